Context: an optimization exercise on an open-source flow, tuned for small area, a short achievable clock period and few clock cycles per item. The choices shown serve that exercise and are no tape-out recipe. Where RTL was checked, it was by simulation tests only, not by an equivalence proof against the original. Order is by start time. A run may have started before the one above it ended, and the first run may already hold edits. Some runs may be left out. An edit can pass the tests and still lose a function that they never use. The RTL of runs 3 to 5, 7 and 8 was laid out without a check of its function. No activity file was given, so power comes from the tool's default toggle rates.

### config.mk
export PLATFORM = sky130hd
export DESIGN_NAME = adsr_envelope_generator_unit
export DESIGN_NICKNAME = adsr_envelope_generator_unit
export VERILOG_FILES = /design/flow/design.v
export SDC_FILE = /design/flow/constraint.sdc
export NUM_CORES = 4
export LEC_CHECK = 0
export CAP_MARGIN = 20
export CORE_MARGIN = 2
export CORE_UTILIZATION = 40
export SLEW_MARGIN = 20
### constraint.sdc
create_clock -name core_clock -period 16.0 [get_ports {clk}]
set_input_delay 3.2000 -clock core_clock [delete_from_list [all_inputs] [get_ports {clk}]]
set_output_delay 3.2000 -clock core_clock [all_outputs]
set_load 0.01 [all_outputs]
### design.v
package adsr_eg_pkg;
  localparam int unsigned LEVEL_W = 24;
  localparam int unsigned COEF_W  = 24;
  localparam int unsigned OUT_W   = 23;
  localparam logic signed [LEVEL_W-1:0] ONE_Q22       = 24'sd4194304;
  localparam logic signed [LEVEL_W-1:0] HALF_Q22      = 24'sd2097152;
  localparam logic signed [LEVEL_W-1:0] RELEASE_FLOOR = 24'sd419;
  localparam logic [OUT_W-1:0]          ONE_Q22_U     = 23'd4194304;
  typedef enum logic [2:0] {
    STAGE_IDLE    = 3'd0,
    STAGE_ATTACK  = 3'd1,
    STAGE_DECAY   = 3'd2,
    STAGE_SUSTAIN = 3'd3,
    STAGE_RELEASE = 3'd4
  } stage_t;
  typedef enum logic [2:0] {
    REG_ATTACK_COEF  = 3'd0,
    REG_ATTACK_BASE  = 3'd1,
    REG_DECAY_COEF   = 3'd2,
    REG_DECAY_BASE   = 3'd3,
    REG_SUSTAIN      = 3'd4,
    REG_RELEASE_COEF = 3'd5,
    REG_RELEASE_BASE = 3'd6
  } reg_index_t;
  typedef struct packed {
    logic signed [23:0] gate_sample;
    logic               last_in_block;
  } in_item_t;
  typedef struct packed {
    logic [22:0] envelope_level;
    logic [2:0]  envelope_stage;
    logic        block_end;
  } out_item_t;
  typedef struct packed {
    logic [COEF_W-1:0]         attack_coef;
    logic signed [LEVEL_W-1:0] attack_base;
    logic [COEF_W-1:0]         decay_coef;
    logic signed [LEVEL_W-1:0] decay_base;
    logic [OUT_W-1:0]          sustain_level;
    logic [COEF_W-1:0]         release_coef;
    logic signed [LEVEL_W-1:0] release_base;
  } cfg_t;
endpackage
module adsr_eg_cfg
(
  input  logic        clk,
  input  logic        rst_n,
  input  logic        cfg_we,
  input  logic [2:0]  cfg_index,
  input  logic [23:0] cfg_wdata,
  output adsr_eg_pkg::cfg_t cfg
);
  adsr_eg_pkg::cfg_t             cfg_r;
  logic [adsr_eg_pkg::OUT_W-1:0] sustain_wr;
  always_comb begin
    sustain_wr = cfg_wdata[adsr_eg_pkg::OUT_W-1:0];
    if (sustain_wr > adsr_eg_pkg::ONE_Q22_U) begin
      sustain_wr = adsr_eg_pkg::ONE_Q22_U;
    end
  end
  always_ff @(posedge clk) begin
    if (!rst_n) begin
      cfg_r.attack_coef   <= '0;
      cfg_r.attack_base   <= adsr_eg_pkg::ONE_Q22;
      cfg_r.decay_coef    <= '0;
      cfg_r.decay_base    <= '0;
      cfg_r.sustain_level <= adsr_eg_pkg::ONE_Q22_U;
      cfg_r.release_coef  <= '0;
      cfg_r.release_base  <= '0;
    end else if (cfg_we) begin
      case (cfg_index)
        adsr_eg_pkg::REG_ATTACK_COEF:  cfg_r.attack_coef   <= cfg_wdata;
        adsr_eg_pkg::REG_ATTACK_BASE:  cfg_r.attack_base   <= signed'(cfg_wdata);
        adsr_eg_pkg::REG_DECAY_COEF:   cfg_r.decay_coef    <= cfg_wdata;
        adsr_eg_pkg::REG_DECAY_BASE:   cfg_r.decay_base    <= signed'(cfg_wdata);
        adsr_eg_pkg::REG_SUSTAIN:      cfg_r.sustain_level <= sustain_wr;
        adsr_eg_pkg::REG_RELEASE_COEF: cfg_r.release_coef  <= cfg_wdata;
        adsr_eg_pkg::REG_RELEASE_BASE: cfg_r.release_base  <= signed'(cfg_wdata);
        default: begin
        end
      endcase
    end
  end
  assign cfg = cfg_r;
endmodule
module adsr_eg_one_pole
(
  input  logic signed [adsr_eg_pkg::LEVEL_W-1:0] base,
  input  logic signed [adsr_eg_pkg::LEVEL_W-1:0] level,
  input  logic [adsr_eg_pkg::COEF_W-1:0]         coef,
  output logic signed [adsr_eg_pkg::LEVEL_W-1:0] result
);
  logic signed [adsr_eg_pkg::LEVEL_W+adsr_eg_pkg::COEF_W:0]   prod;
  logic signed [adsr_eg_pkg::LEVEL_W:0]          prod_q;
  logic signed [adsr_eg_pkg::LEVEL_W+1:0]        sum;
  assign prod   = level * signed'({1'b0, coef});
  assign prod_q = prod[adsr_eg_pkg::LEVEL_W+adsr_eg_pkg::COEF_W:adsr_eg_pkg::COEF_W];
  assign sum    = {{2{base[adsr_eg_pkg::LEVEL_W-1]}}, base} + {prod_q[adsr_eg_pkg::LEVEL_W], prod_q};
  always_comb begin
    if (sum > 26'sd8388607) begin
      result = 24'sd8388607;
    end else if (sum < -26'sd8388608) begin
      result = -24'sd8388608;
    end else begin
      result = sum[adsr_eg_pkg::LEVEL_W-1:0];
    end
  end
endmodule
module adsr_eg_core
(
  input  logic      clk,
  input  logic      rst_n,
  input  adsr_eg_pkg::cfg_t      cfg,
  input  logic      req_valid,
  input  adsr_eg_pkg::in_item_t  req_data,
  output logic      core_ready,
  output logic      out_valid,
  input  logic      out_stall,
  output adsr_eg_pkg::out_item_t out_data
);
  adsr_eg_pkg::stage_t                    stage_r, stage_nxt, stage_entry;
  logic signed [adsr_eg_pkg::LEVEL_W-1:0] level_r, level_nxt;
  logic                      gate_was_r;
  logic                      out_valid_r;
  adsr_eg_pkg::out_item_t                 out_data_r;
  logic                      gate_high;
  logic                      take;
  logic signed [adsr_eg_pkg::LEVEL_W-1:0] pole_base;
  logic [adsr_eg_pkg::COEF_W-1:0]         pole_coef;
  logic signed [adsr_eg_pkg::LEVEL_W-1:0] pole_res;
  logic signed [adsr_eg_pkg::LEVEL_W-1:0] sustain_s;
  logic [adsr_eg_pkg::OUT_W-1:0]          shown;
  assign core_ready = !out_valid_r || !out_stall;
  assign take       = req_valid && core_ready;
  assign gate_high  = req_data.gate_sample > adsr_eg_pkg::HALF_Q22;
  assign sustain_s  = signed'({1'b0, cfg.sustain_level});
  always_comb begin
    stage_entry = stage_r;
    if (gate_high && !gate_was_r) begin
      stage_entry = adsr_eg_pkg::STAGE_ATTACK;
    end else if (!gate_high && gate_was_r && stage_r != adsr_eg_pkg::STAGE_IDLE) begin
      stage_entry = adsr_eg_pkg::STAGE_RELEASE;
    end
  end
  always_comb begin
    case (stage_entry)
      adsr_eg_pkg::STAGE_ATTACK: begin
        pole_base = cfg.attack_base;
        pole_coef = cfg.attack_coef;
      end
      adsr_eg_pkg::STAGE_DECAY: begin
        pole_base = cfg.decay_base;
        pole_coef = cfg.decay_coef;
      end
      default: begin
        pole_base = cfg.release_base;
        pole_coef = cfg.release_coef;
      end
    endcase
  end
  adsr_eg_one_pole u_one_pole (
    .base   (pole_base),
    .level  (level_r),
    .coef   (pole_coef),
    .result (pole_res)
  );
  always_comb begin
    case (stage_entry)
      adsr_eg_pkg::STAGE_ATTACK:  stage_nxt = (pole_res >= adsr_eg_pkg::ONE_Q22) ? adsr_eg_pkg::STAGE_DECAY : adsr_eg_pkg::STAGE_ATTACK;
      adsr_eg_pkg::STAGE_DECAY:   stage_nxt = (pole_res <= sustain_s) ? adsr_eg_pkg::STAGE_SUSTAIN : adsr_eg_pkg::STAGE_DECAY;
      adsr_eg_pkg::STAGE_SUSTAIN: stage_nxt = adsr_eg_pkg::STAGE_SUSTAIN;
      adsr_eg_pkg::STAGE_RELEASE: stage_nxt = (pole_res <= adsr_eg_pkg::RELEASE_FLOOR) ? adsr_eg_pkg::STAGE_IDLE : adsr_eg_pkg::STAGE_RELEASE;
      default:       stage_nxt = adsr_eg_pkg::STAGE_IDLE;
    endcase
  end
  always_comb begin
    case (stage_entry)
      adsr_eg_pkg::STAGE_ATTACK:  level_nxt = (pole_res >= adsr_eg_pkg::ONE_Q22) ? adsr_eg_pkg::ONE_Q22 : pole_res;
      adsr_eg_pkg::STAGE_DECAY:   level_nxt = (pole_res <= sustain_s) ? sustain_s : pole_res;
      adsr_eg_pkg::STAGE_SUSTAIN: level_nxt = sustain_s;
      adsr_eg_pkg::STAGE_RELEASE: level_nxt = (pole_res <= adsr_eg_pkg::RELEASE_FLOOR) ? '0 : pole_res;
      default:       level_nxt = '0;
    endcase
  end
  always_comb begin
    if (level_nxt[adsr_eg_pkg::LEVEL_W-1]) begin
      shown = '0;
    end else if (level_nxt > adsr_eg_pkg::ONE_Q22) begin
      shown = adsr_eg_pkg::ONE_Q22_U;
    end else begin
      shown = level_nxt[adsr_eg_pkg::OUT_W-1:0];
    end
  end
  always_ff @(posedge clk) begin
    if (!rst_n) begin
      stage_r     <= adsr_eg_pkg::STAGE_IDLE;
      level_r     <= '0;
      gate_was_r  <= 1'b0;
      out_valid_r <= 1'b0;
    end else begin
      if (core_ready) begin
        out_valid_r <= req_valid;
      end
      if (take) begin
        stage_r    <= stage_nxt;
        level_r    <= level_nxt;
        gate_was_r <= gate_high;
      end
    end
  end
  always_ff @(posedge clk) begin
    if (take) begin
      out_data_r.envelope_level <= shown;
      out_data_r.envelope_stage <= stage_nxt;
      out_data_r.block_end      <= req_data.last_in_block;
    end
  end
  assign out_valid = out_valid_r;
  assign out_data  = out_data_r;
endmodule
module adsr_envelope_generator_unit
(
  input  logic        clk,
  input  logic        rst_n,
  input  logic        in_valid,
  output logic        in_stall,
  input  logic [24:0] in_data,
  output logic        out_valid,
  input  logic        out_stall,
  output logic [26:0] out_data,
  input  logic        cfg_we,
  input  logic [2:0]  cfg_index,
  input  logic [23:0] cfg_wdata
);
  adsr_eg_pkg::cfg_t     cfg;
  logic     s1_valid_r;
  adsr_eg_pkg::in_item_t s1_data_r;
  logic     core_ready;
  adsr_eg_cfg u_cfg (
    .clk       (clk),
    .rst_n     (rst_n),
    .cfg_we    (cfg_we),
    .cfg_index (cfg_index),
    .cfg_wdata (cfg_wdata),
    .cfg       (cfg)
  );
  assign in_stall = s1_valid_r && !core_ready;
  always_ff @(posedge clk) begin
    if (!rst_n) begin
      s1_valid_r <= 1'b0;
    end else if (!in_stall) begin
      s1_valid_r <= in_valid;
    end
  end
  always_ff @(posedge clk) begin
    if (in_valid && !in_stall) begin
      s1_data_r <= in_data;
    end
  end
  adsr_eg_core u_core (
    .clk        (clk),
    .rst_n      (rst_n),
    .cfg        (cfg),
    .req_valid  (s1_valid_r),
    .req_data   (s1_data_r),
    .core_ready (core_ready),
    .out_valid  (out_valid),
    .out_stall  (out_stall),
    .out_data   (out_data)
  );
endmodule
### run.sh
#!/bin/bash
# synth_recipe.tcl (not shown) runs the flow's synth.tcl, then flattens the netlist and writes it again
# the make line also repeats each setting of config.mk as NAME=value (left out here)
make -C /OpenROAD-flow-scripts/flow DESIGN_CONFIG=/design/flow/config.mk WORK_HOME=/design/flow/orfs CLKGATE_MAP_FILE= SYNTH_SCRIPT=/design/flow/synth_recipe.tcl finish
==> flow_summary.yaml, run 1 <==
sta:
  finalMaxSlewViolations: 0
  fin_skew_ns: 0.0179
  setup_violations: 0
  max_freq_mhz: 65.9
  whs_ns: 0.436
  finalHoldViolations: 0
  period_needed_ns: 15.16
  period_share: 0.948
  timing.slew.headroom: 0.219
  worstMarginPinSlew_ns: 1.17
  setup_tns_ns: 0
floorplanning:
  die_y_um: 280
  die_area_mm2: 0.0786
  initial_utilization: 0.403
  core-area_mm2: 0.0758
  ioPinCount: 86
  rows: 101
  die_w_um: 280
setup_path:
  required_ns: 16.31
  startpoint_type: "flop"
  r2r_setup_slack_ns: 0.84
  r2r_end: "u_core.out_data_r[16]$_SDFFCE_PP0P_"
  endpoint_kind: "flop"
  cp_data_arrival_time_ns: 15.47
  path_max_fanout: 33
  r2r_start: "s1_data_r[1]$_DFFE_PP_"
  crit_type: "flop to flop"
  reg2reg_depth: 52
  critPathSlowestCell: "or4_1"
  crit_path_frequent_cell: "fa_1"
  cp_slowest_stage_delay_ns: 0.56
synth:
  synth_ff_type: "dfxtp_1"
  ys_seq_area_frac: 0.180
  synth_top_area_cell: "fa_1"
  synth_nets: 4315
  ys.warnings.count: 4
  syn_avg_cell_area_um2: 8.65
  async_reset_ff_frac: 0
  yosysUniqueCellTypes: 75
  ys_ff_latch: 249
  syn_inst: 3530
  synth_top_area_frac: 0.316
  synth_edf_count: 52
  synthTopCellsByArea: "fa_1, dfxtp_1, ha_1"
  netlist_area_mm2: 0.0305
global_route:
  grt_max_degree: 91
  grt_first_pass_wirelength_um: 145000
  grt_pass1_vias: 24690
  grt_usage: 0.239
  antenna_found_initial: 2
  gr-total-overflow: 0
drt:
  finalWirelength_um: 92300
  via_per_inst: 5.39
  wire_per_inst_um: 20.4
  ant_nets: 0
  drt-initial-drc-count: 1893
  dr.pass1.iters: 6
  dr_total_vias: 24340
  drc: 0
cells_and_area:
  final_cell_area_mm2: 0.0335
  layout_commonest_cell: "nand2_1"
  finish.net_count: 4303
  final_cell_mix: "nand2_1, inv_1, fa_1"
  final_util: 0.442
  diodes: 0
  num-fill-cells: 7496
  syn2layout_area_growth_pct: 9.65
  drive_above_1_share: 0.0458
clock_network:
  cts_buffer_depth: 3
  clock_latency_ns: 0.57
  tritoncts.num_buffers: 28
  postCtsHoldBufs: 0
  h-tree-depth: 1
  clk_pin_slew_worst_paths_ns: 0.06
  cts_setup_buffers: 0
  cts_root_buf: "clkbuf_16"
  cts.sinks: 249
  cts_tree: "done"
power:
  irDropWorstVdd_v: 0.0000756
  p_clk_frac: 0.371
  p_comb_frac: 0.245
  seq_power_share: 0.384
  p_int_w: 0.00120
  power_density_mw_per_mm2: 53.1
  leakagePower_nw: 15.7
  switching_power_w: 0.000579
  switching_share: 0.325
place:
  place_area_mm2: 0.0325
  gp_congestion: 0.932
  hpwl_um: 71800
  port_buffers: 85
job:
  maxCapViolCount: 0
run_status:
  outcome: "no timing/DRC/antenna violations"
min_path:
  min_path_type: "flop to flop"
  holdPathEnd: "u_core.out_data_r[0]$_DFFE_PP_"
  min_path_cells: 0
  hold_start: "s1_data_r[0]$_DFFE_PP_"
[cell type report]
class,count,area (µm²),share of cell area
clock inverter,6,65.1,0.00194
inverter,576,2160,0.0646
tap,978,1220,0.0365
timing repair buffer,168,1480,0.0441
multi-input combinational,2495,22200,0.662
clock buffer,46,882,0.0263
sequential,249,5510,0.164
[how the worst max path moves through the flow]
stage,slack [ns],startpoint,to,depth (start not counted)
2_1_floorplan,2.18,s1_data_r[1]$_DFFE_PP_,u_core.out_data_r[17]$_SDFFCE_PP0P_,56
3_3_place_gp,0.93,s1_data_r[1]$_DFFE_PP_,u_core.out_data_r[20]$_SDFFCE_PP0P_,51
5_1_grt,-0.005,s1_data_r[12]$_DFFE_PP_,u_core.out_data_r[4]$_SDFFCE_PP0P_,52
6_report,0.84,s1_data_r[1]$_DFFE_PP_,u_core.out_data_r[16]$_SDFFCE_PP0P_,52
3_5_place_dp,0.64,s1_data_r[1]$_DFFE_PP_,u_core.out_data_r[16]$_SDFFCE_PP0P_,53
4_1_cts,0.59,s1_data_r[1]$_DFFE_PP_,u_core.out_data_r[16]$_SDFFCE_PP0P_,53
[critical path: cells and delay by family, from the launching register on]
kind | cells | cell delay (ns)
flops | 1 | 0.35
compound gates | 25 | 6.09
xor+xnor | 2 | 0.43
simple gates | 8 | 2.31
buf+inv | 7 | 1.15
fa+ha+maj | 10 | 4.52
[stage by stage]
| stage | instances | worst slack, ns | power, W |
|---|---|---|---|
| after floorplan | 3530 | 2.18 | 0.000955 |
| after global placement | 4465 | 0.934 | 0.00112 |
| after detailed placement | 4465 | 0.635 | 0.00112 |
| after CTS | 4517 | 0.594 | 0.00178 |
| after global routing | 4518 | -0.00531 | 0.00185 |
| final | 4518 | 0.836 | 0.00178 |
[metal layers]
layer  up-vias  part of all wire  GRT usage
li1      11124                 -          -
met1     12305              0.44      0.328
met3       138             0.060     0.0265
met4         2             0.026     0.0566
met5         -           0.00014          0
met2       771              0.48      0.403
[cells in the mapped netlist (3+ instances only)]
cell type,n
fa_1,482
nor3b_1,5
nor2_1,90
nand3_1,37
xnor2_1,27
a32oi_1,22
edfxtp_1,52
nand2_1,667
a21oi_1,252
a22oi_1,44
or4_1,6
mux2i_1,4
a21o_1,40
a2111oi_0,3
inv_1,576
nor3_1,15
nand2b_1,8
buf_2,9
o21a_1,9
o211ai_1,4
xor2_1,24
nand4_1,21
ha_1,246
a31oi_1,10
o21bai_1,11
nor2b_1,10
a222oi_1,25
dfxtp_1,197
and2_1,267
or3_1,3
o21ai_0,71
nor4_1,17
and4_1,4
and3_1,11
clkbuf_1,196
a211oi_1,11
[registers in the layout, indices dropped and copies added (netlist names)]
signal,flops
u_core.gate_was_r,1
u_core.level_r,24
u_core.out_valid_r,1
s1_valid_r,1
u_core.out_data_r,27
u_cfg.cfg_r,167
u_core.stage_r,3
s1_data_r,25
[cell families (layout without fill, tap and decap cells)]
family,count (synthesis),count (layout),synth area share
buffers and inverters,786,796,0.0972
flip-flops,249,249,0.180
adder cells (fa/ha/maj),728,728,0.417
AND/OR/NAND/NOR,1170,1170,0.177
XOR/XNOR,51,51,0.0146
multiplexers,5,5,0.00168
AO/OA/AOI/OAI,541,541,0.112
[timing repair]
item | in CTS | in global routing
gates resized for setup | 0 | 12
setup endpoints to repair | 0 | 46
hold endpoints to repair | 0 | 0
[power by group through the flow]
stage	Sequential, W	Combinational, W	Clock (W)
after floorplan	0.000688	0.000267	0
after global placement	0.000696	0.000428	0
after detailed placement	0.000696	0.000428	0
after CTS	0.000683	0.000431	0.000669
after global routing	0.000685	0.000474	0.000693
final	0.000683	0.000435	0.000660
Testbench counts, summed over its fixed seeds: cycles 106,617, items 96,000.
==> run 2: changes to the inputs <==
==> design.v (replaced) <==
package adsr_eg_pkg;
  localparam int unsigned LEVEL_W = 24;
  localparam int unsigned COEF_W  = 24;
  localparam int unsigned OUT_W   = 23;
  localparam logic signed [LEVEL_W-1:0] ONE_Q22       = 24'sd4194304;
  localparam logic signed [LEVEL_W-1:0] HALF_Q22      = 24'sd2097152;
  localparam logic signed [LEVEL_W-1:0] RELEASE_FLOOR = 24'sd419;
  localparam logic [OUT_W-1:0]          ONE_Q22_U     = 23'd4194304;
  typedef enum logic [2:0] {
    STAGE_IDLE    = 3'd0,
    STAGE_ATTACK  = 3'd1,
    STAGE_DECAY   = 3'd2,
    STAGE_SUSTAIN = 3'd3,
    STAGE_RELEASE = 3'd4
  } stage_t;
  typedef enum logic [2:0] {
    REG_ATTACK_COEF  = 3'd0,
    REG_ATTACK_BASE  = 3'd1,
    REG_DECAY_COEF   = 3'd2,
    REG_DECAY_BASE   = 3'd3,
    REG_SUSTAIN      = 3'd4,
    REG_RELEASE_COEF = 3'd5,
    REG_RELEASE_BASE = 3'd6
  } reg_index_t;
  typedef struct packed {
    logic signed [23:0] gate_sample;
    logic               last_in_block;
  } in_item_t;
  typedef struct packed {
    logic [22:0] envelope_level;
    logic [2:0]  envelope_stage;
    logic        block_end;
  } out_item_t;
  typedef struct packed {
    logic [COEF_W-1:0]         attack_coef;
    logic signed [LEVEL_W-1:0] attack_base;
    logic [COEF_W-1:0]         decay_coef;
    logic signed [LEVEL_W-1:0] decay_base;
    logic [OUT_W-1:0]          sustain_level;
    logic [COEF_W-1:0]         release_coef;
    logic signed [LEVEL_W-1:0] release_base;
  } cfg_t;
endpackage
module adsr_eg_cfg
(
  input  logic        clk,
  input  logic        rst_n,
  input  logic        cfg_we,
  input  logic [2:0]  cfg_index,
  input  logic [23:0] cfg_wdata,
  output adsr_eg_pkg::cfg_t cfg
);
  adsr_eg_pkg::cfg_t             cfg_r;
  logic [adsr_eg_pkg::OUT_W-1:0] sustain_wr;
  logic [23:0]                   wd;
  logic [6:0]                    we;
  always_comb begin
    sustain_wr = cfg_wdata[adsr_eg_pkg::OUT_W-1:0];
    if (sustain_wr > adsr_eg_pkg::ONE_Q22_U) begin
      sustain_wr = adsr_eg_pkg::ONE_Q22_U;
    end
  end
  assign wd = rst_n ? cfg_wdata : 24'd0;
  always_comb begin
    for (int i = 0; i < 7; i++) begin
      we[i] = !rst_n || (cfg_we && cfg_index == 3'(i));
    end
  end
  always_ff @(posedge clk) begin
    if (we[0]) cfg_r.attack_coef   <= wd;
    if (we[1]) cfg_r.attack_base   <= rst_n ? signed'(cfg_wdata) : adsr_eg_pkg::ONE_Q22;
    if (we[2]) cfg_r.decay_coef    <= wd;
    if (we[3]) cfg_r.decay_base    <= signed'(wd);
    if (we[4]) cfg_r.sustain_level <= rst_n ? sustain_wr : adsr_eg_pkg::ONE_Q22_U;
    if (we[5]) cfg_r.release_coef  <= wd;
    if (we[6]) cfg_r.release_base  <= signed'(wd);
  end
  assign cfg = cfg_r;
endmodule
module adsr_eg_one_pole
(
  input  logic signed [23:0] base,
  input  logic signed [23:0] level,
  input  logic [23:0]        coef,
  input  logic [22:0]        sustain,
  output logic signed [23:0] result,
  output logic               ge_one,     
  output logic               le_sus,     
  output logic               le_floor    
);
  logic [49:0] va, vb;
  logic [24:0] ls;
  logic bo0, bt0, bn0;
  logic [24:0] px0, py0;
  logic bo1, bt1, bn1;
  logic [24:0] px1, py1;
  logic bo2, bt2, bn2;
  logic [24:0] px2, py2;
  logic bo3, bt3, bn3;
  logic [24:0] px3, py3;
  logic bo4, bt4, bn4;
  logic [24:0] px4, py4;
  logic bo5, bt5, bn5;
  logic [24:0] px5, py5;
  logic bo6, bt6, bn6;
  logic [24:0] px6, py6;
  logic bo7, bt7, bn7;
  logic [24:0] px7, py7;
  logic bo8, bt8, bn8;
  logic [24:0] px8, py8;
  logic bo9, bt9, bn9;
  logic [24:0] px9, py9;
  logic bo10, bt10, bn10;
  logic [24:0] px10, py10;
  logic bo11, bt11, bn11;
  logic [24:0] px11, py11;
  logic hs1, hc2;
  logic hs3, hc4;
  logic fs5, fc6;
  logic hs7, hc8;
  logic fs9, fc10;
  logic hs11, hc12;
  logic fs13, fc14;
  logic fs15, fc16;
  logic hs17, hc18;
  logic fs19, fc20;
  logic fs21, fc22;
  logic hs23, hc24;
  logic fs25, fc26;
  logic fs27, fc28;
  logic fs29, fc30;
  logic hs31, hc32;
  logic fs33, fc34;
  logic fs35, fc36;
  logic fs37, fc38;
  logic hs39, hc40;
  logic fs41, fc42;
  logic fs43, fc44;
  logic fs45, fc46;
  logic fs47, fc48;
  logic hs49, hc50;
  logic fs51, fc52;
  logic fs53, fc54;
  logic fs55, fc56;
  logic fs57, fc58;
  logic hs59, hc60;
  logic fs61, fc62;
  logic fs63, fc64;
  logic fs65, fc66;
  logic fs67, fc68;
  logic fs69, fc70;
  logic hs71, hc72;
  logic fs73, fc74;
  logic fs75, fc76;
  logic fs77, fc78;
  logic fs79, fc80;
  logic fs81, fc82;
  logic hs83, hc84;
  logic fs85, fc86;
  logic fs87, fc88;
  logic fs89, fc90;
  logic fs91, fc92;
  logic fs93, fc94;
  logic fs95, fc96;
  logic hs97, hc98;
  logic fs99, fc100;
  logic fs101, fc102;
  logic fs103, fc104;
  logic fs105, fc106;
  logic fs107, fc108;
  logic fs109, fc110;
  logic hs111, hc112;
  logic fs113, fc114;
  logic fs115, fc116;
  logic fs117, fc118;
  logic fs119, fc120;
  logic fs121, fc122;
  logic fs123, fc124;
  logic fs125, fc126;
  logic hs127, hc128;
  logic fs129, fc130;
  logic fs131, fc132;
  logic fs133, fc134;
  logic fs135, fc136;
  logic fs137, fc138;
  logic fs139, fc140;
  logic fs141, fc142;
  logic hs143, hc144;
  logic fs145, fc146;
  logic fs147, fc148;
  logic fs149, fc150;
  logic fs151, fc152;
  logic fs153, fc154;
  logic fs155, fc156;
  logic fs157, fc158;
  logic fs159, fc160;
  logic hs161, hc162;
  logic fs163, fc164;
  logic fs165, fc166;
  logic fs167, fc168;
  logic fs169, fc170;
  logic fs171, fc172;
  logic fs173, fc174;
  logic fs175, fc176;
  logic fs177, fc178;
  logic hs179, hc180;
  logic fs181, fc182;
  logic fs183, fc184;
  logic fs185, fc186;
  logic fs187, fc188;
  logic fs189, fc190;
  logic fs191, fc192;
  logic fs193, fc194;
  logic fs195, fc196;
  logic fs197, fc198;
  logic hs199, hc200;
  logic fs201, fc202;
  logic fs203, fc204;
  logic fs205, fc206;
  logic fs207, fc208;
  logic fs209, fc210;
  logic fs211, fc212;
  logic fs213, fc214;
  logic fs215, fc216;
  logic fs217, fc218;
  logic hs219, hc220;
  logic fs221, fc222;
  logic fs223, fc224;
  logic fs225, fc226;
  logic fs227, fc228;
  logic fs229, fc230;
  logic fs231, fc232;
  logic fs233, fc234;
  logic fs235, fc236;
  logic fs237, fc238;
  logic fs239, fc240;
  logic hs241, hc242;
  logic fs243, fc244;
  logic fs245, fc246;
  logic fs247, fc248;
  logic fs249, fc250;
  logic fs251, fc252;
  logic fs253, fc254;
  logic fs255, fc256;
  logic fs257, fc258;
  logic fs259, fc260;
  logic fs261, fc262;
  logic hs263, hc264;
  logic fs265, fc266;
  logic fs267, fc268;
  logic fs269, fc270;
  logic fs271, fc272;
  logic fs273, fc274;
  logic fs275, fc276;
  logic fs277, fc278;
  logic fs279, fc280;
  logic fs281, fc282;
  logic fs283, fc284;
  logic fs285, fc286;
  logic fs287, fc288;
  logic fs289, fc290;
  logic fs291, fc292;
  logic fs293, fc294;
  logic fs295, fc296;
  logic fs297, fc298;
  logic fs299, fc300;
  logic fs301, fc302;
  logic fs303, fc304;
  logic fs305, fc306;
  logic fs307, fc308;
  logic hs309, hc310;
  logic fs311, fc312;
  logic fs313, fc314;
  logic fs315, fc316;
  logic fs317, fc318;
  logic fs319, fc320;
  logic fs321, fc322;
  logic fs323, fc324;
  logic fs325, fc326;
  logic fs327, fc328;
  logic fs329, fc330;
  logic fs331, fc332;
  logic hs333, hc334;
  logic fs335, fc336;
  logic fs337, fc338;
  logic fs339, fc340;
  logic fs341, fc342;
  logic fs343, fc344;
  logic fs345, fc346;
  logic fs347, fc348;
  logic fs349, fc350;
  logic fs351, fc352;
  logic fs353, fc354;
  logic fs355, fc356;
  logic fs357, fc358;
  logic fs359, fc360;
  logic fs361, fc362;
  logic fs363, fc364;
  logic fs365, fc366;
  logic fs367, fc368;
  logic fs369, fc370;
  logic fs371, fc372;
  logic fs373, fc374;
  logic fs375, fc376;
  logic hs377, hc378;
  logic fs379, fc380;
  logic fs381, fc382;
  logic fs383, fc384;
  logic fs385, fc386;
  logic fs387, fc388;
  logic fs389, fc390;
  logic fs391, fc392;
  logic fs393, fc394;
  logic fs395, fc396;
  logic fs397, fc398;
  logic fs399, fc400;
  logic fs401, fc402;
  logic fs403, fc404;
  logic fs405, fc406;
  logic fs407, fc408;
  logic fs409, fc410;
  logic fs411, fc412;
  logic fs413, fc414;
  logic fs415, fc416;
  logic hs417, hc418;
  logic fs419, fc420;
  logic fs421, fc422;
  logic fs423, fc424;
  logic fs425, fc426;
  logic fs427, fc428;
  logic fs429, fc430;
  logic fs431, fc432;
  logic fs433, fc434;
  logic fs435, fc436;
  logic fs437, fc438;
  logic fs439, fc440;
  logic fs441, fc442;
  logic fs443, fc444;
  logic fs445, fc446;
  logic fs447, fc448;
  logic fs449, fc450;
  logic fs451, fc452;
  logic hs453, hc454;
  logic fs455, fc456;
  logic fs457, fc458;
  logic fs459, fc460;
  logic fs461, fc462;
  logic fs463, fc464;
  logic fs465, fc466;
  logic fs467, fc468;
  logic fs469, fc470;
  logic fs471, fc472;
  logic fs473, fc474;
  logic fs475, fc476;
  logic fs477, fc478;
  logic fs479, fc480;
  logic fs481, fc482;
  logic fs483, fc484;
  logic hs485, hc486;
  logic fs487, fc488;
  logic fs489, fc490;
  logic fs491, fc492;
  logic fs493, fc494;
  logic fs495, fc496;
  logic fs497, fc498;
  logic fs499, fc500;
  logic fs501, fc502;
  logic fs503, fc504;
  logic fs505, fc506;
  logic fs507, fc508;
  logic fs509, fc510;
  logic fs511, fc512;
  logic hs513, hc514;
  logic fs515, fc516;
  logic fs517, fc518;
  logic fs519, fc520;
  logic fs521, fc522;
  logic fs523, fc524;
  logic fs525, fc526;
  logic fs527, fc528;
  logic fs529, fc530;
  logic fs531, fc532;
  logic fs533, fc534;
  logic fs535, fc536;
  logic hs537, hc538;
  logic fs539, fc540;
  logic fs541, fc542;
  logic fs543, fc544;
  logic fs545, fc546;
  logic fs547, fc548;
  logic fs549, fc550;
  logic fs551, fc552;
  logic fs553, fc554;
  logic fs555, fc556;
  logic hs557, hc558;
  logic fs559, fc560;
  logic fs561, fc562;
  logic fs563, fc564;
  logic fs565, fc566;
  logic fs567, fc568;
  logic fs569, fc570;
  logic fs571, fc572;
  logic hs573, hc574;
  logic fs575, fc576;
  logic fs577, fc578;
  logic fs579, fc580;
  logic fs581, fc582;
  logic fs583, fc584;
  logic hs585, hc586;
  logic fs587, fc588;
  logic fs589, fc590;
  logic fs591, fc592;
  logic hs593, hc594;
  logic fs595, fc596;
  logic hs597, hc598;
  assign ls = {level[23], level};
  assign bo0 = level[0] ^ 1'b0;
  assign bt0 = (level[1] & ~level[0] & ~1'b0) | (~level[1] & level[0] & 1'b0);
  assign bn0 = level[1];
  assign px0[0] = (bo0 & coef[0]) | (bt0 & 1'b0);
  assign px0[1] = (bo0 & coef[1]) | (bt0 & coef[0]);
  assign px0[2] = (bo0 & coef[2]) | (bt0 & coef[1]);
  assign px0[3] = (bo0 & coef[3]) | (bt0 & coef[2]);
  assign px0[4] = (bo0 & coef[4]) | (bt0 & coef[3]);
  assign px0[5] = (bo0 & coef[5]) | (bt0 & coef[4]);
  assign px0[6] = (bo0 & coef[6]) | (bt0 & coef[5]);
  assign px0[7] = (bo0 & coef[7]) | (bt0 & coef[6]);
  assign px0[8] = (bo0 & coef[8]) | (bt0 & coef[7]);
  assign px0[9] = (bo0 & coef[9]) | (bt0 & coef[8]);
  assign px0[10] = (bo0 & coef[10]) | (bt0 & coef[9]);
  assign px0[11] = (bo0 & coef[11]) | (bt0 & coef[10]);
  assign px0[12] = (bo0 & coef[12]) | (bt0 & coef[11]);
  assign px0[13] = (bo0 & coef[13]) | (bt0 & coef[12]);
  assign px0[14] = (bo0 & coef[14]) | (bt0 & coef[13]);
  assign px0[15] = (bo0 & coef[15]) | (bt0 & coef[14]);
  assign px0[16] = (bo0 & coef[16]) | (bt0 & coef[15]);
  assign px0[17] = (bo0 & coef[17]) | (bt0 & coef[16]);
  assign px0[18] = (bo0 & coef[18]) | (bt0 & coef[17]);
  assign px0[19] = (bo0 & coef[19]) | (bt0 & coef[18]);
  assign px0[20] = (bo0 & coef[20]) | (bt0 & coef[19]);
  assign px0[21] = (bo0 & coef[21]) | (bt0 & coef[20]);
  assign px0[22] = (bo0 & coef[22]) | (bt0 & coef[21]);
  assign px0[23] = (bo0 & coef[23]) | (bt0 & coef[22]);
  assign px0[24] = (bo0 & 1'b0) | (bt0 & coef[23]);
  assign py0 = px0 ^ {25{bn0}};
  assign bo1 = level[2] ^ level[1];
  assign bt1 = (level[3] & ~level[2] & ~level[1]) | (~level[3] & level[2] & level[1]);
  assign bn1 = level[3];
  assign px1[0] = (bo1 & coef[0]) | (bt1 & 1'b0);
  assign px1[1] = (bo1 & coef[1]) | (bt1 & coef[0]);
  assign px1[2] = (bo1 & coef[2]) | (bt1 & coef[1]);
  assign px1[3] = (bo1 & coef[3]) | (bt1 & coef[2]);
  assign px1[4] = (bo1 & coef[4]) | (bt1 & coef[3]);
  assign px1[5] = (bo1 & coef[5]) | (bt1 & coef[4]);
  assign px1[6] = (bo1 & coef[6]) | (bt1 & coef[5]);
  assign px1[7] = (bo1 & coef[7]) | (bt1 & coef[6]);
  assign px1[8] = (bo1 & coef[8]) | (bt1 & coef[7]);
  assign px1[9] = (bo1 & coef[9]) | (bt1 & coef[8]);
  assign px1[10] = (bo1 & coef[10]) | (bt1 & coef[9]);
  assign px1[11] = (bo1 & coef[11]) | (bt1 & coef[10]);
  assign px1[12] = (bo1 & coef[12]) | (bt1 & coef[11]);
  assign px1[13] = (bo1 & coef[13]) | (bt1 & coef[12]);
  assign px1[14] = (bo1 & coef[14]) | (bt1 & coef[13]);
  assign px1[15] = (bo1 & coef[15]) | (bt1 & coef[14]);
  assign px1[16] = (bo1 & coef[16]) | (bt1 & coef[15]);
  assign px1[17] = (bo1 & coef[17]) | (bt1 & coef[16]);
  assign px1[18] = (bo1 & coef[18]) | (bt1 & coef[17]);
  assign px1[19] = (bo1 & coef[19]) | (bt1 & coef[18]);
  assign px1[20] = (bo1 & coef[20]) | (bt1 & coef[19]);
  assign px1[21] = (bo1 & coef[21]) | (bt1 & coef[20]);
  assign px1[22] = (bo1 & coef[22]) | (bt1 & coef[21]);
  assign px1[23] = (bo1 & coef[23]) | (bt1 & coef[22]);
  assign px1[24] = (bo1 & 1'b0) | (bt1 & coef[23]);
  assign py1 = px1 ^ {25{bn1}};
  assign bo2 = level[4] ^ level[3];
  assign bt2 = (level[5] & ~level[4] & ~level[3]) | (~level[5] & level[4] & level[3]);
  assign bn2 = level[5];
  assign px2[0] = (bo2 & coef[0]) | (bt2 & 1'b0);
  assign px2[1] = (bo2 & coef[1]) | (bt2 & coef[0]);
  assign px2[2] = (bo2 & coef[2]) | (bt2 & coef[1]);
  assign px2[3] = (bo2 & coef[3]) | (bt2 & coef[2]);
  assign px2[4] = (bo2 & coef[4]) | (bt2 & coef[3]);
  assign px2[5] = (bo2 & coef[5]) | (bt2 & coef[4]);
  assign px2[6] = (bo2 & coef[6]) | (bt2 & coef[5]);
  assign px2[7] = (bo2 & coef[7]) | (bt2 & coef[6]);
  assign px2[8] = (bo2 & coef[8]) | (bt2 & coef[7]);
  assign px2[9] = (bo2 & coef[9]) | (bt2 & coef[8]);
  assign px2[10] = (bo2 & coef[10]) | (bt2 & coef[9]);
  assign px2[11] = (bo2 & coef[11]) | (bt2 & coef[10]);
  assign px2[12] = (bo2 & coef[12]) | (bt2 & coef[11]);
  assign px2[13] = (bo2 & coef[13]) | (bt2 & coef[12]);
  assign px2[14] = (bo2 & coef[14]) | (bt2 & coef[13]);
  assign px2[15] = (bo2 & coef[15]) | (bt2 & coef[14]);
  assign px2[16] = (bo2 & coef[16]) | (bt2 & coef[15]);
  assign px2[17] = (bo2 & coef[17]) | (bt2 & coef[16]);
  assign px2[18] = (bo2 & coef[18]) | (bt2 & coef[17]);
  assign px2[19] = (bo2 & coef[19]) | (bt2 & coef[18]);
  assign px2[20] = (bo2 & coef[20]) | (bt2 & coef[19]);
  assign px2[21] = (bo2 & coef[21]) | (bt2 & coef[20]);
  assign px2[22] = (bo2 & coef[22]) | (bt2 & coef[21]);
  assign px2[23] = (bo2 & coef[23]) | (bt2 & coef[22]);
  assign px2[24] = (bo2 & 1'b0) | (bt2 & coef[23]);
  assign py2 = px2 ^ {25{bn2}};
  assign bo3 = level[6] ^ level[5];
  assign bt3 = (level[7] & ~level[6] & ~level[5]) | (~level[7] & level[6] & level[5]);
  assign bn3 = level[7];
  assign px3[0] = (bo3 & coef[0]) | (bt3 & 1'b0);
  assign px3[1] = (bo3 & coef[1]) | (bt3 & coef[0]);
  assign px3[2] = (bo3 & coef[2]) | (bt3 & coef[1]);
  assign px3[3] = (bo3 & coef[3]) | (bt3 & coef[2]);
  assign px3[4] = (bo3 & coef[4]) | (bt3 & coef[3]);
  assign px3[5] = (bo3 & coef[5]) | (bt3 & coef[4]);
  assign px3[6] = (bo3 & coef[6]) | (bt3 & coef[5]);
  assign px3[7] = (bo3 & coef[7]) | (bt3 & coef[6]);
  assign px3[8] = (bo3 & coef[8]) | (bt3 & coef[7]);
  assign px3[9] = (bo3 & coef[9]) | (bt3 & coef[8]);
  assign px3[10] = (bo3 & coef[10]) | (bt3 & coef[9]);
  assign px3[11] = (bo3 & coef[11]) | (bt3 & coef[10]);
  assign px3[12] = (bo3 & coef[12]) | (bt3 & coef[11]);
  assign px3[13] = (bo3 & coef[13]) | (bt3 & coef[12]);
  assign px3[14] = (bo3 & coef[14]) | (bt3 & coef[13]);
  assign px3[15] = (bo3 & coef[15]) | (bt3 & coef[14]);
  assign px3[16] = (bo3 & coef[16]) | (bt3 & coef[15]);
  assign px3[17] = (bo3 & coef[17]) | (bt3 & coef[16]);
  assign px3[18] = (bo3 & coef[18]) | (bt3 & coef[17]);
  assign px3[19] = (bo3 & coef[19]) | (bt3 & coef[18]);
  assign px3[20] = (bo3 & coef[20]) | (bt3 & coef[19]);
  assign px3[21] = (bo3 & coef[21]) | (bt3 & coef[20]);
  assign px3[22] = (bo3 & coef[22]) | (bt3 & coef[21]);
  assign px3[23] = (bo3 & coef[23]) | (bt3 & coef[22]);
  assign px3[24] = (bo3 & 1'b0) | (bt3 & coef[23]);
  assign py3 = px3 ^ {25{bn3}};
  assign bo4 = level[8] ^ level[7];
  assign bt4 = (level[9] & ~level[8] & ~level[7]) | (~level[9] & level[8] & level[7]);
  assign bn4 = level[9];
  assign px4[0] = (bo4 & coef[0]) | (bt4 & 1'b0);
  assign px4[1] = (bo4 & coef[1]) | (bt4 & coef[0]);
  assign px4[2] = (bo4 & coef[2]) | (bt4 & coef[1]);
  assign px4[3] = (bo4 & coef[3]) | (bt4 & coef[2]);
  assign px4[4] = (bo4 & coef[4]) | (bt4 & coef[3]);
  assign px4[5] = (bo4 & coef[5]) | (bt4 & coef[4]);
  assign px4[6] = (bo4 & coef[6]) | (bt4 & coef[5]);
  assign px4[7] = (bo4 & coef[7]) | (bt4 & coef[6]);
  assign px4[8] = (bo4 & coef[8]) | (bt4 & coef[7]);
  assign px4[9] = (bo4 & coef[9]) | (bt4 & coef[8]);
  assign px4[10] = (bo4 & coef[10]) | (bt4 & coef[9]);
  assign px4[11] = (bo4 & coef[11]) | (bt4 & coef[10]);
  assign px4[12] = (bo4 & coef[12]) | (bt4 & coef[11]);
  assign px4[13] = (bo4 & coef[13]) | (bt4 & coef[12]);
  assign px4[14] = (bo4 & coef[14]) | (bt4 & coef[13]);
  assign px4[15] = (bo4 & coef[15]) | (bt4 & coef[14]);
  assign px4[16] = (bo4 & coef[16]) | (bt4 & coef[15]);
  assign px4[17] = (bo4 & coef[17]) | (bt4 & coef[16]);
  assign px4[18] = (bo4 & coef[18]) | (bt4 & coef[17]);
  assign px4[19] = (bo4 & coef[19]) | (bt4 & coef[18]);
  assign px4[20] = (bo4 & coef[20]) | (bt4 & coef[19]);
  assign px4[21] = (bo4 & coef[21]) | (bt4 & coef[20]);
  assign px4[22] = (bo4 & coef[22]) | (bt4 & coef[21]);
  assign px4[23] = (bo4 & coef[23]) | (bt4 & coef[22]);
  assign px4[24] = (bo4 & 1'b0) | (bt4 & coef[23]);
  assign py4 = px4 ^ {25{bn4}};
  assign bo5 = level[10] ^ level[9];
  assign bt5 = (level[11] & ~level[10] & ~level[9]) | (~level[11] & level[10] & level[9]);
  assign bn5 = level[11];
  assign px5[0] = (bo5 & coef[0]) | (bt5 & 1'b0);
  assign px5[1] = (bo5 & coef[1]) | (bt5 & coef[0]);
  assign px5[2] = (bo5 & coef[2]) | (bt5 & coef[1]);
  assign px5[3] = (bo5 & coef[3]) | (bt5 & coef[2]);
  assign px5[4] = (bo5 & coef[4]) | (bt5 & coef[3]);
  assign px5[5] = (bo5 & coef[5]) | (bt5 & coef[4]);
  assign px5[6] = (bo5 & coef[6]) | (bt5 & coef[5]);
  assign px5[7] = (bo5 & coef[7]) | (bt5 & coef[6]);
  assign px5[8] = (bo5 & coef[8]) | (bt5 & coef[7]);
  assign px5[9] = (bo5 & coef[9]) | (bt5 & coef[8]);
  assign px5[10] = (bo5 & coef[10]) | (bt5 & coef[9]);
  assign px5[11] = (bo5 & coef[11]) | (bt5 & coef[10]);
  assign px5[12] = (bo5 & coef[12]) | (bt5 & coef[11]);
  assign px5[13] = (bo5 & coef[13]) | (bt5 & coef[12]);
  assign px5[14] = (bo5 & coef[14]) | (bt5 & coef[13]);
  assign px5[15] = (bo5 & coef[15]) | (bt5 & coef[14]);
  assign px5[16] = (bo5 & coef[16]) | (bt5 & coef[15]);
  assign px5[17] = (bo5 & coef[17]) | (bt5 & coef[16]);
  assign px5[18] = (bo5 & coef[18]) | (bt5 & coef[17]);
  assign px5[19] = (bo5 & coef[19]) | (bt5 & coef[18]);
  assign px5[20] = (bo5 & coef[20]) | (bt5 & coef[19]);
  assign px5[21] = (bo5 & coef[21]) | (bt5 & coef[20]);
  assign px5[22] = (bo5 & coef[22]) | (bt5 & coef[21]);
  assign px5[23] = (bo5 & coef[23]) | (bt5 & coef[22]);
  assign px5[24] = (bo5 & 1'b0) | (bt5 & coef[23]);
  assign py5 = px5 ^ {25{bn5}};
  assign bo6 = level[12] ^ level[11];
  assign bt6 = (level[13] & ~level[12] & ~level[11]) | (~level[13] & level[12] & level[11]);
  assign bn6 = level[13];
  assign px6[0] = (bo6 & coef[0]) | (bt6 & 1'b0);
  assign px6[1] = (bo6 & coef[1]) | (bt6 & coef[0]);
  assign px6[2] = (bo6 & coef[2]) | (bt6 & coef[1]);
  assign px6[3] = (bo6 & coef[3]) | (bt6 & coef[2]);
  assign px6[4] = (bo6 & coef[4]) | (bt6 & coef[3]);
  assign px6[5] = (bo6 & coef[5]) | (bt6 & coef[4]);
  assign px6[6] = (bo6 & coef[6]) | (bt6 & coef[5]);
  assign px6[7] = (bo6 & coef[7]) | (bt6 & coef[6]);
  assign px6[8] = (bo6 & coef[8]) | (bt6 & coef[7]);
  assign px6[9] = (bo6 & coef[9]) | (bt6 & coef[8]);
  assign px6[10] = (bo6 & coef[10]) | (bt6 & coef[9]);
  assign px6[11] = (bo6 & coef[11]) | (bt6 & coef[10]);
  assign px6[12] = (bo6 & coef[12]) | (bt6 & coef[11]);
  assign px6[13] = (bo6 & coef[13]) | (bt6 & coef[12]);
  assign px6[14] = (bo6 & coef[14]) | (bt6 & coef[13]);
  assign px6[15] = (bo6 & coef[15]) | (bt6 & coef[14]);
  assign px6[16] = (bo6 & coef[16]) | (bt6 & coef[15]);
  assign px6[17] = (bo6 & coef[17]) | (bt6 & coef[16]);
  assign px6[18] = (bo6 & coef[18]) | (bt6 & coef[17]);
  assign px6[19] = (bo6 & coef[19]) | (bt6 & coef[18]);
  assign px6[20] = (bo6 & coef[20]) | (bt6 & coef[19]);
  assign px6[21] = (bo6 & coef[21]) | (bt6 & coef[20]);
  assign px6[22] = (bo6 & coef[22]) | (bt6 & coef[21]);
  assign px6[23] = (bo6 & coef[23]) | (bt6 & coef[22]);
  assign px6[24] = (bo6 & 1'b0) | (bt6 & coef[23]);
  assign py6 = px6 ^ {25{bn6}};
  assign bo7 = level[14] ^ level[13];
  assign bt7 = (level[15] & ~level[14] & ~level[13]) | (~level[15] & level[14] & level[13]);
  assign bn7 = level[15];
  assign px7[0] = (bo7 & coef[0]) | (bt7 & 1'b0);
  assign px7[1] = (bo7 & coef[1]) | (bt7 & coef[0]);
  assign px7[2] = (bo7 & coef[2]) | (bt7 & coef[1]);
  assign px7[3] = (bo7 & coef[3]) | (bt7 & coef[2]);
  assign px7[4] = (bo7 & coef[4]) | (bt7 & coef[3]);
  assign px7[5] = (bo7 & coef[5]) | (bt7 & coef[4]);
  assign px7[6] = (bo7 & coef[6]) | (bt7 & coef[5]);
  assign px7[7] = (bo7 & coef[7]) | (bt7 & coef[6]);
  assign px7[8] = (bo7 & coef[8]) | (bt7 & coef[7]);
  assign px7[9] = (bo7 & coef[9]) | (bt7 & coef[8]);
  assign px7[10] = (bo7 & coef[10]) | (bt7 & coef[9]);
  assign px7[11] = (bo7 & coef[11]) | (bt7 & coef[10]);
  assign px7[12] = (bo7 & coef[12]) | (bt7 & coef[11]);
  assign px7[13] = (bo7 & coef[13]) | (bt7 & coef[12]);
  assign px7[14] = (bo7 & coef[14]) | (bt7 & coef[13]);
  assign px7[15] = (bo7 & coef[15]) | (bt7 & coef[14]);
  assign px7[16] = (bo7 & coef[16]) | (bt7 & coef[15]);
  assign px7[17] = (bo7 & coef[17]) | (bt7 & coef[16]);
  assign px7[18] = (bo7 & coef[18]) | (bt7 & coef[17]);
  assign px7[19] = (bo7 & coef[19]) | (bt7 & coef[18]);
  assign px7[20] = (bo7 & coef[20]) | (bt7 & coef[19]);
  assign px7[21] = (bo7 & coef[21]) | (bt7 & coef[20]);
  assign px7[22] = (bo7 & coef[22]) | (bt7 & coef[21]);
  assign px7[23] = (bo7 & coef[23]) | (bt7 & coef[22]);
  assign px7[24] = (bo7 & 1'b0) | (bt7 & coef[23]);
  assign py7 = px7 ^ {25{bn7}};
  assign bo8 = level[16] ^ level[15];
  assign bt8 = (level[17] & ~level[16] & ~level[15]) | (~level[17] & level[16] & level[15]);
  assign bn8 = level[17];
  assign px8[0] = (bo8 & coef[0]) | (bt8 & 1'b0);
  assign px8[1] = (bo8 & coef[1]) | (bt8 & coef[0]);
  assign px8[2] = (bo8 & coef[2]) | (bt8 & coef[1]);
  assign px8[3] = (bo8 & coef[3]) | (bt8 & coef[2]);
  assign px8[4] = (bo8 & coef[4]) | (bt8 & coef[3]);
  assign px8[5] = (bo8 & coef[5]) | (bt8 & coef[4]);
  assign px8[6] = (bo8 & coef[6]) | (bt8 & coef[5]);
  assign px8[7] = (bo8 & coef[7]) | (bt8 & coef[6]);
  assign px8[8] = (bo8 & coef[8]) | (bt8 & coef[7]);
  assign px8[9] = (bo8 & coef[9]) | (bt8 & coef[8]);
  assign px8[10] = (bo8 & coef[10]) | (bt8 & coef[9]);
  assign px8[11] = (bo8 & coef[11]) | (bt8 & coef[10]);
  assign px8[12] = (bo8 & coef[12]) | (bt8 & coef[11]);
  assign px8[13] = (bo8 & coef[13]) | (bt8 & coef[12]);
  assign px8[14] = (bo8 & coef[14]) | (bt8 & coef[13]);
  assign px8[15] = (bo8 & coef[15]) | (bt8 & coef[14]);
  assign px8[16] = (bo8 & coef[16]) | (bt8 & coef[15]);
  assign px8[17] = (bo8 & coef[17]) | (bt8 & coef[16]);
  assign px8[18] = (bo8 & coef[18]) | (bt8 & coef[17]);
  assign px8[19] = (bo8 & coef[19]) | (bt8 & coef[18]);
  assign px8[20] = (bo8 & coef[20]) | (bt8 & coef[19]);
  assign px8[21] = (bo8 & coef[21]) | (bt8 & coef[20]);
  assign px8[22] = (bo8 & coef[22]) | (bt8 & coef[21]);
  assign px8[23] = (bo8 & coef[23]) | (bt8 & coef[22]);
  assign px8[24] = (bo8 & 1'b0) | (bt8 & coef[23]);
  assign py8 = px8 ^ {25{bn8}};
  assign bo9 = level[18] ^ level[17];
  assign bt9 = (level[19] & ~level[18] & ~level[17]) | (~level[19] & level[18] & level[17]);
  assign bn9 = level[19];
  assign px9[0] = (bo9 & coef[0]) | (bt9 & 1'b0);
  assign px9[1] = (bo9 & coef[1]) | (bt9 & coef[0]);
  assign px9[2] = (bo9 & coef[2]) | (bt9 & coef[1]);
  assign px9[3] = (bo9 & coef[3]) | (bt9 & coef[2]);
  assign px9[4] = (bo9 & coef[4]) | (bt9 & coef[3]);
  assign px9[5] = (bo9 & coef[5]) | (bt9 & coef[4]);
  assign px9[6] = (bo9 & coef[6]) | (bt9 & coef[5]);
  assign px9[7] = (bo9 & coef[7]) | (bt9 & coef[6]);
  assign px9[8] = (bo9 & coef[8]) | (bt9 & coef[7]);
  assign px9[9] = (bo9 & coef[9]) | (bt9 & coef[8]);
  assign px9[10] = (bo9 & coef[10]) | (bt9 & coef[9]);
  assign px9[11] = (bo9 & coef[11]) | (bt9 & coef[10]);
  assign px9[12] = (bo9 & coef[12]) | (bt9 & coef[11]);
  assign px9[13] = (bo9 & coef[13]) | (bt9 & coef[12]);
  assign px9[14] = (bo9 & coef[14]) | (bt9 & coef[13]);
  assign px9[15] = (bo9 & coef[15]) | (bt9 & coef[14]);
  assign px9[16] = (bo9 & coef[16]) | (bt9 & coef[15]);
  assign px9[17] = (bo9 & coef[17]) | (bt9 & coef[16]);
  assign px9[18] = (bo9 & coef[18]) | (bt9 & coef[17]);
  assign px9[19] = (bo9 & coef[19]) | (bt9 & coef[18]);
  assign px9[20] = (bo9 & coef[20]) | (bt9 & coef[19]);
  assign px9[21] = (bo9 & coef[21]) | (bt9 & coef[20]);
  assign px9[22] = (bo9 & coef[22]) | (bt9 & coef[21]);
  assign px9[23] = (bo9 & coef[23]) | (bt9 & coef[22]);
  assign px9[24] = (bo9 & 1'b0) | (bt9 & coef[23]);
  assign py9 = px9 ^ {25{bn9}};
  assign bo10 = level[20] ^ level[19];
  assign bt10 = (level[21] & ~level[20] & ~level[19]) | (~level[21] & level[20] & level[19]);
  assign bn10 = level[21];
  assign px10[0] = (bo10 & coef[0]) | (bt10 & 1'b0);
  assign px10[1] = (bo10 & coef[1]) | (bt10 & coef[0]);
  assign px10[2] = (bo10 & coef[2]) | (bt10 & coef[1]);
  assign px10[3] = (bo10 & coef[3]) | (bt10 & coef[2]);
  assign px10[4] = (bo10 & coef[4]) | (bt10 & coef[3]);
  assign px10[5] = (bo10 & coef[5]) | (bt10 & coef[4]);
  assign px10[6] = (bo10 & coef[6]) | (bt10 & coef[5]);
  assign px10[7] = (bo10 & coef[7]) | (bt10 & coef[6]);
  assign px10[8] = (bo10 & coef[8]) | (bt10 & coef[7]);
  assign px10[9] = (bo10 & coef[9]) | (bt10 & coef[8]);
  assign px10[10] = (bo10 & coef[10]) | (bt10 & coef[9]);
  assign px10[11] = (bo10 & coef[11]) | (bt10 & coef[10]);
  assign px10[12] = (bo10 & coef[12]) | (bt10 & coef[11]);
  assign px10[13] = (bo10 & coef[13]) | (bt10 & coef[12]);
  assign px10[14] = (bo10 & coef[14]) | (bt10 & coef[13]);
  assign px10[15] = (bo10 & coef[15]) | (bt10 & coef[14]);
  assign px10[16] = (bo10 & coef[16]) | (bt10 & coef[15]);
  assign px10[17] = (bo10 & coef[17]) | (bt10 & coef[16]);
  assign px10[18] = (bo10 & coef[18]) | (bt10 & coef[17]);
  assign px10[19] = (bo10 & coef[19]) | (bt10 & coef[18]);
  assign px10[20] = (bo10 & coef[20]) | (bt10 & coef[19]);
  assign px10[21] = (bo10 & coef[21]) | (bt10 & coef[20]);
  assign px10[22] = (bo10 & coef[22]) | (bt10 & coef[21]);
  assign px10[23] = (bo10 & coef[23]) | (bt10 & coef[22]);
  assign px10[24] = (bo10 & 1'b0) | (bt10 & coef[23]);
  assign py10 = px10 ^ {25{bn10}};
  assign bo11 = level[22] ^ level[21];
  assign bt11 = (level[23] & ~level[22] & ~level[21]) | (~level[23] & level[22] & level[21]);
  assign bn11 = level[23];
  assign px11[0] = (bo11 & coef[0]) | (bt11 & 1'b0);
  assign px11[1] = (bo11 & coef[1]) | (bt11 & coef[0]);
  assign px11[2] = (bo11 & coef[2]) | (bt11 & coef[1]);
  assign px11[3] = (bo11 & coef[3]) | (bt11 & coef[2]);
  assign px11[4] = (bo11 & coef[4]) | (bt11 & coef[3]);
  assign px11[5] = (bo11 & coef[5]) | (bt11 & coef[4]);
  assign px11[6] = (bo11 & coef[6]) | (bt11 & coef[5]);
  assign px11[7] = (bo11 & coef[7]) | (bt11 & coef[6]);
  assign px11[8] = (bo11 & coef[8]) | (bt11 & coef[7]);
  assign px11[9] = (bo11 & coef[9]) | (bt11 & coef[8]);
  assign px11[10] = (bo11 & coef[10]) | (bt11 & coef[9]);
  assign px11[11] = (bo11 & coef[11]) | (bt11 & coef[10]);
  assign px11[12] = (bo11 & coef[12]) | (bt11 & coef[11]);
  assign px11[13] = (bo11 & coef[13]) | (bt11 & coef[12]);
  assign px11[14] = (bo11 & coef[14]) | (bt11 & coef[13]);
  assign px11[15] = (bo11 & coef[15]) | (bt11 & coef[14]);
  assign px11[16] = (bo11 & coef[16]) | (bt11 & coef[15]);
  assign px11[17] = (bo11 & coef[17]) | (bt11 & coef[16]);
  assign px11[18] = (bo11 & coef[18]) | (bt11 & coef[17]);
  assign px11[19] = (bo11 & coef[19]) | (bt11 & coef[18]);
  assign px11[20] = (bo11 & coef[20]) | (bt11 & coef[19]);
  assign px11[21] = (bo11 & coef[21]) | (bt11 & coef[20]);
  assign px11[22] = (bo11 & coef[22]) | (bt11 & coef[21]);
  assign px11[23] = (bo11 & coef[23]) | (bt11 & coef[22]);
  assign px11[24] = (bo11 & 1'b0) | (bt11 & coef[23]);
  assign py11 = px11 ^ {25{bn11}};
  assign hs1 = bn1 ^ py0[2];
  assign hc2 = bn1 & py0[2];
  assign hs3 = py0[3] ^ py1[1];
  assign hc4 = py0[3] & py1[1];
  assign fs5 = bn2 ^ py0[4] ^ py1[2];
  assign fc6 = (bn2 & py0[4]) | (py1[2] & (bn2 ^ py0[4]));
  assign hs7 = py2[0] ^ hc4;
  assign hc8 = py2[0] & hc4;
  assign fs9 = py0[5] ^ py1[3] ^ py2[1];
  assign fc10 = (py0[5] & py1[3]) | (py2[1] & (py0[5] ^ py1[3]));
  assign hs11 = hc8 ^ fc6;
  assign hc12 = hc8 & fc6;
  assign fs13 = bn3 ^ py0[6] ^ py1[4];
  assign fc14 = (bn3 & py0[6]) | (py1[4] & (bn3 ^ py0[6]));
  assign fs15 = py2[2] ^ py3[0] ^ fc10;
  assign fc16 = (py2[2] & py3[0]) | (fc10 & (py2[2] ^ py3[0]));
  assign hs17 = fs13 ^ hc12;
  assign hc18 = fs13 & hc12;
  assign fs19 = py0[7] ^ py1[5] ^ py2[3];
  assign fc20 = (py0[7] & py1[5]) | (py2[3] & (py0[7] ^ py1[5]));
  assign fs21 = py3[1] ^ fc14 ^ fs19;
  assign fc22 = (py3[1] & fc14) | (fs19 & (py3[1] ^ fc14));
  assign hs23 = fc16 ^ hc18;
  assign hc24 = fc16 & hc18;
  assign fs25 = bn4 ^ py0[8] ^ py1[6];
  assign fc26 = (bn4 & py0[8]) | (py1[6] & (bn4 ^ py0[8]));
  assign fs27 = py2[4] ^ py3[2] ^ py4[0];
  assign fc28 = (py2[4] & py3[2]) | (py4[0] & (py2[4] ^ py3[2]));
  assign fs29 = fc20 ^ fs25 ^ fs27;
  assign fc30 = (fc20 & fs25) | (fs27 & (fc20 ^ fs25));
  assign hs31 = fc22 ^ hc24;
  assign hc32 = fc22 & hc24;
  assign fs33 = py0[9] ^ py1[7] ^ py2[5];
  assign fc34 = (py0[9] & py1[7]) | (py2[5] & (py0[9] ^ py1[7]));
  assign fs35 = py3[3] ^ py4[1] ^ fc26;
  assign fc36 = (py3[3] & py4[1]) | (fc26 & (py3[3] ^ py4[1]));
  assign fs37 = fc28 ^ fs33 ^ fc30;
  assign fc38 = (fc28 & fs33) | (fc30 & (fc28 ^ fs33));
  assign hs39 = fs35 ^ hc32;
  assign hc40 = fs35 & hc32;
  assign fs41 = bn5 ^ py0[10] ^ py1[8];
  assign fc42 = (bn5 & py0[10]) | (py1[8] & (bn5 ^ py0[10]));
  assign fs43 = py2[6] ^ py3[4] ^ py4[2];
  assign fc44 = (py2[6] & py3[4]) | (py4[2] & (py2[6] ^ py3[4]));
  assign fs45 = py5[0] ^ fc34 ^ fs41;
  assign fc46 = (py5[0] & fc34) | (fs41 & (py5[0] ^ fc34));
  assign fs47 = fs43 ^ fc36 ^ fs45;
  assign fc48 = (fs43 & fc36) | (fs45 & (fs43 ^ fc36));
  assign hs49 = fc38 ^ hc40;
  assign hc50 = fc38 & hc40;
  assign fs51 = py0[11] ^ py1[9] ^ py2[7];
  assign fc52 = (py0[11] & py1[9]) | (py2[7] & (py0[11] ^ py1[9]));
  assign fs53 = py3[5] ^ py4[3] ^ py5[1];
  assign fc54 = (py3[5] & py4[3]) | (py5[1] & (py3[5] ^ py4[3]));
  assign fs55 = fc42 ^ fc44 ^ fs51;
  assign fc56 = (fc42 & fc44) | (fs51 & (fc42 ^ fc44));
  assign fs57 = fs53 ^ fc46 ^ fs55;
  assign fc58 = (fs53 & fc46) | (fs55 & (fs53 ^ fc46));
  assign hs59 = fc48 ^ fs57;
  assign hc60 = fc48 & fs57;
  assign fs61 = bn6 ^ py0[12] ^ py1[10];
  assign fc62 = (bn6 & py0[12]) | (py1[10] & (bn6 ^ py0[12]));
  assign fs63 = py2[8] ^ py3[6] ^ py4[4];
  assign fc64 = (py2[8] & py3[6]) | (py4[4] & (py2[8] ^ py3[6]));
  assign fs65 = py5[2] ^ py6[0] ^ fc52;
  assign fc66 = (py5[2] & py6[0]) | (fc52 & (py5[2] ^ py6[0]));
  assign fs67 = fc54 ^ fs61 ^ fs63;
  assign fc68 = (fc54 & fs61) | (fs63 & (fc54 ^ fs61));
  assign fs69 = fc56 ^ fs65 ^ fs67;
  assign fc70 = (fc56 & fs65) | (fs67 & (fc56 ^ fs65));
  assign hs71 = fc58 ^ fs69;
  assign hc72 = fc58 & fs69;
  assign fs73 = py0[13] ^ py1[11] ^ py2[9];
  assign fc74 = (py0[13] & py1[11]) | (py2[9] & (py0[13] ^ py1[11]));
  assign fs75 = py3[7] ^ py4[5] ^ py5[3];
  assign fc76 = (py3[7] & py4[5]) | (py5[3] & (py3[7] ^ py4[5]));
  assign fs77 = py6[1] ^ fc62 ^ fc64;
  assign fc78 = (py6[1] & fc62) | (fc64 & (py6[1] ^ fc62));
  assign fs79 = fs73 ^ fs75 ^ fc66;
  assign fc80 = (fs73 & fs75) | (fc66 & (fs73 ^ fs75));
  assign fs81 = fc68 ^ fs77 ^ fs79;
  assign fc82 = (fc68 & fs77) | (fs79 & (fc68 ^ fs77));
  assign hs83 = fc70 ^ hc72;
  assign hc84 = fc70 & hc72;
  assign fs85 = bn7 ^ py0[14] ^ py1[12];
  assign fc86 = (bn7 & py0[14]) | (py1[12] & (bn7 ^ py0[14]));
  assign fs87 = py2[10] ^ py3[8] ^ py4[6];
  assign fc88 = (py2[10] & py3[8]) | (py4[6] & (py2[10] ^ py3[8]));
  assign fs89 = py5[4] ^ py6[2] ^ py7[0];
  assign fc90 = (py5[4] & py6[2]) | (py7[0] & (py5[4] ^ py6[2]));
  assign fs91 = fc74 ^ fc76 ^ fs85;
  assign fc92 = (fc74 & fc76) | (fs85 & (fc74 ^ fc76));
  assign fs93 = fs87 ^ fs89 ^ fc78;
  assign fc94 = (fs87 & fs89) | (fc78 & (fs87 ^ fs89));
  assign fs95 = fs91 ^ fc80 ^ fs93;
  assign fc96 = (fs91 & fc80) | (fs93 & (fs91 ^ fc80));
  assign hs97 = fc82 ^ fs95;
  assign hc98 = fc82 & fs95;
  assign fs99 = py0[15] ^ py1[13] ^ py2[11];
  assign fc100 = (py0[15] & py1[13]) | (py2[11] & (py0[15] ^ py1[13]));
  assign fs101 = py3[9] ^ py4[7] ^ py5[5];
  assign fc102 = (py3[9] & py4[7]) | (py5[5] & (py3[9] ^ py4[7]));
  assign fs103 = py6[3] ^ py7[1] ^ fc86;
  assign fc104 = (py6[3] & py7[1]) | (fc86 & (py6[3] ^ py7[1]));
  assign fs105 = fc88 ^ fc90 ^ fs99;
  assign fc106 = (fc88 & fc90) | (fs99 & (fc88 ^ fc90));
  assign fs107 = fs101 ^ fc92 ^ fs103;
  assign fc108 = (fs101 & fc92) | (fs103 & (fs101 ^ fc92));
  assign fs109 = fs105 ^ fc94 ^ fs107;
  assign fc110 = (fs105 & fc94) | (fs107 & (fs105 ^ fc94));
  assign hs111 = fc96 ^ fs109;
  assign hc112 = fc96 & fs109;
  assign fs113 = bn8 ^ py0[16] ^ py1[14];
  assign fc114 = (bn8 & py0[16]) | (py1[14] & (bn8 ^ py0[16]));
  assign fs115 = py2[12] ^ py3[10] ^ py4[8];
  assign fc116 = (py2[12] & py3[10]) | (py4[8] & (py2[12] ^ py3[10]));
  assign fs117 = py5[6] ^ py6[4] ^ py7[2];
  assign fc118 = (py5[6] & py6[4]) | (py7[2] & (py5[6] ^ py6[4]));
  assign fs119 = py8[0] ^ fc100 ^ fc102;
  assign fc120 = (py8[0] & fc100) | (fc102 & (py8[0] ^ fc100));
  assign fs121 = fs113 ^ fs115 ^ fs117;
  assign fc122 = (fs113 & fs115) | (fs117 & (fs113 ^ fs115));
  assign fs123 = fc104 ^ fc106 ^ fs119;
  assign fc124 = (fc104 & fc106) | (fs119 & (fc104 ^ fc106));
  assign fs125 = fs121 ^ fc108 ^ fs123;
  assign fc126 = (fs121 & fc108) | (fs123 & (fs121 ^ fc108));
  assign hs127 = fc110 ^ fs125;
  assign hc128 = fc110 & fs125;
  assign fs129 = py0[17] ^ py1[15] ^ py2[13];
  assign fc130 = (py0[17] & py1[15]) | (py2[13] & (py0[17] ^ py1[15]));
  assign fs131 = py3[11] ^ py4[9] ^ py5[7];
  assign fc132 = (py3[11] & py4[9]) | (py5[7] & (py3[11] ^ py4[9]));
  assign fs133 = py6[5] ^ py7[3] ^ py8[1];
  assign fc134 = (py6[5] & py7[3]) | (py8[1] & (py6[5] ^ py7[3]));
  assign fs135 = fc114 ^ fc116 ^ fc118;
  assign fc136 = (fc114 & fc116) | (fc118 & (fc114 ^ fc116));
  assign fs137 = fs129 ^ fs131 ^ fs133;
  assign fc138 = (fs129 & fs131) | (fs133 & (fs129 ^ fs131));
  assign fs139 = fc120 ^ fc122 ^ fs135;
  assign fc140 = (fc120 & fc122) | (fs135 & (fc120 ^ fc122));
  assign fs141 = fs137 ^ fc124 ^ fs139;
  assign fc142 = (fs137 & fc124) | (fs139 & (fs137 ^ fc124));
  assign hs143 = fc126 ^ fs141;
  assign hc144 = fc126 & fs141;
  assign fs145 = bn9 ^ py0[18] ^ py1[16];
  assign fc146 = (bn9 & py0[18]) | (py1[16] & (bn9 ^ py0[18]));
  assign fs147 = py2[14] ^ py3[12] ^ py4[10];
  assign fc148 = (py2[14] & py3[12]) | (py4[10] & (py2[14] ^ py3[12]));
  assign fs149 = py5[8] ^ py6[6] ^ py7[4];
  assign fc150 = (py5[8] & py6[6]) | (py7[4] & (py5[8] ^ py6[6]));
  assign fs151 = py8[2] ^ py9[0] ^ fc130;
  assign fc152 = (py8[2] & py9[0]) | (fc130 & (py8[2] ^ py9[0]));
  assign fs153 = fc132 ^ fc134 ^ fs145;
  assign fc154 = (fc132 & fc134) | (fs145 & (fc132 ^ fc134));
  assign fs155 = fs147 ^ fs149 ^ fc136;
  assign fc156 = (fs147 & fs149) | (fc136 & (fs147 ^ fs149));
  assign fs157 = fc138 ^ fs151 ^ fs153;
  assign fc158 = (fc138 & fs151) | (fs153 & (fc138 ^ fs151));
  assign fs159 = fc140 ^ fs155 ^ fs157;
  assign fc160 = (fc140 & fs155) | (fs157 & (fc140 ^ fs155));
  assign hs161 = fc142 ^ fs159;
  assign hc162 = fc142 & fs159;
  assign fs163 = py0[19] ^ py1[17] ^ py2[15];
  assign fc164 = (py0[19] & py1[17]) | (py2[15] & (py0[19] ^ py1[17]));
  assign fs165 = py3[13] ^ py4[11] ^ py5[9];
  assign fc166 = (py3[13] & py4[11]) | (py5[9] & (py3[13] ^ py4[11]));
  assign fs167 = py6[7] ^ py7[5] ^ py8[3];
  assign fc168 = (py6[7] & py7[5]) | (py8[3] & (py6[7] ^ py7[5]));
  assign fs169 = py9[1] ^ fc146 ^ fc148;
  assign fc170 = (py9[1] & fc146) | (fc148 & (py9[1] ^ fc146));
  assign fs171 = fc150 ^ fs163 ^ fs165;
  assign fc172 = (fc150 & fs163) | (fs165 & (fc150 ^ fs163));
  assign fs173 = fs167 ^ fc152 ^ fc154;
  assign fc174 = (fs167 & fc152) | (fc154 & (fs167 ^ fc152));
  assign fs175 = fs169 ^ fs171 ^ fc156;
  assign fc176 = (fs169 & fs171) | (fc156 & (fs169 ^ fs171));
  assign fs177 = fc158 ^ fs173 ^ fs175;
  assign fc178 = (fc158 & fs173) | (fs175 & (fc158 ^ fs173));
  assign hs179 = fc160 ^ fs177;
  assign hc180 = fc160 & fs177;
  assign fs181 = bn10 ^ py0[20] ^ py1[18];
  assign fc182 = (bn10 & py0[20]) | (py1[18] & (bn10 ^ py0[20]));
  assign fs183 = py2[16] ^ py3[14] ^ py4[12];
  assign fc184 = (py2[16] & py3[14]) | (py4[12] & (py2[16] ^ py3[14]));
  assign fs185 = py5[10] ^ py6[8] ^ py7[6];
  assign fc186 = (py5[10] & py6[8]) | (py7[6] & (py5[10] ^ py6[8]));
  assign fs187 = py8[4] ^ py9[2] ^ py10[0];
  assign fc188 = (py8[4] & py9[2]) | (py10[0] & (py8[4] ^ py9[2]));
  assign fs189 = fc164 ^ fc166 ^ fc168;
  assign fc190 = (fc164 & fc166) | (fc168 & (fc164 ^ fc166));
  assign fs191 = fs181 ^ fs183 ^ fs185;
  assign fc192 = (fs181 & fs183) | (fs185 & (fs181 ^ fs183));
  assign fs193 = fs187 ^ fc170 ^ fc172;
  assign fc194 = (fs187 & fc170) | (fc172 & (fs187 ^ fc170));
  assign fs195 = fs189 ^ fs191 ^ fc174;
  assign fc196 = (fs189 & fs191) | (fc174 & (fs189 ^ fs191));
  assign fs197 = fs193 ^ fc176 ^ fs195;
  assign fc198 = (fs193 & fc176) | (fs195 & (fs193 ^ fc176));
  assign hs199 = fc178 ^ fs197;
  assign hc200 = fc178 & fs197;
  assign fs201 = py0[21] ^ py1[19] ^ py2[17];
  assign fc202 = (py0[21] & py1[19]) | (py2[17] & (py0[21] ^ py1[19]));
  assign fs203 = py3[15] ^ py4[13] ^ py5[11];
  assign fc204 = (py3[15] & py4[13]) | (py5[11] & (py3[15] ^ py4[13]));
  assign fs205 = py6[9] ^ py7[7] ^ py8[5];
  assign fc206 = (py6[9] & py7[7]) | (py8[5] & (py6[9] ^ py7[7]));
  assign fs207 = py9[3] ^ py10[1] ^ fc182;
  assign fc208 = (py9[3] & py10[1]) | (fc182 & (py9[3] ^ py10[1]));
  assign fs209 = fc184 ^ fc186 ^ fc188;
  assign fc210 = (fc184 & fc186) | (fc188 & (fc184 ^ fc186));
  assign fs211 = fs201 ^ fs203 ^ fs205;
  assign fc212 = (fs201 & fs203) | (fs205 & (fs201 ^ fs203));
  assign fs213 = fc190 ^ fc192 ^ fs207;
  assign fc214 = (fc190 & fc192) | (fs207 & (fc190 ^ fc192));
  assign fs215 = fs209 ^ fs211 ^ fc194;
  assign fc216 = (fs209 & fs211) | (fc194 & (fs209 ^ fs211));
  assign fs217 = fs213 ^ fc196 ^ fs215;
  assign fc218 = (fs213 & fc196) | (fs215 & (fs213 ^ fc196));
  assign hs219 = fc198 ^ fs217;
  assign hc220 = fc198 & fs217;
  assign fs221 = bn11 ^ py0[22] ^ py1[20];
  assign fc222 = (bn11 & py0[22]) | (py1[20] & (bn11 ^ py0[22]));
  assign fs223 = py2[18] ^ py3[16] ^ py4[14];
  assign fc224 = (py2[18] & py3[16]) | (py4[14] & (py2[18] ^ py3[16]));
  assign fs225 = py5[12] ^ py6[10] ^ py7[8];
  assign fc226 = (py5[12] & py6[10]) | (py7[8] & (py5[12] ^ py6[10]));
  assign fs227 = py8[6] ^ py9[4] ^ py10[2];
  assign fc228 = (py8[6] & py9[4]) | (py10[2] & (py8[6] ^ py9[4]));
  assign fs229 = py11[0] ^ fc202 ^ fc204;
  assign fc230 = (py11[0] & fc202) | (fc204 & (py11[0] ^ fc202));
  assign fs231 = fc206 ^ fs221 ^ fs223;
  assign fc232 = (fc206 & fs221) | (fs223 & (fc206 ^ fs221));
  assign fs233 = fs225 ^ fs227 ^ fc208;
  assign fc234 = (fs225 & fs227) | (fc208 & (fs225 ^ fs227));
  assign fs235 = fc210 ^ fc212 ^ fs229;
  assign fc236 = (fc210 & fc212) | (fs229 & (fc210 ^ fc212));
  assign fs237 = fs231 ^ fc214 ^ fs233;
  assign fc238 = (fs231 & fc214) | (fs233 & (fs231 ^ fc214));
  assign fs239 = fs235 ^ fc216 ^ fs237;
  assign fc240 = (fs235 & fc216) | (fs237 & (fs235 ^ fc216));
  assign hs241 = fc218 ^ fs239;
  assign hc242 = fc218 & fs239;
  assign fs243 = py0[23] ^ py1[21] ^ py2[19];
  assign fc244 = (py0[23] & py1[21]) | (py2[19] & (py0[23] ^ py1[21]));
  assign fs245 = py3[17] ^ py4[15] ^ py5[13];
  assign fc246 = (py3[17] & py4[15]) | (py5[13] & (py3[17] ^ py4[15]));
  assign fs247 = py6[11] ^ py7[9] ^ py8[7];
  assign fc248 = (py6[11] & py7[9]) | (py8[7] & (py6[11] ^ py7[9]));
  assign fs249 = py9[5] ^ py10[3] ^ py11[1];
  assign fc250 = (py9[5] & py10[3]) | (py11[1] & (py9[5] ^ py10[3]));
  assign fs251 = fc222 ^ fc224 ^ fc226;
  assign fc252 = (fc222 & fc224) | (fc226 & (fc222 ^ fc224));
  assign fs253 = fc228 ^ fs243 ^ fs245;
  assign fc254 = (fc228 & fs243) | (fs245 & (fc228 ^ fs243));
  assign fs255 = fs247 ^ fs249 ^ fc230;
  assign fc256 = (fs247 & fs249) | (fc230 & (fs247 ^ fs249));
  assign fs257 = fc232 ^ fs251 ^ fs253;
  assign fc258 = (fc232 & fs251) | (fs253 & (fc232 ^ fs251));
  assign fs259 = fc234 ^ fc236 ^ fs255;
  assign fc260 = (fc234 & fc236) | (fs255 & (fc234 ^ fc236));
  assign fs261 = fs257 ^ fc238 ^ fs259;
  assign fc262 = (fs257 & fc238) | (fs259 & (fs257 ^ fc238));
  assign hs263 = fc240 ^ fs261;
  assign hc264 = fc240 & fs261;
  assign fs265 = base[0] ^ py0[24] ^ py1[22];
  assign fc266 = (base[0] & py0[24]) | (py1[22] & (base[0] ^ py0[24]));
  assign fs267 = py2[20] ^ py3[18] ^ py4[16];
  assign fc268 = (py2[20] & py3[18]) | (py4[16] & (py2[20] ^ py3[18]));
  assign fs269 = py5[14] ^ py6[12] ^ py7[10];
  assign fc270 = (py5[14] & py6[12]) | (py7[10] & (py5[14] ^ py6[12]));
  assign fs271 = py8[8] ^ py9[6] ^ py10[4];
  assign fc272 = (py8[8] & py9[6]) | (py10[4] & (py8[8] ^ py9[6]));
  assign fs273 = py11[2] ^ fc244 ^ fc246;
  assign fc274 = (py11[2] & fc244) | (fc246 & (py11[2] ^ fc244));
  assign fs275 = fc248 ^ fc250 ^ fs265;
  assign fc276 = (fc248 & fc250) | (fs265 & (fc248 ^ fc250));
  assign fs277 = fs267 ^ fs269 ^ fs271;
  assign fc278 = (fs267 & fs269) | (fs271 & (fs267 ^ fs269));
  assign fs279 = fc252 ^ fc254 ^ fs273;
  assign fc280 = (fc252 & fc254) | (fs273 & (fc252 ^ fc254));
  assign fs281 = fs275 ^ fs277 ^ fc256;
  assign fc282 = (fs275 & fs277) | (fc256 & (fs275 ^ fs277));
  assign fs283 = fc258 ^ fs279 ^ fc260;
  assign fc284 = (fc258 & fs279) | (fc260 & (fc258 ^ fs279));
  assign fs285 = fs281 ^ fc262 ^ fs283;
  assign fc286 = (fs281 & fc262) | (fs283 & (fs281 ^ fc262));
  assign fs287 = 1'b1 ^ base[1] ^ ~bn0;
  assign fc288 = (1'b1 & base[1]) | (~bn0 & (1'b1 ^ base[1]));
  assign fs289 = py1[23] ^ py2[21] ^ py3[19];
  assign fc290 = (py1[23] & py2[21]) | (py3[19] & (py1[23] ^ py2[21]));
  assign fs291 = py4[17] ^ py5[15] ^ py6[13];
  assign fc292 = (py4[17] & py5[15]) | (py6[13] & (py4[17] ^ py5[15]));
  assign fs293 = py7[11] ^ py8[9] ^ py9[7];
  assign fc294 = (py7[11] & py8[9]) | (py9[7] & (py7[11] ^ py8[9]));
  assign fs295 = py10[5] ^ py11[3] ^ fs287;
  assign fc296 = (py10[5] & py11[3]) | (fs287 & (py10[5] ^ py11[3]));
  assign fs297 = fc266 ^ fc268 ^ fc270;
  assign fc298 = (fc266 & fc268) | (fc270 & (fc266 ^ fc268));
  assign fs299 = fc272 ^ fs289 ^ fs291;
  assign fc300 = (fc272 & fs289) | (fs291 & (fc272 ^ fs289));
  assign fs301 = fs293 ^ fs295 ^ fc274;
  assign fc302 = (fs293 & fs295) | (fc274 & (fs293 ^ fs295));
  assign fs303 = fc276 ^ fc278 ^ fs297;
  assign fc304 = (fc276 & fc278) | (fs297 & (fc276 ^ fc278));
  assign fs305 = fs299 ^ fc280 ^ fs301;
  assign fc306 = (fs299 & fc280) | (fs301 & (fs299 ^ fc280));
  assign fs307 = fs303 ^ fc282 ^ fs305;
  assign fc308 = (fs303 & fc282) | (fs305 & (fs303 ^ fc282));
  assign hs309 = fc284 ^ fs307;
  assign hc310 = fc284 & fs307;
  assign fs311 = 1'b1 ^ base[2] ^ py1[24];
  assign fc312 = (1'b1 & base[2]) | (py1[24] & (1'b1 ^ base[2]));
  assign fs313 = py2[22] ^ py3[20] ^ py4[18];
  assign fc314 = (py2[22] & py3[20]) | (py4[18] & (py2[22] ^ py3[20]));
  assign fs315 = py5[16] ^ py6[14] ^ py7[12];
  assign fc316 = (py5[16] & py6[14]) | (py7[12] & (py5[16] ^ py6[14]));
  assign fs317 = py8[10] ^ py9[8] ^ py10[6];
  assign fc318 = (py8[10] & py9[8]) | (py10[6] & (py8[10] ^ py9[8]));
  assign fs319 = py11[4] ^ fc288 ^ fc290;
  assign fc320 = (py11[4] & fc288) | (fc290 & (py11[4] ^ fc288));
  assign fs321 = fc292 ^ fc294 ^ fs311;
  assign fc322 = (fc292 & fc294) | (fs311 & (fc292 ^ fc294));
  assign fs323 = fs313 ^ fs315 ^ fs317;
  assign fc324 = (fs313 & fs315) | (fs317 & (fs313 ^ fs315));
  assign fs325 = fc296 ^ fc298 ^ fc300;
  assign fc326 = (fc296 & fc298) | (fc300 & (fc296 ^ fc298));
  assign fs327 = fs319 ^ fs321 ^ fs323;
  assign fc328 = (fs319 & fs321) | (fs323 & (fs319 ^ fs321));
  assign fs329 = fc302 ^ fc304 ^ fs325;
  assign fc330 = (fc302 & fc304) | (fs325 & (fc302 ^ fc304));
  assign fs331 = fs327 ^ fc306 ^ fs329;
  assign fc332 = (fs327 & fc306) | (fs329 & (fs327 ^ fc306));
  assign hs333 = fc308 ^ fs331;
  assign hc334 = fc308 & fs331;
  assign fs335 = base[3] ^ ~bn1 ^ py2[23];
  assign fc336 = (base[3] & ~bn1) | (py2[23] & (base[3] ^ ~bn1));
  assign fs337 = py3[21] ^ py4[19] ^ py5[17];
  assign fc338 = (py3[21] & py4[19]) | (py5[17] & (py3[21] ^ py4[19]));
  assign fs339 = py6[15] ^ py7[13] ^ py8[11];
  assign fc340 = (py6[15] & py7[13]) | (py8[11] & (py6[15] ^ py7[13]));
  assign fs341 = py9[9] ^ py10[7] ^ py11[5];
  assign fc342 = (py9[9] & py10[7]) | (py11[5] & (py9[9] ^ py10[7]));
  assign fs343 = fc312 ^ fc314 ^ fc316;
  assign fc344 = (fc312 & fc314) | (fc316 & (fc312 ^ fc314));
  assign fs345 = fc318 ^ fs335 ^ fs337;
  assign fc346 = (fc318 & fs335) | (fs337 & (fc318 ^ fs335));
  assign fs347 = fs339 ^ fs341 ^ fc320;
  assign fc348 = (fs339 & fs341) | (fc320 & (fs339 ^ fs341));
  assign fs349 = fc322 ^ fc324 ^ fs343;
  assign fc350 = (fc322 & fc324) | (fs343 & (fc322 ^ fc324));
  assign fs351 = fs345 ^ fc326 ^ fs347;
  assign fc352 = (fs345 & fc326) | (fs347 & (fs345 ^ fc326));
  assign fs353 = fc328 ^ fs349 ^ fc330;
  assign fc354 = (fc328 & fs349) | (fc330 & (fc328 ^ fs349));
  assign fs355 = fs351 ^ fc332 ^ fs353;
  assign fc356 = (fs351 & fc332) | (fs353 & (fs351 ^ fc332));
  assign fs357 = 1'b1 ^ base[4] ^ py2[24];
  assign fc358 = (1'b1 & base[4]) | (py2[24] & (1'b1 ^ base[4]));
  assign fs359 = py3[22] ^ py4[20] ^ py5[18];
  assign fc360 = (py3[22] & py4[20]) | (py5[18] & (py3[22] ^ py4[20]));
  assign fs361 = py6[16] ^ py7[14] ^ py8[12];
  assign fc362 = (py6[16] & py7[14]) | (py8[12] & (py6[16] ^ py7[14]));
  assign fs363 = py9[10] ^ py10[8] ^ py11[6];
  assign fc364 = (py9[10] & py10[8]) | (py11[6] & (py9[10] ^ py10[8]));
  assign fs365 = fc336 ^ fc338 ^ fc340;
  assign fc366 = (fc336 & fc338) | (fc340 & (fc336 ^ fc338));
  assign fs367 = fc342 ^ fs357 ^ fs359;
  assign fc368 = (fc342 & fs357) | (fs359 & (fc342 ^ fs357));
  assign fs369 = fs361 ^ fs363 ^ fc344;
  assign fc370 = (fs361 & fs363) | (fc344 & (fs361 ^ fs363));
  assign fs371 = fc346 ^ fs365 ^ fs367;
  assign fc372 = (fc346 & fs365) | (fs367 & (fc346 ^ fs365));
  assign fs373 = fc348 ^ fc350 ^ fs369;
  assign fc374 = (fc348 & fc350) | (fs369 & (fc348 ^ fc350));
  assign fs375 = fs371 ^ fc352 ^ fs373;
  assign fc376 = (fs371 & fc352) | (fs373 & (fs371 ^ fc352));
  assign hs377 = fc354 ^ fs375;
  assign hc378 = fc354 & fs375;
  assign fs379 = base[5] ^ ~bn2 ^ py3[23];
  assign fc380 = (base[5] & ~bn2) | (py3[23] & (base[5] ^ ~bn2));
  assign fs381 = py4[21] ^ py5[19] ^ py6[17];
  assign fc382 = (py4[21] & py5[19]) | (py6[17] & (py4[21] ^ py5[19]));
  assign fs383 = py7[15] ^ py8[13] ^ py9[11];
  assign fc384 = (py7[15] & py8[13]) | (py9[11] & (py7[15] ^ py8[13]));
  assign fs385 = py10[9] ^ py11[7] ^ fc358;
  assign fc386 = (py10[9] & py11[7]) | (fc358 & (py10[9] ^ py11[7]));
  assign fs387 = fc360 ^ fc362 ^ fc364;
  assign fc388 = (fc360 & fc362) | (fc364 & (fc360 ^ fc362));
  assign fs389 = fs379 ^ fs381 ^ fs383;
  assign fc390 = (fs379 & fs381) | (fs383 & (fs379 ^ fs381));
  assign fs391 = fc366 ^ fc368 ^ fs385;
  assign fc392 = (fc366 & fc368) | (fs385 & (fc366 ^ fc368));
  assign fs393 = fs387 ^ fs389 ^ fc370;
  assign fc394 = (fs387 & fs389) | (fc370 & (fs387 ^ fs389));
  assign fs395 = fc372 ^ fs391 ^ fc374;
  assign fc396 = (fc372 & fs391) | (fc374 & (fc372 ^ fs391));
  assign fs397 = fs393 ^ fc376 ^ fs395;
  assign fc398 = (fs393 & fc376) | (fs395 & (fs393 ^ fc376));
  assign fs399 = 1'b1 ^ base[6] ^ py3[24];
  assign fc400 = (1'b1 & base[6]) | (py3[24] & (1'b1 ^ base[6]));
  assign fs401 = py4[22] ^ py5[20] ^ py6[18];
  assign fc402 = (py4[22] & py5[20]) | (py6[18] & (py4[22] ^ py5[20]));
  assign fs403 = py7[16] ^ py8[14] ^ py9[12];
  assign fc404 = (py7[16] & py8[14]) | (py9[12] & (py7[16] ^ py8[14]));
  assign fs405 = py10[10] ^ py11[8] ^ fc380;
  assign fc406 = (py10[10] & py11[8]) | (fc380 & (py10[10] ^ py11[8]));
  assign fs407 = fc382 ^ fc384 ^ fs399;
  assign fc408 = (fc382 & fc384) | (fs399 & (fc382 ^ fc384));
  assign fs409 = fs401 ^ fs403 ^ fc386;
  assign fc410 = (fs401 & fs403) | (fc386 & (fs401 ^ fs403));
  assign fs411 = fc388 ^ fc390 ^ fs405;
  assign fc412 = (fc388 & fc390) | (fs405 & (fc388 ^ fc390));
  assign fs413 = fs407 ^ fc392 ^ fs409;
  assign fc414 = (fs407 & fc392) | (fs409 & (fs407 ^ fc392));
  assign fs415 = fs411 ^ fc394 ^ fs413;
  assign fc416 = (fs411 & fc394) | (fs413 & (fs411 ^ fc394));
  assign hs417 = fc396 ^ fs415;
  assign hc418 = fc396 & fs415;
  assign fs419 = base[7] ^ ~bn3 ^ py4[23];
  assign fc420 = (base[7] & ~bn3) | (py4[23] & (base[7] ^ ~bn3));
  assign fs421 = py5[21] ^ py6[19] ^ py7[17];
  assign fc422 = (py5[21] & py6[19]) | (py7[17] & (py5[21] ^ py6[19]));
  assign fs423 = py8[15] ^ py9[13] ^ py10[11];
  assign fc424 = (py8[15] & py9[13]) | (py10[11] & (py8[15] ^ py9[13]));
  assign fs425 = py11[9] ^ fc400 ^ fc402;
  assign fc426 = (py11[9] & fc400) | (fc402 & (py11[9] ^ fc400));
  assign fs427 = fc404 ^ fs419 ^ fs421;
  assign fc428 = (fc404 & fs419) | (fs421 & (fc404 ^ fs419));
  assign fs429 = fs423 ^ fc406 ^ fc408;
  assign fc430 = (fs423 & fc406) | (fc408 & (fs423 ^ fc406));
  assign fs431 = fs425 ^ fs427 ^ fc410;
  assign fc432 = (fs425 & fs427) | (fc410 & (fs425 ^ fs427));
  assign fs433 = fc412 ^ fs429 ^ fc414;
  assign fc434 = (fc412 & fs429) | (fc414 & (fc412 ^ fs429));
  assign fs435 = fs431 ^ fc416 ^ fs433;
  assign fc436 = (fs431 & fc416) | (fs433 & (fs431 ^ fc416));
  assign fs437 = 1'b1 ^ base[8] ^ py4[24];
  assign fc438 = (1'b1 & base[8]) | (py4[24] & (1'b1 ^ base[8]));
  assign fs439 = py5[22] ^ py6[20] ^ py7[18];
  assign fc440 = (py5[22] & py6[20]) | (py7[18] & (py5[22] ^ py6[20]));
  assign fs441 = py8[16] ^ py9[14] ^ py10[12];
  assign fc442 = (py8[16] & py9[14]) | (py10[12] & (py8[16] ^ py9[14]));
  assign fs443 = py11[10] ^ fc420 ^ fc422;
  assign fc444 = (py11[10] & fc420) | (fc422 & (py11[10] ^ fc420));
  assign fs445 = fc424 ^ fs437 ^ fs439;
  assign fc446 = (fc424 & fs437) | (fs439 & (fc424 ^ fs437));
  assign fs447 = fs441 ^ fc426 ^ fc428;
  assign fc448 = (fs441 & fc426) | (fc428 & (fs441 ^ fc426));
  assign fs449 = fs443 ^ fs445 ^ fc430;
  assign fc450 = (fs443 & fs445) | (fc430 & (fs443 ^ fs445));
  assign fs451 = fs447 ^ fc432 ^ fs449;
  assign fc452 = (fs447 & fc432) | (fs449 & (fs447 ^ fc432));
  assign hs453 = fc434 ^ fs451;
  assign hc454 = fc434 & fs451;
  assign fs455 = base[9] ^ ~bn4 ^ py5[23];
  assign fc456 = (base[9] & ~bn4) | (py5[23] & (base[9] ^ ~bn4));
  assign fs457 = py6[21] ^ py7[19] ^ py8[17];
  assign fc458 = (py6[21] & py7[19]) | (py8[17] & (py6[21] ^ py7[19]));
  assign fs459 = py9[15] ^ py10[13] ^ py11[11];
  assign fc460 = (py9[15] & py10[13]) | (py11[11] & (py9[15] ^ py10[13]));
  assign fs461 = fc438 ^ fc440 ^ fc442;
  assign fc462 = (fc438 & fc440) | (fc442 & (fc438 ^ fc440));
  assign fs463 = fs455 ^ fs457 ^ fs459;
  assign fc464 = (fs455 & fs457) | (fs459 & (fs455 ^ fs457));
  assign fs465 = fc444 ^ fc446 ^ fs461;
  assign fc466 = (fc444 & fc446) | (fs461 & (fc444 ^ fc446));
  assign fs467 = fs463 ^ fc448 ^ fs465;
  assign fc468 = (fs463 & fc448) | (fs465 & (fs463 ^ fc448));
  assign fs469 = fc450 ^ fs467 ^ fc452;
  assign fc470 = (fc450 & fs467) | (fc452 & (fc450 ^ fs467));
  assign fs471 = 1'b1 ^ base[10] ^ py5[24];
  assign fc472 = (1'b1 & base[10]) | (py5[24] & (1'b1 ^ base[10]));
  assign fs473 = py6[22] ^ py7[20] ^ py8[18];
  assign fc474 = (py6[22] & py7[20]) | (py8[18] & (py6[22] ^ py7[20]));
  assign fs475 = py9[16] ^ py10[14] ^ py11[12];
  assign fc476 = (py9[16] & py10[14]) | (py11[12] & (py9[16] ^ py10[14]));
  assign fs477 = fc456 ^ fc458 ^ fc460;
  assign fc478 = (fc456 & fc458) | (fc460 & (fc456 ^ fc458));
  assign fs479 = fs471 ^ fs473 ^ fs475;
  assign fc480 = (fs471 & fs473) | (fs475 & (fs471 ^ fs473));
  assign fs481 = fc462 ^ fc464 ^ fs477;
  assign fc482 = (fc462 & fc464) | (fs477 & (fc462 ^ fc464));
  assign fs483 = fs479 ^ fc466 ^ fs481;
  assign fc484 = (fs479 & fc466) | (fs481 & (fs479 ^ fc466));
  assign hs485 = fc468 ^ fs483;
  assign hc486 = fc468 & fs483;
  assign fs487 = base[11] ^ ~bn5 ^ py6[23];
  assign fc488 = (base[11] & ~bn5) | (py6[23] & (base[11] ^ ~bn5));
  assign fs489 = py7[21] ^ py8[19] ^ py9[17];
  assign fc490 = (py7[21] & py8[19]) | (py9[17] & (py7[21] ^ py8[19]));
  assign fs491 = py10[15] ^ py11[13] ^ fc472;
  assign fc492 = (py10[15] & py11[13]) | (fc472 & (py10[15] ^ py11[13]));
  assign fs493 = fc474 ^ fc476 ^ fs487;
  assign fc494 = (fc474 & fc476) | (fs487 & (fc474 ^ fc476));
  assign fs495 = fs489 ^ fc478 ^ fc480;
  assign fc496 = (fs489 & fc478) | (fc480 & (fs489 ^ fc478));
  assign fs497 = fs491 ^ fs493 ^ fc482;
  assign fc498 = (fs491 & fs493) | (fc482 & (fs491 ^ fs493));
  assign fs499 = fs495 ^ fc484 ^ fs497;
  assign fc500 = (fs495 & fc484) | (fs497 & (fs495 ^ fc484));
  assign fs501 = 1'b1 ^ base[12] ^ py6[24];
  assign fc502 = (1'b1 & base[12]) | (py6[24] & (1'b1 ^ base[12]));
  assign fs503 = py7[22] ^ py8[20] ^ py9[18];
  assign fc504 = (py7[22] & py8[20]) | (py9[18] & (py7[22] ^ py8[20]));
  assign fs505 = py10[16] ^ py11[14] ^ fc488;
  assign fc506 = (py10[16] & py11[14]) | (fc488 & (py10[16] ^ py11[14]));
  assign fs507 = fc490 ^ fs501 ^ fs503;
  assign fc508 = (fc490 & fs501) | (fs503 & (fc490 ^ fs501));
  assign fs509 = fc492 ^ fc494 ^ fs505;
  assign fc510 = (fc492 & fc494) | (fs505 & (fc492 ^ fc494));
  assign fs511 = fs507 ^ fc496 ^ fs509;
  assign fc512 = (fs507 & fc496) | (fs509 & (fs507 ^ fc496));
  assign hs513 = fc498 ^ fs511;
  assign hc514 = fc498 & fs511;
  assign fs515 = base[13] ^ ~bn6 ^ py7[23];
  assign fc516 = (base[13] & ~bn6) | (py7[23] & (base[13] ^ ~bn6));
  assign fs517 = py8[21] ^ py9[19] ^ py10[17];
  assign fc518 = (py8[21] & py9[19]) | (py10[17] & (py8[21] ^ py9[19]));
  assign fs519 = py11[15] ^ fc502 ^ fc504;
  assign fc520 = (py11[15] & fc502) | (fc504 & (py11[15] ^ fc502));
  assign fs521 = fs515 ^ fs517 ^ fc506;
  assign fc522 = (fs515 & fs517) | (fc506 & (fs515 ^ fs517));
  assign fs523 = fc508 ^ fs519 ^ fc510;
  assign fc524 = (fc508 & fs519) | (fc510 & (fc508 ^ fs519));
  assign fs525 = fs521 ^ fc512 ^ fs523;
  assign fc526 = (fs521 & fc512) | (fs523 & (fs521 ^ fc512));
  assign fs527 = 1'b1 ^ base[14] ^ py7[24];
  assign fc528 = (1'b1 & base[14]) | (py7[24] & (1'b1 ^ base[14]));
  assign fs529 = py8[22] ^ py9[20] ^ py10[18];
  assign fc530 = (py8[22] & py9[20]) | (py10[18] & (py8[22] ^ py9[20]));
  assign fs531 = py11[16] ^ fc516 ^ fc518;
  assign fc532 = (py11[16] & fc516) | (fc518 & (py11[16] ^ fc516));
  assign fs533 = fs527 ^ fs529 ^ fc520;
  assign fc534 = (fs527 & fs529) | (fc520 & (fs527 ^ fs529));
  assign fs535 = fs531 ^ fc522 ^ fs533;
  assign fc536 = (fs531 & fc522) | (fs533 & (fs531 ^ fc522));
  assign hs537 = fc524 ^ fs535;
  assign hc538 = fc524 & fs535;
  assign fs539 = base[15] ^ ~bn7 ^ py8[23];
  assign fc540 = (base[15] & ~bn7) | (py8[23] & (base[15] ^ ~bn7));
  assign fs541 = py9[21] ^ py10[19] ^ py11[17];
  assign fc542 = (py9[21] & py10[19]) | (py11[17] & (py9[21] ^ py10[19]));
  assign fs543 = fc528 ^ fc530 ^ fs539;
  assign fc544 = (fc528 & fc530) | (fs539 & (fc528 ^ fc530));
  assign fs545 = fs541 ^ fc532 ^ fs543;
  assign fc546 = (fs541 & fc532) | (fs543 & (fs541 ^ fc532));
  assign fs547 = fc534 ^ fs545 ^ fc536;
  assign fc548 = (fc534 & fs545) | (fc536 & (fc534 ^ fs545));
  assign fs549 = 1'b1 ^ base[16] ^ py8[24];
  assign fc550 = (1'b1 & base[16]) | (py8[24] & (1'b1 ^ base[16]));
  assign fs551 = py9[22] ^ py10[20] ^ py11[18];
  assign fc552 = (py9[22] & py10[20]) | (py11[18] & (py9[22] ^ py10[20]));
  assign fs553 = fc540 ^ fc542 ^ fs549;
  assign fc554 = (fc540 & fc542) | (fs549 & (fc540 ^ fc542));
  assign fs555 = fs551 ^ fc544 ^ fs553;
  assign fc556 = (fs551 & fc544) | (fs553 & (fs551 ^ fc544));
  assign hs557 = fc546 ^ fs555;
  assign hc558 = fc546 & fs555;
  assign fs559 = base[17] ^ ~bn8 ^ py9[23];
  assign fc560 = (base[17] & ~bn8) | (py9[23] & (base[17] ^ ~bn8));
  assign fs561 = py10[21] ^ py11[19] ^ fc550;
  assign fc562 = (py10[21] & py11[19]) | (fc550 & (py10[21] ^ py11[19]));
  assign fs563 = fc552 ^ fs559 ^ fc554;
  assign fc564 = (fc552 & fs559) | (fc554 & (fc552 ^ fs559));
  assign fs565 = fs561 ^ fc556 ^ fs563;
  assign fc566 = (fs561 & fc556) | (fs563 & (fs561 ^ fc556));
  assign fs567 = 1'b1 ^ base[18] ^ py9[24];
  assign fc568 = (1'b1 & base[18]) | (py9[24] & (1'b1 ^ base[18]));
  assign fs569 = py10[22] ^ py11[20] ^ fc560;
  assign fc570 = (py10[22] & py11[20]) | (fc560 & (py10[22] ^ py11[20]));
  assign fs571 = fs567 ^ fc562 ^ fs569;
  assign fc572 = (fs567 & fc562) | (fs569 & (fs567 ^ fc562));
  assign hs573 = fc564 ^ fs571;
  assign hc574 = fc564 & fs571;
  assign fs575 = base[19] ^ ~bn9 ^ py10[23];
  assign fc576 = (base[19] & ~bn9) | (py10[23] & (base[19] ^ ~bn9));
  assign fs577 = py11[21] ^ fc568 ^ fs575;
  assign fc578 = (py11[21] & fc568) | (fs575 & (py11[21] ^ fc568));
  assign fs579 = fc570 ^ fs577 ^ fc572;
  assign fc580 = (fc570 & fs577) | (fc572 & (fc570 ^ fs577));
  assign fs581 = 1'b1 ^ base[20] ^ py10[24];
  assign fc582 = (1'b1 & base[20]) | (py10[24] & (1'b1 ^ base[20]));
  assign fs583 = py11[22] ^ fc576 ^ fs581;
  assign fc584 = (py11[22] & fc576) | (fs581 & (py11[22] ^ fc576));
  assign hs585 = fc578 ^ fs583;
  assign hc586 = fc578 & fs583;
  assign fs587 = base[21] ^ ~bn10 ^ py11[23];
  assign fc588 = (base[21] & ~bn10) | (py11[23] & (base[21] ^ ~bn10));
  assign fs589 = fc582 ^ fs587 ^ fc584;
  assign fc590 = (fc582 & fs587) | (fc584 & (fc582 ^ fs587));
  assign fs591 = 1'b1 ^ base[22] ^ py11[24];
  assign fc592 = (1'b1 & base[22]) | (py11[24] & (1'b1 ^ base[22]));
  assign hs593 = fc588 ^ fs591;
  assign hc594 = fc588 & fs591;
  assign fs595 = 1'b1 ^ ~base[23] ^ ~bn11;
  assign fc596 = (1'b1 & ~base[23]) | (~bn11 & (1'b1 ^ ~base[23]));
  assign hs597 = fs595 ^ fc592;
  assign hc598 = fs595 & fc592;
  assign va[0] = py0[0];
  assign vb[0] = bn0;
  assign va[1] = py0[1];
  assign vb[1] = 1'b0;
  assign va[2] = py1[0];
  assign vb[2] = hs1;
  assign va[3] = hc2;
  assign vb[3] = hs3;
  assign va[4] = fs5;
  assign vb[4] = hs7;
  assign va[5] = fs9;
  assign vb[5] = hs11;
  assign va[6] = fs15;
  assign vb[6] = hs17;
  assign va[7] = fs21;
  assign vb[7] = hs23;
  assign va[8] = fs29;
  assign vb[8] = hs31;
  assign va[9] = fs37;
  assign vb[9] = hs39;
  assign va[10] = fs47;
  assign vb[10] = hs49;
  assign va[11] = hc50;
  assign vb[11] = hs59;
  assign va[12] = hc60;
  assign vb[12] = hs71;
  assign va[13] = fs81;
  assign vb[13] = hs83;
  assign va[14] = hc84;
  assign vb[14] = hs97;
  assign va[15] = hc98;
  assign vb[15] = hs111;
  assign va[16] = hc112;
  assign vb[16] = hs127;
  assign va[17] = hc128;
  assign vb[17] = hs143;
  assign va[18] = hc144;
  assign vb[18] = hs161;
  assign va[19] = hc162;
  assign vb[19] = hs179;
  assign va[20] = hc180;
  assign vb[20] = hs199;
  assign va[21] = hc200;
  assign vb[21] = hs219;
  assign va[22] = hc220;
  assign vb[22] = hs241;
  assign va[23] = hc242;
  assign vb[23] = hs263;
  assign va[24] = hc264;
  assign vb[24] = fs285;
  assign va[25] = fc286;
  assign vb[25] = hs309;
  assign va[26] = hc310;
  assign vb[26] = hs333;
  assign va[27] = hc334;
  assign vb[27] = fs355;
  assign va[28] = fc356;
  assign vb[28] = hs377;
  assign va[29] = hc378;
  assign vb[29] = fs397;
  assign va[30] = fc398;
  assign vb[30] = hs417;
  assign va[31] = hc418;
  assign vb[31] = fs435;
  assign va[32] = fc436;
  assign vb[32] = hs453;
  assign va[33] = hc454;
  assign vb[33] = fs469;
  assign va[34] = fc470;
  assign vb[34] = hs485;
  assign va[35] = hc486;
  assign vb[35] = fs499;
  assign va[36] = fc500;
  assign vb[36] = hs513;
  assign va[37] = hc514;
  assign vb[37] = fs525;
  assign va[38] = fc526;
  assign vb[38] = hs537;
  assign va[39] = hc538;
  assign vb[39] = fs547;
  assign va[40] = fc548;
  assign vb[40] = hs557;
  assign va[41] = hc558;
  assign vb[41] = fs565;
  assign va[42] = fc566;
  assign vb[42] = hs573;
  assign va[43] = hc574;
  assign vb[43] = fs579;
  assign va[44] = fc580;
  assign vb[44] = hs585;
  assign va[45] = hc586;
  assign vb[45] = fs589;
  assign va[46] = fc590;
  assign vb[46] = hs593;
  assign va[47] = hc594;
  assign vb[47] = hs597;
  assign va[48] = fc596;
  assign vb[48] = hc598;
  assign va[49] = 1'b1;
  assign vb[49] = 1'b0;
  logic [49:0] sum_full;
  logic [25:0] sum;
  assign sum_full = va + vb;
  assign sum      = sum_full[49:24];
  logic ov_hi, ov_lo;
  logic [25:0] le_floor_k, le_floor_x, le_floor_y;
  logic [49:0] le_floor_t;
  assign le_floor_k = -26'sd420;
  assign le_floor_x = va[49:24] ^ vb[49:24] ^ le_floor_k;
  assign le_floor_y = (va[49:24] & vb[49:24]) | (le_floor_k & (va[49:24] ^ vb[49:24]));
  assign le_floor_t = {le_floor_x, va[23:0]} + {le_floor_y[24:0], 1'b0, vb[23:0]};
  assign le_floor = le_floor_t[49];
  logic [25:0] le_sus_k, le_sus_x, le_sus_y;
  logic [49:0] le_sus_t;
  assign le_sus_k = ~{{3'd0, sustain}};
  assign le_sus_x = va[49:24] ^ vb[49:24] ^ le_sus_k;
  assign le_sus_y = (va[49:24] & vb[49:24]) | (le_sus_k & (va[49:24] ^ vb[49:24]));
  assign le_sus_t = {le_sus_x, va[23:0]} + {le_sus_y[24:0], 1'b0, vb[23:0]};
  assign le_sus = le_sus_t[49];
  assign ov_hi  = !sum[25] && (sum[24] || sum[23]);
  assign ov_lo  =  sum[25] && !(sum[24] && sum[23]);
  assign ge_one = !sum[25] && (sum[24] || sum[23] || sum[22]);
  always_comb begin
    if (ov_hi) begin
      result = 24'sd8388607;
    end else if (ov_lo) begin
      result = -24'sd8388608;
    end else begin
      result = sum[23:0];
    end
  end
endmodule
module adsr_eg_core
(
  input  logic      clk,
  input  logic      rst_n,
  input  adsr_eg_pkg::cfg_t      cfg,
  input  logic      req_valid,
  input  logic      req_rise,
  input  logic      req_fall,
  input  logic      req_last,
  output logic      core_ready,
  output logic      out_valid,
  input  logic      out_stall,
  output adsr_eg_pkg::out_item_t out_data
);
  logic st_idl_r, st_att_r, st_dec_r, st_sus_r, st_rel_r;
  logic st_idl_n, st_att_n, st_dec_n, st_sus_n, st_rel_n;
  logic en_idl, en_att, en_dec, en_sus, en_rel;
  logic signed [adsr_eg_pkg::LEVEL_W-1:0] level_r, level_nxt;
  logic                      out_valid_r;
  logic                      last_r;
  logic                      take;
  logic signed [adsr_eg_pkg::LEVEL_W-1:0] pole_base;
  logic [adsr_eg_pkg::COEF_W-1:0]         pole_coef;
  logic signed [adsr_eg_pkg::LEVEL_W-1:0] pole_res;
  logic                      ge_one, le_sus, le_floor;
  logic signed [adsr_eg_pkg::LEVEL_W-1:0] sustain_s;
  logic [adsr_eg_pkg::OUT_W-1:0]          shown;
  assign core_ready = !out_valid_r || !out_stall;
  assign take       = req_valid && core_ready;
  assign sustain_s  = signed'({1'b0, cfg.sustain_level});
  assign en_att = req_rise || (st_att_r && !req_fall);
  assign en_rel = !req_rise && (st_rel_r || (req_fall && !st_idl_r));
  assign en_dec = st_dec_r && !req_rise && !req_fall;
  assign en_sus = st_sus_r && !req_rise && !req_fall;
  assign en_idl = st_idl_r && !req_rise;
  always_comb begin
    pole_base = ({24{en_att}} & cfg.attack_base) |
                ({24{en_dec}} & cfg.decay_base) |
                ({24{!en_att && !en_dec}} & cfg.release_base);
    pole_coef = ({24{en_att}} & cfg.attack_coef) |
                ({24{en_dec}} & cfg.decay_coef) |
                ({24{!en_att && !en_dec}} & cfg.release_coef);
  end
  adsr_eg_one_pole u_one_pole (
    .base     (pole_base),
    .level    (level_r),
    .coef     (pole_coef),
    .sustain  (cfg.sustain_level),
    .result   (pole_res),
    .ge_one   (ge_one),
    .le_sus   (le_sus),
    .le_floor (le_floor)
  );
  assign st_att_n = en_att && !ge_one;
  assign st_dec_n = (en_att && ge_one) || (en_dec && !le_sus);
  assign st_sus_n = (en_dec && le_sus) || en_sus;
  assign st_rel_n = en_rel && !le_floor;
  assign st_idl_n = (en_rel && le_floor) || en_idl;
  always_comb begin
    if ((en_att && !ge_one) || (en_dec && !le_sus) || (en_rel && !le_floor)) begin
      level_nxt = pole_res;
    end else if (en_att) begin
      level_nxt = adsr_eg_pkg::ONE_Q22;
    end else if (en_dec || en_sus) begin
      level_nxt = sustain_s;
    end else begin
      level_nxt = '0;
    end
  end
  always_ff @(posedge clk) begin
    if (!rst_n) begin
      st_idl_r    <= 1'b1;
      st_att_r    <= 1'b0;
      st_dec_r    <= 1'b0;
      st_sus_r    <= 1'b0;
      st_rel_r    <= 1'b0;
      level_r     <= '0;
      out_valid_r <= 1'b0;
    end else begin
      if (core_ready) begin
        out_valid_r <= req_valid;
      end
      if (take) begin
        st_idl_r <= st_idl_n;
        st_att_r <= st_att_n;
        st_dec_r <= st_dec_n;
        st_sus_r <= st_sus_n;
        st_rel_r <= st_rel_n;
        level_r  <= level_nxt;
      end
    end
  end
  always_ff @(posedge clk) begin
    if (take) begin
      last_r <= req_last;
    end
  end
  always_comb begin
    if (level_r[adsr_eg_pkg::LEVEL_W-1]) begin
      shown = '0;
    end else if (level_r[22] && |level_r[21:0]) begin
      shown = adsr_eg_pkg::ONE_Q22_U;
    end else begin
      shown = level_r[adsr_eg_pkg::OUT_W-1:0];
    end
  end
  assign out_valid               = out_valid_r;
  assign out_data.envelope_level = shown;
  assign out_data.envelope_stage = {st_rel_r, st_dec_r || st_sus_r, st_att_r || st_sus_r};
  assign out_data.block_end      = last_r;
endmodule
module adsr_envelope_generator_unit
(
  input  logic        clk,
  input  logic        rst_n,
  input  logic        in_valid,
  output logic        in_stall,
  input  logic [24:0] in_data,
  output logic        out_valid,
  input  logic        out_stall,
  output logic [26:0] out_data,
  input  logic        cfg_we,
  input  logic [2:0]  cfg_index,
  input  logic [23:0] cfg_wdata
);
  adsr_eg_pkg::cfg_t     cfg;
  adsr_eg_pkg::in_item_t in_item;
  logic     in_hi;
  logic     accept;
  logic     in_rise, in_fall;
  logic     gate_r;
  logic     s1_valid_r, s1_rise_r, s1_fall_r, s1_last_r;
  logic     sk_valid_r, sk_rise_r, sk_fall_r, sk_last_r;
  logic     core_ready;
  logic     pop;
  adsr_eg_cfg u_cfg (
    .clk       (clk),
    .rst_n     (rst_n),
    .cfg_we    (cfg_we),
    .cfg_index (cfg_index),
    .cfg_wdata (cfg_wdata),
    .cfg       (cfg)
  );
  assign in_item  = in_data;
  assign in_hi    = in_item.gate_sample > adsr_eg_pkg::HALF_Q22;
  assign in_rise  = in_hi && !gate_r;
  assign in_fall  = !in_hi && gate_r;
  assign in_stall = sk_valid_r;
  assign accept   = in_valid && !sk_valid_r;
  assign pop      = s1_valid_r && core_ready;
  always_ff @(posedge clk) begin
    if (!rst_n) begin
      s1_valid_r <= 1'b0;
      sk_valid_r <= 1'b0;
      gate_r     <= 1'b0;
    end else begin
      if (accept) begin
        gate_r <= in_hi;
      end
      if (sk_valid_r) begin
        if (pop) begin
          sk_valid_r <= 1'b0;
        end
      end else if (!s1_valid_r || pop) begin
        s1_valid_r <= accept;
      end else if (accept) begin
        sk_valid_r <= 1'b1;
      end
    end
  end
  always_ff @(posedge clk) begin
    if (sk_valid_r) begin
      if (pop) begin
        s1_rise_r <= sk_rise_r;
        s1_fall_r <= sk_fall_r;
        s1_last_r <= sk_last_r;
      end
    end else if (!s1_valid_r || pop) begin
      if (accept) begin
        s1_rise_r <= in_rise;
        s1_fall_r <= in_fall;
        s1_last_r <= in_item.last_in_block;
      end
    end else if (accept) begin
      sk_rise_r <= in_rise;
      sk_fall_r <= in_fall;
      sk_last_r <= in_item.last_in_block;
    end
  end
  adsr_eg_core u_core (
    .clk           (clk),
    .rst_n         (rst_n),
    .cfg           (cfg),
    .req_valid     (s1_valid_r),
    .req_rise      (s1_rise_r),
    .req_fall      (s1_fall_r),
    .req_last      (s1_last_r),
    .core_ready    (core_ready),
    .out_valid     (out_valid),
    .out_stall     (out_stall),
    .out_data      (out_data)
  );
endmodule
==> flow_summary.yaml, run 2 <==
setup_path:
  reg2reg_depth: 35
  crit_end: "u_core.level_r[22]$_SDFFE_PN0P_"
  cp_slowest_stage_delay_ns: 0.62
  path_buf_inv: 8
  cp-startpoint: "s1_rise_r$_DFFE_PP_"
  crit_type: "flop to flop"
  r2r_setup_slack_ns: 5.85
  r2r_start: "s1_rise_r$_DFFE_PP_"
  endpoint_kind: "flop"
  startpoint_type: "flop"
  path_max_fanout: 51
  cp_data_arrival_time_ns: 10.62
  required_ns: 16.48
  critPathSlowestCell: "o32ai_1"
  critPathTopFamily: "adder cells"
  cp.depth: 35
  r2r_end: "u_core.level_r[22]$_SDFFE_PN0P_"
  crit_path_frequent_cell: "fa_1"
clock_network:
  tritoncts.num_buffers: 22
  postCtsHoldBufs: 0
  cts_tree: "done"
  h-tree-depth: 1
  cts_resized: 0
  cts.sinks: 207
  cts_setup_buffers: 0
  cts_root_buf: "clkbuf_16"
  clock_latency_ns: 0.54
  clk_pin_slew_worst_paths_ns: 0.07
  cts_buffer_depth: 3
cells_and_area:
  diodes: 0
  finish.net_count: 4718
  regMostFlops: "u_cfg.cfg_r"
  reg_top3: "u_cfg.cfg_r (167), u_core.level_r (24)"
  final_cell_mix: "nand2_1, o21ai_0, inv_1"
  layout_commonest_cell: "nand2_1"
  largest_reg_flops: 167
  syn2layout_area_growth_pct: 5.39
  drive_above_1_share: 0.0458
floorplanning:
  core-area_mm2: 0.0838
  initial_utilization: 0.404
  die_w_um: 295
  die_area_mm2: 0.0871
  rows: 106
  die_y_um: 295
  ioPinCount: 86
synth:
  synthSimpleGateAreaFrac: 0.172
  ys_seq_area_frac: 0.174
  synthTopCellsByArea: "fa_1, edfxtp_1, o21ai_0"
  synth_common_cells: "nand2_1, o21ai_0, inv_1"
  synth_compound_area_frac: 0.239
  ys_ff_latch: 207
  synth_fa_ha_area_frac: 0.297
  netlist_area_mm2: 0.0339
  yosysUniqueCellTypes: 87
  syn_inst: 4509
  synth_top_area_frac: 0.165
  async_reset_ff_frac: 0
  ys.warnings.count: 4
  syn_avg_cell_area_um2: 7.52
  synth_nets: 5007
  synth_top_area_cell: "fa_1"
  muxShareOfSynthArea: 0.00159
  synth_most_common_cell: "nand2_1"
  synth_comb_area_leader: "adder cells"
  synthXorXnorAreaFrac: 0.0173
  synth_ff_type: "edfxtp_1"
  synth_edf_count: 174
global_route:
  grt_max_degree: 91
  grt_first_pass_wirelength_um: 179000
  grt_pass1_vias: 28858
  grt_usage: 0.267
  antenna_found_initial: 2
  gr-total-overflow: 0
job:
  maxCapViolCount: 0
place:
  port_buffers: 85
  gp_congestion: 0.949
  dp_slack_ns: 5.92
  hpwl_um: 84100
sta:
  fin_skew_ns: 0.0449
  setup_ws_ns: 5.85
  max_freq_mhz: 98.5
  rsz0062_at_grt: "no"
  setup_tns_ns: 0
  worstMarginPinSlew_ns: 1.29
  finalHoldViolations: 0
  timing.slew.headroom: 0.140
  period_needed_ns: 10.15
  setup_violations: 0
  period_share: 0.634
  finalMaxSlewViolations: 0
drt:
  dr.pass1.iters: 9
  drc: 0
  finalWirelength_um: 118000
  drt-initial-drc-count: 3660
  dr_total_vias: 32004
  via_per_inst: 5.96
  ant_nets: 0
  wire_per_inst_um: 21.9
run_status:
  outcome: "no timing/DRC/antenna violations"
min_path:
  min_path_type: "flop to flop"
  hold_start: "s1_last_r$_DFFE_PP_"
-- run 2: changes by cell type in the layout (fill, tap and decap cells not counted), sizes merged, moves of 164 or more --
cell and change:
dfxtp -164, o22ai +192, maj3 +246, inv -193, fa -203, and2 -171
o21ai +475
-- run 2: worst min path at each step --
stage                               to  slack (ns)  depth (start not counted)
2_1_floorplan  u_core.last_r$_DFFE_PP_        0.40                          0
3_3_place_gp   u_core.last_r$_DFFE_PP_        0.41                          0
3_5_place_dp   u_core.last_r$_DFFE_PP_        0.42                          0
4_1_cts        u_core.last_r$_DFFE_PP_        0.44                          0
5_1_grt        u_core.last_r$_DFFE_PP_        0.44                          0
6_report       u_core.last_r$_DFFE_PP_        0.43                          0
-- run 2: worst reg2reg max path, delay by kind of cell (launching register included) --
| family | cells | cell delay [ns] |
|---|---|---|
| buffers and inverters | 8 | 1.98 |
| flip-flops | 1 | 0.52 |
| AO/OA/AOI/OAI | 7 | 1.62 |
| adder cells (fa/ha/maj) | 8 | 3.50 |
| AND/OR/NAND/NOR | 11 | 2.22 |
| XOR/XNOR | 1 | 0.24 |
-- run 2: cells by family (layout without fill, tap and decap cells) --
family                   Yosys count  in the layout
XOR/XNOR                          66             66
flip-flops                       207            207
adder cells (fa/ha/maj)          687            687
AND/OR/NAND/NOR                 1329           1329
buffers and inverters            864            591
multiplexers                       5              5
AO/OA/AOI/OAI                   1351           1351
-- run 2: per-stage QoR --
step           hold WS (ns)  instances  instance area, µm²   util
6_report              0.432       5370               35700  0.426
5_1_grt               0.435       5370               35700  0.426
4_1_cts               0.436       5369               35700  0.426
3_5_place_dp          0.422       5329               35000  0.418
3_3_place_gp          0.411       5329               35000  0.418
2_1_floorplan         0.400       4509               33900      -
-- run 2: final cells by class --
cell class	count	area, µm²
Sequential cell	207	5970
Timing Repair Buffer	166	1460
Fill cell	8559	48100
Clock buffer	28	594
Inverter	385	1450
Clock inverter	12	76.3
Multi-Input combinational cell	3438	24700
Tap cell	1134	1420
-- run 2: routing by layer --
layer  wire [µm]  GRT usage  up-vias  share of wire
met2       53900      0.431     1381           0.46
met1       49700      0.368    15369           0.42
met5           0          0        -              0
met3        9490     0.0314      191          0.081
li1            -          -    15063              -
met4        4530     0.0932        0          0.038
Testbench counts for the RTL of run 2, summed over its fixed seeds: cycles 106,689, items 96,000.
Power of run 2 is not shown: default switching activity piles up to over one toggle a cycle in this logic, so the estimate is an artifact.
## Run 3: large edit since run 2, in outline
design.v: 1697 -> 1718 lines; modules unchanged: 3
  adsr_eg_one_pole: edited, 1415 -> 1436 lines, shown in part
==> module adsr_eg_one_pole, changes in run 3, first 79 of 1649 lines <==
@@ -190,5 +190,5 @@
   logic fs305, fc306;
   logic fs307, fc308;
-  logic hs309, hc310;
+  logic fs309, fc310;
   logic fs311, fc312;
   logic fs313, fc314;
@@ -202,6 +202,6 @@
   logic fs329, fc330;
   logic fs331, fc332;
-  logic hs333, hc334;
-  logic fs335, fc336;
+  logic fs333, fc334;
+  logic hs335, hc336;
   logic fs337, fc338;
   logic fs339, fc340;
@@ -215,5 +215,5 @@
   logic fs355, fc356;
   logic fs357, fc358;
-  logic fs359, fc360;
+  logic hs359, hc360;
   logic fs361, fc362;
   logic fs363, fc364;
@@ -224,5 +224,5 @@
   logic fs373, fc374;
   logic fs375, fc376;
-  logic hs377, hc378;
+  logic fs377, fc378;
   logic fs379, fc380;
   logic fs381, fc382;
@@ -237,5 +237,5 @@
   logic fs399, fc400;
   logic fs401, fc402;
-  logic fs403, fc404;
+  logic hs403, hc404;
   logic fs405, fc406;
   logic fs407, fc408;
@@ -244,5 +244,5 @@
   logic fs413, fc414;
   logic fs415, fc416;
-  logic hs417, hc418;
+  logic fs417, fc418;
   logic fs419, fc420;
   logic fs421, fc422;
@@ -257,10 +257,10 @@
   logic fs439, fc440;
   logic fs441, fc442;
-  logic fs443, fc444;
+  logic hs443, hc444;
   logic fs445, fc446;
   logic fs447, fc448;
   logic fs449, fc450;
   logic fs451, fc452;
-  logic hs453, hc454;
+  logic fs453, fc454;
   logic fs455, fc456;
   logic fs457, fc458;
@@ -275,8 +275,8 @@
   logic fs475, fc476;
   logic fs477, fc478;
-  logic fs479, fc480;
+  logic hs479, hc480;
   logic fs481, fc482;
   logic fs483, fc484;
-  logic hs485, hc486;
+  logic fs485, fc486;
   logic fs487, fc488;
   logic fs489, fc490;
@@ -291,6 +291,6 @@
   logic fs507, fc508;
   logic fs509, fc510;
-  logic fs511, fc512;
-  logic hs513, hc514;
+  logic hs511, hc512;
+  logic fs513, fc514;
   logic fs515, fc516;
   logic fs517, fc518;
@@ -304,6 +304,6 @@
   logic fs533, fc534;
--- a/config.mk
+++ b/config.mk
@@ -6,6 +6,7 @@
 export NUM_CORES = 4
 export LEC_CHECK = 0
+export ABC_AREA = 1
 export CAP_MARGIN = 20
 export CORE_MARGIN = 2
-export CORE_UTILIZATION = 40
+export CORE_UTILIZATION = 65
 export SLEW_MARGIN = 20
==> flow_summary.yaml, run 3 <==
run_status:
  outcome: "no timing/DRC/antenna violations"
cells_and_area:
  regMostFlops: "u_cfg.cfg_r"
  syn2layout_area_growth_pct: 7.39
  largest_reg_flops: 167
  final_cell_mix: "inv_1, nand2_1, o22ai_1"
  finish.net_count: 3443
  layout_commonest_cell: "inv_1"
  diodes: 0
  reg_top3: "u_cfg.cfg_r (167), u_core.level_r (24)"
  num-fill-cells: 2944
  drive_above_1_share: 0.0464
min_path:
  min_path_cells: 0
  hold_start: "s1_last_r$_DFFE_PP_"
  holdPathEnd: "u_core.last_r$_DFFE_PP_"
  min_path_type: "flop to flop"
global_route:
  gr-total-overflow: 0
  grt_max_degree: 49
  antenna_found_initial: 0
  grt_pass1_vias: 22581
  grt_usage: 0.418
  grt_first_pass_wirelength_um: 129000
floorplanning:
  die_w_um: 200
  core-area_mm2: 0.0378
  die_y_um: 200
  ioPinCount: 86
  die_area_mm2: 0.0401
  initial_utilization: 0.663
  rows: 71
job:
  maxCapViolCount: 0
clock_network:
  cts_setup_buffers: 0
  postCtsHoldBufs: 0
  clock_latency_ns: 0.49
  tritoncts.num_buffers: 19
  h-tree-depth: 1
  clk_pin_slew_worst_paths_ns: 0.07
  cts_tree: "done"
  cts.sinks: 207
  cts_root_buf: "clkbuf_16"
  cts_resized: 0
  cts_buffer_depth: 3
setup_path:
  r2r_setup_slack_ns: 5.06
  r2r_start: "s1_fall_r$_DFFE_PP_"
  startpoint_type: "flop"
  required_ns: 16.38
  crit_type: "flop to flop"
  crit_path_frequent_cell: "nand2_1"
  path_max_fanout: 48
  endpoint_kind: "flop"
  cp_data_arrival_time_ns: 11.32
  r2r_end: "u_core.level_r[11]$_SDFFE_PN0P_"
  cp_slowest_stage_delay_ns: 0.85
  reg2reg_depth: 50
  critPathSlowestCell: "inv_1"
drt:
  finalWirelength_um: 85300
  wl_met2_um: 38200
  dr.pass1.iters: 8
  drt-initial-drc-count: 2922
  highest_layer: "met4"
  wl_met1_um: 29800
  dr_total_vias: 22728
  met3_length_um: 10900
  wire_per_inst_um: 24.2
  drc: 0
  ant_nets: 0
  via_per_inst: 6.44
synth:
  synth_top_area_cell: "fa_1"
  synth_nets: 3459
  synth_edf_count: 174
  synth_most_common_cell: "inv_1"
  yosysUniqueCellTypes: 53
  netlist_area_mm2: 0.0250
  async_reset_ff_frac: 0
  ys.warnings.count: 4
  syn_avg_cell_area_um2: 8.28
  synthTopCellsByArea: "fa_1, edfxtp_1, xor2_1"
  syn_inst: 3022
  synth_ff_type: "edfxtp_1"
  ys_ff_latch: 207
  ys_seq_area_frac: 0.235
  synth_common_cells: "inv_1, nand2_1, o22ai_1"
  synth_top_area_frac: 0.210
sta:
  timing.slew.headroom: 0.167
  setup_tns_ns: 0
  finalHoldViolations: 0
  period_needed_ns: 10.94
  finalMaxSlewViolations: 0
  worstMarginPinSlew_ns: 1.24
  period_share: 0.684
  max_freq_mhz: 91.4
  rsz0062_at_grt: "no"
  fin_skew_ns: 0.0159
  setup_violations: 0
  setup_ws_ns: 5.06
place:
  gp_congestion: 1.04
  dp_slack_ns: 5.11
  port_buffers: 85
  hpwl_um: 61900
-- run 3: cell families after synthesis --
family                   synth area share
XOR/XNOR                            0.104
adder cells (fa/ha/maj)             0.269
multiplexers                     0.000900
AND/OR/NAND/NOR                     0.136
flip-flops                          0.235
AO/OA/AOI/OAI                       0.146
buffers and inverters               0.109
-- run 3: metal layers --
metal,up-vias,GRT usage
met2,1828,0.661
met4,0,0.243
met5,-,0.00476
li1,9792,-
met3,474,0.110
met1,10634,0.519
-- run 3: per-stage QoR --
| step | hold slack, ns | util | cells | area [µm²] |
|---|---|---|---|---|
| 2_1_floorplan | 0.400 | - | 3022 | 25000 |
| 3_3_place_gp | 0.403 | 0.696 | 3495 | 26300 |
| 3_5_place_dp | 0.405 | 0.696 | 3495 | 26300 |
| 4_1_cts | 0.420 | 0.711 | 3528 | 26900 |
| 5_1_grt | 0.428 | 0.712 | 3529 | 26900 |
| 6_report | 0.419 | 0.712 | 3529 | 26900 |
-- run 3: layout make-up --
| class | count | area [µm²] | share of cell area |
|---|---|---|---|
| multi-input combinational | 2101 | 16500 | 0.613 |
| clock buffer | 23 | 512 | 0.0190 |
| sequential | 207 | 5890 | 0.219 |
| tap | 511 | 639 | 0.0238 |
| clock inverter | 10 | 78.8 | 0.00293 |
| timing repair buffer | 137 | 1250 | 0.0465 |
| inverter | 540 | 2030 | 0.0754 |
-- run 3: worst max-delay path: cells and delay by family, from the launching register on --
kind / cells / cell delay (ns)
xor+xnor: 2 / 0.63
compound gates: 8 / 1.31
fa+ha+maj: 8 / 3.53
flops: 1 / 0.39
buf+inv: 12 / 2.02
simple gates: 20 / 2.90
-- run 3: worst max path at each step --
stage | start | to | cells past startpoint
3_3_place_gp | s1_rise_r$_DFFE_PP_ | u_core.level_r[11]$_SDFFE_PN0P_ | 54
5_1_grt | s1_rise_r$_DFFE_PP_ | u_core.level_r[16]$_SDFFE_PN0P_ | 54
6_report | s1_fall_r$_DFFE_PP_ | u_core.level_r[11]$_SDFFE_PN0P_ | 50
3_5_place_dp | s1_fall_r$_DFFE_PP_ | u_core.level_r[16]$_SDFFE_PN0P_ | 50
2_1_floorplan | s1_rise_r$_DFFE_PP_ | u_core.level_r[14]$_SDFFE_PN0P_ | 55
4_1_cts | s1_fall_r$_DFFE_PP_ | u_core.level_r[11]$_SDFFE_PN0P_ | 50
Power of run 3 is left out for the same reason.
==> run 4: changes to the inputs <==
--- a/design.v
+++ b/design.v
@@ -82,7 +82,11 @@
   input  logic signed [23:0] base,
   input  logic signed [23:0] level,
-  input  logic [23:0]        coef,
+  input  logic [12:0]        b_one,
+  input  logic [12:0]        b_two,
+  input  logic [12:0]        b_neg,
   input  logic [22:0]        sustain,
-  output logic signed [23:0] result,
+  output logic signed [23:0] sum,        
+  output logic               ov_hi,      
+  output logic               ov_lo,      
   output logic               ge_one,     
   output logic               le_sus,     
@@ -91,27 +95,15 @@
   logic [49:0] va, vb;
   logic [24:0] ls;
-  logic bo0, bt0, bn0;
   logic [24:0] px0, py0;
-  logic bo1, bt1, bn1;
   logic [24:0] px1, py1;
-  logic bo2, bt2, bn2;
   logic [24:0] px2, py2;
-  logic bo3, bt3, bn3;
   logic [24:0] px3, py3;
-  logic bo4, bt4, bn4;
   logic [24:0] px4, py4;
-  logic bo5, bt5, bn5;
   logic [24:0] px5, py5;
-  logic bo6, bt6, bn6;
   logic [24:0] px6, py6;
-  logic bo7, bt7, bn7;
   logic [24:0] px7, py7;
-  logic bo8, bt8, bn8;
   logic [24:0] px8, py8;
-  logic bo9, bt9, bn9;
   logic [24:0] px9, py9;
-  logic bo10, bt10, bn10;
   logic [24:0] px10, py10;
-  logic bo11, bt11, bn11;
   logic [24:0] px11, py11;
   logic hs1, hc2;
@@ -426,358 +418,322 @@
   logic hs619, hc620;
   assign ls = {level[23], level};
-  assign bo0 = coef[0] ^ 1'b0;
-  assign bt0 = (coef[1] & ~coef[0] & ~1'b0) | (~coef[1] & coef[0] & 1'b0);
-  assign bn0 = coef[1];
-  assign px0[0] = (bo0 & ls[0]) | (bt0 & 1'b0);
-  assign px0[1] = (bo0 & ls[1]) | (bt0 & ls[0]);
-  assign px0[2] = (bo0 & ls[2]) | (bt0 & ls[1]);
-  assign px0[3] = (bo0 & ls[3]) | (bt0 & ls[2]);
-  assign px0[4] = (bo0 & ls[4]) | (bt0 & ls[3]);
-  assign px0[5] = (bo0 & ls[5]) | (bt0 & ls[4]);
-  assign px0[6] = (bo0 & ls[6]) | (bt0 & ls[5]);
-  assign px0[7] = (bo0 & ls[7]) | (bt0 & ls[6]);
-  assign px0[8] = (bo0 & ls[8]) | (bt0 & ls[7]);
-  assign px0[9] = (bo0 & ls[9]) | (bt0 & ls[8]);
-  assign px0[10] = (bo0 & ls[10]) | (bt0 & ls[9]);
-  assign px0[11] = (bo0 & ls[11]) | (bt0 & ls[10]);
-  assign px0[12] = (bo0 & ls[12]) | (bt0 & ls[11]);
-  assign px0[13] = (bo0 & ls[13]) | (bt0 & ls[12]);
-  assign px0[14] = (bo0 & ls[14]) | (bt0 & ls[13]);
-  assign px0[15] = (bo0 & ls[15]) | (bt0 & ls[14]);
-  assign px0[16] = (bo0 & ls[16]) | (bt0 & ls[15]);
-  assign px0[17] = (bo0 & ls[17]) | (bt0 & ls[16]);
-  assign px0[18] = (bo0 & ls[18]) | (bt0 & ls[17]);
-  assign px0[19] = (bo0 & ls[19]) | (bt0 & ls[18]);
-  assign px0[20] = (bo0 & ls[20]) | (bt0 & ls[19]);
-  assign px0[21] = (bo0 & ls[21]) | (bt0 & ls[20]);
-  assign px0[22] = (bo0 & ls[22]) | (bt0 & ls[21]);
-  assign px0[23] = (bo0 & ls[23]) | (bt0 & ls[22]);
-  assign px0[24] = (bo0 & ls[24]) | (bt0 & ls[23]);
-  assign py0 = px0 ^ {25{bn0}};
-  assign bo1 = coef[2] ^ coef[1];
-  assign bt1 = (coef[3] & ~coef[2] & ~coef[1]) | (~coef[3] & coef[2] & coef[1]);
-  assign bn1 = coef[3];
-  assign px1[0] = (bo1 & ls[0]) | (bt1 & 1'b0);
-  assign px1[1] = (bo1 & ls[1]) | (bt1 & ls[0]);
-  assign px1[2] = (bo1 & ls[2]) | (bt1 & ls[1]);
-  assign px1[3] = (bo1 & ls[3]) | (bt1 & ls[2]);
-  assign px1[4] = (bo1 & ls[4]) | (bt1 & ls[3]);
-  assign px1[5] = (bo1 & ls[5]) | (bt1 & ls[4]);
-  assign px1[6] = (bo1 & ls[6]) | (bt1 & ls[5]);
-  assign px1[7] = (bo1 & ls[7]) | (bt1 & ls[6]);
-  assign px1[8] = (bo1 & ls[8]) | (bt1 & ls[7]);
-  assign px1[9] = (bo1 & ls[9]) | (bt1 & ls[8]);
-  assign px1[10] = (bo1 & ls[10]) | (bt1 & ls[9]);
-  assign px1[11] = (bo1 & ls[11]) | (bt1 & ls[10]);
-  assign px1[12] = (bo1 & ls[12]) | (bt1 & ls[11]);
-  assign px1[13] = (bo1 & ls[13]) | (bt1 & ls[12]);
-  assign px1[14] = (bo1 & ls[14]) | (bt1 & ls[13]);
-  assign px1[15] = (bo1 & ls[15]) | (bt1 & ls[14]);
-  assign px1[16] = (bo1 & ls[16]) | (bt1 & ls[15]);
-  assign px1[17] = (bo1 & ls[17]) | (bt1 & ls[16]);
-  assign px1[18] = (bo1 & ls[18]) | (bt1 & ls[17]);
-  assign px1[19] = (bo1 & ls[19]) | (bt1 & ls[18]);
-  assign px1[20] = (bo1 & ls[20]) | (bt1 & ls[19]);
-  assign px1[21] = (bo1 & ls[21]) | (bt1 & ls[20]);
-  assign px1[22] = (bo1 & ls[22]) | (bt1 & ls[21]);
-  assign px1[23] = (bo1 & ls[23]) | (bt1 & ls[22]);
-  assign px1[24] = (bo1 & ls[24]) | (bt1 & ls[23]);
-  assign py1 = px1 ^ {25{bn1}};
-  assign bo2 = coef[4] ^ coef[3];
-  assign bt2 = (coef[5] & ~coef[4] & ~coef[3]) | (~coef[5] & coef[4] & coef[3]);
-  assign bn2 = coef[5];
-  assign px2[0] = (bo2 & ls[0]) | (bt2 & 1'b0);
-  assign px2[1] = (bo2 & ls[1]) | (bt2 & ls[0]);
-  assign px2[2] = (bo2 & ls[2]) | (bt2 & ls[1]);
-  assign px2[3] = (bo2 & ls[3]) | (bt2 & ls[2]);
-  assign px2[4] = (bo2 & ls[4]) | (bt2 & ls[3]);
-  assign px2[5] = (bo2 & ls[5]) | (bt2 & ls[4]);
-  assign px2[6] = (bo2 & ls[6]) | (bt2 & ls[5]);
-  assign px2[7] = (bo2 & ls[7]) | (bt2 & ls[6]);
-  assign px2[8] = (bo2 & ls[8]) | (bt2 & ls[7]);
-  assign px2[9] = (bo2 & ls[9]) | (bt2 & ls[8]);
-  assign px2[10] = (bo2 & ls[10]) | (bt2 & ls[9]);
-  assign px2[11] = (bo2 & ls[11]) | (bt2 & ls[10]);
-  assign px2[12] = (bo2 & ls[12]) | (bt2 & ls[11]);
-  assign px2[13] = (bo2 & ls[13]) | (bt2 & ls[12]);
-  assign px2[14] = (bo2 & ls[14]) | (bt2 & ls[13]);
-  assign px2[15] = (bo2 & ls[15]) | (bt2 & ls[14]);
-  assign px2[16] = (bo2 & ls[16]) | (bt2 & ls[15]);
-  assign px2[17] = (bo2 & ls[17]) | (bt2 & ls[16]);
-  assign px2[18] = (bo2 & ls[18]) | (bt2 & ls[17]);
-  assign px2[19] = (bo2 & ls[19]) | (bt2 & ls[18]);
-  assign px2[20] = (bo2 & ls[20]) | (bt2 & ls[19]);
-  assign px2[21] = (bo2 & ls[21]) | (bt2 & ls[20]);
-  assign px2[22] = (bo2 & ls[22]) | (bt2 & ls[21]);
-  assign px2[23] = (bo2 & ls[23]) | (bt2 & ls[22]);
-  assign px2[24] = (bo2 & ls[24]) | (bt2 & ls[23]);
-  assign py2 = px2 ^ {25{bn2}};
-  assign bo3 = coef[6] ^ coef[5];
-  assign bt3 = (coef[7] & ~coef[6] & ~coef[5]) | (~coef[7] & coef[6] & coef[5]);
-  assign bn3 = coef[7];
-  assign px3[0] = (bo3 & ls[0]) | (bt3 & 1'b0);
-  assign px3[1] = (bo3 & ls[1]) | (bt3 & ls[0]);
-  assign px3[2] = (bo3 & ls[2]) | (bt3 & ls[1]);
-  assign px3[3] = (bo3 & ls[3]) | (bt3 & ls[2]);
-  assign px3[4] = (bo3 & ls[4]) | (bt3 & ls[3]);
-  assign px3[5] = (bo3 & ls[5]) | (bt3 & ls[4]);
-  assign px3[6] = (bo3 & ls[6]) | (bt3 & ls[5]);
-  assign px3[7] = (bo3 & ls[7]) | (bt3 & ls[6]);
-  assign px3[8] = (bo3 & ls[8]) | (bt3 & ls[7]);
-  assign px3[9] = (bo3 & ls[9]) | (bt3 & ls[8]);
-  assign px3[10] = (bo3 & ls[10]) | (bt3 & ls[9]);
-  assign px3[11] = (bo3 & ls[11]) | (bt3 & ls[10]);
-  assign px3[12] = (bo3 & ls[12]) | (bt3 & ls[11]);
-  assign px3[13] = (bo3 & ls[13]) | (bt3 & ls[12]);
-  assign px3[14] = (bo3 & ls[14]) | (bt3 & ls[13]);
-  assign px3[15] = (bo3 & ls[15]) | (bt3 & ls[14]);
-  assign px3[16] = (bo3 & ls[16]) | (bt3 & ls[15]);
-  assign px3[17] = (bo3 & ls[17]) | (bt3 & ls[16]);
-  assign px3[18] = (bo3 & ls[18]) | (bt3 & ls[17]);
-  assign px3[19] = (bo3 & ls[19]) | (bt3 & ls[18]);
-  assign px3[20] = (bo3 & ls[20]) | (bt3 & ls[19]);
-  assign px3[21] = (bo3 & ls[21]) | (bt3 & ls[20]);
-  assign px3[22] = (bo3 & ls[22]) | (bt3 & ls[21]);
-  assign px3[23] = (bo3 & ls[23]) | (bt3 & ls[22]);
-  assign px3[24] = (bo3 & ls[24]) | (bt3 & ls[23]);
-  assign py3 = px3 ^ {25{bn3}};
-  assign bo4 = coef[8] ^ coef[7];
-  assign bt4 = (coef[9] & ~coef[8] & ~coef[7]) | (~coef[9] & coef[8] & coef[7]);
-  assign bn4 = coef[9];
-  assign px4[0] = (bo4 & ls[0]) | (bt4 & 1'b0);
-  assign px4[1] = (bo4 & ls[1]) | (bt4 & ls[0]);
-  assign px4[2] = (bo4 & ls[2]) | (bt4 & ls[1]);
-  assign px4[3] = (bo4 & ls[3]) | (bt4 & ls[2]);
-  assign px4[4] = (bo4 & ls[4]) | (bt4 & ls[3]);
-  assign px4[5] = (bo4 & ls[5]) | (bt4 & ls[4]);
-  assign px4[6] = (bo4 & ls[6]) | (bt4 & ls[5]);
-  assign px4[7] = (bo4 & ls[7]) | (bt4 & ls[6]);
-  assign px4[8] = (bo4 & ls[8]) | (bt4 & ls[7]);
-  assign px4[9] = (bo4 & ls[9]) | (bt4 & ls[8]);
-  assign px4[10] = (bo4 & ls[10]) | (bt4 & ls[9]);
-  assign px4[11] = (bo4 & ls[11]) | (bt4 & ls[10]);
-  assign px4[12] = (bo4 & ls[12]) | (bt4 & ls[11]);
-  assign px4[13] = (bo4 & ls[13]) | (bt4 & ls[12]);
-  assign px4[14] = (bo4 & ls[14]) | (bt4 & ls[13]);
-  assign px4[15] = (bo4 & ls[15]) | (bt4 & ls[14]);
-  assign px4[16] = (bo4 & ls[16]) | (bt4 & ls[15]);
-  assign px4[17] = (bo4 & ls[17]) | (bt4 & ls[16]);
-  assign px4[18] = (bo4 & ls[18]) | (bt4 & ls[17]);
-  assign px4[19] = (bo4 & ls[19]) | (bt4 & ls[18]);
-  assign px4[20] = (bo4 & ls[20]) | (bt4 & ls[19]);
-  assign px4[21] = (bo4 & ls[21]) | (bt4 & ls[20]);
-  assign px4[22] = (bo4 & ls[22]) | (bt4 & ls[21]);
-  assign px4[23] = (bo4 & ls[23]) | (bt4 & ls[22]);
-  assign px4[24] = (bo4 & ls[24]) | (bt4 & ls[23]);
-  assign py4 = px4 ^ {25{bn4}};
-  assign bo5 = coef[10] ^ coef[9];
-  assign bt5 = (coef[11] & ~coef[10] & ~coef[9]) | (~coef[11] & coef[10] & coef[9]);
-  assign bn5 = coef[11];
-  assign px5[0] = (bo5 & ls[0]) | (bt5 & 1'b0);
-  assign px5[1] = (bo5 & ls[1]) | (bt5 & ls[0]);
-  assign px5[2] = (bo5 & ls[2]) | (bt5 & ls[1]);
-  assign px5[3] = (bo5 & ls[3]) | (bt5 & ls[2]);
-  assign px5[4] = (bo5 & ls[4]) | (bt5 & ls[3]);
-  assign px5[5] = (bo5 & ls[5]) | (bt5 & ls[4]);
-  assign px5[6] = (bo5 & ls[6]) | (bt5 & ls[5]);
-  assign px5[7] = (bo5 & ls[7]) | (bt5 & ls[6]);
-  assign px5[8] = (bo5 & ls[8]) | (bt5 & ls[7]);
-  assign px5[9] = (bo5 & ls[9]) | (bt5 & ls[8]);
-  assign px5[10] = (bo5 & ls[10]) | (bt5 & ls[9]);
-  assign px5[11] = (bo5 & ls[11]) | (bt5 & ls[10]);
-  assign px5[12] = (bo5 & ls[12]) | (bt5 & ls[11]);
-  assign px5[13] = (bo5 & ls[13]) | (bt5 & ls[12]);
-  assign px5[14] = (bo5 & ls[14]) | (bt5 & ls[13]);
-  assign px5[15] = (bo5 & ls[15]) | (bt5 & ls[14]);
-  assign px5[16] = (bo5 & ls[16]) | (bt5 & ls[15]);
-  assign px5[17] = (bo5 & ls[17]) | (bt5 & ls[16]);
-  assign px5[18] = (bo5 & ls[18]) | (bt5 & ls[17]);
-  assign px5[19] = (bo5 & ls[19]) | (bt5 & ls[18]);
-  assign px5[20] = (bo5 & ls[20]) | (bt5 & ls[19]);
-  assign px5[21] = (bo5 & ls[21]) | (bt5 & ls[20]);
-  assign px5[22] = (bo5 & ls[22]) | (bt5 & ls[21]);
-  assign px5[23] = (bo5 & ls[23]) | (bt5 & ls[22]);
-  assign px5[24] = (bo5 & ls[24]) | (bt5 & ls[23]);
-  assign py5 = px5 ^ {25{bn5}};
-  assign bo6 = coef[12] ^ coef[11];
-  assign bt6 = (coef[13] & ~coef[12] & ~coef[11]) | (~coef[13] & coef[12] & coef[11]);
-  assign bn6 = coef[13];
-  assign px6[0] = (bo6 & ls[0]) | (bt6 & 1'b0);
-  assign px6[1] = (bo6 & ls[1]) | (bt6 & ls[0]);
-  assign px6[2] = (bo6 & ls[2]) | (bt6 & ls[1]);
-  assign px6[3] = (bo6 & ls[3]) | (bt6 & ls[2]);
-  assign px6[4] = (bo6 & ls[4]) | (bt6 & ls[3]);
-  assign px6[5] = (bo6 & ls[5]) | (bt6 & ls[4]);
-  assign px6[6] = (bo6 & ls[6]) | (bt6 & ls[5]);
-  assign px6[7] = (bo6 & ls[7]) | (bt6 & ls[6]);
-  assign px6[8] = (bo6 & ls[8]) | (bt6 & ls[7]);
-  assign px6[9] = (bo6 & ls[9]) | (bt6 & ls[8]);
-  assign px6[10] = (bo6 & ls[10]) | (bt6 & ls[9]);
-  assign px6[11] = (bo6 & ls[11]) | (bt6 & ls[10]);
-  assign px6[12] = (bo6 & ls[12]) | (bt6 & ls[11]);
-  assign px6[13] = (bo6 & ls[13]) | (bt6 & ls[12]);
-  assign px6[14] = (bo6 & ls[14]) | (bt6 & ls[13]);
-  assign px6[15] = (bo6 & ls[15]) | (bt6 & ls[14]);
-  assign px6[16] = (bo6 & ls[16]) | (bt6 & ls[15]);
-  assign px6[17] = (bo6 & ls[17]) | (bt6 & ls[16]);
-  assign px6[18] = (bo6 & ls[18]) | (bt6 & ls[17]);
-  assign px6[19] = (bo6 & ls[19]) | (bt6 & ls[18]);
-  assign px6[20] = (bo6 & ls[20]) | (bt6 & ls[19]);
-  assign px6[21] = (bo6 & ls[21]) | (bt6 & ls[20]);
-  assign px6[22] = (bo6 & ls[22]) | (bt6 & ls[21]);
-  assign px6[23] = (bo6 & ls[23]) | (bt6 & ls[22]);
-  assign px6[24] = (bo6 & ls[24]) | (bt6 & ls[23]);
-  assign py6 = px6 ^ {25{bn6}};
-  assign bo7 = coef[14] ^ coef[13];
-  assign bt7 = (coef[15] & ~coef[14] & ~coef[13]) | (~coef[15] & coef[14] & coef[13]);
-  assign bn7 = coef[15];
-  assign px7[0] = (bo7 & ls[0]) | (bt7 & 1'b0);
-  assign px7[1] = (bo7 & ls[1]) | (bt7 & ls[0]);
-  assign px7[2] = (bo7 & ls[2]) | (bt7 & ls[1]);
-  assign px7[3] = (bo7 & ls[3]) | (bt7 & ls[2]);
-  assign px7[4] = (bo7 & ls[4]) | (bt7 & ls[3]);
-  assign px7[5] = (bo7 & ls[5]) | (bt7 & ls[4]);
-  assign px7[6] = (bo7 & ls[6]) | (bt7 & ls[5]);
-  assign px7[7] = (bo7 & ls[7]) | (bt7 & ls[6]);
-  assign px7[8] = (bo7 & ls[8]) | (bt7 & ls[7]);
-  assign px7[9] = (bo7 & ls[9]) | (bt7 & ls[8]);
-  assign px7[10] = (bo7 & ls[10]) | (bt7 & ls[9]);
-  assign px7[11] = (bo7 & ls[11]) | (bt7 & ls[10]);
-  assign px7[12] = (bo7 & ls[12]) | (bt7 & ls[11]);
-  assign px7[13] = (bo7 & ls[13]) | (bt7 & ls[12]);
-  assign px7[14] = (bo7 & ls[14]) | (bt7 & ls[13]);
-  assign px7[15] = (bo7 & ls[15]) | (bt7 & ls[14]);
-  assign px7[16] = (bo7 & ls[16]) | (bt7 & ls[15]);
-  assign px7[17] = (bo7 & ls[17]) | (bt7 & ls[16]);
-  assign px7[18] = (bo7 & ls[18]) | (bt7 & ls[17]);
-  assign px7[19] = (bo7 & ls[19]) | (bt7 & ls[18]);
-  assign px7[20] = (bo7 & ls[20]) | (bt7 & ls[19]);
-  assign px7[21] = (bo7 & ls[21]) | (bt7 & ls[20]);
-  assign px7[22] = (bo7 & ls[22]) | (bt7 & ls[21]);
-  assign px7[23] = (bo7 & ls[23]) | (bt7 & ls[22]);
-  assign px7[24] = (bo7 & ls[24]) | (bt7 & ls[23]);
-  assign py7 = px7 ^ {25{bn7}};
-  assign bo8 = coef[16] ^ coef[15];
-  assign bt8 = (coef[17] & ~coef[16] & ~coef[15]) | (~coef[17] & coef[16] & coef[15]);
-  assign bn8 = coef[17];
-  assign px8[0] = (bo8 & ls[0]) | (bt8 & 1'b0);
-  assign px8[1] = (bo8 & ls[1]) | (bt8 & ls[0]);
-  assign px8[2] = (bo8 & ls[2]) | (bt8 & ls[1]);
-  assign px8[3] = (bo8 & ls[3]) | (bt8 & ls[2]);
-  assign px8[4] = (bo8 & ls[4]) | (bt8 & ls[3]);
-  assign px8[5] = (bo8 & ls[5]) | (bt8 & ls[4]);
-  assign px8[6] = (bo8 & ls[6]) | (bt8 & ls[5]);
-  assign px8[7] = (bo8 & ls[7]) | (bt8 & ls[6]);
-  assign px8[8] = (bo8 & ls[8]) | (bt8 & ls[7]);
-  assign px8[9] = (bo8 & ls[9]) | (bt8 & ls[8]);
-  assign px8[10] = (bo8 & ls[10]) | (bt8 & ls[9]);
-  assign px8[11] = (bo8 & ls[11]) | (bt8 & ls[10]);
-  assign px8[12] = (bo8 & ls[12]) | (bt8 & ls[11]);
-  assign px8[13] = (bo8 & ls[13]) | (bt8 & ls[12]);
-  assign px8[14] = (bo8 & ls[14]) | (bt8 & ls[13]);
-  assign px8[15] = (bo8 & ls[15]) | (bt8 & ls[14]);
-  assign px8[16] = (bo8 & ls[16]) | (bt8 & ls[15]);
-  assign px8[17] = (bo8 & ls[17]) | (bt8 & ls[16]);
-  assign px8[18] = (bo8 & ls[18]) | (bt8 & ls[17]);
-  assign px8[19] = (bo8 & ls[19]) | (bt8 & ls[18]);
-  assign px8[20] = (bo8 & ls[20]) | (bt8 & ls[19]);
-  assign px8[21] = (bo8 & ls[21]) | (bt8 & ls[20]);
-  assign px8[22] = (bo8 & ls[22]) | (bt8 & ls[21]);
-  assign px8[23] = (bo8 & ls[23]) | (bt8 & ls[22]);
-  assign px8[24] = (bo8 & ls[24]) | (bt8 & ls[23]);
-  assign py8 = px8 ^ {25{bn8}};
-  assign bo9 = coef[18] ^ coef[17];
-  assign bt9 = (coef[19] & ~coef[18] & ~coef[17]) | (~coef[19] & coef[18] & coef[17]);
-  assign bn9 = coef[19];
-  assign px9[0] = (bo9 & ls[0]) | (bt9 & 1'b0);
-  assign px9[1] = (bo9 & ls[1]) | (bt9 & ls[0]);
-  assign px9[2] = (bo9 & ls[2]) | (bt9 & ls[1]);
-  assign px9[3] = (bo9 & ls[3]) | (bt9 & ls[2]);
-  assign px9[4] = (bo9 & ls[4]) | (bt9 & ls[3]);
-  assign px9[5] = (bo9 & ls[5]) | (bt9 & ls[4]);
-  assign px9[6] = (bo9 & ls[6]) | (bt9 & ls[5]);
-  assign px9[7] = (bo9 & ls[7]) | (bt9 & ls[6]);
-  assign px9[8] = (bo9 & ls[8]) | (bt9 & ls[7]);
-  assign px9[9] = (bo9 & ls[9]) | (bt9 & ls[8]);
-  assign px9[10] = (bo9 & ls[10]) | (bt9 & ls[9]);
-  assign px9[11] = (bo9 & ls[11]) | (bt9 & ls[10]);
-  assign px9[12] = (bo9 & ls[12]) | (bt9 & ls[11]);
-  assign px9[13] = (bo9 & ls[13]) | (bt9 & ls[12]);
-  assign px9[14] = (bo9 & ls[14]) | (bt9 & ls[13]);
-  assign px9[15] = (bo9 & ls[15]) | (bt9 & ls[14]);
-  assign px9[16] = (bo9 & ls[16]) | (bt9 & ls[15]);
-  assign px9[17] = (bo9 & ls[17]) | (bt9 & ls[16]);
-  assign px9[18] = (bo9 & ls[18]) | (bt9 & ls[17]);
-  assign px9[19] = (bo9 & ls[19]) | (bt9 & ls[18]);
-  assign px9[20] = (bo9 & ls[20]) | (bt9 & ls[19]);
-  assign px9[21] = (bo9 & ls[21]) | (bt9 & ls[20]);
-  assign px9[22] = (bo9 & ls[22]) | (bt9 & ls[21]);
-  assign px9[23] = (bo9 & ls[23]) | (bt9 & ls[22]);
-  assign px9[24] = (bo9 & ls[24]) | (bt9 & ls[23]);
-  assign py9 = px9 ^ {25{bn9}};
-  assign bo10 = coef[20] ^ coef[19];
-  assign bt10 = (coef[21] & ~coef[20] & ~coef[19]) | (~coef[21] & coef[20] & coef[19]);
-  assign bn10 = coef[21];
-  assign px10[0] = (bo10 & ls[0]) | (bt10 & 1'b0);
-  assign px10[1] = (bo10 & ls[1]) | (bt10 & ls[0]);
-  assign px10[2] = (bo10 & ls[2]) | (bt10 & ls[1]);
-  assign px10[3] = (bo10 & ls[3]) | (bt10 & ls[2]);
-  assign px10[4] = (bo10 & ls[4]) | (bt10 & ls[3]);
-  assign px10[5] = (bo10 & ls[5]) | (bt10 & ls[4]);
-  assign px10[6] = (bo10 & ls[6]) | (bt10 & ls[5]);
-  assign px10[7] = (bo10 & ls[7]) | (bt10 & ls[6]);
-  assign px10[8] = (bo10 & ls[8]) | (bt10 & ls[7]);
-  assign px10[9] = (bo10 & ls[9]) | (bt10 & ls[8]);
-  assign px10[10] = (bo10 & ls[10]) | (bt10 & ls[9]);
-  assign px10[11] = (bo10 & ls[11]) | (bt10 & ls[10]);
-  assign px10[12] = (bo10 & ls[12]) | (bt10 & ls[11]);
-  assign px10[13] = (bo10 & ls[13]) | (bt10 & ls[12]);
-  assign px10[14] = (bo10 & ls[14]) | (bt10 & ls[13]);
-  assign px10[15] = (bo10 & ls[15]) | (bt10 & ls[14]);
-  assign px10[16] = (bo10 & ls[16]) | (bt10 & ls[15]);
-  assign px10[17] = (bo10 & ls[17]) | (bt10 & ls[16]);
-  assign px10[18] = (bo10 & ls[18]) | (bt10 & ls[17]);
-  assign px10[19] = (bo10 & ls[19]) | (bt10 & ls[18]);
-  assign px10[20] = (bo10 & ls[20]) | (bt10 & ls[19]);
-  assign px10[21] = (bo10 & ls[21]) | (bt10 & ls[20]);
-  assign px10[22] = (bo10 & ls[22]) | (bt10 & ls[21]);
-  assign px10[23] = (bo10 & ls[23]) | (bt10 & ls[22]);
-  assign px10[24] = (bo10 & ls[24]) | (bt10 & ls[23]);
-  assign py10 = px10 ^ {25{bn10}};
-  assign bo11 = coef[22] ^ coef[21];
-  assign bt11 = (coef[23] & ~coef[22] & ~coef[21]) | (~coef[23] & coef[22] & coef[21]);
-  assign bn11 = coef[23];
-  assign px11[0] = (bo11 & ls[0]) | (bt11 & 1'b0);
-  assign px11[1] = (bo11 & ls[1]) | (bt11 & ls[0]);
-  assign px11[2] = (bo11 & ls[2]) | (bt11 & ls[1]);
-  assign px11[3] = (bo11 & ls[3]) | (bt11 & ls[2]);
-  assign px11[4] = (bo11 & ls[4]) | (bt11 & ls[3]);
-  assign px11[5] = (bo11 & ls[5]) | (bt11 & ls[4]);
-  assign px11[6] = (bo11 & ls[6]) | (bt11 & ls[5]);
-  assign px11[7] = (bo11 & ls[7]) | (bt11 & ls[6]);
-  assign px11[8] = (bo11 & ls[8]) | (bt11 & ls[7]);
-  assign px11[9] = (bo11 & ls[9]) | (bt11 & ls[8]);
-  assign px11[10] = (bo11 & ls[10]) | (bt11 & ls[9]);
-  assign px11[11] = (bo11 & ls[11]) | (bt11 & ls[10]);
-  assign px11[12] = (bo11 & ls[12]) | (bt11 & ls[11]);
-  assign px11[13] = (bo11 & ls[13]) | (bt11 & ls[12]);
-  assign px11[14] = (bo11 & ls[14]) | (bt11 & ls[13]);
-  assign px11[15] = (bo11 & ls[15]) | (bt11 & ls[14]);
-  assign px11[16] = (bo11 & ls[16]) | (bt11 & ls[15]);
-  assign px11[17] = (bo11 & ls[17]) | (bt11 & ls[16]);
-  assign px11[18] = (bo11 & ls[18]) | (bt11 & ls[17]);
-  assign px11[19] = (bo11 & ls[19]) | (bt11 & ls[18]);
-  assign px11[20] = (bo11 & ls[20]) | (bt11 & ls[19]);
-  assign px11[21] = (bo11 & ls[21]) | (bt11 & ls[20]);
-  assign px11[22] = (bo11 & ls[22]) | (bt11 & ls[21]);
-  assign px11[23] = (bo11 & ls[23]) | (bt11 & ls[22]);
-  assign px11[24] = (bo11 & ls[24]) | (bt11 & ls[23]);
-  assign py11 = px11 ^ {25{bn11}};
-  assign hs1 = bn1 ^ py0[2];
-  assign hc2 = bn1 & py0[2];
+  assign px0[0] = (b_one[0] & ls[0]) | (b_two[0] & 1'b0);
+  assign px0[1] = (b_one[0] & ls[1]) | (b_two[0] & ls[0]);
+  assign px0[2] = (b_one[0] & ls[2]) | (b_two[0] & ls[1]);
+  assign px0[3] = (b_one[0] & ls[3]) | (b_two[0] & ls[2]);
+  assign px0[4] = (b_one[0] & ls[4]) | (b_two[0] & ls[3]);
+  assign px0[5] = (b_one[0] & ls[5]) | (b_two[0] & ls[4]);
+  assign px0[6] = (b_one[0] & ls[6]) | (b_two[0] & ls[5]);
+  assign px0[7] = (b_one[0] & ls[7]) | (b_two[0] & ls[6]);
+  assign px0[8] = (b_one[0] & ls[8]) | (b_two[0] & ls[7]);
+  assign px0[9] = (b_one[0] & ls[9]) | (b_two[0] & ls[8]);
+  assign px0[10] = (b_one[0] & ls[10]) | (b_two[0] & ls[9]);
+  assign px0[11] = (b_one[0] & ls[11]) | (b_two[0] & ls[10]);
+  assign px0[12] = (b_one[0] & ls[12]) | (b_two[0] & ls[11]);
+  assign px0[13] = (b_one[0] & ls[13]) | (b_two[0] & ls[12]);
+  assign px0[14] = (b_one[0] & ls[14]) | (b_two[0] & ls[13]);
+  assign px0[15] = (b_one[0] & ls[15]) | (b_two[0] & ls[14]);
+  assign px0[16] = (b_one[0] & ls[16]) | (b_two[0] & ls[15]);
+  assign px0[17] = (b_one[0] & ls[17]) | (b_two[0] & ls[16]);
+  assign px0[18] = (b_one[0] & ls[18]) | (b_two[0] & ls[17]);
+  assign px0[19] = (b_one[0] & ls[19]) | (b_two[0] & ls[18]);
+  assign px0[20] = (b_one[0] & ls[20]) | (b_two[0] & ls[19]);
+  assign px0[21] = (b_one[0] & ls[21]) | (b_two[0] & ls[20]);
+  assign px0[22] = (b_one[0] & ls[22]) | (b_two[0] & ls[21]);
+  assign px0[23] = (b_one[0] & ls[23]) | (b_two[0] & ls[22]);
+  assign px0[24] = (b_one[0] & ls[24]) | (b_two[0] & ls[23]);
+  assign py0 = px0 ^ {25{b_neg[0]}};
+  assign px1[0] = (b_one[1] & ls[0]) | (b_two[1] & 1'b0);
+  assign px1[1] = (b_one[1] & ls[1]) | (b_two[1] & ls[0]);
+  assign px1[2] = (b_one[1] & ls[2]) | (b_two[1] & ls[1]);
+  assign px1[3] = (b_one[1] & ls[3]) | (b_two[1] & ls[2]);
+  assign px1[4] = (b_one[1] & ls[4]) | (b_two[1] & ls[3]);
+  assign px1[5] = (b_one[1] & ls[5]) | (b_two[1] & ls[4]);
+  assign px1[6] = (b_one[1] & ls[6]) | (b_two[1] & ls[5]);
+  assign px1[7] = (b_one[1] & ls[7]) | (b_two[1] & ls[6]);
+  assign px1[8] = (b_one[1] & ls[8]) | (b_two[1] & ls[7]);
+  assign px1[9] = (b_one[1] & ls[9]) | (b_two[1] & ls[8]);
+  assign px1[10] = (b_one[1] & ls[10]) | (b_two[1] & ls[9]);
+  assign px1[11] = (b_one[1] & ls[11]) | (b_two[1] & ls[10]);
+  assign px1[12] = (b_one[1] & ls[12]) | (b_two[1] & ls[11]);
+  assign px1[13] = (b_one[1] & ls[13]) | (b_two[1] & ls[12]);
+  assign px1[14] = (b_one[1] & ls[14]) | (b_two[1] & ls[13]);
+  assign px1[15] = (b_one[1] & ls[15]) | (b_two[1] & ls[14]);
+  assign px1[16] = (b_one[1] & ls[16]) | (b_two[1] & ls[15]);
+  assign px1[17] = (b_one[1] & ls[17]) | (b_two[1] & ls[16]);
+  assign px1[18] = (b_one[1] & ls[18]) | (b_two[1] & ls[17]);
+  assign px1[19] = (b_one[1] & ls[19]) | (b_two[1] & ls[18]);
+  assign px1[20] = (b_one[1] & ls[20]) | (b_two[1] & ls[19]);
+  assign px1[21] = (b_one[1] & ls[21]) | (b_two[1] & ls[20]);
+  assign px1[22] = (b_one[1] & ls[22]) | (b_two[1] & ls[21]);
+  assign px1[23] = (b_one[1] & ls[23]) | (b_two[1] & ls[22]);
+  assign px1[24] = (b_one[1] & ls[24]) | (b_two[1] & ls[23]);
+  assign py1 = px1 ^ {25{b_neg[1]}};
+  assign px2[0] = (b_one[2] & ls[0]) | (b_two[2] & 1'b0);
+  assign px2[1] = (b_one[2] & ls[1]) | (b_two[2] & ls[0]);
+  assign px2[2] = (b_one[2] & ls[2]) | (b_two[2] & ls[1]);
+  assign px2[3] = (b_one[2] & ls[3]) | (b_two[2] & ls[2]);
+  assign px2[4] = (b_one[2] & ls[4]) | (b_two[2] & ls[3]);
+  assign px2[5] = (b_one[2] & ls[5]) | (b_two[2] & ls[4]);
+  assign px2[6] = (b_one[2] & ls[6]) | (b_two[2] & ls[5]);
+  assign px2[7] = (b_one[2] & ls[7]) | (b_two[2] & ls[6]);
+  assign px2[8] = (b_one[2] & ls[8]) | (b_two[2] & ls[7]);
+  assign px2[9] = (b_one[2] & ls[9]) | (b_two[2] & ls[8]);
+  assign px2[10] = (b_one[2] & ls[10]) | (b_two[2] & ls[9]);
+  assign px2[11] = (b_one[2] & ls[11]) | (b_two[2] & ls[10]);
+  assign px2[12] = (b_one[2] & ls[12]) | (b_two[2] & ls[11]);
+  assign px2[13] = (b_one[2] & ls[13]) | (b_two[2] & ls[12]);
+  assign px2[14] = (b_one[2] & ls[14]) | (b_two[2] & ls[13]);
+  assign px2[15] = (b_one[2] & ls[15]) | (b_two[2] & ls[14]);
+  assign px2[16] = (b_one[2] & ls[16]) | (b_two[2] & ls[15]);
+  assign px2[17] = (b_one[2] & ls[17]) | (b_two[2] & ls[16]);
+  assign px2[18] = (b_one[2] & ls[18]) | (b_two[2] & ls[17]);
+  assign px2[19] = (b_one[2] & ls[19]) | (b_two[2] & ls[18]);
+  assign px2[20] = (b_one[2] & ls[20]) | (b_two[2] & ls[19]);
+  assign px2[21] = (b_one[2] & ls[21]) | (b_two[2] & ls[20]);
+  assign px2[22] = (b_one[2] & ls[22]) | (b_two[2] & ls[21]);
+  assign px2[23] = (b_one[2] & ls[23]) | (b_two[2] & ls[22]);
+  assign px2[24] = (b_one[2] & ls[24]) | (b_two[2] & ls[23]);
+  assign py2 = px2 ^ {25{b_neg[2]}};
+  assign px3[0] = (b_one[3] & ls[0]) | (b_two[3] & 1'b0);
+  assign px3[1] = (b_one[3] & ls[1]) | (b_two[3] & ls[0]);
+  assign px3[2] = (b_one[3] & ls[2]) | (b_two[3] & ls[1]);
+  assign px3[3] = (b_one[3] & ls[3]) | (b_two[3] & ls[2]);
+  assign px3[4] = (b_one[3] & ls[4]) | (b_two[3] & ls[3]);
+  assign px3[5] = (b_one[3] & ls[5]) | (b_two[3] & ls[4]);
+  assign px3[6] = (b_one[3] & ls[6]) | (b_two[3] & ls[5]);
+  assign px3[7] = (b_one[3] & ls[7]) | (b_two[3] & ls[6]);
+  assign px3[8] = (b_one[3] & ls[8]) | (b_two[3] & ls[7]);
+  assign px3[9] = (b_one[3] & ls[9]) | (b_two[3] & ls[8]);
+  assign px3[10] = (b_one[3] & ls[10]) | (b_two[3] & ls[9]);
+  assign px3[11] = (b_one[3] & ls[11]) | (b_two[3] & ls[10]);
+  assign px3[12] = (b_one[3] & ls[12]) | (b_two[3] & ls[11]);
+  assign px3[13] = (b_one[3] & ls[13]) | (b_two[3] & ls[12]);
+  assign px3[14] = (b_one[3] & ls[14]) | (b_two[3] & ls[13]);
+  assign px3[15] = (b_one[3] & ls[15]) | (b_two[3] & ls[14]);
+  assign px3[16] = (b_one[3] & ls[16]) | (b_two[3] & ls[15]);
+  assign px3[17] = (b_one[3] & ls[17]) | (b_two[3] & ls[16]);
+  assign px3[18] = (b_one[3] & ls[18]) | (b_two[3] & ls[17]);
+  assign px3[19] = (b_one[3] & ls[19]) | (b_two[3] & ls[18]);
+  assign px3[20] = (b_one[3] & ls[20]) | (b_two[3] & ls[19]);
+  assign px3[21] = (b_one[3] & ls[21]) | (b_two[3] & ls[20]);
+  assign px3[22] = (b_one[3] & ls[22]) | (b_two[3] & ls[21]);
+  assign px3[23] = (b_one[3] & ls[23]) | (b_two[3] & ls[22]);
+  assign px3[24] = (b_one[3] & ls[24]) | (b_two[3] & ls[23]);
+  assign py3 = px3 ^ {25{b_neg[3]}};
+  assign px4[0] = (b_one[4] & ls[0]) | (b_two[4] & 1'b0);
+  assign px4[1] = (b_one[4] & ls[1]) | (b_two[4] & ls[0]);
+  assign px4[2] = (b_one[4] & ls[2]) | (b_two[4] & ls[1]);
+  assign px4[3] = (b_one[4] & ls[3]) | (b_two[4] & ls[2]);
+  assign px4[4] = (b_one[4] & ls[4]) | (b_two[4] & ls[3]);
+  assign px4[5] = (b_one[4] & ls[5]) | (b_two[4] & ls[4]);
+  assign px4[6] = (b_one[4] & ls[6]) | (b_two[4] & ls[5]);
+  assign px4[7] = (b_one[4] & ls[7]) | (b_two[4] & ls[6]);
+  assign px4[8] = (b_one[4] & ls[8]) | (b_two[4] & ls[7]);
+  assign px4[9] = (b_one[4] & ls[9]) | (b_two[4] & ls[8]);
+  assign px4[10] = (b_one[4] & ls[10]) | (b_two[4] & ls[9]);
+  assign px4[11] = (b_one[4] & ls[11]) | (b_two[4] & ls[10]);
+  assign px4[12] = (b_one[4] & ls[12]) | (b_two[4] & ls[11]);
+  assign px4[13] = (b_one[4] & ls[13]) | (b_two[4] & ls[12]);
+  assign px4[14] = (b_one[4] & ls[14]) | (b_two[4] & ls[13]);
+  assign px4[15] = (b_one[4] & ls[15]) | (b_two[4] & ls[14]);
+  assign px4[16] = (b_one[4] & ls[16]) | (b_two[4] & ls[15]);
+  assign px4[17] = (b_one[4] & ls[17]) | (b_two[4] & ls[16]);
+  assign px4[18] = (b_one[4] & ls[18]) | (b_two[4] & ls[17]);
+  assign px4[19] = (b_one[4] & ls[19]) | (b_two[4] & ls[18]);
+  assign px4[20] = (b_one[4] & ls[20]) | (b_two[4] & ls[19]);
+  assign px4[21] = (b_one[4] & ls[21]) | (b_two[4] & ls[20]);
+  assign px4[22] = (b_one[4] & ls[22]) | (b_two[4] & ls[21]);
+  assign px4[23] = (b_one[4] & ls[23]) | (b_two[4] & ls[22]);
+  assign px4[24] = (b_one[4] & ls[24]) | (b_two[4] & ls[23]);
+  assign py4 = px4 ^ {25{b_neg[4]}};
+  assign px5[0] = (b_one[5] & ls[0]) | (b_two[5] & 1'b0);
+  assign px5[1] = (b_one[5] & ls[1]) | (b_two[5] & ls[0]);
+  assign px5[2] = (b_one[5] & ls[2]) | (b_two[5] & ls[1]);
+  assign px5[3] = (b_one[5] & ls[3]) | (b_two[5] & ls[2]);
+  assign px5[4] = (b_one[5] & ls[4]) | (b_two[5] & ls[3]);
+  assign px5[5] = (b_one[5] & ls[5]) | (b_two[5] & ls[4]);
+  assign px5[6] = (b_one[5] & ls[6]) | (b_two[5] & ls[5]);
+  assign px5[7] = (b_one[5] & ls[7]) | (b_two[5] & ls[6]);
+  assign px5[8] = (b_one[5] & ls[8]) | (b_two[5] & ls[7]);
+  assign px5[9] = (b_one[5] & ls[9]) | (b_two[5] & ls[8]);
+  assign px5[10] = (b_one[5] & ls[10]) | (b_two[5] & ls[9]);
+  assign px5[11] = (b_one[5] & ls[11]) | (b_two[5] & ls[10]);
+  assign px5[12] = (b_one[5] & ls[12]) | (b_two[5] & ls[11]);
+  assign px5[13] = (b_one[5] & ls[13]) | (b_two[5] & ls[12]);
+  assign px5[14] = (b_one[5] & ls[14]) | (b_two[5] & ls[13]);
+  assign px5[15] = (b_one[5] & ls[15]) | (b_two[5] & ls[14]);
+  assign px5[16] = (b_one[5] & ls[16]) | (b_two[5] & ls[15]);
+  assign px5[17] = (b_one[5] & ls[17]) | (b_two[5] & ls[16]);
+  assign px5[18] = (b_one[5] & ls[18]) | (b_two[5] & ls[17]);
+  assign px5[19] = (b_one[5] & ls[19]) | (b_two[5] & ls[18]);
+  assign px5[20] = (b_one[5] & ls[20]) | (b_two[5] & ls[19]);
+  assign px5[21] = (b_one[5] & ls[21]) | (b_two[5] & ls[20]);
+  assign px5[22] = (b_one[5] & ls[22]) | (b_two[5] & ls[21]);
+  assign px5[23] = (b_one[5] & ls[23]) | (b_two[5] & ls[22]);
+  assign px5[24] = (b_one[5] & ls[24]) | (b_two[5] & ls[23]);
+  assign py5 = px5 ^ {25{b_neg[5]}};
+  assign px6[0] = (b_one[6] & ls[0]) | (b_two[6] & 1'b0);
+  assign px6[1] = (b_one[6] & ls[1]) | (b_two[6] & ls[0]);
+  assign px6[2] = (b_one[6] & ls[2]) | (b_two[6] & ls[1]);
+  assign px6[3] = (b_one[6] & ls[3]) | (b_two[6] & ls[2]);
+  assign px6[4] = (b_one[6] & ls[4]) | (b_two[6] & ls[3]);
+  assign px6[5] = (b_one[6] & ls[5]) | (b_two[6] & ls[4]);
+  assign px6[6] = (b_one[6] & ls[6]) | (b_two[6] & ls[5]);
+  assign px6[7] = (b_one[6] & ls[7]) | (b_two[6] & ls[6]);
+  assign px6[8] = (b_one[6] & ls[8]) | (b_two[6] & ls[7]);
+  assign px6[9] = (b_one[6] & ls[9]) | (b_two[6] & ls[8]);
+  assign px6[10] = (b_one[6] & ls[10]) | (b_two[6] & ls[9]);
+  assign px6[11] = (b_one[6] & ls[11]) | (b_two[6] & ls[10]);
+  assign px6[12] = (b_one[6] & ls[12]) | (b_two[6] & ls[11]);
+  assign px6[13] = (b_one[6] & ls[13]) | (b_two[6] & ls[12]);
+  assign px6[14] = (b_one[6] & ls[14]) | (b_two[6] & ls[13]);
+  assign px6[15] = (b_one[6] & ls[15]) | (b_two[6] & ls[14]);
+  assign px6[16] = (b_one[6] & ls[16]) | (b_two[6] & ls[15]);
+  assign px6[17] = (b_one[6] & ls[17]) | (b_two[6] & ls[16]);
+  assign px6[18] = (b_one[6] & ls[18]) | (b_two[6] & ls[17]);
+  assign px6[19] = (b_one[6] & ls[19]) | (b_two[6] & ls[18]);
+  assign px6[20] = (b_one[6] & ls[20]) | (b_two[6] & ls[19]);
+  assign px6[21] = (b_one[6] & ls[21]) | (b_two[6] & ls[20]);
+  assign px6[22] = (b_one[6] & ls[22]) | (b_two[6] & ls[21]);
+  assign px6[23] = (b_one[6] & ls[23]) | (b_two[6] & ls[22]);
+  assign px6[24] = (b_one[6] & ls[24]) | (b_two[6] & ls[23]);
+  assign py6 = px6 ^ {25{b_neg[6]}};
+  assign px7[0] = (b_one[7] & ls[0]) | (b_two[7] & 1'b0);
+  assign px7[1] = (b_one[7] & ls[1]) | (b_two[7] & ls[0]);
+  assign px7[2] = (b_one[7] & ls[2]) | (b_two[7] & ls[1]);
+  assign px7[3] = (b_one[7] & ls[3]) | (b_two[7] & ls[2]);
+  assign px7[4] = (b_one[7] & ls[4]) | (b_two[7] & ls[3]);
+  assign px7[5] = (b_one[7] & ls[5]) | (b_two[7] & ls[4]);
+  assign px7[6] = (b_one[7] & ls[6]) | (b_two[7] & ls[5]);
+  assign px7[7] = (b_one[7] & ls[7]) | (b_two[7] & ls[6]);
+  assign px7[8] = (b_one[7] & ls[8]) | (b_two[7] & ls[7]);
+  assign px7[9] = (b_one[7] & ls[9]) | (b_two[7] & ls[8]);
+  assign px7[10] = (b_one[7] & ls[10]) | (b_two[7] & ls[9]);
+  assign px7[11] = (b_one[7] & ls[11]) | (b_two[7] & ls[10]);
+  assign px7[12] = (b_one[7] & ls[12]) | (b_two[7] & ls[11]);
+  assign px7[13] = (b_one[7] & ls[13]) | (b_two[7] & ls[12]);
+  assign px7[14] = (b_one[7] & ls[14]) | (b_two[7] & ls[13]);
+  assign px7[15] = (b_one[7] & ls[15]) | (b_two[7] & ls[14]);
+  assign px7[16] = (b_one[7] & ls[16]) | (b_two[7] & ls[15]);
+  assign px7[17] = (b_one[7] & ls[17]) | (b_two[7] & ls[16]);
+  assign px7[18] = (b_one[7] & ls[18]) | (b_two[7] & ls[17]);
+  assign px7[19] = (b_one[7] & ls[19]) | (b_two[7] & ls[18]);
+  assign px7[20] = (b_one[7] & ls[20]) | (b_two[7] & ls[19]);
+  assign px7[21] = (b_one[7] & ls[21]) | (b_two[7] & ls[20]);
+  assign px7[22] = (b_one[7] & ls[22]) | (b_two[7] & ls[21]);
+  assign px7[23] = (b_one[7] & ls[23]) | (b_two[7] & ls[22]);
+  assign px7[24] = (b_one[7] & ls[24]) | (b_two[7] & ls[23]);
+  assign py7 = px7 ^ {25{b_neg[7]}};
+  assign px8[0] = (b_one[8] & ls[0]) | (b_two[8] & 1'b0);
+  assign px8[1] = (b_one[8] & ls[1]) | (b_two[8] & ls[0]);
+  assign px8[2] = (b_one[8] & ls[2]) | (b_two[8] & ls[1]);
+  assign px8[3] = (b_one[8] & ls[3]) | (b_two[8] & ls[2]);
+  assign px8[4] = (b_one[8] & ls[4]) | (b_two[8] & ls[3]);
+  assign px8[5] = (b_one[8] & ls[5]) | (b_two[8] & ls[4]);
+  assign px8[6] = (b_one[8] & ls[6]) | (b_two[8] & ls[5]);
+  assign px8[7] = (b_one[8] & ls[7]) | (b_two[8] & ls[6]);
+  assign px8[8] = (b_one[8] & ls[8]) | (b_two[8] & ls[7]);
+  assign px8[9] = (b_one[8] & ls[9]) | (b_two[8] & ls[8]);
+  assign px8[10] = (b_one[8] & ls[10]) | (b_two[8] & ls[9]);
+  assign px8[11] = (b_one[8] & ls[11]) | (b_two[8] & ls[10]);
+  assign px8[12] = (b_one[8] & ls[12]) | (b_two[8] & ls[11]);
+  assign px8[13] = (b_one[8] & ls[13]) | (b_two[8] & ls[12]);
+  assign px8[14] = (b_one[8] & ls[14]) | (b_two[8] & ls[13]);
+  assign px8[15] = (b_one[8] & ls[15]) | (b_two[8] & ls[14]);
+  assign px8[16] = (b_one[8] & ls[16]) | (b_two[8] & ls[15]);
+  assign px8[17] = (b_one[8] & ls[17]) | (b_two[8] & ls[16]);
+  assign px8[18] = (b_one[8] & ls[18]) | (b_two[8] & ls[17]);
+  assign px8[19] = (b_one[8] & ls[19]) | (b_two[8] & ls[18]);
+  assign px8[20] = (b_one[8] & ls[20]) | (b_two[8] & ls[19]);
+  assign px8[21] = (b_one[8] & ls[21]) | (b_two[8] & ls[20]);
+  assign px8[22] = (b_one[8] & ls[22]) | (b_two[8] & ls[21]);
+  assign px8[23] = (b_one[8] & ls[23]) | (b_two[8] & ls[22]);
+  assign px8[24] = (b_one[8] & ls[24]) | (b_two[8] & ls[23]);
+  assign py8 = px8 ^ {25{b_neg[8]}};
+  assign px9[0] = (b_one[9] & ls[0]) | (b_two[9] & 1'b0);
+  assign px9[1] = (b_one[9] & ls[1]) | (b_two[9] & ls[0]);
+  assign px9[2] = (b_one[9] & ls[2]) | (b_two[9] & ls[1]);
+  assign px9[3] = (b_one[9] & ls[3]) | (b_two[9] & ls[2]);
+  assign px9[4] = (b_one[9] & ls[4]) | (b_two[9] & ls[3]);
+  assign px9[5] = (b_one[9] & ls[5]) | (b_two[9] & ls[4]);
+  assign px9[6] = (b_one[9] & ls[6]) | (b_two[9] & ls[5]);
+  assign px9[7] = (b_one[9] & ls[7]) | (b_two[9] & ls[6]);
+  assign px9[8] = (b_one[9] & ls[8]) | (b_two[9] & ls[7]);
+  assign px9[9] = (b_one[9] & ls[9]) | (b_two[9] & ls[8]);
+  assign px9[10] = (b_one[9] & ls[10]) | (b_two[9] & ls[9]);
+  assign px9[11] = (b_one[9] & ls[11]) | (b_two[9] & ls[10]);
+  assign px9[12] = (b_one[9] & ls[12]) | (b_two[9] & ls[11]);
+  assign px9[13] = (b_one[9] & ls[13]) | (b_two[9] & ls[12]);
+  assign px9[14] = (b_one[9] & ls[14]) | (b_two[9] & ls[13]);
+  assign px9[15] = (b_one[9] & ls[15]) | (b_two[9] & ls[14]);
+  assign px9[16] = (b_one[9] & ls[16]) | (b_two[9] & ls[15]);
+  assign px9[17] = (b_one[9] & ls[17]) | (b_two[9] & ls[16]);
+  assign px9[18] = (b_one[9] & ls[18]) | (b_two[9] & ls[17]);
+  assign px9[19] = (b_one[9] & ls[19]) | (b_two[9] & ls[18]);
+  assign px9[20] = (b_one[9] & ls[20]) | (b_two[9] & ls[19]);
+  assign px9[21] = (b_one[9] & ls[21]) | (b_two[9] & ls[20]);
+  assign px9[22] = (b_one[9] & ls[22]) | (b_two[9] & ls[21]);
+  assign px9[23] = (b_one[9] & ls[23]) | (b_two[9] & ls[22]);
+  assign px9[24] = (b_one[9] & ls[24]) | (b_two[9] & ls[23]);
+  assign py9 = px9 ^ {25{b_neg[9]}};
+  assign px10[0] = (b_one[10] & ls[0]) | (b_two[10] & 1'b0);
+  assign px10[1] = (b_one[10] & ls[1]) | (b_two[10] & ls[0]);
+  assign px10[2] = (b_one[10] & ls[2]) | (b_two[10] & ls[1]);
+  assign px10[3] = (b_one[10] & ls[3]) | (b_two[10] & ls[2]);
+  assign px10[4] = (b_one[10] & ls[4]) | (b_two[10] & ls[3]);
+  assign px10[5] = (b_one[10] & ls[5]) | (b_two[10] & ls[4]);
+  assign px10[6] = (b_one[10] & ls[6]) | (b_two[10] & ls[5]);
+  assign px10[7] = (b_one[10] & ls[7]) | (b_two[10] & ls[6]);
+  assign px10[8] = (b_one[10] & ls[8]) | (b_two[10] & ls[7]);
+  assign px10[9] = (b_one[10] & ls[9]) | (b_two[10] & ls[8]);
+  assign px10[10] = (b_one[10] & ls[10]) | (b_two[10] & ls[9]);
+  assign px10[11] = (b_one[10] & ls[11]) | (b_two[10] & ls[10]);
+  assign px10[12] = (b_one[10] & ls[12]) | (b_two[10] & ls[11]);
+  assign px10[13] = (b_one[10] & ls[13]) | (b_two[10] & ls[12]);
+  assign px10[14] = (b_one[10] & ls[14]) | (b_two[10] & ls[13]);
+  assign px10[15] = (b_one[10] & ls[15]) | (b_two[10] & ls[14]);
+  assign px10[16] = (b_one[10] & ls[16]) | (b_two[10] & ls[15]);
+  assign px10[17] = (b_one[10] & ls[17]) | (b_two[10] & ls[16]);
+  assign px10[18] = (b_one[10] & ls[18]) | (b_two[10] & ls[17]);
+  assign px10[19] = (b_one[10] & ls[19]) | (b_two[10] & ls[18]);
+  assign px10[20] = (b_one[10] & ls[20]) | (b_two[10] & ls[19]);
+  assign px10[21] = (b_one[10] & ls[21]) | (b_two[10] & ls[20]);
+  assign px10[22] = (b_one[10] & ls[22]) | (b_two[10] & ls[21]);
+  assign px10[23] = (b_one[10] & ls[23]) | (b_two[10] & ls[22]);
+  assign px10[24] = (b_one[10] & ls[24]) | (b_two[10] & ls[23]);
+  assign py10 = px10 ^ {25{b_neg[10]}};
+  assign px11[0] = (b_one[11] & ls[0]) | (b_two[11] & 1'b0);
+  assign px11[1] = (b_one[11] & ls[1]) | (b_two[11] & ls[0]);
+  assign px11[2] = (b_one[11] & ls[2]) | (b_two[11] & ls[1]);
+  assign px11[3] = (b_one[11] & ls[3]) | (b_two[11] & ls[2]);
+  assign px11[4] = (b_one[11] & ls[4]) | (b_two[11] & ls[3]);
+  assign px11[5] = (b_one[11] & ls[5]) | (b_two[11] & ls[4]);
+  assign px11[6] = (b_one[11] & ls[6]) | (b_two[11] & ls[5]);
+  assign px11[7] = (b_one[11] & ls[7]) | (b_two[11] & ls[6]);
+  assign px11[8] = (b_one[11] & ls[8]) | (b_two[11] & ls[7]);
+  assign px11[9] = (b_one[11] & ls[9]) | (b_two[11] & ls[8]);
+  assign px11[10] = (b_one[11] & ls[10]) | (b_two[11] & ls[9]);
+  assign px11[11] = (b_one[11] & ls[11]) | (b_two[11] & ls[10]);
+  assign px11[12] = (b_one[11] & ls[12]) | (b_two[11] & ls[11]);
+  assign px11[13] = (b_one[11] & ls[13]) | (b_two[11] & ls[12]);
+  assign px11[14] = (b_one[11] & ls[14]) | (b_two[11] & ls[13]);
+  assign px11[15] = (b_one[11] & ls[15]) | (b_two[11] & ls[14]);
+  assign px11[16] = (b_one[11] & ls[16]) | (b_two[11] & ls[15]);
+  assign px11[17] = (b_one[11] & ls[17]) | (b_two[11] & ls[16]);
+  assign px11[18] = (b_one[11] & ls[18]) | (b_two[11] & ls[17]);
+  assign px11[19] = (b_one[11] & ls[19]) | (b_two[11] & ls[18]);
+  assign px11[20] = (b_one[11] & ls[20]) | (b_two[11] & ls[19]);
+  assign px11[21] = (b_one[11] & ls[21]) | (b_two[11] & ls[20]);
+  assign px11[22] = (b_one[11] & ls[22]) | (b_two[11] & ls[21]);
+  assign px11[23] = (b_one[11] & ls[23]) | (b_two[11] & ls[22]);
+  assign px11[24] = (b_one[11] & ls[24]) | (b_two[11] & ls[23]);
+  assign py11 = px11 ^ {25{b_neg[11]}};
+  assign hs1 = b_neg[1] ^ py0[2];
+  assign hc2 = b_neg[1] & py0[2];
   assign hs3 = py0[3] ^ py1[1];
   assign hc4 = py0[3] & py1[1];
-  assign fs5 = bn2 ^ py0[4] ^ py1[2];
-  assign fc6 = (bn2 & py0[4]) | (py1[2] & (bn2 ^ py0[4]));
+  assign fs5 = b_neg[2] ^ py0[4] ^ py1[2];
+  assign fc6 = (b_neg[2] & py0[4]) | (py1[2] & (b_neg[2] ^ py0[4]));
   assign hs7 = py2[0] ^ hc4;
   assign hc8 = py2[0] & hc4;
@@ -786,6 +742,6 @@
   assign hs11 = hc8 ^ fc6;
   assign hc12 = hc8 & fc6;
-  assign fs13 = bn3 ^ py0[6] ^ py1[4];
-  assign fc14 = (bn3 & py0[6]) | (py1[4] & (bn3 ^ py0[6]));
+  assign fs13 = b_neg[3] ^ py0[6] ^ py1[4];
+  assign fc14 = (b_neg[3] & py0[6]) | (py1[4] & (b_neg[3] ^ py0[6]));
   assign fs15 = py2[2] ^ py3[0] ^ fc10;
   assign fc16 = (py2[2] & py3[0]) | (fc10 & (py2[2] ^ py3[0]));
@@ -798,6 +754,6 @@
   assign hs23 = fc16 ^ hc18;
   assign hc24 = fc16 & hc18;
-  assign fs25 = bn4 ^ py0[8] ^ py1[6];
-  assign fc26 = (bn4 & py0[8]) | (py1[6] & (bn4 ^ py0[8]));
+  assign fs25 = b_neg[4] ^ py0[8] ^ py1[6];
+  assign fc26 = (b_neg[4] & py0[8]) | (py1[6] & (b_neg[4] ^ py0[8]));
   assign fs27 = py2[4] ^ py3[2] ^ py4[0];
   assign fc28 = (py2[4] & py3[2]) | (py4[0] & (py2[4] ^ py3[2]));
@@ -814,6 +770,6 @@
   assign hs39 = fs35 ^ hc32;
   assign hc40 = fs35 & hc32;
-  assign fs41 = bn5 ^ py0[10] ^ py1[8];
-  assign fc42 = (bn5 & py0[10]) | (py1[8] & (bn5 ^ py0[10]));
+  assign fs41 = b_neg[5] ^ py0[10] ^ py1[8];
+  assign fc42 = (b_neg[5] & py0[10]) | (py1[8] & (b_neg[5] ^ py0[10]));
   assign fs43 = py2[6] ^ py3[4] ^ py4[2];
   assign fc44 = (py2[6] & py3[4]) | (py4[2] & (py2[6] ^ py3[4]));
@@ -834,6 +790,6 @@
   assign hs59 = fc48 ^ fs57;
   assign hc60 = fc48 & fs57;
-  assign fs61 = bn6 ^ py0[12] ^ py1[10];
-  assign fc62 = (bn6 & py0[12]) | (py1[10] & (bn6 ^ py0[12]));
+  assign fs61 = b_neg[6] ^ py0[12] ^ py1[10];
+  assign fc62 = (b_neg[6] & py0[12]) | (py1[10] & (b_neg[6] ^ py0[12]));
   assign fs63 = py2[8] ^ py3[6] ^ py4[4];
   assign fc64 = (py2[8] & py3[6]) | (py4[4] & (py2[8] ^ py3[6]));
@@ -858,6 +814,6 @@
   assign hs83 = fc70 ^ hc72;
   assign hc84 = fc70 & hc72;
-  assign fs85 = bn7 ^ py0[14] ^ py1[12];
-  assign fc86 = (bn7 & py0[14]) | (py1[12] & (bn7 ^ py0[14]));
+  assign fs85 = b_neg[7] ^ py0[14] ^ py1[12];
+  assign fc86 = (b_neg[7] & py0[14]) | (py1[12] & (b_neg[7] ^ py0[14]));
   assign fs87 = py2[10] ^ py3[8] ^ py4[6];
   assign fc88 = (py2[10] & py3[8]) | (py4[6] & (py2[10] ^ py3[8]));
@@ -886,6 +842,6 @@
   assign hs111 = fc96 ^ fs109;
   assign hc112 = fc96 & fs109;
-  assign fs113 = bn8 ^ py0[16] ^ py1[14];
-  assign fc114 = (bn8 & py0[16]) | (py1[14] & (bn8 ^ py0[16]));
+  assign fs113 = b_neg[8] ^ py0[16] ^ py1[14];
+  assign fc114 = (b_neg[8] & py0[16]) | (py1[14] & (b_neg[8] ^ py0[16]));
   assign fs115 = py2[12] ^ py3[10] ^ py4[8];
   assign fc116 = (py2[12] & py3[10]) | (py4[8] & (py2[12] ^ py3[10]));
@@ -918,6 +874,6 @@
   assign hs143 = fc126 ^ fs141;
   assign hc144 = fc126 & fs141;
-  assign fs145 = bn9 ^ py0[18] ^ py1[16];
-  assign fc146 = (bn9 & py0[18]) | (py1[16] & (bn9 ^ py0[18]));
+  assign fs145 = b_neg[9] ^ py0[18] ^ py1[16];
+  assign fc146 = (b_neg[9] & py0[18]) | (py1[16] & (b_neg[9] ^ py0[18]));
   assign fs147 = py2[14] ^ py3[12] ^ py4[10];
   assign fc148 = (py2[14] & py3[12]) | (py4[10] & (py2[14] ^ py3[12]));
@@ -954,6 +910,6 @@
   assign hs179 = fc160 ^ hc162;
   assign hc180 = fc160 & hc162;
-  assign fs181 = bn10 ^ py0[20] ^ py1[18];
-  assign fc182 = (bn10 & py0[20]) | (py1[18] & (bn10 ^ py0[20]));
+  assign fs181 = b_neg[10] ^ py0[20] ^ py1[18];
+  assign fc182 = (b_neg[10] & py0[20]) | (py1[18] & (b_neg[10] ^ py0[20]));
   assign fs183 = py2[16] ^ py3[14] ^ py4[12];
   assign fc184 = (py2[16] & py3[14]) | (py4[12] & (py2[16] ^ py3[14]));
@@ -994,6 +950,6 @@
   assign hs219 = fc198 ^ fs217;
   assign hc220 = fc198 & fs217;
-  assign fs221 = bn11 ^ py0[22] ^ py1[20];
-  assign fc222 = (bn11 & py0[22]) | (py1[20] & (bn11 ^ py0[22]));
+  assign fs221 = b_neg[11] ^ py0[22] ^ py1[20];
+  assign fc222 = (b_neg[11] & py0[22]) | (py1[20] & (b_neg[11] ^ py0[22]));
   assign fs223 = py2[18] ^ py3[16] ^ py4[14];
   assign fc224 = (py2[18] & py3[16]) | (py4[14] & (py2[18] ^ py3[16]));
@@ -1038,6 +994,6 @@
   assign hs263 = fc240 ^ fs261;
   assign hc264 = fc240 & fs261;
-  assign fs265 = 1'b1 ^ (level[0] & coef[23]) ^ base[0];
-  assign fc266 = (1'b1 & (level[0] & coef[23])) | (base[0] & (1'b1 ^ (level[0] & coef[23])));
+  assign fs265 = 1'b1 ^ base[0] ^ (level[0] & b_one[12]);
+  assign fc266 = (1'b1 & base[0]) | ((level[0] & b_one[12]) & (1'b1 ^ base[0]));
   assign fs267 = ~py0[24] ^ py1[22] ^ py2[20];
   assign fc268 = (~py0[24] & py1[22]) | (py2[20] & (~py0[24] ^ py1[22]));
@@ -1062,6 +1018,6 @@
   assign fs287 = fs283 ^ fc262 ^ fs285;
   assign fc288 = (fs283 & fc262) | (fs285 & (fs283 ^ fc262));
-  assign fs289 = 1'b1 ^ (level[1] & coef[23]) ^ base[1];
-  assign fc290 = (1'b1 & (level[1] & coef[23])) | (base[1] & (1'b1 ^ (level[1] & coef[23])));
+  assign fs289 = 1'b1 ^ base[1] ^ (level[1] & b_one[12]);
+  assign fc290 = (1'b1 & base[1]) | ((level[1] & b_one[12]) & (1'b1 ^ base[1]));
   assign fs291 = py1[23] ^ py2[21] ^ py3[19];
   assign fc292 = (py1[23] & py2[21]) | (py3[19] & (py1[23] ^ py2[21]));
@@ -1086,6 +1042,6 @@
   assign fs311 = fs307 ^ fc286 ^ fs309;
   assign fc312 = (fs307 & fc286) | (fs309 & (fs307 ^ fc286));
-  assign fs313 = (level[2] & coef[23]) ^ base[2] ^ ~py1[24];
-  assign fc314 = ((level[2] & coef[23]) & base[2]) | (~py1[24] & ((level[2] & coef[23]) ^ base[2]));
+  assign fs313 = base[2] ^ (level[2] & b_one[12]) ^ ~py1[24];
+  assign fc314 = (base[2] & (level[2] & b_one[12])) | (~py1[24] & (base[2] ^ (level[2] & b_one[12])));
   assign fs315 = py2[22] ^ py3[20] ^ py4[18];
   assign fc316 = (py2[22] & py3[20]) | (py4[18] & (py2[22] ^ py3[20]));
@@ -1110,6 +1066,6 @@
   assign hs335 = fc310 ^ fs333;
   assign hc336 = fc310 & fs333;
-  assign fs337 = 1'b1 ^ (level[3] & coef[23]) ^ base[3];
-  assign fc338 = (1'b1 & (level[3] & coef[23])) | (base[3] & (1'b1 ^ (level[3] & coef[23])));
+  assign fs337 = 1'b1 ^ base[3] ^ (level[3] & b_one[12]);
+  assign fc338 = (1'b1 & base[3]) | ((level[3] & b_one[12]) & (1'b1 ^ base[3]));
   assign fs339 = py2[23] ^ py3[21] ^ py4[19];
   assign fc340 = (py2[23] & py3[21]) | (py4[19] & (py2[23] ^ py3[21]));
@@ -1134,6 +1090,6 @@
   assign hs359 = fc334 ^ fs357;
   assign hc360 = fc334 & fs357;
-  assign fs361 = (level[4] & coef[23]) ^ base[4] ^ ~py2[24];
-  assign fc362 = ((level[4] & coef[23]) & base[4]) | (~py2[24] & ((level[4] & coef[23]) ^ base[4]));
+  assign fs361 = base[4] ^ (level[4] & b_one[12]) ^ ~py2[24];
+  assign fc362 = (base[4] & (level[4] & b_one[12])) | (~py2[24] & (base[4] ^ (level[4] & b_one[12])));
   assign fs363 = py3[22] ^ py4[20] ^ py5[18];
   assign fc364 = (py3[22] & py4[20]) | (py5[18] & (py3[22] ^ py4[20]));
@@ -1156,6 +1112,6 @@
   assign fs381 = fs377 ^ fc358 ^ fs379;
   assign fc382 = (fs377 & fc358) | (fs379 & (fs377 ^ fc358));
-  assign fs383 = 1'b1 ^ (level[5] & coef[23]) ^ base[5];
-  assign fc384 = (1'b1 & (level[5] & coef[23])) | (base[5] & (1'b1 ^ (level[5] & coef[23])));
+  assign fs383 = 1'b1 ^ base[5] ^ (level[5] & b_one[12]);
+  assign fc384 = (1'b1 & base[5]) | ((level[5] & b_one[12]) & (1'b1 ^ base[5]));
   assign fs385 = py3[23] ^ py4[21] ^ py5[19];
   assign fc386 = (py3[23] & py4[21]) | (py5[19] & (py3[23] ^ py4[21]));
@@ -1178,6 +1134,6 @@
   assign hs403 = fc380 ^ fs401;
   assign hc404 = fc380 & fs401;
-  assign fs405 = (level[6] & coef[23]) ^ base[6] ^ ~py3[24];
-  assign fc406 = ((level[6] & coef[23]) & base[6]) | (~py3[24] & ((level[6] & coef[23]) ^ base[6]));
+  assign fs405 = base[6] ^ (level[6] & b_one[12]) ^ ~py3[24];
+  assign fc406 = (base[6] & (level[6] & b_one[12])) | (~py3[24] & (base[6] ^ (level[6] & b_one[12])));
   assign fs407 = py4[22] ^ py5[20] ^ py6[18];
   assign fc408 = (py4[22] & py5[20]) | (py6[18] & (py4[22] ^ py5[20]));
@@ -1198,6 +1154,6 @@
   assign fs423 = fs419 ^ fc402 ^ fs421;
   assign fc424 = (fs419 & fc402) | (fs421 & (fs419 ^ fc402));
-  assign fs425 = 1'b1 ^ (level[7] & coef[23]) ^ base[7];
-  assign fc426 = (1'b1 & (level[7] & coef[23])) | (base[7] & (1'b1 ^ (level[7] & coef[23])));
+  assign fs425 = 1'b1 ^ base[7] ^ (level[7] & b_one[12]);
+  assign fc426 = (1'b1 & base[7]) | ((level[7] & b_one[12]) & (1'b1 ^ base[7]));
   assign fs427 = py4[23] ^ py5[21] ^ py6[19];
   assign fc428 = (py4[23] & py5[21]) | (py6[19] & (py4[23] ^ py5[21]));
@@ -1210,6 +1166,6 @@
   assign fs435 = fs427 ^ fs429 ^ fc412;
   assign fc436 = (fs427 & fs429) | (fc412 & (fs427 ^ fs429));
-  assign fs437 = fs431 ^ fc414 ^ fc416;
-  assign fc438 = (fs431 & fc414) | (fc416 & (fs431 ^ fc414));
+  assign fs437 = fc414 ^ fs431 ^ fc416;
+  assign fc438 = (fc414 & fs431) | (fc416 & (fc414 ^ fs431));
   assign fs439 = fs433 ^ fs435 ^ fc418;
   assign fc440 = (fs433 & fs435) | (fc418 & (fs433 ^ fs435));
@@ -1218,6 +1174,6 @@
   assign hs443 = fc422 ^ fs441;
   assign hc444 = fc422 & fs441;
-  assign fs445 = (level[8] & coef[23]) ^ base[8] ^ ~py4[24];
-  assign fc446 = ((level[8] & coef[23]) & base[8]) | (~py4[24] & ((level[8] & coef[23]) ^ base[8]));
+  assign fs445 = base[8] ^ (level[8] & b_one[12]) ^ ~py4[24];
+  assign fc446 = (base[8] & (level[8] & b_one[12])) | (~py4[24] & (base[8] ^ (level[8] & b_one[12])));
   assign fs447 = py5[22] ^ py6[20] ^ py7[18];
   assign fc448 = (py5[22] & py6[20]) | (py7[18] & (py5[22] ^ py6[20]));
@@ -1236,6 +1192,6 @@
   assign fs461 = fc440 ^ fs459 ^ fc442;
   assign fc462 = (fc440 & fs459) | (fc442 & (fc440 ^ fs459));
-  assign fs463 = 1'b1 ^ (level[9] & coef[23]) ^ base[9];
-  assign fc464 = (1'b1 & (level[9] & coef[23])) | (base[9] & (1'b1 ^ (level[9] & coef[23])));
+  assign fs463 = 1'b1 ^ base[9] ^ (level[9] & b_one[12]);
+  assign fc464 = (1'b1 & base[9]) | ((level[9] & b_one[12]) & (1'b1 ^ base[9]));
   assign fs465 = py5[23] ^ py6[21] ^ py7[19];
   assign fc466 = (py5[23] & py6[21]) | (py7[19] & (py5[23] ^ py6[21]));
@@ -1254,6 +1210,6 @@
   assign hs479 = fc460 ^ fs477;
   assign hc480 = fc460 & fs477;
-  assign fs481 = (level[10] & coef[23]) ^ base[10] ^ ~py5[24];
-  assign fc482 = ((level[10] & coef[23]) & base[10]) | (~py5[24] & ((level[10] & coef[23]) ^ base[10]));
+  assign fs481 = base[10] ^ (level[10] & b_one[12]) ^ ~py5[24];
+  assign fc482 = (base[10] & (level[10] & b_one[12])) | (~py5[24] & (base[10] ^ (level[10] & b_one[12])));
   assign fs483 = py6[22] ^ py7[20] ^ py8[18];
   assign fc484 = (py6[22] & py7[20]) | (py8[18] & (py6[22] ^ py7[20]));
@@ -1270,6 +1226,6 @@
   assign fs495 = fc476 ^ fs493 ^ fc478;
   assign fc496 = (fc476 & fs493) | (fc478 & (fc476 ^ fs493));
-  assign fs497 = 1'b1 ^ (level[11] & coef[23]) ^ base[11];
-  assign fc498 = (1'b1 & (level[11] & coef[23])) | (base[11] & (1'b1 ^ (level[11] & coef[23])));
+  assign fs497 = 1'b1 ^ base[11] ^ (level[11] & b_one[12]);
+  assign fc498 = (1'b1 & base[11]) | ((level[11] & b_one[12]) & (1'b1 ^ base[11]));
   assign fs499 = py6[23] ^ py7[21] ^ py8[19];
   assign fc500 = (py6[23] & py7[21]) | (py8[19] & (py6[23] ^ py7[21]));
@@ -1286,6 +1242,6 @@
   assign hs511 = fc494 ^ fs509;
   assign hc512 = fc494 & fs509;
-  assign fs513 = (level[12] & coef[23]) ^ base[12] ^ ~py6[24];
-  assign fc514 = ((level[12] & coef[23]) & base[12]) | (~py6[24] & ((level[12] & coef[23]) ^ base[12]));
+  assign fs513 = base[12] ^ (level[12] & b_one[12]) ^ ~py6[24];
+  assign fc514 = (base[12] & (level[12] & b_one[12])) | (~py6[24] & (base[12] ^ (level[12] & b_one[12])));
   assign fs515 = py7[22] ^ py8[20] ^ py9[18];
   assign fc516 = (py7[22] & py8[20]) | (py9[18] & (py7[22] ^ py8[20]));
@@ -1300,6 +1256,6 @@
   assign fs525 = fs521 ^ fc510 ^ fs523;
   assign fc526 = (fs521 & fc510) | (fs523 & (fs521 ^ fc510));
-  assign fs527 = 1'b1 ^ (level[13] & coef[23]) ^ base[13];
-  assign fc528 = (1'b1 & (level[13] & coef[23])) | (base[13] & (1'b1 ^ (level[13] & coef[23])));
+  assign fs527 = 1'b1 ^ base[13] ^ (level[13] & b_one[12]);
+  assign fc528 = (1'b1 & base[13]) | ((level[13] & b_one[12]) & (1'b1 ^ base[13]));
   assign fs529 = py7[23] ^ py8[21] ^ py9[19];
   assign fc530 = (py7[23] & py8[21]) | (py9[19] & (py7[23] ^ py8[21]));
@@ -1314,6 +1270,6 @@
   assign hs539 = fc524 ^ fs537;
   assign hc540 = fc524 & fs537;
-  assign fs541 = (level[14] & coef[23]) ^ base[14] ^ ~py7[24];
-  assign fc542 = ((level[14] & coef[23]) & base[14]) | (~py7[24] & ((level[14] & coef[23]) ^ base[14]));
+  assign fs541 = base[14] ^ (level[14] & b_one[12]) ^ ~py7[24];
+  assign fc542 = (base[14] & (level[14] & b_one[12])) | (~py7[24] & (base[14] ^ (level[14] & b_one[12])));
   assign fs543 = py8[22] ^ py9[20] ^ py10[18];
   assign fc544 = (py8[22] & py9[20]) | (py10[18] & (py8[22] ^ py9[20]));
@@ -1326,6 +1282,6 @@
   assign fs551 = fc536 ^ fs549 ^ fc538;
   assign fc552 = (fc536 & fs549) | (fc538 & (fc536 ^ fs549));
-  assign fs553 = 1'b1 ^ (level[15] & coef[23]) ^ base[15];
-  assign fc554 = (1'b1 & (level[15] & coef[23])) | (base[15] & (1'b1 ^ (level[15] & coef[23])));
+  assign fs553 = 1'b1 ^ base[15] ^ (level[15] & b_one[12]);
+  assign fc554 = (1'b1 & base[15]) | ((level[15] & b_one[12]) & (1'b1 ^ base[15]));
   assign fs555 = py8[23] ^ py9[21] ^ py10[19];
   assign fc556 = (py8[23] & py9[21]) | (py10[19] & (py8[23] ^ py9[21]));
@@ -1338,6 +1294,6 @@
   assign hs563 = fc550 ^ fs561;
   assign hc564 = fc550 & fs561;
-  assign fs565 = (level[16] & coef[23]) ^ base[16] ^ ~py8[24];
-  assign fc566 = ((level[16] & coef[23]) & base[16]) | (~py8[24] & ((level[16] & coef[23]) ^ base[16]));
+  assign fs565 = base[16] ^ (level[16] & b_one[12]) ^ ~py8[24];
+  assign fc566 = (base[16] & (level[16] & b_one[12])) | (~py8[24] & (base[16] ^ (level[16] & b_one[12])));
   assign fs567 = py9[22] ^ py10[20] ^ py11[18];
   assign fc568 = (py9[22] & py10[20]) | (py11[18] & (py9[22] ^ py10[20]));
@@ -1348,6 +1304,6 @@
   assign fs573 = fc560 ^ fs571 ^ fc562;
   assign fc574 = (fc560 & fs571) | (fc562 & (fc560 ^ fs571));
-  assign fs575 = 1'b1 ^ (level[17] & coef[23]) ^ base[17];
-  assign fc576 = (1'b1 & (level[17] & coef[23])) | (base[17] & (1'b1 ^ (level[17] & coef[23])));
+  assign fs575 = 1'b1 ^ base[17] ^ (level[17] & b_one[12]);
+  assign fc576 = (1'b1 & base[17]) | ((level[17] & b_one[12]) & (1'b1 ^ base[17]));
   assign fs577 = py9[23] ^ py10[21] ^ py11[19];
   assign fc578 = (py9[23] & py10[21]) | (py11[19] & (py9[23] ^ py10[21]));
@@ -1358,6 +1314,6 @@
   assign hs583 = fc572 ^ fs581;
   assign hc584 = fc572 & fs581;
-  assign fs585 = (level[18] & coef[23]) ^ base[18] ^ ~py9[24];
-  assign fc586 = ((level[18] & coef[23]) & base[18]) | (~py9[24] & ((level[18] & coef[23]) ^ base[18]));
+  assign fs585 = base[18] ^ (level[18] & b_one[12]) ^ ~py9[24];
+  assign fc586 = (base[18] & (level[18] & b_one[12])) | (~py9[24] & (base[18] ^ (level[18] & b_one[12])));
   assign fs587 = py10[22] ^ py11[20] ^ fc576;
   assign fc588 = (py10[22] & py11[20]) | (fc576 & (py10[22] ^ py11[20]));
@@ -1366,6 +1322,6 @@
   assign fs591 = fc580 ^ fs589 ^ fc582;
   assign fc592 = (fc580 & fs589) | (fc582 & (fc580 ^ fs589));
-  assign fs593 = 1'b1 ^ (level[19] & coef[23]) ^ base[19];
-  assign fc594 = (1'b1 & (level[19] & coef[23])) | (base[19] & (1'b1 ^ (level[19] & coef[23])));
+  assign fs593 = 1'b1 ^ base[19] ^ (level[19] & b_one[12]);
+  assign fc594 = (1'b1 & base[19]) | ((level[19] & b_one[12]) & (1'b1 ^ base[19]));
   assign fs595 = py10[23] ^ py11[21] ^ fs593;
   assign fc596 = (py10[23] & py11[21]) | (fs593 & (py10[23] ^ py11[21]));
@@ -1374,26 +1330,26 @@
   assign hs599 = fc590 ^ fs597;
   assign hc600 = fc590 & fs597;
-  assign fs601 = (level[20] & coef[23]) ^ base[20] ^ ~py10[24];
-  assign fc602 = ((level[20] & coef[23]) & base[20]) | (~py10[24] & ((level[20] & coef[23]) ^ base[20]));
+  assign fs601 = base[20] ^ (level[20] & b_one[12]) ^ ~py10[24];
+  assign fc602 = (base[20] & (level[20] & b_one[12])) | (~py10[24] & (base[20] ^ (level[20] & b_one[12])));
   assign fs603 = py11[22] ^ fc594 ^ fs601;
   assign fc604 = (py11[22] & fc594) | (fs601 & (py11[22] ^ fc594));
   assign fs605 = fc596 ^ fs603 ^ fc598;
   assign fc606 = (fc596 & fs603) | (fc598 & (fc596 ^ fs603));
-  assign fs607 = 1'b1 ^ (level[21] & coef[23]) ^ base[21];
-  assign fc608 = (1'b1 & (level[21] & coef[23])) | (base[21] & (1'b1 ^ (level[21] & coef[23])));
+  assign fs607 = 1'b1 ^ base[21] ^ (level[21] & b_one[12]);
+  assign fc608 = (1'b1 & base[21]) | ((level[21] & b_one[12]) & (1'b1 ^ base[21]));
   assign fs609 = py11[23] ^ fs607 ^ fc602;
   assign fc610 = (py11[23] & fs607) | (fc602 & (py11[23] ^ fs607));
   assign hs611 = fc604 ^ fs609;
   assign hc612 = fc604 & fs609;
-  assign fs613 = (level[22] & coef[23]) ^ base[22] ^ ~py11[24];
-  assign fc614 = ((level[22] & coef[23]) & base[22]) | (~py11[24] & ((level[22] & coef[23]) ^ base[22]));
+  assign fs613 = base[22] ^ (level[22] & b_one[12]) ^ ~py11[24];
+  assign fc614 = (base[22] & (level[22] & b_one[12])) | (~py11[24] & (base[22] ^ (level[22] & b_one[12])));
   assign fs615 = fc608 ^ fs613 ^ fc610;
   assign fc616 = (fc608 & fs613) | (fc610 & (fc608 ^ fs613));
-  assign fs617 = 1'b1 ^ ~(level[23] & coef[23]) ^ ~base[23];
-  assign fc618 = (1'b1 & ~(level[23] & coef[23])) | (~base[23] & (1'b1 ^ ~(level[23] & coef[23])));
+  assign fs617 = 1'b1 ^ ~base[23] ^ ~(level[23] & b_one[12]);
+  assign fc618 = (1'b1 & ~base[23]) | (~(level[23] & b_one[12]) & (1'b1 ^ ~base[23]));
   assign hs619 = fs617 ^ fc614;
   assign hc620 = fs617 & fc614;
   assign va[0] = py0[0];
-  assign vb[0] = bn0;
+  assign vb[0] = b_neg[0];
   assign va[1] = py0[1];
   assign vb[1] = 1'b0;
@@ -1495,22 +1451,19 @@
   assign vb[49] = 1'b0;
   logic [49:0] sum_full;
-  logic [25:0] sum;
+  logic [25:0] s;
   assign sum_full = va + vb;
-  assign sum      = sum_full[49:24];
-  logic ov_hi, ov_lo;
-  assign le_floor = $signed(sum) <= 26'sd419;
-  assign le_sus   = $signed(sum) <= $signed({3'd0, sustain});
-  assign ov_hi  = !sum[25] && (sum[24] || sum[23]);
-  assign ov_lo  =  sum[25] && !(sum[24] && sum[23]);
-  assign ge_one = !sum[25] && (sum[24] || sum[23] || sum[22]);
-  always_comb begin
-    if (ov_hi) begin
-      result = 24'sd8388607;
-    end else if (ov_lo) begin
-      result = -24'sd8388608;
-    end else begin
-      result = sum[23:0];
-    end
-  end
+  assign s        = sum_full[49:24];
+  assign sum      = s[23:0];
+  assign ov_hi    = !s[25] && (s[24] || s[23]);
+  assign ov_lo    =  s[25] && !(s[24] && s[23]);
+  assign ge_one   = !s[25] && (s[24] || s[23] || s[22]);
+  assign le_floor =  s[25] || (s[24:9] == 16'd0 && s[8:0] <= 9'd419);
+  logic [25:0] sk, sx, sy;
+  logic [49:0]  st;
+  assign sk = ~{3'd0, sustain};
+  assign sx = va[49:24] ^ vb[49:24] ^ sk;
+  assign sy = (va[49:24] & vb[49:24]) | (sk & (va[49:24] ^ vb[49:24]));
+  assign st = {sx, va[23:0]} + {sy[24:0], 1'b0, vb[23:0]};
+  assign le_sus = st[49];
 endmodule
 module adsr_eg_core
@@ -1536,7 +1489,10 @@
   logic                      take;
   logic signed [adsr_eg_pkg::LEVEL_W-1:0] pole_base;
-  logic [adsr_eg_pkg::COEF_W-1:0]         pole_coef;
-  logic signed [adsr_eg_pkg::LEVEL_W-1:0] pole_res;
-  logic                      ge_one, le_sus, le_floor;
+  logic [12:0]               att_one, att_two, att_neg;
+  logic [12:0]               dec_one, dec_two, dec_neg;
+  logic [12:0]               rel_one, rel_two, rel_neg;
+  logic [12:0]               b_one, b_two, b_neg;
+  logic signed [adsr_eg_pkg::LEVEL_W-1:0] pole_sum, pole_res;
+  logic                      ov_hi, ov_lo, ge_one, le_sus, le_floor;
   logic signed [adsr_eg_pkg::LEVEL_W-1:0] sustain_s;
   logic [adsr_eg_pkg::OUT_W-1:0]          shown;
@@ -1550,21 +1506,59 @@
   assign en_idl = st_idl_r && !req_rise;
   always_comb begin
+    for (int j = 0; j < 12; j++) begin
+      att_one[j] = cfg.attack_coef[2*j] ^ ((j > 0) ? cfg.attack_coef[(j > 0) ? 2*j-1 : 0] : 1'b0);
+      att_two[j] = (cfg.attack_coef[2*j+1] && !cfg.attack_coef[2*j] && !((j > 0) ? cfg.attack_coef[(j > 0) ? 2*j-1 : 0] : 1'b0)) ||
+                   (!cfg.attack_coef[2*j+1] && cfg.attack_coef[2*j] && ((j > 0) ? cfg.attack_coef[(j > 0) ? 2*j-1 : 0] : 1'b0));
+      att_neg[j] = cfg.attack_coef[2*j+1];
+      dec_one[j] = cfg.decay_coef[2*j] ^ ((j > 0) ? cfg.decay_coef[(j > 0) ? 2*j-1 : 0] : 1'b0);
+      dec_two[j] = (cfg.decay_coef[2*j+1] && !cfg.decay_coef[2*j] && !((j > 0) ? cfg.decay_coef[(j > 0) ? 2*j-1 : 0] : 1'b0)) ||
+                   (!cfg.decay_coef[2*j+1] && cfg.decay_coef[2*j] && ((j > 0) ? cfg.decay_coef[(j > 0) ? 2*j-1 : 0] : 1'b0));
+      dec_neg[j] = cfg.decay_coef[2*j+1];
+      rel_one[j] = cfg.release_coef[2*j] ^ ((j > 0) ? cfg.release_coef[(j > 0) ? 2*j-1 : 0] : 1'b0);
+      rel_two[j] = (cfg.release_coef[2*j+1] && !cfg.release_coef[2*j] && !((j > 0) ? cfg.release_coef[(j > 0) ? 2*j-1 : 0] : 1'b0)) ||
+                   (!cfg.release_coef[2*j+1] && cfg.release_coef[2*j] && ((j > 0) ? cfg.release_coef[(j > 0) ? 2*j-1 : 0] : 1'b0));
+      rel_neg[j] = cfg.release_coef[2*j+1];
+    end
+    att_one[12] = cfg.attack_coef[23];
+    att_two[12] = 1'b0;
+    att_neg[12] = 1'b0;
+    dec_one[12] = cfg.decay_coef[23];
+    dec_two[12] = 1'b0;
+    dec_neg[12] = 1'b0;
+    rel_one[12] = cfg.release_coef[23];
+    rel_two[12] = 1'b0;
+    rel_neg[12] = 1'b0;
+  end
+  always_comb begin
     pole_base = ({24{en_att}} & cfg.attack_base) |
                 ({24{en_dec}} & cfg.decay_base) |
                 ({24{!en_att && !en_dec}} & cfg.release_base);
-    pole_coef = ({24{en_att}} & cfg.attack_coef) |
-                ({24{en_dec}} & cfg.decay_coef) |
-                ({24{!en_att && !en_dec}} & cfg.release_coef);
+    b_one     = ({13{en_att}} & att_one) | ({13{en_dec}} & dec_one) | ({13{!en_att && !en_dec}} & rel_one);
+    b_two     = ({13{en_att}} & att_two) | ({13{en_dec}} & dec_two) | ({13{!en_att && !en_dec}} & rel_two);
+    b_neg     = ({13{en_att}} & att_neg) | ({13{en_dec}} & dec_neg) | ({13{!en_att && !en_dec}} & rel_neg);
   end
   adsr_eg_one_pole u_one_pole (
     .base     (pole_base),
     .level    (level_r),
-    .coef     (pole_coef),
+    .b_one    (b_one),
+    .b_two    (b_two),
+    .b_neg    (b_neg),
     .sustain  (cfg.sustain_level),
-    .result   (pole_res),
+    .sum      (pole_sum),
+    .ov_hi    (ov_hi),
+    .ov_lo    (ov_lo),
     .ge_one   (ge_one),
     .le_sus   (le_sus),
     .le_floor (le_floor)
   );
+  always_comb begin
+    if (ov_hi) begin
+      pole_res = 24'sd8388607;
+    end else if (ov_lo) begin
+      pole_res = -24'sd8388608;
+    end else begin
+      pole_res = pole_sum;
+    end
+  end
   assign st_att_n = en_att && !ge_one;
   assign st_dec_n = (en_att && ge_one) || (en_dec && !le_sus);
--- a/config.mk
+++ b/config.mk
@@ -6,5 +6,4 @@
 export NUM_CORES = 4
 export LEC_CHECK = 0
-export ABC_AREA = 1
 export CAP_MARGIN = 20
 export CORE_MARGIN = 2
==> flow_summary.yaml, run 4 <==
synth:
  yosysUniqueCellTypes: 87
  synthTopCellsByArea: "fa_1, edfxtp_1, a22oi_1"
  syn_inst: 2830
  synth_most_common_cell: "inv_1"
  async_reset_ff_frac: 0
  synth_nets: 3293
  synth_top_area_frac: 0.216
  ys_ff_latch: 207
  netlist_area_mm2: 0.0265
  ys_seq_area_frac: 0.222
  synth_edf_count: 174
  synth_top_area_cell: "fa_1"
  synth_common_cells: "inv_1, fa_1, a22oi_1"
  syn_avg_cell_area_um2: 9.37
  synth_ff_type: "edfxtp_1"
  ys.warnings.count: 3
floorplanning:
  rows: 73
  core-area_mm2: 0.0400
  die_w_um: 206
  initial_utilization: 0.663
  ioPinCount: 86
  die_y_um: 206
  die_area_mm2: 0.0424
setup_path:
  crit_end: "u_core.level_r[18]$_SDFFE_PN0P_"
  required_ns: 16.37
  reg2reg_depth: 29
  endpoint_kind: "flop"
  path_max_fanout: 58
  r2r_start: "s1_rise_r$_DFFE_PP_"
  cp-startpoint: "s1_rise_r$_DFFE_PP_"
  cp_slowest_stage_delay_ns: 0.63
  startpoint_type: "flop"
  crit_type: "flop to flop"
  cp_data_arrival_time_ns: 10.19
  critPathSlowestCell: "buf_4"
  crit_path_frequent_cell: "fa_1"
  r2r_setup_slack_ns: 6.18
  r2r_end: "u_core.level_r[18]$_SDFFE_PN0P_"
drt:
  finalWirelength_um: 92200
  ant_nets: 0
  drc: 0
  dr_total_vias: 23499
  wire_per_inst_um: 27.8
  highest_layer: "met4"
  drt-initial-drc-count: 3413
  wl_met2_um: 41000
  met3_length_um: 12500
  via_per_inst: 7.07
  dr.pass1.iters: 10
  wl_met1_um: 32200
sta:
  setup_tns_ns: 0
  timing.slew.headroom: 0.261
  finalHoldViolations: 0
  worstMarginPinSlew_ns: 1.11
  rsz0062_at_grt: "no"
  fin_skew_ns: 0.0210
  period_needed_ns: 9.82
  setup_violations: 0
  finalMaxSlewViolations: 0
  period_share: 0.614
  max_freq_mhz: 102
job:
  maxCapViolCount: 0
clock_network:
  cts_tree: "done"
  tritoncts.num_buffers: 19
  cts_buffer_depth: 3
  cts_resized: 0
  cts_root_buf: "clkbuf_16"
  cts_setup_buffers: 0
  cts.sinks: 207
  h-tree-depth: 1
  postCtsHoldBufs: 0
  clk_pin_slew_worst_paths_ns: 0.07
  clock_latency_ns: 0.52
cells_and_area:
  num-fill-cells: 3021
  final_cell_mix: "inv_1, fa_1, a22oi_1"
  syn2layout_area_growth_pct: 7.53
  reg_top3: "u_cfg.cfg_r (167), u_core.level_r (24)"
  finish.net_count: 3249
  layout_commonest_cell: "inv_1"
  drive_above_1_share: 0.0675
  largest_reg_flops: 167
  regMostFlops: "u_cfg.cfg_r"
global_route:
  grt_usage: 0.440
  gr-total-overflow: 0
  antenna_found_initial: 1
  grt_first_pass_wirelength_um: 140000
  grt_pass1_vias: 23733
  grt_max_degree: 82
run_status:
  outcome: "no timing/DRC/antenna violations"
min_path:
  min_path_type: "flop to flop"
  min_path_cells: 0
place:
  hpwl_um: 65400
  port_buffers: 85
  gp_congestion: 0.980
run 4: area by class of cell:
class                           instances  area [µm²]  share of cell area
Sequential cell                       207        5890               0.206
Tap cell                              525         657              0.0230
Multi-Input combinational cell       2073       18700               0.657
Antenna cell                            1        2.50           0.0000878
Timing Repair Buffer                  161        1410              0.0496
Clock inverter                         11         113             0.00395
Inverter                              324        1220              0.0426
Clock buffer                           22         487              0.0171
run 4: cell families (layout without fill, tap and decap cells):
| logic type | count (synthesis) | after routing | share of synthesized area |
|---|---|---|---|
| XOR/XNOR | 343 | 343 | 0.113 |
| AND/OR/NAND/NOR | 583 | 583 | 0.112 |
| flip-flops | 207 | 207 | 0.222 |
| buffers and inverters | 550 | 518 | 0.0794 |
| AO/OA/AOI/OAI | 735 | 735 | 0.199 |
| other | 0 | 1 | 0 |
| adder cells (fa/ha/maj) | 406 | 406 | 0.273 |
| multiplexers | 6 | 6 | 0.00241 |
run 4: worst min path at each step:
stage,startpoint,end,slack [ns]
2_1_floorplan,s1_last_r$_DFFE_PP_,u_core.last_r$_DFFE_PP_,0.40
3_3_place_gp,s1_last_r$_DFFE_PP_,u_core.last_r$_DFFE_PP_,0.40
3_5_place_dp,s1_last_r$_DFFE_PP_,u_core.last_r$_DFFE_PP_,0.44
4_1_cts,s1_last_r$_DFFE_PP_,u_core.last_r$_DFFE_PP_,0.45
5_1_grt,s1_last_r$_DFFE_PP_,u_core.last_r$_DFFE_PP_,0.46
6_report,s1_last_r$_DFFE_PP_,u_core.last_r$_DFFE_PP_,0.44
run 4: critical path, delay by kind of cell (launching register included):
kind	cells	cell delay, ns
AOI/OAI and AO/OA	5	1.41
xor gates and xnor gates	1	0.21
and+or+nand+nor	9	2.85
DFF	1	0.56
buffers and inverters	7	1.61
adders and majority gates	7	2.95
run 4: per-stage QoR:
stage	hold slack [ns]	setup slack [ns]	util	instance area, µm²	instances
4_1_cts	0.446	6.31	0.712	28500	3322
3_3_place_gp	0.402	6.53	0.697	27900	3289
3_5_place_dp	0.443	6.34	0.697	27900	3289
5_1_grt	0.455	5.81	0.713	28500	3323
2_1_floorplan	0.400	7.77	-	26500	2830
6_report	0.441	6.18	0.713	28500	3324
run 4: metal layers:
metal  up-vias  global-route usage
li1       9742                   -
met1     11283               0.559
met2      1954               0.683
met3       520               0.117
met4         0               0.251
met5         -                   0
Power of run 4 is left out for the same reason.
==> run 5: changes to the inputs <==
--- a/config.mk
+++ b/config.mk
@@ -6,4 +6,5 @@
 export NUM_CORES = 4
 export LEC_CHECK = 0
+export ABC_AREA = 1
 export CAP_MARGIN = 20
 export CORE_MARGIN = 2
==> flow_summary.yaml, run 5 <==
run_status:
  outcome: "no timing/DRC/antenna violations"
min_path:
  min_path_type: "flop to flop"
clock_network:
  tritoncts.num_buffers: 19
  clk_pin_slew_worst_paths_ns: 0.07
  postCtsHoldBufs: 0
  cts_setup_buffers: 0
  h-tree-depth: 1
  cts_root_buf: "clkbuf_16"
  cts_tree: "done"
  cts.sinks: 207
  clock_latency_ns: 0.50
  cts_resized: 0
  cts_buffer_depth: 3
sta:
  worstMarginPinSlew_ns: 1.19
  finalMaxSlewViolations: 0
  max_freq_mhz: 103
  finalHoldViolations: 0
  period_needed_ns: 9.69
  setup_violations: 0
  rsz0062_at_grt: "no"
  fin_skew_ns: 0.0206
  timing.slew.headroom: 0.207
  period_share: 0.606
  setup_ws_ns: 6.31
  setup_tns_ns: 0
drt:
  via_per_inst: 6.61
  dr_total_vias: 24373
  drc: 0
  finalWirelength_um: 92800
  ant_nets: 0
  wire_per_inst_um: 25.2
  drt-initial-drc-count: 3459
  dr.pass1.iters: 14
cells_and_area:
  regMostFlops: "u_cfg.cfg_r"
  layout_commonest_cell: "inv_1"
  final_cell_area_mm2: 0.0283
  final_util: 0.710
  diodes: 0
  largest_reg_flops: 167
  reg_top3: "u_cfg.cfg_r (167), u_core.level_r (24)"
  num-fill-cells: 3204
  finish.net_count: 3617
  syn2layout_area_growth_pct: 7.67
  final_cell_mix: "inv_1, nand2_1, fa_1"
  drive_above_1_share: 0.0455
synth:
  synth_most_common_cell: "inv_1"
  synth_top_area_cell: "fa_1"
  synth_nets: 3626
  synth_compound_area_frac: 0.156
  async_reset_ff_frac: 0
  yosysUniqueCellTypes: 54
  ys.warnings.count: 3
  syn_inst: 3163
  netlist_area_mm2: 0.0263
  synth_edf_count: 174
  synthSimpleGateAreaFrac: 0.131
  synth_ff_type: "edfxtp_1"
  synth_common_cells: "inv_1, nand2_1, fa_1"
  syn_avg_cell_area_um2: 8.30
  synth_fa_ha_area_frac: 0.275
  synthTopCellsByArea: "fa_1, edfxtp_1, xor2_1"
  ys_seq_area_frac: 0.224
  muxShareOfSynthArea: 0
  synthXorXnorAreaFrac: 0.103
  ys_ff_latch: 207
  synth_top_area_frac: 0.218
  synth_comb_area_leader: "adder cells"
place:
  gp_congestion: 1.04
  dp_slack_ns: 6.53
  place_area_mm2: 0.0277
  port_buffers: 85
  hpwl_um: 66600
global_route:
  grt_pass1_vias: 24247
  grt_first_pass_wirelength_um: 140000
  grt_max_degree: 46
  gr-total-overflow: 0
  antenna_found_initial: 0
  grt_usage: 0.445
setup_path:
  critPathSlowestCell: "and2_1"
  startpoint_type: "flop"
  path_max_fanout: 31
  cp_slowest_stage_delay_ns: 0.78
  crit_path_frequent_cell: "fa_1"
  crit_type: "flop to flop"
  endpoint_kind: "flop"
  required_ns: 16.41
  cp_data_arrival_time_ns: 10.10
floorplanning:
  die_area_mm2: 0.0420
  die_w_um: 205
  initial_utilization: 0.660
  die_y_um: 205
  ioPinCount: 86
  rows: 73
  core-area_mm2: 0.0398
job:
  maxCapViolCount: 0
## run 5: cell count changes after synthesis, sizes merged, moves of 42 or more
cell	change
o22ai	+276
a22oi	-273
inv	+229
nand2	+185
xnor2	-177
xor2	+144
nor2	+119
nand3	+97
and2	-87
a21oi	+68
clkbuf	-50
and3	-42
## run 5: per-layer routing
metal | wire, µm | global-route usage | part of all wire
met5 | 0 | 0 | 0
met4 | 7810 | 0.280 | 0.084
met1 | 33100 | 0.568 | 0.36
met2 | 40100 | 0.668 | 0.43
met3 | 11900 | 0.126 | 0.13
## run 5: per-stage QoR
stage               hold slack (ns)  std cells
finish                        0.434       3690
global route                  0.454       3690
CTS                           0.433       3690
detailed placement            0.418       3658
global placement              0.402       3658
floorplan                     0.400       3163
## run 5: path summary, 6_finish.rpt
path                       start                              end  slack (ns)  depth (start not counted)
max          s1_rise_r$_DFFE_PP_  u_core.level_r[10]$_SDFFE_PN0P_        6.31                         33
min reg2reg  s1_last_r$_DFFE_PP_          u_core.last_r$_DFFE_PP_        0.43                          0
max reg2reg  s1_rise_r$_DFFE_PP_  u_core.level_r[10]$_SDFFE_PN0P_        6.31                         33
min          s1_last_r$_DFFE_PP_          u_core.last_r$_DFFE_PP_        0.43                          0
## run 5: worst max-delay path, delay by kind of cell (launching register included)
family,cells,cell delay (ns)
adder cells (fa/ha/maj),8,3.55
AND/OR/NAND/NOR,11,2.42
buffers and inverters,7,2.24
AO/OA/AOI/OAI,5,0.65
flip-flops,1,0.44
XOR/XNOR,2,0.24
## run 5: area by class of cell
cell class                 count  area, µm²  share of cell area
multi-input combinational   2203      17600               0.623
sequential                   207       5890               0.208
inverter                     572       2150              0.0760
timing repair buffer         151       1350              0.0476
tap                          525        657              0.0232
clock buffer                  23        512              0.0181
clock inverter                 9        101             0.00358
## run 5: kinds of logic (layout without fill, tap and decap cells)
kind of cell / Yosys count / after routing
AND/OR/NAND/NOR: 800 / 800
AO/OA/AOI/OAI: 687 / 687
XOR/XNOR: 310 / 310
buffers and inverters: 753 / 755
flip-flops: 207 / 207
adder cells (fa/ha/maj): 406 / 406
Power of run 5 is left out for the same reason.
==> run 6: changes to the inputs <==
--- a/design.v
+++ b/design.v
@@ -734,618 +734,342 @@
   assign hs3 = py0[3] ^ py1[1];
   assign hc4 = py0[3] & py1[1];
-  assign fs5 = b_neg[2] ^ py0[4] ^ py1[2];
-  assign fc6 = (b_neg[2] & py0[4]) | (py1[2] & (b_neg[2] ^ py0[4]));
+  assign {fc6, fs5} = {1'b0, b_neg[2]} + {1'b0, py0[4]} + {1'b0, py1[2]};
   assign hs7 = py2[0] ^ hc4;
   assign hc8 = py2[0] & hc4;
-  assign fs9 = py0[5] ^ py1[3] ^ py2[1];
-  assign fc10 = (py0[5] & py1[3]) | (py2[1] & (py0[5] ^ py1[3]));
+  assign {fc10, fs9} = {1'b0, py0[5]} + {1'b0, py1[3]} + {1'b0, py2[1]};
   assign hs11 = hc8 ^ fc6;
   assign hc12 = hc8 & fc6;
-  assign fs13 = b_neg[3] ^ py0[6] ^ py1[4];
-  assign fc14 = (b_neg[3] & py0[6]) | (py1[4] & (b_neg[3] ^ py0[6]));
-  assign fs15 = py2[2] ^ py3[0] ^ fc10;
-  assign fc16 = (py2[2] & py3[0]) | (fc10 & (py2[2] ^ py3[0]));
+  assign {fc14, fs13} = {1'b0, b_neg[3]} + {1'b0, py0[6]} + {1'b0, py1[4]};
+  assign {fc16, fs15} = {1'b0, py2[2]} + {1'b0, py3[0]} + {1'b0, fc10};
   assign hs17 = fs13 ^ hc12;
   assign hc18 = fs13 & hc12;
-  assign fs19 = py0[7] ^ py1[5] ^ py2[3];
-  assign fc20 = (py0[7] & py1[5]) | (py2[3] & (py0[7] ^ py1[5]));
-  assign fs21 = py3[1] ^ fc14 ^ fs19;
-  assign fc22 = (py3[1] & fc14) | (fs19 & (py3[1] ^ fc14));
+  assign {fc20, fs19} = {1'b0, py0[7]} + {1'b0, py1[5]} + {1'b0, py2[3]};
+  assign {fc22, fs21} = {1'b0, py3[1]} + {1'b0, fc14} + {1'b0, fs19};
   assign hs23 = fc16 ^ hc18;
   assign hc24 = fc16 & hc18;
-  assign fs25 = b_neg[4] ^ py0[8] ^ py1[6];
-  assign fc26 = (b_neg[4] & py0[8]) | (py1[6] & (b_neg[4] ^ py0[8]));
-  assign fs27 = py2[4] ^ py3[2] ^ py4[0];
-  assign fc28 = (py2[4] & py3[2]) | (py4[0] & (py2[4] ^ py3[2]));
-  assign fs29 = fc20 ^ fs25 ^ fs27;
-  assign fc30 = (fc20 & fs25) | (fs27 & (fc20 ^ fs25));
+  assign {fc26, fs25} = {1'b0, b_neg[4]} + {1'b0, py0[8]} + {1'b0, py1[6]};
+  assign {fc28, fs27} = {1'b0, py2[4]} + {1'b0, py3[2]} + {1'b0, py4[0]};
+  assign {fc30, fs29} = {1'b0, fc20} + {1'b0, fs25} + {1'b0, fs27};
   assign hs31 = fc22 ^ hc24;
   assign hc32 = fc22 & hc24;
-  assign fs33 = py0[9] ^ py1[7] ^ py2[5];
-  assign fc34 = (py0[9] & py1[7]) | (py2[5] & (py0[9] ^ py1[7]));
-  assign fs35 = py3[3] ^ py4[1] ^ fc26;
-  assign fc36 = (py3[3] & py4[1]) | (fc26 & (py3[3] ^ py4[1]));
-  assign fs37 = fc28 ^ fs33 ^ fc30;
-  assign fc38 = (fc28 & fs33) | (fc30 & (fc28 ^ fs33));
+  assign {fc34, fs33} = {1'b0, py0[9]} + {1'b0, py1[7]} + {1'b0, py2[5]};
+  assign {fc36, fs35} = {1'b0, py3[3]} + {1'b0, py4[1]} + {1'b0, fc26};
+  assign {fc38, fs37} = {1'b0, fc28} + {1'b0, fs33} + {1'b0, fc30};
   assign hs39 = fs35 ^ hc32;
   assign hc40 = fs35 & hc32;
-  assign fs41 = b_neg[5] ^ py0[10] ^ py1[8];
-  assign fc42 = (b_neg[5] & py0[10]) | (py1[8] & (b_neg[5] ^ py0[10]));
-  assign fs43 = py2[6] ^ py3[4] ^ py4[2];
-  assign fc44 = (py2[6] & py3[4]) | (py4[2] & (py2[6] ^ py3[4]));
-  assign fs45 = py5[0] ^ fc34 ^ fs41;
-  assign fc46 = (py5[0] & fc34) | (fs41 & (py5[0] ^ fc34));
-  assign fs47 = fs43 ^ fc36 ^ fs45;
-  assign fc48 = (fs43 & fc36) | (fs45 & (fs43 ^ fc36));
+  assign {fc42, fs41} = {1'b0, b_neg[5]} + {1'b0, py0[10]} + {1'b0, py1[8]};
+  assign {fc44, fs43} = {1'b0, py2[6]} + {1'b0, py3[4]} + {1'b0, py4[2]};
+  assign {fc46, fs45} = {1'b0, py5[0]} + {1'b0, fc34} + {1'b0, fs41};
+  assign {fc48, fs47} = {1'b0, fs43} + {1'b0, fc36} + {1'b0, fs45};
   assign hs49 = fc38 ^ hc40;
   assign hc50 = fc38 & hc40;
-  assign fs51 = py0[11] ^ py1[9] ^ py2[7];
-  assign fc52 = (py0[11] & py1[9]) | (py2[7] & (py0[11] ^ py1[9]));
-  assign fs53 = py3[5] ^ py4[3] ^ py5[1];
-  assign fc54 = (py3[5] & py4[3]) | (py5[1] & (py3[5] ^ py4[3]));
-  assign fs55 = fc42 ^ fc44 ^ fs51;
-  assign fc56 = (fc42 & fc44) | (fs51 & (fc42 ^ fc44));
-  assign fs57 = fs53 ^ fc46 ^ fs55;
-  assign fc58 = (fs53 & fc46) | (fs55 & (fs53 ^ fc46));
+  assign {fc52, fs51} = {1'b0, py0[11]} + {1'b0, py1[9]} + {1'b0, py2[7]};
+  assign {fc54, fs53} = {1'b0, py3[5]} + {1'b0, py4[3]} + {1'b0, py5[1]};
+  assign {fc56, fs55} = {1'b0, fc42} + {1'b0, fc44} + {1'b0, fs51};
+  assign {fc58, fs57} = {1'b0, fs53} + {1'b0, fc46} + {1'b0, fs55};
   assign hs59 = fc48 ^ fs57;
   assign hc60 = fc48 & fs57;
-  assign fs61 = b_neg[6] ^ py0[12] ^ py1[10];
-  assign fc62 = (b_neg[6] & py0[12]) | (py1[10] & (b_neg[6] ^ py0[12]));
-  assign fs63 = py2[8] ^ py3[6] ^ py4[4];
-  assign fc64 = (py2[8] & py3[6]) | (py4[4] & (py2[8] ^ py3[6]));
-  assign fs65 = py5[2] ^ py6[0] ^ fc52;
-  assign fc66 = (py5[2] & py6[0]) | (fc52 & (py5[2] ^ py6[0]));
-  assign fs67 = fc54 ^ fs61 ^ fs63;
-  assign fc68 = (fc54 & fs61) | (fs63 & (fc54 ^ fs61));
-  assign fs69 = fc56 ^ fs65 ^ fs67;
-  assign fc70 = (fc56 & fs65) | (fs67 & (fc56 ^ fs65));
+  assign {fc62, fs61} = {1'b0, b_neg[6]} + {1'b0, py0[12]} + {1'b0, py1[10]};
+  assign {fc64, fs63} = {1'b0, py2[8]} + {1'b0, py3[6]} + {1'b0, py4[4]};
+  assign {fc66, fs65} = {1'b0, py5[2]} + {1'b0, py6[0]} + {1'b0, fc52};
+  assign {fc68, fs67} = {1'b0, fc54} + {1'b0, fs61} + {1'b0, fs63};
+  assign {fc70, fs69} = {1'b0, fc56} + {1'b0, fs65} + {1'b0, fs67};
   assign hs71 = fc58 ^ fs69;
   assign hc72 = fc58 & fs69;
-  assign fs73 = py0[13] ^ py1[11] ^ py2[9];
-  assign fc74 = (py0[13] & py1[11]) | (py2[9] & (py0[13] ^ py1[11]));
-  assign fs75 = py3[7] ^ py4[5] ^ py5[3];
-  assign fc76 = (py3[7] & py4[5]) | (py5[3] & (py3[7] ^ py4[5]));
-  assign fs77 = py6[1] ^ fc62 ^ fc64;
-  assign fc78 = (py6[1] & fc62) | (fc64 & (py6[1] ^ fc62));
-  assign fs79 = fs73 ^ fs75 ^ fc66;
-  assign fc80 = (fs73 & fs75) | (fc66 & (fs73 ^ fs75));
-  assign fs81 = fc68 ^ fs77 ^ fs79;
-  assign fc82 = (fc68 & fs77) | (fs79 & (fc68 ^ fs77));
+  assign {fc74, fs73} = {1'b0, py0[13]} + {1'b0, py1[11]} + {1'b0, py2[9]};
+  assign {fc76, fs75} = {1'b0, py3[7]} + {1'b0, py4[5]} + {1'b0, py5[3]};
+  assign {fc78, fs77} = {1'b0, py6[1]} + {1'b0, fc62} + {1'b0, fc64};
+  assign {fc80, fs79} = {1'b0, fs73} + {1'b0, fs75} + {1'b0, fc66};
+  assign {fc82, fs81} = {1'b0, fc68} + {1'b0, fs77} + {1'b0, fs79};
   assign hs83 = fc70 ^ hc72;
   assign hc84 = fc70 & hc72;
-  assign fs85 = b_neg[7] ^ py0[14] ^ py1[12];
-  assign fc86 = (b_neg[7] & py0[14]) | (py1[12] & (b_neg[7] ^ py0[14]));
-  assign fs87 = py2[10] ^ py3[8] ^ py4[6];
-  assign fc88 = (py2[10] & py3[8]) | (py4[6] & (py2[10] ^ py3[8]));
-  assign fs89 = py5[4] ^ py6[2] ^ py7[0];
-  assign fc90 = (py5[4] & py6[2]) | (py7[0] & (py5[4] ^ py6[2]));
-  assign fs91 = fc74 ^ fc76 ^ fs85;
-  assign fc92 = (fc74 & fc76) | (fs85 & (fc74 ^ fc76));
-  assign fs93 = fs87 ^ fs89 ^ fc78;
-  assign fc94 = (fs87 & fs89) | (fc78 & (fs87 ^ fs89));
-  assign fs95 = fs91 ^ fc80 ^ fs93;
-  assign fc96 = (fs91 & fc80) | (fs93 & (fs91 ^ fc80));
+  assign {fc86, fs85} = {1'b0, b_neg[7]} + {1'b0, py0[14]} + {1'b0, py1[12]};
+  assign {fc88, fs87} = {1'b0, py2[10]} + {1'b0, py3[8]} + {1'b0, py4[6]};
+  assign {fc90, fs89} = {1'b0, py5[4]} + {1'b0, py6[2]} + {1'b0, py7[0]};
+  assign {fc92, fs91} = {1'b0, fc74} + {1'b0, fc76} + {1'b0, fs85};
+  assign {fc94, fs93} = {1'b0, fs87} + {1'b0, fs89} + {1'b0, fc78};
+  assign {fc96, fs95} = {1'b0, fs91} + {1'b0, fc80} + {1'b0, fs93};
   assign hs97 = fc82 ^ fs95;
   assign hc98 = fc82 & fs95;
-  assign fs99 = py0[15] ^ py1[13] ^ py2[11];
-  assign fc100 = (py0[15] & py1[13]) | (py2[11] & (py0[15] ^ py1[13]));
-  assign fs101 = py3[9] ^ py4[7] ^ py5[5];
-  assign fc102 = (py3[9] & py4[7]) | (py5[5] & (py3[9] ^ py4[7]));
-  assign fs103 = py6[3] ^ py7[1] ^ fc86;
-  assign fc104 = (py6[3] & py7[1]) | (fc86 & (py6[3] ^ py7[1]));
-  assign fs105 = fc88 ^ fc90 ^ fs99;
-  assign fc106 = (fc88 & fc90) | (fs99 & (fc88 ^ fc90));
-  assign fs107 = fs101 ^ fc92 ^ fs103;
-  assign fc108 = (fs101 & fc92) | (fs103 & (fs101 ^ fc92));
-  assign fs109 = fs105 ^ fc94 ^ fs107;
-  assign fc110 = (fs105 & fc94) | (fs107 & (fs105 ^ fc94));
+  assign {fc100, fs99} = {1'b0, py0[15]} + {1'b0, py1[13]} + {1'b0, py2[11]};
+  assign {fc102, fs101} = {1'b0, py3[9]} + {1'b0, py4[7]} + {1'b0, py5[5]};
+  assign {fc104, fs103} = {1'b0, py6[3]} + {1'b0, py7[1]} + {1'b0, fc86};
+  assign {fc106, fs105} = {1'b0, fc88} + {1'b0, fc90} + {1'b0, fs99};
+  assign {fc108, fs107} = {1'b0, fs101} + {1'b0, fc92} + {1'b0, fs103};
+  assign {fc110, fs109} = {1'b0, fs105} + {1'b0, fc94} + {1'b0, fs107};
   assign hs111 = fc96 ^ fs109;
   assign hc112 = fc96 & fs109;
-  assign fs113 = b_neg[8] ^ py0[16] ^ py1[14];
-  assign fc114 = (b_neg[8] & py0[16]) | (py1[14] & (b_neg[8] ^ py0[16]));
-  assign fs115 = py2[12] ^ py3[10] ^ py4[8];
-  assign fc116 = (py2[12] & py3[10]) | (py4[8] & (py2[12] ^ py3[10]));
-  assign fs117 = py5[6] ^ py6[4] ^ py7[2];
-  assign fc118 = (py5[6] & py6[4]) | (py7[2] & (py5[6] ^ py6[4]));
-  assign fs119 = py8[0] ^ fc100 ^ fc102;
-  assign fc120 = (py8[0] & fc100) | (fc102 & (py8[0] ^ fc100));
-  assign fs121 = fs113 ^ fs115 ^ fs117;
-  assign fc122 = (fs113 & fs115) | (fs117 & (fs113 ^ fs115));
-  assign fs123 = fc104 ^ fc106 ^ fs119;
-  assign fc124 = (fc104 & fc106) | (fs119 & (fc104 ^ fc106));
-  assign fs125 = fs121 ^ fc108 ^ fs123;
-  assign fc126 = (fs121 & fc108) | (fs123 & (fs121 ^ fc108));
+  assign {fc114, fs113} = {1'b0, b_neg[8]} + {1'b0, py0[16]} + {1'b0, py1[14]};
+  assign {fc116, fs115} = {1'b0, py2[12]} + {1'b0, py3[10]} + {1'b0, py4[8]};
+  assign {fc118, fs117} = {1'b0, py5[6]} + {1'b0, py6[4]} + {1'b0, py7[2]};
+  assign {fc120, fs119} = {1'b0, py8[0]} + {1'b0, fc100} + {1'b0, fc102};
+  assign {fc122, fs121} = {1'b0, fs113} + {1'b0, fs115} + {1'b0, fs117};
+  assign {fc124, fs123} = {1'b0, fc104} + {1'b0, fc106} + {1'b0, fs119};
+  assign {fc126, fs125} = {1'b0, fs121} + {1'b0, fc108} + {1'b0, fs123};
   assign hs127 = fc110 ^ fs125;
   assign hc128 = fc110 & fs125;
-  assign fs129 = py0[17] ^ py1[15] ^ py2[13];
-  assign fc130 = (py0[17] & py1[15]) | (py2[13] & (py0[17] ^ py1[15]));
-  assign fs131 = py3[11] ^ py4[9] ^ py5[7];
-  assign fc132 = (py3[11] & py4[9]) | (py5[7] & (py3[11] ^ py4[9]));
-  assign fs133 = py6[5] ^ py7[3] ^ py8[1];
-  assign fc134 = (py6[5] & py7[3]) | (py8[1] & (py6[5] ^ py7[3]));
-  assign fs135 = fc114 ^ fc116 ^ fc118;
-  assign fc136 = (fc114 & fc116) | (fc118 & (fc114 ^ fc116));
-  assign fs137 = fs129 ^ fs131 ^ fs133;
-  assign fc138 = (fs129 & fs131) | (fs133 & (fs129 ^ fs131));
-  assign fs139 = fc120 ^ fc122 ^ fs135;
-  assign fc140 = (fc120 & fc122) | (fs135 & (fc120 ^ fc122));
-  assign fs141 = fs137 ^ fc124 ^ fs139;
-  assign fc142 = (fs137 & fc124) | (fs139 & (fs137 ^ fc124));
+  assign {fc130, fs129} = {1'b0, py0[17]} + {1'b0, py1[15]} + {1'b0, py2[13]};
+  assign {fc132, fs131} = {1'b0, py3[11]} + {1'b0, py4[9]} + {1'b0, py5[7]};
+  assign {fc134, fs133} = {1'b0, py6[5]} + {1'b0, py7[3]} + {1'b0, py8[1]};
+  assign {fc136, fs135} = {1'b0, fc114} + {1'b0, fc116} + {1'b0, fc118};
+  assign {fc138, fs137} = {1'b0, fs129} + {1'b0, fs131} + {1'b0, fs133};
+  assign {fc140, fs139} = {1'b0, fc120} + {1'b0, fc122} + {1'b0, fs135};
+  assign {fc142, fs141} = {1'b0, fs137} + {1'b0, fc124} + {1'b0, fs139};
   assign hs143 = fc126 ^ fs141;
   assign hc144 = fc126 & fs141;
-  assign fs145 = b_neg[9] ^ py0[18] ^ py1[16];
-  assign fc146 = (b_neg[9] & py0[18]) | (py1[16] & (b_neg[9] ^ py0[18]));
-  assign fs147 = py2[14] ^ py3[12] ^ py4[10];
-  assign fc148 = (py2[14] & py3[12]) | (py4[10] & (py2[14] ^ py3[12]));
-  assign fs149 = py5[8] ^ py6[6] ^ py7[4];
-  assign fc150 = (py5[8] & py6[6]) | (py7[4] & (py5[8] ^ py6[6]));
-  assign fs151 = py8[2] ^ py9[0] ^ fc130;
-  assign fc152 = (py8[2] & py9[0]) | (fc130 & (py8[2] ^ py9[0]));
-  assign fs153 = fc132 ^ fc134 ^ fs145;
-  assign fc154 = (fc132 & fc134) | (fs145 & (fc132 ^ fc134));
-  assign fs155 = fs147 ^ fs149 ^ fc136;
-  assign fc156 = (fs147 & fs149) | (fc136 & (fs147 ^ fs149));
-  assign fs157 = fc138 ^ fs151 ^ fs153;
-  assign fc158 = (fc138 & fs151) | (fs153 & (fc138 ^ fs151));
-  assign fs159 = fc140 ^ fs155 ^ fs157;
-  assign fc160 = (fc140 & fs155) | (fs157 & (fc140 ^ fs155));
+  assign {fc146, fs145} = {1'b0, b_neg[9]} + {1'b0, py0[18]} + {1'b0, py1[16]};
+  assign {fc148, fs147} = {1'b0, py2[14]} + {1'b0, py3[12]} + {1'b0, py4[10]};
+  assign {fc150, fs149} = {1'b0, py5[8]} + {1'b0, py6[6]} + {1'b0, py7[4]};
+  assign {fc152, fs151} = {1'b0, py8[2]} + {1'b0, py9[0]} + {1'b0, fc130};
+  assign {fc154, fs153} = {1'b0, fc132} + {1'b0, fc134} + {1'b0, fs145};
+  assign {fc156, fs155} = {1'b0, fs147} + {1'b0, fs149} + {1'b0, fc136};
+  assign {fc158, fs157} = {1'b0, fc138} + {1'b0, fs151} + {1'b0, fs153};
+  assign {fc160, fs159} = {1'b0, fc140} + {1'b0, fs155} + {1'b0, fs157};
   assign hs161 = fc142 ^ fs159;
   assign hc162 = fc142 & fs159;
-  assign fs163 = py0[19] ^ py1[17] ^ py2[15];
-  assign fc164 = (py0[19] & py1[17]) | (py2[15] & (py0[19] ^ py1[17]));
-  assign fs165 = py3[13] ^ py4[11] ^ py5[9];
-  assign fc166 = (py3[13] & py4[11]) | (py5[9] & (py3[13] ^ py4[11]));
-  assign fs167 = py6[7] ^ py7[5] ^ py8[3];
-  assign fc168 = (py6[7] & py7[5]) | (py8[3] & (py6[7] ^ py7[5]));
-  assign fs169 = py9[1] ^ fc146 ^ fc148;
-  assign fc170 = (py9[1] & fc146) | (fc148 & (py9[1] ^ fc146));
-  assign fs171 = fc150 ^ fs163 ^ fs165;
-  assign fc172 = (fc150 & fs163) | (fs165 & (fc150 ^ fs163));
-  assign fs173 = fs167 ^ fc152 ^ fc154;
-  assign fc174 = (fs167 & fc152) | (fc154 & (fs167 ^ fc152));
-  assign fs175 = fs169 ^ fs171 ^ fc156;
-  assign fc176 = (fs169 & fs171) | (fc156 & (fs169 ^ fs171));
-  assign fs177 = fc158 ^ fs173 ^ fs175;
-  assign fc178 = (fc158 & fs173) | (fs175 & (fc158 ^ fs173));
+  assign {fc164, fs163} = {1'b0, py0[19]} + {1'b0, py1[17]} + {1'b0, py2[15]};
+  assign {fc166, fs165} = {1'b0, py3[13]} + {1'b0, py4[11]} + {1'b0, py5[9]};
+  assign {fc168, fs167} = {1'b0, py6[7]} + {1'b0, py7[5]} + {1'b0, py8[3]};
+  assign {fc170, fs169} = {1'b0, py9[1]} + {1'b0, fc146} + {1'b0, fc148};
+  assign {fc172, fs171} = {1'b0, fc150} + {1'b0, fs163} + {1'b0, fs165};
+  assign {fc174, fs173} = {1'b0, fs167} + {1'b0, fc152} + {1'b0, fc154};
+  assign {fc176, fs175} = {1'b0, fs169} + {1'b0, fs171} + {1'b0, fc156};
+  assign {fc178, fs177} = {1'b0, fc158} + {1'b0, fs173} + {1'b0, fs175};
   assign hs179 = fc160 ^ hc162;
   assign hc180 = fc160 & hc162;
-  assign fs181 = b_neg[10] ^ py0[20] ^ py1[18];
-  assign fc182 = (b_neg[10] & py0[20]) | (py1[18] & (b_neg[10] ^ py0[20]));
-  assign fs183 = py2[16] ^ py3[14] ^ py4[12];
-  assign fc184 = (py2[16] & py3[14]) | (py4[12] & (py2[16] ^ py3[14]));
-  assign fs185 = py5[10] ^ py6[8] ^ py7[6];
-  assign fc186 = (py5[10] & py6[8]) | (py7[6] & (py5[10] ^ py6[8]));
-  assign fs187 = py8[4] ^ py9[2] ^ py10[0];
-  assign fc188 = (py8[4] & py9[2]) | (py10[0] & (py8[4] ^ py9[2]));
-  assign fs189 = fc164 ^ fc166 ^ fc168;
-  assign fc190 = (fc164 & fc166) | (fc168 & (fc164 ^ fc166));
-  assign fs191 = fs181 ^ fs183 ^ fs185;
-  assign fc192 = (fs181 & fs183) | (fs185 & (fs181 ^ fs183));
-  assign fs193 = fs187 ^ fc170 ^ fc172;
-  assign fc194 = (fs187 & fc170) | (fc172 & (fs187 ^ fc170));
-  assign fs195 = fs189 ^ fs191 ^ fc174;
-  assign fc196 = (fs189 & fs191) | (fc174 & (fs189 ^ fs191));
-  assign fs197 = fs193 ^ fc176 ^ fs195;
-  assign fc198 = (fs193 & fc176) | (fs195 & (fs193 ^ fc176));
+  assign {fc182, fs181} = {1'b0, b_neg[10]} + {1'b0, py0[20]} + {1'b0, py1[18]};
+  assign {fc184, fs183} = {1'b0, py2[16]} + {1'b0, py3[14]} + {1'b0, py4[12]};
+  assign {fc186, fs185} = {1'b0, py5[10]} + {1'b0, py6[8]} + {1'b0, py7[6]};
+  assign {fc188, fs187} = {1'b0, py8[4]} + {1'b0, py9[2]} + {1'b0, py10[0]};
+  assign {fc190, fs189} = {1'b0, fc164} + {1'b0, fc166} + {1'b0, fc168};
+  assign {fc192, fs191} = {1'b0, fs181} + {1'b0, fs183} + {1'b0, fs185};
+  assign {fc194, fs193} = {1'b0, fs187} + {1'b0, fc170} + {1'b0, fc172};
+  assign {fc196, fs195} = {1'b0, fs189} + {1'b0, fs191} + {1'b0, fc174};
+  assign {fc198, fs197} = {1'b0, fs193} + {1'b0, fc176} + {1'b0, fs195};
   assign hs199 = fc178 ^ fs197;
   assign hc200 = fc178 & fs197;
-  assign fs201 = py0[21] ^ py1[19] ^ py2[17];
-  assign fc202 = (py0[21] & py1[19]) | (py2[17] & (py0[21] ^ py1[19]));
-  assign fs203 = py3[15] ^ py4[13] ^ py5[11];
-  assign fc204 = (py3[15] & py4[13]) | (py5[11] & (py3[15] ^ py4[13]));
-  assign fs205 = py6[9] ^ py7[7] ^ py8[5];
-  assign fc206 = (py6[9] & py7[7]) | (py8[5] & (py6[9] ^ py7[7]));
-  assign fs207 = py9[3] ^ py10[1] ^ fc182;
-  assign fc208 = (py9[3] & py10[1]) | (fc182 & (py9[3] ^ py10[1]));
-  assign fs209 = fc184 ^ fc186 ^ fc188;
-  assign fc210 = (fc184 & fc186) | (fc188 & (fc184 ^ fc186));
-  assign fs211 = fs201 ^ fs203 ^ fs205;
-  assign fc212 = (fs201 & fs203) | (fs205 & (fs201 ^ fs203));
-  assign fs213 = fc190 ^ fc192 ^ fs207;
-  assign fc214 = (fc190 & fc192) | (fs207 & (fc190 ^ fc192));
-  assign fs215 = fs209 ^ fs211 ^ fc194;
-  assign fc216 = (fs209 & fs211) | (fc194 & (fs209 ^ fs211));
-  assign fs217 = fs213 ^ fc196 ^ fs215;
-  assign fc218 = (fs213 & fc196) | (fs215 & (fs213 ^ fc196));
+  assign {fc202, fs201} = {1'b0, py0[21]} + {1'b0, py1[19]} + {1'b0, py2[17]};
+  assign {fc204, fs203} = {1'b0, py3[15]} + {1'b0, py4[13]} + {1'b0, py5[11]};
+  assign {fc206, fs205} = {1'b0, py6[9]} + {1'b0, py7[7]} + {1'b0, py8[5]};
+  assign {fc208, fs207} = {1'b0, py9[3]} + {1'b0, py10[1]} + {1'b0, fc182};
+  assign {fc210, fs209} = {1'b0, fc184} + {1'b0, fc186} + {1'b0, fc188};
+  assign {fc212, fs211} = {1'b0, fs201} + {1'b0, fs203} + {1'b0, fs205};
+  assign {fc214, fs213} = {1'b0, fc190} + {1'b0, fc192} + {1'b0, fs207};
+  assign {fc216, fs215} = {1'b0, fs209} + {1'b0, fs211} + {1'b0, fc194};
+  assign {fc218, fs217} = {1'b0, fs213} + {1'b0, fc196} + {1'b0, fs215};
   assign hs219 = fc198 ^ fs217;
   assign hc220 = fc198 & fs217;
-  assign fs221 = b_neg[11] ^ py0[22] ^ py1[20];
-  assign fc222 = (b_neg[11] & py0[22]) | (py1[20] & (b_neg[11] ^ py0[22]));
-  assign fs223 = py2[18] ^ py3[16] ^ py4[14];
-  assign fc224 = (py2[18] & py3[16]) | (py4[14] & (py2[18] ^ py3[16]));
-  assign fs225 = py5[12] ^ py6[10] ^ py7[8];
-  assign fc226 = (py5[12] & py6[10]) | (py7[8] & (py5[12] ^ py6[10]));
-  assign fs227 = py8[6] ^ py9[4] ^ py10[2];
-  assign fc228 = (py8[6] & py9[4]) | (py10[2] & (py8[6] ^ py9[4]));
-  assign fs229 = py11[0] ^ fc202 ^ fc204;
-  assign fc230 = (py11[0] & fc202) | (fc204 & (py11[0] ^ fc202));
-  assign fs231 = fc206 ^ fs221 ^ fs223;
-  assign fc232 = (fc206 & fs221) | (fs223 & (fc206 ^ fs221));
-  assign fs233 = fs225 ^ fs227 ^ fc208;
-  assign fc234 = (fs225 & fs227) | (fc208 & (fs225 ^ fs227));
-  assign fs235 = fc210 ^ fc212 ^ fs229;
-  assign fc236 = (fc210 & fc212) | (fs229 & (fc210 ^ fc212));
-  assign fs237 = fs231 ^ fc214 ^ fs233;
-  assign fc238 = (fs231 & fc214) | (fs233 & (fs231 ^ fc214));
-  assign fs239 = fs235 ^ fc216 ^ fs237;
-  assign fc240 = (fs235 & fc216) | (fs237 & (fs235 ^ fc216));
+  assign {fc222, fs221} = {1'b0, b_neg[11]} + {1'b0, py0[22]} + {1'b0, py1[20]};
+  assign {fc224, fs223} = {1'b0, py2[18]} + {1'b0, py3[16]} + {1'b0, py4[14]};
+  assign {fc226, fs225} = {1'b0, py5[12]} + {1'b0, py6[10]} + {1'b0, py7[8]};
+  assign {fc228, fs227} = {1'b0, py8[6]} + {1'b0, py9[4]} + {1'b0, py10[2]};
+  assign {fc230, fs229} = {1'b0, py11[0]} + {1'b0, fc202} + {1'b0, fc204};
+  assign {fc232, fs231} = {1'b0, fc206} + {1'b0, fs221} + {1'b0, fs223};
+  assign {fc234, fs233} = {1'b0, fs225} + {1'b0, fs227} + {1'b0, fc208};
+  assign {fc236, fs235} = {1'b0, fc210} + {1'b0, fc212} + {1'b0, fs229};
+  assign {fc238, fs237} = {1'b0, fs231} + {1'b0, fc214} + {1'b0, fs233};
+  assign {fc240, fs239} = {1'b0, fs235} + {1'b0, fc216} + {1'b0, fs237};
   assign hs241 = fc218 ^ fs239;
   assign hc242 = fc218 & fs239;
-  assign fs243 = py0[23] ^ py1[21] ^ py2[19];
-  assign fc244 = (py0[23] & py1[21]) | (py2[19] & (py0[23] ^ py1[21]));
-  assign fs245 = py3[17] ^ py4[15] ^ py5[13];
-  assign fc246 = (py3[17] & py4[15]) | (py5[13] & (py3[17] ^ py4[15]));
-  assign fs247 = py6[11] ^ py7[9] ^ py8[7];
-  assign fc248 = (py6[11] & py7[9]) | (py8[7] & (py6[11] ^ py7[9]));
-  assign fs249 = py9[5] ^ py10[3] ^ py11[1];
-  assign fc250 = (py9[5] & py10[3]) | (py11[1] & (py9[5] ^ py10[3]));
-  assign fs251 = fc222 ^ fc224 ^ fc226;
-  assign fc252 = (fc222 & fc224) | (fc226 & (fc222 ^ fc224));
-  assign fs253 = fc228 ^ fs243 ^ fs245;
-  assign fc254 = (fc228 & fs243) | (fs245 & (fc228 ^ fs243));
-  assign fs255 = fs247 ^ fs249 ^ fc230;
-  assign fc256 = (fs247 & fs249) | (fc230 & (fs247 ^ fs249));
-  assign fs257 = fc232 ^ fs251 ^ fs253;
-  assign fc258 = (fc232 & fs251) | (fs253 & (fc232 ^ fs251));
-  assign fs259 = fc234 ^ fc236 ^ fs255;
-  assign fc260 = (fc234 & fc236) | (fs255 & (fc234 ^ fc236));
-  assign fs261 = fs257 ^ fc238 ^ fs259;
-  assign fc262 = (fs257 & fc238) | (fs259 & (fs257 ^ fc238));
+  assign {fc244, fs243} = {1'b0, py0[23]} + {1'b0, py1[21]} + {1'b0, py2[19]};
+  assign {fc246, fs245} = {1'b0, py3[17]} + {1'b0, py4[15]} + {1'b0, py5[13]};
+  assign {fc248, fs247} = {1'b0, py6[11]} + {1'b0, py7[9]} + {1'b0, py8[7]};
+  assign {fc250, fs249} = {1'b0, py9[5]} + {1'b0, py10[3]} + {1'b0, py11[1]};
+  assign {fc252, fs251} = {1'b0, fc222} + {1'b0, fc224} + {1'b0, fc226};
+  assign {fc254, fs253} = {1'b0, fc228} + {1'b0, fs243} + {1'b0, fs245};
+  assign {fc256, fs255} = {1'b0, fs247} + {1'b0, fs249} + {1'b0, fc230};
+  assign {fc258, fs257} = {1'b0, fc232} + {1'b0, fs251} + {1'b0, fs253};
+  assign {fc260, fs259} = {1'b0, fc234} + {1'b0, fc236} + {1'b0, fs255};
+  assign {fc262, fs261} = {1'b0, fs257} + {1'b0, fc238} + {1'b0, fs259};
   assign hs263 = fc240 ^ fs261;
   assign hc264 = fc240 & fs261;
-  assign fs265 = 1'b1 ^ base[0] ^ (level[0] & b_one[12]);
-  assign fc266 = (1'b1 & base[0]) | ((level[0] & b_one[12]) & (1'b1 ^ base[0]));
-  assign fs267 = ~py0[24] ^ py1[22] ^ py2[20];
-  assign fc268 = (~py0[24] & py1[22]) | (py2[20] & (~py0[24] ^ py1[22]));
-  assign fs269 = py3[18] ^ py4[16] ^ py5[14];
-  assign fc270 = (py3[18] & py4[16]) | (py5[14] & (py3[18] ^ py4[16]));
-  assign fs271 = py6[12] ^ py7[10] ^ py8[8];
-  assign fc272 = (py6[12] & py7[10]) | (py8[8] & (py6[12] ^ py7[10]));
-  assign fs273 = py9[6] ^ py10[4] ^ py11[2];
-  assign fc274 = (py9[6] & py10[4]) | (py11[2] & (py9[6] ^ py10[4]));
-  assign fs275 = fs265 ^ fc244 ^ fc246;
-  assign fc276 = (fs265 & fc244) | (fc246 & (fs265 ^ fc244));
-  assign fs277 = fc248 ^ fc250 ^ fs267;
-  assign fc278 = (fc248 & fc250) | (fs267 & (fc248 ^ fc250));
-  assign fs279 = fs269 ^ fs271 ^ fs273;
-  assign fc280 = (fs269 & fs271) | (fs273 & (fs269 ^ fs271));
-  assign fs281 = fc252 ^ fc254 ^ fs275;
-  assign fc282 = (fc252 & fc254) | (fs275 & (fc252 ^ fc254));
-  assign fs283 = fs277 ^ fs279 ^ fc256;
-  assign fc284 = (fs277 & fs279) | (fc256 & (fs277 ^ fs279));
-  assign fs285 = fc258 ^ fs281 ^ fc260;
-  assign fc286 = (fc258 & fs281) | (fc260 & (fc258 ^ fs281));
-  assign fs287 = fs283 ^ fc262 ^ fs285;
-  assign fc288 = (fs283 & fc262) | (fs285 & (fs283 ^ fc262));
-  assign fs289 = 1'b1 ^ base[1] ^ (level[1] & b_one[12]);
-  assign fc290 = (1'b1 & base[1]) | ((level[1] & b_one[12]) & (1'b1 ^ base[1]));
-  assign fs291 = py1[23] ^ py2[21] ^ py3[19];
-  assign fc292 = (py1[23] & py2[21]) | (py3[19] & (py1[23] ^ py2[21]));
-  assign fs293 = py4[17] ^ py5[15] ^ py6[13];
-  assign fc294 = (py4[17] & py5[15]) | (py6[13] & (py4[17] ^ py5[15]));
-  assign fs295 = py7[11] ^ py8[9] ^ py9[7];
-  assign fc296 = (py7[11] & py8[9]) | (py9[7] & (py7[11] ^ py8[9]));
-  assign fs297 = py10[5] ^ py11[3] ^ fc266;
-  assign fc298 = (py10[5] & py11[3]) | (fc266 & (py10[5] ^ py11[3]));
-  assign fs299 = fs289 ^ fc268 ^ fc270;
-  assign fc300 = (fs289 & fc268) | (fc270 & (fs289 ^ fc268));
-  assign fs301 = fc272 ^ fc274 ^ fs291;
-  assign fc302 = (fc272 & fc274) | (fs291 & (fc272 ^ fc274));
-  assign fs303 = fs293 ^ fs295 ^ fs297;
-  assign fc304 = (fs293 & fs295) | (fs297 & (fs293 ^ fs295));
-  assign fs305 = fc276 ^ fc278 ^ fc280;
-  assign fc306 = (fc276 & fc278) | (fc280 & (fc276 ^ fc278));
-  assign fs307 = fs299 ^ fs301 ^ fs303;
-  assign fc308 = (fs299 & fs301) | (fs303 & (fs299 ^ fs301));
-  assign fs309 = fc282 ^ fs305 ^ fc284;
-  assign fc310 = (fc282 & fs305) | (fc284 & (fc282 ^ fs305));
-  assign fs311 = fs307 ^ fc286 ^ fs309;
-  assign fc312 = (fs307 & fc286) | (fs309 & (fs307 ^ fc286));
-  assign fs313 = base[2] ^ (level[2] & b_one[12]) ^ ~py1[24];
-  assign fc314 = (base[2] & (level[2] & b_one[12])) | (~py1[24] & (base[2] ^ (level[2] & b_one[12])));
-  assign fs315 = py2[22] ^ py3[20] ^ py4[18];
-  assign fc316 = (py2[22] & py3[20]) | (py4[18] & (py2[22] ^ py3[20]));
-  assign fs317 = py5[16] ^ py6[14] ^ py7[12];
-  assign fc318 = (py5[16] & py6[14]) | (py7[12] & (py5[16] ^ py6[14]));
-  assign fs319 = py8[10] ^ py9[8] ^ py10[6];
-  assign fc320 = (py8[10] & py9[8]) | (py10[6] & (py8[10] ^ py9[8]));
-  assign fs321 = py11[4] ^ fc290 ^ fc292;
-  assign fc322 = (py11[4] & fc290) | (fc292 & (py11[4] ^ fc290));
-  assign fs323 = fc294 ^ fc296 ^ fs313;
-  assign fc324 = (fc294 & fc296) | (fs313 & (fc294 ^ fc296));
-  assign fs325 = fs315 ^ fs317 ^ fs319;
-  assign fc326 = (fs315 & fs317) | (fs319 & (fs315 ^ fs317));
-  assign fs327 = fc298 ^ fc300 ^ fc302;
-  assign fc328 = (fc298 & fc300) | (fc302 & (fc298 ^ fc300));
-  assign fs329 = fs321 ^ fs323 ^ fs325;
-  assign fc330 = (fs321 & fs323) | (fs325 & (fs321 ^ fs323));
-  assign fs331 = fc304 ^ fc306 ^ fs327;
-  assign fc332 = (fc304 & fc306) | (fs327 & (fc304 ^ fc306));
-  assign fs333 = fs329 ^ fc308 ^ fs331;
-  assign fc334 = (fs329 & fc308) | (fs331 & (fs329 ^ fc308));
+  assign {fc266, fs265} = {1'b0, 1'b1} + {1'b0, base[0]} + {1'b0, (level[0] & b_one[12])};
+  assign {fc268, fs267} = {1'b0, ~py0[24]} + {1'b0, py1[22]} + {1'b0, py2[20]};
+  assign {fc270, fs269} = {1'b0, py3[18]} + {1'b0, py4[16]} + {1'b0, py5[14]};
+  assign {fc272, fs271} = {1'b0, py6[12]} + {1'b0, py7[10]} + {1'b0, py8[8]};
+  assign {fc274, fs273} = {1'b0, py9[6]} + {1'b0, py10[4]} + {1'b0, py11[2]};
+  assign {fc276, fs275} = {1'b0, fs265} + {1'b0, fc244} + {1'b0, fc246};
+  assign {fc278, fs277} = {1'b0, fc248} + {1'b0, fc250} + {1'b0, fs267};
+  assign {fc280, fs279} = {1'b0, fs269} + {1'b0, fs271} + {1'b0, fs273};
+  assign {fc282, fs281} = {1'b0, fc252} + {1'b0, fc254} + {1'b0, fs275};
+  assign {fc284, fs283} = {1'b0, fs277} + {1'b0, fs279} + {1'b0, fc256};
+  assign {fc286, fs285} = {1'b0, fc258} + {1'b0, fs281} + {1'b0, fc260};
+  assign {fc288, fs287} = {1'b0, fs283} + {1'b0, fc262} + {1'b0, fs285};
+  assign {fc290, fs289} = {1'b0, 1'b1} + {1'b0, base[1]} + {1'b0, (level[1] & b_one[12])};
+  assign {fc292, fs291} = {1'b0, py1[23]} + {1'b0, py2[21]} + {1'b0, py3[19]};
+  assign {fc294, fs293} = {1'b0, py4[17]} + {1'b0, py5[15]} + {1'b0, py6[13]};
+  assign {fc296, fs295} = {1'b0, py7[11]} + {1'b0, py8[9]} + {1'b0, py9[7]};
+  assign {fc298, fs297} = {1'b0, py10[5]} + {1'b0, py11[3]} + {1'b0, fc266};
+  assign {fc300, fs299} = {1'b0, fs289} + {1'b0, fc268} + {1'b0, fc270};
+  assign {fc302, fs301} = {1'b0, fc272} + {1'b0, fc274} + {1'b0, fs291};
+  assign {fc304, fs303} = {1'b0, fs293} + {1'b0, fs295} + {1'b0, fs297};
+  assign {fc306, fs305} = {1'b0, fc276} + {1'b0, fc278} + {1'b0, fc280};
+  assign {fc308, fs307} = {1'b0, fs299} + {1'b0, fs301} + {1'b0, fs303};
+  assign {fc310, fs309} = {1'b0, fc282} + {1'b0, fs305} + {1'b0, fc284};
+  assign {fc312, fs311} = {1'b0, fs307} + {1'b0, fc286} + {1'b0, fs309};
+  assign {fc314, fs313} = {1'b0, base[2]} + {1'b0, (level[2] & b_one[12])} + {1'b0, ~py1[24]};
+  assign {fc316, fs315} = {1'b0, py2[22]} + {1'b0, py3[20]} + {1'b0, py4[18]};
+  assign {fc318, fs317} = {1'b0, py5[16]} + {1'b0, py6[14]} + {1'b0, py7[12]};
+  assign {fc320, fs319} = {1'b0, py8[10]} + {1'b0, py9[8]} + {1'b0, py10[6]};
+  assign {fc322, fs321} = {1'b0, py11[4]} + {1'b0, fc290} + {1'b0, fc292};
+  assign {fc324, fs323} = {1'b0, fc294} + {1'b0, fc296} + {1'b0, fs313};
+  assign {fc326, fs325} = {1'b0, fs315} + {1'b0, fs317} + {1'b0, fs319};
+  assign {fc328, fs327} = {1'b0, fc298} + {1'b0, fc300} + {1'b0, fc302};
+  assign {fc330, fs329} = {1'b0, fs321} + {1'b0, fs323} + {1'b0, fs325};
+  assign {fc332, fs331} = {1'b0, fc304} + {1'b0, fc306} + {1'b0, fs327};
+  assign {fc334, fs333} = {1'b0, fs329} + {1'b0, fc308} + {1'b0, fs331};
   assign hs335 = fc310 ^ fs333;
   assign hc336 = fc310 & fs333;
-  assign fs337 = 1'b1 ^ base[3] ^ (level[3] & b_one[12]);
-  assign fc338 = (1'b1 & base[3]) | ((level[3] & b_one[12]) & (1'b1 ^ base[3]));
-  assign fs339 = py2[23] ^ py3[21] ^ py4[19];
-  assign fc340 = (py2[23] & py3[21]) | (py4[19] & (py2[23] ^ py3[21]));
-  assign fs341 = py5[17] ^ py6[15] ^ py7[13];
-  assign fc342 = (py5[17] & py6[15]) | (py7[13] & (py5[17] ^ py6[15]));
-  assign fs343 = py8[11] ^ py9[9] ^ py10[7];
-  assign fc344 = (py8[11] & py9[9]) | (py10[7] & (py8[11] ^ py9[9]));
-  assign fs345 = py11[5] ^ fs337 ^ fc314;
-  assign fc346 = (py11[5] & fs337) | (fc314 & (py11[5] ^ fs337));
-  assign fs347 = fc316 ^ fc318 ^ fc320;
-  assign fc348 = (fc316 & fc318) | (fc320 & (fc316 ^ fc318));
-  assign fs349 = fs339 ^ fs341 ^ fs343;
-  assign fc350 = (fs339 & fs341) | (fs343 & (fs339 ^ fs341));
-  assign fs351 = fc322 ^ fc324 ^ fc326;
-  assign fc352 = (fc322 & fc324) | (fc326 & (fc322 ^ fc324));
-  assign fs353 = fs345 ^ fs347 ^ fs349;
-  assign fc354 = (fs345 & fs347) | (fs349 & (fs345 ^ fs347));
-  assign fs355 = fc328 ^ fc330 ^ fs351;
-  assign fc356 = (fc328 & fc330) | (fs351 & (fc328 ^ fc330));
-  assign fs357 = fs353 ^ fc332 ^ fs355;
-  assign fc358 = (fs353 & fc332) | (fs355 & (fs353 ^ fc332));
+  assign {fc338, fs337} = {1'b0, 1'b1} + {1'b0, base[3]} + {1'b0, (level[3] & b_one[12])};
+  assign {fc340, fs339} = {1'b0, py2[23]} + {1'b0, py3[21]} + {1'b0, py4[19]};
+  assign {fc342, fs341} = {1'b0, py5[17]} + {1'b0, py6[15]} + {1'b0, py7[13]};
+  assign {fc344, fs343} = {1'b0, py8[11]} + {1'b0, py9[9]} + {1'b0, py10[7]};
+  assign {fc346, fs345} = {1'b0, py11[5]} + {1'b0, fs337} + {1'b0, fc314};
+  assign {fc348, fs347} = {1'b0, fc316} + {1'b0, fc318} + {1'b0, fc320};
+  assign {fc350, fs349} = {1'b0, fs339} + {1'b0, fs341} + {1'b0, fs343};
+  assign {fc352, fs351} = {1'b0, fc322} + {1'b0, fc324} + {1'b0, fc326};
+  assign {fc354, fs353} = {1'b0, fs345} + {1'b0, fs347} + {1'b0, fs349};
+  assign {fc356, fs355} = {1'b0, fc328} + {1'b0, fc330} + {1'b0, fs351};
+  assign {fc358, fs357} = {1'b0, fs353} + {1'b0, fc332} + {1'b0, fs355};
   assign hs359 = fc334 ^ fs357;
   assign hc360 = fc334 & fs357;
-  assign fs361 = base[4] ^ (level[4] & b_one[12]) ^ ~py2[24];
-  assign fc362 = (base[4] & (level[4] & b_one[12])) | (~py2[24] & (base[4] ^ (level[4] & b_one[12])));
-  assign fs363 = py3[22] ^ py4[20] ^ py5[18];
-  assign fc364 = (py3[22] & py4[20]) | (py5[18] & (py3[22] ^ py4[20]));
-  assign fs365 = py6[16] ^ py7[14] ^ py8[12];
-  assign fc366 = (py6[16] & py7[14]) | (py8[12] & (py6[16] ^ py7[14]));
-  assign fs367 = py9[10] ^ py10[8] ^ py11[6];
-  assign fc368 = (py9[10] & py10[8]) | (py11[6] & (py9[10] ^ py10[8]));
-  assign fs369 = fc338 ^ fc340 ^ fc342;
-  assign fc370 = (fc338 & fc340) | (fc342 & (fc338 ^ fc340));
-  assign fs371 = fc344 ^ fs361 ^ fs363;
-  assign fc372 = (fc344 & fs361) | (fs363 & (fc344 ^ fs361));
-  assign fs373 = fs365 ^ fs367 ^ fc346;
-  assign fc374 = (fs365 & fs367) | (fc346 & (fs365 ^ fs367));
-  assign fs375 = fc348 ^ fc350 ^ fs369;
-  assign fc376 = (fc348 & fc350) | (fs369 & (fc348 ^ fc350));
-  assign fs377 = fs371 ^ fc352 ^ fs373;
-  assign fc378 = (fs371 & fc352) | (fs373 & (fs371 ^ fc352));
-  assign fs379 = fc354 ^ fs375 ^ fc356;
-  assign fc380 = (fc354 & fs375) | (fc356 & (fc354 ^ fs375));
-  assign fs381 = fs377 ^ fc358 ^ fs379;
-  assign fc382 = (fs377 & fc358) | (fs379 & (fs377 ^ fc358));
-  assign fs383 = 1'b1 ^ base[5] ^ (level[5] & b_one[12]);
-  assign fc384 = (1'b1 & base[5]) | ((level[5] & b_one[12]) & (1'b1 ^ base[5]));
-  assign fs385 = py3[23] ^ py4[21] ^ py5[19];
-  assign fc386 = (py3[23] & py4[21]) | (py5[19] & (py3[23] ^ py4[21]));
-  assign fs387 = py6[17] ^ py7[15] ^ py8[13];
-  assign fc388 = (py6[17] & py7[15]) | (py8[13] & (py6[17] ^ py7[15]));
-  assign fs389 = py9[11] ^ py10[9] ^ py11[7];
-  assign fc390 = (py9[11] & py10[9]) | (py11[7] & (py9[11] ^ py10[9]));
-  assign fs391 = fs383 ^ fc362 ^ fc364;
-  assign fc392 = (fs383 & fc362) | (fc364 & (fs383 ^ fc362));
-  assign fs393 = fc366 ^ fc368 ^ fs385;
-  assign fc394 = (fc366 & fc368) | (fs385 & (fc366 ^ fc368));
-  assign fs395 = fs387 ^ fs389 ^ fc370;
-  assign fc396 = (fs387 & fs389) | (fc370 & (fs387 ^ fs389));
-  assign fs397 = fc372 ^ fs391 ^ fs393;
-  assign fc398 = (fc372 & fs391) | (fs393 & (fc372 ^ fs391));
-  assign fs399 = fc374 ^ fc376 ^ fs395;
-  assign fc400 = (fc374 & fc376) | (fs395 & (fc374 ^ fc376));
-  assign fs401 = fs397 ^ fc378 ^ fs399;
-  assign fc402 = (fs397 & fc378) | (fs399 & (fs397 ^ fc378));
+  assign {fc362, fs361} = {1'b0, base[4]} + {1'b0, (level[4] & b_one[12])} + {1'b0, ~py2[24]};
+  assign {fc364, fs363} = {1'b0, py3[22]} + {1'b0, py4[20]} + {1'b0, py5[18]};
+  assign {fc366, fs365} = {1'b0, py6[16]} + {1'b0, py7[14]} + {1'b0, py8[12]};
+  assign {fc368, fs367} = {1'b0, py9[10]} + {1'b0, py10[8]} + {1'b0, py11[6]};
+  assign {fc370, fs369} = {1'b0, fc338} + {1'b0, fc340} + {1'b0, fc342};
+  assign {fc372, fs371} = {1'b0, fc344} + {1'b0, fs361} + {1'b0, fs363};
+  assign {fc374, fs373} = {1'b0, fs365} + {1'b0, fs367} + {1'b0, fc346};
+  assign {fc376, fs375} = {1'b0, fc348} + {1'b0, fc350} + {1'b0, fs369};
+  assign {fc378, fs377} = {1'b0, fs371} + {1'b0, fc352} + {1'b0, fs373};
+  assign {fc380, fs379} = {1'b0, fc354} + {1'b0, fs375} + {1'b0, fc356};
+  assign {fc382, fs381} = {1'b0, fs377} + {1'b0, fc358} + {1'b0, fs379};
+  assign {fc384, fs383} = {1'b0, 1'b1} + {1'b0, base[5]} + {1'b0, (level[5] & b_one[12])};
+  assign {fc386, fs385} = {1'b0, py3[23]} + {1'b0, py4[21]} + {1'b0, py5[19]};
+  assign {fc388, fs387} = {1'b0, py6[17]} + {1'b0, py7[15]} + {1'b0, py8[13]};
+  assign {fc390, fs389} = {1'b0, py9[11]} + {1'b0, py10[9]} + {1'b0, py11[7]};
+  assign {fc392, fs391} = {1'b0, fs383} + {1'b0, fc362} + {1'b0, fc364};
+  assign {fc394, fs393} = {1'b0, fc366} + {1'b0, fc368} + {1'b0, fs385};
+  assign {fc396, fs395} = {1'b0, fs387} + {1'b0, fs389} + {1'b0, fc370};
+  assign {fc398, fs397} = {1'b0, fc372} + {1'b0, fs391} + {1'b0, fs393};
+  assign {fc400, fs399} = {1'b0, fc374} + {1'b0, fc376} + {1'b0, fs395};
+  assign {fc402, fs401} = {1'b0, fs397} + {1'b0, fc378} + {1'b0, fs399};
   assign hs403 = fc380 ^ fs401;
   assign hc404 = fc380 & fs401;
-  assign fs405 = base[6] ^ (level[6] & b_one[12]) ^ ~py3[24];
-  assign fc406 = (base[6] & (level[6] & b_one[12])) | (~py3[24] & (base[6] ^ (level[6] & b_one[12])));
-  assign fs407 = py4[22] ^ py5[20] ^ py6[18];
-  assign fc408 = (py4[22] & py5[20]) | (py6[18] & (py4[22] ^ py5[20]));
-  assign fs409 = py7[16] ^ py8[14] ^ py9[12];
-  assign fc410 = (py7[16] & py8[14]) | (py9[12] & (py7[16] ^ py8[14]));
-  assign fs411 = py10[10] ^ py11[8] ^ fc384;
-  assign fc412 = (py10[10] & py11[8]) | (fc384 & (py10[10] ^ py11[8]));
-  assign fs413 = fc386 ^ fc388 ^ fc390;
-  assign fc414 = (fc386 & fc388) | (fc390 & (fc386 ^ fc388));
-  assign fs415 = fs405 ^ fs407 ^ fs409;
-  assign fc416 = (fs405 & fs407) | (fs409 & (fs405 ^ fs407));
-  assign fs417 = fs411 ^ fc392 ^ fc394;
-  assign fc418 = (fs411 & fc392) | (fc394 & (fs411 ^ fc392));
-  assign fs419 = fs413 ^ fs415 ^ fc396;
-  assign fc420 = (fs413 & fs415) | (fc396 & (fs413 ^ fs415));
-  assign fs421 = fc398 ^ fs417 ^ fc400;
-  assign fc422 = (fc398 & fs417) | (fc400 & (fc398 ^ fs417));
-  assign fs423 = fs419 ^ fc402 ^ fs421;
-  assign fc424 = (fs419 & fc402) | (fs421 & (fs419 ^ fc402));
-  assign fs425 = 1'b1 ^ base[7] ^ (level[7] & b_one[12]);
-  assign fc426 = (1'b1 & base[7]) | ((level[7] & b_one[12]) & (1'b1 ^ base[7]));
-  assign fs427 = py4[23] ^ py5[21] ^ py6[19];
-  assign fc428 = (py4[23] & py5[21]) | (py6[19] & (py4[23] ^ py5[21]));
-  assign fs429 = py7[17] ^ py8[15] ^ py9[13];
-  assign fc430 = (py7[17] & py8[15]) | (py9[13] & (py7[17] ^ py8[15]));
-  assign fs431 = py10[11] ^ py11[9] ^ fs425;
-  assign fc432 = (py10[11] & py11[9]) | (fs425 & (py10[11] ^ py11[9]));
-  assign fs433 = fc406 ^ fc408 ^ fc410;
-  assign fc434 = (fc406 & fc408) | (fc410 & (fc406 ^ fc408));
-  assign fs435 = fs427 ^ fs429 ^ fc412;
-  assign fc436 = (fs427 & fs429) | (fc412 & (fs427 ^ fs429));
-  assign fs437 = fc414 ^ fs431 ^ fc416;
-  assign fc438 = (fc414 & fs431) | (fc416 & (fc414 ^ fs431));
-  assign fs439 = fs433 ^ fs435 ^ fc418;
-  assign fc440 = (fs433 & fs435) | (fc418 & (fs433 ^ fs435));
-  assign fs441 = fs437 ^ fc420 ^ fs439;
-  assign fc442 = (fs437 & fc420) | (fs439 & (fs437 ^ fc420));
+  assign {fc406, fs405} = {1'b0, base[6]} + {1'b0, (level[6] & b_one[12])} + {1'b0, ~py3[24]};
+  assign {fc408, fs407} = {1'b0, py4[22]} + {1'b0, py5[20]} + {1'b0, py6[18]};
+  assign {fc410, fs409} = {1'b0, py7[16]} + {1'b0, py8[14]} + {1'b0, py9[12]};
+  assign {fc412, fs411} = {1'b0, py10[10]} + {1'b0, py11[8]} + {1'b0, fc384};
+  assign {fc414, fs413} = {1'b0, fc386} + {1'b0, fc388} + {1'b0, fc390};
+  assign {fc416, fs415} = {1'b0, fs405} + {1'b0, fs407} + {1'b0, fs409};
+  assign {fc418, fs417} = {1'b0, fs411} + {1'b0, fc392} + {1'b0, fc394};
+  assign {fc420, fs419} = {1'b0, fs413} + {1'b0, fs415} + {1'b0, fc396};
+  assign {fc422, fs421} = {1'b0, fc398} + {1'b0, fs417} + {1'b0, fc400};
+  assign {fc424, fs423} = {1'b0, fs419} + {1'b0, fc402} + {1'b0, fs421};
+  assign {fc426, fs425} = {1'b0, 1'b1} + {1'b0, base[7]} + {1'b0, (level[7] & b_one[12])};
+  assign {fc428, fs427} = {1'b0, py4[23]} + {1'b0, py5[21]} + {1'b0, py6[19]};
+  assign {fc430, fs429} = {1'b0, py7[17]} + {1'b0, py8[15]} + {1'b0, py9[13]};
+  assign {fc432, fs431} = {1'b0, py10[11]} + {1'b0, py11[9]} + {1'b0, fs425};
+  assign {fc434, fs433} = {1'b0, fc406} + {1'b0, fc408} + {1'b0, fc410};
+  assign {fc436, fs435} = {1'b0, fs427} + {1'b0, fs429} + {1'b0, fc412};
+  assign {fc438, fs437} = {1'b0, fc414} + {1'b0, fs431} + {1'b0, fc416};
+  assign {fc440, fs439} = {1'b0, fs433} + {1'b0, fs435} + {1'b0, fc418};
+  assign {fc442, fs441} = {1'b0, fs437} + {1'b0, fc420} + {1'b0, fs439};
   assign hs443 = fc422 ^ fs441;
   assign hc444 = fc422 & fs441;
-  assign fs445 = base[8] ^ (level[8] & b_one[12]) ^ ~py4[24];
-  assign fc446 = (base[8] & (level[8] & b_one[12])) | (~py4[24] & (base[8] ^ (level[8] & b_one[12])));
-  assign fs447 = py5[22] ^ py6[20] ^ py7[18];
-  assign fc448 = (py5[22] & py6[20]) | (py7[18] & (py5[22] ^ py6[20]));
-  assign fs449 = py8[16] ^ py9[14] ^ py10[12];
-  assign fc450 = (py8[16] & py9[14]) | (py10[12] & (py8[16] ^ py9[14]));
-  assign fs451 = py11[10] ^ fc426 ^ fc428;
-  assign fc452 = (py11[10] & fc426) | (fc428 & (py11[10] ^ fc426));
-  assign fs453 = fc430 ^ fs445 ^ fs447;
-  assign fc454 = (fc430 & fs445) | (fs447 & (fc430 ^ fs445));
-  assign fs455 = fs449 ^ fc432 ^ fc434;
-  assign fc456 = (fs449 & fc432) | (fc434 & (fs449 ^ fc432));
-  assign fs457 = fs451 ^ fc436 ^ fs453;
-  assign fc458 = (fs451 & fc436) | (fs453 & (fs451 ^ fc436));
-  assign fs459 = fc438 ^ fs455 ^ fs457;
-  assign fc460 = (fc438 & fs455) | (fs457 & (fc438 ^ fs455));
-  assign fs461 = fc440 ^ fs459 ^ fc442;
-  assign fc462 = (fc440 & fs459) | (fc442 & (fc440 ^ fs459));
-  assign fs463 = 1'b1 ^ base[9] ^ (level[9] & b_one[12]);
-  assign fc464 = (1'b1 & base[9]) | ((level[9] & b_one[12]) & (1'b1 ^ base[9]));
-  assign fs465 = py5[23] ^ py6[21] ^ py7[19];
-  assign fc466 = (py5[23] & py6[21]) | (py7[19] & (py5[23] ^ py6[21]));
-  assign fs467 = py8[17] ^ py9[15] ^ py10[13];
-  assign fc468 = (py8[17] & py9[15]) | (py10[13] & (py8[17] ^ py9[15]));
-  assign fs469 = py11[11] ^ fs463 ^ fc446;
-  assign fc470 = (py11[11] & fs463) | (fc446 & (py11[11] ^ fs463));
-  assign fs471 = fc448 ^ fc450 ^ fs465;
-  assign fc472 = (fc448 & fc450) | (fs465 & (fc448 ^ fc450));
-  assign fs473 = fs467 ^ fc452 ^ fc454;
-  assign fc474 = (fs467 & fc452) | (fc454 & (fs467 ^ fc452));
-  assign fs475 = fs469 ^ fs471 ^ fc456;
-  assign fc476 = (fs469 & fs471) | (fc456 & (fs469 ^ fs471));
-  assign fs477 = fc458 ^ fs473 ^ fs475;
-  assign fc478 = (fc458 & fs473) | (fs475 & (fc458 ^ fs473));
+  assign {fc446, fs445} = {1'b0, base[8]} + {1'b0, (level[8] & b_one[12])} + {1'b0, ~py4[24]};
+  assign {fc448, fs447} = {1'b0, py5[22]} + {1'b0, py6[20]} + {1'b0, py7[18]};
+  assign {fc450, fs449} = {1'b0, py8[16]} + {1'b0, py9[14]} + {1'b0, py10[12]};
+  assign {fc452, fs451} = {1'b0, py11[10]} + {1'b0, fc426} + {1'b0, fc428};
+  assign {fc454, fs453} = {1'b0, fc430} + {1'b0, fs445} + {1'b0, fs447};
+  assign {fc456, fs455} = {1'b0, fs449} + {1'b0, fc432} + {1'b0, fc434};
+  assign {fc458, fs457} = {1'b0, fs451} + {1'b0, fc436} + {1'b0, fs453};
+  assign {fc460, fs459} = {1'b0, fc438} + {1'b0, fs455} + {1'b0, fs457};
+  assign {fc462, fs461} = {1'b0, fc440} + {1'b0, fs459} + {1'b0, fc442};
+  assign {fc464, fs463} = {1'b0, 1'b1} + {1'b0, base[9]} + {1'b0, (level[9] & b_one[12])};
+  assign {fc466, fs465} = {1'b0, py5[23]} + {1'b0, py6[21]} + {1'b0, py7[19]};
+  assign {fc468, fs467} = {1'b0, py8[17]} + {1'b0, py9[15]} + {1'b0, py10[13]};
+  assign {fc470, fs469} = {1'b0, py11[11]} + {1'b0, fs463} + {1'b0, fc446};
+  assign {fc472, fs471} = {1'b0, fc448} + {1'b0, fc450} + {1'b0, fs465};
+  assign {fc474, fs473} = {1'b0, fs467} + {1'b0, fc452} + {1'b0, fc454};
+  assign {fc476, fs475} = {1'b0, fs469} + {1'b0, fs471} + {1'b0, fc456};
+  assign {fc478, fs477} = {1'b0, fc458} + {1'b0, fs473} + {1'b0, fs475};
   assign hs479 = fc460 ^ fs477;
   assign hc480 = fc460 & fs477;
-  assign fs481 = base[10] ^ (level[10] & b_one[12]) ^ ~py5[24];
-  assign fc482 = (base[10] & (level[10] & b_one[12])) | (~py5[24] & (base[10] ^ (level[10] & b_one[12])));
-  assign fs483 = py6[22] ^ py7[20] ^ py8[18];
-  assign fc484 = (py6[22] & py7[20]) | (py8[18] & (py6[22] ^ py7[20]));
-  assign fs485 = py9[16] ^ py10[14] ^ py11[12];
-  assign fc486 = (py9[16] & py10[14]) | (py11[12] & (py9[16] ^ py10[14]));
-  assign fs487 = fc464 ^ fc466 ^ fc468;
-  assign fc488 = (fc464 & fc466) | (fc468 & (fc464 ^ fc466));
-  assign fs489 = fs481 ^ fs483 ^ fs485;
-  assign fc490 = (fs481 & fs483) | (fs485 & (fs481 ^ fs483));
-  assign fs491 = fc470 ^ fc472 ^ fs487;
-  assign fc492 = (fc470 & fc472) | (fs487 & (fc470 ^ fc472));
-  assign fs493 = fs489 ^ fc474 ^ fs491;
-  assign fc494 = (fs489 & fc474) | (fs491 & (fs489 ^ fc474));
-  assign fs495 = fc476 ^ fs493 ^ fc478;
-  assign fc496 = (fc476 & fs493) | (fc478 & (fc476 ^ fs493));
-  assign fs497 = 1'b1 ^ base[11] ^ (level[11] & b_one[12]);
-  assign fc498 = (1'b1 & base[11]) | ((level[11] & b_one[12]) & (1'b1 ^ base[11]));
-  assign fs499 = py6[23] ^ py7[21] ^ py8[19];
-  assign fc500 = (py6[23] & py7[21]) | (py8[19] & (py6[23] ^ py7[21]));
-  assign fs501 = py9[17] ^ py10[15] ^ py11[13];
-  assign fc502 = (py9[17] & py10[15]) | (py11[13] & (py9[17] ^ py10[15]));
-  assign fs503 = fs497 ^ fc482 ^ fc484;
-  assign fc504 = (fs497 & fc482) | (fc484 & (fs497 ^ fc482));
-  assign fs505 = fc486 ^ fs499 ^ fs501;
-  assign fc506 = (fc486 & fs499) | (fs501 & (fc486 ^ fs499));
-  assign fs507 = fc488 ^ fc490 ^ fs503;
-  assign fc508 = (fc488 & fc490) | (fs503 & (fc488 ^ fc490));
-  assign fs509 = fs505 ^ fc492 ^ fs507;
-  assign fc510 = (fs505 & fc492) | (fs507 & (fs505 ^ fc492));
+  assign {fc482, fs481} = {1'b0, base[10]} + {1'b0, (level[10] & b_one[12])} + {1'b0, ~py5[24]};
+  assign {fc484, fs483} = {1'b0, py6[22]} + {1'b0, py7[20]} + {1'b0, py8[18]};
+  assign {fc486, fs485} = {1'b0, py9[16]} + {1'b0, py10[14]} + {1'b0, py11[12]};
+  assign {fc488, fs487} = {1'b0, fc464} + {1'b0, fc466} + {1'b0, fc468};
+  assign {fc490, fs489} = {1'b0, fs481} + {1'b0, fs483} + {1'b0, fs485};
+  assign {fc492, fs491} = {1'b0, fc470} + {1'b0, fc472} + {1'b0, fs487};
+  assign {fc494, fs493} = {1'b0, fs489} + {1'b0, fc474} + {1'b0, fs491};
+  assign {fc496, fs495} = {1'b0, fc476} + {1'b0, fs493} + {1'b0, fc478};
+  assign {fc498, fs497} = {1'b0, 1'b1} + {1'b0, base[11]} + {1'b0, (level[11] & b_one[12])};
+  assign {fc500, fs499} = {1'b0, py6[23]} + {1'b0, py7[21]} + {1'b0, py8[19]};
+  assign {fc502, fs501} = {1'b0, py9[17]} + {1'b0, py10[15]} + {1'b0, py11[13]};
+  assign {fc504, fs503} = {1'b0, fs497} + {1'b0, fc482} + {1'b0, fc484};
+  assign {fc506, fs505} = {1'b0, fc486} + {1'b0, fs499} + {1'b0, fs501};
+  assign {fc508, fs507} = {1'b0, fc488} + {1'b0, fc490} + {1'b0, fs503};
+  assign {fc510, fs509} = {1'b0, fs505} + {1'b0, fc492} + {1'b0, fs507};
   assign hs511 = fc494 ^ fs509;
   assign hc512 = fc494 & fs509;
-  assign fs513 = base[12] ^ (level[12] & b_one[12]) ^ ~py6[24];
-  assign fc514 = (base[12] & (level[12] & b_one[12])) | (~py6[24] & (base[12] ^ (level[12] & b_one[12])));
-  assign fs515 = py7[22] ^ py8[20] ^ py9[18];
-  assign fc516 = (py7[22] & py8[20]) | (py9[18] & (py7[22] ^ py8[20]));
-  assign fs517 = py10[16] ^ py11[14] ^ fc498;
-  assign fc518 = (py10[16] & py11[14]) | (fc498 & (py10[16] ^ py11[14]));
-  assign fs519 = fc500 ^ fc502 ^ fs513;
-  assign fc520 = (fc500 & fc502) | (fs513 & (fc500 ^ fc502));
-  assign fs521 = fs515 ^ fs517 ^ fc504;
-  assign fc522 = (fs515 & fs517) | (fc504 & (fs515 ^ fs517));
-  assign fs523 = fc506 ^ fs519 ^ fc508;
-  assign fc524 = (fc506 & fs519) | (fc508 & (fc506 ^ fs519));
-  assign fs525 = fs521 ^ fc510 ^ fs523;
-  assign fc526 = (fs521 & fc510) | (fs523 & (fs521 ^ fc510));
-  assign fs527 = 1'b1 ^ base[13] ^ (level[13] & b_one[12]);
-  assign fc528 = (1'b1 & base[13]) | ((level[13] & b_one[12]) & (1'b1 ^ base[13]));
-  assign fs529 = py7[23] ^ py8[21] ^ py9[19];
-  assign fc530 = (py7[23] & py8[21]) | (py9[19] & (py7[23] ^ py8[21]));
-  assign fs531 = py10[17] ^ py11[15] ^ fs527;
-  assign fc532 = (py10[17] & py11[15]) | (fs527 & (py10[17] ^ py11[15]));
-  assign fs533 = fc514 ^ fc516 ^ fs529;
-  assign fc534 = (fc514 & fc516) | (fs529 & (fc514 ^ fc516));
-  assign fs535 = fc518 ^ fs531 ^ fc520;
-  assign fc536 = (fc518 & fs531) | (fc520 & (fc518 ^ fs531));
-  assign fs537 = fs533 ^ fc522 ^ fs535;
-  assign fc538 = (fs533 & fc522) | (fs535 & (fs533 ^ fc522));
+  assign {fc514, fs513} = {1'b0, base[12]} + {1'b0, (level[12] & b_one[12])} + {1'b0, ~py6[24]};
+  assign {fc516, fs515} = {1'b0, py7[22]} + {1'b0, py8[20]} + {1'b0, py9[18]};
+  assign {fc518, fs517} = {1'b0, py10[16]} + {1'b0, py11[14]} + {1'b0, fc498};
+  assign {fc520, fs519} = {1'b0, fc500} + {1'b0, fc502} + {1'b0, fs513};
+  assign {fc522, fs521} = {1'b0, fs515} + {1'b0, fs517} + {1'b0, fc504};
+  assign {fc524, fs523} = {1'b0, fc506} + {1'b0, fs519} + {1'b0, fc508};
+  assign {fc526, fs525} = {1'b0, fs521} + {1'b0, fc510} + {1'b0, fs523};
+  assign {fc528, fs527} = {1'b0, 1'b1} + {1'b0, base[13]} + {1'b0, (level[13] & b_one[12])};
+  assign {fc530, fs529} = {1'b0, py7[23]} + {1'b0, py8[21]} + {1'b0, py9[19]};
+  assign {fc532, fs531} = {1'b0, py10[17]} + {1'b0, py11[15]} + {1'b0, fs527};
+  assign {fc534, fs533} = {1'b0, fc514} + {1'b0, fc516} + {1'b0, fs529};
+  assign {fc536, fs535} = {1'b0, fc518} + {1'b0, fs531} + {1'b0, fc520};
+  assign {fc538, fs537} = {1'b0, fs533} + {1'b0, fc522} + {1'b0, fs535};
   assign hs539 = fc524 ^ fs537;
   assign hc540 = fc524 & fs537;
-  assign fs541 = base[14] ^ (level[14] & b_one[12]) ^ ~py7[24];
-  assign fc542 = (base[14] & (level[14] & b_one[12])) | (~py7[24] & (base[14] ^ (level[14] & b_one[12])));
-  assign fs543 = py8[22] ^ py9[20] ^ py10[18];
-  assign fc544 = (py8[22] & py9[20]) | (py10[18] & (py8[22] ^ py9[20]));
-  assign fs545 = py11[16] ^ fc528 ^ fc530;
-  assign fc546 = (py11[16] & fc528) | (fc530 & (py11[16] ^ fc528));
-  assign fs547 = fs541 ^ fs543 ^ fc532;
-  assign fc548 = (fs541 & fs543) | (fc532 & (fs541 ^ fs543));
-  assign fs549 = fc534 ^ fs545 ^ fs547;
-  assign fc550 = (fc534 & fs545) | (fs547 & (fc534 ^ fs545));
-  assign fs551 = fc536 ^ fs549 ^ fc538;
-  assign fc552 = (fc536 & fs549) | (fc538 & (fc536 ^ fs549));
-  assign fs553 = 1'b1 ^ base[15] ^ (level[15] & b_one[12]);
-  assign fc554 = (1'b1 & base[15]) | ((level[15] & b_one[12]) & (1'b1 ^ base[15]));
-  assign fs555 = py8[23] ^ py9[21] ^ py10[19];
-  assign fc556 = (py8[23] & py9[21]) | (py10[19] & (py8[23] ^ py9[21]));
-  assign fs557 = py11[17] ^ fs553 ^ fc542;
-  assign fc558 = (py11[17] & fs553) | (fc542 & (py11[17] ^ fs553));
-  assign fs559 = fc544 ^ fs555 ^ fc546;
-  assign fc560 = (fc544 & fs555) | (fc546 & (fc544 ^ fs555));
-  assign fs561 = fs557 ^ fc548 ^ fs559;
-  assign fc562 = (fs557 & fc548) | (fs559 & (fs557 ^ fc548));
+  assign {fc542, fs541} = {1'b0, base[14]} + {1'b0, (level[14] & b_one[12])} + {1'b0, ~py7[24]};
+  assign {fc544, fs543} = {1'b0, py8[22]} + {1'b0, py9[20]} + {1'b0, py10[18]};
+  assign {fc546, fs545} = {1'b0, py11[16]} + {1'b0, fc528} + {1'b0, fc530};
+  assign {fc548, fs547} = {1'b0, fs541} + {1'b0, fs543} + {1'b0, fc532};
+  assign {fc550, fs549} = {1'b0, fc534} + {1'b0, fs545} + {1'b0, fs547};
+  assign {fc552, fs551} = {1'b0, fc536} + {1'b0, fs549} + {1'b0, fc538};
+  assign {fc554, fs553} = {1'b0, 1'b1} + {1'b0, base[15]} + {1'b0, (level[15] & b_one[12])};
+  assign {fc556, fs555} = {1'b0, py8[23]} + {1'b0, py9[21]} + {1'b0, py10[19]};
+  assign {fc558, fs557} = {1'b0, py11[17]} + {1'b0, fs553} + {1'b0, fc542};
+  assign {fc560, fs559} = {1'b0, fc544} + {1'b0, fs555} + {1'b0, fc546};
+  assign {fc562, fs561} = {1'b0, fs557} + {1'b0, fc548} + {1'b0, fs559};
   assign hs563 = fc550 ^ fs561;
   assign hc564 = fc550 & fs561;
-  assign fs565 = base[16] ^ (level[16] & b_one[12]) ^ ~py8[24];
-  assign fc566 = (base[16] & (level[16] & b_one[12])) | (~py8[24] & (base[16] ^ (level[16] & b_one[12])));
-  assign fs567 = py9[22] ^ py10[20] ^ py11[18];
-  assign fc568 = (py9[22] & py10[20]) | (py11[18] & (py9[22] ^ py10[20]));
-  assign fs569 = fc554 ^ fc556 ^ fs565;
-  assign fc570 = (fc554 & fc556) | (fs565 & (fc554 ^ fc556));
-  assign fs571 = fs567 ^ fc558 ^ fs569;
-  assign fc572 = (fs567 & fc558) | (fs569 & (fs567 ^ fc558));
-  assign fs573 = fc560 ^ fs571 ^ fc562;
-  assign fc574 = (fc560 & fs571) | (fc562 & (fc560 ^ fs571));
-  assign fs575 = 1'b1 ^ base[17] ^ (level[17] & b_one[12]);
-  assign fc576 = (1'b1 & base[17]) | ((level[17] & b_one[12]) & (1'b1 ^ base[17]));
-  assign fs577 = py9[23] ^ py10[21] ^ py11[19];
-  assign fc578 = (py9[23] & py10[21]) | (py11[19] & (py9[23] ^ py10[21]));
-  assign fs579 = fs575 ^ fc566 ^ fc568;
-  assign fc580 = (fs575 & fc566) | (fc568 & (fs575 ^ fc566));
-  assign fs581 = fs577 ^ fc570 ^ fs579;
-  assign fc582 = (fs577 & fc570) | (fs579 & (fs577 ^ fc570));
+  assign {fc566, fs565} = {1'b0, base[16]} + {1'b0, (level[16] & b_one[12])} + {1'b0, ~py8[24]};
+  assign {fc568, fs567} = {1'b0, py9[22]} + {1'b0, py10[20]} + {1'b0, py11[18]};
+  assign {fc570, fs569} = {1'b0, fc554} + {1'b0, fc556} + {1'b0, fs565};
+  assign {fc572, fs571} = {1'b0, fs567} + {1'b0, fc558} + {1'b0, fs569};
+  assign {fc574, fs573} = {1'b0, fc560} + {1'b0, fs571} + {1'b0, fc562};
+  assign {fc576, fs575} = {1'b0, 1'b1} + {1'b0, base[17]} + {1'b0, (level[17] & b_one[12])};
+  assign {fc578, fs577} = {1'b0, py9[23]} + {1'b0, py10[21]} + {1'b0, py11[19]};
+  assign {fc580, fs579} = {1'b0, fs575} + {1'b0, fc566} + {1'b0, fc568};
+  assign {fc582, fs581} = {1'b0, fs577} + {1'b0, fc570} + {1'b0, fs579};
   assign hs583 = fc572 ^ fs581;
   assign hc584 = fc572 & fs581;
-  assign fs585 = base[18] ^ (level[18] & b_one[12]) ^ ~py9[24];
-  assign fc586 = (base[18] & (level[18] & b_one[12])) | (~py9[24] & (base[18] ^ (level[18] & b_one[12])));
-  assign fs587 = py10[22] ^ py11[20] ^ fc576;
-  assign fc588 = (py10[22] & py11[20]) | (fc576 & (py10[22] ^ py11[20]));
-  assign fs589 = fc578 ^ fs585 ^ fs587;
-  assign fc590 = (fc578 & fs585) | (fs587 & (fc578 ^ fs585));
-  assign fs591 = fc580 ^ fs589 ^ fc582;
-  assign fc592 = (fc580 & fs589) | (fc582 & (fc580 ^ fs589));
-  assign fs593 = 1'b1 ^ base[19] ^ (level[19] & b_one[12]);
-  assign fc594 = (1'b1 & base[19]) | ((level[19] & b_one[12]) & (1'b1 ^ base[19]));
-  assign fs595 = py10[23] ^ py11[21] ^ fs593;
-  assign fc596 = (py10[23] & py11[21]) | (fs593 & (py10[23] ^ py11[21]));
-  assign fs597 = fc586 ^ fc588 ^ fs595;
-  assign fc598 = (fc586 & fc588) | (fs595 & (fc586 ^ fc588));
+  assign {fc586, fs585} = {1'b0, base[18]} + {1'b0, (level[18] & b_one[12])} + {1'b0, ~py9[24]};
+  assign {fc588, fs587} = {1'b0, py10[22]} + {1'b0, py11[20]} + {1'b0, fc576};
+  assign {fc590, fs589} = {1'b0, fc578} + {1'b0, fs585} + {1'b0, fs587};
+  assign {fc592, fs591} = {1'b0, fc580} + {1'b0, fs589} + {1'b0, fc582};
+  assign {fc594, fs593} = {1'b0, 1'b1} + {1'b0, base[19]} + {1'b0, (level[19] & b_one[12])};
+  assign {fc596, fs595} = {1'b0, py10[23]} + {1'b0, py11[21]} + {1'b0, fs593};
+  assign {fc598, fs597} = {1'b0, fc586} + {1'b0, fc588} + {1'b0, fs595};
   assign hs599 = fc590 ^ fs597;
   assign hc600 = fc590 & fs597;
-  assign fs601 = base[20] ^ (level[20] & b_one[12]) ^ ~py10[24];
-  assign fc602 = (base[20] & (level[20] & b_one[12])) | (~py10[24] & (base[20] ^ (level[20] & b_one[12])));
-  assign fs603 = py11[22] ^ fc594 ^ fs601;
-  assign fc604 = (py11[22] & fc594) | (fs601 & (py11[22] ^ fc594));
-  assign fs605 = fc596 ^ fs603 ^ fc598;
-  assign fc606 = (fc596 & fs603) | (fc598 & (fc596 ^ fs603));
-  assign fs607 = 1'b1 ^ base[21] ^ (level[21] & b_one[12]);
-  assign fc608 = (1'b1 & base[21]) | ((level[21] & b_one[12]) & (1'b1 ^ base[21]));
-  assign fs609 = py11[23] ^ fs607 ^ fc602;
-  assign fc610 = (py11[23] & fs607) | (fc602 & (py11[23] ^ fs607));
+  assign {fc602, fs601} = {1'b0, base[20]} + {1'b0, (level[20] & b_one[12])} + {1'b0, ~py10[24]};
+  assign {fc604, fs603} = {1'b0, py11[22]} + {1'b0, fc594} + {1'b0, fs601};
+  assign {fc606, fs605} = {1'b0, fc596} + {1'b0, fs603} + {1'b0, fc598};
+  assign {fc608, fs607} = {1'b0, 1'b1} + {1'b0, base[21]} + {1'b0, (level[21] & b_one[12])};
+  assign {fc610, fs609} = {1'b0, py11[23]} + {1'b0, fs607} + {1'b0, fc602};
   assign hs611 = fc604 ^ fs609;
   assign hc612 = fc604 & fs609;
-  assign fs613 = base[22] ^ (level[22] & b_one[12]) ^ ~py11[24];
-  assign fc614 = (base[22] & (level[22] & b_one[12])) | (~py11[24] & (base[22] ^ (level[22] & b_one[12])));
-  assign fs615 = fc608 ^ fs613 ^ fc610;
-  assign fc616 = (fc608 & fs613) | (fc610 & (fc608 ^ fs613));
-  assign fs617 = 1'b1 ^ ~base[23] ^ ~(level[23] & b_one[12]);
-  assign fc618 = (1'b1 & ~base[23]) | (~(level[23] & b_one[12]) & (1'b1 ^ ~base[23]));
+  assign {fc614, fs613} = {1'b0, base[22]} + {1'b0, (level[22] & b_one[12])} + {1'b0, ~py11[24]};
+  assign {fc616, fs615} = {1'b0, fc608} + {1'b0, fs613} + {1'b0, fc610};
+  assign {fc618, fs617} = {1'b0, 1'b1} + {1'b0, ~base[23]} + {1'b0, ~(level[23] & b_one[12])};
   assign hs619 = fs617 ^ fc614;
   assign hc620 = fs617 & fc614;
==> flow/run.sh (new file) <==
#!/bin/bash
# Standard layout, with timing repair aiming at a setup slack margin of 7 ns
# (the constraints and clock period are the standard flow's own, unchanged).
set -euo pipefail
bash standard.sh SETUP_SLACK_MARGIN=7 finish > standard_flow.log 2>&1
==> standard.sh (new file) <==
#!/bin/bash
# synth_recipe.tcl (not shown) runs the flow's synth.tcl, then flattens the netlist and writes it again
# the make line also repeats each setting of config.mk as NAME=value (left out here)
make -C /OpenROAD-flow-scripts/flow DESIGN_CONFIG=/design/flow/config.mk WORK_HOME=/design/flow/orfs CLKGATE_MAP_FILE= SYNTH_SCRIPT=/design/flow/synth_recipe.tcl "${@:-finish}"
--- a/config.mk
+++ b/config.mk
@@ -6,7 +6,6 @@
 export NUM_CORES = 4
 export LEC_CHECK = 0
-export ABC_AREA = 1
 export CAP_MARGIN = 20
 export CORE_MARGIN = 2
-export CORE_UTILIZATION = 65
+export CORE_UTILIZATION = 55
 export SLEW_MARGIN = 20
removed: run.sh
==> flow_summary.yaml, run 6 <==
sta:
  worstMarginPinSlew_ns: 1.07
  finalHoldViolations: 0
  max_freq_mhz: 114
  rsz0062_at_grt: "yes"
  finalMaxSlewViolations: 0
  period_share: 0.549
  setup_violations: 0
  whs_ns: 0.427
  fin_skew_ns: 0.0360
  period_needed_ns: 8.78
  setup_ws_ns: 7.22
  setup_tns_ns: 0
  timing.slew.headroom: 0.287
synth:
  synth_edf_count: 174
  ys_ff_latch: 207
  synth_ff_type: "edfxtp_1"
  synth_nets: 3145
  synth_top_area_frac: 0.222
  synth_comb_area_leader: "adder cells"
  netlist_area_mm2: 0.0258
  synthSimpleGateAreaFrac: 0.118
  syn_avg_cell_area_um2: 9.63
  ys_seq_area_frac: 0.228
  synth_fa_ha_area_frac: 0.280
  synth_top_area_cell: "fa_1"
  synth_common_cells: "a22oi_1, fa_1, nand2_1"
  muxShareOfSynthArea: 0.00247
  synthTopCellsByArea: "fa_1, edfxtp_1, a22oi_1"
  synth_most_common_cell: "a22oi_1"
  synth_compound_area_frac: 0.194
  async_reset_ff_frac: 0
  yosysUniqueCellTypes: 91
  synthXorXnorAreaFrac: 0.116
  syn_inst: 2682
  ys.warnings.count: 3
cells_and_area:
  reg_top3: "u_cfg.cfg_r (167), u_core.level_r (24)"
  drive_above_1_share: 0.0914
  finish.net_count: 3133
  seq_area_mm2: 0.00589
  syn2layout_area_growth_pct: 11.0
  final_cell_mix: "a22oi_1, fa_1, nand2_1"
  final_cell_area_mm2: 0.0287
  layout_commonest_cell: "a22oi_1"
  multi_input_area_mm2: 0.0188
  largest_reg_flops: 167
  regMostFlops: "u_cfg.cfg_r"
  num-fill-cells: 3953
setup_path:
  critPathSlowestCell: "a211oi_1"
  cp-startpoint: "s1_fall_r$_DFFE_PP_"
  cp_slowest_stage_delay_ns: 0.63
  path_buf_inv: 4
  reg2reg_depth: 28
  path_max_fanout: 28
  r2r_end: "u_core.level_r[22]$_SDFFE_PN0P_"
  cp_data_arrival_time_ns: 9.18
  crit_path_frequent_cell: "fa_1"
  critPathTopFamily: "adder cells"
  endpoint_kind: "flop"
  required_ns: 16.39
  crit_type: "flop to flop"
  r2r_setup_slack_ns: 7.22
  r2r_start: "s1_fall_r$_DFFE_PP_"
  startpoint_type: "flop"
clock_network:
  clk_pin_slew_worst_paths_ns: 0.07
  cts_root_buf: "clkbuf_16"
  cts_buffer_depth: 3
  cts.sinks: 207
  h-tree-depth: 1
  cts_tree: "done"
  clock_latency_ns: 0.52
  tritoncts.num_buffers: 20
  postCtsHoldBufs: 0
min_path:
  hold_start: "s1_last_r$_DFFE_PP_"
  holdPathEnd: "u_core.last_r$_DFFE_PP_"
  min_path_type: "flop to flop"
  min_path_cells: 0
global_route:
  antenna_found_initial: 2
  grt_first_pass_wirelength_um: 140000
  grt_usage: 0.389
  grt_pass1_vias: 22385
  grt_max_degree: 114
  gr-total-overflow: 0
drt:
  wire_per_inst_um: 28.9
  dr_total_vias: 22320
  drc: 0
  drt-initial-drc-count: 2445
  ant_nets: 0
  dr.pass1.iters: 6
  via_per_inst: 6.79
  finalWirelength_um: 94900
floorplanning:
  initial_utilization: 0.556
  rows: 79
  die_area_mm2: 0.0487
  core-area_mm2: 0.0465
  die_y_um: 221
  ioPinCount: 86
  die_w_um: 221
run_status:
  outcome: "no timing/DRC/antenna violations"
place:
  port_buffers: 85
  place_area_mm2: 0.0273
  dp_slack_ns: 5.75
  hpwl_um: 66900
  gp_congestion: 0.948
job:
  maxCapViolCount: 0
==> run 6: metal layers <==
metal  track usage  wire length [µm]  vias to the layer above
li1              -                 -                     9473
met1         0.489             34600                    11032
met5             0                13                        -
met2         0.625             44000                     1436
met4         0.236              6610                        2
met3        0.0730              9620                      377
==> run 6: metrics by stage <==
stage	cells	util
floorplan	2682	-
global placement	3227	0.588
detailed placement	3227	0.588
CTS	3275	0.608
global route	3288	0.617
finish	3289	0.617
==> run 6: area by class of cell <==
class	instances	share of cell area
Sequential cell	207	0.205
Tap cell	607	0.0265
Multi-Input combinational cell	2057	0.657
Timing Repair Buffer	182	0.0619
Clock inverter	10	0.00371
Clock buffer	23	0.0186
Antenna cell	1	0.0000873
Inverter	202	0.0272
==> run 6: timing repair <==
item / CTS / global route
endpoints found under the setup margin: 28 / 27
setup buffers: 15 / 12
gates resized for setup: 35 / 82
gates cloned: 0 / 1
pin swaps: 4 / 13
==> run 6: kinds of logic after synthesis <==
kind of cell               count (synthesis)
xor gates and xnor gates                 342
and+or+nand+nor                          606
adders and majority gates                406
AOI/OAI and AO/OA                        697
buffers and inverters                    418
DFF                                      207
muxes                                      6
==> run 6: worst max-delay path by stage <==
stage	to	cells past startpoint
2_1_floorplan	u_core.level_r[13]$_SDFFE_PN0P_	31
4_1_cts	u_core.level_r[2]$_SDFFE_PN0P_	28
5_1_grt	u_core.level_r[5]$_SDFFE_PN0P_	29
3_5_place_dp	u_core.level_r[2]$_SDFFE_PN0P_	28
3_3_place_gp	u_core.level_r[21]$_SDFFE_PN0P_	28
6_report	u_core.level_r[22]$_SDFFE_PN0P_	28
Testbench counts for the RTL of run 6, summed over its fixed seeds: cycles 106,689, items 96,000.
Power of run 6 is left out for the same reason.
==> run 7: changes to the inputs <==
--- a/design.v
+++ b/design.v
@@ -1174,20 +1174,41 @@
   assign va[49] = 1'b1;
   assign vb[49] = 1'b0;
-  logic [49:0] sum_full;
+  logic [24:0] lo;
+  logic        c24;
+  assign lo  = {1'b0, va[23:0]} + {1'b0, vb[23:0]};
+  assign c24 = lo[24];
   logic [25:0] s;
-  assign sum_full = va + vb;
-  assign s        = sum_full[49:24];
-  assign sum      = s[23:0];
-  assign ov_hi    = !s[25] && (s[24] || s[23]);
-  assign ov_lo    =  s[25] && !(s[24] && s[23]);
-  assign ge_one   = !s[25] && (s[24] || s[23] || s[22]);
-  assign le_floor =  s[25] || (s[24:9] == 16'd0 && s[8:0] <= 9'd419);
-  logic [25:0] sk, sx, sy;
-  logic [49:0]  st;
-  assign sk = ~{3'd0, sustain};
-  assign sx = va[49:24] ^ vb[49:24] ^ sk;
-  assign sy = (va[49:24] & vb[49:24]) | (sk & (va[49:24] ^ vb[49:24]));
-  assign st = {sx, va[23:0]} + {sy[24:0], 1'b0, vb[23:0]};
-  assign le_sus = st[49];
+  assign s   = va[49:24] + vb[49:24] + {25'd0, c24};
+  assign sum = s[23:0];
+  logic [25:0] ov_hi_k, ov_hi_x, ov_hi_y, ov_hi_t;
+  assign ov_hi_k = -26'sd8388608;
+  assign ov_hi_x = va[49:24] ^ vb[49:24] ^ ov_hi_k;
+  assign ov_hi_y = (va[49:24] & vb[49:24]) | (ov_hi_k & (va[49:24] ^ vb[49:24]));
+  assign ov_hi_t = ov_hi_x + {ov_hi_y[24:0], 1'b0} + {25'd0, c24};
+  assign ov_hi = !ov_hi_t[25];
+  logic [25:0] ov_lo_k, ov_lo_x, ov_lo_y, ov_lo_t;
+  assign ov_lo_k = 26'sd8388608;
+  assign ov_lo_x = va[49:24] ^ vb[49:24] ^ ov_lo_k;
+  assign ov_lo_y = (va[49:24] & vb[49:24]) | (ov_lo_k & (va[49:24] ^ vb[49:24]));
+  assign ov_lo_t = ov_lo_x + {ov_lo_y[24:0], 1'b0} + {25'd0, c24};
+  assign ov_lo = ov_lo_t[25];
+  logic [25:0] ge_one_k, ge_one_x, ge_one_y, ge_one_t;
+  assign ge_one_k = -26'sd4194304;
+  assign ge_one_x = va[49:24] ^ vb[49:24] ^ ge_one_k;
+  assign ge_one_y = (va[49:24] & vb[49:24]) | (ge_one_k & (va[49:24] ^ vb[49:24]));
+  assign ge_one_t = ge_one_x + {ge_one_y[24:0], 1'b0} + {25'd0, c24};
+  assign ge_one = !ge_one_t[25];
+  logic [25:0] le_floor_k, le_floor_x, le_floor_y, le_floor_t;
+  assign le_floor_k = -26'sd420;
+  assign le_floor_x = va[49:24] ^ vb[49:24] ^ le_floor_k;
+  assign le_floor_y = (va[49:24] & vb[49:24]) | (le_floor_k & (va[49:24] ^ vb[49:24]));
+  assign le_floor_t = le_floor_x + {le_floor_y[24:0], 1'b0} + {25'd0, c24};
+  assign le_floor = le_floor_t[25];
+  logic [25:0] le_sus_k, le_sus_x, le_sus_y, le_sus_t;
+  assign le_sus_k = ~{3'd0, sustain};
+  assign le_sus_x = va[49:24] ^ vb[49:24] ^ le_sus_k;
+  assign le_sus_y = (va[49:24] & vb[49:24]) | (le_sus_k & (va[49:24] ^ vb[49:24]));
+  assign le_sus_t = le_sus_x + {le_sus_y[24:0], 1'b0} + {25'd0, c24};
+  assign le_sus = le_sus_t[25];
 endmodule
 module adsr_eg_core
==> flow_summary.yaml, run 7 <==
run_status:
  outcome: "no timing/DRC/antenna violations"
synth:
  netlist_area_mm2: 0.0260
  synth_edf_count: 174
  synth_nets: 3072
  ys.warnings.count: 3
  syn_inst: 2521
  syn_avg_cell_area_um2: 10.3
  ys_seq_area_frac: 0.226
  synthTopCellsByArea: "fa_1, edfxtp_1, xnor2_1"
  synth_most_common_cell: "xnor2_1"
  synth_top_area_frac: 0.239
  ys_ff_latch: 207
  synth_ff_type: "edfxtp_1"
  synth_top_area_cell: "fa_1"
  synth_common_cells: "xnor2_1, a22oi_1, fa_1"
  async_reset_ff_frac: 0
  yosysUniqueCellTypes: 77
drt:
  wire_per_inst_um: 28.0
  finalWirelength_um: 89600
  via_per_inst: 6.56
  drc: 0
  drt-initial-drc-count: 2596
  dr_total_vias: 20985
  dr.pass1.iters: 19
  ant_nets: 0
clock_network:
  cts_buffer_depth: 3
  h-tree-depth: 1
  postCtsHoldBufs: 0
  clk_pin_slew_worst_paths_ns: 0.06
  cts_tree: "done"
  clock_latency_ns: 0.56
  cts_root_buf: "clkbuf_16"
  cts.sinks: 207
  tritoncts.num_buffers: 23
setup_path:
  required_ns: 16.42
  critPathSlowestCell: "or4_4"
  cp_slowest_stage_delay_ns: 0.61
  endpoint_kind: "flop"
  startpoint_type: "flop"
  path_max_fanout: 44
  crit_type: "flop to flop"
  crit_path_frequent_cell: "fa_1"
  cp_data_arrival_time_ns: 9.26
sta:
  max_freq_mhz: 113
  setup_violations: 0
  period_needed_ns: 8.84
  finalMaxSlewViolations: 0
  finalHoldViolations: 0
  whs_ns: 0.411
  fin_skew_ns: 0.0676
  rsz0062_at_grt: "no"
  setup_tns_ns: 0
  timing.slew.headroom: 0.251
  period_share: 0.553
  worstMarginPinSlew_ns: 1.12
global_route:
  gr-total-overflow: 0
  grt_usage: 0.347
  grt_max_degree: 86
  grt_pass1_vias: 20759
  grt_first_pass_wirelength_um: 130000
  antenna_found_initial: 0
cells_and_area:
  drive_above_1_share: 0.121
  finish.net_count: 3127
  final_cell_mix: "xnor2_1, a22oi_1, fa_1"
  syn2layout_area_growth_pct: 14.1
  layout_commonest_cell: "xnor2_1"
  num-fill-cells: 3815
  fin_cells: 3200
  reg_top3: "u_cfg.cfg_r (167), u_core.level_r (24)"
  largest_reg_flops: 167
  regMostFlops: "u_cfg.cfg_r"
floorplanning:
  rows: 79
  initial_utilization: 0.558
  ioPinCount: 86
  die_w_um: 221
  die_area_mm2: 0.0491
  core-area_mm2: 0.0467
  die_y_um: 221
place:
  place_inst: 3085
  gp_congestion: 0.901
  port_buffers: 85
  hpwl_um: 61800
job:
  maxCapViolCount: 0
min_path:
  min_path_type: "flop to flop"
[run 7: changes by cell type after synthesis, sizes merged, moves of 24 or more]
cell / change
a21oi: -26
ha: +64
xor2: -150
o21ai: -53
fa: +24
nor2: -27
nand2: -100
inv: +46
xnor2: +159
[run 7: metrics by stage]
step | instance area, µm² | setup slack (ns) | util
after global routing | 29700 | 6.92 | 0.636
after global placement | 27600 | 6.25 | 0.591
after floorplan | 26000 | 7.42 | -
after CTS | 28600 | 7.00 | 0.614
final | 29700 | 7.16 | 0.636
after detailed placement | 27600 | 6.12 | 0.591
[run 7: critical path: cells and delay by family (launching register included)]
kind / cells / cell delay (ns)
compound gates: 10 / 2.12
flops: 1 / 0.52
simple gates: 5 / 1.67
xor+xnor: 1 / 0.10
buf+inv: 6 / 1.05
fa+ha+maj: 8 / 3.18
[run 7: cell families after synthesis]
| group | share of synthesized area |
|---|---|
| xor gates and xnor gates | 0.118 |
| adders and majority gates | 0.327 |
| and+or+nand+nor | 0.0836 |
| buffers and inverters | 0.0675 |
| AOI/OAI and AO/OA | 0.175 |
| muxes | 0.00207 |
| DFF | 0.226 |
[run 7: worst paths after layout]
check,startpoint,end,slack [ns],depth (start not counted)
max,s1_fall_r$_DFFE_PP_,u_core.level_r[3]$_SDFFE_PN0P_,7.16,30
min,s1_last_r$_DFFE_PP_,u_core.last_r$_DFFE_PP_,0.41,0
max reg2reg,s1_fall_r$_DFFE_PP_,u_core.level_r[3]$_SDFFE_PN0P_,7.16,30
min reg2reg,s1_last_r$_DFFE_PP_,u_core.last_r$_DFFE_PP_,0.41,0
[run 7: what timing repair did]
item / 4_1_cts / 5_1_grt
pin swaps: 1 / 25
gates cloned: 1 / 14
endpoints found under the setup margin: 24 / 24
setup buffers: 9 / 49
resized for setup: 33 / 96
[run 7: per-layer routing]
metal | part of all wire | up-vias | GRT usage
met4 | 0.038 | 0 | 0.123
met5 | 0 | - | 0
met2 | 0.45 | 1400 | 0.550
li1 | - | 8965 | -
met3 | 0.12 | 250 | 0.0716
met1 | 0.39 | 10370 | 0.477
[run 7: final cells by class]
type                    instances  area, µm²  area share
clock buffers                  31        626      0.0211
diodes                          1       2.50   0.0000843
flip-flops and latches        207       5890       0.198
repair buffers                234       2460      0.0828
inverters                     248        937      0.0316
clock inverters                10        166     0.00561
well taps                     607        759      0.0256
multi-input cells            1862      18800       0.635
Power of run 7 is left out for the same reason.
==> run 8: changes to the inputs <==
==> flow/run.sh (replaced) <==
#!/bin/bash
# Standard layout, with timing repair aiming at a setup slack margin of 8 ns
# (the constraints and clock period are the standard flow's own, unchanged).
set -euo pipefail
bash standard.sh SETUP_SLACK_MARGIN=8 finish > standard_flow.log 2>&1
==> flow_summary.yaml, run 8 <==
global_route:
  gr-total-overflow: 0
  grt_usage: 0.398
  antenna_found_initial: 2
  grt_max_degree: 86
  grt_pass1_vias: 22792
  grt_first_pass_wirelength_um: 145000
synth:
  synth_compound_area_frac: 0.175
  netlist_area_mm2: 0.0260
  synthSimpleGateAreaFrac: 0.0836
  synth_ff_type: "edfxtp_1"
  synth_fa_ha_area_frac: 0.327
  ys_ff_latch: 207
  synth_edf_count: 174
  synth_nets: 3072
  ys.warnings.count: 3
  synth_top_area_frac: 0.239
  syn_inst: 2521
  syn_avg_cell_area_um2: 10.3
  synthTopCellsByArea: "fa_1, edfxtp_1, xnor2_1"
  ys_seq_area_frac: 0.226
  synth_most_common_cell: "xnor2_1"
  async_reset_ff_frac: 0
  yosysUniqueCellTypes: 77
  synth_comb_area_leader: "adder cells"
  synthXorXnorAreaFrac: 0.118
  synth_top_area_cell: "fa_1"
  muxShareOfSynthArea: 0.00207
  synth_common_cells: "xnor2_1, a22oi_1, fa_1"
setup_path:
  cp_slowest_stage_delay_ns: 0.58
  startpoint_type: "flop"
  required_ns: 16.44
  r2r_end: "u_core.level_r[11]$_SDFFE_PN0P_"
  cp-startpoint: "s1_fall_r$_DFFE_PP_"
  reg2reg_depth: 34
  r2r_setup_slack_ns: 7.37
  cp_data_arrival_time_ns: 9.07
  crit_path_frequent_cell: "buf_6"
  cp.depth: 34
  path_max_fanout: 11
  crit_type: "flop to flop"
  r2r_start: "s1_fall_r$_DFFE_PP_"
  path_buf_inv: 10
  endpoint_kind: "flop"
  critPathTopFamily: "adder cells"
  crit_end: "u_core.level_r[11]$_SDFFE_PN0P_"
  critPathSlowestCell: "or4_4"
cells_and_area:
  final_cell_mix: "xnor2_1, a22oi_1, fa_1"
  diodes: 0
  reg_top3: "u_cfg.cfg_r (167), u_core.level_r (24)"
  layout_commonest_cell: "xnor2_1"
  largest_reg_flops: 167
  seq_area_mm2: 0.00589
  drive_above_1_share: 0.206
  finish.net_count: 3243
  final_cell_area_mm2: 0.0323
  syn2layout_area_growth_pct: 24.0
  regMostFlops: "u_cfg.cfg_r"
  num-fill-cells: 3535
  multi_input_area_mm2: 0.0197
floorplanning:
  die_area_mm2: 0.0491
  core-area_mm2: 0.0467
  ioPinCount: 86
  rows: 79
  die_w_um: 221
  initial_utilization: 0.558
  die_y_um: 221
drt:
  via_per_inst: 6.66
  wire_per_inst_um: 29.6
  dr.pass1.iters: 19
  drc: 0
  drt-initial-drc-count: 2976
  finalWirelength_um: 98100
  ant_nets: 0
  dr_total_vias: 22080
clock_network:
  clk_pin_slew_worst_paths_ns: 0.06
  tritoncts.num_buffers: 23
  clock_latency_ns: 0.53
  cts_tree: "done"
  cts_buffer_depth: 3
  postCtsHoldBufs: 0
  h-tree-depth: 1
  cts.sinks: 207
  cts_root_buf: "clkbuf_16"
job:
  maxCapViolCount: 0
sta:
  finalMaxSlewViolations: 0
  rsz0062_at_grt: "yes"
  period_needed_ns: 8.63
  finalHoldViolations: 0
  setup_tns_ns: 0
  fin_skew_ns: 0.0210
  period_share: 0.539
  timing.slew.headroom: 0.225
  worstMarginPinSlew_ns: 1.16
  max_freq_mhz: 116
  setup_violations: 0
place:
  gp_congestion: 0.911
  hpwl_um: 60800
  port_buffers: 85
  place_area_mm2: 0.0276
run_status:
  outcome: "no timing/DRC/antenna violations"
min_path:
  min_path_type: "flop to flop"
-- run 8: cell types whose count changed in the layout (fill, tap and decap cells not counted), moves of 7 or more --
cell,delta
ha_1,-18
buf_4,+55
xnor2_1,-24
a21oi_1,-7
buf_12,+33
ha_4,+13
bufbuf_16,+9
fa_2,+46
fa_1,-46
a22oi_1,-8
a22oi_2,+8
buf_16,+8
buf_8,+7
xnor2_2,+20
-- run 8: metrics by stage --
stage               hold WS, ns  instances  utilization  worst slack (ns)
floorplan                 0.400       2521            -              8.02
CTS                       0.430       3279        0.673              7.61
global placement          0.408       3081        0.591              6.20
finish                    0.428       3315        0.691              7.37
detailed placement        0.415       3081        0.591              5.98
global route              0.439       3315        0.691              7.18
-- run 8: per-layer routing --
| metal | part of all wire | global-route usage | routed length [µm] | vias up |
|---|---|---|---|---|
| li1 | - | - | - | 9225 |
| met1 | 0.37 | 0.517 | 36400 | 10934 |
| met2 | 0.44 | 0.609 | 43400 | 1527 |
| met3 | 0.13 | 0.118 | 12600 | 392 |
| met4 | 0.058 | 0.198 | 5720 | 2 |
| met5 | 0.00012 | 0 | 12 | - |
-- run 8: what timing repair did --
action	CTS	global route
setup buffers	125	33
setup endpoints to repair	29	29
pin swaps	84	91
gates cloned	32	2
resized for setup	258	95
-- run 8: cell type report --
| class | count | area share |
|---|---|---|
| clock inverters | 11 | 0.00551 |
| inverters | 248 | 0.0291 |
| flip-flops and latches | 207 | 0.183 |
| repair buffers | 348 | 0.129 |
| well taps | 607 | 0.0235 |
| clock buffers | 30 | 0.0196 |
| multi-input cells | 1864 | 0.611 |
-- run 8: worst register-to-register path: cells and delay by family (launching register included) --
family                     cells  cell delay (ns)
AOI/OAI and AO/OA              8             2.04
xor gates and xnor gates       1             0.07
adders and majority gates      8             2.75
buffers and inverters         10             1.70
DFF                            1             0.41
and+or+nand+nor                7             1.55
-- run 8: kinds of logic (layout without fill, tap and decap cells) --
family | after synthesis | count (layout)
flops | 207 | 207
mux | 5 | 5
buf+inv | 454 | 637
simple gates | 409 | 412
xor+xnor | 351 | 351
fa+ha+maj | 494 | 494
compound gates | 601 | 602
-- run 8: worst min-delay path by stage --
stage / start / endpoint / slack (ns) / cells after the start
6_report: s1_last_r$_DFFE_PP_ / u_core.last_r$_DFFE_PP_ / 0.43 / 0
4_1_cts: s1_last_r$_DFFE_PP_ / u_core.last_r$_DFFE_PP_ / 0.43 / 0
2_1_floorplan: s1_last_r$_DFFE_PP_ / u_core.last_r$_DFFE_PP_ / 0.40 / 0
5_1_grt: s1_last_r$_DFFE_PP_ / u_core.last_r$_DFFE_PP_ / 0.44 / 0
3_5_place_dp: s1_last_r$_DFFE_PP_ / u_core.last_r$_DFFE_PP_ / 0.42 / 0
3_3_place_gp: s1_last_r$_DFFE_PP_ / u_core.last_r$_DFFE_PP_ / 0.41 / 0
Power of run 8 is left out for the same reason.
==> run 9: changes to the inputs <==
==> design.v: back to that of run 6 <==
==> flow_summary.yaml, run 9 <==
run_status:
  outcome: "no timing/DRC/antenna violations"
sta:
  finalHoldViolations: 0
  max_freq_mhz: 120
  timing.slew.headroom: 0.294
  period_share: 0.520
  finalMaxSlewViolations: 0
  rsz0062_at_grt: "yes"
  setup_violations: 0
  setup_tns_ns: 0
  fin_skew_ns: 0.0196
  worstMarginPinSlew_ns: 1.06
  period_needed_ns: 8.32
min_path:
  min_path_cells: 0
  min_path_type: "flop to flop"
  holdPathEnd: "u_core.last_r$_DFFE_PP_"
  hold_start: "s1_last_r$_DFFE_PP_"
drt:
  dr_total_vias: 23443
  wl_met1_um: 37100
  ant_nets: 0
  wl_met2_um: 46400
  drc: 0
  via_per_inst: 6.89
  met3_length_um: 12200
  finalWirelength_um: 102000
  dr.pass1.iters: 9
  drt-initial-drc-count: 3355
  wire_per_inst_um: 30.1
  highest_layer: "met5"
setup_path:
  r2r_start: "s1_fall_r$_DFFE_PP_"
  r2r_setup_slack_ns: 7.68
  crit_type: "flop to flop"
  path_max_fanout: 13
  crit_path_frequent_cell: "fa_2"
  reg2reg_depth: 33
  endpoint_kind: "flop"
  cp_slowest_stage_delay_ns: 0.65
  required_ns: 16.42
  r2r_end: "u_core.level_r[8]$_SDFFE_PN0P_"
  critPathSlowestCell: "fa_2"
  startpoint_type: "flop"
  cp_data_arrival_time_ns: 8.74
synth:
  synth_nets: 3145
  ys_ff_latch: 207
  synth_top_area_frac: 0.222
  yosysUniqueCellTypes: 91
  netlist_area_mm2: 0.0258
  synthTopCellsByArea: "fa_1, edfxtp_1, a22oi_1"
  muxShareOfSynthArea: 0.00247
  synthSimpleGateAreaFrac: 0.118
  synthXorXnorAreaFrac: 0.116
  synth_edf_count: 174
  syn_inst: 2682
  synth_fa_ha_area_frac: 0.280
  synth_common_cells: "a22oi_1, fa_1, nand2_1"
  synth_top_area_cell: "fa_1"
  synth_comb_area_leader: "adder cells"
  synth_most_common_cell: "a22oi_1"
  async_reset_ff_frac: 0
  synth_ff_type: "edfxtp_1"
  ys_seq_area_frac: 0.228
  synth_compound_area_frac: 0.194
  syn_avg_cell_area_um2: 9.63
  ys.warnings.count: 3
clock_network:
  cts_root_buf: "clkbuf_16"
  postCtsHoldBufs: 0
  cts.sinks: 207
  cts_buffer_depth: 3
  h-tree-depth: 1
  tritoncts.num_buffers: 21
  clk_pin_slew_worst_paths_ns: 0.06
  cts_tree: "done"
  clock_latency_ns: 0.52
floorplanning:
  ioPinCount: 86
  die_w_um: 221
  die_area_mm2: 0.0487
  die_y_um: 221
  rows: 79
  initial_utilization: 0.556
  core-area_mm2: 0.0465
global_route:
  grt_pass1_vias: 22872
  grt_first_pass_wirelength_um: 146000
  grt_max_degree: 114
  antenna_found_initial: 3
  gr-total-overflow: 0
  grt_usage: 0.409
cells_and_area:
  final_cell_mix: "a22oi_1, fa_1, nand2_1"
  reg_top3: "u_cfg.cfg_r (167), u_core.level_r (24)"
  largest_reg_flops: 167
  drive_above_1_share: 0.191
  syn2layout_area_growth_pct: 21.3
  layout_commonest_cell: "a22oi_1"
  num-fill-cells: 3661
  multi_input_area_mm2: 0.0201
  seq_area_mm2: 0.00589
  regMostFlops: "u_cfg.cfg_r"
  diodes: 0
  finish.net_count: 3245
job:
  maxCapViolCount: 0
place:
  gp_congestion: 0.972
  port_buffers: 85
  hpwl_um: 65700
run 9: changes by cell type in the layout (fill, tap and decap cells not counted), moves of 26 or more:
cell / delta
a22oi_1: -48
a22oi_2: +26
o21ai_0: +36
inv_1: -48
nor2_1: +26
xnor2_1: -136
xor2_1: +144
ha_1: -66
nand2_1: +91
a21oi_1: +28
run 9: worst max path at each step:
| stage | start | end | slack, ns | cells past startpoint |
|---|---|---|---|---|
| 3_3_place_gp | s1_fall_r$_DFFE_PP_ | u_core.level_r[21]$_SDFFE_PN0P_ | 5.79 | 28 |
| 3_5_place_dp | s1_fall_r$_DFFE_PP_ | u_core.level_r[8]$_SDFFE_PN0P_ | 5.69 | 28 |
| 4_1_cts | s1_fall_r$_DFFE_PP_ | u_core.level_r[6]$_SDFFE_PN0P_ | 7.83 | 31 |
| 2_1_floorplan | s1_rise_r$_DFFE_PP_ | u_core.level_r[6]$_SDFFE_PN0P_ | 8.01 | 32 |
| 5_1_grt | s1_fall_r$_DFFE_PP_ | u_core.level_r[9]$_SDFFE_PN0P_ | 7.48 | 36 |
| 6_report | s1_fall_r$_DFFE_PP_ | u_core.level_r[8]$_SDFFE_PN0P_ | 7.68 | 33 |
run 9: layout make-up:
cell class | instances | area share
flip-flops and latches | 207 | 0.188
inverters | 202 | 0.0266
well taps | 607 | 0.0242
clock buffers | 26 | 0.0177
multi-input cells | 2066 | 0.641
repair buffers | 283 | 0.0974
repair inverters | 1 | 0.000280
clock inverters | 11 | 0.00471
run 9: routing by layer:
layer  vias to the layer above  GRT usage
met5                         -          0
met4                         2      0.222
met3                       440      0.105
met2                      1752      0.638
met1                     11540      0.521
li1                       9709          -
run 9: cells by family (layout without fill, tap and decap cells):
kind of cell	count (synthesis)	count (layout)
buffers and inverters	418	523
xor gates and xnor gates	342	342
adders and majority gates	406	406
and+or+nand+nor	606	613
AOI/OAI and AO/OA	697	699
DFF	207	207
muxes	6	6
run 9: critical path: cells and delay by family, from the launching register on:
kind | cells | cell delay [ns]
XOR/XNOR | 1 | 0.23
adder cells (fa/ha/maj) | 7 | 3.13
AO/OA/AOI/OAI | 6 | 1.14
flip-flops | 1 | 0.36
AND/OR/NAND/NOR | 10 | 2.04
buffers and inverters | 9 | 1.30
run 9: timing repair:
action / CTS / global route
resized for setup: 297 / 111
pin swaps: 86 / 95
gates cloned: 18 / 7
setup buffers: 85 / 35
setup endpoints to repair: 29 / 29
run 9: per-stage QoR:
step           setup WS (ns)   util  instances  hold WS, ns  instance area, µm²
4_1_cts                 7.83  0.654       3361        0.421               30400
2_1_floorplan           8.01      -       2682        0.400               26000
6_report                7.68  0.674       3403        0.419               31300
3_3_place_gp            5.79  0.588       3221        0.408               27300
5_1_grt                 7.48  0.674       3403        0.425               31300
3_5_place_dp            5.69  0.589       3221        0.406               27300
Testbench counts for the RTL of run 9, summed over its fixed seeds: cycles 106,689, items 96,000.
Power of run 9 is left out for the same reason.
==> run 10: changes to the inputs <==
==> flow/run.sh (replaced) <==
#!/bin/bash
# Standard layout, with timing repair aiming at a setup slack margin of 7 ns
# (the constraints and clock period are the standard flow's own, unchanged).
set -euo pipefail
bash standard.sh SETUP_SLACK_MARGIN=7 finish > standard_flow.log 2>&1
--- a/config.mk
+++ b/config.mk
@@ -6,4 +6,5 @@
 export NUM_CORES = 4
 export LEC_CHECK = 0
+export ABC_AREA = 1
 export CAP_MARGIN = 20
 export CORE_MARGIN = 2
==> flow_summary.yaml, run 10 <==
floorplanning:
  core-area_mm2: 0.0465
  die_area_mm2: 0.0487
  die_w_um: 221
  rows: 79
  ioPinCount: 86
  die_y_um: 221
  initial_utilization: 0.556
place:
  port_buffers: 85
  hpwl_um: 66700
  place_area_mm2: 0.0274
  place_inst: 3604
  gp_congestion: 0.956
setup_path:
  endpoint_kind: "flop"
  startpoint_type: "flop"
  crit_path_frequent_cell: "fa_1"
  path_max_fanout: 25
  cp_slowest_stage_delay_ns: 0.54
  critPathSlowestCell: "fa_1"
  cp_data_arrival_time_ns: 9.09
  path_buf_inv: 6
  crit_type: "flop to flop"
  critPathTopFamily: "adder cells"
  required_ns: 16.42
drt:
  finalWirelength_um: 94700
  drt-initial-drc-count: 3068
  ant_nets: 0
  dr_total_vias: 23666
  via_per_inst: 6.43
  dr.pass1.iters: 7
  drc: 0
  wire_per_inst_um: 25.7
sta:
  rsz0062_at_grt: "no"
  timing.slew.headroom: 0.207
  finalMaxSlewViolations: 0
  setup_violations: 0
  max_freq_mhz: 115
  period_share: 0.542
  fin_skew_ns: 0.0168
  finalHoldViolations: 0
  setup_tns_ns: 0
  period_needed_ns: 8.67
  worstMarginPinSlew_ns: 1.19
run_status:
  outcome: "no timing/DRC/antenna violations"
synth:
  ys_seq_area_frac: 0.228
  syn_inst: 3031
  synth_common_cells: "inv_1, nand2_1, fa_1"
  netlist_area_mm2: 0.0258
  ys_ff_latch: 207
  syn_avg_cell_area_um2: 8.51
  ys.warnings.count: 3
  async_reset_ff_frac: 0
  synthTopCellsByArea: "fa_1, edfxtp_1, o22ai_1"
  synth_ff_type: "edfxtp_1"
  synth_edf_count: 174
  synth_nets: 3494
  synth_top_area_cell: "fa_1"
  synth_most_common_cell: "inv_1"
  yosysUniqueCellTypes: 55
  synth_top_area_frac: 0.222
cells_and_area:
  reg_top3: "u_cfg.cfg_r (167), u_core.level_r (24)"
  final_cell_mix: "inv_1, nand2_1, fa_1"
  regMostFlops: "u_cfg.cfg_r"
  finish.net_count: 3522
  fin_cells: 3680
  final_cell_area_mm2: 0.0286
  syn2layout_area_growth_pct: 10.6
  largest_reg_flops: 167
  diodes: 0
  drive_above_1_share: 0.0739
  num-fill-cells: 4152
  layout_commonest_cell: "inv_1"
global_route:
  grt_usage: 0.390
  grt_first_pass_wirelength_um: 142000
  grt_pass1_vias: 23440
  gr-total-overflow: 0
  antenna_found_initial: 0
  grt_max_degree: 47
clock_network:
  clock_latency_ns: 0.51
  cts_buffer_depth: 3
  tritoncts.num_buffers: 20
  cts_root_buf: "clkbuf_16"
  cts.sinks: 207
  h-tree-depth: 1
  cts_tree: "done"
  clk_pin_slew_worst_paths_ns: 0.07
min_path:
  min_path_type: "flop to flop"
job:
  maxCapViolCount: 0
-- run 10: cell count changes after synthesis, sizes merged, moves of 24 or more --
cell    change
xnor2      -30
nor3       +25
and3       -26
a222oi     -24
a22oi     -293
inv       +233
a21oi      +87
clkbuf     -47
o22ai     +275
nand3      +93
and2       -80
nor2       +96
nand2     +180
-- run 10: final cells by class --
class                      count  area [µm²]  area share
multi-input combinational   2199       17900       0.626
inverter                     446        1700      0.0597
timing repair inverter         4        30.0     0.00105
timing repair buffer         181        1660      0.0581
sequential                   207        5890       0.206
clock inverter                13         105     0.00368
tap                          607         759      0.0266
clock buffer                  23         533      0.0187
-- run 10: worst register-to-register path, delay by kind of cell (launching register included) --
| kind | cells | cell delay, ns |
|---|---|---|
| flops | 1 | 0.46 |
| xor+xnor | 2 | 0.47 |
| compound gates | 9 | 1.66 |
| buf+inv | 6 | 1.28 |
| simple gates | 9 | 1.10 |
| fa+ha+maj | 8 | 3.59 |
-- run 10: final timing paths --
kind	from	end	slack, ns	cells after the start
setup / recovery	s1_rise_r$_DFFE_PP_	u_core.level_r[13]$_SDFFE_PN0P_	7.33	34
hold / removal	s1_last_r$_DFFE_PP_	u_core.last_r$_DFFE_PP_	0.43	0
setup reg to reg	s1_rise_r$_DFFE_PP_	u_core.level_r[13]$_SDFFE_PN0P_	7.33	34
hold reg to reg	s1_last_r$_DFFE_PP_	u_core.last_r$_DFFE_PP_	0.43	0
-- run 10: logic make-up after synthesis --
group / share of synthesized area
simple gates: 0.137
compound gates: 0.158
fa+ha+maj: 0.280
buf+inv: 0.0932
xor+xnor: 0.104
flops: 0.228
-- run 10: repair_timing --
action / in CTS / in global routing
gates cloned: 5 / 2
hold buffers: 0 / 0
resized for setup: 19 / 40
pin swaps: 0 / 4
setup buffers: 16 / 16
setup endpoints to repair: 24 / 26
-- run 10: through the flow --
| step | hold slack, ns | setup slack (ns) | util |
|---|---|---|---|
| 2_1_floorplan | 0.400 | 8.45 | - |
| 3_3_place_gp | 0.409 | 6.44 | 0.589 |
| 3_5_place_dp | 0.415 | 6.30 | 0.589 |
| 4_1_cts | 0.430 | 7.01 | 0.607 |
| 5_1_grt | 0.457 | 6.98 | 0.615 |
| 6_report | 0.435 | 7.33 | 0.615 |
-- run 10: metal layers --
layer	routed length, µm	global-route usage	vias to the layer above
met4	6990	0.242	0
met5	0	0.00202	-
met2	42200	0.610	1636
met3	10100	0.0766	465
met1	35300	0.499	11364
li1	-	-	10201
Power of run 10 is left out for the same reason.
==> run 11: changes to the inputs <==
==> flow/run.sh (replaced) <==
#!/bin/bash
# Standard layout, with timing repair aiming at a setup slack margin of 6 ns
# (the constraints and clock period are the standard flow's own, unchanged).
set -euo pipefail
bash standard.sh SETUP_SLACK_MARGIN=6 finish > standard_flow.log 2>&1
--- a/config.mk
+++ b/config.mk
@@ -6,5 +6,4 @@
 export NUM_CORES = 4
 export LEC_CHECK = 0
-export ABC_AREA = 1
 export CAP_MARGIN = 20
 export CORE_MARGIN = 2
==> flow_summary.yaml, run 11 <==
run_status:
  outcome: "no timing/DRC/antenna violations"
clock_network:
  cts_tree: "done"
  tritoncts.num_buffers: 20
  clock_latency_ns: 0.52
  clk_pin_slew_worst_paths_ns: 0.07
  cts_root_buf: "clkbuf_16"
  cts.sinks: 207
  cts_buffer_depth: 3
  h-tree-depth: 1
cells_and_area:
  syn2layout_area_growth_pct: 8.72
  regMostFlops: "u_cfg.cfg_r"
  final_cell_mix: "a22oi_1, fa_1, nand2_1"
  final_util: 0.604
  finish.net_count: 3110
  diodes: 0
  drive_above_1_share: 0.0685
  layout_commonest_cell: "a22oi_1"
  largest_reg_flops: 167
  reg_top3: "u_cfg.cfg_r (167), u_core.level_r (24)"
floorplanning:
  core-area_mm2: 0.0465
  rows: 79
  initial_utilization: 0.556
  ioPinCount: 86
  die_area_mm2: 0.0487
  die_w_um: 221
  die_y_um: 221
synth:
  syn_avg_cell_area_um2: 9.63
  synth_nets: 3145
  ys_seq_area_frac: 0.228
  synth_edf_count: 174
  ys.warnings.count: 3
  syn_inst: 2682
  netlist_area_mm2: 0.0258
  yosysUniqueCellTypes: 91
  synthTopCellsByArea: "fa_1, edfxtp_1, a22oi_1"
  ys_ff_latch: 207
  synth_top_area_cell: "fa_1"
  async_reset_ff_frac: 0
  synth_most_common_cell: "a22oi_1"
  synth_common_cells: "a22oi_1, fa_1, nand2_1"
  synth_ff_type: "edfxtp_1"
  synth_top_area_frac: 0.222
global_route:
  antenna_found_initial: 1
  grt_max_degree: 114
  grt_first_pass_wirelength_um: 139000
  grt_usage: 0.388
  gr-total-overflow: 0
  grt_pass1_vias: 22262
place:
  hpwl_um: 66900
  gp_congestion: 0.948
  port_buffers: 85
setup_path:
  cp-startpoint: "s1_fall_r$_DFFE_PP_"
  crit_path_frequent_cell: "fa_1"
  required_ns: 16.39
  r2r_setup_slack_ns: 6.24
  critPathSlowestCell: "nor4_1"
  cp_slowest_stage_delay_ns: 0.79
  cp_data_arrival_time_ns: 10.15
  startpoint_type: "flop"
  endpoint_kind: "flop"
  crit_type: "flop to flop"
  path_max_fanout: 36
  r2r_start: "s1_fall_r$_DFFE_PP_"
sta:
  setup_violations: 0
  setup_tns_ns: 0
  max_freq_mhz: 102
  finalHoldViolations: 0
  fin_skew_ns: 0.0336
  finalMaxSlewViolations: 0
  timing.slew.headroom: 0.269
  period_needed_ns: 9.76
  rsz0062_at_grt: "no"
  period_share: 0.610
  worstMarginPinSlew_ns: 1.10
drt:
  via_per_inst: 6.78
  wire_per_inst_um: 28.9
  dr_total_vias: 22140
  dr.pass1.iters: 6
  drc: 0
  ant_nets: 0
  finalWirelength_um: 94400
  drt-initial-drc-count: 2571
job:
  maxCapViolCount: 0
min_path:
  hold_start: "s1_last_r$_DFFE_PP_"
  min_path_type: "flop to flop"
## run 11: cell types whose count changed in the layout (fill, tap and decap cells not counted), sizes merged, moves of 26 or more
| cell | before | now |
|---|---|---|
| a22oi | 7 | 300 |
| o22ai | 276 | 1 |
| inv | 432 | 201 |
| nand2 | 396 | 216 |
| nor2 | 186 | 90 |
| nand3 | 123 | 28 |
| a21oi | 178 | 90 |
| and2 | 0 | 80 |
| xnor2 | 146 | 176 |
| and3 | 3 | 29 |
## run 11: stage by stage
stage | std cells | cell area, µm² | setup slack, ns | hold slack, ns
global placement | 3227 | 27300 | 6.00 | 0.407
detailed placement | 3227 | 27300 | 5.75 | 0.425
finish | 3265 | 28100 | 6.24 | 0.428
floorplan | 2682 | 25800 | 7.36 | 0.400
global route | 3265 | 28100 | 6.01 | 0.438
CTS | 3261 | 28000 | 6.05 | 0.435
## run 11: worst paths after layout
kind / endpoint / cells past startpoint
min: u_core.last_r$_DFFE_PP_ / 0
min reg2reg: u_core.last_r$_DFFE_PP_ / 0
max: u_core.level_r[22]$_SDFFE_PN0P_ / 27
max reg2reg: u_core.level_r[22]$_SDFFE_PN0P_ / 27
## run 11: layout make-up
cell class                      instances  area (µm²)
Sequential cell                       207        5890
Inverter                              202         763
Multi-Input combinational cell       2057       18600
Tap cell                              607         759
Clock buffer                           23         533
Timing Repair Buffer                  159        1440
Clock inverter                         10         106
Fill cell                            4011       18400
## run 11: layer usage
layer / track usage / vias to the layer above / wire, µm
li1: - / 9428 / -
met1: 0.493 / 10852 / 34600
met2: 0.626 / 1485 / 43800
met3: 0.0660 / 375 / 9590
met4: 0.224 / 0 / 6310
met5: 0 / - / 0
## run 11: timing repair
item,in CTS,in global routing
endpoints found under the setup margin,18,26
gates resized for setup,1,12
setup buffers,1,4
hold buffers,0,0
pin swaps,1,2
## run 11: critical path: cells and delay by family (launching register included)
family | cells | cell delay, ns
fa+ha+maj | 7 | 3.48
simple gates | 9 | 2.96
compound gates | 7 | 1.63
buf+inv | 3 | 0.79
flops | 1 | 0.55
xor+xnor | 1 | 0.18
## run 11: cells by family after synthesis
kind of cell | after synthesis | share of synthesized area
xor+xnor | 342 | 0.116
simple gates | 606 | 0.118
flops | 207 | 0.228
compound gates | 697 | 0.194
mux | 6 | 0.00247
fa+ha+maj | 406 | 0.280
buf+inv | 418 | 0.0620
Power of run 11 is left out for the same reason.
==> run 12: changes to the inputs <==
==> flow/run.sh (replaced) <==
#!/bin/bash
# Standard layout, with timing repair aiming at a setup slack margin of 7 ns
# (the constraints and clock period are the standard flow's own, unchanged).
set -euo pipefail
bash standard.sh SETUP_SLACK_MARGIN=7 finish > standard_flow.log 2>&1
--- a/config.mk
+++ b/config.mk
@@ -6,6 +6,7 @@
 export NUM_CORES = 4
 export LEC_CHECK = 0
-export CAP_MARGIN = 20
+export ABC_AREA = 1
+export CAP_MARGIN = 0
 export CORE_MARGIN = 2
-export CORE_UTILIZATION = 55
-export SLEW_MARGIN = 20
+export CORE_UTILIZATION = 60
+export SLEW_MARGIN = 0
==> flow_summary.yaml, run 12 <==
sta:
  finalHoldViolations: 0
  fin_skew_ns: 0.0174
  max_freq_mhz: 116
  rsz0062_at_grt: "no"
  finalMaxSlewViolations: 0
  period_needed_ns: 8.64
  timing.slew.headroom: 0.166
  setup_tns_ns: 0
  period_share: 0.540
  setup_violations: 0
  worstMarginPinSlew_ns: 1.25
  setup_ws_ns: 7.36
clock_network:
  cts.sinks: 207
  postCtsHoldBufs: 0
  clk_pin_slew_worst_paths_ns: 0.07
  clock_latency_ns: 0.51
  cts_buffer_depth: 3
  h-tree-depth: 1
  cts_root_buf: "clkbuf_16"
  tritoncts.num_buffers: 19
  cts_tree: "done"
place:
  dp_slack_ns: 6.39
  port_buffers: 85
  hpwl_um: 65000
  gp_congestion: 1.01
setup_path:
  crit_path_frequent_cell: "nand2_1"
  path_max_fanout: 35
  cp_slowest_stage_delay_ns: 0.60
  crit_type: "flop to flop"
  critPathSlowestCell: "clkinvlp_2"
  required_ns: 16.34
  cp_data_arrival_time_ns: 8.98
  startpoint_type: "flop"
  endpoint_kind: "flop"
floorplanning:
  die_y_um: 211
  ioPinCount: 86
  die_area_mm2: 0.0447
  rows: 75
  die_w_um: 211
  initial_utilization: 0.611
  core-area_mm2: 0.0422
cells_and_area:
  regMostFlops: "u_cfg.cfg_r"
  final_cell_mix: "inv_1, nand2_1, fa_1"
  syn2layout_area_growth_pct: 9.52
  drive_above_1_share: 0.0705
  finish.net_count: 3517
  largest_reg_flops: 167
  num-fill-cells: 3535
  reg_top3: "u_cfg.cfg_r (167), u_core.level_r (24)"
  layout_commonest_cell: "inv_1"
synth:
  syn_inst: 3031
  synth_most_common_cell: "inv_1"
  ys_ff_latch: 207
  netlist_area_mm2: 0.0258
  synth_edf_count: 174
  synth_common_cells: "inv_1, nand2_1, fa_1"
  synth_top_area_frac: 0.222
  async_reset_ff_frac: 0
  ys_seq_area_frac: 0.228
  synth_nets: 3494
  yosysUniqueCellTypes: 55
  synth_ff_type: "edfxtp_1"
  synth_top_area_cell: "fa_1"
  ys.warnings.count: 3
  syn_avg_cell_area_um2: 8.51
  synthTopCellsByArea: "fa_1, edfxtp_1, o22ai_1"
global_route:
  grt_pass1_vias: 23405
  antenna_found_initial: 1
  grt_first_pass_wirelength_um: 138000
  gr-total-overflow: 0
  grt_max_degree: 53
  grt_usage: 0.409
drt:
  wire_per_inst_um: 25.5
  via_per_inst: 6.58
  drt-initial-drc-count: 3049
  dr.pass1.iters: 6
  dr_total_vias: 23703
  finalWirelength_um: 91900
  ant_nets: 0
  drc: 0
job:
  maxCapViolCount: 0
min_path:
  min_path_type: "flop to flop"
run_status:
  outcome: "no timing/DRC/antenna violations"
[run 12: final timing paths]
check	from	to	slack, ns	cells after the start
hold reg to reg	s1_last_r$_DFFE_PP_	u_core.last_r$_DFFE_PP_	0.42	0
setup / recovery	s1_fall_r$_DFFE_PP_	u_core.level_r[20]$_SDFFE_PN0P_	7.36	35
hold / removal	s1_last_r$_DFFE_PP_	u_core.last_r$_DFFE_PP_	0.42	0
setup reg to reg	s1_fall_r$_DFFE_PP_	u_core.level_r[20]$_SDFFE_PN0P_	7.36	35
[run 12: what timing repair did]
item	4_1_cts	5_1_grt
pin swaps	1	3
setup buffers	10	27
hold endpoints to repair	0	0
gates resized for setup	13	37
endpoints found under the setup margin	24	26
gates cloned	6	7
[run 12: metal layers]
layer | up-vias | track usage | share of wire | wire length (µm)
li1 | 10193 | - | - | -
met1 | 11193 | 0.532 | 0.36 | 33300
met2 | 1789 | 0.626 | 0.44 | 40200
met3 | 528 | 0.0929 | 0.12 | 11300
met4 | 0 | 0.246 | 0.078 | 7140
met5 | - | 0 | 0 | 0
[run 12: area by class of cell]
type	instances	area [µm²]	area share
antenna	1	2.50	0.0000885
timing repair buffer	172	1590	0.0561
inverter	446	1720	0.0607
sequential	207	5890	0.208
tap	539	674	0.0239
multi-input combinational	2199	17800	0.629
clock buffer	20	479	0.0170
clock inverter	12	86.3	0.00305
timing repair inverter	9	62.6	0.00221
[run 12: worst max-delay path, delay by kind of cell, from the launching register on]
family / cells / cell delay (ns)
DFF: 1 / 0.38
buffers and inverters: 5 / 1.09
xor gates and xnor gates: 1 / 0.13
and+or+nand+nor: 18 / 2.99
AOI/OAI and AO/OA: 4 / 0.83
adders and majority gates: 7 / 3.02
[run 12: stage by stage]
| step | util | instances | hold WS, ns | instance area [µm²] |
|---|---|---|---|---|
| after floorplan | - | 3031 | 0.400 | 25800 |
| after global placement | 0.642 | 3522 | 0.403 | 27100 |
| after detailed placement | 0.642 | 3522 | 0.406 | 27100 |
| after CTS | 0.660 | 3570 | 0.423 | 27900 |
| after global routing | 0.669 | 3604 | 0.428 | 28300 |
| final | 0.669 | 3605 | 0.420 | 28300 |
[run 12: kinds of logic (layout without fill, tap and decap cells)]
| group | count (synthesis) | count (layout) | synth area share |
|---|---|---|---|
| AO/OA/AOI/OAI | 674 | 675 | 0.158 |
| AND/OR/NAND/NOR | 809 | 811 | 0.137 |
| flip-flops | 207 | 207 | 0.228 |
| other | 0 | 1 | 0 |
| buffers and inverters | 628 | 659 | 0.0932 |
| XOR/XNOR | 307 | 307 | 0.104 |
| adder cells (fa/ha/maj) | 406 | 406 | 0.280 |
Power of run 12 is left out for the same reason.
==> run 13: changes to the inputs <==
==> flow/run.sh (replaced) <==
#!/bin/bash
# Standard layout, with timing repair aiming at a setup slack margin of 9 ns
# (the constraints and clock period are the standard flow's own, unchanged).
set -euo pipefail
bash standard.sh SETUP_SLACK_MARGIN=9 finish > standard_flow.log 2>&1
--- a/config.mk
+++ b/config.mk
@@ -7,6 +7,6 @@
 export LEC_CHECK = 0
 export ABC_AREA = 1
-export CAP_MARGIN = 0
+export CAP_MARGIN = 20
 export CORE_MARGIN = 2
-export CORE_UTILIZATION = 60
-export SLEW_MARGIN = 0
+export CORE_UTILIZATION = 55
+export SLEW_MARGIN = 20
==> flow_summary.yaml, run 13 <==
run_status:
  outcome: "no timing/DRC/antenna violations"
clock_network:
  h-tree-depth: 1
  postCtsHoldBufs: 0
  clk_pin_slew_worst_paths_ns: 0.06
  cts_buffer_depth: 3
  cts_root_buf: "clkbuf_16"
  tritoncts.num_buffers: 19
  cts.sinks: 207
  clock_latency_ns: 0.50
  cts_tree: "done"
place:
  place_area_mm2: 0.0273
  hpwl_um: 66900
  port_buffers: 85
  place_inst: 3590
  gp_congestion: 0.975
floorplanning:
  rows: 79
  ioPinCount: 86
  initial_utilization: 0.556
  die_y_um: 221
  core-area_mm2: 0.0465
  die_w_um: 221
  die_area_mm2: 0.0487
synth:
  syn_avg_cell_area_um2: 8.51
  synth_top_area_frac: 0.222
  synth_common_cells: "inv_1, nand2_1, fa_1"
  syn_inst: 3031
  synth_top_area_cell: "fa_1"
  ys.warnings.count: 3
  synth_most_common_cell: "inv_1"
  ys_seq_area_frac: 0.228
  async_reset_ff_frac: 0
  yosysUniqueCellTypes: 55
  synth_edf_count: 174
  synth_nets: 3494
  ys_ff_latch: 207
  synth_ff_type: "edfxtp_1"
  synthTopCellsByArea: "fa_1, edfxtp_1, o22ai_1"
  netlist_area_mm2: 0.0258
sta:
  rsz0062_at_grt: "yes"
  finalMaxSlewViolations: 0
  setup_tns_ns: 0
  timing.slew.headroom: 0.130
  max_freq_mhz: 130
  setup_violations: 0
  finalHoldViolations: 0
  worstMarginPinSlew_ns: 1.30
  period_needed_ns: 7.68
  fin_skew_ns: 0.0157
  period_share: 0.480
drt:
  dr.pass1.iters: 8
  ant_nets: 0
  drc: 0
  drt-initial-drc-count: 3198
  via_per_inst: 6.56
  dr_total_vias: 25016
  finalWirelength_um: 105000
  wire_per_inst_um: 27.5
setup_path:
  crit_end: "u_core.level_r[15]$_SDFFE_PN0P_"
  r2r_end: "u_core.level_r[15]$_SDFFE_PN0P_"
  path_max_fanout: 8
  cp_data_arrival_time_ns: 8.10
  critPathSlowestCell: "fa_2"
  r2r_start: "s1_fall_r$_DFFE_PP_"
  crit_path_frequent_cell: "fa_2"
  required_ns: 16.41
  crit_type: "flop to flop"
  r2r_setup_slack_ns: 8.32
  endpoint_kind: "flop"
  cp_slowest_stage_delay_ns: 0.58
  cp-startpoint: "s1_fall_r$_DFFE_PP_"
  reg2reg_depth: 40
  startpoint_type: "flop"
global_route:
  grt_usage: 0.420
  grt_first_pass_wirelength_um: 151000
  grt_max_degree: 40
  gr-total-overflow: 0
  grt_pass1_vias: 24796
  antenna_found_initial: 1
cells_and_area:
  diodes: 0
  largest_reg_flops: 167
  drive_above_1_share: 0.238
  final_cell_area_mm2: 0.0325
  finish.net_count: 3660
  fin_cells: 3816
  final_util: 0.700
  regMostFlops: "u_cfg.cfg_r"
  layout_commonest_cell: "inv_1"
  syn2layout_area_growth_pct: 26.0
  final_cell_mix: "inv_1, nand2_1, o22ai_1"
  reg_top3: "u_cfg.cfg_r (167), u_core.level_r (24)"
job:
  maxCapViolCount: 0
min_path:
  min_path_type: "flop to flop"
[run 13: cell counts after synthesis]
Identical to the previous run, type by type.
[run 13: cells by family after synthesis]
kind of cell / count (synthesis) / share of synthesized area
XOR/XNOR: 307 / 0.104
AO/OA/AOI/OAI: 674 / 0.158
flip-flops: 207 / 0.228
adder cells (fa/ha/maj): 406 / 0.280
AND/OR/NAND/NOR: 809 / 0.137
buffers and inverters: 628 / 0.0932
[run 13: layer usage]
metal | share of wire | routed length [µm] | GRT usage
met3 | 0.12 | 13000 | 0.118
met4 | 0.083 | 8750 | 0.280
met5 | 0.000086 | 9 | 0
met2 | 0.44 | 46200 | 0.647
met1 | 0.35 | 37000 | 0.516
[run 13: how the worst min path moves through the flow]
stage,from,end,cells after the start
2_1_floorplan,s1_last_r$_DFFE_PP_,u_core.last_r$_DFFE_PP_,0
3_3_place_gp,s1_last_r$_DFFE_PP_,u_core.last_r$_DFFE_PP_,0
3_5_place_dp,s1_last_r$_DFFE_PP_,u_core.last_r$_DFFE_PP_,0
4_1_cts,s1_last_r$_DFFE_PP_,u_core.last_r$_DFFE_PP_,0
5_1_grt,s1_last_r$_DFFE_PP_,u_core.last_r$_DFFE_PP_,0
6_report,s1_last_r$_DFFE_PP_,u_core.last_r$_DFFE_PP_,0
[run 13: final cells by class]
type                    count  area (µm²)
multi-input cells        2204       20100
fillers                  3617       13900
flip-flops and latches    207        5890
repair buffers            307        3320
inverters                 446        1790
well taps                 607         759
clock buffers              27         505
repair inverters           12         143
clock inverters             6        41.3
[run 13: critical path: cells and delay by family, from the launching register on]
family	cells	cell delay (ns)
AO/OA/AOI/OAI	5	0.66
XOR/XNOR	1	0.24
adder cells (fa/ha/maj)	7	3.06
buffers and inverters	10	1.26
flip-flops	1	0.38
AND/OR/NAND/NOR	17	1.96
[run 13: per-stage QoR]
stage	worst slack [ns]	hold slack, ns
detailed placement	6.28	0.429
finish	8.32	0.446
global placement	6.47	0.419
global route	7.91	0.462
CTS	8.51	0.444
floorplan	9.00	0.400
[run 13: timing repair]
action / CTS / global route
endpoints found under the setup margin: 51 / 30
cloned: 31 / 5
pin swaps: 122 / 101
resized for setup: 437 / 212
setup buffers: 127 / 29
Power of run 13 is left out for the same reason.
==> run 14: changes to the inputs <==
==> flow/run.sh (replaced) <==
#!/bin/bash
# Standard layout, with timing repair aiming at a setup slack margin of 8 ns
# (the constraints and clock period are the standard flow's own, unchanged).
set -euo pipefail
bash standard.sh SETUP_SLACK_MARGIN=8 finish > standard_flow.log 2>&1
==> flow_summary.yaml, run 14 <==
clock_network:
  cts.sinks: 207
  cts_buffer_depth: 3
  tritoncts.num_buffers: 20
  clock_latency_ns: 0.51
  cts_root_buf: "clkbuf_16"
  cts_tree: "done"
  h-tree-depth: 1
  postCtsHoldBufs: 0
  clk_pin_slew_worst_paths_ns: 0.06
min_path:
  min_path_type: "flop to flop"
  min_path_cells: 0
  hold_start: "s1_last_r$_DFFE_PP_"
  holdPathEnd: "u_core.last_r$_DFFE_PP_"
drt:
  wire_per_inst_um: 26.9
  dr_total_vias: 24459
  ant_nets: 0
  drt-initial-drc-count: 3375
  finalWirelength_um: 101000
  via_per_inst: 6.52
  dr.pass1.iters: 8
  drc: 0
global_route:
  grt_pass1_vias: 23939
  antenna_found_initial: 1
  met3_usage: 0.106
  grt_usage: 0.403
  top_usage_layer: "met2"
  grt_use_met2: 0.624
  gr-total-overflow: 0
  use_met1: 0.504
  grt_first_pass_wirelength_um: 146000
  grt_max_degree: 40
cells_and_area:
  largest_reg_flops: 167
  reg_top3: "u_cfg.cfg_r (167), u_core.level_r (24)"
  syn2layout_area_growth_pct: 19.6
  regMostFlops: "u_cfg.cfg_r"
  layout_commonest_cell: "inv_1"
  finish.net_count: 3590
  final_cell_mix: "inv_1, nand2_1, o22ai_1"
  drive_above_1_share: 0.167
sta:
  setup_tns_ns: 0
  period_needed_ns: 7.83
  fin_skew_ns: 0.0185
  timing.slew.headroom: 0.193
  max_freq_mhz: 128
  setup_violations: 0
  period_share: 0.489
  rsz0062_at_grt: "no"
  finalMaxSlewViolations: 0
  finalHoldViolations: 0
  worstMarginPinSlew_ns: 1.21
setup_path:
  crit_path_frequent_cell: "fa_2"
  cp_data_arrival_time_ns: 8.17
  reg2reg_depth: 36
  crit_type: "flop to flop"
  endpoint_kind: "flop"
  r2r_setup_slack_ns: 8.17
  startpoint_type: "flop"
  r2r_start: "s1_fall_r$_DFFE_PP_"
  path_max_fanout: 17
  r2r_end: "u_core.level_r[0]$_SDFFE_PN0P_"
  critPathSlowestCell: "fa_2"
  required_ns: 16.34
  cp_slowest_stage_delay_ns: 0.55
floorplanning:
  die_w_um: 221
  die_y_um: 221
  die_area_mm2: 0.0487
  rows: 79
  ioPinCount: 86
  initial_utilization: 0.556
  core-area_mm2: 0.0465
synth:
  syn_inst: 3031
  synth_most_common_cell: "inv_1"
  synth_ff_type: "edfxtp_1"
  synthTopCellsByArea: "fa_1, edfxtp_1, o22ai_1"
  synth_top_area_frac: 0.222
  synth_top_area_cell: "fa_1"
  synth_common_cells: "inv_1, nand2_1, fa_1"
  syn_avg_cell_area_um2: 8.51
  async_reset_ff_frac: 0
  ys_ff_latch: 207
  ys.warnings.count: 3
  yosysUniqueCellTypes: 55
  ys_seq_area_frac: 0.228
  synth_edf_count: 174
  synth_nets: 3494
  netlist_area_mm2: 0.0258
place:
  gp_congestion: 0.956
  port_buffers: 85
  hpwl_um: 66700
job:
  maxCapViolCount: 0
run_status:
  outcome: "no timing/DRC/antenna violations"
==> run 14: logic make-up (layout without fill, tap and decap cells) <==
family | after synthesis | in the layout | synth area share
AND/OR/NAND/NOR | 809 | 812 | 0.137
adder cells (fa/ha/maj) | 406 | 406 | 0.280
flip-flops | 207 | 207 | 0.228
XOR/XNOR | 307 | 307 | 0.104
AO/OA/AOI/OAI | 674 | 675 | 0.158
other | 0 | 1 | 0
buffers and inverters | 628 | 734 | 0.0932
==> run 14: worst max-delay path, delay by kind of cell, from the launching register on <==
kind	cells	cell delay, ns
xor gates and xnor gates	2	0.41
AOI/OAI and AO/OA	9	1.31
DFF	1	0.37
adders and majority gates	8	3.43
and+or+nand+nor	9	0.93
buffers and inverters	8	1.17
==> run 14: what timing repair did <==
| action | in CTS | in global routing |
|---|---|---|
| resized for setup | 131 | 282 |
| cloned | 15 | 7 |
| setup buffers | 40 | 45 |
| pin swaps | 22 | 81 |
| setup endpoints to repair | 29 | 29 |
==> run 14: how the worst max path moves through the flow <==
stage,startpoint,end,slack (ns)
finish,s1_fall_r$_DFFE_PP_,u_core.level_r[0]$_SDFFE_PN0P_,8.17
global route,s1_fall_r$_DFFE_PP_,u_core.level_r[2]$_SDFFE_PN0P_,7.86
CTS,s1_fall_r$_DFFE_PP_,u_core.level_r[2]$_SDFFE_PN0P_,8.00
detailed placement,s1_rise_r$_DFFE_PP_,u_core.level_r[3]$_SDFFE_PN0P_,6.30
global placement,s1_fall_r$_DFFE_PP_,u_core.level_r[6]$_SDFFE_PN0P_,6.44
floorplan,s1_fall_r$_DFFE_PP_,u_core.level_r[18]$_SDFFE_PN0P_,8.45
==> run 14: metrics by stage <==
step,setup WS (ns),area (µm²),std cells,utilization,hold slack (ns)
after floorplan,8.45,25800,3031,-,0.400
after global placement,6.44,27400,3604,0.589,0.409
after detailed placement,6.30,27400,3604,0.589,0.415
after CTS,8.00,29200,3695,0.628,0.430
after global routing,7.86,30900,3748,0.664,0.457
final,8.17,30900,3749,0.665,0.433
==> run 14: area by class of cell <==
class                      count  area (µm²)
fill                        3856       15600
timing repair inverter         4        30.0
multi-input combinational   2200       19100
clock inverter                13         105
timing repair buffer         248        2740
inverter                     446        1730
clock buffer                  23         533
antenna                        1        2.50
tap                          607         759
sequential                   207        5890
==> run 14: layer usage <==
metal,wire [µm],vias up,part of all wire
li1,-,10343,-
met1,36200,11724,0.36
met2,44300,1802,0.44
met3,12000,588,0.12
met4,8310,2,0.082
met5,13,-,0.00013
Power of run 14 is left out for the same reason.
==> run 15: changes to the inputs <==
--- a/config.mk
+++ b/config.mk
@@ -7,6 +7,6 @@
 export LEC_CHECK = 0
 export ABC_AREA = 1
-export CAP_MARGIN = 20
+export CAP_MARGIN = 0
 export CORE_MARGIN = 2
-export CORE_UTILIZATION = 55
-export SLEW_MARGIN = 20
+export CORE_UTILIZATION = 68
+export SLEW_MARGIN = 0
==> flow_summary.yaml, run 15 <==
clock_network:
  postCtsHoldBufs: 0
  cts_root_buf: "clkbuf_16"
  tritoncts.num_buffers: 20
  cts.sinks: 207
  h-tree-depth: 1
  cts_buffer_depth: 3
floorplanning:
  die_w_um: 199
  die_y_um: 199
  rows: 71
  ioPinCount: 86
  initial_utilization: 0.688
synth:
  synth_edf_count: 174
  ys_seq_area_frac: 0.228
  synth_nets: 3494
  async_reset_ff_frac: 0
  synth_ff_type: "edfxtp_1"
  netlist_area_mm2: 0.0258
  syn_avg_cell_area_um2: 8.51
  synthTopCellsByArea: "fa_1, edfxtp_1, o22ai_1"
  yosysUniqueCellTypes: 55
  synth_top_area_cell: "fa_1"
  synth_common_cells: "inv_1, nand2_1, fa_1"
  synth_most_common_cell: "inv_1"
  ys.warnings.count: 3
  synth_top_area_frac: 0.222
  ys_ff_latch: 207
  syn_inst: 3031
run_status:
  outcome: "stopped before the end"
  stop_error: "[ERROR GRT-0232] Routing congestion too high. Check the congestion heatmap in the GUI."
  haltStage: "5_1_grt"
place:
  gp_congestion: 1.02
  port_buffers: 85
  hpwl_um: 64000
global_route:
  grt_max_degree: 43
  gr-total-overflow: 31
  grt_usage: 0.701
sta:
  worst-ep-kind: "register input"
  worst_endpoint: "u_core.level_r[1]$_SDFFE_PN0P_/D"
[run 15: how the worst min path moves through the flow]
stage,from,end,depth (start not counted)
4_1_cts,s1_last_r$_DFFE_PP_,u_core.last_r$_DFFE_PP_,0
3_3_place_gp,s1_last_r$_DFFE_PP_,u_core.last_r$_DFFE_PP_,0
2_1_floorplan,s1_last_r$_DFFE_PP_,u_core.last_r$_DFFE_PP_,0
3_5_place_dp,s1_last_r$_DFFE_PP_,u_core.last_r$_DFFE_PP_,0
[run 15: cell families after synthesis]
logic type | Yosys count | synth area share
DFF | 207 | 0.228
buffers and inverters | 628 | 0.0932
xor gates and xnor gates | 307 | 0.104
AOI/OAI and AO/OA | 674 | 0.158
adders and majority gates | 406 | 0.280
and+or+nand+nor | 809 | 0.137
[run 15: through the flow]
stage	instances	util	area [µm²]	setup WS [ns]	hold slack [ns]
floorplan	3031	-	25800	8.45	0.400
global placement	3502	0.724	27200	6.64	0.403
CTS	3638	0.781	29300	8.01	0.436
detailed placement	3502	0.724	27200	6.37	0.405
[run 15: timing repair]
item | in CTS
cloned | 23
pin swaps | 21
setup buffers | 77
gates resized for setup | 116
setup endpoints to repair | 29
[run 15: routing by layer]
layer / track usage / overflow
met3: 0.532 / 2
met5: 0.363 / 0
met4: 0.664 / 14
met1: 0.717 / 1
met2: 0.863 / 14
==> run 16: changes to the inputs <==
--- a/config.mk
+++ b/config.mk
@@ -7,6 +7,6 @@
 export LEC_CHECK = 0
 export ABC_AREA = 1
-export CAP_MARGIN = 0
+export CAP_MARGIN = 20
 export CORE_MARGIN = 2
-export CORE_UTILIZATION = 68
-export SLEW_MARGIN = 0
+export CORE_UTILIZATION = 60
+export SLEW_MARGIN = 20
==> flow_summary.yaml, run 16 <==
run_status:
  outcome: "no timing/DRC/antenna violations"
setup_path:
  cp_data_arrival_time_ns: 8.29
  endpoint_kind: "flop"
  required_ns: 16.34
  r2r_start: "s1_rise_r$_DFFE_PP_"
  cp_slowest_stage_delay_ns: 0.59
  cp-startpoint: "s1_rise_r$_DFFE_PP_"
  crit_type: "flop to flop"
  critPathSlowestCell: "fa_1"
  path_max_fanout: 17
  startpoint_type: "flop"
  crit_path_frequent_cell: "fa_1"
synth:
  synth_most_common_cell: "inv_1"
  synthTopCellsByArea: "fa_1, edfxtp_1, o22ai_1"
  syn_inst: 3031
  synth_top_area_cell: "fa_1"
  yosysUniqueCellTypes: 55
  ys_ff_latch: 207
  synth_common_cells: "inv_1, nand2_1, fa_1"
  netlist_area_mm2: 0.0258
  syn_avg_cell_area_um2: 8.51
  synth_ff_type: "edfxtp_1"
  synth_nets: 3494
  synth_top_area_frac: 0.222
  synth_edf_count: 174
  async_reset_ff_frac: 0
  ys.warnings.count: 3
  ys_seq_area_frac: 0.228
cells_and_area:
  final_cell_mix: "inv_1, nand2_1, o22ai_1"
  layout_commonest_cell: "inv_1"
  regMostFlops: "u_cfg.cfg_r"
  largest_reg_flops: 167
  reg_top3: "u_cfg.cfg_r (167), u_core.level_r (24)"
  drive_above_1_share: 0.168
  finish.net_count: 3633
  syn2layout_area_growth_pct: 19.2
drt:
  dr_total_vias: 25148
  ant_nets: 0
  finalWirelength_um: 101000
  dr.pass1.iters: 10
  via_per_inst: 6.75
  drc: 0
  drt-initial-drc-count: 4086
  wire_per_inst_um: 27.2
place:
  port_buffers: 85
  hpwl_um: 65100
  gp_congestion: 1.01
sta:
  finalMaxSlewViolations: 0
  max_freq_mhz: 126
  fin_skew_ns: 0.0254
  period_needed_ns: 7.95
  rsz0062_at_grt: "yes"
  setup_violations: 0
  period_share: 0.497
  timing.slew.headroom: 0.130
  finalHoldViolations: 0
  setup_tns_ns: 0
  worstMarginPinSlew_ns: 1.30
min_path:
  hold_start: "s1_last_r$_DFFE_PP_"
  min_path_type: "flop to flop"
floorplanning:
  rows: 75
  die_w_um: 211
  die_y_um: 211
  core-area_mm2: 0.0422
  ioPinCount: 86
  die_area_mm2: 0.0447
  initial_utilization: 0.611
global_route:
  antenna_found_initial: 4
  grt_max_degree: 44
  gr-total-overflow: 0
  grt_first_pass_wirelength_um: 146000
  grt_pass1_vias: 24258
  grt_usage: 0.439
clock_network:
  tritoncts.num_buffers: 19
  cts_tree: "done"
  clk_pin_slew_worst_paths_ns: 0.07
  cts.sinks: 207
  h-tree-depth: 1
  clock_latency_ns: 0.51
  cts_root_buf: "clkbuf_16"
  postCtsHoldBufs: 0
  cts_buffer_depth: 3
job:
  maxCapViolCount: 0
==> run 16: routing by layer <==
layer	GRT usage	part of all wire	up-vias	wire length [µm]
met5	0	0.00099	-	100
met2	0.653	0.42	2204	42900
met4	0.283	0.088	8	8940
li1	-	-	10430	-
met3	0.157	0.15	710	14900
met1	0.543	0.34	11796	34500
==> run 16: through the flow <==
stage                      util  setup WS, ns  cells  hold WS (ns)  instance area [µm²]
after floorplan               -          8.45   3031         0.400                25800
after global placement    0.642          6.64   3522         0.403                27100
after detailed placement  0.643          6.37   3523         0.406                27100
after CTS                 0.683          8.00   3651         0.422                28900
after global routing      0.729          7.70   3721         0.428                30800
final                     0.729          8.05   3723         0.420                30800
==> run 16: cell type report <==
class                           count  area, µm²
Inverter                          446       1750
Antenna cell                        2       5.00
Clock inverter                     11       68.8
Fill cell                        3148      11500
Timing Repair Buffer              281       2900
Timing Repair inverter             11       80.1
Tap cell                          539        674
Sequential cell                   207       5890
Clock buffer                       22        487
Multi-Input combinational cell   2204      18900
==> run 16: kinds of logic (layout without fill, tap and decap cells) <==
logic type / count (synthesis) / in the layout / share of synthesized area
AO/OA/AOI/OAI: 674 / 675 / 0.158
buffers and inverters: 628 / 771 / 0.0932
adder cells (fa/ha/maj): 406 / 406 / 0.280
flip-flops: 207 / 207 / 0.228
AND/OR/NAND/NOR: 809 / 816 / 0.137
other: 0 / 2 / 0
XOR/XNOR: 307 / 307 / 0.104
==> run 16: final timing paths <==
| check | depth (start not counted) | slack (ns) | to |
|---|---|---|---|
| worst min-delay path | 0 | 0.42 | u_core.last_r$_DFFE_PP_ |
| worst max register to register | 37 | 8.05 | u_core.level_r[0]$_SDFFE_PN0P_ |
| worst min register to register | 0 | 0.42 | u_core.last_r$_DFFE_PP_ |
| worst max-delay path | 37 | 8.05 | u_core.level_r[0]$_SDFFE_PN0P_ |
==> run 16: critical path: cells and delay by family, from the launching register on <==
kind	cells	cell delay, ns
XOR/XNOR	2	0.37
AO/OA/AOI/OAI	9	1.28
buffers and inverters	11	1.51
flip-flops	1	0.46
adder cells (fa/ha/maj)	7	3.30
AND/OR/NAND/NOR	8	0.83
==> run 16: what timing repair did <==
item	CTS	global route
setup endpoints to repair	29	29
resized for setup	87	274
gates cloned	26	6
pin swaps	17	86
setup buffers	69	62
Power of run 16 is left out for the same reason.
==> run 17: changes to the inputs <==
==> flow/run.sh (replaced) <==
#!/bin/bash
# Standard layout, with timing repair aiming at a setup slack margin of 8.5 ns
# (the constraints and clock period are the standard flow's own, unchanged).
set -euo pipefail
bash standard.sh SETUP_SLACK_MARGIN=8.5 finish > standard_flow.log 2>&1
--- a/config.mk
+++ b/config.mk
@@ -9,4 +9,4 @@
 export CAP_MARGIN = 20
 export CORE_MARGIN = 2
-export CORE_UTILIZATION = 60
+export CORE_UTILIZATION = 55
 export SLEW_MARGIN = 20
==> flow_summary.yaml, run 17 <==
cells_and_area:
  fin_cells: 3808
  num-fill-cells: 3673
  finish.net_count: 3647
  syn2layout_area_growth_pct: 25.2
  layout_commonest_cell: "inv_1"
  final_cell_area_mm2: 0.0323
  regMostFlops: "u_cfg.cfg_r"
  final_cell_mix: "inv_1, nand2_1, o22ai_1"
  largest_reg_flops: 167
  drive_above_1_share: 0.229
  reg_top3: "u_cfg.cfg_r (167), u_core.level_r (24)"
drt:
  drt-initial-drc-count: 3506
  drc: 0
  wire_per_inst_um: 27.3
  ant_nets: 0
  via_per_inst: 6.51
  dr.pass1.iters: 8
  dr_total_vias: 24799
  finalWirelength_um: 104000
floorplanning:
  rows: 79
  die_w_um: 221
  initial_utilization: 0.556
  core-area_mm2: 0.0465
  ioPinCount: 86
  die_area_mm2: 0.0487
  die_y_um: 221
place:
  hpwl_um: 67500
  port_buffers: 85
  place_inst: 3598
  place_area_mm2: 0.0273
  gp_congestion: 0.953
sta:
  finalHoldViolations: 0
  period_share: 0.484
  period_needed_ns: 7.75
  max_freq_mhz: 129
  timing.slew.headroom: 0.156
  finalMaxSlewViolations: 0
  setup_violations: 0
  setup_tns_ns: 0
  worstMarginPinSlew_ns: 1.26
  fin_skew_ns: 0.00890
  rsz0062_at_grt: "yes"
  whs_ns: 0.420
min_path:
  min_path_type: "flop to flop"
  holdPathEnd: "u_core.last_r$_DFFE_PP_"
  hold_start: "s1_last_r$_DFFE_PP_"
  min_path_cells: 0
synth:
  ys_ff_latch: 207
  yosysUniqueCellTypes: 55
  netlist_area_mm2: 0.0258
  async_reset_ff_frac: 0
  synth_ff_type: "edfxtp_1"
  synth_nets: 3494
  synth_top_area_cell: "fa_1"
  ys.warnings.count: 3
  synth_top_area_frac: 0.222
  synth_common_cells: "inv_1, nand2_1, fa_1"
  synthTopCellsByArea: "fa_1, edfxtp_1, o22ai_1"
  synth_most_common_cell: "inv_1"
  synth_edf_count: 174
  ys_seq_area_frac: 0.228
  syn_inst: 3031
  syn_avg_cell_area_um2: 8.51
clock_network:
  clk_pin_slew_worst_paths_ns: 0.07
  cts_root_buf: "clkbuf_16"
  cts_tree: "done"
  cts.sinks: 207
  postCtsHoldBufs: 0
  tritoncts.num_buffers: 20
  cts_buffer_depth: 3
  clock_latency_ns: 0.51
  h-tree-depth: 1
setup_path:
  reg2reg_depth: 26
  cp_data_arrival_time_ns: 8.16
  required_ns: 16.41
  cp-startpoint: "u_core.level_r[6]$_SDFFE_PN0P_"
  endpoint_kind: "flop"
  r2r_end: "u_core.level_r[22]$_SDFFE_PN0P_"
  r2r_start: "u_core.level_r[6]$_SDFFE_PN0P_"
  path_max_fanout: 25
  crit_type: "flop to flop"
  startpoint_type: "flop"
  r2r_setup_slack_ns: 8.25
global_route:
  antenna_found_initial: 6
  gr-total-overflow: 0
  grt_pass1_vias: 24661
  grt_usage: 0.417
  grt_max_degree: 40
  grt_first_pass_wirelength_um: 150000
run_status:
  outcome: "no timing/DRC/antenna violations"
job:
  maxCapViolCount: 0
==> run 17: cell counts after synthesis <==
No cell type changed its count.
==> run 17: final cells by class <==
cell class / instances / area [µm²] / area share
well taps: 607 / 759 / 0.0235
diodes: 5 / 12.5 / 0.000387
clock buffers: 23 / 533 / 0.0165
clock inverters: 11 / 68.8 / 0.00213
repair inverters: 7 / 50.0 / 0.00155
repair buffers: 296 / 3280 / 0.101
flip-flops and latches: 207 / 5890 / 0.182
inverters: 446 / 1750 / 0.0541
multi-input cells: 2206 / 20000 / 0.618
==> run 17: worst max path at each step <==
stage | to | slack (ns)
after CTS | u_core.level_r[1]$_SDFFE_PN0P_ | 8.35
after global routing | u_core.level_r[2]$_SDFFE_PN0P_ | 8.01
final | u_core.level_r[22]$_SDFFE_PN0P_ | 8.25
after global placement | u_core.level_r[10]$_SDFFE_PN0P_ | 6.45
after floorplan | u_core.level_r[18]$_SDFFE_PN0P_ | 8.51
after detailed placement | u_core.level_r[13]$_SDFFE_PN0P_ | 6.17
==> run 17: through the flow <==
step / setup WS [ns] / util
2_1_floorplan: 8.51 / -
3_3_place_gp: 6.45 / 0.588
3_5_place_dp: 6.17 / 0.588
4_1_cts: 8.35 / 0.654
5_1_grt: 8.01 / 0.696
6_report: 8.25 / 0.696
==> run 17: what timing repair did <==
action | 4_1_cts | 5_1_grt
pin swaps | 100 | 144
gates cloned | 26 | 8
endpoints found under the setup margin | 29 | 29
setup buffers | 90 | 47
gates resized for setup | 306 | 328
==> run 17: cells by family (layout without fill, tap and decap cells) <==
family / count (synthesis) / count (layout) / synth area share
other: 0 / 5 / 0
and+or+nand+nor: 809 / 818 / 0.137
buffers and inverters: 628 / 783 / 0.0932
AOI/OAI and AO/OA: 674 / 675 / 0.158
xor gates and xnor gates: 307 / 307 / 0.104
DFF: 207 / 207 / 0.228
adders and majority gates: 406 / 406 / 0.280
==> run 17: routing by layer <==
layer / vias up / track usage / wire [µm]
met5: - / 0 / 95
met1: 11930 / 0.515 / 37100
met3: 562 / 0.126 / 13000
li1: 10481 / - / -
met2: 1820 / 0.643 / 45800
met4: 6 / 0.258 / 8080
==> run 17: worst max-delay path, stage by stage (launching register included) <==
cell,delay [ns]
dfxtp_1,0.43
clkinv_1,0.98
o22ai_2,0.58
xnor2_2,0.13
fa_1,0.52
fa_2,0.39
fa_2,0.36
fa_2,0.35
fa_2,0.56
fa_2,0.49
buf_4,0.16
fa_1,0.47
or3b_2,0.54
o22ai_2,0.14
nand2_1,0.12
o2111ai_4,0.10
a21oi_2,0.10
nand2_2,0.12
xnor2_4,0.16
nor2_4,0.09
a21oi_4,0.14
buf_12,0.15
buf_12,0.12
nand2_8,0.07
nand2_1,0.08
nand3_1,0.06
a21oi_1,0.18
Power of run 17 is left out for the same reason.

[separate check: timing with driven ports]
How much do the figures lean on ideal ports? The routed layouts below were timed once more, with nothing changed but the port constraints. Step 1 sets driving cells, clkbuf_16 on the clock port and buf_2 on the other inputs (assumed; they add their load-dependent delay and slew). Step 2, shift: input delay + t, output delay - t, t = (earliest + latest rising clock arrival at the registers) / 2. This alone moves slack from input paths to output paths. Slacks: no drivers / after step 1 / after step 2; pairs: no drivers / after step 1.
| run | shift t [ns] | setup slack, ns | hold slack, ns | worst setup path at the end | slew at the worst register clock pin (ns) |
|---|---|---|---|---|---|
| run 1 | 0.617 | 0.836 / 0.836 / 0.836 | 0.436 / 0.436 / 0.436 | register to register | 0.07 / 0.07 |
| run 2 | 0.573 | 5.852 / 5.852 / 5.852 | 0.432 / 0.432 / 0.432 | register to register | 0.07 / 0.07 |
| run 3 | 0.528 | 5.061 / 5.061 / 5.061 | 0.419 / 0.419 / 0.419 | register to register | 0.07 / 0.07 |
| run 4 | 0.554 | 6.178 / 6.178 / 6.178 | 0.441 / 0.441 / 0.441 | register to register | 0.08 / 0.08 |
| run 5 | 0.542 | 6.309 / 6.309 / 6.309 | 0.434 / 0.434 / 0.434 | register to register | 0.08 / 0.08 |
| run 6 | 0.558 | 7.216 / 7.216 / 7.216 | 0.427 / 0.427 / 0.427 | register to register | 0.07 / 0.07 |
| run 7 | 0.587 | 7.159 / 7.159 / 7.159 | 0.411 / 0.411 / 0.411 | register to register | 0.07 / 0.07 |
| run 8 | 0.575 | 7.371 / 7.371 / 7.371 | 0.428 / 0.428 / 0.428 | register to register | 0.07 / 0.07 |
| run 9 | 0.564 | 7.677 / 7.677 / 7.677 | 0.419 / 0.419 / 0.419 | register to register | 0.07 / 0.07 |
| run 10 | 0.557 | 7.335 / 7.335 / 7.335 | 0.435 / 0.435 / 0.435 | register to register | 0.08 / 0.08 |
| run 11 | 0.554 | 6.242 / 6.242 / 6.242 | 0.428 / 0.428 / 0.428 | register to register | 0.07 / 0.07 |
| run 12 | 0.546 | 7.362 / 7.362 / 7.362 | 0.420 / 0.420 / 0.420 | register to register | 0.07 / 0.07 |
| run 13 | 0.543 | 8.316 / 8.316 / 8.316 | 0.446 / 0.446 / 0.446 | register to register | 0.07 / 0.07 |
| run 14 | 0.558 | 8.172 / 8.172 / 8.172 | 0.433 / 0.433 / 0.433 | register to register | 0.08 / 0.08 |
| run 16 | 0.550 | 8.050 / 8.050 / 8.050 | 0.420 / 0.420 / 0.420 | register to register | 0.08 / 0.08 |
| run 17 | 0.550 | 8.253 / 8.253 / 8.253 | 0.420 / 0.420 / 0.420 | register to register | 0.07 / 0.07 |
After both steps setup and hold are still met in every run listed.
